Background: an optimization exercise with open tools, aiming at small area, a short achievable clock period and few clock cycles per item. Do not read the settings as production practice. At most, simulation tests tie the RTL to the original design; equivalence was not proved. Order is by start time. A run may have started before the one above it ended, and the first run may already hold edits. Not every run is shown, and edits may drop behaviour that the tests do not exercise. Only the layout flow was run in runs 2 to 5, 9, 10, 14, 16, 17, 20, 22 to 25, 30, 31, 33 and 35 to 37; the RTL was not checked for function there. Power figures rest on the tool's default switching activity, not on a simulated workload.

==> flow/design.v <==
`default_nettype none
module aes_inv_round
(
    input  logic [127:0] state_in,
    input  logic [127:0] round_key,
    input  logic   last,
    output logic [127:0] state_out
);
    localparam logic [7:0] gf_poly = 8'h1b;  
    function automatic logic [7:0] inv_sbox(input logic [7:0] b);
        logic [7:0] r;
        case (b)
            8'h00: r = 8'h52;
            8'h01: r = 8'h09;
            8'h02: r = 8'h6a;
            8'h03: r = 8'hd5;
            8'h04: r = 8'h30;
            8'h05: r = 8'h36;
            8'h06: r = 8'ha5;
            8'h07: r = 8'h38;
            8'h08: r = 8'hbf;
            8'h09: r = 8'h40;
            8'h0a: r = 8'ha3;
            8'h0b: r = 8'h9e;
            8'h0c: r = 8'h81;
            8'h0d: r = 8'hf3;
            8'h0e: r = 8'hd7;
            8'h0f: r = 8'hfb;
            8'h10: r = 8'h7c;
            8'h11: r = 8'he3;
            8'h12: r = 8'h39;
            8'h13: r = 8'h82;
            8'h14: r = 8'h9b;
            8'h15: r = 8'h2f;
            8'h16: r = 8'hff;
            8'h17: r = 8'h87;
            8'h18: r = 8'h34;
            8'h19: r = 8'h8e;
            8'h1a: r = 8'h43;
            8'h1b: r = 8'h44;
            8'h1c: r = 8'hc4;
            8'h1d: r = 8'hde;
            8'h1e: r = 8'he9;
            8'h1f: r = 8'hcb;
            8'h20: r = 8'h54;
            8'h21: r = 8'h7b;
            8'h22: r = 8'h94;
            8'h23: r = 8'h32;
            8'h24: r = 8'ha6;
            8'h25: r = 8'hc2;
            8'h26: r = 8'h23;
            8'h27: r = 8'h3d;
            8'h28: r = 8'hee;
            8'h29: r = 8'h4c;
            8'h2a: r = 8'h95;
            8'h2b: r = 8'h0b;
            8'h2c: r = 8'h42;
            8'h2d: r = 8'hfa;
            8'h2e: r = 8'hc3;
            8'h2f: r = 8'h4e;
            8'h30: r = 8'h08;
            8'h31: r = 8'h2e;
            8'h32: r = 8'ha1;
            8'h33: r = 8'h66;
            8'h34: r = 8'h28;
            8'h35: r = 8'hd9;
            8'h36: r = 8'h24;
            8'h37: r = 8'hb2;
            8'h38: r = 8'h76;
            8'h39: r = 8'h5b;
            8'h3a: r = 8'ha2;
            8'h3b: r = 8'h49;
            8'h3c: r = 8'h6d;
            8'h3d: r = 8'h8b;
            8'h3e: r = 8'hd1;
            8'h3f: r = 8'h25;
            8'h40: r = 8'h72;
            8'h41: r = 8'hf8;
            8'h42: r = 8'hf6;
            8'h43: r = 8'h64;
            8'h44: r = 8'h86;
            8'h45: r = 8'h68;
            8'h46: r = 8'h98;
            8'h47: r = 8'h16;
            8'h48: r = 8'hd4;
            8'h49: r = 8'ha4;
            8'h4a: r = 8'h5c;
            8'h4b: r = 8'hcc;
            8'h4c: r = 8'h5d;
            8'h4d: r = 8'h65;
            8'h4e: r = 8'hb6;
            8'h4f: r = 8'h92;
            8'h50: r = 8'h6c;
            8'h51: r = 8'h70;
            8'h52: r = 8'h48;
            8'h53: r = 8'h50;
            8'h54: r = 8'hfd;
            8'h55: r = 8'hed;
            8'h56: r = 8'hb9;
            8'h57: r = 8'hda;
            8'h58: r = 8'h5e;
            8'h59: r = 8'h15;
            8'h5a: r = 8'h46;
            8'h5b: r = 8'h57;
            8'h5c: r = 8'ha7;
            8'h5d: r = 8'h8d;
            8'h5e: r = 8'h9d;
            8'h5f: r = 8'h84;
            8'h60: r = 8'h90;
            8'h61: r = 8'hd8;
            8'h62: r = 8'hab;
            8'h63: r = 8'h00;
            8'h64: r = 8'h8c;
            8'h65: r = 8'hbc;
            8'h66: r = 8'hd3;
            8'h67: r = 8'h0a;
            8'h68: r = 8'hf7;
            8'h69: r = 8'he4;
            8'h6a: r = 8'h58;
            8'h6b: r = 8'h05;
            8'h6c: r = 8'hb8;
            8'h6d: r = 8'hb3;
            8'h6e: r = 8'h45;
            8'h6f: r = 8'h06;
            8'h70: r = 8'hd0;
            8'h71: r = 8'h2c;
            8'h72: r = 8'h1e;
            8'h73: r = 8'h8f;
            8'h74: r = 8'hca;
            8'h75: r = 8'h3f;
            8'h76: r = 8'h0f;
            8'h77: r = 8'h02;
            8'h78: r = 8'hc1;
            8'h79: r = 8'haf;
            8'h7a: r = 8'hbd;
            8'h7b: r = 8'h03;
            8'h7c: r = 8'h01;
            8'h7d: r = 8'h13;
            8'h7e: r = 8'h8a;
            8'h7f: r = 8'h6b;
            8'h80: r = 8'h3a;
            8'h81: r = 8'h91;
            8'h82: r = 8'h11;
            8'h83: r = 8'h41;
            8'h84: r = 8'h4f;
            8'h85: r = 8'h67;
            8'h86: r = 8'hdc;
            8'h87: r = 8'hea;
            8'h88: r = 8'h97;
            8'h89: r = 8'hf2;
            8'h8a: r = 8'hcf;
            8'h8b: r = 8'hce;
            8'h8c: r = 8'hf0;
            8'h8d: r = 8'hb4;
            8'h8e: r = 8'he6;
            8'h8f: r = 8'h73;
            8'h90: r = 8'h96;
            8'h91: r = 8'hac;
            8'h92: r = 8'h74;
            8'h93: r = 8'h22;
            8'h94: r = 8'he7;
            8'h95: r = 8'had;
            8'h96: r = 8'h35;
            8'h97: r = 8'h85;
            8'h98: r = 8'he2;
            8'h99: r = 8'hf9;
            8'h9a: r = 8'h37;
            8'h9b: r = 8'he8;
            8'h9c: r = 8'h1c;
            8'h9d: r = 8'h75;
            8'h9e: r = 8'hdf;
            8'h9f: r = 8'h6e;
            8'ha0: r = 8'h47;
            8'ha1: r = 8'hf1;
            8'ha2: r = 8'h1a;
            8'ha3: r = 8'h71;
            8'ha4: r = 8'h1d;
            8'ha5: r = 8'h29;
            8'ha6: r = 8'hc5;
            8'ha7: r = 8'h89;
            8'ha8: r = 8'h6f;
            8'ha9: r = 8'hb7;
            8'haa: r = 8'h62;
            8'hab: r = 8'h0e;
            8'hac: r = 8'haa;
            8'had: r = 8'h18;
            8'hae: r = 8'hbe;
            8'haf: r = 8'h1b;
            8'hb0: r = 8'hfc;
            8'hb1: r = 8'h56;
            8'hb2: r = 8'h3e;
            8'hb3: r = 8'h4b;
            8'hb4: r = 8'hc6;
            8'hb5: r = 8'hd2;
            8'hb6: r = 8'h79;
            8'hb7: r = 8'h20;
            8'hb8: r = 8'h9a;
            8'hb9: r = 8'hdb;
            8'hba: r = 8'hc0;
            8'hbb: r = 8'hfe;
            8'hbc: r = 8'h78;
            8'hbd: r = 8'hcd;
            8'hbe: r = 8'h5a;
            8'hbf: r = 8'hf4;
            8'hc0: r = 8'h1f;
            8'hc1: r = 8'hdd;
            8'hc2: r = 8'ha8;
            8'hc3: r = 8'h33;
            8'hc4: r = 8'h88;
            8'hc5: r = 8'h07;
            8'hc6: r = 8'hc7;
            8'hc7: r = 8'h31;
            8'hc8: r = 8'hb1;
            8'hc9: r = 8'h12;
            8'hca: r = 8'h10;
            8'hcb: r = 8'h59;
            8'hcc: r = 8'h27;
            8'hcd: r = 8'h80;
            8'hce: r = 8'hec;
            8'hcf: r = 8'h5f;
            8'hd0: r = 8'h60;
            8'hd1: r = 8'h51;
            8'hd2: r = 8'h7f;
            8'hd3: r = 8'ha9;
            8'hd4: r = 8'h19;
            8'hd5: r = 8'hb5;
            8'hd6: r = 8'h4a;
            8'hd7: r = 8'h0d;
            8'hd8: r = 8'h2d;
            8'hd9: r = 8'he5;
            8'hda: r = 8'h7a;
            8'hdb: r = 8'h9f;
            8'hdc: r = 8'h93;
            8'hdd: r = 8'hc9;
            8'hde: r = 8'h9c;
            8'hdf: r = 8'hef;
            8'he0: r = 8'ha0;
            8'he1: r = 8'he0;
            8'he2: r = 8'h3b;
            8'he3: r = 8'h4d;
            8'he4: r = 8'hae;
            8'he5: r = 8'h2a;
            8'he6: r = 8'hf5;
            8'he7: r = 8'hb0;
            8'he8: r = 8'hc8;
            8'he9: r = 8'heb;
            8'hea: r = 8'hbb;
            8'heb: r = 8'h3c;
            8'hec: r = 8'h83;
            8'hed: r = 8'h53;
            8'hee: r = 8'h99;
            8'hef: r = 8'h61;
            8'hf0: r = 8'h17;
            8'hf1: r = 8'h2b;
            8'hf2: r = 8'h04;
            8'hf3: r = 8'h7e;
            8'hf4: r = 8'hba;
            8'hf5: r = 8'h77;
            8'hf6: r = 8'hd6;
            8'hf7: r = 8'h26;
            8'hf8: r = 8'he1;
            8'hf9: r = 8'h69;
            8'hfa: r = 8'h14;
            8'hfb: r = 8'h63;
            8'hfc: r = 8'h55;
            8'hfd: r = 8'h21;
            8'hfe: r = 8'h0c;
            8'hff: r = 8'h7d;
            default: r = 8'h00;
        endcase
        inv_sbox = r;
    endfunction
    function automatic logic [7:0] gf_mul2(input logic [7:0] b);
        gf_mul2 = {b[6:0], 1'b0} ^ (gf_poly & {8{b[7]}});
    endfunction
    function automatic logic [7:0] gf_mul(input logic [7:0] b, input logic [3:0] c);
        logic [7:0] acc;
        logic [7:0] pow;
        acc = '0;
        pow = b;
        for (int i = 0; i < 4; i++)
        begin
            if (c[i])
            begin
                acc = acc ^ pow;
            end
            pow = gf_mul2(pow);
        end
        gf_mul = acc;
    endfunction
    logic [127:0] sub_state;
    logic [127:0] keyed;
    logic [127:0] mixed;
    always_comb
    begin
        for (int c = 0; c < 4; c++)
        begin
            for (int r = 0; r < 4; r++)
            begin
                sub_state[127 - 32 * c - 8 * r -: 8] =
                    inv_sbox(state_in[127 - 32 * ((c + 4 - r) % 4) - 8 * r -: 8]);
            end
        end
    end
    assign keyed = sub_state ^ round_key;
    always_comb
    begin
        for (int c = 0; c < 4; c++)
        begin
            for (int r = 0; r < 4; r++)
            begin
                mixed[127 - 32 * c - 8 * r -: 8] =
                    gf_mul(keyed[127 - 32 * c - 8 * r -: 8], 4'd14) ^
                    gf_mul(keyed[127 - 32 * c - 8 * ((r + 1) % 4) -: 8], 4'd11) ^
                    gf_mul(keyed[127 - 32 * c - 8 * ((r + 2) % 4) -: 8], 4'd13) ^
                    gf_mul(keyed[127 - 32 * c - 8 * ((r + 3) % 4) -: 8], 4'd9);
            end
        end
    end
    assign state_out = last ? keyed : mixed;  
endmodule
`default_nettype wire
`default_nettype none
module aes_round_key_store
#(
    parameter int num_rounds = 10
)
(
    input  logic       clk,
    input  logic       key_we,
    input  logic [5:0] key_addr,
    input  logic [31:0]      key_wdata,
    input  logic [3:0] round_sel,
    output logic [127:0]     round_key
);
    localparam int num_words = 4 * (num_rounds + 1);
    logic [31:0] mem [num_words];
    always_ff @(posedge clk)
    begin
        if (key_we)
        begin
            mem[key_addr] <= key_wdata;
        end
    end
    assign round_key = {
        mem[{round_sel, 2'd0}],
        mem[{round_sel, 2'd1}],
        mem[{round_sel, 2'd2}],
        mem[{round_sel, 2'd3}]
    };
endmodule
`default_nettype wire
`default_nettype none
module aes_dec_regs
#(
    parameter int num_rounds = 10
)
(
    input  logic       clk,
    input  logic       reset,
    input  logic [11:0]  paddr,
    input  logic       psel,
    input  logic       penable,
    input  logic       pwrite,
    input  logic [31:0]      pwdata,
    output logic [31:0]      prdata,
    output logic       pready,
    output logic       pslverr,
    input  logic       busy,
    input  logic       done_pulse,
    input  logic [127:0]     plaintext,
    output logic       key_we,
    output logic [5:0] key_addr,
    output logic [31:0]      key_wdata,
    output logic       start,
    output logic [127:0]     ciphertext
);
    localparam logic [11:0] key_base      = 12'h000;
    localparam logic [11:0] data_in_base  = 12'h100;
    localparam logic [11:0] ctrl_addr     = 12'h110;
    localparam logic [11:0] status_addr   = 12'h114;
    localparam logic [11:0] data_out_base = 12'h120;
    localparam logic [11:0] key_end = 12'(key_base + 16 * (num_rounds + 1));
    logic       access;
    logic       key_hit;
    logic       din_hit;
    logic       ctrl_hit;
    logic       stat_hit;
    logic       dout_hit;
    logic       err;
    logic       wr_ok;
    logic [1:0] word_sel;
    logic       done;
    logic [127:0]     plaintext_q;
    assign access   = psel && penable;
    assign word_sel = paddr[3:2];  
    assign key_hit  = (paddr >= key_base) && (paddr < key_end);
    assign din_hit  = (paddr[11:4] == data_in_base[11:4]);
    assign ctrl_hit = (paddr[11:2] == ctrl_addr[11:2]);
    assign stat_hit = (paddr[11:2] == status_addr[11:2]);
    assign dout_hit = (paddr[11:4] == data_out_base[11:4]);
    assign err = access && (!(key_hit || din_hit || ctrl_hit || stat_hit || dout_hit)
                 || (pwrite && busy && (key_hit || din_hit || ctrl_hit))
                 || (pwrite && (stat_hit || dout_hit)));
    assign wr_ok   = access && pwrite && !err;
    assign pready  = 1'b1;  
    assign pslverr = err;
    assign key_we    = wr_ok && key_hit;
    assign key_addr  = paddr[7:2];
    assign key_wdata = pwdata;
    assign start     = wr_ok && ctrl_hit && pwdata[0];
    always_ff @(posedge clk)
    begin
        if (wr_ok && din_hit)
        begin
            ciphertext[127 - 32 * word_sel -: 32] <= pwdata;
        end
        if (done_pulse)
        begin
            plaintext_q <= plaintext;
        end
    end
    always_ff @(posedge clk)
    begin
        if (reset)
        begin
            done <= 1'b0;
        end
        else if (start)
        begin
            done <= 1'b0;
        end
        else if (done_pulse)
        begin
            done <= 1'b1;
        end
    end
    always_comb
    begin
        prdata = '0;  
        if (stat_hit)
        begin
            prdata = {30'd0, done, busy};
        end
        else if (din_hit)
        begin
            prdata = ciphertext[127 - 32 * word_sel -: 32];
        end
        else if (dout_hit)
        begin
            prdata = plaintext_q[127 - 32 * word_sel -: 32];
        end
    end
endmodule
`default_nettype wire
`default_nettype none
module aes_dec_engine
#(
    parameter int num_rounds = 10
)
(
    input  logic       clk,
    input  logic       reset,
    input  logic       start,
    input  logic [127:0]     ciphertext,
    input  logic [127:0]     round_key,
    output logic [3:0] round_sel,
    output logic       busy,
    output logic       done_pulse,
    output logic [127:0]     plaintext
);
    typedef enum logic [1:0] {idle, first, round} engine_state_t;
    localparam logic [3:0] top_round = 4'(num_rounds);
    engine_state_t fsm;
    logic [3:0]    round_cnt;
    logic [127:0]        state_q;
    logic [127:0]        round_out;
    logic          last;
    assign round_sel  = round_cnt;
    assign last       = (round_cnt == '0);
    assign busy       = (fsm != idle);
    assign done_pulse = busy && last;
    assign plaintext  = round_out;  
    aes_inv_round i_aes_inv_round (
        .state_in  (state_q),
        .round_key (round_key),
        .last      (last),
        .state_out (round_out)
    );
    always_ff @(posedge clk)
    begin
        if (reset)
        begin
            fsm       <= idle;
            round_cnt <= top_round;
        end
        else
        begin
            case (fsm)
                idle:
                begin
                    if (start)
                    begin
                        fsm       <= first;
                        round_cnt <= top_round - 1'b1;
                    end
                end
                first, round:
                begin
                    if (last)
                    begin
                        fsm       <= idle;
                        round_cnt <= top_round;
                    end
                    else
                    begin
                        fsm       <= round;
                        round_cnt <= round_cnt - 1'b1;
                    end
                end
                default:
                begin
                    fsm       <= idle;
                    round_cnt <= top_round;
                end
            endcase
        end
    end
    always_ff @(posedge clk)
    begin
        if (fsm == idle && start)
        begin
            state_q <= ciphertext ^ round_key;
        end
        else if (busy)
        begin
            state_q <= round_out;
        end
    end
endmodule
`default_nettype wire
`default_nettype none
module aes_dec_top
#(
    parameter int num_rounds = 10  
)
(
    input  logic      clk,
    input  logic      reset,
    input  logic [11:0] paddr,
    input  logic      psel,
    input  logic      penable,
    input  logic      pwrite,
    input  logic [31:0]     pwdata,
    output logic [31:0]     prdata,
    output logic      pready,
    output logic      pslverr
);
    logic       key_we;
    logic [5:0] key_addr;
    logic [31:0]      key_wdata;
    logic       start;
    logic       busy;
    logic       done_pulse;
    logic [127:0]     ciphertext;
    logic [127:0]     plaintext;
    logic [127:0]     round_key;
    logic [3:0] round_sel;
    aes_dec_regs #(
        .num_rounds (num_rounds)
    ) i_aes_dec_regs (
        .clk        (clk),
        .reset      (reset),
        .paddr      (paddr),
        .psel       (psel),
        .penable    (penable),
        .pwrite     (pwrite),
        .pwdata     (pwdata),
        .prdata     (prdata),
        .pready     (pready),
        .pslverr    (pslverr),
        .busy       (busy),
        .done_pulse (done_pulse),
        .plaintext  (plaintext),
        .key_we     (key_we),
        .key_addr   (key_addr),
        .key_wdata  (key_wdata),
        .start      (start),
        .ciphertext (ciphertext)
    );
    aes_round_key_store #(
        .num_rounds (num_rounds)
    ) i_aes_round_key_store (
        .clk       (clk),
        .key_we    (key_we),
        .key_addr  (key_addr),
        .key_wdata (key_wdata),
        .round_sel (round_sel),
        .round_key (round_key)
    );
    aes_dec_engine #(
        .num_rounds (num_rounds)
    ) i_aes_dec_engine (
        .clk        (clk),
        .reset      (reset),
        .start      (start),
        .ciphertext (ciphertext),
        .round_key  (round_key),
        .round_sel  (round_sel),
        .busy       (busy),
        .done_pulse (done_pulse),
        .plaintext  (plaintext)
    );
endmodule
`default_nettype wire
==> flow/run.sh <==
#!/bin/bash
# synth_recipe.tcl (not shown) runs the flow's synth.tcl, then flattens the netlist and writes it again
# the make line also repeats each setting of config.mk as NAME=value (left out here)
make -C /OpenROAD-flow-scripts/flow DESIGN_CONFIG=/design/flow/config.mk WORK_HOME=/design/flow/orfs CLKGATE_MAP_FILE= SYNTH_SCRIPT=/design/flow/synth_recipe.tcl finish
==> flow/config.mk <==
export PLATFORM = sky130hd
export DESIGN_NAME = aes_dec_top
export DESIGN_NICKNAME = aes_dec_top
export VERILOG_FILES = /design/flow/design.v
export SDC_FILE = /design/flow/constraint.sdc
export NUM_CORES = 8
export LEC_CHECK = 0
export CAP_MARGIN = 20
export CORE_MARGIN = 2
export CORE_UTILIZATION = 40
export SLEW_MARGIN = 20
==> flow/constraint.sdc <==
create_clock -name core_clock -period 10.0 [get_ports {clk}]
set_input_delay 2.0000 -clock core_clock [delete_from_list [all_inputs] [get_ports {clk}]]
set_output_delay 2.0000 -clock core_clock [all_outputs]
set_load 0.01 [all_outputs]
==> metrics.csv, run 1 <==
metric,value,unit
status,no timing/DRC/antenna violations,
grt met3 use,0.0767,
gr usage total,0.346,
Synthesized Nets,15500,
CTS resizes,0,
post-route antenna net violation count,0,
Critical Path AT,9360,ps
Final Wtd Congestion,1.03,
placed cells,19300,
Routed WL,661,mm
Netlist Area Pre-Place,0.145,mm²
Initial Util,0.401,
Final Critical Period,8640,ps
Crit Path Category,reg2reg,
Avg Inst Size Synth,9.63,µm²
vias in the first global route,124000,
dpl ws,1690,ps
reg2reg setup slack,1360,ps
number of buffers created by CTS,210,
CTS tree,built,
min-delay worst type,reg2reg,
# clock sinks,1931,
postcts setup bufs,0,
Final Hold Fails,0,
met2 usage,0.516,
Layout Utilization,0.438,
vias per cell,6.82,
Post-CTS Hold Fix Bufs,0,
Post-synth EDFFs,1792,
IO Pins,83,
Pre-antenna DRT Iters,9,
grt met1 use,0.466,
# H-tree levels,4,
setup repair after global routing missed its margin,false,
Die Area,0.368,mm²
first-pass GRT wire length,934,mm
Iter 0 DRT Violations,23400,
Post-route DRC,0,
clock root buffer,clkbuf_16,
core area,0.362,mm²
worst slew pin tran,1220,ps
"Distinct cells, synth",138,
Clock Latency Late Sink,930,ps
total grt overflow,0,
Die Wd,606,µm
max frequency,116,MHz
Area Overhead vs Synth,9.25,%
antenna violations before repair,37,
Routed WL per cell,33.4,µm
main flop type after synthesis,edfxtp_1,
Vias,135000,
largest net degree at the start of global routing,139,
setup TNS,0,ps
Relative slew margins,0.180,
final setup vio count,0,
number of max-cap violations,0,
Startpoint Class,flip-flop,
fin cells,19800,
critical path required time,10720,ps
Crit. End Element,flip-flop,
share of cells above drive strength 1,0.137,
Die Ht,606,µm
Yosys reg bits,1931,
CP Max Fanout,51,
dpl hpwl,459,mm
synth warn,4,
grt peak-use layer,met2,
Post-Synthesis Cells,15100,
sequential fraction of the synthesis area,0.390,
Layout fillers,34700,
Final WS setup,1360,ps
# rows,221,
clock slew at reported path FFs,70,ps
Final Max Tran Viols,0,
Setup Skew,125,ps
Final nets,15200,
crit share post-route,0.864,
Post-synth ARST share,0,
port buffer count,79,
Max Root-Sink Buffers,4,
-- cell usage after synthesis (all sizes together), types with 132 or more instances --
cell type	instances	area share
xnor3	162	0.025
nor3	361	0.013
dfxtp	139	0.019
o22ai	247	0.011
clkbuf	590	0.015
xor2	245	0.020
nand2b	180	0.0078
xnor2	589	0.039
a21oi	1096	0.038
mux2i	292	0.020
nor2	1303	0.034
inv	223	0.0058
a211oi	254	0.013
o31ai	183	0.014
a31oi	278	0.012
buf	743	0.033
mux4	132	0.021
o21ai	1163	0.041
ha	359	0.031
nand3	348	0.012
nand2	1733	0.045
o211ai	354	0.019
edfxtp	1792	0.37
mux2	338	0.026
o311ai	158	0.0095
-- metrics by stage --
step	hold slack (ps)	cell area (µm²)
after floorplan	431	145000
after global placement	505	152000
after detailed placement	515	152000
after CTS	532	158000
after global routing	580	159000
final	537	159000
-- worst paths after layout --
kind	start	to	cells after the start
hold reg to reg	i_aes_dec_engine.fsm[1]	i_aes_dec_engine.fsm[1]	2
hold / removal	i_aes_dec_engine.fsm[1]	i_aes_dec_engine.fsm[1]	2
setup / recovery	flip-flop	i_aes_dec_engine.i_aes_inv_round.sub_state[76]	19
setup reg to reg	flip-flop	i_aes_dec_engine.i_aes_inv_round.sub_state[76]	19
-- worst max-delay path: stages (launching register included) --
cell       delay [ps]
dfxtp_4           830
nand2b_4          760
buf_4             370
o22ai_1           120
o31ai_2           770
xor2_2            590
xnor3_1           420
xnor3_2           450
xor3_1            520
o2bb2ai_1         190
o21ai_2           320
inv_1             370
ha_1              440
nor2_1            810
nor2_1            210
o2bb2ai_1         180
a211oi_1          320
a211oi_1          110
a22oi_1           340
o211ai_1          200
-- state kept, by name (all words and copies together), names as in the netlist, named ones only --
signal and flops:
i_aes_round_key_store.mem 1408, i_aes_dec_engine.i_aes_inv_round.sub_state 128, i_aes_dec_engine.state_q 128, i_aes_dec_regs.ciphertext 128, i_aes_dec_regs.plaintext_q 128, i_aes_dec_engine.round_cnt 4, i_aes_dec_engine.fsm 2, i_aes_dec_regs.done 1
-- cells by family (layout without fill, tap and decap cells) --
kind of cell	count (synthesis)	in the layout	synth area share
flip-flops	1931	1931	0.390
AND/OR/NAND/NOR	4435	4435	0.135
XOR/XNOR	1021	1021	0.0887
other	1	65	0.0000258
adder cells (fa/ha/maj)	361	361	0.0311
AO/OA/AOI/OAI	4996	4996	0.234
multiplexers	762	762	0.0670
buffers and inverters	1571	1418	0.0544
-- cells in the final DEF (no fill, tap or decap), drive strengths merged, types with 338 or more instances in the layout --
cell type / Yosys / routed
ha: 359 / 359
mux2: 338 / 338
o21ai: 1163 / 1163
nand3: 348 / 348
xnor2: 589 / 589
nand2: 1733 / 1733
nor2: 1303 / 1303
edfxtp: 1792 / 1792
a21oi: 1096 / 1096
o211ai: 354 / 354
nor3: 361 / 361
buf: 743 / 760
-- layout make-up --
type / instances / area, µm² / area share
antenna: 64 / 160 / 0.00101
clock buffer: 253 / 5460 / 0.0344
clock inverter: 124 / 1300 / 0.00822
inverter: 235 / 896 / 0.00565
multi-input combinational: 11600 / 81600 / 0.514
sequential: 1931 / 56600 / 0.357
tap: 4794 / 6000 / 0.0378
timing repair buffer: 806 / 6590 / 0.0416
-- per-layer routing --
layer	part of all wire	vias up
met3	0.12	2066
met4	0.066	14
met1	0.39	65500
li1	-	56700
met2	0.43	10600
met5	0.00012	-
Testbench counts, summed over its fixed seeds: cycles 5,760, blocks 192.
Power of run 1 is not shown: the default activity estimate is doubtful for this run.
## Run 2: large edit since run 1, in outline
flow/design.v: 615 -> 853 lines; modules unchanged: 0
  aes_tmi_byte: new, 20 lines, not shown
  aes_mt_byte: new, 20 lines, not shown
  aes_g_byte: new, 21 lines, not shown
  aes_tinv_byte: new, 21 lines, not shown
  aes_lin_col: new, 211 lines, shown in part
  aes_s1_byte: new, 37 lines, not shown
  aes_s2_byte: new, 18 lines, not shown
  aes_inv_s1: new, 22 lines, not shown
  aes_inv_s2: new, 67 lines, not shown
  aes_z0: new, 23 lines, not shown
  aes_tmi_word: new, 10 lines, not shown
  aes_mt_word: new, 10 lines, not shown
  aes_g_word: new, 10 lines, not shown
  aes_tinv_word: new, 10 lines, not shown
  aes_kc_word: new, 6 lines
  aes_c63_word: new, 6 lines
  aes_round_key_store: edited, 28 -> 49 lines, not shown
  aes_dec_regs: edited, 101 -> 128 lines, not shown
  aes_dec_engine: edited, 84 -> 88 lines, not shown
  aes_dec_top: edited, 72 -> 66 lines, not shown
  removed: aes_inv_round
==> module aes_lin_col as of run 2, first 10 of 211 lines <==
module aes_lin_col
(
    input  wire [31:0] i,
    output wire [31:0] o
);
    wire t1 = i[0] ^ i[28];
    wire t2 = i[16] ^ i[21];
    wire t3 = i[4] ^ i[8];
    wire t4 = i[20] ^ i[24];
    wire t5 = i[13] ^ i[29];
==> module aes_kc_word as of run 2 <==
module aes_kc_word
(
    output wire [31:0] o
);
    assign o = 32'haeaeaeae;
endmodule
==> module aes_c63_word as of run 2 <==
module aes_c63_word
(
    output wire [31:0] o
);
    assign o = {4{8'h55}};
endmodule
--- a/flow/config.mk
+++ b/flow/config.mk
@@ -5,7 +5,9 @@
 export SDC_FILE = /design/flow/constraint.sdc
 export NUM_CORES = 8
 export LEC_CHECK = 0
+export ABC_CLOCK_PERIOD_IN_PS = 3000
 export CAP_MARGIN = 20
 export CORE_MARGIN = 2
 export CORE_UTILIZATION = 40
+export SETUP_SLACK_MARGIN = 5
 export SLEW_MARGIN = 20
==> run 2 against run 1 <==
Compared with the run above:
- design area is 27% lower
- die area is 30% lower
- synthesized cell count is 46% lower
- largest cell class is now registers
- sequential share of layout area is 12 points higher
- final cell count is 40% lower
- still clean
- routed wire length down 42%
- clock skew shrank 42 ps
- via count fell by 48%
- flip-flop and latch count shrank 23
==> metrics.csv, run 2 <==
metric,value,unit,change
Pre-antenna DRT Iters,8,,was 9
Hold WS,561,ps,was 537 ps
# clock sinks,1908,,was 1931
Netlist Area Pre-Place,0.101,mm²,was 0.145 mm²
Routed WL per cell,32.1,µm,was 33.4 µm
Final Critical Period,5120,ps,was 8640 ps
min-delay worst type,reg2reg,,unchanged
crit share post-route,0.512,,was 0.864
clock slew at reported path FFs,60,ps,was 70 ps
Routed WL,381,mm,was 661 mm
crit-path cells,buf_12 -> nor3_4 -> buf_4 -> mux2i_1 -> o211ai_1 -> xnor2_1 -> xor2_1 -> xor2_1 -> xnor2_1 -> xnor2_1 -> o21ai_0,,was nand2b_4 -> buf_4 -> o22ai_1 -> o31ai_2 -> xor2_2 -> xnor3_1 -> xnor3_2 -> xor3_1 -> o2bb2ai_1 -> o21ai_2 -> inv_1 -> ha_1 -> nor2_1 -> nor2_1 -> o2bb2ai_1 -> a211oi_1 -> a211oi_1 -> a22oi_1 -> o211ai_1
Crit Path Category,reg2reg,,unchanged
WHS Endpoint,i_aes_dec_engine.ph,,was i_aes_dec_engine.fsm[1]
Relative slew margins,0.171,,was 0.180
dpl hpwl,252,mm,was 459 mm
post-synth top area cell,edfxtp_1,,unchanged
crit-path most repeated cell,xnor2_1,,
Post-route DRC,0,,unchanged
Post-synth ARST share,0,,unchanged
port buffer count,79,,unchanged
critical path required time,10530,ps,was 10720 ps
sequential fraction of the synthesis area,0.542,,was 0.390
max reg flops,1408,,unchanged
Final Max Tran Viols,0,,unchanged
Post-CTS Hold Fix Bufs,0,,unchanged
Die Ht,507,µm,was 606 µm
PwrDens,153,mW/mm²,
Final nets,8485,,was 15200
vias in the first global route,65300,,was 124000
# H-tree levels,4,,unchanged
status,no timing/DRC/antenna violations,,unchanged
Die Area,0.257,mm²,was 0.368 mm²
total grt overflow,0,,unchanged
core area,0.251,mm²,was 0.362 mm²
most common cell in the synthesized netlist,edfxtp_1,,unchanged
worst r2r src,i_aes_dec_engine.rnd[2],,
Startpoint Class,flip-flop,,unchanged
setup TNS,0,ps,unchanged
number of max-cap violations,0,,unchanged
Crit path largest cell delay,960,ps,was 830 ps
post-route antenna net violation count,0,,unchanged
Setup Skew,83.0,ps,was 125 ps
Synthesized Nets,8314,,was 15500
share of cells above drive strength 1,0.137,,about the same
CP Max Fanout,76,,was 51
Yosys reg bits,1908,,was 1931
Clock Latency Late Sink,910,ps,was 930 ps
Post-Synthesis Cells,8180,,was 15100
max frequency,195,MHz,was 116 MHz
top flop regs,"i_aes_round_key_store.mem x1408, i_aes_dec_engine.a_q x192",,
Avg Inst Size Synth,12.4,µm²,was 9.63 µm²
hold wc startpoint,i_aes_dec_engine.ph,,was i_aes_dec_engine.fsm[1]
largest cells by area after synthesis,"edfxtp_1 (49%), xnor2_1 (11%), dfxtp_1 (4.8%)",,"was edfxtp_1 (37%), nand2_1 (4.4%), o21ai_0 (3.8%)"
"Distinct cells, synth",102,,was 138
Die Wd,507,µm,was 606 µm
Final Wtd Congestion,0.983,,was 1.03
IO Pins,83,,unchanged
worst slew pin tran,1240,ps,was 1220 ps
Layout Utilization,0.459,,was 0.438
clock root buffer,clkbuf_16,,unchanged
Layout fillers,22400,,was 34700
vias per cell,5.91,,was 6.82
R2R Path End,i_aes_dec_engine.state_q[125],,was i_aes_dec_engine.i_aes_inv_round.sub_state[76]
Critical Path AT,5650,ps,was 9360 ps
final setup vio count,0,,unchanged
R2R depth,11,,was 19
Final Hold Fails,0,,unchanged
synth warn,4,,unchanged
# rows,184,,was 221
Largest Register,i_aes_round_key_store.mem,,unchanged
first-pass GRT wire length,521,mm,was 934 mm
Peak VDD IR,171,µV,
Initial Util,0.402,,was 0.401
"most common cell after layout, fill and taps aside",edfxtp_1,,unchanged
Iter 0 DRT Violations,9703,,was 23400
Post-synth EDFFs,1664,,was 1792
antenna violations before repair,29,,was 37
Vias,70100,,was 135000
main flop type after synthesis,edfxtp_1,,unchanged
most frequent cells in the layout,"edfxtp_1 (1664), xnor2_1 (1215), nand2_1 (669)",,"was edfxtp_1 (1792), nand2_1 (1712), nor2_1 (1234)"
number of buffers created by CTS,196,,was 210
Static Leakage,39.9,nW,
synth cell count leaders,"edfxtp_1 (1664), xnor2_1 (1249), nand2_1 (672)",,"was edfxtp_1 (1792), nand2_1 (1718), nor2_1 (1289)"
gr usage total,0.288,,was 0.346
Area Overhead vs Synth,14.1,%,was 9.25%
reg2reg setup slack,4880,ps,was 1360 ps
Crit. End Element,flip-flop,,unchanged
CP max-delay cell,o211ai_1,,was dfxtp_4
largest net degree at the start of global routing,77,,was 139
setup repair after global routing missed its margin,false,,unchanged
crit path launch,i_aes_dec_engine.rnd[2],,
Max Root-Sink Buffers,3,,was 4
hold depth,2,,unchanged
post-synth top area share,0.494,,was 0.371
CTS tree,built,,unchanged
-- run 2: cell count changes after synthesis, sizes merged, moves of 305 or more --
cell,before,now
a21oi,1096,329
buf,743,195
clkbuf,590,223
nand2,1733,672
nand3,348,43
nor2,1303,443
nor3,361,24
o211ai,354,24
o21ai,1163,340
xnor2,589,1323
-- run 2: where the power goes --
group | switching (W) | leakage [nW] | internal, W
sequential | 0.00000519 | 17.0 | 0.00893
clock | 0.00334 | 3.22 | 0.00427
combinational | 0.000886 | 19.7 | 0.000226
-- run 2: area by class of cell --
class,instances,area (µm²),share of cell area
clock buffers,235,5100,0.0442
repair buffers,389,3560,0.0309
multi-input cells,5561,45000,0.390
inverters,295,1110,0.00962
flip-flops and latches,1908,54900,0.476
well taps,3348,4190,0.0363
clock inverters,125,1510,0.0131
diodes,8,20.0,0.000173
-- run 2: worst max-delay path: cells and delay by family (launching register included) --
family,cells,cell delay [ps]
flip-flops,1,380
buffers and inverters,2,730
multiplexers,1,150
XOR/XNOR,5,1350
AO/OA/AOI/OAI,2,1580
AND/OR/NAND/NOR,1,350
-- run 2: metrics by stage --
step | power [W] | instance area (µm²) | instances | setup WS [ps]
floorplan | 0.00958 | 101000 | 8180 | 5110
global placement | 0.0102 | 107000 | 11400 | 3730
detailed placement | 0.0102 | 107000 | 11400 | 3730
CTS | 0.0177 | 115000 | 11800 | 4920
global route | 0.0180 | 115000 | 11900 | 4990
finish | 0.0177 | 115000 | 11900 | 4880
-- run 2: logic make-up after synthesis --
| group | Yosys count | share of synthesized area |
|---|---|---|
| buffers and inverters | 713 | 0.0321 |
| adder cells (fa/ha/maj) | 85 | 0.0105 |
| other | 1 | 0.0000371 |
| XOR/XNOR | 1909 | 0.185 |
| flip-flops | 1908 | 0.542 |
| multiplexers | 521 | 0.0638 |
| AND/OR/NAND/NOR | 1477 | 0.0652 |
| AO/OA/AOI/OAI | 1566 | 0.101 |
-- run 2: timing repair --
action | in CTS | in global routing
endpoints found under the hold margin | 0 | 0
setup endpoints to repair | 128 | 60
gates cloned | 5 | 2
setup buffers | 42 | 25
gates resized for setup | 163 | 20
pin swaps | 20 | 8
-- run 2: how the worst max path moves through the flow --
stage / to / slack [ps] / depth (start not counted)
after floorplan: i_aes_round_key_store.mem[0][28] / 5110 / 4
after global placement: i_aes_dec_engine.state_q[79] / 3730 / 12
after detailed placement: i_aes_dec_engine.state_q[98] / 3730 / 12
after CTS: i_aes_dec_engine.state_q[30] / 4920 / 12
after global routing: i_aes_dec_engine.state_q[108] / 4990 / 12
final: i_aes_dec_engine.state_q[125] / 4880 / 11
-- run 2: layer usage --
| layer | track usage | vias up | part of all wire |
|---|---|---|---|
| met4 | 0.136 | 10 | 0.054 |
| met1 | 0.391 | 35500 | 0.39 |
| met5 | 0 | - | 0.00068 |
| met2 | 0.434 | 4057 | 0.44 |
| met3 | 0.0701 | 729 | 0.11 |
| li1 | - | 29800 | - |
==> run 3: changes to the inputs <==
==> flow/flow/run.sh (new file) <==
#!/bin/bash
# The standard layout (standard.sh, standard synthesis included), with timing repair
# aiming well below the 10 ns clock: repair_timing works until the setup slack reaches the margin.
set -euo pipefail
export SETUP_SLACK_MARGIN=6.6
bash standard.sh > standard.log 2>&1
==> flow/standard.sh (new file) <==
#!/bin/bash
# synth_recipe.tcl (not shown) runs the flow's synth.tcl, then flattens the netlist and writes it again
# the make line also repeats each setting of config.mk as NAME=value (left out here)
make -C /OpenROAD-flow-scripts/flow DESIGN_CONFIG=/design/flow/config.mk WORK_HOME=/design/flow/orfs CLKGATE_MAP_FILE= SYNTH_SCRIPT=/design/flow/synth_recipe.tcl "${@:-finish}"
--- a/flow/config.mk
+++ b/flow/config.mk
@@ -9,5 +9,4 @@
 export CAP_MARGIN = 20
 export CORE_MARGIN = 2
 export CORE_UTILIZATION = 40
-export SETUP_SLACK_MARGIN = 5
 export SLEW_MARGIN = 20
removed: flow/run.sh
==> run 3 against run 2 <==
Compared with the run above:
- critical endpoint is now i_aes_dec_engine.state_q[70]
- sequential power about the same
- first-iteration DRC count up 21%
- still clean on timing, DRC and antenna
- die area unchanged
- largest power group unchanged
- synthesized cell count unchanged
==> metrics.csv, run 3 <==
metric,value,unit,change
Hold WS,509,ps,was 561 ps
Layout Utilization,0.556,,was 0.459
antenna violations before repair,27,,was 29
top flop regs,"i_aes_round_key_store.mem x1408, i_aes_dec_engine.a_q x192",,unchanged
Post-synth EDFFs,1664,,unchanged
reg2reg setup slack,5590,ps,was 4880 ps
Post-route DRC,0,,unchanged
Static Leakage,50.8,nW,was 39.9 nW
post-synth top area share,0.494,,unchanged
# rows,184,,unchanged
"most common cell after layout, fill and taps aside",edfxtp_1,,unchanged
min-delay worst type,reg2reg,,unchanged
largest cells by area after synthesis,"edfxtp_1 (49%), xnor2_1 (11%), dfxtp_1 (4.8%)",,unchanged
crit path launch,i_aes_dec_engine.rnd[0],,was i_aes_dec_engine.rnd[2]
R2R Path End,i_aes_dec_engine.state_q[70],,was i_aes_dec_engine.state_q[125]
Pre-antenna DRT Iters,6,,was 8
main flop type after synthesis,edfxtp_1,,unchanged
WHS Endpoint,i_aes_dec_regs.done,,was i_aes_dec_engine.ph
simple logic cell fraction of the synthesized area,0.0652,,unchanged
Clock Latency Late Sink,910,ps,about the same
Setup Skew,93.1,ps,was 83.0 ps
most frequent cells in the layout,"edfxtp_1 (1664), xnor2_1 (798), buf_4 (694)",,"was edfxtp_1 (1664), xnor2_1 (1215), nand2_1 (669)"
clock slew at reported path FFs,60,ps,about the same
first-pass GRT wire length,580,mm,was 521 mm
Routed WL per cell,33.9,µm,was 32.1 µm
max frequency,227,MHz,was 195 MHz
worst slew pin tran,1190,ps,was 1240 ps
status,no timing/DRC/antenna violations,,unchanged
port buffer count,79,,unchanged
Crit Path Category,reg2reg,,unchanged
largest net degree at the start of global routing,74,,was 77
Final nets,9498,,was 8485
IO Pins,83,,unchanged
Die Wd,507,µm,unchanged
Post-Synthesis Cells,8180,,unchanged
largest family of logic cells by synthesized area,XOR/XNOR gates,,unchanged
sequential fraction of the synthesis area,0.542,,unchanged
Yosys reg bits,1908,,unchanged
crit-path cells,buf_12 -> buf_16 -> or4b_4 -> buf_12 -> o32a_1 -> o32a_1 -> xnor3_2 -> xnor3_2 -> xor3_2 -> xor2_4 -> xnor3_1 -> xnor2_2 -> mux2i_1,,was buf_12 -> nor3_4 -> buf_4 -> mux2i_1 -> o211ai_1 -> xnor2_1 -> xor2_1 -> xor2_1 -> xnor2_1 -> xnor2_1 -> o21ai_0
share of cells above drive strength 1,0.338,,was 0.137
complex-gate fraction of the synthesized area,0.101,,unchanged
CP max-delay cell,or4b_4,,was o211ai_1
PwrDens,128,mW/mm²,was 153 mW/mm²
Crit. End Element,flip-flop,,unchanged
worst r2r src,i_aes_dec_engine.rnd[0],,was i_aes_dec_engine.rnd[2]
core area,0.251,mm²,unchanged
# clock sinks,1908,,unchanged
Max Root-Sink Buffers,3,,unchanged
CTS tree,built,,unchanged
Final Hold Fails,0,,unchanged
Vias,78000,,was 70100
total grt overflow,0,,unchanged
gr usage total,0.322,,was 0.288
multiplexer share of the synthesized area,0.0638,,unchanged
Initial Util,0.402,,unchanged
crit share post-route,0.441,,was 0.512
Critical path buffers and inverters,3,,was 2
Netlist Area Pre-Place,0.101,mm²,unchanged
dpl hpwl,248,mm,was 252 mm
Tot Pwr,0.0178,W,was 0.0177 W
"Distinct cells, synth",102,,unchanged
max reg flops,1408,,unchanged
Iter 0 DRT Violations,11800,,was 9703
CP Max Fanout,7,,was 76
Synthesized Nets,8314,,unchanged
post-route antenna net violation count,0,,unchanged
synth cell count leaders,"edfxtp_1 (1664), xnor2_1 (1249), nand2_1 (672)",,unchanged
number of max-cap violations,0,,unchanged
Routed WL,436,mm,was 381 mm
Post-synth ARST share,0,,unchanged
critical path required time,10540,ps,was 10530 ps
synth warn,4,,unchanged
Critical Path AT,4960,ps,was 5650 ps
# H-tree levels,4,,unchanged
hold wc startpoint,i_aes_dec_regs.done,,was i_aes_dec_engine.ph
R2R depth,13,,was 11
Crit path largest cell delay,530,ps,was 960 ps
Startpoint Class,flip-flop,,unchanged
final setup vio count,0,,unchanged
kind of cell adding the most delay to the critical path,XOR/XNOR gates,,was compound AO/OA/AOI/OAI gates
Final WS setup,5590,ps,was 4880 ps
setup TNS,0,ps,unchanged
most common cell in the synthesized netlist,edfxtp_1,,unchanged
Relative slew margins,0.209,,was 0.171
hold depth,2,,unchanged
number of buffers created by CTS,195,,was 196
Final Max Tran Viols,0,,unchanged
Die Ht,507,µm,unchanged
Avg Inst Size Synth,12.4,µm²,unchanged
vias in the first global route,72700,,was 65300
Largest Register,i_aes_round_key_store.mem,,unchanged
adder-cell share of the synthesized area,0.0105,,unchanged
setup repair after global routing missed its margin,true,,was false
vias per cell,6.05,,was 5.91
Peak VDD IR,189,µV,was 171 µV
Final Wtd Congestion,0.996,,was 0.983
clock root buffer,clkbuf_16,,unchanged
post-synth top area cell,edfxtp_1,,unchanged
Area Overhead vs Synth,38.1,%,was 14.1%
Final Critical Period,4410,ps,was 5120 ps
Die Area,0.257,mm²,unchanged
dpl ws,3930,ps,was 3730 ps
XOR/XNOR Fraction of Synth Area,0.185,,unchanged
-- run 3: cell types whose count changed in the layout (fill, tap and decap cells not counted), sizes merged, moves of 2 or more --
cell           delta
buf             +998
bufbuf           +28
bufinv            -4
clkbuf           +23
clkdlybuf4s15     +4
clkdlybuf4s50    -57
clkinv            -8
clkinvlp          +7
dlygate4sd2      +10
dlymetal6s2s      +7
inv               +6
nand2             +2
-- run 3: layer usage --
layer	up-vias	GRT usage	wire, µm
li1	31900	-	-
met1	38900	0.401	152000
met2	5806	0.478	188000
met3	1449	0.100	58000
met4	6	0.222	38200
met5	-	0	38
-- run 3: how the worst max path moves through the flow --
| stage | endpoint | cells past startpoint | slack [ps] |
|---|---|---|---|
| after CTS | i_aes_dec_engine.state_q[70] | 13 | 5760 |
| final | i_aes_dec_engine.state_q[70] | 13 | 5590 |
| after floorplan | i_aes_round_key_store.mem[16][0] | 5 | 5990 |
| after global routing | i_aes_dec_engine.state_q[92] | 14 | 5590 |
| after global placement | i_aes_dec_engine.state_q[11] | 11 | 4000 |
| after detailed placement | i_aes_dec_engine.state_q[11] | 11 | 3930 |
-- run 3: cells by family after synthesis --
| logic type | count (synthesis) |
|---|---|
| buffers and inverters | 713 |
| DFF | 1908 |
| xor gates and xnor gates | 1909 |
| and+or+nand+nor | 1477 |
| muxes | 521 |
| AOI/OAI and AO/OA | 1566 |
| other | 1 |
| adders and majority gates | 85 |
-- run 3: tightest hold or removal path, delay by kind of cell, from the launching register on --
kind	cells	cell delay, ps
flops	1	310
simple gates	2	170
-- run 3: power by group --
group | internal [W] | switching, W | total, W
combinational | 0.000367 | 0.000936 | 0.00130
sequential | 0.00893 | 0.00000491 | 0.00893
clock | 0.00420 | 0.00338 | 0.00758
total | 0.0135 | 0.00432 | 0.0178
-- run 3: cell type report --
type,count,area (µm²)
timing repair buffer,1399,17000
antenna,9,22.5
sequential,1908,54900
tap,3348,4190
inverter,295,1120
fill,19500,112000
clock buffer,238,5150
multi-input combinational,5565,55900
clock inverter,126,1410
-- run 3: what timing repair did --
action	in CTS	in global routing
gates cloned	77	15
setup buffers	740	293
pin swaps	576	416
setup endpoints to repair	2734	1798
hold buffers	0	0
resized for setup	1847	560
-- run 3: per-stage QoR --
| stage | cells | cell area, µm² |
|---|---|---|
| 2_1_floorplan | 8180 | 104000 |
| 3_3_place_gp | 11400 | 108000 |
| 3_5_place_dp | 11400 | 108000 |
| 4_1_cts | 12600 | 134000 |
| 5_1_grt | 12900 | 140000 |
| 6_report | 12900 | 140000 |
--- run 4: outline of the changes from run 3 ---
flow/design.v: 853 -> 826 lines; modules unchanged: 13
  aes_s1_byte: edited, 37 -> 44 lines, not shown
  aes_inv_s1: edited, 22 -> 25 lines, not shown
  aes_inv_s2: edited, 67 -> 47 lines, not shown
  aes_round_key_store: edited, 49 -> 45 lines, not shown
  aes_dec_engine: edited, 88 -> 93 lines, shown in part
  aes_dec_top: edited, 66 -> 66 lines
  removed: aes_s2_byte
==> module aes_dec_engine, changes in run 4, first 18 of 108 lines <==
@@ -6,24 +6,25 @@
     input  logic [127:0] ciphertext,
     input  logic [127:0] last_key,
     input  logic [127:0] round_key,
-    output logic [3:0]   round_sel,
-    output logic         fin,
+    output logic [9:0]   round_sel,   
+    output logic         fin,         
     output logic [127:0] plaintext
 );
     logic         run;
     logic         ph;        
-    logic [3:0]   rnd;       
-    logic         fin_q;
+    logic [9:0]   rsel;      
+    logic         pend_q;
+    logic         a_z_q;
+    logic         go;
==> module aes_dec_top, changes in run 4 <==
@@ -21,7 +21,7 @@
     logic [127:0] round_key;
     logic [127:0] last_key;
     logic [31:0]  wdata_z;
-    logic [3:0]   round_sel;
+    logic [9:0]   round_sel;
     aes_dec_regs i_aes_dec_regs (
         .clk        (clk),
         .reset      (reset),
removed: flow/flow/run.sh
removed: flow/standard.sh
==> flow/run.sh (new file) <==
#!/bin/bash
# synth_recipe.tcl (not shown) runs the flow's synth.tcl, then flattens the netlist and writes it again
# the make line also repeats each setting of config.mk as NAME=value (left out here)
make -C /OpenROAD-flow-scripts/flow DESIGN_CONFIG=/design/flow/config.mk WORK_HOME=/design/flow/orfs CLKGATE_MAP_FILE= SYNTH_SCRIPT=/design/flow/synth_recipe.tcl finish
--- a/flow/config.mk
+++ b/flow/config.mk
@@ -9,4 +9,5 @@
 export CAP_MARGIN = 20
 export CORE_MARGIN = 2
 export CORE_UTILIZATION = 40
+export SETUP_SLACK_MARGIN = 5
 export SLEW_MARGIN = 20
==> run 4 against run 3 <==
Compared with the run above:
- flip-flop and latch count decreased by 57
- global-route usage shrank 4.7 points
- die area shrank 4.9%
- first-iteration DRC count shrank 24%
- clock-buffer cell count increased by 12
- register-to-register slack worse by 470 ps
- via count shrank 16%
- synthesized cell count decreased by 4.5%
- combinational power decreased by 12%
- final cell count down 13%
- critical path type is now in2reg
- largest power group unchanged
==> metrics.csv, run 4 <==
metric,value,unit,change
status,no timing/DRC/antenna violations,,unchanged
# rows,179,,was 184
Final Wtd Congestion,0.984,,was 0.996
gr usage total,0.275,,was 0.322
Pre-antenna DRT Iters,8,,was 6
"most common cell after layout, fill and taps aside",edfxtp_1,,unchanged
Die Ht,494,µm,was 507 µm
storage element area,0.0538,mm²,was 0.0549 mm²
synth cell count leaders,"edfxtp_1 (1664), xnor2_1 (1446), nor2_1 (549)",,"was edfxtp_1 (1664), xnor2_1 (1249), nand2_1 (672)"
total grt overflow,0,,unchanged
Crit. End Element,flip-flop,,unchanged
Vias,65300,,was 78000
min-delay worst type,reg2reg,,unchanged
largest cells by area after synthesis,"edfxtp_1 (52%), xnor2_1 (13%), xor2_1 (4.0%)",,"was edfxtp_1 (49%), xnor2_1 (11%), dfxtp_1 (4.8%)"
Critical Path AT,5490,ps,was 4960 ps
vias per cell,5.85,,was 6.05
setup repair after global routing missed its margin,true,,unchanged
"Distinct cells, synth",90,,was 102
Final Critical Period,4950,ps,was 4410 ps
Clock Latency Late Sink,890,ps,was 910 ps
post-synth top area share,0.520,,was 0.494
sequential fraction of the synthesis area,0.559,,was 0.542
clock root buffer,clkbuf_16,,unchanged
# clock sinks,1851,,was 1908
Final Max Tran Viols,0,,unchanged
dpl ws,3820,ps,was 3930 ps
Post-synth EDFFs,1664,,unchanged
number of max-cap violations,0,,unchanged
Final nets,7997,,was 9498
post-route antenna net violation count,0,,unchanged
most common cell in the synthesized netlist,edfxtp_1,,unchanged
R2R depth,15,,was 13
R2R Path End,i_aes_dec_engine.a_q[13],,was i_aes_dec_engine.state_q[70]
Layout fillers,21500,,was 19500
Routed WL,345,mm,was 436 mm
final setup vio count,0,,unchanged
Post-CTS Hold Fix Bufs,0,,unchanged
Peak VDD IR,162,µV,was 189 µV
hold wc startpoint,i_aes_dec_engine.pend_q,,was i_aes_dec_regs.done
reg2reg setup slack,5120,ps,was 5590 ps
Relative slew margins,0.225,,was 0.209
Post-synth ARST share,0,,unchanged
Yosys reg bits,1851,,was 1908
first-pass GRT wire length,477,mm,was 580 mm
Max Root-Sink Buffers,3,,unchanged
Crit Path Category,in2reg,,was reg2reg
critical path required time,10540,ps,about the same
Routed WL per cell,31.0,µm,was 33.9 µm
Hold WS,485,ps,was 509 ps
Post-route DRC,0,,unchanged
most frequent cells in the layout,"edfxtp_1 (1664), xnor2_1 (1425), nor2_1 (504)",,"was edfxtp_1 (1664), xnor2_1 (798), buf_4 (694)"
synth warn,4,,unchanged
worst slew pin tran,1150,ps,was 1190 ps
hold depth,2,,unchanged
largest net degree at the start of global routing,105,,was 74
Synthesized Nets,7990,,was 8314
vias in the first global route,61500,,was 72700
port buffer count,79,,unchanged
max reg flops,1408,,unchanged
antenna violations before repair,29,,was 27
area of the multi-input gates,0.0404,mm²,was 0.0559 mm²
dpl hpwl,229,mm,was 248 mm
max frequency,202,MHz,was 227 MHz
share of cells above drive strength 1,0.109,,was 0.338
post-synth top area cell,edfxtp_1,,unchanged
WHS Endpoint,i_aes_dec_engine.pend_q,,was i_aes_dec_regs.done
CP Max Fanout,44,,was 7
Post-Synthesis Cells,7808,,was 8180
main flop type after synthesis,edfxtp_1,,unchanged
Setup Skew,63.4,ps,was 93.1 ps
Avg Inst Size Synth,12.3,µm²,was 12.4 µm²
Iter 0 DRT Violations,8975,,was 11800
Final WS setup,5050,ps,was 5590 ps
CTS tree,built,,unchanged
PwrDens,158,mW/mm²,was 128 mW/mm²
Largest Register,i_aes_round_key_store.mem,,unchanged
Static Leakage,35.5,nW,was 50.8 nW
# H-tree levels,4,,unchanged
Final Hold Fails,0,,unchanged
Startpoint Class,input port,,was flip-flop
IO Pins,83,,unchanged
crit share post-route,0.495,,was 0.441
Die Wd,494,µm,was 507 µm
core area,0.238,mm²,was 0.251 mm²
Tot Pwr,0.0171,W,was 0.0178 W
Layout Utilization,0.454,,was 0.556
clock slew at reported path FFs,60,ps,about the same
setup TNS,0,ps,unchanged
Initial Util,0.403,,was 0.402
Netlist Area Pre-Place,0.0961,mm²,was 0.101 mm²
number of buffers created by CTS,189,,was 195
worst r2r src,i_aes_dec_engine.run,,was i_aes_dec_engine.rnd[0]
Die Area,0.244,mm²,was 0.257 mm²
Area Overhead vs Synth,12.6,%,was 38.1%
## run 4: final cells by class
cell class | instances | area share
clock buffers | 250 | 0.0474
diodes | 7 | 0.000162
well taps | 3167 | 0.0366
flip-flops and latches | 1851 | 0.497
inverters | 280 | 0.00977
multi-input cells | 5187 | 0.373
clock inverters | 103 | 0.0108
repair buffers | 306 | 0.0251
## run 4: cell families after synthesis
kind of cell             after synthesis  synth area share
XOR/XNOR                            1923             0.180
flip-flops                          1851             0.559
AO/OA/AOI/OAI                       1520             0.112
AND/OR/NAND/NOR                     1409            0.0652
buffers and inverters                770            0.0331
multiplexers                         201            0.0330
adder cells (fa/ha/maj)              133            0.0173
other                                  1         0.0000390
## run 4: worst max path at each step
stage	slack, ps	depth (start not counted)	startpoint	to
after floorplan	5060	5	psel	i_aes_dec_engine.state_q[0]
after global placement	3870	16	i_aes_dec_engine.run	i_aes_dec_engine.a_q[113]
after detailed placement	3820	16	i_aes_dec_engine.run	i_aes_dec_engine.a_q[113]
after CTS	4940	16	i_aes_dec_engine.run	i_aes_dec_engine.a_q[69]
after global routing	4850	16	i_aes_dec_engine.run	i_aes_dec_engine.a_q[62]
final	5050	8	pwdata[9]	i_aes_round_key_store.mem[42][14]
## run 4: what timing repair did
| action | 4_1_cts | 5_1_grt |
|---|---|---|
| setup buffers | 18 | 18 |
| gates resized for setup | 49 | 37 |
| pin swaps | 5 | 8 |
| setup endpoints to repair | 154 | 94 |
| cloned | 1 | 2 |
## run 4: metal layers
metal  global-route usage  share of wire
met1                0.377           0.41
met2                0.418           0.44
met3               0.0646           0.10
met4                0.114          0.047
met5                    0        0.00025
## run 4: metrics by stage
stage	cell area, µm²	cells
after global placement	101000	10800
after floorplan	96100	7808
after CTS	108000	11100
after global routing	108000	11100
final	108000	11200
after detailed placement	101000	10800
## run 4: report_power, final
part	leakage, nW	internal [W]	switching, W
Combinational	15.9	0.000235	0.000907
Sequential	16.5	0.00871	0.00000636
Clock	3.04	0.00402	0.00318
Total	35.5	0.0130	0.00410
## run 4: worst max-delay path, stage by stage
cell and delay [ps]:
clkdlybuf4s50_1 700, xnor2_1 510, xnor2_1 170, buf_4 250, xor2_1 890, nor2_1 160
a21oi_4 150, buf_4 580
--- run 5: outline of the changes from run 4 ---
flow/design.v: 826 -> 949 lines; modules unchanged: 14
  aes_tinv_byte: edited, 21 -> 21 lines
  aes_s1_byte: edited, 44 -> 83 lines, not shown
  aes_s2_byte: new, 84 lines, shown in part
  aes_inv_s1: edited, 25 -> 22 lines, not shown
  aes_inv_s2: edited, 47 -> 50 lines, not shown
  aes_dec_engine: edited, 93 -> 93 lines, not shown
==> module aes_tinv_byte as of run 5 <==
module aes_tinv_byte
(
    input  wire [7:0] i,
    output wire [7:0] o
);
    wire t1 = i[1] ^ i[7];
    wire t2 = i[2] ^ i[3];
    wire t3 = i[5] ^ t1;
    wire t4 = i[4] ^ i[6];
    wire t5 = t2 ^ t3;
    wire t6 = i[3] ^ t3;
    wire t7 = i[0] ^ i[4];
    assign o[0] = t7 ^ t5;
    assign o[1] = i[7] ^ t4;
    assign o[2] = i[6] ^ t6;
    assign o[3] = t6;
    assign o[4] = t1;
    assign o[5] = i[7] ^ t2;
    assign o[6] = t4 ^ t5;
    assign o[7] = t2;
endmodule
==> module aes_s2_byte as of run 5, first 30 of 84 lines <==
module aes_s2_byte
(
    input  wire [11:0] a,
    output wire [7:0]  o
);
    wire [7:0] z = a[11:4];
    wire [3:0] th = a[3:0];
    wire m13 = th[0] & z[0];
    wire m14 = th[3] & z[1];
    wire m15 = m13 ^ m14;
    wire m16 = th[2] & z[2];
    wire m17 = m15 ^ m16;
    wire m18 = th[1] & z[3];
    wire m19 = m17 ^ m18;
    wire m20 = th[1] & z[0];
    wire m21 = th[0] & z[1];
    wire m22 = m20 ^ m21;
    wire m23 = m14 ^ m22;
    wire m24 = m16 ^ m23;
    wire m25 = th[3] & z[2];
    wire m26 = m24 ^ m25;
    wire m27 = m18 ^ m26;
    wire m28 = th[2] & z[3];
    wire m29 = m27 ^ m28;
    wire m30 = th[2] & z[0];
    wire m31 = th[1] & z[1];
    wire m32 = m30 ^ m31;
    wire m33 = th[0] & z[2];
    wire m34 = m32 ^ m33;
    wire m35 = m25 ^ m34;
==> run 5 against run 4 <==
Compared with the run above:
- clock-buffer cell count grew 27
- critical path depth grew 3
- flip-flop and latch count grew 64
- largest power group unchanged
- utilization shrank 0.46 points
- critical endpoint is now i_aes_dec_engine.state_q[98]
- fmax shrank 1.3%
- synthesized cell count shrank 7.5%
- sequential share of layout area grew 0.67 points
- final cell count shrank 4.2%
- global-route usage shrank 1.7 points
==> metrics.csv, run 5 <==
metric,value,unit,change
Die Area,0.248,mm²,was 0.244 mm²
CP Max Fanout,85,,was 44
post-synth top area cell,edfxtp_1,,unchanged
crit-path most repeated cell,xor3_1,,
Tot Pwr,0.0175,W,was 0.0171 W
Area Overhead vs Synth,11.8,%,was 12.6%
Netlist Area Pre-Place,0.0978,mm²,was 0.0961 mm²
"most common cell after layout, fill and taps aside",edfxtp_1,,unchanged
dpl hpwl,216,mm,was 229 mm
# rows,181,,was 179
Max Root-Sink Buffers,3,,unchanged
max reg flops,1408,,unchanged
dpl ws,4340,ps,was 3820 ps
Routed WL,328,mm,was 345 mm
critical path required time,10570,ps,was 10540 ps
Setup Skew,71.7,ps,was 63.4 ps
IO Pins,83,,unchanged
main flop type after synthesis,edfxtp_1,,unchanged
Peak VDD IR,168,µV,was 162 µV
sequential fraction of the synthesis area,0.562,,was 0.559
final setup vio count,0,,unchanged
number of max-cap violations,0,,unchanged
share of cells above drive strength 1,0.109,,about the same
vias per cell,5.78,,was 5.85
worst slew pin tran,1270,ps,was 1150 ps
top flop regs,"i_aes_round_key_store.mem x1408, i_aes_dec_engine.a_q x192",,
synth cell count leaders,"edfxtp_1 (1664), xnor2_1 (997), nand2_1 (629)",,"was edfxtp_1 (1664), xnor2_1 (1446), nor2_1 (549)"
setup repair after global routing missed its margin,false,,was true
crit share post-route,0.502,,was 0.495
post-synth top area share,0.511,,was 0.520
Final nets,7496,,was 7997
max frequency,199,MHz,was 202 MHz
core area,0.243,mm²,was 0.238 mm²
CP max-delay cell,xor3_1,,was xor2_1
antenna violations before repair,24,,was 29
min-delay worst type,reg2reg,,unchanged
Critical Path AT,5590,ps,was 5490 ps
# H-tree levels,4,,unchanged
largest net degree at the start of global routing,114,,was 105
Crit Path Category,reg2reg,,was in2reg
number of buffers created by CTS,197,,was 189
setup TNS,0,ps,unchanged
Vias,61700,,was 65300
clock root buffer,clkbuf_16,,unchanged
gr usage total,0.258,,was 0.275
Initial Util,0.402,,was 0.403
Die Ht,498,µm,was 494 µm
most common cell in the synthesized netlist,edfxtp_1,,unchanged
Clock Latency Late Sink,880,ps,was 890 ps
Post-synth ARST share,0,,unchanged
port buffer count,79,,unchanged
synth warn,4,,unchanged
Static Leakage,38.4,nW,was 35.5 nW
# clock sinks,1915,,was 1851
Crit path largest cell delay,550,ps,was 890 ps
largest cells by area after synthesis,"edfxtp_1 (51%), xnor2_1 (8.9%), dfxtp_1 (5.1%)",,"was edfxtp_1 (52%), xnor2_1 (13%), xor2_1 (4.0%)"
Post-route DRC,0,,unchanged
Final Critical Period,5020,ps,was 4950 ps
Post-Synthesis Cells,7222,,was 7808
Post-synth EDFFs,1664,,unchanged
Routed WL per cell,30.7,µm,was 31.0 µm
Final Hold Fails,0,,unchanged
status,no timing/DRC/antenna violations,,unchanged
Die Wd,498,µm,was 494 µm
Final Max Tran Viols,0,,unchanged
crit-path cells,buf_12 -> buf_4 -> a22o_1 -> a221oi_1 -> nand4_1 -> xor2_1 -> xor3_1 -> xor3_1 -> xnor3_1 -> nor2_1 -> a21oi_1,,was clkdlybuf4s50_1 -> xnor2_1 -> xnor2_1 -> buf_4 -> xor2_1 -> nor2_1 -> a21oi_4 -> buf_4
Hold WS,472,ps,was 485 ps
Final Wtd Congestion,0.988,,was 0.984
Synthesized Nets,7420,,was 7990
Startpoint Class,flip-flop,,was input port
"Distinct cells, synth",72,,was 90
first-pass GRT wire length,456,mm,was 477 mm
post-route antenna net violation count,0,,unchanged
Crit. End Element,flip-flop,,unchanged
PwrDens,160,mW/mm²,was 158 mW/mm²
Pre-antenna DRT Iters,8,,unchanged
total grt overflow,0,,unchanged
clock slew at reported path FFs,60,ps,about the same
CTS tree,built,,unchanged
Yosys reg bits,1915,,was 1851
most frequent cells in the layout,"edfxtp_1 (1664), xnor2_1 (994), nand2_1 (627)",,"was edfxtp_1 (1664), xnor2_1 (1425), nor2_1 (504)"
vias in the first global route,58500,,was 61500
Largest Register,i_aes_round_key_store.mem,,unchanged
Avg Inst Size Synth,13.5,µm²,was 12.3 µm²
Iter 0 DRT Violations,8097,,was 8975
Relative slew margins,0.150,,was 0.225
Final WS setup,4980,ps,was 5050 ps
run 5: cell types whose count changed after synthesis, sizes merged, moves of 72 or more:
| cell | change |
|---|---|
| o21ai | -72 |
| nor2 | -250 |
| xnor2 | -398 |
| clkbuf | -210 |
| nand2 | +176 |
| xnor3 | +199 |
run 5: path summary, 6_finish.rpt:
kind,from,endpoint,slack [ps],depth (start not counted)
min reg2reg,i_aes_dec_engine.pend_q,i_aes_dec_engine.pend_q,470,2
min,i_aes_dec_engine.pend_q,i_aes_dec_engine.pend_q,470,2
max,i_aes_dec_engine.rsel[9],i_aes_dec_engine.state_q[98],4980,11
max reg2reg,i_aes_dec_engine.rsel[9],i_aes_dec_engine.state_q[98],4980,11
run 5: report_power, final:
group          internal (W)  switching (W)  total [W]
Sequential          0.00896     0.00000468    0.00897
Clock               0.00404        0.00327    0.00731
Combinational      0.000238       0.000937    0.00117
run 5: cell families (layout without fill, tap and decap cells):
group                    count (synthesis)  after routing  synth area share
XOR/XNOR                              1710           1710             0.197
AO/OA/AOI/OAI                         1267           1267            0.0930
buffers and inverters                  656            905            0.0307
AND/OR/NAND/NOR                       1245           1245            0.0565
multiplexers                           279            279            0.0412
flip-flops                            1915           1915             0.562
adder cells (fa/ha/maj)                149            149            0.0191
other                                    1              9         0.0000384
run 5: final cells by class:
class	count	area, µm²
antenna	8	20.0
clock buffer	277	5340
clock inverter	95	1090
fill	21500	134000
inverter	320	1200
multi-input combinational	4651	40600
sequential	1915	55000
tap	3202	4010
timing repair buffer	213	2030
run 5: metrics by stage:
step,utilization,cells,instance area (µm²)
after detailed placement,0.422,10300,103000
final,0.449,10700,109000
after global routing,0.449,10700,109000
after floorplan,-,7222,97800
after global placement,0.422,10300,103000
after CTS,0.449,10700,109000
run 5: worst max-delay path, delay by kind of cell (launching register included):
family | cells | cell delay, ps
and+or+nand+nor | 2 | 360
buffers and inverters | 2 | 710
xor gates and xnor gates | 4 | 2000
DFF | 1 | 480
AOI/OAI and AO/OA | 3 | 810
run 5: per-layer routing:
layer  part of all wire  track usage
met1               0.40        0.356
met2               0.45        0.394
met3              0.094       0.0495
met4              0.052        0.119
met5            0.00090            0
run 5: repair_timing:
| action | 4_1_cts | 5_1_grt |
|---|---|---|
| resized for setup | 4 | 9 |
| setup buffers | 4 | 0 |
| hold buffers | 0 | 0 |
| setup endpoints to repair | 15 | 30 |
| gates cloned | 0 | 0 |
==> run 6: changes to the inputs <==
--- a/flow/design.v
+++ b/flow/design.v
@@ -294,8 +294,8 @@
 endmodule
 module aes_s1_byte
 (
-    input  wire [7:0]  z,
-    output wire [11:0] a
+    input  wire [7:0] z,
+    output wire [7:0] o
 );
     wire [3:0] d;
     reg  [3:0] th;
@@ -373,15 +373,6 @@
             default: th = 4'd0;
         endcase
     end
-    assign a = {z, th};
-endmodule
-module aes_s2_byte
-(
-    input  wire [11:0] a,
-    output wire [7:0]  o
-);
-    wire [7:0] z = a[11:4];
-    wire [3:0] th = a[3:0];
     wire m13 = th[0] & z[0];
     wire m14 = th[3] & z[1];
     wire m15 = m13 ^ m14;
@@ -462,74 +453,54 @@
 module aes_inv_s1
 (
     input  wire [127:0] x,
-    output wire [191:0] a
+    input  wire [127:0] kg,
+    output wire [127:0] a
 );
-    aes_s1_byte u_0_0 (.z(x[127:120]), .a(a[11:0]));
-    aes_s1_byte u_0_1 (.z(x[119:112]), .a(a[23:12]));
-    aes_s1_byte u_0_2 (.z(x[111:104]), .a(a[35:24]));
-    aes_s1_byte u_0_3 (.z(x[103:96]), .a(a[47:36]));
-    aes_s1_byte u_1_0 (.z(x[95:88]), .a(a[59:48]));
-    aes_s1_byte u_1_1 (.z(x[87:80]), .a(a[71:60]));
-    aes_s1_byte u_1_2 (.z(x[79:72]), .a(a[83:72]));
-    aes_s1_byte u_1_3 (.z(x[71:64]), .a(a[95:84]));
-    aes_s1_byte u_2_0 (.z(x[63:56]), .a(a[107:96]));
-    aes_s1_byte u_2_1 (.z(x[55:48]), .a(a[119:108]));
-    aes_s1_byte u_2_2 (.z(x[47:40]), .a(a[131:120]));
-    aes_s1_byte u_2_3 (.z(x[39:32]), .a(a[143:132]));
-    aes_s1_byte u_3_0 (.z(x[31:24]), .a(a[155:144]));
-    aes_s1_byte u_3_1 (.z(x[23:16]), .a(a[167:156]));
-    aes_s1_byte u_3_2 (.z(x[15:8]), .a(a[179:168]));
-    aes_s1_byte u_3_3 (.z(x[7:0]), .a(a[191:180]));
+    wire [127:0] q;
+    aes_s1_byte u_0_0 (.z(x[127:120]), .o(q[127:120]));
+    aes_s1_byte u_0_1 (.z(x[119:112]), .o(q[119:112]));
+    aes_s1_byte u_0_2 (.z(x[111:104]), .o(q[111:104]));
+    aes_s1_byte u_0_3 (.z(x[103:96]), .o(q[103:96]));
+    aes_s1_byte u_1_0 (.z(x[95:88]), .o(q[95:88]));
+    aes_s1_byte u_1_1 (.z(x[87:80]), .o(q[87:80]));
+    aes_s1_byte u_1_2 (.z(x[79:72]), .o(q[79:72]));
+    aes_s1_byte u_1_3 (.z(x[71:64]), .o(q[71:64]));
+    aes_s1_byte u_2_0 (.z(x[63:56]), .o(q[63:56]));
+    aes_s1_byte u_2_1 (.z(x[55:48]), .o(q[55:48]));
+    aes_s1_byte u_2_2 (.z(x[47:40]), .o(q[47:40]));
+    aes_s1_byte u_2_3 (.z(x[39:32]), .o(q[39:32]));
+    aes_s1_byte u_3_0 (.z(x[31:24]), .o(q[31:24]));
+    aes_s1_byte u_3_1 (.z(x[23:16]), .o(q[23:16]));
+    aes_s1_byte u_3_2 (.z(x[15:8]), .o(q[15:8]));
+    aes_s1_byte u_3_3 (.z(x[7:0]), .o(q[7:0]));
+    assign a = q ^ kg;
 endmodule
 module aes_inv_s2
 (
-    input  wire [191:0] a,
-    input  wire [127:0] kg,
-    input  wire         last,
+    input  wire [127:0] a,
     output wire [127:0] y
 );
-    wire [127:0] q;
-    wire [127:0] sk;
     wire [127:0] v;
-    wire [127:0] zn;
-    aes_s2_byte s_0_0 (.a(a[11:0]), .o(q[127:120]));
-    aes_s2_byte s_0_1 (.a(a[23:12]), .o(q[119:112]));
-    aes_s2_byte s_0_2 (.a(a[35:24]), .o(q[111:104]));
-    aes_s2_byte s_0_3 (.a(a[47:36]), .o(q[103:96]));
-    aes_s2_byte s_1_0 (.a(a[59:48]), .o(q[95:88]));
-    aes_s2_byte s_1_1 (.a(a[71:60]), .o(q[87:80]));
-    aes_s2_byte s_1_2 (.a(a[83:72]), .o(q[79:72]));
-    aes_s2_byte s_1_3 (.a(a[95:84]), .o(q[71:64]));
-    aes_s2_byte s_2_0 (.a(a[107:96]), .o(q[63:56]));
-    aes_s2_byte s_2_1 (.a(a[119:108]), .o(q[55:48]));
-    aes_s2_byte s_2_2 (.a(a[131:120]), .o(q[47:40]));
-    aes_s2_byte s_2_3 (.a(a[143:132]), .o(q[39:32]));
-    aes_s2_byte s_3_0 (.a(a[155:144]), .o(q[31:24]));
-    aes_s2_byte s_3_1 (.a(a[167:156]), .o(q[23:16]));
-    aes_s2_byte s_3_2 (.a(a[179:168]), .o(q[15:8]));
-    aes_s2_byte s_3_3 (.a(a[191:180]), .o(q[7:0]));
-    assign sk = q ^ kg;
-    aes_lin_col l_0 (.i({sk[103:96], sk[111:104], sk[119:112], sk[127:120]}), .o({v[103:96], v[111:104], v[119:112], v[127:120]}));
-    aes_lin_col l_1 (.i({sk[71:64], sk[79:72], sk[87:80], sk[95:88]}), .o({v[71:64], v[79:72], v[87:80], v[95:88]}));
-    aes_lin_col l_2 (.i({sk[39:32], sk[47:40], sk[55:48], sk[63:56]}), .o({v[39:32], v[47:40], v[55:48], v[63:56]}));
-    aes_lin_col l_3 (.i({sk[7:0], sk[15:8], sk[23:16], sk[31:24]}), .o({v[7:0], v[15:8], v[23:16], v[31:24]}));
-    assign zn[127:120] = v[127:120];
-    assign zn[119:112] = v[23:16];
-    assign zn[111:104] = v[47:40];
-    assign zn[103:96] = v[71:64];
-    assign zn[95:88] = v[95:88];
-    assign zn[87:80] = v[119:112];
-    assign zn[79:72] = v[15:8];
-    assign zn[71:64] = v[39:32];
-    assign zn[63:56] = v[63:56];
-    assign zn[55:48] = v[87:80];
-    assign zn[47:40] = v[111:104];
-    assign zn[39:32] = v[7:0];
-    assign zn[31:24] = v[31:24];
-    assign zn[23:16] = v[55:48];
-    assign zn[15:8] = v[79:72];
-    assign zn[7:0] = v[103:96];
-    assign y = last ? sk : zn;
+    aes_lin_col l_0 (.i({a[103:96], a[111:104], a[119:112], a[127:120]}), .o({v[103:96], v[111:104], v[119:112], v[127:120]}));
+    aes_lin_col l_1 (.i({a[71:64], a[79:72], a[87:80], a[95:88]}), .o({v[71:64], v[79:72], v[87:80], v[95:88]}));
+    aes_lin_col l_2 (.i({a[39:32], a[47:40], a[55:48], a[63:56]}), .o({v[39:32], v[47:40], v[55:48], v[63:56]}));
+    aes_lin_col l_3 (.i({a[7:0], a[15:8], a[23:16], a[31:24]}), .o({v[7:0], v[15:8], v[23:16], v[31:24]}));
+    assign y[127:120] = v[127:120];
+    assign y[119:112] = v[23:16];
+    assign y[111:104] = v[47:40];
+    assign y[103:96] = v[71:64];
+    assign y[95:88] = v[95:88];
+    assign y[87:80] = v[119:112];
+    assign y[79:72] = v[15:8];
+    assign y[71:64] = v[39:32];
+    assign y[63:56] = v[63:56];
+    assign y[55:48] = v[87:80];
+    assign y[47:40] = v[111:104];
+    assign y[39:32] = v[7:0];
+    assign y[31:24] = v[31:24];
+    assign y[23:16] = v[55:48];
+    assign y[15:8] = v[79:72];
+    assign y[7:0] = v[103:96];
 endmodule
 module aes_z0
 (
@@ -635,9 +606,23 @@
     );
     always_ff @(posedge clk)
     begin
-        if (key_we)
+        for (int i = 0; i < 44; i++)
         begin
-            mem[key_addr] <= (key_addr >= 6'd40) ? (wdata_z ^ c63) : (key_addr >= 6'd4) ? (wdata_g ^ kc) : wdata_g;
+            if (key_we && (key_addr == 6'(i)))
+            begin
+                if (i >= 40)
+                begin
+                    mem[i] <= wdata_z ^ c63;
+                end
+                else if (i >= 4)
+                begin
+                    mem[i] <= wdata_g ^ kc;
+                end
+                else
+                begin
+                    mem[i] <= wdata_g;
+                end
+            end
         end
     end
     assign last_key = {mem[40], mem[41], mem[42], mem[43]};
@@ -801,70 +786,65 @@
     logic         ph;        
     logic [9:0]   rsel;      
     logic         pend_q;
-    logic         a_z_q;
+    logic         z_ok_q;    
     logic         go;
-    logic         last;
     logic [127:0] state_q;
-    logic [191:0] a_q;
+    logic [127:0] a_q;
     logic [127:0] z0;
-    logic [127:0] s1_in;
-    logic [191:0] s1_out;
+    logic [127:0] s1_out;
     logic [127:0] s2_out;
     assign round_sel = rsel;
-    assign last      = rsel[0];
-    assign plaintext = state_q;
+    assign plaintext = a_q;
     aes_z0 i_z0 (
         .ct  (ciphertext),
         .k10 (last_key),
         .z   (z0)
     );
-    assign s1_in = run ? state_q : z0;
     aes_inv_s1 i_s1 (
-        .x (s1_in),
-        .a (s1_out)
+        .x  (state_q),
+        .kg (round_key),
+        .a  (s1_out)
     );
     aes_inv_s2 i_s2 (
-        .a    (a_q),
-        .kg   (round_key),
-        .last (last),
-        .y    (s2_out)
+        .a (a_q),
+        .y (s2_out)
     );
-    assign go  = (start || pend_q) && a_z_q && !run;
-    assign fin = run && !ph && last;
+    assign go  = (start || pend_q) && z_ok_q && !run;
+    assign fin = run && ph && rsel[0];
     always_ff @(posedge clk)
     begin
-        a_q <= s1_out;
-        if (go || (run && ph))
+        state_q <= run ? s2_out : z0;
+        if (go || (run && !ph))
         begin
-            state_q <= s2_out;
+            a_q <= s1_out;
         end
     end
     always_ff @(posedge clk)
     begin
         if (reset)
         begin
-            run     <= 1'b0;
-            ph      <= 1'b0;
-            rsel    <= 10'b10_0000_0000;
-            pend_q  <= 1'b0;
-            a_z_q   <= 1'b0;
+            run    <= 1'b0;
+            ph     <= 1'b0;
+            rsel   <= 10'b10_0000_0000;
+            pend_q <= 1'b0;
+            z_ok_q <= 1'b0;
         end
         else
         begin
-            pend_q  <= (start || pend_q) && !go;
-            a_z_q   <= !run;
+            pend_q <= (start || pend_q) && !go;
+            z_ok_q <= !run;
             if (go)
             begin
                 run  <= 1'b1;
-                ph   <= 1'b0;
+                ph   <= 1'b1;
                 rsel <= 10'b01_0000_0000;
             end
             else if (run)
             begin
                 ph <= !ph;
-                if (ph)
+                if (!ph)
                 begin
-                    if (last)
+                    if (rsel[0])
                     begin
                         run  <= 1'b0;
                         rsel <= 10'b10_0000_0000;
==> run 6 against run 5 <==
Compared with the run above:
- global-route usage fell by 0.21 points
- sequential power fell by 3.3%
- critical endpoint is now i_aes_round_key_store.mem[43][15]
- clock power fell by 3%
- highest routed layer unchanged
- largest cell class unchanged
- non-clock buffer count down 1
- critical path type is now in2reg
==> metrics.csv, run 6 <==
metric,value,unit,change
status,no timing/DRC/antenna violations,,unchanged
main flop type after synthesis,edfxtp_1,,unchanged
max frequency,205,MHz,was 199 MHz
Peak VDD IR,190,µV,was 168 µV
synth warn,5,,was 4
dpl ws,4070,ps,was 4340 ps
Pre-antenna DRT Iters,5,,was 8
# H-tree levels,4,,unchanged
crit share post-route,0.487,,was 0.502
"Distinct cells, synth",70,,was 72
Vias,60100,,was 61700
Final Critical Period,4870,ps,was 5020 ps
Final Max Tran Viols,0,,unchanged
most frequent cells in the layout,"edfxtp_1 (1664), xnor2_1 (1251), nand2_1 (557)",,"was edfxtp_1 (1664), xnor2_1 (994), nand2_1 (627)"
Switching Share,0.228,,was 0.242
Final WS setup,5130,ps,was 4980 ps
Netlist Area Pre-Place,0.0937,mm²,was 0.0978 mm²
CP Max Fanout,5,,was 85
Critical Path AT,5410,ps,was 5590 ps
post-synth top area cell,edfxtp_1,,unchanged
M1 wire length,127,mm,was 132 mm
PwrDens,159,mW/mm²,was 160 mW/mm²
Layout Utilization,0.450,,was 0.449
Clock Latency Late Sink,880,ps,about the same
CTS tree,built,,unchanged
reg2reg setup slack,5470,ps,was 4980 ps
Crit Path Category,in2reg,,was reg2reg
first-pass GRT wire length,433,mm,was 456 mm
Hold WS,502,ps,was 472 ps
max layer used,met5,,unchanged
Static Leakage,35.5,nW,was 38.4 nW
Post-synth EDFFs,1664,,unchanged
antenna violations before repair,16,,was 24
Post-synth ARST share,0,,unchanged
total grt overflow,0,,unchanged
worst slew pin tran,1280,ps,was 1270 ps
setup repair after global routing missed its margin,false,,unchanged
largest cells by area after synthesis,"edfxtp_1 (53%), xnor2_1 (12%), xor2_1 (4.3%)",,"was edfxtp_1 (51%), xnor2_1 (8.9%), dfxtp_1 (5.1%)"
Logic pwr share,0.050,,was 0.067
vias in the first global route,56900,,was 58500
Die Ht,488,µm,was 498 µm
Initial Util,0.403,,was 0.402
Final Hold Fails,0,,unchanged
Area Overhead vs Synth,11.6,%,was 11.8%
Sequential Power Share,0.522,,was 0.514
sequential fraction of the synthesis area,0.573,,was 0.562
P_sw,0.00380,W,was 0.00421 W
met2 WL,136,mm,was 147 mm
Routed WL per cell,29.5,µm,was 30.7 µm
Yosys reg bits,1851,,was 1915
number of max-cap violations,0,,unchanged
Final nets,7447,,was 7496
largest net degree at the start of global routing,130,,was 114
setup TNS,0,ps,unchanged
Post-DP Area,0.0982,mm²,was 0.103 mm²
Crit. End Element,flip-flop,,unchanged
synth cell count leaders,"edfxtp_1 (1664), xnor2_1 (1271), nand2_1 (557)",,"was edfxtp_1 (1664), xnor2_1 (997), nand2_1 (629)"
met3 WL,32.4,mm,was 30.9 mm
P_int,0.0128,W,was 0.0132 W
Iter 0 DRT Violations,7288,,was 8097
Die Wd,488,µm,was 498 µm
core area,0.233,mm²,was 0.243 mm²
post-synth top area share,0.533,,was 0.511
port buffer count,79,,unchanged
clock root buffer,clkbuf_16,,unchanged
post-route antenna net violation count,0,,unchanged
Setup Skew,105,ps,was 71.7 ps
clock slew at reported path FFs,60,ps,about the same
gr usage total,0.256,,was 0.258
Startpoint Class,input port,,was flip-flop
Post-route DRC,0,,unchanged
max reg flops,1408,,unchanged
min-delay worst type,reg2reg,,unchanged
share of cells above drive strength 1,0.0899,,was 0.109
final setup vio count,0,,unchanged
fin area,0.105,mm²,was 0.109 mm²
Synthesized Nets,7524,,was 7420
dpl hpwl,205,mm,was 216 mm
Clock Power Share,0.428,,was 0.419
Relative slew margins,0.142,,was 0.150
IO Pins,83,,unchanged
Largest Register,i_aes_round_key_store.mem,,unchanged
Avg Inst Size Synth,12.8,µm²,was 13.5 µm²
"most common cell after layout, fill and taps aside",edfxtp_1,,unchanged
Max Root-Sink Buffers,3,,unchanged
number of buffers created by CTS,188,,was 197
postcts setup bufs,0,,was 4
# rows,177,,was 181
Routed WL,311,mm,was 328 mm
most common cell in the synthesized netlist,edfxtp_1,,unchanged
# clock sinks,1851,,was 1915
Die Area,0.238,mm²,was 0.248 mm²
vias per cell,5.71,,was 5.78
critical path required time,10540,ps,was 10570 ps
Post-Synthesis Cells,7310,,was 7222
Final Wtd Congestion,1.00,,was 0.988
## run 6: cell types whose count changed in the layout (fill, tap and decap cells not counted), sizes merged, moves of 53 or more
cell   delta
dfxtp    -64
mux2i    -53
nand2    -66
nor2b    +91
xnor2   +215
xnor3   -147
xor2     +68
## run 6: final cells by class
cell class	instances	area, µm²
Sequential cell	1851	53800
Fill cell	20700	128000
Inverter	289	1090
Timing Repair Buffer	212	1880
Tap cell	3132	3920
Multi-Input combinational cell	4689	37700
Clock inverter	114	1210
Timing Repair inverter	2	12.5
Antenna cell	9	22.5
Clock buffer	236	5090
## run 6: logic make-up after synthesis
group / share of synthesized area
flops: 0.573
xor+xnor: 0.184
simple gates: 0.0667
compound gates: 0.0917
buf+inv: 0.0320
mux: 0.0309
fa+ha+maj: 0.0220
other cells: 0.0000400
## run 6: layer usage
layer | vias to the layer above | global-route usage
met5 | - | 0
met4 | 8 | 0.112
met3 | 497 | 0.0693
met2 | 2918 | 0.380
met1 | 30500 | 0.350
li1 | 26300 | -
## run 6: worst paths after layout
path,startpoint,end,cells past startpoint
max,pwdata[9],i_aes_round_key_store.mem[43][15],5
min,i_aes_dec_regs.ctrl_q,i_aes_dec_regs.busy,2
max reg2reg,i_aes_dec_engine.state_q[75],i_aes_dec_engine.a_q[77],12
min reg2reg,i_aes_dec_regs.ctrl_q,i_aes_dec_regs.busy,2
## run 6: power by group through the flow
| stage | combinational [W] | sequential (W) | clock, W |
|---|---|---|---|
| floorplan | 0.000418 | 0.00885 | 0 |
| global placement | 0.000768 | 0.00884 | 0 |
| detailed placement | 0.000797 | 0.00884 | 0 |
| CTS | 0.000801 | 0.00868 | 0.00720 |
| global route | 0.000877 | 0.00867 | 0.00752 |
| finish | 0.000830 | 0.00867 | 0.00712 |
## run 6: critical path, cell delays in order
cell	delay (ps)
clkdlybuf4s50_1	950
xor2_1	280
xnor2_1	970
xor2_1	950
inv_1	240
## run 6: per-stage QoR
stage / std cells / total power (W)
after floorplan: 7310 / 0.00926
after global placement: 10200 / 0.00961
after detailed placement: 10200 / 0.00964
after CTS: 10500 / 0.0167
after global routing: 10500 / 0.0171
final: 10500 / 0.0166
## run 6: repair_timing
item                       in CTS  in global routing
gates cloned                    1                  1
hold buffers                    0                  0
setup endpoints to repair      36                 36
gates resized for setup         2                  3
Testbench counts for the RTL of run 6, summed over its fixed seeds: cycles 6,912, blocks 192.
==> run 7: changes to the inputs <==
==> flow/flow/run.sh (new file) <==
#!/bin/bash
# The standard layout (standard.sh, its synthesis unchanged) with two changes to how the layout
# is made: the port buffers are buf_2 cells, and timing repair works until the setup slack reaches
# SETUP_SLACK_MARGIN, well above zero at the 10 ns clock. The tools' output goes to standard.log.
set -euo pipefail
export SETUP_SLACK_MARGIN=6.4
export BUFFER_PORTS_ARGS="-buffer_cell sky130_fd_sc_hd__buf_2"
bash standard.sh > standard.log 2>&1
==> flow/standard.sh (new file) <==
#!/bin/bash
# synth_recipe.tcl (not shown) runs the flow's synth.tcl, then flattens the netlist and writes it again
# the make line also repeats each setting of config.mk as NAME=value (left out here)
make -C /OpenROAD-flow-scripts/flow DESIGN_CONFIG=/design/flow/config.mk WORK_HOME=/design/flow/orfs CLKGATE_MAP_FILE= SYNTH_SCRIPT=/design/flow/synth_recipe.tcl "${@:-finish}"
--- a/flow/config.mk
+++ b/flow/config.mk
@@ -9,5 +9,4 @@
 export CAP_MARGIN = 20
 export CORE_MARGIN = 2
 export CORE_UTILIZATION = 40
-export SETUP_SLACK_MARGIN = 5
 export SLEW_MARGIN = 20
removed: flow/run.sh
==> run 7 against run 6 <==
Compared with the run above:
- still clean
- clock skew shrank 61 ps
- clock-buffer cell count shrank 3
- first-iteration DRC count grew 0.36%
- flip-flop and latch count is the same
- critical path depth grew 1
- routed wire length grew 0.20%
- worst setup slack gained 1200 ps
==> metrics.csv, run 7 <==
metric,value,unit,change
vias per cell,5.72,,was 5.71
dpl ws,4180,ps,was 4070 ps
clock root buffer,clkbuf_16,,unchanged
Layout fillers,20400,,was 20700
Final Max Tran Viols,0,,unchanged
dpl hpwl,200,mm,was 205 mm
post-route antenna net violation count,0,,unchanged
sequential fraction of the synthesis area,0.573,,unchanged
fin cells,10700,,was 10500
Avg Inst Size Synth,12.8,µm²,unchanged
crit share post-route,0.366,,was 0.487
Iter 0 DRT Violations,7314,,was 7288
Pre-antenna DRT Iters,6,,was 5
gr usage total,0.254,,was 0.256
Yosys reg bits,1851,,unchanged
clock slew at reported path FFs,60,ps,about the same
CP Max Fanout,24,,was 5
post-synth top area cell,edfxtp_1,,unchanged
share of cells above drive strength 1,0.157,,was 0.0899
storage element area,0.0540,mm²,was 0.0538 mm²
area of the multi-input gates,0.0394,mm²,was 0.0377 mm²
PwrDens,156,mW/mm²,was 159 mW/mm²
Vias,61100,,was 60100
setup TNS,0,ps,unchanged
Final Hold Fails,0,,unchanged
"Distinct cells, synth",70,,unchanged
Final Wtd Congestion,0.967,,was 1.00
largest cells by area after synthesis,"edfxtp_1 (53%), xnor2_1 (12%), xor2_1 (4.3%)",,unchanged
Post-synth EDFFs,1664,,unchanged
port buffer count,79,,unchanged
Die Ht,488,µm,unchanged
Critical Path AT,4150,ps,was 5410 ps
Final nets,7595,,was 7447
core area,0.233,mm²,unchanged
placed cells,10200,,about the same
antenna violations before repair,25,,was 16
most common cell in the synthesized netlist,edfxtp_1,,unchanged
Crit. End Element,flip-flop,,unchanged
Largest Register,i_aes_round_key_store.mem,,unchanged
Final Critical Period,3660,ps,was 4870 ps
worst slew pin tran,1190,ps,was 1280 ps
min-delay worst type,reg2reg,,unchanged
Crit Path Category,in2reg,,unchanged
Startpoint Class,input port,,unchanged
synth cell count leaders,"edfxtp_1 (1664), xnor2_1 (1271), nand2_1 (557)",,unchanged
"most common cell after layout, fill and taps aside",edfxtp_1,,unchanged
Synthesized Nets,7524,,unchanged
setup repair after global routing missed its margin,true,,was false
# clock sinks,1851,,unchanged
Post-route DRC,0,,unchanged
Routed WL per cell,29.1,µm,was 29.5 µm
Area Overhead vs Synth,14.9,%,was 11.6%
Initial Util,0.403,,unchanged
final setup vio count,0,,unchanged
vias in the first global route,57600,,was 56900
# H-tree levels,4,,unchanged
synth warn,5,,unchanged
Post-Synthesis Cells,7310,,unchanged
main flop type after synthesis,edfxtp_1,,unchanged
Die Wd,488,µm,unchanged
reg2reg setup slack,6480,ps,was 5470 ps
Peak VDD IR,156,µV,was 190 µV
Setup Skew,44.9,ps,was 105 ps
status,no timing/DRC/antenna violations,,unchanged
Die Area,0.238,mm²,unchanged
largest net degree at the start of global routing,110,,was 130
critical path required time,10490,ps,was 10540 ps
Hold WS,502,ps,about the same
max reg flops,1408,,unchanged
Tot Pwr,0.0168,W,was 0.0166 W
number of buffers created by CTS,188,,unchanged
Netlist Area Pre-Place,0.0937,mm²,unchanged
Clock Latency Late Sink,860,ps,was 880 ps
Post-synth ARST share,0,,unchanged
first-pass GRT wire length,433,mm,about the same
number of max-cap violations,0,,unchanged
CTS tree,built,,unchanged
Static Leakage,37.0,nW,was 35.5 nW
# rows,177,,unchanged
max frequency,273,MHz,was 205 MHz
Max Root-Sink Buffers,3,,unchanged
Routed WL,311,mm,about the same
post-synth top area share,0.533,,unchanged
Final WS setup,6340,ps,was 5130 ps
total grt overflow,0,,unchanged
most frequent cells in the layout,"edfxtp_1 (1664), xnor2_1 (1180), nand2_1 (554)",,"was edfxtp_1 (1664), xnor2_1 (1251), nand2_1 (557)"
Relative slew margins,0.202,,was 0.142
IO Pins,83,,unchanged
run 7: cell counts after synthesis:
No cell type changed its count.
run 7: routing by layer:
layer	share of wire	up-vias	GRT usage
li1	-	26500	-
met1	0.42	31000	0.358
met2	0.45	3029	0.384
met3	0.093	498	0.0500
met4	0.044	10	0.104
met5	0.00022	-	0
run 7: layout make-up:
cell class              instances  share of cell area
multi-input cells            4694               0.365
repair buffers                349              0.0270
diodes                         11            0.000256
well taps                    3132              0.0364
inverters                     289              0.0104
clock inverters               117              0.0116
repair inverters                8            0.000511
clock buffers                 233              0.0472
flip-flops and latches       1851               0.501
run 7: path summary, 6_finish.rpt:
path	endpoint	from	cells past startpoint
worst max register to register	i_aes_dec_engine.a_q[45]	i_aes_dec_engine.state_q[43]	11
worst min register to register	i_aes_dec_regs.busy	i_aes_dec_regs.ctrl_q	2
worst min-delay path	i_aes_dec_regs.busy	i_aes_dec_regs.ctrl_q	2
worst max-delay path	i_aes_round_key_store.mem[34][9]	psel	6
run 7: metrics by stage:
stage                util  cell area [µm²]
floorplan               -            94200
global placement    0.421            97900
detailed placement  0.421            97900
CTS                 0.455           106000
global route        0.463           108000
finish              0.463           108000
run 7: cells by family after synthesis:
group / after synthesis / synth area share
xor+xnor: 1827 / 0.184
compound gates: 1196 / 0.0917
mux: 183 / 0.0309
simple gates: 1317 / 0.0667
other cells: 1 / 0.0000400
fa+ha+maj: 165 / 0.0220
buf+inv: 770 / 0.0320
flops: 1851 / 0.573
run 7: power by group:
group / switching, W / internal, W / total (W)
logic: 0.000680 / 0.000257 / 0.000938
clock network: 0.00309 / 0.00411 / 0.00720
registers: 0.00000329 / 0.00866 / 0.00866
total: 0.00377 / 0.0130 / 0.0168
run 7: repair_timing:
item | CTS | global route
cloned | 13 | 6
hold buffers | 0 | 0
pin swaps | 23 | 39
setup buffers | 47 | 91
endpoints found under the setup margin | 600 | 521
endpoints found under the hold margin | 0 | 0
resized for setup | 253 | 170
run 7: critical path, cell delays in order:
cell and delay (ps):
buf_2 70, and3_2 500, and3_1 290, nand2_1 200, nor2_4 480, buf_4 550
==> run 8: changes to the inputs <==
--- a/flow/flow/run.sh
+++ b/flow/flow/run.sh
@@ -3,6 +3,6 @@
 # is made: the port buffers are buf_2 cells, and timing repair works until the setup slack reaches
 # SETUP_SLACK_MARGIN, well above zero at the 10 ns clock. The tools' output goes to standard.log.
 set -euo pipefail
-export SETUP_SLACK_MARGIN=6.4
+export SETUP_SLACK_MARGIN=6.8
 export BUFFER_PORTS_ARGS="-buffer_cell sky130_fd_sc_hd__buf_2"
 bash standard.sh > standard.log 2>&1
==> run 8 against run 7 <==
Compared with the run above:
- clock skew up 16 ps
- combinational power up about 20%
- clock power down 2%
- global-route usage up 1.5 points
- largest power group unchanged
- critical endpoint is now i_aes_dec_engine.a_q[41]
==> metrics.csv, run 8 <==
metric,value,unit,change
status,no timing/DRC/antenna violations,,unchanged
Iter 0 DRT Violations,8435,,was 7314
critical path required time,10540,ps,was 10490 ps
Tot Pwr,0.0168,W,about the same
P_sw,0.00388,W,was 0.00377 W
crit-path cells,buf_4 -> buf_4 -> nand2_1 -> xnor2_1 -> xnor2_1 -> xnor2_2 -> buf_4 -> ha_4 -> mux2_4 -> mux2i_4 -> nand2_1 -> xnor2_1 -> xnor3_1,,was buf_2 -> and3_2 -> and3_1 -> nand2_1 -> nor2_4 -> buf_4
antenna violations before repair,16,,was 25
most common cell in the synthesized netlist,edfxtp_1,,unchanged
min-delay worst type,reg2reg,,unchanged
post-route antenna net violation count,0,,unchanged
# clock sinks,1851,,unchanged
Post-synth ARST share,0,,unchanged
largest cells by area after synthesis,"edfxtp_1 (53%), xnor2_1 (12%), xor2_1 (4.3%)",,unchanged
Hold WS,512,ps,was 502 ps
Routed WL per cell,30.3,µm,was 29.1 µm
"Distinct cells, synth",70,,unchanged
Die Area,0.238,mm²,unchanged
vias in the first global route,60700,,was 57600
Netlist Area Pre-Place,0.0937,mm²,unchanged
PwrDens,142,mW/mm²,was 156 mW/mm²
Final Hold Fails,0,,unchanged
Crit path largest cell delay,480,ps,was 550 ps
crit share post-route,0.346,,was 0.366
port buffer count,79,,unchanged
Logic pwr share,0.067,,was 0.056
Crit. path cell count,13,,was 6
Critical Path AT,3990,ps,was 4150 ps
Routed WL,340,mm,was 311 mm
Setup Skew,61.2,ps,was 44.9 ps
Yosys reg bits,1851,,unchanged
Final Wtd Congestion,1.02,,was 0.967
Post-Synthesis Cells,7310,,unchanged
worst slew pin tran,1210,ps,was 1190 ps
synth cell count leaders,"edfxtp_1 (1664), xnor2_1 (1271), nand2_1 (557)",,unchanged
largest net degree at the start of global routing,129,,was 110
share of cells above drive strength 1,0.300,,was 0.157
Startpoint Class,flip-flop,,was input port
Avg Inst Size Synth,12.8,µm²,unchanged
Peak VDD IR,175,µV,was 156 µV
CP max-delay cell,xnor3_1,,was buf_4
P_int,0.0129,W,was 0.0130 W
Die Ht,488,µm,unchanged
post-synth top area share,0.533,,unchanged
Switching Share,0.231,,was 0.225
final setup vio count,0,,unchanged
core area,0.233,mm²,unchanged
Clock Latency Late Sink,880,ps,was 860 ps
Synthesized Nets,7524,,unchanged
first-pass GRT wire length,458,mm,was 433 mm
most frequent cells in the layout,"edfxtp_1 (1664), xnor2_1 (987), buf_4 (527)",,"was edfxtp_1 (1664), xnor2_1 (1180), nand2_1 (554)"
# H-tree levels,4,,unchanged
number of max-cap violations,0,,unchanged
Relative slew margins,0.191,,was 0.202
synth warn,5,,unchanged
gr usage total,0.269,,was 0.254
Final Critical Period,3460,ps,was 3660 ps
Clock Power Share,0.419,,was 0.429
area of the multi-input gates,0.0451,mm²,was 0.0394 mm²
Crit Path Category,reg2reg,,was in2reg
clock root buffer,clkbuf_16,,unchanged
"most common cell after layout, fill and taps aside",edfxtp_1,,unchanged
Max Root-Sink Buffers,3,,unchanged
IO Pins,83,,unchanged
dpl hpwl,200,mm,about the same
setup TNS,0,ps,unchanged
Area Overhead vs Synth,26.9,%,was 14.9%
post-synth top area cell,edfxtp_1,,unchanged
reg2reg setup slack,6540,ps,was 6480 ps
sequential fraction of the synthesis area,0.573,,unchanged
vias per cell,5.83,,was 5.72
hold depth,2,,unchanged
main flop type after synthesis,edfxtp_1,,unchanged
Pre-antenna DRT Iters,6,,unchanged
CTS tree,built,,unchanged
Vias,65400,,was 61100
Post-synth EDFFs,1664,,unchanged
Layout fillers,19100,,was 20400
Die Wd,488,µm,unchanged
Post-route DRC,0,,unchanged
CP Max Fanout,6,,was 24
Final Max Tran Viols,0,,unchanged
max frequency,289,MHz,was 273 MHz
Sequential Power Share,0.513,,was 0.516
number of buffers created by CTS,187,,was 188
Initial Util,0.403,,unchanged
setup repair after global routing missed its margin,true,,unchanged
Critical path buffers and inverters,3,,was 2
R2R depth,13,,was 11
Final nets,8140,,was 7595
Crit. End Element,flip-flop,,unchanged
storage element area,0.0542,mm²,was 0.0540 mm²
clock slew at reported path FFs,60,ps,about the same
Largest Register,i_aes_round_key_store.mem,,unchanged
kind of cell adding the most delay to the critical path,XOR/XNOR gates,,was simple AND/OR/NAND/NOR gates
Static Leakage,41.7,nW,was 37.0 nW
max reg flops,1408,,unchanged
total grt overflow,0,,unchanged
# rows,177,,unchanged
## run 8: changes by cell type in the layout (fill, tap and decap cells not counted), moves of 54 or more
| cell | delta |
|---|---|
| nand2_1 | -113 |
| xnor2_1 | -193 |
| xnor2_2 | +151 |
| nand2_2 | +69 |
| buf_4 | +293 |
| dfxtp_4 | +75 |
| buf_6 | +206 |
| xor2_1 | -54 |
| ha_4 | +73 |
| ha_1 | -87 |
## run 8: kinds of logic (layout without fill, tap and decap cells)
family	Yosys count	in the layout	synth area share
AND/OR/NAND/NOR	1317	1318	0.0667
flip-flops	1851	1851	0.573
adder cells (fa/ha/maj)	165	165	0.0220
multiplexers	183	195	0.0309
AO/OA/AOI/OAI	1196	1196	0.0917
buffers and inverters	770	1513	0.0320
XOR/XNOR	1827	1839	0.184
other	1	10	0.0000400
## run 8: cell type report
type,count,area share
clock buffers,224,0.0409
inverters,289,0.00974
well taps,3132,0.0330
flip-flops and latches,1851,0.456
repair buffers,870,0.0694
multi-input cells,4714,0.379
repair inverters,13,0.000758
diodes,9,0.000189
clock inverters,117,0.0108
## run 8: through the flow
step	instances	setup slack, ps	instance area (µm²)	util
floorplan	7310	4920	94000	-
global placement	10200	4580	97800	0.420
detailed placement	10200	4560	97800	0.420
CTS	10900	6580	112000	0.483
global route	11200	6500	119000	0.511
finish	11200	6540	119000	0.511
## run 8: final timing paths
kind                           startpoint                          to
max          i_aes_dec_engine.state_q[45]    i_aes_dec_engine.a_q[41]
min                   i_aes_dec_regs.done  i_aes_dec_regs.prdata_q[1]
max reg2reg  i_aes_dec_engine.state_q[45]    i_aes_dec_engine.a_q[41]
min reg2reg           i_aes_dec_regs.done  i_aes_dec_regs.prdata_q[1]
## run 8: power by group through the flow
| stage | combinational, W | clock (W) | sequential (W) |
|---|---|---|---|
| detailed placement | 0.000781 | 0 | 0.00884 |
| CTS | 0.000992 | 0.00712 | 0.00864 |
| floorplan | 0.000438 | 0 | 0.00884 |
| finish | 0.00113 | 0.00706 | 0.00864 |
| global route | 0.00117 | 0.00741 | 0.00863 |
| global placement | 0.000757 | 0 | 0.00884 |
## run 8: worst reg2reg max path, cell delays in order (launching register included)
cell and delay [ps]:
dfxtp_4 390, buf_4 160, buf_4 130, nand2_1 70, xnor2_1 220, xnor2_1 210
xnor2_2 180, buf_4 210, ha_4 210, mux2_4 280, mux2i_4 290, nand2_1 110
xnor2_1 200, xnor3_1 480
## run 8: repair_timing
item / CTS / global route
cloned: 34 / 17
pin swaps: 266 / 408
resized for setup: 989 / 798
setup buffers: 408 / 254
hold buffers: 0 / 0
setup endpoints to repair: 2294 / 1089
## run 8: layer usage
layer	part of all wire	track usage
met5	0.00015	0
met4	0.052	0.120
met3	0.11	0.0644
met2	0.44	0.401
met1	0.40	0.373
==> run 9: changes to the inputs <==
--- a/flow/design.v
+++ b/flow/design.v
@@ -292,13 +292,11 @@
     wire t173 = t171 ^ t172;
     assign o[31] = t26 ^ t173;
 endmodule
-module aes_s1_byte
+module aes_norm_byte
 (
     input  wire [7:0] z,
-    output wire [7:0] o
+    output wire [3:0] d
 );
-    wire [3:0] d;
-    reg  [3:0] th;
     wire n9 = z[0] ^ z[2];
     wire n10 = z[6] ^ n9;
     wire n11 = z[2] ^ z[5];
@@ -351,28 +349,18 @@
     assign d[1] = n54;
     assign d[2] = n55;
     assign d[3] = n56;
-    always @*
-    begin
-        case (d)
-            4'd0: th = 4'd0;
-            4'd1: th = 4'd1;
-            4'd2: th = 4'd9;
-            4'd3: th = 4'd14;
-            4'd4: th = 4'd13;
-            4'd5: th = 4'd11;
-            4'd6: th = 4'd7;
-            4'd7: th = 4'd6;
-            4'd8: th = 4'd15;
-            4'd9: th = 4'd2;
-            4'd10: th = 4'd12;
-            4'd11: th = 4'd5;
-            4'd12: th = 4'd10;
-            4'd13: th = 4'd4;
-            4'd14: th = 4'd3;
-            4'd15: th = 4'd8;
-            default: th = 4'd0;
-        endcase
-    end
+endmodule
+module aes_s1_byte
+(
+    input  wire [7:0] z,
+    input  wire [3:0] d,
+    output wire [7:0] o
+);
+    wire [3:0] th;
+    assign th[0] = (d == 4'd1) | (d == 4'd2) | (d == 4'd4) | (d == 4'd5) | (d == 4'd6) | (d == 4'd8) | (d == 4'd11) | (d == 4'd14);
+    assign th[1] = (d == 4'd3) | (d == 4'd5) | (d == 4'd6) | (d == 4'd7) | (d == 4'd8) | (d == 4'd9) | (d == 4'd12) | (d == 4'd14);
+    assign th[2] = (d == 4'd3) | (d == 4'd4) | (d == 4'd6) | (d == 4'd7) | (d == 4'd8) | (d == 4'd10) | (d == 4'd11) | (d == 4'd13);
+    assign th[3] = (d == 4'd2) | (d == 4'd3) | (d == 4'd4) | (d == 4'd5) | (d == 4'd8) | (d == 4'd10) | (d == 4'd12) | (d == 4'd15);
     wire m13 = th[0] & z[0];
     wire m14 = th[3] & z[1];
     wire m15 = m13 ^ m14;
@@ -453,28 +441,51 @@
 module aes_inv_s1
 (
     input  wire [127:0] x,
+    input  wire [63:0]  d,
     input  wire [127:0] kg,
     output wire [127:0] a
 );
     wire [127:0] q;
-    aes_s1_byte u_0_0 (.z(x[127:120]), .o(q[127:120]));
-    aes_s1_byte u_0_1 (.z(x[119:112]), .o(q[119:112]));
-    aes_s1_byte u_0_2 (.z(x[111:104]), .o(q[111:104]));
-    aes_s1_byte u_0_3 (.z(x[103:96]), .o(q[103:96]));
-    aes_s1_byte u_1_0 (.z(x[95:88]), .o(q[95:88]));
-    aes_s1_byte u_1_1 (.z(x[87:80]), .o(q[87:80]));
-    aes_s1_byte u_1_2 (.z(x[79:72]), .o(q[79:72]));
-    aes_s1_byte u_1_3 (.z(x[71:64]), .o(q[71:64]));
-    aes_s1_byte u_2_0 (.z(x[63:56]), .o(q[63:56]));
-    aes_s1_byte u_2_1 (.z(x[55:48]), .o(q[55:48]));
-    aes_s1_byte u_2_2 (.z(x[47:40]), .o(q[47:40]));
-    aes_s1_byte u_2_3 (.z(x[39:32]), .o(q[39:32]));
-    aes_s1_byte u_3_0 (.z(x[31:24]), .o(q[31:24]));
-    aes_s1_byte u_3_1 (.z(x[23:16]), .o(q[23:16]));
-    aes_s1_byte u_3_2 (.z(x[15:8]), .o(q[15:8]));
-    aes_s1_byte u_3_3 (.z(x[7:0]), .o(q[7:0]));
+    aes_s1_byte u_0_0 (.z(x[127:120]), .d(d[63:60]), .o(q[127:120]));
+    aes_s1_byte u_0_1 (.z(x[119:112]), .d(d[59:56]), .o(q[119:112]));
+    aes_s1_byte u_0_2 (.z(x[111:104]), .d(d[55:52]), .o(q[111:104]));
+    aes_s1_byte u_0_3 (.z(x[103:96]), .d(d[51:48]), .o(q[103:96]));
+    aes_s1_byte u_1_0 (.z(x[95:88]), .d(d[47:44]), .o(q[95:88]));
+    aes_s1_byte u_1_1 (.z(x[87:80]), .d(d[43:40]), .o(q[87:80]));
+    aes_s1_byte u_1_2 (.z(x[79:72]), .d(d[39:36]), .o(q[79:72]));
+    aes_s1_byte u_1_3 (.z(x[71:64]), .d(d[35:32]), .o(q[71:64]));
+    aes_s1_byte u_2_0 (.z(x[63:56]), .d(d[31:28]), .o(q[63:56]));
+    aes_s1_byte u_2_1 (.z(x[55:48]), .d(d[27:24]), .o(q[55:48]));
+    aes_s1_byte u_2_2 (.z(x[47:40]), .d(d[23:20]), .o(q[47:40]));
+    aes_s1_byte u_2_3 (.z(x[39:32]), .d(d[19:16]), .o(q[39:32]));
+    aes_s1_byte u_3_0 (.z(x[31:24]), .d(d[15:12]), .o(q[31:24]));
+    aes_s1_byte u_3_1 (.z(x[23:16]), .d(d[11:8]), .o(q[23:16]));
+    aes_s1_byte u_3_2 (.z(x[15:8]), .d(d[7:4]), .o(q[15:8]));
+    aes_s1_byte u_3_3 (.z(x[7:0]), .d(d[3:0]), .o(q[7:0]));
     assign a = q ^ kg;
 endmodule
+module aes_norms
+(
+    input  wire [127:0] x,
+    output wire [63:0]  d
+);
+    aes_norm_byte n_0_0 (.z(x[127:120]), .d(d[63:60]));
+    aes_norm_byte n_0_1 (.z(x[119:112]), .d(d[59:56]));
+    aes_norm_byte n_0_2 (.z(x[111:104]), .d(d[55:52]));
+    aes_norm_byte n_0_3 (.z(x[103:96]), .d(d[51:48]));
+    aes_norm_byte n_1_0 (.z(x[95:88]), .d(d[47:44]));
+    aes_norm_byte n_1_1 (.z(x[87:80]), .d(d[43:40]));
+    aes_norm_byte n_1_2 (.z(x[79:72]), .d(d[39:36]));
+    aes_norm_byte n_1_3 (.z(x[71:64]), .d(d[35:32]));
+    aes_norm_byte n_2_0 (.z(x[63:56]), .d(d[31:28]));
+    aes_norm_byte n_2_1 (.z(x[55:48]), .d(d[27:24]));
+    aes_norm_byte n_2_2 (.z(x[47:40]), .d(d[23:20]));
+    aes_norm_byte n_2_3 (.z(x[39:32]), .d(d[19:16]));
+    aes_norm_byte n_3_0 (.z(x[31:24]), .d(d[15:12]));
+    aes_norm_byte n_3_1 (.z(x[23:16]), .d(d[11:8]));
+    aes_norm_byte n_3_2 (.z(x[15:8]), .d(d[7:4]));
+    aes_norm_byte n_3_3 (.z(x[7:0]), .d(d[3:0]));
+endmodule
 module aes_inv_s2
 (
     input  wire [127:0] a,
@@ -594,8 +605,11 @@
     logic [31:0] wdata_g;
     logic [31:0] c63;
     logic [31:0] kc;
+    logic        pend_q;
+    logic [5:0]  pend_addr_q;
+    logic [31:0] pend_data_q;
     aes_g_word i_g (
-        .i (key_wdata),
+        .i (pend_data_q),
         .o (wdata_g)
     );
     aes_kc_word i_kc (
@@ -606,22 +620,24 @@
     );
     always_ff @(posedge clk)
     begin
+        pend_q      <= key_we && (key_addr < 6'd40);
+        pend_addr_q <= key_addr;
+        pend_data_q <= key_wdata;
+    end
+    always_ff @(posedge clk)
+    begin
         for (int i = 0; i < 44; i++)
         begin
-            if (key_we && (key_addr == 6'(i)))
+            if (i >= 40)
             begin
-                if (i >= 40)
+                if (key_we && (key_addr == 6'(i)))
                 begin
                     mem[i] <= wdata_z ^ c63;
                 end
-                else if (i >= 4)
-                begin
-                    mem[i] <= wdata_g ^ kc;
-                end
-                else
-                begin
-                    mem[i] <= wdata_g;
-                end
+            end
+            else if (pend_q && (pend_addr_q == 6'(i)))
+            begin
+                mem[i] <= (i >= 4) ? (wdata_g ^ kc) : wdata_g;
             end
         end
     end
@@ -789,6 +805,9 @@
     logic         z_ok_q;    
     logic         go;
     logic [127:0] state_q;
+    logic [63:0]  norm_q;    
+    logic [127:0] state_d;
+    logic [63:0]  norm_d;
     logic [127:0] a_q;
     logic [127:0] z0;
     logic [127:0] s1_out;
@@ -802,6 +821,7 @@
     );
     aes_inv_s1 i_s1 (
         .x  (state_q),
+        .d  (norm_q),
         .kg (round_key),
         .a  (s1_out)
     );
@@ -811,9 +831,15 @@
     );
     assign go  = (start || pend_q) && z_ok_q && !run;
     assign fin = run && ph && rsel[0];
+    assign state_d = run ? s2_out : z0;
+    aes_norms i_norms (
+        .x (state_d),
+        .d (norm_d)
+    );
     always_ff @(posedge clk)
     begin
-        state_q <= run ? s2_out : z0;
+        state_q <= state_d;
+        norm_q  <= norm_d;
         if (go || (run && !ph))
         begin
             a_q <= s1_out;
--- a/flow/flow/run.sh
+++ b/flow/flow/run.sh
@@ -3,6 +3,6 @@
 # is made: the port buffers are buf_2 cells, and timing repair works until the setup slack reaches
 # SETUP_SLACK_MARGIN, well above zero at the 10 ns clock. The tools' output goes to standard.log.
 set -euo pipefail
-export SETUP_SLACK_MARGIN=6.8
+export SETUP_SLACK_MARGIN=6.4
 export BUFFER_PORTS_ARGS="-buffer_cell sky130_fd_sc_hd__buf_2"
 bash standard.sh > standard.log 2>&1
==> run 9 against run 8 <==
Compared with the run above:
- sequential power grew 5.3%
- first-iteration DRC count shrank 12%
- hold slack lost 140 ps
- register-to-register slack lost 170 ps
- synthesized area grew 1.0%
- die area grew 1.0%
- largest cell class unchanged
- highest routed layer unchanged
==> metrics.csv, run 9 <==
metric,value,unit,change
setup TNS,0,ps,unchanged
hold depth,0,,was 2
Tot Pwr,0.0173,W,was 0.0168 W
number of max-cap violations,0,,unchanged
Layout Utilization,0.459,,was 0.511
Static Leakage,37.4,nW,was 41.7 nW
largest family of logic cells by synthesized area,XOR/XNOR gates,,unchanged
core area,0.235,mm²,was 0.233 mm²
vias per cell,5.70,,was 5.83
Post-Synthesis Cells,7298,,was 7310
Routed WL per cell,28.4,µm,was 30.3 µm
number of buffers created by CTS,193,,was 187
worst slew pin tran,1140,ps,was 1210 ps
Post-DP Area,0.0991,mm²,was 0.0978 mm²
Final Critical Period,3640,ps,was 3460 ps
gr usage total,0.245,,was 0.269
dpl ws,4450,ps,was 4560 ps
Pre-antenna DRT Iters,6,,unchanged
main flop type after synthesis,edfxtp_1,,unchanged
sequential fraction of the synthesis area,0.589,,was 0.573
crit share post-route,0.364,,was 0.346
antenna violations before repair,15,,was 16
Area Overhead vs Synth,14.0,%,was 26.9%
fin area,0.108,mm²,was 0.119 mm²
clock root buffer,clkbuf_16,,unchanged
Crit Path Category,in2reg,,was reg2reg
IO Pins,83,,unchanged
status,no timing/DRC/antenna violations,,unchanged
Die Wd,491,µm,was 488 µm
adder-cell share of the synthesized area,0.00515,,was 0.0220
Final Max Tran Viols,0,,unchanged
"most common cell after layout, fill and taps aside",edfxtp_1,,unchanged
Setup Skew,47.9,ps,was 61.2 ps
Post-synth ARST share,0,,unchanged
"Distinct cells, synth",77,,was 70
largest net degree at the start of global routing,114,,was 129
most frequent cells in the layout,"edfxtp_1 (1664), xnor2_1 (1126), nand2_1 (613)",,"was edfxtp_1 (1664), xnor2_1 (987), buf_4 (527)"
first-pass GRT wire length,429,mm,was 458 mm
CP max-delay cell,and2_4,,was xnor3_1
clock slew at reported path FFs,70,ps,was 60 ps
most common cell in the synthesized netlist,edfxtp_1,,unchanged
Crit path largest cell delay,860,ps,was 480 ps
Post-CTS Hold Fix Bufs,0,,unchanged
dpl hpwl,199,mm,was 200 mm
R2R Path End,i_aes_dec_engine.norm_q[7],,was i_aes_dec_engine.a_q[41]
CTS tree,built,,unchanged
hold wc startpoint,i_aes_dec_regs.widx_q[4],,was i_aes_dec_regs.done
reg2reg setup slack,6370,ps,was 6540 ps
Relative slew margins,0.233,,was 0.191
worst r2r src,i_aes_dec_engine.a_q[69],,was i_aes_dec_engine.state_q[45]
critical path required time,10470,ps,was 10540 ps
largest cells by area after synthesis,"edfxtp_1 (53%), xnor2_1 (11%), dfxtp_1 (6.1%)",,"was edfxtp_1 (53%), xnor2_1 (12%), xor2_1 (4.3%)"
Vias,61200,,was 65400
post-synth top area cell,edfxtp_1,,unchanged
Die Ht,491,µm,was 488 µm
Post-synth EDFFs,1664,,unchanged
# clock sinks,1954,,was 1851
Die Area,0.241,mm²,was 0.238 mm²
Netlist Area Pre-Place,0.0947,mm²,was 0.0937 mm²
Final Wtd Congestion,0.944,,was 1.02
synth cell count leaders,"edfxtp_1 (1664), xnor2_1 (1194), nand2_1 (614)",,"was edfxtp_1 (1664), xnor2_1 (1271), nand2_1 (557)"
Critical path buffers and inverters,2,,was 3
share of cells above drive strength 1,0.130,,was 0.300
crit-path cells,buf_2 -> and3_1 -> and2_4 -> buf_6,,was buf_4 -> buf_4 -> nand2_1 -> xnor2_1 -> xnor2_1 -> xnor2_2 -> buf_4 -> ha_4 -> mux2_4 -> mux2i_4 -> nand2_1 -> xnor2_1 -> xnor3_1
Synthesized Nets,7386,,was 7524
kind of cell adding the most delay to the critical path,simple AND/OR/NAND/NOR gates,,was XOR/XNOR gates
# H-tree levels,4,,unchanged
Crit. End Element,flip-flop,,unchanged
Peak VDD IR,160,µV,was 175 µV
complex-gate fraction of the synthesized area,0.106,,was 0.0917
max frequency,274,MHz,was 289 MHz
vias in the first global route,57700,,was 60700
synth warn,4,,was 5
max reg flops,1408,,unchanged
Post-route DRC,0,,unchanged
Initial Util,0.402,,was 0.403
Critical Path AT,4110,ps,was 3990 ps
Largest Register,i_aes_round_key_store.mem,,unchanged
XOR/XNOR Fraction of Synth Area,0.192,,was 0.184
R2R depth,10,,was 13
Startpoint Class,input port,,was flip-flop
multiplexer share of the synthesized area,0.0220,,was 0.0309
Iter 0 DRT Violations,7445,,was 8435
min-delay worst type,reg2reg,,unchanged
total grt overflow,0,,unchanged
WHS Endpoint,i_aes_round_key_store.pend_addr_q[4],,was i_aes_dec_regs.prdata_q[1]
setup repair after global routing missed its margin,true,,unchanged
Final Hold Fails,0,,unchanged
Routed WL,305,mm,was 340 mm
Final nets,7500,,was 8140
Avg Inst Size Synth,13.0,µm²,was 12.8 µm²
post-synth top area share,0.528,,was 0.533
# rows,178,,was 177
CP Max Fanout,65,,was 6
simple logic cell fraction of the synthesized area,0.0566,,was 0.0667
Clock Latency Late Sink,860,ps,was 880 ps
PwrDens,160,mW/mm²,was 142 mW/mm²
post-route antenna net violation count,0,,unchanged
Max Root-Sink Buffers,3,,unchanged
port buffer count,79,,unchanged
Final WS setup,6360,ps,was 6540 ps
Yosys reg bits,1954,,was 1851
final setup vio count,0,,unchanged
-- run 9: cell count changes in the layout (fill, tap and decap cells not counted), moves of 58 or more --
cell and delta:
xor2_1 +58, buf_6 -211, o21ai_0 +107, nand2_1 +172, buf_4 -301, dfxtp_4 -111, xnor2_1 +139, nand2_2 -77
a22oi_1 +63, xnor3_1 +66, dfxtp_1 +258, ha_4 -76, xnor2_2 -164
-- run 9: worst max-delay path by stage --
stage                                  start                             end  cells after the start
floorplan                           paddr[2]      i_aes_dec_regs.prdata_q[4]                      9
global placement                    paddr[2]      i_aes_dec_regs.prdata_q[0]                      9
detailed placement                  paddr[2]      i_aes_dec_regs.prdata_q[0]                      9
CTS                                 paddr[2]      i_aes_dec_regs.prdata_q[0]                      9
global route        i_aes_dec_engine.a_q[69]      i_aes_dec_engine.norm_q[7]                     10
finish                                  psel  i_aes_dec_regs.ciphertext[120]                      4
-- run 9: routing by layer --
layer | share of wire | global-route usage | up-vias
li1 | - | - | 26800
met1 | 0.42 | 0.347 | 31000
met2 | 0.45 | 0.377 | 2846
met3 | 0.085 | 0.0445 | 461
met4 | 0.037 | 0.0905 | 4
met5 | 0.000089 | 0 | -
-- run 9: logic make-up after synthesis --
logic type | Yosys count
DFF | 1954
xor gates and xnor gates | 1818
AOI/OAI and AO/OA | 1435
and+or+nand+nor | 1219
buffers and inverters | 708
muxes | 124
adders and majority gates | 39
other | 1
-- run 9: worst register-to-register path, stage by stage, from the launching register on --
cell      delay (ps)
edfxtp_1         660
xnor2_1          420
xnor3_1          420
xor2_1           400
xnor2_1          270
o21ai_2          440
ha_1             320
xor2_1           170
xnor2_1          200
xnor2_1          160
xnor2_1           90
-- run 9: repair_timing --
action                     4_1_cts  5_1_grt
setup buffers                   64       87
gates resized for setup         96       37
pin swaps                        4        3
cloned                           1        2
setup endpoints to repair      243      105
-- run 9: power breakdown --
| part | total, W | internal [W] | switching (W) |
|---|---|---|---|
| clock network | 0.00737 | 0.00414 | 0.00323 |
| registers | 0.00910 | 0.00909 | 0.0000152 |
| logic | 0.000806 | 0.000209 | 0.000597 |
-- run 9: area by class of cell --
class	count	area [µm²]
well taps	3150	3940
multi-input cells	4637	37700
fillers	20800	127000
clock buffers	252	5150
repair buffers	358	3120
inverters	268	1010
clock inverters	109	1220
diodes	3	7.51
flip-flops and latches	1954	55800
-- run 9: stage by stage --
stage	instances	hold WS, ps
final	10700	377
after CTS	10600	372
after floorplan	7298	332
after detailed placement	10200	363
after global placement	10200	368
after global routing	10700	379
==> run 10: changes to the inputs <==
--- a/flow/flow/run.sh
+++ b/flow/flow/run.sh
@@ -3,6 +3,6 @@
 # is made: the port buffers are buf_2 cells, and timing repair works until the setup slack reaches
 # SETUP_SLACK_MARGIN, well above zero at the 10 ns clock. The tools' output goes to standard.log.
 set -euo pipefail
-export SETUP_SLACK_MARGIN=6.4
+export SETUP_SLACK_MARGIN=6.6
 export BUFFER_PORTS_ARGS="-buffer_cell sky130_fd_sc_hd__buf_2"
 bash standard.sh > standard.log 2>&1
==> run 10 against run 9 <==
Compared with the run above:
- total power rose by 1.7%
- combinational power rose by 5.1%
- critical path depth grew 4
- worst setup slack improved by 170 ps
- critical endpoint is now i_aes_dec_regs.prdata_q[0]
- clock skew grew 7.1 ps
- register-to-register slack improved by 200 ps
==> metrics.csv, run 10 <==
metric,value,unit,change
Final Max Tran Viols,0,,unchanged
post-synth top area share,0.528,,unchanged
Avg Inst Size Synth,13.0,µm²,unchanged
min-delay worst type,reg2reg,,unchanged
Critical path buffers and inverters,1,,was 2
Startpoint Class,input port,,unchanged
"Distinct cells, synth",77,,unchanged
CP max-delay cell,mux4_2,,was and2_4
Post-Synthesis Cells,7298,,unchanged
Relative slew margins,0.243,,was 0.233
Initial Util,0.402,,unchanged
max frequency,288,MHz,was 274 MHz
reg2reg setup slack,6570,ps,was 6370 ps
dpl ws,4350,ps,was 4450 ps
Post-synth EDFFs,1664,,unchanged
Hold WS,399,ps,was 377 ps
Area Overhead vs Synth,16.3,%,was 14.0%
total grt overflow,0,,unchanged
dpl hpwl,200,mm,was 199 mm
status,no timing/DRC/antenna violations,,unchanged
Largest Register,i_aes_round_key_store.mem,,unchanged
Final WS setup,6530,ps,was 6360 ps
most frequent cells in the layout,"edfxtp_1 (1664), xnor2_1 (1107), nand2_1 (613)",,"was edfxtp_1 (1664), xnor2_1 (1126), nand2_1 (613)"
antenna violations before repair,12,,was 15
synth cell count leaders,"edfxtp_1 (1664), xnor2_1 (1194), nand2_1 (614)",,unchanged
Crit path largest cell delay,590,ps,was 860 ps
Die Wd,491,µm,unchanged
worst slew pin tran,1130,ps,was 1140 ps
hold depth,0,,unchanged
port buffer count,79,,unchanged
PwrDens,160,mW/mm²,about the same
post-route antenna net violation count,0,,unchanged
"most common cell after layout, fill and taps aside",edfxtp_1,,unchanged
# H-tree levels,4,,unchanged
Tot Pwr,0.0176,W,was 0.0173 W
setup TNS,0,ps,unchanged
Crit. path cell count,8,,was 4
critical path required time,10690,ps,was 10470 ps
Iter 0 DRT Violations,8266,,was 7445
worst r2r src,i_aes_dec_engine.rsel[9],,was i_aes_dec_engine.a_q[69]
max reg flops,1408,,unchanged
gr usage total,0.251,,was 0.245
clock slew at reported path FFs,60,ps,was 70 ps
Netlist Area Pre-Place,0.0947,mm²,unchanged
largest cells by area after synthesis,"edfxtp_1 (53%), xnor2_1 (11%), dfxtp_1 (6.1%)",,unchanged
Critical Path AT,4160,ps,was 4110 ps
R2R depth,8,,was 10
Yosys reg bits,1954,,unchanged
Final Wtd Congestion,0.962,,was 0.944
clock root buffer,clkbuf_16,,unchanged
Final Hold Fails,0,,unchanged
Synthesized Nets,7386,,unchanged
Final Critical Period,3470,ps,was 3640 ps
Max Root-Sink Buffers,3,,unchanged
number of buffers created by CTS,199,,was 193
main flop type after synthesis,edfxtp_1,,unchanged
Post-route DRC,0,,unchanged
# rows,178,,unchanged
Crit Path Category,in2reg,,unchanged
# clock sinks,1954,,unchanged
share of cells above drive strength 1,0.152,,was 0.130
sequential fraction of the synthesis area,0.589,,unchanged
crit-path most repeated cell,xnor2_2,,
Setup Skew,55.0,ps,was 47.9 ps
CTS tree,built,,unchanged
crit share post-route,0.347,,was 0.364
Post-CTS Hold Fix Bufs,0,,unchanged
Post-synth ARST share,0,,unchanged
kind of cell adding the most delay to the critical path,multiplexers,,was simple AND/OR/NAND/NOR gates
Crit. End Element,flip-flop,,unchanged
synth warn,4,,unchanged
Static Leakage,38.4,nW,was 37.4 nW
WHS Endpoint,i_aes_round_key_store.pend_addr_q[4],,unchanged
core area,0.235,mm²,unchanged
vias per cell,5.72,,was 5.70
Die Ht,491,µm,unchanged
first-pass GRT wire length,437,mm,was 429 mm
largest net degree at the start of global routing,111,,was 114
IO Pins,83,,unchanged
Routed WL,312,mm,was 305 mm
crit-path cells,buf_16 -> mux4_2 -> xor2_4 -> xnor2_2 -> xnor2_2 -> xnor2_1 -> a22oi_2 -> mux2i_1,,was buf_2 -> and3_1 -> and2_4 -> buf_6
Clock Latency Late Sink,880,ps,was 860 ps
most common cell in the synthesized netlist,edfxtp_1,,unchanged
post-synth top area cell,edfxtp_1,,unchanged
vias in the first global route,58200,,was 57700
Pre-antenna DRT Iters,6,,unchanged
CP Max Fanout,8,,was 65
Routed WL per cell,28.7,µm,was 28.4 µm
Die Area,0.241,mm²,unchanged
Vias,62100,,was 61200
hold wc startpoint,i_aes_dec_regs.widx_q[4],,unchanged
Peak VDD IR,141,µV,was 160 µV
Final nets,7615,,was 7500
final setup vio count,0,,unchanged
number of max-cap violations,0,,unchanged
setup repair after global routing missed its margin,true,,unchanged
R2R Path End,i_aes_dec_engine.a_q[122],,was i_aes_dec_engine.norm_q[7]
[run 10: cell counts after synthesis]
Identical to the previous run, type by type.
[run 10: worst reg2reg max path, cell delays in order, from the launching register on]
cell and delay (ps):
dfxtp_4 490, buf_6 360, buf_6 450, a22o_1 270, a221oi_1 260, nand4_1 570, xnor2_1 440, xnor2_1 180
xnor2_1 130
[run 10: per-layer routing]
layer	track usage	wire (µm)	up-vias
li1	-	-	27100
met5	0	18	-
met3	0.0475	27800	495
met1	0.359	133000	31500
met2	0.376	138000	3066
met4	0.102	13000	4
[run 10: where the power goes]
part	internal, W	switching [W]
Clock	0.00437	0.00325
Sequential	0.00909	0.0000184
Combinational	0.000239	0.000608
Total	0.0137	0.00388
[run 10: kinds of logic (layout without fill, tap and decap cells)]
family / Yosys count / after routing / share of synthesized area
multiplexers: 124 / 124 / 0.0220
buffers and inverters: 708 / 1111 / 0.0295
XOR/XNOR: 1818 / 1818 / 0.192
adder cells (fa/ha/maj): 39 / 39 / 0.00515
AND/OR/NAND/NOR: 1219 / 1220 / 0.0566
AO/OA/AOI/OAI: 1435 / 1435 / 0.106
flip-flops: 1954 / 1954 / 0.589
other: 1 / 5 / 0.0000396
[run 10: area by class of cell]
type                       instances  area (µm²)
timing repair buffer             467        4180
multi-input combinational       4637       38400
tap                             3150        3940
clock buffer                     263        5440
sequential                      1954       55800
clock inverter                   113        1270
fill                           20600      125000
inverter                         268        1010
antenna                            4        10.0
[run 10: metrics by stage]
| stage | util | instances | area [µm²] |
|---|---|---|---|
| 2_1_floorplan | - | 7298 | 95300 |
| 3_3_place_gp | 0.421 | 10200 | 99200 |
| 3_5_place_dp | 0.421 | 10200 | 99200 |
| 4_1_cts | 0.459 | 10700 | 108000 |
| 5_1_grt | 0.468 | 10900 | 110000 |
| 6_report | 0.468 | 10900 | 110000 |
[run 10: worst max-delay path by stage]
| stage | end | startpoint | slack, ps |
|---|---|---|---|
| 6_report | i_aes_dec_regs.prdata_q[0] | paddr[3] | 6530 |
| 5_1_grt | i_aes_dec_engine.norm_q[47] | i_aes_dec_engine.a_q[92] | 6520 |
| 4_1_cts | i_aes_dec_engine.norm_q[33] | i_aes_dec_engine.run | 6460 |
| 3_5_place_dp | i_aes_dec_regs.prdata_q[0] | paddr[3] | 4350 |
| 3_3_place_gp | i_aes_dec_regs.prdata_q[0] | paddr[3] | 4390 |
| 2_1_floorplan | i_aes_dec_regs.prdata_q[4] | paddr[2] | 6280 |
[run 10: what timing repair did]
action / CTS / global route
setup buffers: 122 / 131
pin swaps: 6 / 26
setup endpoints to repair: 241 / 93
gates resized for setup: 169 / 96
gates cloned: 4 / 1
==> run 11: changes to the inputs <==
--- a/flow/design.v
+++ b/flow/design.v
@@ -19,26 +19,6 @@
     assign o[6] = t3 ^ t6;
     assign o[7] = i[6] ^ t3;
 endmodule
-module aes_mt_byte
-(
-    input  wire [7:0] i,
-    output wire [7:0] o
-);
-    wire t1 = i[4] ^ i[5];
-    wire t2 = i[0] ^ i[1];
-    wire t3 = i[6] ^ t1;
-    wire t4 = i[2] ^ i[3];
-    wire t5 = t3 ^ t4;
-    assign o[0] = t2 ^ t3;
-    assign o[1] = i[0];
-    assign o[2] = i[2] ^ t2;
-    assign o[3] = i[4] ^ t2;
-    assign o[4] = i[0] ^ t5;
-    assign o[5] = i[1] ^ t5;
-    assign o[6] = i[7] ^ t1;
-    wire t6 = i[1] ^ i[2];
-    assign o[7] = t1 ^ t6;
-endmodule
 module aes_g_byte
 (
     input  wire [7:0] i,
@@ -308,47 +288,44 @@
     wire n17 = z[6] ^ n16;
     wire n18 = z[7] ^ n17;
     wire n19 = z[0] & z[4];
-    wire n20 = z[3] & z[5];
-    wire n21 = n19 ^ n20;
-    wire n22 = z[2] & z[6];
-    wire n23 = n21 ^ n22;
-    wire n24 = z[1] & z[7];
-    wire n25 = n23 ^ n24;
-    wire n26 = z[1] & z[4];
-    wire n27 = z[0] & z[5];
-    wire n28 = n26 ^ n27;
-    wire n29 = n20 ^ n28;
-    wire n30 = n22 ^ n29;
-    wire n31 = z[3] & z[6];
-    wire n32 = n30 ^ n31;
-    wire n33 = n24 ^ n32;
-    wire n34 = z[2] & z[7];
-    wire n35 = n33 ^ n34;
-    wire n36 = z[2] & z[4];
-    wire n37 = z[1] & z[5];
-    wire n38 = n36 ^ n37;
-    wire n39 = z[0] & z[6];
-    wire n40 = n38 ^ n39;
-    wire n41 = n31 ^ n40;
-    wire n42 = n34 ^ n41;
+    wire n20 = z[1] & z[4];
+    wire n21 = z[0] & z[5];
+    wire n22 = n20 ^ n21;
+    wire n23 = z[2] & z[4];
+    wire n24 = z[1] & z[5];
+    wire n25 = z[0] & z[6];
+    wire n26 = n23 ^ n24;
+    wire n27 = n25 ^ n26;
+    wire n28 = z[3] & z[4];
+    wire n29 = z[2] & z[5];
+    wire n30 = z[1] & z[6];
+    wire n31 = z[0] & z[7];
+    wire n32 = n28 ^ n29;
+    wire n33 = n30 ^ n31;
+    wire n34 = n32 ^ n33;
+    wire n35 = z[3] & z[5];
+    wire n36 = z[2] & z[6];
+    wire n37 = z[1] & z[7];
+    wire n38 = n35 ^ n36;
+    wire n39 = n37 ^ n38;
+    wire n40 = z[3] & z[6];
+    wire n41 = z[2] & z[7];
+    wire n42 = n40 ^ n41;
     wire n43 = z[3] & z[7];
-    wire n44 = n42 ^ n43;
-    wire n45 = z[3] & z[4];
-    wire n46 = z[2] & z[5];
-    wire n47 = n45 ^ n46;
-    wire n48 = z[1] & z[6];
-    wire n49 = n47 ^ n48;
-    wire n50 = z[0] & z[7];
-    wire n51 = n49 ^ n50;
-    wire n52 = n43 ^ n51;
-    wire n53 = n10 ^ n25;
-    wire n54 = n13 ^ n35;
-    wire n55 = n15 ^ n44;
-    wire n56 = n18 ^ n52;
-    assign d[0] = n53;
-    assign d[1] = n54;
-    assign d[2] = n55;
-    assign d[3] = n56;
+    wire n44 = n19 ^ n39;
+    wire n45 = n22 ^ n42;
+    wire n46 = n39 ^ n45;
+    wire n47 = n27 ^ n43;
+    wire n48 = n42 ^ n47;
+    wire n49 = n34 ^ n43;
+    wire n50 = n10 ^ n44;
+    wire n51 = n13 ^ n46;
+    wire n52 = n15 ^ n48;
+    wire n53 = n18 ^ n49;
+    assign d[0] = n50;
+    assign d[1] = n51;
+    assign d[2] = n52;
+    assign d[3] = n53;
 endmodule
 module aes_s1_byte
 (
@@ -361,82 +338,76 @@
     assign th[1] = (d == 4'd3) | (d == 4'd5) | (d == 4'd6) | (d == 4'd7) | (d == 4'd8) | (d == 4'd9) | (d == 4'd12) | (d == 4'd14);
     assign th[2] = (d == 4'd3) | (d == 4'd4) | (d == 4'd6) | (d == 4'd7) | (d == 4'd8) | (d == 4'd10) | (d == 4'd11) | (d == 4'd13);
     assign th[3] = (d == 4'd2) | (d == 4'd3) | (d == 4'd4) | (d == 4'd5) | (d == 4'd8) | (d == 4'd10) | (d == 4'd12) | (d == 4'd15);
-    wire m13 = th[0] & z[0];
-    wire m14 = th[3] & z[1];
+    wire m12 = th[0] & z[0];
+    wire m13 = th[1] & z[0];
+    wire m14 = th[0] & z[1];
     wire m15 = m13 ^ m14;
-    wire m16 = th[2] & z[2];
-    wire m17 = m15 ^ m16;
-    wire m18 = th[1] & z[3];
-    wire m19 = m17 ^ m18;
-    wire m20 = th[1] & z[0];
-    wire m21 = th[0] & z[1];
-    wire m22 = m20 ^ m21;
-    wire m23 = m14 ^ m22;
-    wire m24 = m16 ^ m23;
-    wire m25 = th[3] & z[2];
-    wire m26 = m24 ^ m25;
-    wire m27 = m18 ^ m26;
-    wire m28 = th[2] & z[3];
-    wire m29 = m27 ^ m28;
-    wire m30 = th[2] & z[0];
-    wire m31 = th[1] & z[1];
+    wire m16 = th[2] & z[0];
+    wire m17 = th[1] & z[1];
+    wire m18 = th[0] & z[2];
+    wire m19 = m16 ^ m17;
+    wire m20 = m18 ^ m19;
+    wire m21 = th[3] & z[0];
+    wire m22 = th[2] & z[1];
+    wire m23 = th[1] & z[2];
+    wire m24 = th[0] & z[3];
+    wire m25 = m21 ^ m22;
+    wire m26 = m23 ^ m24;
+    wire m27 = m25 ^ m26;
+    wire m28 = th[3] & z[1];
+    wire m29 = th[2] & z[2];
+    wire m30 = th[1] & z[3];
+    wire m31 = m28 ^ m29;
     wire m32 = m30 ^ m31;
-    wire m33 = th[0] & z[2];
-    wire m34 = m32 ^ m33;
-    wire m35 = m25 ^ m34;
-    wire m36 = m28 ^ m35;
-    wire m37 = th[3] & z[3];
-    wire m38 = m36 ^ m37;
-    wire m39 = th[3] & z[0];
-    wire m40 = th[2] & z[1];
-    wire m41 = m39 ^ m40;
-    wire m42 = th[1] & z[2];
-    wire m43 = m41 ^ m42;
-    wire m44 = th[0] & z[3];
-    wire m45 = m43 ^ m44;
-    wire m46 = m37 ^ m45;
-    wire m47 = th[0] & z[4];
-    wire m48 = th[3] & z[5];
-    wire m49 = m47 ^ m48;
-    wire m50 = th[2] & z[6];
+    wire m33 = th[3] & z[2];
+    wire m34 = th[2] & z[3];
+    wire m35 = m33 ^ m34;
+    wire m36 = th[3] & z[3];
+    wire m37 = m12 ^ m32;
+    wire m38 = m15 ^ m35;
+    wire m39 = m32 ^ m38;
+    wire m40 = m20 ^ m36;
+    wire m41 = m35 ^ m40;
+    wire m42 = m27 ^ m36;
+    wire m43 = th[0] & z[4];
+    wire m44 = th[1] & z[4];
+    wire m45 = th[0] & z[5];
+    wire m46 = m44 ^ m45;
+    wire m47 = th[2] & z[4];
+    wire m48 = th[1] & z[5];
+    wire m49 = th[0] & z[6];
+    wire m50 = m47 ^ m48;
     wire m51 = m49 ^ m50;
-    wire m52 = th[1] & z[7];
-    wire m53 = m51 ^ m52;
-    wire m54 = th[1] & z[4];
-    wire m55 = th[0] & z[5];
-    wire m56 = m54 ^ m55;
-    wire m57 = m48 ^ m56;
-    wire m58 = m50 ^ m57;
-    wire m59 = th[3] & z[6];
-    wire m60 = m58 ^ m59;
-    wire m61 = m52 ^ m60;
-    wire m62 = th[2] & z[7];
+    wire m52 = th[3] & z[4];
+    wire m53 = th[2] & z[5];
+    wire m54 = th[1] & z[6];
+    wire m55 = th[0] & z[7];
+    wire m56 = m52 ^ m53;
+    wire m57 = m54 ^ m55;
+    wire m58 = m56 ^ m57;
+    wire m59 = th[3] & z[5];
+    wire m60 = th[2] & z[6];
+    wire m61 = th[1] & z[7];
+    wire m62 = m59 ^ m60;
     wire m63 = m61 ^ m62;
-    wire m64 = th[2] & z[4];
-    wire m65 = th[1] & z[5];
+    wire m64 = th[3] & z[6];
+    wire m65 = th[2] & z[7];
     wire m66 = m64 ^ m65;
-    wire m67 = th[0] & z[6];
-    wire m68 = m66 ^ m67;
-    wire m69 = m59 ^ m68;
-    wire m70 = m62 ^ m69;
-    wire m71 = th[3] & z[7];
-    wire m72 = m70 ^ m71;
-    wire m73 = th[3] & z[4];
-    wire m74 = th[2] & z[5];
-    wire m75 = m73 ^ m74;
-    wire m76 = th[1] & z[6];
-    wire m77 = m75 ^ m76;
-    wire m78 = th[0] & z[7];
-    wire m79 = m77 ^ m78;
-    wire m80 = m71 ^ m79;
-    assign o[0] = m19;
-    assign o[1] = m29;
-    assign o[2] = m38;
-    assign o[3] = m46;
-    assign o[4] = m53;
-    assign o[5] = m63;
+    wire m67 = th[3] & z[7];
+    wire m68 = m43 ^ m63;
+    wire m69 = m46 ^ m66;
+    wire m70 = m63 ^ m69;
+    wire m71 = m51 ^ m67;
+    wire m72 = m66 ^ m71;
+    wire m73 = m58 ^ m67;
+    assign o[0] = m37;
+    assign o[1] = m39;
+    assign o[2] = m41;
+    assign o[3] = m42;
+    assign o[4] = m68;
+    assign o[5] = m70;
     assign o[6] = m72;
-    assign o[7] = m80;
+    assign o[7] = m73;
 endmodule
 module aes_inv_s1
 (
@@ -519,42 +490,24 @@
     input  wire [127:0] k10,
     output wire [127:0] z
 );
-    assign z[127:120] = ct[127:120] ^ k10[127:120];
-    assign z[119:112] = ct[23:16] ^ k10[23:16];
-    assign z[111:104] = ct[47:40] ^ k10[47:40];
-    assign z[103:96] = ct[71:64] ^ k10[71:64];
-    assign z[95:88] = ct[95:88] ^ k10[95:88];
-    assign z[87:80] = ct[119:112] ^ k10[119:112];
-    assign z[79:72] = ct[15:8] ^ k10[15:8];
-    assign z[71:64] = ct[39:32] ^ k10[39:32];
-    assign z[63:56] = ct[63:56] ^ k10[63:56];
-    assign z[55:48] = ct[87:80] ^ k10[87:80];
-    assign z[47:40] = ct[111:104] ^ k10[111:104];
-    assign z[39:32] = ct[7:0] ^ k10[7:0];
-    assign z[31:24] = ct[31:24] ^ k10[31:24];
-    assign z[23:16] = ct[55:48] ^ k10[55:48];
-    assign z[15:8] = ct[79:72] ^ k10[79:72];
-    assign z[7:0] = ct[103:96] ^ k10[103:96];
-endmodule
-module aes_tmi_word
-(
-    input  wire [31:0] i,
-    output wire [31:0] o
-);
-    aes_tmi_byte b0 (.i(i[31:24]), .o(o[31:24]));
-    aes_tmi_byte b1 (.i(i[23:16]), .o(o[23:16]));
-    aes_tmi_byte b2 (.i(i[15:8]), .o(o[15:8]));
-    aes_tmi_byte b3 (.i(i[7:0]), .o(o[7:0]));
-endmodule
-module aes_mt_word
-(
-    input  wire [31:0] i,
-    output wire [31:0] o
-);
-    aes_mt_byte b0 (.i(i[31:24]), .o(o[31:24]));
-    aes_mt_byte b1 (.i(i[23:16]), .o(o[23:16]));
-    aes_mt_byte b2 (.i(i[15:8]), .o(o[15:8]));
-    aes_mt_byte b3 (.i(i[7:0]), .o(o[7:0]));
+    wire [127:0] t;
+    aes_tmi_byte m_0_0 (.i(ct[127:120] ^ k10[127:120]), .o(t[127:120]));
+    aes_tmi_byte m_0_1 (.i(ct[23:16] ^ k10[23:16]), .o(t[119:112]));
+    aes_tmi_byte m_0_2 (.i(ct[47:40] ^ k10[47:40]), .o(t[111:104]));
+    aes_tmi_byte m_0_3 (.i(ct[71:64] ^ k10[71:64]), .o(t[103:96]));
+    aes_tmi_byte m_1_0 (.i(ct[95:88] ^ k10[95:88]), .o(t[95:88]));
+    aes_tmi_byte m_1_1 (.i(ct[119:112] ^ k10[119:112]), .o(t[87:80]));
+    aes_tmi_byte m_1_2 (.i(ct[15:8] ^ k10[15:8]), .o(t[79:72]));
+    aes_tmi_byte m_1_3 (.i(ct[39:32] ^ k10[39:32]), .o(t[71:64]));
+    aes_tmi_byte m_2_0 (.i(ct[63:56] ^ k10[63:56]), .o(t[63:56]));
+    aes_tmi_byte m_2_1 (.i(ct[87:80] ^ k10[87:80]), .o(t[55:48]));
+    aes_tmi_byte m_2_2 (.i(ct[111:104] ^ k10[111:104]), .o(t[47:40]));
+    aes_tmi_byte m_2_3 (.i(ct[7:0] ^ k10[7:0]), .o(t[39:32]));
+    aes_tmi_byte m_3_0 (.i(ct[31:24] ^ k10[31:24]), .o(t[31:24]));
+    aes_tmi_byte m_3_1 (.i(ct[55:48] ^ k10[55:48]), .o(t[23:16]));
+    aes_tmi_byte m_3_2 (.i(ct[79:72] ^ k10[79:72]), .o(t[15:8]));
+    aes_tmi_byte m_3_3 (.i(ct[103:96] ^ k10[103:96]), .o(t[7:0]));
+    assign z = t ^ {16{8'h55}};
 endmodule
 module aes_g_word
 (
@@ -582,12 +535,6 @@
 );
     assign o = 32'haeaeaeae;
 endmodule
-module aes_c63_word
-(
-    output wire [31:0] o
-);
-    assign o = {4{8'h55}};
-endmodule
 `default_nettype wire
 `default_nettype none
 module aes_round_key_store
@@ -596,14 +543,12 @@
     input  logic         key_we,
     input  logic [5:0]   key_addr,
     input  logic [31:0]  key_wdata,
-    input  logic [31:0]  wdata_z,      
     input  logic [9:0]   round_sel,    
     output logic [127:0] round_key,    
     output logic [127:0] last_key      
 );
     logic [31:0] mem [44];
     logic [31:0] wdata_g;
-    logic [31:0] c63;
     logic [31:0] kc;
     logic        pend_q;
     logic [5:0]  pend_addr_q;
@@ -615,9 +560,6 @@
     aes_kc_word i_kc (
         .o (kc)
     );
-    aes_c63_word i_c63 (
-        .o (c63)
-    );
     always_ff @(posedge clk)
     begin
         pend_q      <= key_we && (key_addr < 6'd40);
@@ -632,7 +574,7 @@
             begin
                 if (key_we && (key_addr == 6'(i)))
                 begin
-                    mem[i] <= wdata_z ^ c63;
+                    mem[i] <= key_wdata;
                 end
             end
             else if (pend_q && (pend_addr_q == 6'(i)))
@@ -674,8 +616,7 @@
     output logic [5:0]   key_addr,
     output logic [31:0]  key_wdata,
     output logic         start,
-    output logic [31:0]  wdata_z,     
-    output logic [127:0] ciphertext   
+    output logic [127:0] ciphertext
 );
     logic        busy;
     logic        done;
@@ -698,7 +639,6 @@
     logic        we;
     logic [31:0] ct_word;
     logic [31:0] pt_word;
-    logic [31:0] ct_std;
     logic [31:0] pt_std;
     assign busy_n = busy && !fin;
     assign done_n = done || fin;
@@ -712,18 +652,10 @@
                    || (pwrite && (stat_hit || dout_hit));
     assign ct_word = ciphertext[127 - 32 * paddr[3:2] -: 32];
     assign pt_word = plaintext[127 - 32 * paddr[3:2] -: 32];
-    aes_mt_word i_ct_back (
-        .i (ct_word),
-        .o (ct_std)
-    );
     aes_tinv_word i_pt_back (
         .i (pt_word),
         .o (pt_std)
     );
-    aes_tmi_word i_wdata_z (
-        .i (pwdata),
-        .o (wdata_z)
-    );
     always_comb
     begin
         rd_n = '0;  
@@ -733,7 +665,7 @@
         end
         else if (din_hit)
         begin
-            rd_n = ct_std;
+            rd_n = ct_word;
         end
         else if (dout_hit)
         begin
@@ -762,7 +694,7 @@
     begin
         if (we && din_q)
         begin
-            ciphertext[127 - 32 * widx_q[1:0] -: 32] <= wdata_z;
+            ciphertext[127 - 32 * widx_q[1:0] -: 32] <= pwdata;
         end
     end
     always_ff @(posedge clk)
@@ -908,7 +840,6 @@
     logic [127:0] plaintext;
     logic [127:0] round_key;
     logic [127:0] last_key;
-    logic [31:0]  wdata_z;
     logic [9:0]   round_sel;
     aes_dec_regs i_aes_dec_regs (
         .clk        (clk),
@@ -927,7 +858,6 @@
         .key_addr   (key_addr),
         .key_wdata  (key_wdata),
         .start      (start),
-        .wdata_z    (wdata_z),
         .ciphertext (ciphertext)
     );
     aes_round_key_store i_aes_round_key_store (
@@ -935,7 +865,6 @@
         .key_we    (key_we),
         .key_addr  (key_addr),
         .key_wdata (key_wdata),
-        .wdata_z   (wdata_z),
         .round_sel (round_sel),
         .round_key (round_key),
         .last_key  (last_key)
--- a/flow/config.mk
+++ b/flow/config.mk
@@ -5,8 +5,9 @@
 export SDC_FILE = /design/flow/constraint.sdc
 export NUM_CORES = 8
 export LEC_CHECK = 0
-export ABC_CLOCK_PERIOD_IN_PS = 3000
 export CAP_MARGIN = 20
 export CORE_MARGIN = 2
 export CORE_UTILIZATION = 40
+export CTS_CLUSTER_DIAMETER = 100
+export CTS_CLUSTER_SIZE = 25
 export SLEW_MARGIN = 20
==> run 11 against run 10 <==
Compared with the run above:
- combinational power is 18% lower
- still clean on timing, DRC and antenna
- design area is 2.3% lower
- highest routed layer is now met4
- die area is 1.6% higher
- hold slack got worse by 13 ps
==> metrics.csv, run 11 <==
metric,value,unit,change
status,no timing/DRC/antenna violations,,unchanged
Die Area,0.244,mm²,was 0.241 mm²
clock root buffer,clkbuf_16,,unchanged
min-delay worst type,reg2reg,,unchanged
Die Ht,494,µm,was 491 µm
Final Wtd Congestion,0.981,,was 0.962
main flop type after synthesis,edfxtp_1,,unchanged
# H-tree levels,3,,was 4
vias in the first global route,57600,,was 58200
largest net degree at the start of global routing,108,,was 111
# rows,180,,was 178
vias per cell,5.75,,was 5.72
sequential fraction of the synthesis area,0.580,,was 0.589
CP Max Fanout,6,,was 8
Post-Synthesis Cells,7383,,was 7298
Netlist Area Pre-Place,0.0962,mm²,was 0.0947 mm²
Static Leakage,36.8,nW,was 38.4 nW
Layout fillers,21500,,was 20600
antenna violations before repair,16,,was 12
Yosys reg bits,1954,,unchanged
share of cells above drive strength 1,0.134,,was 0.152
synth cell count leaders,"edfxtp_1 (1664), xnor2_1 (1312), nand2_1 (776)",,"was edfxtp_1 (1664), xnor2_1 (1194), nand2_1 (614)"
Relative slew margins,0.217,,was 0.243
CTS tree,built,,unchanged
Crit Path Category,reg2reg,,was in2reg
port buffer count,79,,unchanged
setup repair after global routing missed its margin,true,,unchanged
"most common cell after layout, fill and taps aside",edfxtp_1,,unchanged
core area,0.240,mm²,was 0.235 mm²
Routed WL per cell,29.8,µm,was 28.7 µm
final setup vio count,0,,unchanged
Final Critical Period,3490,ps,was 3470 ps
Final nets,7608,,was 7615
Largest Register,i_aes_round_key_store.mem,,unchanged
number of max-cap violations,0,,unchanged
first-pass GRT wire length,446,mm,was 437 mm
Post-CTS Hold Fix Bufs,0,,unchanged
Post-synth EDFFs,1664,,unchanged
post-route antenna net violation count,0,,unchanged
Iter 0 DRT Violations,7682,,was 8266
Vias,62000,,was 62100
Crit. End Element,flip-flop,,unchanged
most frequent cells in the layout,"edfxtp_1 (1664), xnor2_1 (1207), nand2_1 (774)",,"was edfxtp_1 (1664), xnor2_1 (1107), nand2_1 (613)"
critical path required time,10760,ps,was 10690 ps
post-synth top area cell,edfxtp_1,,unchanged
number of buffers created by CTS,94,,was 199
Final Hold Fails,0,,unchanged
Post-DP Area,0.101,mm²,was 0.0992 mm²
Initial Util,0.401,,was 0.402
total grt overflow,0,,unchanged
Max Root-Sink Buffers,3,,unchanged
Final WS setup,6510,ps,was 6530 ps
worst slew pin tran,1180,ps,was 1130 ps
Area Overhead vs Synth,11.8,%,was 16.3%
Pre-antenna DRT Iters,6,,unchanged
Avg Inst Size Synth,13.0,µm²,about the same
Synthesized Nets,7471,,was 7386
dpl ws,4340,ps,was 4350 ps
Hold WS,386,ps,was 399 ps
Peak VDD IR,152,µV,was 141 µV
Post-synth ARST share,0,,unchanged
IO Pins,83,,unchanged
gr usage total,0.256,,was 0.251
Die Wd,494,µm,was 491 µm
Routed WL,322,mm,was 312 mm
max reg flops,1408,,unchanged
synth warn,4,,unchanged
post-synth top area share,0.519,,was 0.528
most common cell in the synthesized netlist,edfxtp_1,,unchanged
max frequency,286,MHz,was 288 MHz
Final Max Tran Viols,0,,unchanged
Post-route DRC,0,,unchanged
setup TNS,0,ps,unchanged
Clock Latency Late Sink,810,ps,was 880 ps
PwrDens,133,mW/mm²,was 160 mW/mm²
# clock sinks,1954,,unchanged
dpl hpwl,209,mm,was 200 mm
fin area,0.108,mm²,was 0.110 mm²
clock slew at reported path FFs,100,ps,was 60 ps
Startpoint Class,flip-flop,,was input port
crit share post-route,0.349,,was 0.347
Setup Skew,66.6,ps,was 55.0 ps
"Distinct cells, synth",78,,was 77
Critical Path AT,4250,ps,was 4160 ps
largest cells by area after synthesis,"edfxtp_1 (52%), xnor2_1 (12%), dfxtp_1 (6.0%)",,"was edfxtp_1 (53%), xnor2_1 (11%), dfxtp_1 (6.1%)"
[run 11: cell types whose count changed in the layout (fill, tap and decap cells not counted), sizes merged, moves of 47 or more]
cell	previous run	this run
inv	273	226
clkinv	84	13
clkbuf	266	149
o21ai	269	354
nand2	615	777
nor2	293	205
xnor2	1217	1337
o22ai	148	17
[run 11: repair_timing]
| item | 4_1_cts | 5_1_grt |
|---|---|---|
| pin swaps | 10 | 19 |
| endpoints found under the setup margin | 365 | 171 |
| resized for setup | 168 | 96 |
| setup buffers | 130 | 116 |
| cloned | 8 | 1 |
[run 11: area by class of cell]
type	instances	area [µm²]	share of cell area
tap	3185	3990	0.0370
timing repair buffer	453	3890	0.0362
antenna	13	32.5	0.000302
multi-input combinational	4796	40000	0.372
timing repair inverter	2	15.0	0.000140
clock inverter	24	369	0.00343
clock buffer	146	2570	0.0239
sequential	1954	55800	0.519
inverter	219	836	0.00777
[run 11: kinds of logic after synthesis]
kind of cell,after synthesis,synth area share
adder cells (fa/ha/maj),39,0.00507
multiplexers,175,0.0286
AO/OA/AOI/OAI,1349,0.0974
other,1,0.0000390
flip-flops,1954,0.580
AND/OR/NAND/NOR,1295,0.0588
buffers and inverters,636,0.0264
XOR/XNOR,1934,0.204
[run 11: path summary, 6_finish.rpt]
path                                   from                                    to  slack [ps]  cells past startpoint
setup / recovery  i_aes_dec_engine.a_q[109]            i_aes_dec_engine.norm_q[3]        6510                     10
hold / removal     i_aes_dec_regs.widx_q[3]  i_aes_round_key_store.pend_addr_q[3]         390                      0
hold reg to reg    i_aes_dec_regs.widx_q[3]  i_aes_round_key_store.pend_addr_q[3]         390                      0
setup reg to reg  i_aes_dec_engine.a_q[109]            i_aes_dec_engine.norm_q[3]        6510                     10
[run 11: layer usage]
metal | track usage | part of all wire | vias up
met2 | 0.383 | 0.44 | 3124
li1 | - | - | 26900
met3 | 0.0492 | 0.096 | 536
met5 | 0 | 0 | -
met1 | 0.363 | 0.42 | 31400
met4 | 0.110 | 0.047 | 0
[run 11: worst max-delay path, cell delays in order, from the launching register on]
cell      delay, ps
edfxtp_1        620
xnor2_1         530
xnor3_1         430
xnor3_1         390
nand2_1          70
o21ai_1         500
ha_1            300
xor2_1          180
xnor2_1         160
xnor2_1         150
xnor2_1         130
[run 11: metrics by stage]
step | std cells | util | total power [W]
floorplan | 7383 | - | 0.00956
finish | 10800 | 0.448 | 0.0143
global route | 10800 | 0.448 | 0.0147
global placement | 10300 | 0.419 | 0.00987
detailed placement | 10300 | 0.419 | 0.00990
CTS | 10700 | 0.441 | 0.0143
[run 11: report_power, final]
part | internal (W) | switching (W) | leakage, nW
combinational | 0.000167 | 0.000531 | 18.0
sequential | 0.00905 | 0.0000259 | 17.4
clock | 0.00186 | 0.00270 | 1.39
total | 0.0111 | 0.00326 | 36.8
Testbench counts for the RTL of run 11, summed over its fixed seeds: cycles 6,912, blocks 192.
==> run 12: changes to the inputs <==
--- a/flow/flow/run.sh
+++ b/flow/flow/run.sh
@@ -3,6 +3,6 @@
 # is made: the port buffers are buf_2 cells, and timing repair works until the setup slack reaches
 # SETUP_SLACK_MARGIN, well above zero at the 10 ns clock. The tools' output goes to standard.log.
 set -euo pipefail
-export SETUP_SLACK_MARGIN=6.6
+export SETUP_SLACK_MARGIN=6.8
 export BUFFER_PORTS_ARGS="-buffer_cell sky130_fd_sc_hd__buf_2"
 bash standard.sh > standard.log 2>&1
==> run 12 against run 11 <==
Compared with the run above:
- design area is 3.2% higher
- flip-flop and latch count stayed put
- die area did not move
- critical path depth shrank 9
- critical path type is now reg2out
- still clean
- utilization rose by 1.4 points
- sequential share of layout area fell by 1.6 points
- final cell count increased by 1.3%
- total power about the same
==> metrics.csv, run 12 <==
metric,value,unit,change
number of max-cap violations,0,,unchanged
synth cell count leaders,"edfxtp_1 (1664), xnor2_1 (1312), nand2_1 (776)",,unchanged
setup repair after global routing missed its margin,true,,unchanged
final setup vio count,0,,unchanged
first-pass GRT wire length,453,mm,was 446 mm
Critical Path AT,1380,ps,was 4250 ps
Clock Latency Late Sink,790,ps,was 810 ps
main flop type after synthesis,edfxtp_1,,unchanged
status,no timing/DRC/antenna violations,,unchanged
setup TNS,0,ps,unchanged
Post-route DRC,0,,unchanged
max frequency,295,MHz,was 286 MHz
Die Wd,494,µm,unchanged
fin cells,10900,,was 10800
Final Critical Period,3380,ps,was 3490 ps
gr usage total,0.261,,was 0.256
Routed WL per cell,30.0,µm,was 29.8 µm
Static Leakage,38.3,nW,was 36.8 nW
# rows,180,,unchanged
Sequential Power Share,0.634,,was 0.633
Final Max Tran Viols,0,,unchanged
Pre-antenna DRT Iters,5,,was 6
critical path required time,8000,ps,was 10760 ps
kind of cell adding the most delay to the critical path,flip-flops,,was XOR/XNOR gates
Logic pwr share,0.051,,was 0.049
P_int,0.0111,W,about the same
Relative slew margins,0.283,,was 0.217
clock root buffer,clkbuf_16,,unchanged
sequential fraction of the synthesis area,0.580,,unchanged
Startpoint Class,flip-flop,,unchanged
antenna violations before repair,15,,was 16
post-route antenna net violation count,0,,unchanged
Avg Inst Size Synth,13.0,µm²,unchanged
vias per cell,5.74,,was 5.75
Setup Skew,46.9,ps,was 66.6 ps
largest cells by area after synthesis,"edfxtp_1 (52%), xnor2_1 (12%), dfxtp_1 (6.0%)",,unchanged
most frequent cells in the layout,"edfxtp_1 (1664), xnor2_1 (1148), nand2_1 (755)",,"was edfxtp_1 (1664), xnor2_1 (1207), nand2_1 (774)"
Iter 0 DRT Violations,7944,,was 7682
Netlist Area Pre-Place,0.0962,mm²,unchanged
Critical path buffers and inverters,1,,was 0
Clock Power Share,0.315,,was 0.318
largest net degree at the start of global routing,85,,was 108
synth warn,4,,unchanged
Switching Share,0.226,,was 0.227
share of cells above drive strength 1,0.178,,was 0.134
worst slew pin tran,1080,ps,was 1180 ps
Crit. End Element,output pin,,was flip-flop
Yosys reg bits,1954,,unchanged
Post-synth ARST share,0,,unchanged
Area Overhead vs Synth,15.4,%,was 11.8%
dpl hpwl,211,mm,was 209 mm
Post-CTS Hold Fix Bufs,0,,unchanged
Post-synth EDFFs,1664,,unchanged
placed cells,10300,,about the same
number of buffers created by CTS,93,,was 94
Largest Register,i_aes_round_key_store.mem,,unchanged
most common cell in the synthesized netlist,edfxtp_1,,unchanged
crit share post-route,0.338,,was 0.349
Initial Util,0.401,,unchanged
IO Pins,83,,unchanged
vias in the first global route,58100,,was 57600
Final Hold Fails,0,,unchanged
PwrDens,129,mW/mm²,was 133 mW/mm²
CP max-delay cell,dfxtp_4,,was edfxtp_1
Synthesized Nets,7471,,unchanged
total grt overflow,0,,unchanged
port buffer count,79,,unchanged
# clock sinks,1954,,unchanged
Max Root-Sink Buffers,3,,unchanged
Crit path largest cell delay,460,ps,was 620 ps
CP Max Fanout,1,,was 6
min-delay worst type,reg2reg,,unchanged
post-synth top area share,0.519,,unchanged
P_sw,0.00324,W,was 0.00326 W
Crit Path Category,reg2out,,was reg2reg
CTS tree,built,,unchanged
Post-Synthesis Cells,7383,,unchanged
max reg flops,1408,,unchanged
Final Wtd Congestion,0.951,,was 0.981
"Distinct cells, synth",78,,unchanged
Die Area,0.244,mm²,unchanged
Die Ht,494,µm,unchanged
crit-path cells,buf_6,,was xnor2_1 -> xnor3_1 -> xnor3_1 -> nand2_1 -> o21ai_1 -> ha_1 -> xor2_1 -> xnor2_1 -> xnor2_1 -> xnor2_1
Peak VDD IR,138,µV,was 152 µV
clock slew at reported path FFs,110,ps,was 100 ps
"most common cell after layout, fill and taps aside",edfxtp_1,,unchanged
Routed WL,328,mm,was 322 mm
Vias,62800,,was 62000
post-synth top area cell,edfxtp_1,,unchanged
core area,0.240,mm²,unchanged
Final nets,7779,,was 7608
# H-tree levels,3,,unchanged
## run 12: cell counts after synthesis
Identical to the previous run, type by type.
## run 12: repair_timing
item / in CTS / in global routing
pin swaps: 40 / 74
endpoints found under the setup margin: 465 / 339
setup buffers: 275 / 131
gates resized for setup: 382 / 222
hold endpoints to repair: 0 / 0
cloned: 18 / 3
## run 12: final cells by class
cell class              instances  area, µm²
well taps                    3185       3990
diodes                          3       7.51
repair inverters                3       22.5
clock inverters                16        290
repair buffers                618       5860
clock buffers                 137       2540
inverters                     219        845
fillers                     21000     129000
multi-input cells            4802      41600
flip-flops and latches       1954      55900
## run 12: path summary, 6_finish.rpt
kind | start | end | slack, ps | cells past startpoint
setup / recovery | i_aes_dec_regs.prdata_q[23] | prdata[23] | 6620 | 1
hold / removal | i_aes_dec_regs.widx_q[3] | i_aes_round_key_store.pend_addr_q[3] | 420 | 0
setup reg to reg | i_aes_dec_engine.rsel[8] | i_aes_dec_engine.a_q[122] | 6680 | 7
hold reg to reg | i_aes_dec_regs.widx_q[3] | i_aes_round_key_store.pend_addr_q[3] | 420 | 0
## run 12: layer usage
layer	GRT usage	part of all wire	wire [µm]	vias up
met4	0.109	0.050	16400	2
li1	-	-	-	27300
met1	0.370	0.42	137000	31800
met3	0.0467	0.091	30000	526
met2	0.393	0.44	145000	3165
met5	0	0.000037	12	-
## run 12: power by group through the flow
stage / Combinational, W / Clock (W) / Sequential (W)
floorplan: 0.000308 / 0 / 0.00925
global route: 0.000764 / 0.00482 / 0.00908
CTS: 0.000672 / 0.00457 / 0.00908
global placement: 0.000615 / 0 / 0.00927
finish: 0.000729 / 0.00451 / 0.00907
detailed placement: 0.000638 / 0 / 0.00927
## run 12: per-stage QoR
stage	setup slack [ps]	instance area [µm²]	total power [W]	hold WS, ps	util
floorplan	6210	96600	0.00956	345	-
finish	6620	111000	0.0143	424	0.463
global route	6590	111000	0.0147	433	0.463
global placement	4600	101000	0.00988	394	0.419
CTS	6570	109000	0.0143	416	0.452
detailed placement	4570	101000	0.00990	388	0.419
## run 12: cell families after synthesis
kind of cell	share of synthesized area
compound gates	0.0974
xor+xnor	0.204
fa+ha+maj	0.00507
buf+inv	0.0264
flops	0.580
mux	0.0286
other cells	0.0000390
simple gates	0.0588
==> run 13: changes to the inputs <==
--- a/flow/config.mk
+++ b/flow/config.mk
@@ -11,3 +11,4 @@
 export CTS_CLUSTER_DIAMETER = 100
 export CTS_CLUSTER_SIZE = 25
 export SLEW_MARGIN = 20
+export TNS_END_PERCENT = 5
==> run 13 against run 12 <==
Compared with the run above:
- still clean
- sequential share of layout area is 1.1 points higher
- clock skew down 4.8 ps
- clock power increased by 0.9%
- flip-flop and latch count did not move
- critical path depth rose by 8
- hold slack lost 39 ps
- global-route usage decreased by 0.59 points
- routed wire length down 2.6%
- final cell count fell by 1.1%
- synthesized area did not move
- sequential power about the same
- synthesized cell count did not move
- critical path type is now reg2reg
==> metrics.csv, run 13 <==
metric,value,unit,change
status,no timing/DRC/antenna violations,,unchanged
synth warn,4,,unchanged
antenna violations before repair,19,,was 15
Netlist Area Pre-Place,0.0962,mm²,unchanged
max reg flops,1408,,unchanged
total grt overflow,0,,unchanged
core area,0.240,mm²,unchanged
Post-synth EDFFs,1664,,unchanged
setup repair after global routing missed its margin,true,,unchanged
Crit Path Category,reg2reg,,was reg2out
Layout fillers,21400,,was 21000
P_int,0.0111,W,about the same
sequential fraction of the synthesis area,0.580,,unchanged
vias per cell,5.71,,was 5.74
final setup vio count,0,,unchanged
dpl hpwl,207,mm,was 211 mm
most common cell in the synthesized netlist,edfxtp_1,,unchanged
vias in the first global route,57700,,was 58100
Static Leakage,37.2,nW,was 38.3 nW
CP max-delay cell,edfxtp_1,,was dfxtp_4
P_sw,0.00319,W,was 0.00324 W
hold wc startpoint,i_aes_dec_regs.widx_q[3],,unchanged
first-pass GRT wire length,444,mm,was 453 mm
number of max-cap violations,0,,unchanged
Sequential Power Share,0.637,,was 0.634
gr usage total,0.255,,was 0.261
Routed WL,320,mm,was 328 mm
worst slew pin tran,1130,ps,was 1080 ps
Routed WL per cell,29.5,µm,was 30.0 µm
Logic pwr share,0.044,,was 0.051
Relative slew margins,0.250,,was 0.283
min-delay worst type,reg2reg,,unchanged
"most common cell after layout, fill and taps aside",edfxtp_1,,unchanged
share of cells above drive strength 1,0.145,,was 0.178
CTS tree,built,,unchanged
post-synth top area share,0.519,,unchanged
Yosys reg bits,1954,,unchanged
R2R depth,9,,was 7
clock root buffer,clkbuf_16,,unchanged
Post-route DRC,0,,unchanged
Final Critical Period,3510,ps,was 3380 ps
synth cell count leaders,"edfxtp_1 (1664), xnor2_1 (1312), nand2_1 (776)",,unchanged
Startpoint Class,flip-flop,,unchanged
largest cells by area after synthesis,"edfxtp_1 (52%), xnor2_1 (12%), dfxtp_1 (6.0%)",,unchanged
Final Hold Fails,0,,unchanged
Hold WS,385,ps,was 424 ps
Die Area,0.244,mm²,unchanged
Post-Synthesis Cells,7383,,unchanged
# rows,180,,unchanged
setup TNS,0,ps,unchanged
Final nets,7646,,was 7779
Initial Util,0.401,,unchanged
hold depth,0,,unchanged
R2R Path End,i_aes_dec_engine.norm_q[62],,was i_aes_dec_engine.a_q[122]
number of buffers created by CTS,93,,unchanged
max frequency,285,MHz,was 295 MHz
IO Pins,83,,unchanged
Tot Pwr,0.0143,W,about the same
Vias,61800,,was 62800
Crit path largest cell delay,600,ps,was 460 ps
crit share post-route,0.351,,was 0.338
CP Max Fanout,5,,was 1
clock slew at reported path FFs,100,ps,was 110 ps
Clock Latency Late Sink,790,ps,about the same
# H-tree levels,3,,unchanged
port buffer count,79,,unchanged
Pre-antenna DRT Iters,6,,was 5
most frequent cells in the layout,"edfxtp_1 (1664), xnor2_1 (1201), nand2_1 (770)",,"was edfxtp_1 (1664), xnor2_1 (1148), nand2_1 (755)"
main flop type after synthesis,edfxtp_1,,unchanged
Post-DP Area,0.100,mm²,was 0.101 mm²
Peak VDD IR,143,µV,was 138 µV
Iter 0 DRT Violations,7620,,was 7944
Post-synth ARST share,0,,unchanged
Switching Share,0.223,,was 0.226
PwrDens,131,mW/mm²,was 129 mW/mm²
Die Wd,494,µm,unchanged
WHS Endpoint,i_aes_round_key_store.pend_addr_q[3],,unchanged
Largest Register,i_aes_round_key_store.mem,,unchanged
Post-CTS Hold Fix Bufs,0,,unchanged
fin cells,10800,,was 10900
fin area,0.109,mm²,was 0.111 mm²
Die Ht,494,µm,unchanged
post-route antenna net violation count,0,,unchanged
placed cells,10300,,about the same
Max Root-Sink Buffers,3,,unchanged
"Distinct cells, synth",78,,unchanged
reg2reg setup slack,6490,ps,was 6680 ps
# clock sinks,1954,,unchanged
Avg Inst Size Synth,13.0,µm²,unchanged
Synthesized Nets,7471,,unchanged
Crit. End Element,flip-flop,,was output pin
critical path required time,10680,ps,was 8000 ps
post-synth top area cell,edfxtp_1,,unchanged
largest net degree at the start of global routing,123,,was 85
Setup Skew,42.1,ps,was 46.9 ps
crit-path most repeated cell,xnor2_1,,
Final Max Tran Viols,0,,unchanged
crit-path cells,xnor2_1 -> xnor3_1 -> xnor2_1 -> nand2_1 -> o21ai_1 -> nand2_1 -> xnor2_1 -> xnor2_1 -> xnor2_1,,was buf_6
Final Wtd Congestion,0.982,,was 0.951
Area Overhead vs Synth,12.8,%,was 15.4%
worst r2r src,i_aes_dec_engine.a_q[108],,was i_aes_dec_engine.rsel[8]
Critical Path AT,4180,ps,was 1380 ps
Clock Power Share,0.319,,was 0.315
run 13: cell counts after synthesis:
Identical to the previous run, type by type.
run 13: final cells by class:
class / count / area, µm² / area share
diodes: 5 / 12.5 / 0.000115
clock buffers: 148 / 2640 / 0.0243
clock inverters: 17 / 260 / 0.00240
inverters: 219 / 835 / 0.00769
multi-input cells: 4797 / 40400 / 0.372
flip-flops and latches: 1954 / 55900 / 0.515
well taps: 3185 / 3990 / 0.0367
repair buffers: 492 / 4530 / 0.0417
repair inverters: 1 / 7.51 / 0.0000692
run 13: routing by layer:
metal | share of wire | track usage | vias to the layer above
met3 | 0.097 | 0.0544 | 455
li1 | - | - | 27000
met4 | 0.042 | 0.0948 | 10
met2 | 0.44 | 0.377 | 3036
met1 | 0.42 | 0.366 | 31300
met5 | 0.00021 | 0 | -
run 13: critical path, delay by kind of cell (launching register included):
family	cells	cell delay [ps]
flip-flops	1	600
AND/OR/NAND/NOR	2	310
AO/OA/AOI/OAI	1	370
XOR/XNOR	6	2150
run 13: power groups by stage:
stage	registers, W	logic (W)	clock network [W]
finish	0.00908	0.000624	0.00455
global route	0.00909	0.000667	0.00486
CTS	0.00908	0.000603	0.00461
detailed placement	0.00927	0.000573	0
global placement	0.00927	0.000550	0
floorplan	0.00925	0.000291	0
run 13: cell families after synthesis:
kind of cell             count (synthesis)  share of synthesized area
other                                    1                  0.0000390
AND/OR/NAND/NOR                       1295                     0.0588
multiplexers                           175                     0.0286
flip-flops                            1954                      0.580
buffers and inverters                  636                     0.0264
adder cells (fa/ha/maj)                 39                    0.00507
XOR/XNOR                              1934                      0.204
AO/OA/AOI/OAI                         1349                     0.0974
run 13: repair_timing:
action	4_1_cts	5_1_grt
cloned	10	1
endpoints found under the setup margin	541	560
pin swaps	22	25
gates resized for setup	258	136
setup buffers	196	85
run 13: worst max-delay path by stage:
stage / cells after the start / slack (ps) / endpoint / from
6_report: 9 / 6490 / i_aes_dec_engine.norm_q[62] / i_aes_dec_engine.a_q[108]
5_1_grt: 8 / 6510 / i_aes_dec_engine.norm_q[25] / i_aes_dec_engine.a_q[84]
4_1_cts: 10 / 6620 / i_aes_dec_engine.norm_q[47] / i_aes_dec_engine.a_q[85]
3_5_place_dp: 8 / 4500 / i_aes_dec_regs.prdata_q[22] / paddr[3]
3_3_place_gp: 8 / 4520 / i_aes_dec_regs.prdata_q[22] / paddr[3]
2_1_floorplan: 10 / 5940 / i_aes_dec_regs.prdata_q[19] / paddr[3]
run 13: stage by stage:
step                worst slack (ps)  utilization
floorplan                       5940            -
global placement                4520        0.418
detailed placement              4500        0.418
CTS                             6620        0.445
global route                    6510        0.452
finish                          6490        0.452
--- run 14: outline of the changes from run 13 ---
flow/design.v: 884 -> 881 lines; modules unchanged: 10
  aes_tmi_byte: edited, 20 -> 22 lines, not shown
  aes_g_byte: edited, 21 -> 21 lines, not shown
  aes_tinv_byte: edited, 21 -> 21 lines, not shown
  aes_lin_col: edited, 211 -> 207 lines, not shown
  aes_norm_byte: edited, 55 -> 54 lines, not shown
  aes_z0: edited, 25 -> 25 lines, not shown
  aes_kc_word: edited, 6 -> 6 lines
==> module aes_kc_word as of run 14 <==
module aes_kc_word
(
    output wire [31:0] o
);
    assign o = 32'ha8a8a8a8;
endmodule
--- a/flow/flow/run.sh
+++ b/flow/flow/run.sh
@@ -3,6 +3,6 @@
 # is made: the port buffers are buf_2 cells, and timing repair works until the setup slack reaches
 # SETUP_SLACK_MARGIN, well above zero at the 10 ns clock. The tools' output goes to standard.log.
 set -euo pipefail
-export SETUP_SLACK_MARGIN=6.8
+export SETUP_SLACK_MARGIN=7.0
 export BUFFER_PORTS_ARGS="-buffer_cell sky130_fd_sc_hd__buf_2"
 bash standard.sh > standard.log 2>&1
==> run 14 against run 13 <==
Compared with the run above:
- largest cell class unchanged
- critical path type unchanged
- first-iteration DRC count grew 3.9%
- flip-flop and latch count is the same
- worst setup slack gained 89 ps
- final cell count grew 1.7%
- clock power shrank 1%
- non-clock buffer count grew 138
- via count grew 1.4%
==> metrics.csv, run 14 <==
metric,value,unit,change
Vias,62600,,was 61800
max reg flops,1408,,unchanged
largest cells by area after synthesis,"edfxtp_1 (52%), xnor2_1 (13%), dfxtp_1 (6.1%)",,"was edfxtp_1 (52%), xnor2_1 (12%), dfxtp_1 (6.0%)"
P_sw,0.00312,W,was 0.00319 W
post-route antenna net violation count,0,,unchanged
Sequential Power Share,0.640,,was 0.637
Largest Register,i_aes_round_key_store.mem,,unchanged
dpl hpwl,203,mm,was 207 mm
Die Area,0.244,mm²,about the same
min-delay worst type,reg2reg,,unchanged
core area,0.238,mm²,was 0.240 mm²
"most common cell after layout, fill and taps aside",edfxtp_1,,unchanged
Post-Synthesis Cells,7455,,was 7383
Post-CTS Hold Fix Bufs,0,,unchanged
crit-path most repeated cell,xnor2_1,,unchanged
number of buffers created by CTS,91,,was 93
clock slew at reported path FFs,100,ps,about the same
met2 WL,140,mm,was 139 mm
setup TNS,0,ps,unchanged
Post-synth ARST share,0,,unchanged
Netlist Area Pre-Place,0.0959,mm²,was 0.0962 mm²
Startpoint Class,flip-flop,,unchanged
Iter 0 DRT Violations,7916,,was 7620
Die Wd,494,µm,about the same
Max Root-Sink Buffers,3,,unchanged
main flop type after synthesis,edfxtp_1,,unchanged
Crit. End Element,flip-flop,,unchanged
Final Hold Fails,0,,unchanged
critical path required time,10520,ps,was 10680 ps
total grt overflow,0,,unchanged
Avg Inst Size Synth,12.9,µm²,was 13.0 µm²
first-pass GRT wire length,435,mm,was 444 mm
Layout Utilization,0.465,,was 0.452
Clock Latency Late Sink,810,ps,was 790 ps
crit-path cells,buf_12 -> buf_4 -> a22o_1 -> a221oi_1 -> nand4_1 -> xnor2_1 -> xnor2_1 -> xnor2_1 -> xnor2_1,,was xnor2_1 -> xnor3_1 -> xnor2_1 -> nand2_1 -> o21ai_1 -> nand2_1 -> xnor2_1 -> xnor2_1 -> xnor2_1
Routed WL per cell,28.8,µm,was 29.5 µm
CP Max Fanout,93,,was 5
worst slew pin tran,1240,ps,was 1130 ps
Final Max Tran Viols,0,,unchanged
CP max-delay cell,buf_4,,was edfxtp_1
antenna violations before repair,9,,was 19
PwrDens,128,mW/mm²,was 131 mW/mm²
share of cells above drive strength 1,0.174,,was 0.145
max frequency,293,MHz,was 285 MHz
Relative slew margins,0.168,,was 0.250
crit share post-route,0.342,,was 0.351
P_int,0.0110,W,was 0.0111 W
setup repair after global routing missed its margin,true,,unchanged
number of max-cap violations,0,,unchanged
gr usage total,0.249,,was 0.255
M1 wire length,136,mm,about the same
Logic pwr share,0.042,,was 0.044
# H-tree levels,3,,unchanged
CTS tree,built,,unchanged
Clock Power Share,0.318,,was 0.319
Yosys reg bits,1954,,unchanged
Die Ht,494,µm,about the same
Post-synth EDFFs,1664,,unchanged
Final Wtd Congestion,1.01,,was 0.982
final setup vio count,0,,unchanged
most frequent cells in the layout,"edfxtp_1 (1664), xnor2_1 (1223), nand2_1 (779)",,"was edfxtp_1 (1664), xnor2_1 (1201), nand2_1 (770)"
post-synth top area cell,edfxtp_1,,unchanged
hold depth,0,,unchanged
largest net degree at the start of global routing,95,,was 123
Initial Util,0.403,,was 0.401
clock root buffer,clkbuf_16,,unchanged
sequential fraction of the synthesis area,0.582,,was 0.580
synth cell count leaders,"edfxtp_1 (1664), xnor2_1 (1421), nand2_1 (783)",,"was edfxtp_1 (1664), xnor2_1 (1312), nand2_1 (776)"
port buffer count,79,,unchanged
# rows,179,,was 180
synth warn,4,,unchanged
Post-route DRC,0,,unchanged
Crit Path Category,reg2reg,,unchanged
Static Leakage,38.1,nW,was 37.2 nW
Switching Share,0.220,,was 0.223
"Distinct cells, synth",67,,was 78
vias in the first global route,57400,,was 57700
max layer used,met5,,unchanged
Area Overhead vs Synth,15.5,%,was 12.8%
post-synth top area share,0.521,,was 0.519
Crit path largest cell delay,470,ps,was 600 ps
reg2reg setup slack,6580,ps,was 6490 ps
Routed WL,317,mm,was 320 mm
Final nets,7855,,was 7646
Critical Path AT,3940,ps,was 4180 ps
most common cell in the synthesized netlist,edfxtp_1,,unchanged
R2R depth,9,,unchanged
Final Critical Period,3420,ps,was 3510 ps
Pre-antenna DRT Iters,5,,was 6
met3 WL,27.2,mm,was 30.9 mm
vias per cell,5.69,,was 5.71
status,no timing/DRC/antenna violations,,unchanged
# clock sinks,1954,,unchanged
Setup Skew,45.7,ps,was 42.1 ps
Peak VDD IR,141,µV,was 143 µV
IO Pins,83,,unchanged
Synthesized Nets,7543,,was 7471
run 14: cell types whose count changed in the layout (fill, tap and decap cells not counted), moves of 21 or more:
cell     delta
xnor2_4    +22
xnor2_1    +22
xnor3_1    -36
mux2i_4    -21
xor2_1     -21
buf_4     +119
xnor2_2    +57
nor2_1     +36
nor2b_1    +23
run 14: power groups by stage:
stage	clock network [W]	registers, W	logic (W)
finish	0.00450	0.00906	0.000594
global route	0.00482	0.00907	0.000636
CTS	0.00457	0.00906	0.000586
global placement	0	0.00925	0.000545
floorplan	0	0.00925	0.000281
detailed placement	0	0.00925	0.000567
run 14: worst max-delay path, delay by kind of cell (launching register included):
kind,cells,cell delay [ps]
XOR/XNOR,4,860
buffers and inverters,2,700
flip-flops,1,390
AO/OA/AOI/OAI,2,510
AND/OR/NAND/NOR,1,450
run 14: path summary, 6_finish.rpt:
check / from / endpoint
worst max-delay path: i_aes_dec_engine.rsel[7] / i_aes_dec_engine.a_q[57]
worst min-delay path: i_aes_dec_regs.widx_q[4] / i_aes_round_key_store.pend_addr_q[4]
worst max register to register: i_aes_dec_engine.rsel[7] / i_aes_dec_engine.a_q[57]
worst min register to register: i_aes_dec_regs.widx_q[4] / i_aes_round_key_store.pend_addr_q[4]
run 14: cell type report:
type                       instances  area [µm²]
clock inverter                    13         240
tap                             3167        3960
multi-input combinational       4874       41700
clock buffer                     148        2610
sequential                      1954       55800
antenna                            5        12.5
inverter                         216         823
fill                           20900      127000
timing repair buffer             630        5570
run 14: routing by layer:
metal	GRT usage	vias to the layer above
met2	0.372	2952
met1	0.361	31800
met3	0.0413	484
li1	-	27300
met4	0.0944	2
met5	0	-
run 14: metrics by stage:
stage	std cells	area [µm²]	hold WS (ps)	setup slack (ps)	total power (W)
after floorplan	7455	95900	332	6070	0.00953
after global placement	10400	100000	377	4860	0.00979
after detailed placement	10400	100000	379	4830	0.00982
after CTS	10800	107000	398	6620	0.0142
after global routing	11000	111000	431	6620	0.0145
final	11000	111000	426	6580	0.0142
run 14: cell families (layout without fill, tap and decap cells):
logic type / Yosys count / count (layout) / share of synthesized area
XOR/XNOR: 2019 / 2019 / 0.208
flip-flops: 1954 / 1954 / 0.582
AND/OR/NAND/NOR: 1343 / 1345 / 0.0609
AO/OA/AOI/OAI: 1327 / 1327 / 0.0950
buffers and inverters: 629 / 1007 / 0.0253
multiplexers: 143 / 143 / 0.0237
adder cells (fa/ha/maj): 39 / 39 / 0.00509
other: 1 / 6 / 0.0000391
run 14: what timing repair did:
action / in CTS / in global routing
gates resized for setup: 244 / 355
setup buffers: 195 / 224
endpoints found under the setup margin: 944 / 858
pin swaps: 35 / 146
cloned: 5 / 2
==> run 15: changes to the inputs <==
==> flow/design.v: back to that of run 11 <==
--- a/flow/flow/run.sh
+++ b/flow/flow/run.sh
@@ -3,6 +3,6 @@
 # is made: the port buffers are buf_2 cells, and timing repair works until the setup slack reaches
 # SETUP_SLACK_MARGIN, well above zero at the 10 ns clock. The tools' output goes to standard.log.
 set -euo pipefail
-export SETUP_SLACK_MARGIN=7.0
+export SETUP_SLACK_MARGIN=7.3
 export BUFFER_PORTS_ARGS="-buffer_cell sky130_fd_sc_hd__buf_2"
 bash standard.sh > standard.log 2>&1
==> run 15 against run 14 <==
Compared with the run above:
- clock skew is 0.88 ps higher
- first-iteration DRC count grew 15%
- critical path type is now in2reg
- still clean
- critical endpoint is now i_aes_dec_regs.prdata_q[18]
- global-route usage up 0.83 points
- final cell count increased by 0.19%
- synthesized cell count is 0.97% lower
- hold slack got worse by 53 ps
==> metrics.csv, run 15 <==
metric,value,unit,change
P_int,0.0110,W,about the same
final setup vio count,0,,unchanged
P_sw,0.00320,W,was 0.00312 W
Vias,64400,,was 62600
Die Area,0.244,mm²,about the same
Final Wtd Congestion,0.993,,was 1.01
Routed WL,337,mm,was 317 mm
Max Root-Sink Buffers,3,,unchanged
Sequential Power Share,0.637,,was 0.640
Layout fillers,20900,,about the same
gr usage total,0.257,,was 0.249
synth warn,4,,unchanged
synth cell count leaders,"edfxtp_1 (1664), xnor2_1 (1312), nand2_1 (776)",,"was edfxtp_1 (1664), xnor2_1 (1421), nand2_1 (783)"
worst slew pin tran,1090,ps,was 1240 ps
antenna violations before repair,34,,was 9
largest net degree at the start of global routing,109,,was 95
Largest Register,i_aes_round_key_store.mem,,unchanged
most common cell in the synthesized netlist,edfxtp_1,,unchanged
dpl hpwl,205,mm,was 203 mm
setup TNS,0,ps,unchanged
port buffer count,79,,unchanged
# H-tree levels,3,,unchanged
Static Leakage,38.8,nW,was 38.1 nW
Critical Path AT,4150,ps,was 3940 ps
Yosys reg bits,1954,,unchanged
Startpoint Class,input port,,was flip-flop
total grt overflow,0,,unchanged
Area Overhead vs Synth,16.1,%,was 15.5%
crit share post-route,0.344,,was 0.342
min-delay worst type,reg2reg,,unchanged
vias in the first global route,58000,,was 57400
CP Max Fanout,15,,was 93
placed cells,10300,,was 10400
critical path required time,10710,ps,was 10520 ps
core area,0.240,mm²,was 0.238 mm²
Logic pwr share,0.044,,was 0.042
IO Pins,83,,unchanged
Tot Pwr,0.0142,W,about the same
Pre-antenna DRT Iters,6,,was 5
setup repair after global routing missed its margin,true,,unchanged
vias per cell,5.84,,was 5.69
Final Critical Period,3440,ps,was 3420 ps
Final Max Tran Viols,0,,unchanged
Post-Synthesis Cells,7383,,was 7455
largest cells by area after synthesis,"edfxtp_1 (52%), xnor2_1 (12%), dfxtp_1 (6.0%)",,"was edfxtp_1 (52%), xnor2_1 (13%), dfxtp_1 (6.1%)"
Post-route DRC,0,,unchanged
Die Wd,494,µm,about the same
"most common cell after layout, fill and taps aside",edfxtp_1,,unchanged
number of max-cap violations,0,,unchanged
# rows,180,,was 179
post-synth top area cell,edfxtp_1,,unchanged
Netlist Area Pre-Place,0.0962,mm²,was 0.0959 mm²
Post-synth EDFFs,1664,,unchanged
CTS tree,built,,unchanged
Clock Power Share,0.319,,was 0.318
clock slew at reported path FFs,100,ps,about the same
Iter 0 DRT Violations,9083,,was 7916
Relative slew margins,0.277,,was 0.168
PwrDens,128,mW/mm²,about the same
Synthesized Nets,7471,,was 7543
max frequency,291,MHz,was 293 MHz
post-synth top area share,0.519,,was 0.521
Clock Latency Late Sink,820,ps,was 810 ps
post-route antenna net violation count,0,,unchanged
Die Ht,494,µm,about the same
main flop type after synthesis,edfxtp_1,,unchanged
Crit Path Category,in2reg,,was reg2reg
Routed WL per cell,30.5,µm,was 28.8 µm
Peak VDD IR,134,µV,was 141 µV
# clock sinks,1954,,unchanged
fin area,0.112,mm²,was 0.111 mm²
Switching Share,0.225,,was 0.220
status,no timing/DRC/antenna violations,,unchanged
fin cells,11000,,about the same
Post-DP Area,0.100,mm²,about the same
sequential fraction of the synthesis area,0.580,,was 0.582
max reg flops,1408,,unchanged
Avg Inst Size Synth,13.0,µm²,was 12.9 µm²
Post-synth ARST share,0,,unchanged
share of cells above drive strength 1,0.182,,was 0.174
Final nets,7853,,was 7855
Crit. End Element,flip-flop,,unchanged
most frequent cells in the layout,"edfxtp_1 (1664), xnor2_1 (1148), nand2_1 (770)",,"was edfxtp_1 (1664), xnor2_1 (1223), nand2_1 (779)"
Final Hold Fails,0,,unchanged
clock root buffer,clkbuf_16,,unchanged
"Distinct cells, synth",78,,was 67
Setup Skew,46.5,ps,was 45.7 ps
Initial Util,0.401,,was 0.403
number of buffers created by CTS,93,,was 91
first-pass GRT wire length,448,mm,was 435 mm
[run 15: path summary, 6_finish.rpt]
| path | from | endpoint | slack [ps] | cells past startpoint |
|---|---|---|---|---|
| setup / recovery | paddr[9] | i_aes_dec_regs.prdata_q[18] | 6560 | 8 |
| hold / removal | i_aes_dec_regs.widx_q[3] | i_aes_round_key_store.pend_addr_q[3] | 370 | 0 |
| setup reg to reg | i_aes_round_key_store.pend_data_q[6] | i_aes_round_key_store.mem[15][2] | 6590 | 6 |
| hold reg to reg | i_aes_dec_regs.widx_q[3] | i_aes_round_key_store.pend_addr_q[3] | 370 | 0 |
[run 15: kinds of logic (layout without fill, tap and decap cells)]
family          after synthesis  in the layout  share of synthesized area
buf+inv                     636           1061                     0.0264
fa+ha+maj                    39             39                    0.00507
other cells                   1             19                  0.0000390
flops                      1954           1954                      0.580
xor+xnor                   1934           1934                      0.204
simple gates               1295           1312                     0.0588
compound gates             1349           1349                     0.0974
mux                         175            175                     0.0286
[run 15: critical path, stage by stage]
cell and delay (ps):
buf_6 90, or3_4 380, or4b_4 610, or2_4 310, nor2_4 210, bufbuf_16 370, nand2_1 70, o21ai_0 80
[run 15: what timing repair did]
action	in CTS	in global routing
hold buffers	0	0
setup endpoints to repair	1611	1701
pin swaps	41	113
setup buffers	218	269
gates cloned	12	17
gates resized for setup	255	356
[run 15: cell type report]
cell class | instances | area [µm²] | area share
Sequential cell | 1954 | 55900 | 0.500
Clock buffer | 135 | 2550 | 0.0228
Multi-Input combinational cell | 4810 | 41700 | 0.374
Inverter | 219 | 832 | 0.00745
Antenna cell | 18 | 45.0 | 0.000403
Timing Repair Buffer | 687 | 6390 | 0.0572
Clock inverter | 20 | 302 | 0.00270
Tap cell | 3185 | 3990 | 0.0357
[run 15: metal layers]
metal  share of wire  vias up  track usage  routed length [µm]
met3            0.11      574       0.0490               35700
met4           0.046        6       0.0986               15600
met1            0.41    32800        0.373              138000
met2            0.44     3609        0.379              147000
li1                -    27400            -                   -
met5         0.00011        -            0                  36
[run 15: metrics by stage]
step           setup slack (ps)   util  hold slack, ps
2_1_floorplan              6180      -             332
3_3_place_gp               5090  0.418             355
3_5_place_dp               5060  0.418             356
4_1_cts                    6600  0.446             372
5_1_grt                    6580  0.465             388
6_report                   6560  0.466             373
[run 15: power groups by stage]
stage | registers (W) | clock network [W] | logic [W]
after global placement | 0.00926 | 0 | 0.000567
after floorplan | 0.00925 | 0 | 0.000293
final | 0.00907 | 0.00454 | 0.000632
after global routing | 0.00908 | 0.00483 | 0.000672
after detailed placement | 0.00926 | 0 | 0.000590
after CTS | 0.00907 | 0.00458 | 0.000619
Testbench counts for the RTL of run 15, summed over its fixed seeds: cycles 6,912, blocks 192.
--- run 16: outline of the changes from run 15 ---
flow/design.v: 884 -> 903 lines; modules unchanged: 7
  aes_tmi_byte: edited, 20 -> 22 lines, not shown
  aes_g_byte: edited, 21 -> 21 lines, not shown
  aes_tinv_byte: edited, 21 -> 21 lines, not shown
  aes_lin_col: edited, 211 -> 207 lines, not shown
  aes_norm_byte: edited, 55 -> 54 lines, not shown
  aes_z0: edited, 25 -> 25 lines, not shown
  aes_kc_word: edited, 6 -> 6 lines
  aes_round_key_store: edited, 59 -> 62 lines, not shown
  aes_dec_engine: edited, 98 -> 117 lines, not shown
  aes_dec_top: edited, 63 -> 63 lines
==> module aes_kc_word as of run 16 <==
module aes_kc_word
(
    output wire [31:0] o
);
    assign o = 32'ha8a8a8a8;
endmodule
==> module aes_dec_top, changes in run 16 <==
@@ -20,7 +20,7 @@
     logic [127:0] plaintext;
     logic [127:0] round_key;
     logic [127:0] last_key;
-    logic [9:0]   round_sel;
+    logic [39:0]  round_sel;
     aes_dec_regs i_aes_dec_regs (
         .clk        (clk),
         .reset      (reset),
--- a/flow/flow/run.sh
+++ b/flow/flow/run.sh
@@ -3,6 +3,6 @@
 # is made: the port buffers are buf_2 cells, and timing repair works until the setup slack reaches
 # SETUP_SLACK_MARGIN, well above zero at the 10 ns clock. The tools' output goes to standard.log.
 set -euo pipefail
-export SETUP_SLACK_MARGIN=7.3
+export SETUP_SLACK_MARGIN=7.0
 export BUFFER_PORTS_ARGS="-buffer_cell sky130_fd_sc_hd__buf_2"
 bash standard.sh > standard.log 2>&1
==> run 16 against run 15 <==
Compared with the run above:
- synthesized cell count is 1.7% higher
- hold slack better by 7.1 ps
- final cell count is 1.3% higher
- fmax is 3.1% higher
- largest power group unchanged
- highest routed layer unchanged
==> metrics.csv, run 16 <==
metric,value,unit,change
status,no timing/DRC/antenna violations,,unchanged
Post-CTS Hold Fix Bufs,0,,unchanged
setup TNS,0,ps,unchanged
core area,0.246,mm²,was 0.240 mm²
Post-route DRC,0,,unchanged
Yosys reg bits,1994,,was 1954
share of cells above drive strength 1,0.177,,was 0.182
Post-synth ARST share,0,,unchanged
Synthesized Nets,7599,,was 7471
post-route antenna net violation count,0,,unchanged
vias per cell,5.76,,was 5.84
clock root buffer,clkbuf_16,,unchanged
Sequential Power Share,0.631,,was 0.637
# H-tree levels,3,,unchanged
port buffer count,79,,unchanged
Initial Util,0.402,,was 0.401
Post-synth EDFFs,1664,,unchanged
"Distinct cells, synth",79,,was 78
CP Max Fanout,7,,was 15
largest cells by area after synthesis,"edfxtp_1 (51%), xnor2_1 (10%), dfxtp_1 (6.7%)",,"was edfxtp_1 (52%), xnor2_1 (12%), dfxtp_1 (6.0%)"
Crit. End Element,flip-flop,,unchanged
Max Root-Sink Buffers,3,,unchanged
most common cell in the synthesized netlist,edfxtp_1,,unchanged
dpl hpwl,217,mm,was 205 mm
IO Pins,83,,unchanged
number of buffers created by CTS,94,,was 93
Final Wtd Congestion,0.987,,was 0.993
crit share post-route,0.333,,was 0.344
Routed WL per cell,29.5,µm,was 30.5 µm
Die Wd,501,µm,was 494 µm
synth warn,5,,was 4
largest net degree at the start of global routing,91,,was 109
first-pass GRT wire length,455,mm,was 448 mm
Hold WS,380,ps,was 373 ps
# rows,182,,was 180
# clock sinks,1994,,was 1954
Iter 0 DRT Violations,8626,,was 9083
Clock Power Share,0.315,,was 0.319
clock slew at reported path FFs,110,ps,was 100 ps
Avg Inst Size Synth,13.2,µm²,was 13.0 µm²
Static Leakage,40.6,nW,was 38.8 nW
Final Hold Fails,0,,unchanged
Die Ht,501,µm,was 494 µm
number of max-cap violations,0,,unchanged
Final nets,7943,,was 7853
post-synth top area cell,edfxtp_1,,unchanged
antenna violations before repair,19,,was 34
total grt overflow,0,,unchanged
P_int,0.0113,W,was 0.0110 W
Routed WL,329,mm,was 337 mm
Area Overhead vs Synth,15.0,%,was 16.1%
Pre-antenna DRT Iters,8,,was 6
synth cell count leaders,"edfxtp_1 (1664), xnor2_1 (1184), nand2_1 (793)",,"was edfxtp_1 (1664), xnor2_1 (1312), nand2_1 (776)"
Startpoint Class,flip-flop,,was input port
vias in the first global route,59500,,was 58000
sequential fraction of the synthesis area,0.572,,was 0.580
Netlist Area Pre-Place,0.0989,mm²,was 0.0962 mm²
max reg flops,1408,,unchanged
worst slew pin tran,1200,ps,was 1090 ps
CTS tree,built,,unchanged
Logic pwr share,0.054,,was 0.044
max frequency,300,MHz,was 291 MHz
Post-Synthesis Cells,7511,,was 7383
main flop type after synthesis,edfxtp_1,,unchanged
PwrDens,128,mW/mm²,about the same
Clock Latency Late Sink,820,ps,about the same
setup repair after global routing missed its margin,true,,unchanged
Critical Path AT,4090,ps,was 4150 ps
Vias,64400,,about the same
P_sw,0.00336,W,was 0.00320 W
gr usage total,0.254,,was 0.257
most frequent cells in the layout,"edfxtp_1 (1664), xnor2_1 (1010), nand2_1 (791)",,"was edfxtp_1 (1664), xnor2_1 (1148), nand2_1 (770)"
critical path required time,10760,ps,was 10710 ps
"most common cell after layout, fill and taps aside",edfxtp_1,,unchanged
Relative slew margins,0.195,,was 0.277
min-delay worst type,reg2reg,,unchanged
Switching Share,0.230,,was 0.225
post-synth top area share,0.505,,was 0.519
Final Max Tran Viols,0,,unchanged
Peak VDD IR,157,µV,was 134 µV
Die Area,0.251,mm²,was 0.244 mm²
Crit Path Category,reg2reg,,was in2reg
Largest Register,i_aes_round_key_store.mem,,unchanged
final setup vio count,0,,unchanged
Setup Skew,61.0,ps,was 46.5 ps
Final Critical Period,3330,ps,was 3440 ps
==> run 16: kinds of logic (layout without fill, tap and decap cells) <==
| group | after synthesis | in the layout | synth area share |
|---|---|---|---|
| other cells | 1 | 15 | 0.0000379 |
| buf+inv | 664 | 1086 | 0.0264 |
| simple gates | 1390 | 1393 | 0.0621 |
| fa+ha+maj | 39 | 39 | 0.00493 |
| flops | 1994 | 1994 | 0.572 |
| xor+xnor | 1908 | 1908 | 0.214 |
| compound gates | 1339 | 1339 | 0.0933 |
| mux | 176 | 176 | 0.0273 |
==> run 16: repair_timing <==
| action | 4_1_cts | 5_1_grt |
|---|---|---|
| pin swaps | 52 | 115 |
| gates cloned | 11 | 0 |
| setup buffers | 273 | 162 |
| resized for setup | 282 | 276 |
| setup endpoints to repair | 531 | 511 |
==> run 16: layer usage <==
metal,track usage,wire length [µm]
met3,0.0439,30100
met1,0.353,135000
met5,0,35
met2,0.389,147000
met4,0.115,17200
==> run 16: area by class of cell <==
class                   count  area [µm²]
fillers                 21300      132000
repair buffers            689        5720
inverters                 220         840
clock buffers             159        2650
well taps                3220        4030
flip-flops and latches   1994       56600
multi-input cells        4856       43600
diodes                     14        35.0
clock inverters            18         284
==> run 16: path summary, 6_finish.rpt <==
kind | end | startpoint | slack, ps | depth (start not counted)
max reg2reg | i_aes_dec_engine.norm_q[11] | i_aes_dec_engine.a_q[52] | 6670 | 10
min | i_aes_round_key_store.pend_addr_q[3] | i_aes_dec_regs.widx_q[3] | 380 | 0
max | i_aes_dec_engine.norm_q[11] | i_aes_dec_engine.a_q[52] | 6670 | 10
min reg2reg | i_aes_round_key_store.pend_addr_q[3] | i_aes_dec_regs.widx_q[3] | 380 | 0
==> run 16: critical path, cell delays in order (launching register included) <==
cell and delay, ps:
edfxtp_1 400, buf_4 170, xnor3_1 500, xnor2_1 460
xor2_1 170, a21oi_2 610, inv_1 150, ha_1 320
xnor2_1 190, xnor2_1 160, xnor2_1 140
==> run 16: power groups by stage <==
| stage | sequential (W) | clock [W] | combinational, W |
|---|---|---|---|
| 2_1_floorplan | 0.00941 | 0 | 0.000282 |
| 3_3_place_gp | 0.00941 | 0 | 0.000728 |
| 3_5_place_dp | 0.00941 | 0 | 0.000752 |
| 4_1_cts | 0.00922 | 0.00468 | 0.000785 |
| 5_1_grt | 0.00922 | 0.00493 | 0.000819 |
| 6_report | 0.00922 | 0.00460 | 0.000788 |
==> run 16: per-stage QoR <==
step / total power (W) / setup WS (ps) / cells / cell area, µm² / utilization
2_1_floorplan: 0.00969 / 6090 / 7511 / 99000 / -
3_3_place_gp: 0.0101 / 4890 / 10500 / 103000 / 0.421
3_5_place_dp: 0.0102 / 4870 / 10500 / 103000 / 0.421
4_1_cts: 0.0147 / 6620 / 11000 / 111000 / 0.450
5_1_grt: 0.0150 / 6660 / 11200 / 114000 / 0.462
6_report: 0.0146 / 6670 / 11200 / 114000 / 0.462
==> run 17: changes to the inputs <==
--- a/flow/config.mk
+++ b/flow/config.mk
@@ -7,7 +7,7 @@
 export LEC_CHECK = 0
 export CAP_MARGIN = 20
 export CORE_MARGIN = 2
-export CORE_UTILIZATION = 40
+export CORE_UTILIZATION = 60
 export CTS_CLUSTER_DIAMETER = 100
 export CTS_CLUSTER_SIZE = 25
 export SLEW_MARGIN = 20
==> run 17 against run 16 <==
Compared with the run above:
- via count grew 0.76%
- synthesized area unchanged
- final cell count decreased by 8.7%
- routed wire length fell by 1.4%
- utilization is 23 points higher
- total power decreased by 0.44%
- critical endpoint is now prdata[3]
- largest cell class unchanged
==> metrics.csv, run 17 <==
metric,value,unit,change
Max Root-Sink Buffers,3,,unchanged
IO Pins,83,,unchanged
most frequent cells in the layout,"edfxtp_1 (1664), xnor2_1 (989), nand2_1 (790)",,"was edfxtp_1 (1664), xnor2_1 (1010), nand2_1 (791)"
vias per cell,6.36,,was 5.76
most common cell in the synthesized netlist,edfxtp_1,,unchanged
Routed WL per cell,31.9,µm,was 29.5 µm
Setup Skew,75.1,ps,was 61.0 ps
status,no timing/DRC/antenna violations,,unchanged
max reg flops,1408,,unchanged
core area,0.164,mm²,was 0.246 mm²
crit-path cells,buf_6,,was buf_4 -> xnor3_1 -> xnor2_1 -> xor2_1 -> a21oi_2 -> inv_1 -> ha_1 -> xnor2_1 -> xnor2_1 -> xnor2_1
"most common cell after layout, fill and taps aside",edfxtp_1,,unchanged
Peak VDD IR,208,µV,was 157 µV
Final Wtd Congestion,1.05,,was 0.987
total grt overflow,0,,unchanged
CP max-delay cell,dfxtp_4,,was a21oi_2
Post-synth EDFFs,1664,,unchanged
max frequency,305,MHz,was 300 MHz
Area Overhead vs Synth,14.8,%,was 15.0%
number of buffers created by CTS,92,,was 94
antenna violations before repair,22,,was 19
clock root buffer,clkbuf_16,,unchanged
Final Critical Period,3280,ps,was 3330 ps
post-synth top area cell,edfxtp_1,,unchanged
setup repair after global routing missed its margin,true,,unchanged
dpl hpwl,209,mm,was 217 mm
PwrDens,128,mW/mm²,about the same
R2R depth,8,,was 10
worst slew pin tran,1140,ps,was 1200 ps
gr usage total,0.378,,was 0.254
post-synth top area share,0.505,,unchanged
# H-tree levels,3,,unchanged
Final nets,8005,,was 7943
port buffer count,79,,unchanged
Largest Register,i_aes_round_key_store.mem,,unchanged
Post-route DRC,0,,unchanged
Final WS setup,6720,ps,was 6670 ps
largest cells by area after synthesis,"edfxtp_1 (51%), xnor2_1 (10%), dfxtp_1 (6.7%)",,unchanged
Initial Util,0.602,,was 0.402
Synthesized Nets,7599,,unchanged
Post-Synthesis Cells,7511,,unchanged
Layout Utilization,0.691,,was 0.462
Tot Pwr,0.0145,W,was 0.0146 W
main flop type after synthesis,edfxtp_1,,unchanged
Final Hold Fails,0,,unchanged
first-pass GRT wire length,447,mm,was 455 mm
Pre-antenna DRT Iters,7,,was 8
Crit path largest cell delay,410,ps,was 610 ps
hold depth,0,,unchanged
Crit Path Category,reg2out,,was reg2reg
CP Max Fanout,1,,was 7
setup TNS,0,ps,unchanged
post-route antenna net violation count,0,,unchanged
Clock Latency Late Sink,790,ps,was 820 ps
number of max-cap violations,0,,unchanged
Die Area,0.168,mm²,was 0.251 mm²
Static Leakage,41.0,nW,was 40.6 nW
reg2reg setup slack,6750,ps,was 6670 ps
vias in the first global route,59500,,about the same
fin area,0.114,mm²,about the same
clock slew at reported path FFs,100,ps,was 110 ps
Crit. End Element,output pin,,was flip-flop
Critical Path AT,1280,ps,was 4090 ps
crit share post-route,0.328,,was 0.333
synth cell count leaders,"edfxtp_1 (1664), xnor2_1 (1184), nand2_1 (793)",,unchanged
# rows,149,,was 182
WHS Endpoint,i_aes_round_key_store.pend_addr_q[3],,unchanged
final setup vio count,0,,unchanged
sequential fraction of the synthesis area,0.572,,unchanged
Vias,64900,,was 64400
Post-DP Area,0.102,mm²,was 0.103 mm²
Die Wd,410,µm,was 501 µm
CTS tree,built,,unchanged
Post-synth ARST share,0,,unchanged
Avg Inst Size Synth,13.2,µm²,unchanged
critical path required time,8000,ps,was 10760 ps
Startpoint Class,flip-flop,,unchanged
Layout fillers,11400,,was 21300
Critical path buffers and inverters,1,,was 2
"Distinct cells, synth",79,,unchanged
Final Max Tran Viols,0,,unchanged
Routed WL,325,mm,was 329 mm
R2R Path End,i_aes_dec_engine.norm_q[29],,was i_aes_dec_engine.norm_q[11]
# clock sinks,1994,,unchanged
kind of cell adding the most delay to the critical path,flip-flops,,was XOR/XNOR gates
hold wc startpoint,i_aes_dec_regs.widx_q[3],,unchanged
Yosys reg bits,1994,,unchanged
largest net degree at the start of global routing,73,,was 91
worst r2r src,i_aes_dec_engine.a_q[57],,was i_aes_dec_engine.a_q[52]
Die Ht,410,µm,was 501 µm
share of cells above drive strength 1,0.193,,was 0.177
dpl ws,5100,ps,was 4870 ps
Netlist Area Pre-Place,0.0989,mm²,unchanged
min-delay worst type,reg2reg,,unchanged
Iter 0 DRT Violations,8714,,was 8626
synth warn,5,,unchanged
Relative slew margins,0.236,,was 0.195
-- run 17: cell counts after synthesis --
Identical to the previous run, type by type.
-- run 17: worst max-delay path by stage --
stage	end	cells past startpoint	slack, ps	startpoint
floorplan	i_aes_dec_regs.prdata_q[10]	8	6090	paddr[2]
global placement	i_aes_dec_regs.prdata_q[0]	7	5140	paddr[3]
detailed placement	i_aes_dec_regs.prdata_q[0]	7	5100	paddr[3]
CTS	prdata[3]	1	6690	i_aes_dec_regs.prdata_q[3]
global route	i_aes_dec_engine.norm_q[29]	8	6660	i_aes_dec_engine.a_q[57]
finish	prdata[3]	1	6720	i_aes_dec_regs.prdata_q[3]
-- run 17: kinds of logic after synthesis --
kind of cell    count (synthesis)  share of synthesized area
compound gates               1339                     0.0933
xor+xnor                     1908                      0.214
fa+ha+maj                      39                    0.00493
buf+inv                       664                     0.0264
flops                        1994                      0.572
mux                           176                     0.0273
other cells                     1                  0.0000379
simple gates                 1390                     0.0621
-- run 17: timing repair --
item,CTS,global route
endpoints found under the hold margin,0,0
endpoints found under the setup margin,641,600
pin swaps,56,178
setup buffers,276,234
hold buffers,0,0
cloned,8,0
resized for setup,313,368
-- run 17: layout make-up --
cell class | instances | area, µm² | share of cell area
sequential | 1994 | 56600 | 0.498
multi-input combinational | 4856 | 44500 | 0.391
timing repair buffer | 752 | 6090 | 0.0536
tap | 2189 | 2740 | 0.0241
clock buffer | 157 | 2570 | 0.0226
inverter | 220 | 852 | 0.00750
clock inverter | 15 | 265 | 0.00233
antenna | 16 | 40.0 | 0.000352
timing repair inverter | 1 | 8.76 | 0.0000771
-- run 17: through the flow --
stage	hold WS, ps	instances
after floorplan	332	7511
after global placement	360	9493
after detailed placement	363	9494
after CTS	398	9950
after global routing	407	10200
final	405	10200
-- run 17: worst reg2reg max path: cells and delay by family (launching register included) --
kind	cells	cell delay, ps
compound gates	1	300
flops	1	560
fa+ha+maj	1	300
xor+xnor	6	1930
-- run 17: where the power goes --
group / switching (W) / internal, W / leakage (nW)
logic: 0.000735 / 0.000148 / 22.0
registers: 0.0000114 / 0.00920 / 17.7
clock network: 0.00263 / 0.00182 / 1.33
total: 0.00338 / 0.0112 / 41.0
-- run 17: routing by layer --
metal | vias to the layer above | share of wire | global-route usage
met5 | - | 0.00014 | 0
met3 | 684 | 0.11 | 0.0919
li1 | 28000 | - | -
met4 | 8 | 0.074 | 0.237
met2 | 3630 | 0.44 | 0.551
met1 | 32600 | 0.38 | 0.512
==> run 18: changes to the inputs <==
==> flow/design.v: back to that of run 11 <==
--- a/flow/config.mk
+++ b/flow/config.mk
@@ -7,7 +7,7 @@
 export LEC_CHECK = 0
 export CAP_MARGIN = 20
 export CORE_MARGIN = 2
-export CORE_UTILIZATION = 60
+export CORE_UTILIZATION = 40
 export CTS_CLUSTER_DIAMETER = 100
 export CTS_CLUSTER_SIZE = 25
 export SLEW_MARGIN = 20
==> run 18 against run 17 <==
Compared with the run above:
- global-route usage fell by 12 points
- largest cell class unchanged
- worst setup slack got worse by 56 ps
- via count down 3.2%
- critical path type unchanged
- critical path depth is the same
- sequential power is 1% lower
- fmax is 1.7% lower
- clock skew down 34 ps
- die area increased by 45%
==> metrics.csv, run 18 <==
metric,value,unit,change
Final Wtd Congestion,1.02,,was 1.05
largest net degree at the start of global routing,117,,was 73
P_int,0.0111,W,was 0.0112 W
Post-Synthesis Cells,7383,,was 7511
Layout fillers,21200,,was 11400
XOR/XNOR Fraction of Synth Area,0.204,,was 0.214
Relative slew margins,0.258,,was 0.236
Logic pwr share,0.045,,was 0.061
critical path required time,8000,ps,about the same
min-delay worst type,reg2reg,,unchanged
Synthesized Nets,7471,,was 7599
sequential fraction of the synthesis area,0.580,,was 0.572
number of buffers created by CTS,95,,was 92
M1 wire length,137,mm,was 123 mm
met2 WL,142,mm,about the same
Hold WS,413,ps,was 405 ps
Post-route DRC,0,,unchanged
setup TNS,0,ps,unchanged
Routed WL per cell,29.7,µm,was 31.9 µm
adder-cell share of the synthesized area,0.00507,,was 0.00493
Crit. End Element,output pin,,unchanged
post-route antenna net violation count,0,,unchanged
Final Hold Fails,0,,unchanged
worst r2r src,i_aes_dec_engine.rsel[9],,was i_aes_dec_engine.a_q[57]
antenna violations before repair,21,,was 22
Clock Latency Late Sink,810,ps,was 790 ps
max layer used,met5,,unchanged
largest family of logic cells by synthesized area,XOR/XNOR gates,,unchanged
complex-gate fraction of the synthesized area,0.0974,,was 0.0933
post-synth top area share,0.519,,was 0.505
IO Pins,83,,unchanged
Area Overhead vs Synth,14.7,%,was 14.8%
Tot Pwr,0.0144,W,was 0.0145 W
Avg Inst Size Synth,13.0,µm²,was 13.2 µm²
Initial Util,0.401,,was 0.602
Switching Share,0.225,,was 0.232
synth warn,4,,was 5
Post-synth EDFFs,1664,,unchanged
"most common cell after layout, fill and taps aside",edfxtp_1,,unchanged
clock root buffer,clkbuf_16,,unchanged
kind of cell adding the most delay to the critical path,flip-flops,,unchanged
Max Root-Sink Buffers,3,,unchanged
final setup vio count,0,,unchanged
Die Ht,494,µm,was 410 µm
Critical path buffers and inverters,1,,unchanged
# clock sinks,1954,,was 1994
crit path launch,i_aes_dec_regs.prdata_q[0],,was i_aes_dec_regs.prdata_q[3]
worst slew pin tran,1110,ps,was 1140 ps
R2R depth,8,,unchanged
Final Max Tran Viols,0,,unchanged
multiplexer share of the synthesized area,0.0286,,was 0.0273
Iter 0 DRT Violations,8030,,was 8714
Critical Path AT,1330,ps,was 1280 ps
Static Leakage,38.0,nW,was 41.0 nW
port buffer count,79,,unchanged
post-synth top area cell,edfxtp_1,,unchanged
Startpoint Class,flip-flop,,unchanged
clock slew at reported path FFs,100,ps,about the same
CP Max Fanout,1,,unchanged
status,no timing/DRC/antenna violations,,unchanged
Yosys reg bits,1954,,was 1994
max reg flops,1408,,unchanged
Die Wd,494,µm,was 410 µm
P_sw,0.00324,W,was 0.00338 W
number of max-cap violations,0,,unchanged
Routed WL,324,mm,was 325 mm
crit-path cells,buf_2,,was buf_6
PwrDens,130,mW/mm²,was 128 mW/mm²
fin area,0.110,mm²,was 0.114 mm²
dpl hpwl,209,mm,about the same
Setup Skew,40.6,ps,was 75.1 ps
Largest Register,i_aes_round_key_store.mem,,unchanged
"Distinct cells, synth",78,,was 79
CTS tree,built,,unchanged
# rows,180,,was 149
max frequency,300,MHz,was 305 MHz
first-pass GRT wire length,448,mm,was 447 mm
reg2reg setup slack,6670,ps,was 6750 ps
synth cell count leaders,"edfxtp_1 (1664), xnor2_1 (1312), nand2_1 (776)",,"was edfxtp_1 (1664), xnor2_1 (1184), nand2_1 (793)"
Post-DP Area,0.100,mm²,was 0.102 mm²
Crit. path cell count,1,,unchanged
# H-tree levels,3,,unchanged
most frequent cells in the layout,"edfxtp_1 (1664), xnor2_1 (1150), nand2_1 (772)",,"was edfxtp_1 (1664), xnor2_1 (989), nand2_1 (790)"
Sequential Power Share,0.632,,was 0.633
gr usage total,0.257,,was 0.378
Clock Power Share,0.323,,was 0.306
Peak VDD IR,136,µV,was 208 µV
Crit path largest cell delay,390,ps,was 410 ps
CP max-delay cell,dfxtp_2,,was dfxtp_4
Final nets,7734,,was 8005
crit share post-route,0.333,,was 0.328
vias per cell,5.76,,was 6.36
main flop type after synthesis,edfxtp_1,,unchanged
most common cell in the synthesized netlist,edfxtp_1,,unchanged
crit path capture,prdata[0],,was prdata[3]
Vias,62800,,was 64900
Pre-antenna DRT Iters,6,,was 7
Die Area,0.244,mm²,was 0.168 mm²
R2R Path End,i_aes_dec_engine.a_q[57],,was i_aes_dec_engine.norm_q[29]
setup repair after global routing missed its margin,true,,unchanged
total grt overflow,0,,unchanged
simple logic cell fraction of the synthesized area,0.0588,,was 0.0621
Crit Path Category,reg2out,,unchanged
Netlist Area Pre-Place,0.0962,mm²,was 0.0989 mm²
met3 WL,30.7,mm,was 35.4 mm
share of cells above drive strength 1,0.170,,was 0.193
Final Critical Period,3330,ps,was 3280 ps
Post-synth ARST share,0,,unchanged
core area,0.240,mm²,was 0.164 mm²
vias in the first global route,58300,,was 59500
largest cells by area after synthesis,"edfxtp_1 (52%), xnor2_1 (12%), dfxtp_1 (6.0%)",,"was edfxtp_1 (51%), xnor2_1 (10%), dfxtp_1 (6.7%)"
run 18: worst min path at each step:
stage                             startpoint                                   end  slack, ps  cells after the start
floorplan           i_aes_dec_regs.widx_q[2]  i_aes_round_key_store.pend_addr_q[2]        330                      0
global placement    i_aes_dec_regs.widx_q[5]  i_aes_round_key_store.pend_addr_q[5]        380                      0
detailed placement  i_aes_dec_regs.widx_q[4]  i_aes_round_key_store.pend_addr_q[4]        380                      0
CTS                 i_aes_dec_regs.widx_q[5]  i_aes_round_key_store.pend_addr_q[5]        410                      0
global route        i_aes_dec_regs.widx_q[5]  i_aes_round_key_store.pend_addr_q[5]        410                      0
finish              i_aes_dec_regs.widx_q[5]  i_aes_round_key_store.pend_addr_q[5]        410                      0
run 18: cells by family (layout without fill, tap and decap cells):
kind of cell	Yosys count	in the layout
and+or+nand+nor	1295	1298
buffers and inverters	636	953
muxes	175	175
adders and majority gates	39	39
AOI/OAI and AO/OA	1349	1350
other	1	11
xor gates and xnor gates	1934	1934
DFF	1954	1954
run 18: timing repair:
| action | in CTS | in global routing |
|---|---|---|
| pin swaps | 52 | 97 |
| gates resized for setup | 326 | 240 |
| setup endpoints to repair | 873 | 921 |
| hold buffers | 0 | 0 |
| setup buffers | 246 | 128 |
| cloned | 5 | 5 |
run 18: metrics by stage:
step	utilization	cells	setup slack [ps]
floorplan	-	7383	6060
global placement	0.418	10300	4990
detailed placement	0.418	10300	4970
CTS	0.449	10800	6620
global route	0.460	10900	6610
finish	0.460	10900	6670
run 18: final cells by class:
type / instances / area (µm²) / area share
timing repair buffer: 575 / 5190 / 0.0470
clock buffer: 131 / 2580 / 0.0234
timing repair inverter: 4 / 30.0 / 0.000272
inverter: 219 / 848 / 0.00769
antenna: 10 / 25.0 / 0.000227
multi-input combinational: 4797 / 41400 / 0.375
tap: 3185 / 3990 / 0.0361
clock inverter: 24 / 412 / 0.00373
sequential: 1954 / 55900 / 0.506
run 18: power by group through the flow:
stage,Clock (W),Sequential (W),Combinational (W)
after floorplan,0,0.00925,0.000292
after CTS,0.00470,0.00908,0.000598
after global routing,0.00497,0.00908,0.000681
final,0.00464,0.00908,0.000640
after global placement,0,0.00927,0.000542
after detailed placement,0,0.00927,0.000571
run 18: per-layer routing:
| metal | GRT usage | vias up |
|---|---|---|
| met4 | 0.0990 | 2 |
| met5 | 0 | - |
| li1 | - | 27200 |
| met3 | 0.0508 | 486 |
| met2 | 0.380 | 3098 |
| met1 | 0.370 | 32000 |
Testbench counts for the RTL of run 18, summed over its fixed seeds: cycles 6,912, blocks 192.
==> run 19: changes to the inputs <==
--- a/flow/config.mk
+++ b/flow/config.mk
@@ -7,7 +7,7 @@
 export LEC_CHECK = 0
 export CAP_MARGIN = 20
 export CORE_MARGIN = 2
-export CORE_UTILIZATION = 40
+export CORE_UTILIZATION = 60
 export CTS_CLUSTER_DIAMETER = 100
 export CTS_CLUSTER_SIZE = 25
 export SLEW_MARGIN = 20
==> run 19 against run 18 <==
Compared with the run above:
- largest cell class unchanged
- combinational power up 9.4%
- register-to-register slack about the same
- critical endpoint is now prdata[9]
- via count up 1.5%
- critical path depth stayed put
- largest power group unchanged
- synthesized area unchanged
==> metrics.csv, run 19 <==
metric,value,unit,change
Final Critical Period,3390,ps,was 3330 ps
Crit path largest cell delay,430,ps,was 390 ps
Relative slew margins,0.219,,was 0.258
"most common cell after layout, fill and taps aside",edfxtp_1,,unchanged
sequential fraction of the synthesis area,0.580,,unchanged
# rows,146,,was 180
crit share post-route,0.339,,was 0.333
CTS tree,built,,unchanged
Final Wtd Congestion,0.968,,was 1.02
Crit. End Element,output pin,,unchanged
Setup Skew,68.2,ps,was 40.6 ps
reg2reg setup slack,6670,ps,about the same
Die Wd,404,µm,was 494 µm
Die Ht,404,µm,was 494 µm
Avg Inst Size Synth,13.0,µm²,unchanged
Area Overhead vs Synth,14.0,%,was 14.7%
Critical Path AT,1390,ps,was 1330 ps
Routed WL,320,mm,was 324 mm
Final Hold Fails,0,,unchanged
post-route antenna net violation count,0,,unchanged
Peak VDD IR,257,µV,was 136 µV
Clock Latency Late Sink,790,ps,was 810 ps
largest cells by area after synthesis,"edfxtp_1 (52%), xnor2_1 (12%), dfxtp_1 (6.0%)",,unchanged
PwrDens,128,mW/mm²,was 130 mW/mm²
complex-gate fraction of the synthesized area,0.0974,,unchanged
crit-path cells,buf_2,,unchanged
kind of cell adding the most delay to the critical path,flip-flops,,unchanged
CP Max Fanout,1,,unchanged
CP max-delay cell,dfxtp_1,,was dfxtp_2
Startpoint Class,flip-flop,,unchanged
Tot Pwr,0.0141,W,was 0.0144 W
max frequency,295,MHz,was 300 MHz
Iter 0 DRT Violations,8544,,was 8030
worst slew pin tran,1170,ps,was 1110 ps
Hold WS,390,ps,was 413 ps
Pre-antenna DRT Iters,8,,was 6
critical path required time,8000,ps,about the same
clock slew at reported path FFs,100,ps,about the same
clock root buffer,clkbuf_16,,unchanged
status,no timing/DRC/antenna violations,,unchanged
adder-cell share of the synthesized area,0.00507,,unchanged
Vias,63700,,was 62800
Initial Util,0.606,,was 0.401
post-synth top area cell,edfxtp_1,,unchanged
# clock sinks,1954,,unchanged
Crit Path Category,reg2out,,unchanged
# H-tree levels,3,,unchanged
Final WS setup,6610,ps,was 6670 ps
IO Pins,83,,unchanged
Synthesized Nets,7471,,unchanged
vias in the first global route,58500,,was 58300
Die Area,0.164,mm²,was 0.244 mm²
Max Root-Sink Buffers,3,,unchanged
Final nets,7817,,was 7734
Layout Utilization,0.691,,was 0.460
Largest Register,i_aes_round_key_store.mem,,unchanged
main flop type after synthesis,edfxtp_1,,unchanged
Netlist Area Pre-Place,0.0962,mm²,unchanged
XOR/XNOR Fraction of Synth Area,0.204,,unchanged
most common cell in the synthesized netlist,edfxtp_1,,unchanged
Yosys reg bits,1954,,unchanged
largest family of logic cells by synthesized area,XOR/XNOR gates,,unchanged
synth warn,4,,unchanged
final setup vio count,0,,unchanged
dpl ws,4530,ps,was 4970 ps
Post-synth EDFFs,1664,,unchanged
Routed WL per cell,32.4,µm,was 29.7 µm
port buffer count,79,,unchanged
total grt overflow,0,,unchanged
max reg flops,1408,,unchanged
number of buffers created by CTS,89,,was 95
antenna violations before repair,21,,unchanged
multiplexer share of the synthesized area,0.0286,,unchanged
setup TNS,0,ps,unchanged
dpl hpwl,205,mm,was 209 mm
Final Max Tran Viols,0,,unchanged
simple logic cell fraction of the synthesized area,0.0588,,unchanged
largest net degree at the start of global routing,87,,was 117
"Distinct cells, synth",78,,unchanged
vias per cell,6.46,,was 5.76
post-synth top area share,0.519,,unchanged
core area,0.159,mm²,was 0.240 mm²
Critical path buffers and inverters,1,,unchanged
synth cell count leaders,"edfxtp_1 (1664), xnor2_1 (1312), nand2_1 (776)",,unchanged
Post-CTS Hold Fix Bufs,0,,unchanged
number of max-cap violations,0,,unchanged
share of cells above drive strength 1,0.177,,was 0.170
setup repair after global routing missed its margin,true,,unchanged
Post-synth ARST share,0,,unchanged
min-delay worst type,reg2reg,,unchanged
first-pass GRT wire length,437,mm,was 448 mm
Post-route DRC,0,,unchanged
most frequent cells in the layout,"edfxtp_1 (1664), xnor2_1 (1157), nand2_1 (758)",,"was edfxtp_1 (1664), xnor2_1 (1150), nand2_1 (772)"
Static Leakage,38.3,nW,was 38.0 nW
Post-Synthesis Cells,7383,,unchanged
gr usage total,0.379,,was 0.257
[run 19: cell counts after synthesis]
Identical to the previous run, type by type.
[run 19: power breakdown]
part | switching [W] | internal (W) | leakage (nW)
Sequential | 0.0000236 | 0.00905 | 17.4
Combinational | 0.000541 | 0.000159 | 19.7
Clock | 0.00258 | 0.00174 | 1.26
Total | 0.00314 | 0.0109 | 38.3
[run 19: final cells by class]
class,instances,area (µm²)
Tap cell,2072,2590
Fill cell,11100,49100
Antenna cell,15,37.5
Clock buffer,129,2390
Sequential cell,1954,55800
Clock inverter,14,260
Inverter,219,846
Timing Repair Buffer,668,6080
Multi-Input combinational cell,4796,41600
Timing Repair inverter,1,7.51
[run 19: what timing repair did]
action,CTS,global route
setup endpoints to repair,777,675
resized for setup,318,308
pin swaps,58,100
cloned,9,5
setup buffers,273,173
[run 19: final timing paths]
check | startpoint | end | depth (start not counted)
hold reg to reg | i_aes_dec_regs.widx_q[3] | i_aes_round_key_store.pend_addr_q[3] | 0
hold / removal | i_aes_dec_regs.widx_q[3] | i_aes_round_key_store.pend_addr_q[3] | 0
setup reg to reg | i_aes_dec_engine.rsel[6] | i_aes_dec_engine.a_q[127] | 8
setup / recovery | i_aes_dec_regs.prdata_q[9] | prdata[9] | 1
[run 19: cell families (layout without fill, tap and decap cells)]
group	after synthesis	after routing
compound gates	1349	1349
xor+xnor	1934	1934
simple gates	1295	1298
mux	175	175
buf+inv	636	1031
fa+ha+maj	39	39
other cells	1	16
flops	1954	1954
[run 19: metal layers]
layer	global-route usage	vias up	wire length [µm]
met4	0.190	16	18900
met2	0.563	3757	142000
li1	-	27300	-
met3	0.0899	696	36300
met5	0	-	102
met1	0.526	31900	123000
[run 19: metrics by stage]
step / cell area [µm²] / cells
final: 110000 / 9868
after global routing: 110000 / 9865
after CTS: 106000 / 9670
after detailed placement: 99000 / 9245
after global placement: 99000 / 9245
after floorplan: 96300 / 7383
--- run 20: outline of the changes from run 19 ---
flow/design.v: 884 -> 900 lines; modules unchanged: 10
  aes_tmi_byte: edited, 20 -> 21 lines, not shown
  aes_g_byte: edited, 21 -> 22 lines, not shown
  aes_tinv_byte: edited, 21 -> 21 lines, not shown
  aes_lin_col: edited, 211 -> 224 lines, not shown
  aes_norm_byte: edited, 55 -> 56 lines, not shown
  aes_z0: edited, 25 -> 25 lines
  aes_kc_word: edited, 6 -> 6 lines
==> module aes_z0, changes in run 20 <==
@@ -21,5 +21,5 @@
     aes_tmi_byte m_3_1 (.i(ct[55:48] ^ k10[55:48]), .o(t[23:16]));
     aes_tmi_byte m_3_2 (.i(ct[79:72] ^ k10[79:72]), .o(t[15:8]));
     aes_tmi_byte m_3_3 (.i(ct[103:96] ^ k10[103:96]), .o(t[7:0]));
-    assign z = t ^ {16{8'h55}};
+    assign z = t ^ {16{8'h33}};
 endmodule
==> module aes_kc_word as of run 20 <==
module aes_kc_word
(
    output wire [31:0] o
);
    assign o = 32'hfdfdfdfd;
endmodule
==> run 20 against run 19 <==
Compared with the run above:
- final cell count is 0.99% higher
- fmax is 0.99% higher
- global-route usage is 0.58 points higher
- register-to-register slack worse by 20 ps
- first-iteration DRC count is 7.6% higher
- utilization is 1.1 points lower
- highest routed layer unchanged
==> metrics.csv, run 20 <==
metric,value,unit,change
R2R Path End,i_aes_dec_engine.norm_q[22],,was i_aes_dec_engine.a_q[127]
Post-route DRC,0,,unchanged
gr usage total,0.385,,was 0.379
Final Hold Fails,0,,unchanged
synth warn,4,,unchanged
fin cells,9966,,was 9868
final setup vio count,0,,unchanged
reg2reg setup slack,6650,ps,was 6670 ps
antenna violations before repair,18,,was 21
Final nets,7815,,was 7817
vias in the first global route,59000,,was 58500
port buffer count,79,,unchanged
Initial Util,0.604,,was 0.606
clock root buffer,clkbuf_16,,unchanged
Static Leakage,38.4,nW,was 38.3 nW
# H-tree levels,3,,unchanged
kind of cell adding the most delay to the critical path,flip-flops,,unchanged
crit path launch,i_aes_dec_regs.prdata_q[12],,was i_aes_dec_regs.prdata_q[9]
min-delay worst type,reg2reg,,unchanged
crit share post-route,0.336,,was 0.339
Netlist Area Pre-Place,0.0970,mm²,was 0.0962 mm²
Relative slew margins,0.239,,was 0.219
status,no timing/DRC/antenna violations,,unchanged
share of cells above drive strength 1,0.163,,was 0.177
largest net degree at the start of global routing,103,,was 87
largest cells by area after synthesis,"edfxtp_1 (51%), xnor2_1 (13%), dfxtp_1 (6.0%)",,"was edfxtp_1 (52%), xnor2_1 (12%), dfxtp_1 (6.0%)"
sequential fraction of the synthesis area,0.575,,was 0.580
max frequency,298,MHz,was 295 MHz
Critical path buffers and inverters,1,,unchanged
most common cell in the synthesized netlist,edfxtp_1,,unchanged
CP max-delay cell,dfxtp_2,,was dfxtp_1
Routed WL,320,mm,about the same
Post-CTS Hold Fix Bufs,0,,unchanged
Critical Path AT,1360,ps,was 1390 ps
vias per cell,6.39,,was 6.46
number of max-cap violations,0,,unchanged
Layout fillers,11400,,was 11100
IO Pins,83,,unchanged
total grt overflow,0,,unchanged
dpl hpwl,204,mm,was 205 mm
Clock Latency Late Sink,780,ps,was 790 ps
"most common cell after layout, fill and taps aside",edfxtp_1,,unchanged
Setup Skew,54.6,ps,was 68.2 ps
Crit path largest cell delay,430,ps,about the same
Post-DP Area,0.0999,mm²,was 0.0990 mm²
Area Overhead vs Synth,12.5,%,was 14.0%
crit path capture,prdata[12],,was prdata[9]
Pre-antenna DRT Iters,6,,was 8
Post-synth ARST share,0,,unchanged
max reg flops,1408,,unchanged
setup TNS,0,ps,unchanged
Routed WL per cell,32.1,µm,was 32.4 µm
number of buffers created by CTS,91,,was 89
Yosys reg bits,1954,,unchanged
main flop type after synthesis,edfxtp_1,,unchanged
clock slew at reported path FFs,100,ps,about the same
post-synth top area share,0.515,,was 0.519
Crit. path cell count,1,,unchanged
Startpoint Class,flip-flop,,unchanged
Iter 0 DRT Violations,9195,,was 8544
core area,0.161,mm²,was 0.159 mm²
Crit Path Category,reg2out,,unchanged
post-route antenna net violation count,0,,unchanged
placed cells,9403,,was 9245
Post-synth EDFFs,1664,,unchanged
CP Max Fanout,1,,unchanged
Synthesized Nets,7541,,was 7471
critical path required time,8000,ps,about the same
Final Wtd Congestion,1.01,,was 0.968
area of the multi-input gates,0.0418,mm²,was 0.0416 mm²
Vias,63700,,about the same
Final Critical Period,3360,ps,was 3390 ps
PwrDens,131,mW/mm²,was 128 mW/mm²
setup repair after global routing missed its margin,true,,unchanged
crit-path cells,buf_2,,unchanged
Peak VDD IR,187,µV,was 257 µV
Post-Synthesis Cells,7453,,was 7383
CTS tree,built,,unchanged
Final Max Tran Viols,0,,unchanged
Die Area,0.165,mm²,was 0.164 mm²
first-pass GRT wire length,446,mm,was 437 mm
Crit. End Element,output pin,,unchanged
post-synth top area cell,edfxtp_1,,unchanged
Die Wd,406,µm,was 404 µm
Avg Inst Size Synth,13.0,µm²,about the same
most frequent cells in the layout,"edfxtp_1 (1664), xnor2_1 (1271), nand2_1 (781)",,"was edfxtp_1 (1664), xnor2_1 (1157), nand2_1 (758)"
"Distinct cells, synth",75,,was 78
worst r2r src,i_aes_dec_regs.ciphertext[111],,was i_aes_dec_engine.rsel[6]
storage element area,0.0559,mm²,was 0.0558 mm²
Die Ht,406,µm,was 404 µm
synth cell count leaders,"edfxtp_1 (1664), xnor2_1 (1415), nand2_1 (783)",,"was edfxtp_1 (1664), xnor2_1 (1312), nand2_1 (776)"
worst slew pin tran,1130,ps,was 1170 ps
# clock sinks,1954,,unchanged
Largest Register,i_aes_round_key_store.mem,,unchanged
R2R depth,9,,was 8
# rows,147,,was 146
fin area,0.109,mm²,was 0.110 mm²
Tot Pwr,0.0143,W,was 0.0141 W
Max Root-Sink Buffers,3,,unchanged
-- run 20: cell types whose count changed after synthesis, moves of 14 or more --
cell      delta
buf_2       -22
xnor2_1    +103
mux2i_1     -14
clkbuf_1    +29
nor2b_1     +19
xor2_1      -22
o21ai_0     -67
nor2_1      +52
a21oi_1     +14
xnor3_1     +36
a22oi_1     -18
xnor2_2     -14
a211oi_1    +19
-- run 20: cell families after synthesis --
logic type      count (synthesis)  synth area share
compound gates               1248            0.0895
xor+xnor                     2048             0.218
fa+ha+maj                      39           0.00503
buf+inv                       649            0.0265
flops                        1954             0.575
mux                           151            0.0248
other cells                     1         0.0000386
simple gates                 1363            0.0613
-- run 20: worst min path at each step --
stage / start / endpoint / slack (ps) / cells after the start
2_1_floorplan: i_aes_dec_regs.widx_q[2] / i_aes_round_key_store.pend_addr_q[2] / 330 / 0
3_3_place_gp: i_aes_dec_engine.run / i_aes_dec_engine.z_ok_q / 480 / 1
3_5_place_dp: i_aes_dec_engine.run / i_aes_dec_engine.z_ok_q / 480 / 1
4_1_cts: i_aes_dec_regs.widx_q[4] / i_aes_round_key_store.pend_addr_q[4] / 480 / 0
5_1_grt: i_aes_dec_regs.widx_q[4] / i_aes_round_key_store.pend_addr_q[4] / 520 / 0
6_report: i_aes_dec_engine.run / i_aes_dec_engine.z_ok_q / 500 / 1
-- run 20: per-stage QoR --
step	setup WS (ps)	utilization	hold WS [ps]
floorplan	6090	-	332
global placement	5220	0.622	477
detailed placement	5180	0.622	479
CTS	6630	0.676	478
global route	6630	0.680	516
finish	6640	0.680	502
-- run 20: layout make-up --
| cell class | instances | area share |
|---|---|---|
| Antenna cell | 12 | 0.000275 |
| Tap cell | 2160 | 0.0248 |
| Timing Repair inverter | 4 | 0.000229 |
| Multi-Input combinational cell | 4852 | 0.383 |
| Timing Repair Buffer | 595 | 0.0462 |
| Sequential cell | 1954 | 0.512 |
| Inverter | 229 | 0.00814 |
| Clock buffer | 144 | 0.0229 |
| Clock inverter | 16 | 0.00314 |
-- run 20: where the power goes --
part	internal (W)	leakage, nW	total [W]	switching, W
Sequential	0.00906	17.4	0.00909	0.0000222
Combinational	0.000142	19.6	0.000684	0.000542
Clock	0.00186	1.34	0.00451	0.00265
Total	0.0111	38.4	0.0143	0.00321
-- run 20: timing repair --
action / in CTS / in global routing
setup buffers: 348 / 29
resized for setup: 463 / 51
setup endpoints to repair: 821 / 927
pin swaps: 123 / 20
cloned: 7 / 3
-- run 20: metal layers --
layer,vias up,global-route usage,share of wire
li1,27200,-,-
met1,31900,0.541,0.39
met2,3789,0.563,0.43
met3,692,0.0893,0.12
met4,4,0.197,0.063
met5,-,0,0.000047
==> run 21: too many edits to list; what changed since run 20 <==
flow/design.v: 900 -> 887 lines; modules unchanged: 9
  aes_tmi_byte: edited, 21 -> 20 lines, not shown
  aes_g_byte: edited, 22 -> 21 lines, not shown
  aes_tinv_byte: edited, 21 -> 21 lines, not shown
  aes_lin_col: edited, 224 -> 211 lines, not shown
  aes_norm_byte: edited, 56 -> 55 lines, not shown
  aes_z0: edited, 25 -> 25 lines
  aes_kc_word: edited, 6 -> 6 lines
  aes_dec_engine: edited, 98 -> 101 lines, not shown
==> module aes_z0, changes in run 21 <==
@@ -21,5 +21,5 @@
     aes_tmi_byte m_3_1 (.i(ct[55:48] ^ k10[55:48]), .o(t[23:16]));
     aes_tmi_byte m_3_2 (.i(ct[79:72] ^ k10[79:72]), .o(t[15:8]));
     aes_tmi_byte m_3_3 (.i(ct[103:96] ^ k10[103:96]), .o(t[7:0]));
-    assign z = t ^ {16{8'h33}};
+    assign z = t ^ {16{8'h55}};
 endmodule
==> module aes_kc_word as of run 21 <==
module aes_kc_word
(
    output wire [31:0] o
);
    assign o = 32'haeaeaeae;
endmodule
--- a/flow/config.mk
+++ b/flow/config.mk
@@ -7,7 +7,7 @@
 export LEC_CHECK = 0
 export CAP_MARGIN = 20
 export CORE_MARGIN = 2
-export CORE_UTILIZATION = 60
+export CORE_UTILIZATION = 40
 export CTS_CLUSTER_DIAMETER = 100
 export CTS_CLUSTER_SIZE = 25
 export SLEW_MARGIN = 20
==> run 21 against run 20 <==
Compared with the run above:
- largest power group unchanged
- global-route usage fell by 13 points
- flip-flop and latch count increased by 1
- highest routed layer unchanged
- non-clock buffer count is 2 higher
- final cell count rose by 9.5%
- combinational power fell by 8.3%
- critical path depth rose by 5
- utilization down 22 points
- die area rose by 48%
- clock skew decreased by 13 ps
==> metrics.csv, run 21 <==
metric,value,unit,change
reg2reg setup slack,6540,ps,was 6650 ps
hold depth,1,,unchanged
IO Pins,83,,unchanged
Synthesized Nets,7461,,was 7541
worst r2r src,i_aes_dec_engine.a_q[100],,was i_aes_dec_regs.ciphertext[111]
post-route antenna net violation count,0,,unchanged
Iter 0 DRT Violations,8022,,was 9195
status,no timing/DRC/antenna violations,,unchanged
Layout Utilization,0.461,,was 0.680
Clock Latency Late Sink,790,ps,was 780 ps
# clock sinks,1955,,was 1954
crit share post-route,0.350,,was 0.336
final setup vio count,0,,unchanged
port buffer count,79,,unchanged
Max Root-Sink Buffers,3,,unchanged
min-delay worst type,reg2reg,,unchanged
Routed WL per cell,29.6,µm,was 32.1 µm
Area Overhead vs Synth,14.7,%,was 12.5%
max reg flops,1408,,unchanged
"most common cell after layout, fill and taps aside",edfxtp_1,,unchanged
clock slew at reported path FFs,100,ps,about the same
Avg Inst Size Synth,13.0,µm²,about the same
Setup Skew,41.2,ps,was 54.6 ps
largest net degree at the start of global routing,116,,was 103
total grt overflow,0,,unchanged
setup TNS,0,ps,unchanged
CTS tree,built,,unchanged
PwrDens,130,mW/mm²,was 131 mW/mm²
grt met3 use,0.0396,,was 0.0893
Largest Register,i_aes_round_key_store.mem,,unchanged
synth cell count leaders,"edfxtp_1 (1664), xnor2_1 (1304), nand2_1 (806)",,"was edfxtp_1 (1664), xnor2_1 (1415), nand2_1 (783)"
Final nets,7748,,was 7815
Peak VDD IR,161,µV,was 187 µV
antenna violations before repair,12,,was 18
Pre-antenna DRT Iters,6,,unchanged
Netlist Area Pre-Place,0.0958,mm²,was 0.0970 mm²
Routed WL,322,mm,was 320 mm
hold wc startpoint,i_aes_dec_engine.ph,,was i_aes_dec_engine.run
CP Max Fanout,24,,was 1
share of cells above drive strength 1,0.162,,was 0.163
post-synth top area cell,edfxtp_1,,unchanged
Hold WS,477,ps,was 502 ps
Crit Path Category,in2reg,,was reg2out
setup repair after global routing missed its margin,true,,unchanged
max frequency,286,MHz,was 298 MHz
Die Area,0.243,mm²,was 0.165 mm²
Post-synth EDFFs,1664,,unchanged
"Distinct cells, synth",77,,was 75
vias per cell,5.70,,was 6.39
# rows,179,,was 147
R2R depth,10,,was 9
gr usage total,0.255,,was 0.385
main flop type after synthesis,edfxtp_1,,unchanged
Final Wtd Congestion,0.986,,was 1.01
grt peak-use layer,met2,,unchanged
Post-route DRC,0,,unchanged
clock root buffer,clkbuf_16,,unchanged
Static Leakage,38.1,nW,was 38.4 nW
critical path required time,10400,ps,was 8000 ps
Final Critical Period,3500,ps,was 3360 ps
WHS Endpoint,i_aes_dec_engine.ph,,was i_aes_dec_engine.z_ok_q
core area,0.238,mm²,was 0.161 mm²
Initial Util,0.402,,was 0.604
largest cells by area after synthesis,"edfxtp_1 (52%), xnor2_1 (12%), dfxtp_1 (6.1%)",,"was edfxtp_1 (51%), xnor2_1 (13%), dfxtp_1 (6.0%)"
Yosys reg bits,1955,,was 1954
most frequent cells in the layout,"edfxtp_1 (1664), xnor2_1 (1150), nand2_1 (804)",,"was edfxtp_1 (1664), xnor2_1 (1271), nand2_1 (781)"
most common cell in the synthesized netlist,edfxtp_1,,unchanged
synth warn,4,,unchanged
Die Wd,493,µm,was 406 µm
Relative slew margins,0.177,,was 0.239
# H-tree levels,3,,unchanged
met2 usage,0.386,,was 0.563
Post-Synthesis Cells,7373,,was 7453
Vias,62200,,was 63700
Die Ht,493,µm,was 406 µm
R2R Path End,i_aes_dec_engine.norm_q[21],,was i_aes_dec_engine.norm_q[22]
Startpoint Class,input port,,was flip-flop
sequential fraction of the synthesis area,0.583,,was 0.575
first-pass GRT wire length,444,mm,was 446 mm
Final Max Tran Viols,0,,unchanged
number of max-cap violations,0,,unchanged
dpl hpwl,205,mm,was 204 mm
Crit. End Element,flip-flop,,was output pin
Post-synth ARST share,0,,unchanged
number of buffers created by CTS,92,,was 91
worst slew pin tran,1230,ps,was 1130 ps
Final Hold Fails,0,,unchanged
post-synth top area share,0.522,,was 0.515
Critical Path AT,3900,ps,was 1360 ps
grt met1 use,0.366,,was 0.541
vias in the first global route,58000,,was 59000
==> run 21: cell types whose count changed in the layout (fill, tap and decap cells not counted), moves of 17 or more <==
cell | before | now
xnor3_2 | 49 | 30
mux2i_1 | 23 | 40
nand2_1 | 781 | 804
a21oi_1 | 115 | 138
buf_4 | 441 | 420
xnor2_1 | 1271 | 1150
nor2_1 | 213 | 182
dfxtp_1 | 261 | 280
xnor3_1 | 144 | 120
o21ai_0 | 247 | 269
xor2_1 | 365 | 397
==> run 21: what timing repair did <==
| item | in CTS | in global routing |
|---|---|---|
| setup buffers | 325 | 57 |
| pin swaps | 121 | 29 |
| hold buffers | 0 | 0 |
| cloned | 6 | 11 |
| resized for setup | 388 | 104 |
| setup endpoints to repair | 650 | 850 |
==> run 21: layout make-up <==
cell class	count	area (µm²)
Timing Repair Buffer	597	5520
Clock buffer	154	2570
Multi-Input combinational cell	4781	40700
Inverter	233	897
Sequential cell	1955	55800
Clock inverter	19	334
Tap cell	3167	3960
Antenna cell	6	15.0
Fill cell	20900	128000
==> run 21: metrics by stage <==
step                cells  area, µm²  total power (W)  setup WS (ps)
floorplan            7373      95800          0.00956           6050
global placement    10300     100000          0.00982           4790
global route        10900     110000           0.0146           6440
CTS                 10800     108000           0.0143           6500
detailed placement  10300     100000          0.00985           4770
finish              10900     110000           0.0142           6500
==> run 21: critical path, stage by stage <==
cell,delay (ps)
buf_2,80
and3_4,250
nand2_1,80
nor4_2,560
and2_2,440
buf_4,450
==> run 21: routing by layer <==
| layer | share of wire | routed length (µm) |
|---|---|---|
| met5 | 0.000040 | 13 |
| met4 | 0.047 | 15100 |
| met3 | 0.087 | 28200 |
| met2 | 0.44 | 143000 |
| met1 | 0.42 | 136000 |
==> run 21: cell families after synthesis <==
| logic type | share of synthesized area |
|---|---|
| AOI/OAI and AO/OA | 0.0930 |
| xor gates and xnor gates | 0.204 |
| adders and majority gates | 0.00510 |
| buffers and inverters | 0.0266 |
| DFF | 0.583 |
| muxes | 0.0280 |
| other | 0.0000392 |
| and+or+nand+nor | 0.0608 |
==> run 21: worst max-delay path by stage <==
stage | to | startpoint | slack (ps)
3_3_place_gp | i_aes_dec_regs.prdata_q[6] | paddr[3] | 4790
6_report | i_aes_round_key_store.mem[43][8] | psel | 6500
2_1_floorplan | i_aes_dec_regs.prdata_q[0] | paddr[3] | 6050
5_1_grt | i_aes_dec_engine.norm_q[15] | i_aes_dec_engine.a_q[5] | 6440
4_1_cts | prdata[6] | i_aes_dec_regs.prdata_q[6] | 6500
3_5_place_dp | i_aes_dec_regs.prdata_q[30] | paddr[3] | 4770
==> run 21: report_power, final <==
| part | total, W | switching, W | internal, W |
|---|---|---|---|
| logic | 0.000627 | 0.000477 | 0.000151 |
| registers | 0.00909 | 0.0000331 | 0.00906 |
| clock network | 0.00453 | 0.00265 | 0.00188 |
| total | 0.0142 | 0.00316 | 0.0111 |
Testbench counts for the RTL of run 21, summed over its fixed seeds: cycles 7,296, blocks 192.
--- run 22: outline of the changes from run 21 ---
flow/design.v: 887 -> 900 lines; modules unchanged: 8
  aes_tmi_byte: edited, 20 -> 21 lines, not shown
  aes_g_byte: edited, 21 -> 22 lines, not shown
  aes_tinv_byte: edited, 21 -> 21 lines, not shown
  aes_lin_col: edited, 211 -> 224 lines, not shown
  aes_norm_byte: edited, 55 -> 56 lines, not shown
  aes_z0: edited, 25 -> 25 lines
  aes_kc_word: edited, 6 -> 6 lines
  aes_dec_regs: edited, 118 -> 118 lines, not shown
  aes_dec_engine: edited, 101 -> 98 lines, not shown
==> module aes_z0, changes in run 22 <==
@@ -21,5 +21,5 @@
     aes_tmi_byte m_3_1 (.i(ct[55:48] ^ k10[55:48]), .o(t[23:16]));
     aes_tmi_byte m_3_2 (.i(ct[79:72] ^ k10[79:72]), .o(t[15:8]));
     aes_tmi_byte m_3_3 (.i(ct[103:96] ^ k10[103:96]), .o(t[7:0]));
-    assign z = t ^ {16{8'h55}};
+    assign z = t ^ {16{8'h33}};
 endmodule
==> module aes_kc_word as of run 22 <==
module aes_kc_word
(
    output wire [31:0] o
);
    assign o = 32'hfdfdfdfd;
endmodule
==> run 22 against run 21 <==
Compared with the run above:
- first-iteration DRC count is 0.84% higher
- hold slack worse by 100 ps
- largest power group unchanged
- utilization is 0.94 points lower
- clock skew is 6.6 ps lower
- highest routed layer unchanged
- fmax is 1.5% higher
- non-clock buffer count is 66 lower
- worst setup slack better by 51 ps
- combinational power is 8.6% higher
- flip-flop and latch count is 1 lower
- still clean on timing, DRC and antenna
- design area is 0.19% lower
==> metrics.csv, run 22 <==
metric,value,unit,change
Final Max Tran Viols,0,,unchanged
R2R Path End,i_aes_dec_engine.norm_q[45],,was i_aes_dec_engine.norm_q[21]
number of max-cap violations,0,,unchanged
largest cells by area after synthesis,"edfxtp_1 (51%), xnor2_1 (12%), dfxtp_1 (6.0%)",,"was edfxtp_1 (52%), xnor2_1 (12%), dfxtp_1 (6.1%)"
largest net degree at the start of global routing,130,,was 116
Peak VDD IR,140,µV,was 161 µV
most frequent cells in the layout,"edfxtp_1 (1664), xnor2_1 (1273), nand2_1 (780)",,"was edfxtp_1 (1664), xnor2_1 (1150), nand2_1 (804)"
Area Overhead vs Synth,12.6,%,was 14.7%
Clock Latency Late Sink,790,ps,about the same
total grt overflow,0,,unchanged
Static Leakage,37.9,nW,was 38.1 nW
Crit Path Category,reg2reg,,was in2reg
status,no timing/DRC/antenna violations,,unchanged
post-synth top area cell,edfxtp_1,,unchanged
min-delay worst type,reg2reg,,unchanged
worst slew pin tran,1100,ps,was 1230 ps
crit share post-route,0.344,,was 0.350
Startpoint Class,flip-flop,,was input port
Critical Path AT,4150,ps,was 3900 ps
PwrDens,130,mW/mm²,about the same
synth cell count leaders,"edfxtp_1 (1664), xnor2_1 (1357), nand2_1 (782)",,"was edfxtp_1 (1664), xnor2_1 (1304), nand2_1 (806)"
vias per cell,5.76,,was 5.70
# clock sinks,1954,,was 1955
"Distinct cells, synth",73,,was 77
Layout fillers,21400,,was 20900
Post-synth EDFFs,1664,,unchanged
Final Critical Period,3440,ps,was 3500 ps
Final nets,7736,,was 7748
hold depth,0,,was 1
critical path required time,10710,ps,was 10400 ps
most common cell in the synthesized netlist,edfxtp_1,,unchanged
WHS Endpoint,i_aes_round_key_store.pend_addr_q[5],,was i_aes_dec_engine.ph
Post-Synthesis Cells,7437,,was 7373
# rows,181,,was 179
Relative slew margins,0.269,,was 0.177
clock slew at reported path FFs,100,ps,about the same
gr usage total,0.255,,about the same
Avg Inst Size Synth,13.1,µm²,was 13.0 µm²
Iter 0 DRT Violations,8089,,was 8022
"most common cell after layout, fill and taps aside",edfxtp_1,,unchanged
max reg flops,1408,,unchanged
IO Pins,83,,unchanged
port buffer count,79,,unchanged
first-pass GRT wire length,453,mm,was 444 mm
Post-route DRC,0,,unchanged
final setup vio count,0,,unchanged
worst r2r src,i_aes_dec_regs.ciphertext[92],,was i_aes_dec_engine.a_q[100]
Routed WL,325,mm,was 322 mm
dpl hpwl,209,mm,was 205 mm
antenna violations before repair,35,,was 12
reg2reg setup slack,6560,ps,was 6540 ps
number of buffers created by CTS,93,,was 92
Post-CTS Hold Fix Bufs,0,,unchanged
R2R depth,9,,was 10
clock root buffer,clkbuf_16,,unchanged
Netlist Area Pre-Place,0.0974,mm²,was 0.0958 mm²
Post-synth ARST share,0,,unchanged
Vias,62900,,was 62200
max frequency,290,MHz,was 286 MHz
Die Ht,497,µm,was 493 µm
Die Wd,497,µm,was 493 µm
Setup Skew,34.6,ps,was 41.2 ps
core area,0.243,mm²,was 0.238 mm²
Max Root-Sink Buffers,3,,unchanged
Hold WS,374,ps,was 477 ps
# H-tree levels,3,,unchanged
Routed WL per cell,29.7,µm,was 29.6 µm
Final Hold Fails,0,,unchanged
Yosys reg bits,1954,,was 1955
synth warn,4,,unchanged
share of cells above drive strength 1,0.149,,was 0.162
post-synth top area share,0.513,,was 0.522
setup TNS,0,ps,unchanged
vias in the first global route,59200,,was 58000
CP Max Fanout,5,,was 24
Final Wtd Congestion,0.977,,was 0.986
sequential fraction of the synthesis area,0.573,,was 0.583
setup repair after global routing missed its margin,true,,unchanged
hold wc startpoint,i_aes_dec_regs.widx_q[5],,was i_aes_dec_engine.ph
Pre-antenna DRT Iters,6,,unchanged
Crit. End Element,flip-flop,,unchanged
Largest Register,i_aes_round_key_store.mem,,unchanged
main flop type after synthesis,edfxtp_1,,unchanged
Tot Pwr,0.0143,W,was 0.0142 W
Synthesized Nets,7525,,was 7461
Die Area,0.247,mm²,was 0.243 mm²
Initial Util,0.401,,was 0.402
CTS tree,built,,unchanged
post-route antenna net violation count,0,,unchanged
-- run 22: how the worst max path moves through the flow --
stage / from / end / slack [ps] / cells past startpoint
2_1_floorplan: paddr[2] / i_aes_dec_regs.prdata_q[1] / 6050 / 6
3_3_place_gp: paddr[2] / i_aes_dec_regs.prdata_q[0] / 4990 / 8
3_5_place_dp: paddr[2] / i_aes_dec_regs.prdata_q[0] / 4930 / 8
4_1_cts: i_aes_dec_regs.prdata_q[28] / prdata[28] / 6580 / 1
5_1_grt: paddr[9] / i_aes_dec_regs.wr_q / 6520 / 10
6_report: i_aes_dec_regs.ciphertext[92] / i_aes_dec_engine.norm_q[45] / 6560 / 9
-- run 22: logic make-up after synthesis --
kind of cell               after synthesis  synth area share
muxes                                  157            0.0257
xor gates and xnor gates              2039             0.219
buffers and inverters                  643            0.0264
AOI/OAI and AO/OA                     1244            0.0900
adders and majority gates               39           0.00501
DFF                                   1954             0.573
other                                    1         0.0000385
and+or+nand+nor                       1360            0.0610
-- run 22: per-layer routing --
layer / GRT usage / vias to the layer above / part of all wire / routed length, µm
li1: - / 27100 / - / -
met1: 0.360 / 32000 / 0.41 / 135000
met2: 0.382 / 3248 / 0.44 / 143000
met3: 0.0454 / 558 / 0.094 / 30500
met4: 0.116 / 4 / 0.052 / 16800
met5: 0 / - / 0.000068 / 22
-- run 22: stage by stage --
| stage | instances | setup slack (ps) | utilization | cell area, µm² |
|---|---|---|---|---|
| final | 10900 | 6560 | 0.452 | 110000 |
| after global routing | 10900 | 6520 | 0.452 | 110000 |
| after CTS | 10900 | 6580 | 0.448 | 109000 |
| after detailed placement | 10400 | 4930 | 0.418 | 101000 |
| after global placement | 10400 | 4990 | 0.418 | 101000 |
| after floorplan | 7437 | 6050 | - | 97400 |
-- run 22: area by class of cell --
type	count	area, µm²	area share
Sequential cell	1954	55800	0.509
Multi-Input combinational cell	4841	41400	0.378
Timing Repair Buffer	531	4580	0.0418
Tap cell	3202	4010	0.0365
Clock buffer	135	2530	0.0231
Inverter	218	866	0.00790
Clock inverter	18	305	0.00278
Timing Repair inverter	9	60.1	0.000548
Antenna cell	16	40.0	0.000365
-- run 22: repair_timing --
item,in CTS,in global routing
cloned,9,7
setup endpoints to repair,968,1066
gates resized for setup,294,93
pin swaps,72,26
setup buffers,294,33
-- run 22: worst max-delay path, cell delays in order (launching register included) --
cell and delay, ps:
edfxtp_1 450, xnor2_1 210, xnor2_1 790, xnor2_1 420, xnor2_1 240, mux2i_1 500
mux2i_1 280, xor2_1 170, o22ai_1 110, xnor2_1 200
-- run 22: report_power, final --
| group | switching [W] | total (W) | internal, W |
|---|---|---|---|
| sequential | 0.0000196 | 0.00908 | 0.00906 |
| combinational | 0.000527 | 0.000681 | 0.000153 |
| clock | 0.00268 | 0.00452 | 0.00185 |
| total | 0.00322 | 0.0143 | 0.0111 |
==> run 23: changes to the inputs <==
--- a/flow/design.v
+++ b/flow/design.v
@@ -20,6 +20,27 @@
     assign o[6] = t3 ^ t7;
     assign o[7] = i[6] ^ t3;
 endmodule
+module aes_mt_byte
+(
+    input  wire [7:0] i,
+    output wire [7:0] o
+);
+    wire t1 = i[4] ^ i[7];
+    wire t2 = i[1] ^ i[2];
+    wire t3 = i[5] ^ t1;
+    wire t4 = i[0] ^ t3;
+    assign o[0] = t4;
+    assign o[1] = i[0] ^ i[2];
+    wire t5 = i[0] ^ i[1];
+    assign o[2] = i[3] ^ t5;
+    wire t6 = i[0] ^ i[4];
+    assign o[3] = i[6] ^ t6;
+    assign o[4] = t2 ^ t4;
+    assign o[5] = t2 ^ t3;
+    assign o[6] = t1;
+    wire t7 = i[3] ^ i[4];
+    assign o[7] = t2 ^ t7;
+endmodule
 module aes_g_byte
 (
     input  wire [7:0] i,
@@ -506,24 +527,42 @@
     input  wire [127:0] k10,
     output wire [127:0] z
 );
-    wire [127:0] t;
-    aes_tmi_byte m_0_0 (.i(ct[127:120] ^ k10[127:120]), .o(t[127:120]));
-    aes_tmi_byte m_0_1 (.i(ct[23:16] ^ k10[23:16]), .o(t[119:112]));
-    aes_tmi_byte m_0_2 (.i(ct[47:40] ^ k10[47:40]), .o(t[111:104]));
-    aes_tmi_byte m_0_3 (.i(ct[71:64] ^ k10[71:64]), .o(t[103:96]));
-    aes_tmi_byte m_1_0 (.i(ct[95:88] ^ k10[95:88]), .o(t[95:88]));
-    aes_tmi_byte m_1_1 (.i(ct[119:112] ^ k10[119:112]), .o(t[87:80]));
-    aes_tmi_byte m_1_2 (.i(ct[15:8] ^ k10[15:8]), .o(t[79:72]));
-    aes_tmi_byte m_1_3 (.i(ct[39:32] ^ k10[39:32]), .o(t[71:64]));
-    aes_tmi_byte m_2_0 (.i(ct[63:56] ^ k10[63:56]), .o(t[63:56]));
-    aes_tmi_byte m_2_1 (.i(ct[87:80] ^ k10[87:80]), .o(t[55:48]));
-    aes_tmi_byte m_2_2 (.i(ct[111:104] ^ k10[111:104]), .o(t[47:40]));
-    aes_tmi_byte m_2_3 (.i(ct[7:0] ^ k10[7:0]), .o(t[39:32]));
-    aes_tmi_byte m_3_0 (.i(ct[31:24] ^ k10[31:24]), .o(t[31:24]));
-    aes_tmi_byte m_3_1 (.i(ct[55:48] ^ k10[55:48]), .o(t[23:16]));
-    aes_tmi_byte m_3_2 (.i(ct[79:72] ^ k10[79:72]), .o(t[15:8]));
-    aes_tmi_byte m_3_3 (.i(ct[103:96] ^ k10[103:96]), .o(t[7:0]));
-    assign z = t ^ {16{8'h33}};
+    assign z[127:120] = ct[127:120] ^ k10[127:120];
+    assign z[119:112] = ct[23:16] ^ k10[23:16];
+    assign z[111:104] = ct[47:40] ^ k10[47:40];
+    assign z[103:96] = ct[71:64] ^ k10[71:64];
+    assign z[95:88] = ct[95:88] ^ k10[95:88];
+    assign z[87:80] = ct[119:112] ^ k10[119:112];
+    assign z[79:72] = ct[15:8] ^ k10[15:8];
+    assign z[71:64] = ct[39:32] ^ k10[39:32];
+    assign z[63:56] = ct[63:56] ^ k10[63:56];
+    assign z[55:48] = ct[87:80] ^ k10[87:80];
+    assign z[47:40] = ct[111:104] ^ k10[111:104];
+    assign z[39:32] = ct[7:0] ^ k10[7:0];
+    assign z[31:24] = ct[31:24] ^ k10[31:24];
+    assign z[23:16] = ct[55:48] ^ k10[55:48];
+    assign z[15:8] = ct[79:72] ^ k10[79:72];
+    assign z[7:0] = ct[103:96] ^ k10[103:96];
+endmodule
+module aes_tmi_word
+(
+    input  wire [31:0] i,
+    output wire [31:0] o
+);
+    aes_tmi_byte b0 (.i(i[31:24]), .o(o[31:24]));
+    aes_tmi_byte b1 (.i(i[23:16]), .o(o[23:16]));
+    aes_tmi_byte b2 (.i(i[15:8]), .o(o[15:8]));
+    aes_tmi_byte b3 (.i(i[7:0]), .o(o[7:0]));
+endmodule
+module aes_mt_word
+(
+    input  wire [31:0] i,
+    output wire [31:0] o
+);
+    aes_mt_byte b0 (.i(i[31:24]), .o(o[31:24]));
+    aes_mt_byte b1 (.i(i[23:16]), .o(o[23:16]));
+    aes_mt_byte b2 (.i(i[15:8]), .o(o[15:8]));
+    aes_mt_byte b3 (.i(i[7:0]), .o(o[7:0]));
 endmodule
 module aes_g_word
 (
@@ -551,6 +590,12 @@
 );
     assign o = 32'hfdfdfdfd;
 endmodule
+module aes_c63_word
+(
+    output wire [31:0] o
+);
+    assign o = {4{8'h33}};
+endmodule
 `default_nettype wire
 `default_nettype none
 module aes_round_key_store
@@ -559,12 +604,14 @@
     input  logic         key_we,
     input  logic [5:0]   key_addr,
     input  logic [31:0]  key_wdata,
+    input  logic [31:0]  wdata_z,      
     input  logic [9:0]   round_sel,    
     output logic [127:0] round_key,    
     output logic [127:0] last_key      
 );
     logic [31:0] mem [44];
     logic [31:0] wdata_g;
+    logic [31:0] c63;
     logic [31:0] kc;
     logic        pend_q;
     logic [5:0]  pend_addr_q;
@@ -576,6 +623,9 @@
     aes_kc_word i_kc (
         .o (kc)
     );
+    aes_c63_word i_c63 (
+        .o (c63)
+    );
     always_ff @(posedge clk)
     begin
         pend_q      <= key_we && (key_addr < 6'd40);
@@ -590,7 +640,7 @@
             begin
                 if (key_we && (key_addr == 6'(i)))
                 begin
-                    mem[i] <= key_wdata;
+                    mem[i] <= wdata_z ^ c63;
                 end
             end
             else if (pend_q && (pend_addr_q == 6'(i)))
@@ -632,7 +682,8 @@
     output logic [5:0]   key_addr,
     output logic [31:0]  key_wdata,
     output logic         start,
-    output logic [127:0] ciphertext
+    output logic [31:0]  wdata_z,     
+    output logic [127:0] ciphertext   
 );
     logic        busy;
     logic        done;
@@ -655,6 +706,7 @@
     logic        we;
     logic [31:0] ct_word;
     logic [31:0] pt_word;
+    logic [31:0] ct_std;
     logic [31:0] pt_std;
     assign busy_n = busy && !fin;
     assign done_n = done || fin;
@@ -668,10 +720,18 @@
                    || (pwrite && (stat_hit || dout_hit));
     assign ct_word = ciphertext[127 - 32 * paddr[3:2] -: 32];
     assign pt_word = plaintext[127 - 32 * paddr[3:2] -: 32];
+    aes_mt_word i_ct_back (
+        .i (ct_word),
+        .o (ct_std)
+    );
     aes_tinv_word i_pt_back (
         .i (pt_word),
         .o (pt_std)
     );
+    aes_tmi_word i_wdata_z (
+        .i (pwdata),
+        .o (wdata_z)
+    );
     always_comb
     begin
         rd_n = '0;  
@@ -681,7 +741,7 @@
         end
         else if (din_hit)
         begin
-            rd_n = ct_word;
+            rd_n = ct_std;
         end
         else if (dout_hit)
         begin
@@ -710,7 +770,7 @@
     begin
         if (we && din_q)
         begin
-            ciphertext[127 - 32 * widx_q[1:0] -: 32] <= pwdata;
+            ciphertext[127 - 32 * widx_q[1:0] -: 32] <= wdata_z;
         end
     end
     always_ff @(posedge clk)
@@ -856,6 +916,7 @@
     logic [127:0] plaintext;
     logic [127:0] round_key;
     logic [127:0] last_key;
+    logic [31:0]  wdata_z;
     logic [9:0]   round_sel;
     aes_dec_regs i_aes_dec_regs (
         .clk        (clk),
@@ -874,6 +935,7 @@
         .key_addr   (key_addr),
         .key_wdata  (key_wdata),
         .start      (start),
+        .wdata_z    (wdata_z),
         .ciphertext (ciphertext)
     );
     aes_round_key_store i_aes_round_key_store (
@@ -881,6 +943,7 @@
         .key_we    (key_we),
         .key_addr  (key_addr),
         .key_wdata (key_wdata),
+        .wdata_z   (wdata_z),
         .round_sel (round_sel),
         .round_key (round_key),
         .last_key  (last_key)
==> run 23 against run 22 <==
Compared with the run above:
- final cell count shrank 1.0%
- utilization up 0.85 points
- worst setup slack improved by 43 ps
- critical endpoint is now i_aes_dec_regs.ciphertext[30]
- clock power grew 2%
- largest power group unchanged
==> metrics.csv, run 23 <==
metric,value,unit,change
Crit Path Category,reg2reg,,unchanged
Initial Util,0.401,,about the same
status,no timing/DRC/antenna violations,,unchanged
critical path required time,10640,ps,was 10710 ps
largest cells by area after synthesis,"edfxtp_1 (52%), xnor2_1 (11%), dfxtp_1 (6.1%)",,"was edfxtp_1 (51%), xnor2_1 (12%), dfxtp_1 (6.0%)"
Final Wtd Congestion,0.964,,was 0.977
synth cell count leaders,"edfxtp_1 (1664), xnor2_1 (1236), nand2_1 (654)",,"was edfxtp_1 (1664), xnor2_1 (1357), nand2_1 (782)"
Tot Pwr,0.0145,W,was 0.0143 W
Post-Synthesis Cells,7293,,was 7437
worst r2r src,i_aes_dec_regs.widx_q[0],,was i_aes_dec_regs.ciphertext[92]
Post-synth EDFFs,1664,,unchanged
clock root buffer,clkbuf_16,,unchanged
dpl hpwl,207,mm,was 209 mm
CTS tree,built,,unchanged
sequential fraction of the synthesis area,0.586,,was 0.573
post-synth top area share,0.525,,was 0.513
min-delay worst type,reg2reg,,unchanged
Logic pwr share,0.052,,was 0.048
number of buffers created by CTS,93,,unchanged
Final WS setup,6600,ps,was 6560 ps
clock slew at reported path FFs,110,ps,was 100 ps
Routed WL,337,mm,was 325 mm
CP Max Fanout,35,,was 5
Layout fillers,20900,,was 21400
Netlist Area Pre-Place,0.0952,mm²,was 0.0974 mm²
crit share post-route,0.340,,was 0.344
Die Wd,492,µm,was 497 µm
Synthesized Nets,7381,,was 7525
hold wc startpoint,i_aes_dec_regs.busy,,was i_aes_dec_regs.widx_q[5]
Routed WL per cell,31.2,µm,was 29.7 µm
P_sw,0.00330,W,was 0.00322 W
setup TNS,0,ps,unchanged
setup repair after global routing missed its margin,true,,unchanged
vias per cell,5.83,,was 5.76
share of cells above drive strength 1,0.161,,was 0.149
final setup vio count,0,,unchanged
Pre-antenna DRT Iters,6,,unchanged
Iter 0 DRT Violations,8266,,was 8089
max reg flops,1408,,unchanged
dpl ws,4860,ps,was 4930 ps
Switching Share,0.228,,was 0.226
Relative slew margins,0.183,,was 0.269
Clock Latency Late Sink,810,ps,was 790 ps
Vias,63100,,was 62900
Area Overhead vs Synth,14.8,%,was 12.6%
antenna violations before repair,16,,was 35
gr usage total,0.267,,was 0.255
# clock sinks,1954,,unchanged
core area,0.237,mm²,was 0.243 mm²
worst slew pin tran,1220,ps,was 1100 ps
vias in the first global route,59100,,was 59200
Avg Inst Size Synth,13.1,µm²,about the same
Largest Register,i_aes_round_key_store.mem,,unchanged
number of max-cap violations,0,,unchanged
Die Area,0.242,mm²,was 0.247 mm²
max frequency,294,MHz,was 290 MHz
Peak VDD IR,153,µV,was 140 µV
Startpoint Class,flip-flop,,unchanged
Critical Path AT,4050,ps,was 4150 ps
most frequent cells in the layout,"edfxtp_1 (1664), xnor2_1 (1117), nand2_1 (647)",,"was edfxtp_1 (1664), xnor2_1 (1273), nand2_1 (780)"
Post-synth ARST share,0,,unchanged
largest net degree at the start of global routing,101,,was 130
most common cell in the synthesized netlist,edfxtp_1,,unchanged
Clock Power Share,0.318,,was 0.317
Final Hold Fails,0,,unchanged
Post-route DRC,0,,unchanged
PwrDens,132,mW/mm²,was 130 mW/mm²
total grt overflow,0,,unchanged
port buffer count,79,,unchanged
P_int,0.0112,W,was 0.0111 W
Static Leakage,37.9,nW,about the same
IO Pins,83,,unchanged
Crit. End Element,flip-flop,,unchanged
Yosys reg bits,1954,,unchanged
"Distinct cells, synth",78,,was 73
main flop type after synthesis,edfxtp_1,,unchanged
synth warn,4,,unchanged
Setup Skew,54.1,ps,was 34.6 ps
# rows,179,,was 181
Die Ht,492,µm,was 497 µm
post-route antenna net violation count,0,,unchanged
"most common cell after layout, fill and taps aside",edfxtp_1,,unchanged
Sequential Power Share,0.630,,was 0.636
Final Max Tran Viols,0,,unchanged
Final Critical Period,3400,ps,was 3440 ps
crit path launch,i_aes_dec_regs.widx_q[0],,was i_aes_dec_regs.ciphertext[92]
first-pass GRT wire length,460,mm,was 453 mm
post-synth top area cell,edfxtp_1,,unchanged
Max Root-Sink Buffers,3,,unchanged
# H-tree levels,3,,unchanged
Final nets,7650,,was 7736
==> run 23: worst paths after layout <==
path                              endpoint  slack [ps]  cells past startpoint
min reg2reg            i_aes_dec_regs.busy         500                      2
max reg2reg  i_aes_dec_regs.ciphertext[30]        6600                      5
min                    i_aes_dec_regs.busy         500                      2
max          i_aes_dec_regs.ciphertext[30]        6600                      5
==> run 23: cell families (layout without fill, tap and decap cells) <==
group / count (synthesis) / in the layout / share of synthesized area
flops: 1954 / 1954 / 0.586
other cells: 1 / 9 / 0.0000394
fa+ha+maj: 39 / 39 / 0.00512
mux: 116 / 116 / 0.0211
buf+inv: 693 / 1035 / 0.0285
xor+xnor: 1904 / 1904 / 0.202
compound gates: 1382 / 1382 / 0.102
simple gates: 1204 / 1208 / 0.0557
==> run 23: power groups by stage <==
stage          logic [W]  registers, W  clock network, W
2_1_floorplan   0.000391       0.00929                 0
3_3_place_gp    0.000657       0.00930                 0
3_5_place_dp    0.000686       0.00930                 0
4_1_cts         0.000736       0.00911           0.00463
5_1_grt         0.000806       0.00912           0.00491
6_report        0.000757       0.00911           0.00459
==> run 23: final cells by class <==
class                           count  area (µm²)  area share
Multi-Input combinational cell   4650       39500       0.362
Tap cell                         3167        3960      0.0362
Timing Repair inverter              4        22.5    0.000206
Clock inverter                     21         347     0.00317
Clock buffer                      151        2600      0.0237
Inverter                          256        1000     0.00917
Antenna cell                        8        20.0    0.000183
Timing Repair Buffer              603        5990      0.0548
Sequential cell                  1954       55800       0.511
==> run 23: what timing repair did <==
action / 4_1_cts / 5_1_grt
hold buffers: 0 / 0
pin swaps: 111 / 20
setup buffers: 326 / 60
gates cloned: 18 / 9
endpoints found under the setup margin: 835 / 1013
gates resized for setup: 395 / 89
==> run 23: critical path: stages, from the launching register on <==
cell      delay [ps]
dfxtp_1          810
ha_1             390
buf_4            570
nand3b_1         700
buf_4            520
o22ai_1          190
==> run 23: metrics by stage <==
step | util | cells | hold WS [ps] | instance area [µm²]
4_1_cts | 0.455 | 10700 | 501 | 108000
3_3_place_gp | 0.418 | 10200 | 471 | 99200
6_report | 0.460 | 10800 | 500 | 109000
3_5_place_dp | 0.418 | 10200 | 478 | 99200
2_1_floorplan | - | 7293 | 332 | 95300
5_1_grt | 0.460 | 10800 | 530 | 109000
==> run 23: layer usage <==
layer	routed length [µm]	up-vias	GRT usage
met5	57	-	0
met4	18000	10	0.127
met3	34000	627	0.0550
met2	150000	3419	0.404
met1	135000	32100	0.367
li1	-	27000	-
==> run 24: changes to the inputs <==
--- a/flow/design.v
+++ b/flow/design.v
@@ -605,7 +605,7 @@
     input  logic [5:0]   key_addr,
     input  logic [31:0]  key_wdata,
     input  logic [31:0]  wdata_z,      
-    input  logic [9:0]   round_sel,    
+    input  logic [39:0]  round_sel,    
     output logic [127:0] round_key,    
     output logic [127:0] last_key      
 );
@@ -655,9 +655,12 @@
         round_key = '0;
         for (int r = 0; r < 10; r++)
         begin
-            if (round_sel[r])
+            for (int c = 0; c < 4; c++)
             begin
-                round_key = round_key | {mem[4 * r], mem[4 * r + 1], mem[4 * r + 2], mem[4 * r + 3]};
+                if (round_sel[10 * c + r])
+                begin
+                    round_key[127 - 32 * c -: 32] = round_key[127 - 32 * c -: 32] | mem[4 * r + c];
+                end
             end
         end
     end
@@ -802,13 +805,14 @@
     input  logic [127:0] ciphertext,
     input  logic [127:0] last_key,
     input  logic [127:0] round_key,
-    output logic [9:0]   round_sel,   
+    output logic [39:0]  round_sel,   
     output logic         fin,         
     output logic [127:0] plaintext
 );
     logic         run;
     logic         ph;        
     logic [9:0]   rsel;      
+    logic [9:0]   ksel [4];  
     logic         pend_q;
     logic         z_ok_q;    
     logic         go;
@@ -820,7 +824,7 @@
     logic [127:0] z0;
     logic [127:0] s1_out;
     logic [127:0] s2_out;
-    assign round_sel = rsel;
+    assign round_sel = {ksel[3], ksel[2], ksel[1], ksel[0]};
     assign plaintext = a_q;
     aes_z0 i_z0 (
         .ct  (ciphertext),
@@ -855,6 +859,24 @@
     end
     always_ff @(posedge clk)
     begin
+        for (int c = 0; c < 4; c++)
+        begin
+            if (reset)
+            begin
+                ksel[c] <= 10'b10_0000_0000;
+            end
+            else if (go)
+            begin
+                ksel[c] <= 10'b01_0000_0000;
+            end
+            else if (run && !ph)
+            begin
+                ksel[c] <= ksel[c][0] ? 10'b10_0000_0000 : (ksel[c] >> 1);
+            end
+        end
+    end
+    always_ff @(posedge clk)
+    begin
         if (reset)
         begin
             run    <= 1'b0;
@@ -917,7 +939,7 @@
     logic [127:0] round_key;
     logic [127:0] last_key;
     logic [31:0]  wdata_z;
-    logic [9:0]   round_sel;
+    logic [39:0]  round_sel;
     aes_dec_regs i_aes_dec_regs (
         .clk        (clk),
         .reset      (reset),
==> run 24 against run 23 <==
Compared with the run above:
- largest cell class unchanged
- still clean
- die area is 2.7% higher
- combinational power is about 40% higher
- design area is 1.5% higher
- critical path type is now reg2out
==> metrics.csv, run 24 <==
metric,value,unit,change
"Distinct cells, synth",87,,was 78
area of the multi-input gates,0.0409,mm²,was 0.0395 mm²
share of cells above drive strength 1,0.169,,was 0.161
gr usage total,0.266,,was 0.267
synth warn,5,,was 4
# H-tree levels,3,,unchanged
Critical path buffers and inverters,1,,was 2
Pre-antenna DRT Iters,6,,unchanged
Logic pwr share,0.071,,was 0.052
port buffer count,79,,unchanged
setup TNS,0,ps,unchanged
Initial Util,0.402,,was 0.401
Final Critical Period,3320,ps,was 3400 ps
Relative slew margins,0.213,,was 0.183
CTS tree,built,,unchanged
Routed WL,341,mm,was 337 mm
Crit path largest cell delay,410,ps,was 810 ps
Post-route DRC,0,,unchanged
Critical Path AT,1320,ps,was 4050 ps
Iter 0 DRT Violations,8580,,was 8266
max reg flops,1408,,unchanged
clock slew at reported path FFs,110,ps,about the same
Crit. End Element,output pin,,was flip-flop
largest net degree at the start of global routing,73,,was 101
Largest Register,i_aes_round_key_store.mem,,unchanged
synth cell count leaders,"edfxtp_1 (1664), xnor2_1 (1144), nand2_1 (659)",,"was edfxtp_1 (1664), xnor2_1 (1236), nand2_1 (654)"
max frequency,301,MHz,was 294 MHz
crit-path cells,buf_6,,was ha_1 -> buf_4 -> nand3b_1 -> buf_4 -> o22ai_1
first-pass GRT wire length,470,mm,was 460 mm
Clock Latency Late Sink,810,ps,about the same
main flop type after synthesis,edfxtp_1,,unchanged
Post-synth ARST share,0,,unchanged
Setup Skew,43.6,ps,was 54.1 ps
Post-Synthesis Cells,7520,,was 7293
post-synth top area cell,edfxtp_1,,unchanged
antenna violations before repair,23,,was 16
vias in the first global route,59800,,was 59100
# rows,181,,was 179
Die Area,0.249,mm²,was 0.242 mm²
Die Wd,499,µm,was 492 µm
largest cells by area after synthesis,"edfxtp_1 (51%), xnor2_1 (10%), dfxtp_1 (6.7%)",,"was edfxtp_1 (52%), xnor2_1 (11%), dfxtp_1 (6.1%)"
Final Wtd Congestion,0.967,,was 0.964
Sequential Power Share,0.618,,was 0.630
Max Root-Sink Buffers,3,,unchanged
Routed WL per cell,30.7,µm,was 31.2 µm
final setup vio count,0,,unchanged
dpl ws,4680,ps,was 4860 ps
post-route antenna net violation count,0,,unchanged
Netlist Area Pre-Place,0.0979,mm²,was 0.0952 mm²
worst slew pin tran,1180,ps,was 1220 ps
Startpoint Class,flip-flop,,unchanged
Synthesized Nets,7608,,was 7381
Clock Power Share,0.311,,was 0.318
Crit Path Category,reg2out,,was reg2reg
"most common cell after layout, fill and taps aside",edfxtp_1,,unchanged
storage element area,0.0566,mm²,was 0.0558 mm²
sequential fraction of the synthesis area,0.578,,was 0.586
status,no timing/DRC/antenna violations,,unchanged
Die Ht,499,µm,was 492 µm
Final nets,7900,,was 7650
Area Overhead vs Synth,13.4,%,was 14.8%
Yosys reg bits,1994,,was 1954
P_sw,0.00358,W,was 0.00330 W
Final Max Tran Viols,0,,unchanged
Layout fillers,21500,,was 20900
clock root buffer,clkbuf_16,,unchanged
Static Leakage,39.1,nW,was 37.9 nW
number of buffers created by CTS,95,,was 93
Vias,64800,,was 63100
crit share post-route,0.332,,was 0.340
dpl hpwl,223,mm,was 207 mm
# clock sinks,1994,,was 1954
IO Pins,83,,unchanged
Switching Share,0.239,,was 0.228
post-synth top area share,0.511,,was 0.525
vias per cell,5.83,,about the same
number of max-cap violations,0,,unchanged
total grt overflow,0,,unchanged
min-delay worst type,reg2reg,,unchanged
Peak VDD IR,139,µV,was 153 µV
Avg Inst Size Synth,13.0,µm²,was 13.1 µm²
core area,0.243,mm²,was 0.237 mm²
most common cell in the synthesized netlist,edfxtp_1,,unchanged
most frequent cells in the layout,"edfxtp_1 (1664), xnor2_1 (1040), nand2_1 (656)",,"was edfxtp_1 (1664), xnor2_1 (1117), nand2_1 (647)"
CP Max Fanout,1,,was 35
Final Hold Fails,0,,unchanged
setup repair after global routing missed its margin,true,,unchanged
PwrDens,135,mW/mm²,was 132 mW/mm²
P_int,0.0114,W,was 0.0112 W
Post-synth EDFFs,1664,,unchanged
kind of cell adding the most delay to the critical path,flip-flops,,was buffers and inverters
CP max-delay cell,dfxtp_4,,was dfxtp_1
critical path required time,8000,ps,was 10640 ps
Final WS setup,6680,ps,was 6600 ps
Hold WS,409,ps,was 500 ps
==> run 24: cell types whose count changed in the layout (fill, tap and decap cells not counted), sizes merged, moves of 19 or more <==
cell,previous run,this run
o21ai,225,268
xnor2,1251,1172
nor3b,13,40
xor3,23,42
buf,583,663
a21oi,149,186
dfxtp,290,330
a211oi,22,48
nor2b,34,53
xnor3,148,177
o22ai,162,138
nor2,241,313
==> run 24: cell families after synthesis <==
kind of cell             Yosys count  synth area share
AND/OR/NAND/NOR                 1324            0.0603
buffers and inverters            721            0.0297
flip-flops                      1994             0.578
adder cells (fa/ha/maj)           39           0.00499
AO/OA/AOI/OAI                   1461             0.105
multiplexers                     111            0.0200
XOR/XNOR                        1869             0.202
other                              1         0.0000383
==> run 24: layout make-up <==
class / count / area share
antenna: 7 / 0.000158
clock buffer: 160 / 0.0242
clock inverter: 17 / 0.00264
inverter: 239 / 0.00824
multi-input combinational: 4812 / 0.368
sequential: 1994 / 0.510
tap: 3202 / 0.0361
timing repair buffer: 670 / 0.0505
==> run 24: through the flow <==
| step | cell area (µm²) | total power, W | utilization | cells |
|---|---|---|---|---|
| final | 111000 | 0.0150 | 0.456 | 11100 |
| after global routing | 111000 | 0.0153 | 0.456 | 11100 |
| after CTS | 110000 | 0.0150 | 0.451 | 11000 |
| after detailed placement | 102000 | 0.0104 | 0.420 | 10500 |
| after global placement | 102000 | 0.0104 | 0.420 | 10500 |
| after floorplan | 97900 | 0.00985 | - | 7520 |
==> run 24: power groups by stage <==
stage	sequential [W]	clock, W	combinational, W
6_report	0.00926	0.00466	0.00106
5_1_grt	0.00926	0.00496	0.00108
4_1_cts	0.00926	0.00470	0.00103
3_5_place_dp	0.00945	0	0.000987
3_3_place_gp	0.00945	0	0.000954
2_1_floorplan	0.00945	0	0.000404
==> run 24: timing repair <==
action / CTS / global route
pin swaps: 92 / 32
setup buffers: 311 / 89
setup endpoints to repair: 573 / 678
cloned: 14 / 0
gates resized for setup: 323 / 87
hold buffers: 0 / 0
==> run 24: final timing paths <==
kind              cells after the start                        from                                   end  slack [ps]
setup reg to reg                     10    i_aes_dec_engine.a_q[12]           i_aes_dec_engine.norm_q[37]        6680
setup / recovery                      1  i_aes_dec_regs.prdata_q[5]                             prdata[5]        6680
hold / removal                        0    i_aes_dec_regs.widx_q[2]  i_aes_round_key_store.pend_addr_q[2]         410
hold reg to reg                       0    i_aes_dec_regs.widx_q[2]  i_aes_round_key_store.pend_addr_q[2]         410
==> run 24: layer usage <==
| metal | vias to the layer above | share of wire | global-route usage |
|---|---|---|---|
| met2 | 3501 | 0.44 | 0.396 |
| met3 | 598 | 0.096 | 0.0505 |
| met5 | - | 0.00030 | 0 |
| met4 | 14 | 0.060 | 0.136 |
| met1 | 32800 | 0.41 | 0.372 |
| li1 | 27800 | - | - |
==> run 25: changes to the inputs <==
--- a/flow/design.v
+++ b/flow/design.v
@@ -771,9 +771,12 @@
     assign start     = we && ctrl_q && pwdata[0];
     always_ff @(posedge clk)
     begin
-        if (we && din_q)
+        for (int w = 0; w < 4; w++)
         begin
-            ciphertext[127 - 32 * widx_q[1:0] -: 32] <= wdata_z;
+            if (we && din_q && (widx_q[1:0] == 2'(w)))
+            begin
+                ciphertext[127 - 32 * w -: 32] <= wdata_z;
+            end
         end
     end
     always_ff @(posedge clk)
==> run 25 against run 24 <==
Compared with the run above:
- routed wire length fell by 4.8%
- clock skew rose by 28 ps
- flip-flop and latch count did not move
- highest routed layer unchanged
==> metrics.csv, run 25 <==
metric,value,unit,change
status,no timing/DRC/antenna violations,,unchanged
main flop type after synthesis,edfxtp_1,,unchanged
hold wc startpoint,i_aes_dec_regs.widx_q[3],,was i_aes_dec_regs.widx_q[2]
Vias,61600,,was 64800
Relative slew margins,0.229,,was 0.213
Post-synth EDFFs,1664,,unchanged
vias in the first global route,57200,,was 59800
most common cell in the synthesized netlist,edfxtp_1,,unchanged
complex-gate fraction of the synthesized area,0.0917,,was 0.105
clock root buffer,clkbuf_16,,unchanged
Die Wd,494,µm,was 499 µm
# H-tree levels,3,,unchanged
share of cells above drive strength 1,0.176,,was 0.169
min-delay worst type,reg2reg,,unchanged
post-route antenna net violation count,0,,unchanged
setup repair after global routing missed its margin,true,,unchanged
Crit. End Element,flip-flop,,was output pin
Final nets,7633,,was 7900
Max Root-Sink Buffers,3,,unchanged
Iter 0 DRT Violations,8712,,was 8580
Post-route DRC,0,,unchanged
sequential fraction of the synthesis area,0.590,,was 0.578
Yosys reg bits,1994,,unchanged
clock slew at reported path FFs,100,ps,was 110 ps
antenna violations before repair,28,,was 23
synth warn,5,,unchanged
Die Area,0.244,mm²,was 0.249 mm²
vias per cell,5.69,,was 5.83
Final Critical Period,3380,ps,was 3320 ps
setup TNS,0,ps,unchanged
gr usage total,0.259,,was 0.266
Static Leakage,38.0,nW,was 39.1 nW
CTS tree,built,,unchanged
Final Wtd Congestion,0.965,,was 0.967
XOR/XNOR Fraction of Synth Area,0.208,,was 0.202
Netlist Area Pre-Place,0.0959,mm²,was 0.0979 mm²
# rows,179,,was 181
adder-cell share of the synthesized area,0.00418,,was 0.00499
largest net degree at the start of global routing,73,,unchanged
Final Hold Fails,0,,unchanged
number of max-cap violations,0,,unchanged
synth cell count leaders,"edfxtp_1 (1664), xnor2_1 (1259), nand2_1 (650)",,"was edfxtp_1 (1664), xnor2_1 (1144), nand2_1 (659)"
IO Pins,83,,unchanged
critical path required time,10640,ps,was 8000 ps
first-pass GRT wire length,447,mm,was 470 mm
post-synth top area share,0.521,,was 0.511
Final Max Tran Viols,0,,unchanged
core area,0.238,mm²,was 0.243 mm²
"Distinct cells, synth",76,,was 87
most frequent cells in the layout,"edfxtp_1 (1664), xnor2_1 (1135), nand2_1 (646)",,"was edfxtp_1 (1664), xnor2_1 (1040), nand2_1 (656)"
simple logic cell fraction of the synthesized area,0.0618,,was 0.0603
Post-Synthesis Cells,7218,,was 7520
largest family of logic cells by synthesized area,XOR/XNOR gates,,unchanged
Crit Path Category,in2reg,,was reg2out
Routed WL per cell,30.0,µm,was 30.7 µm
Routed WL,324,mm,was 341 mm
total grt overflow,0,,unchanged
Peak VDD IR,188,µV,was 139 µV
max frequency,296,MHz,was 301 MHz
multiplexer share of the synthesized area,0.0206,,was 0.0200
Setup Skew,71.9,ps,was 43.6 ps
# clock sinks,1994,,unchanged
number of buffers created by CTS,95,,unchanged
port buffer count,79,,unchanged
Critical Path AT,4010,ps,was 1320 ps
largest cells by area after synthesis,"edfxtp_1 (52%), xnor2_1 (12%), dfxtp_1 (6.9%)",,"was edfxtp_1 (51%), xnor2_1 (10%), dfxtp_1 (6.7%)"
Post-synth ARST share,0,,unchanged
reg2reg setup slack,6680,ps,about the same
PwrDens,137,mW/mm²,was 135 mW/mm²
Post-CTS Hold Fix Bufs,0,,unchanged
Layout Utilization,0.460,,was 0.456
crit path launch,paddr[2],,was i_aes_dec_regs.prdata_q[5]
"most common cell after layout, fill and taps aside",edfxtp_1,,unchanged
Avg Inst Size Synth,13.3,µm²,was 13.0 µm²
Synthesized Nets,7299,,was 7608
Clock Latency Late Sink,830,ps,was 810 ps
worst slew pin tran,1160,ps,was 1180 ps
worst r2r src,i_aes_dec_engine.a_q[115],,was i_aes_dec_engine.a_q[12]
Area Overhead vs Synth,14.2,%,was 13.4%
Initial Util,0.403,,was 0.402
max reg flops,1408,,unchanged
Startpoint Class,input port,,was flip-flop
Die Ht,494,µm,was 499 µm
Pre-antenna DRT Iters,6,,unchanged
crit share post-route,0.338,,was 0.332
Largest Register,i_aes_round_key_store.mem,,unchanged
CP Max Fanout,8,,was 1
dpl hpwl,213,mm,was 223 mm
final setup vio count,0,,unchanged
post-synth top area cell,edfxtp_1,,unchanged
-- run 25: changes by cell type in the layout (fill, tap and decap cells not counted), sizes merged, moves of 15 or more --
cell | previous run | this run
nand2b | 29 | 46
o22ai | 138 | 13
a22oi | 452 | 431
buf | 663 | 678
xnor2 | 1172 | 1285
a21oi | 186 | 220
inv | 243 | 131
xor2 | 478 | 451
mux2 | 21 | 36
o21ai | 268 | 183
-- run 25: critical path, cell delays in order --
cell      delay [ps]
buf_16           140
mux4_2           580
xnor2_1          400
xnor2_1          220
a211oi_1         650
-- run 25: path summary, 6_finish.rpt --
kind | end | depth (start not counted)
worst max-delay path | i_aes_dec_regs.prdata_q[7] | 5
worst min-delay path | i_aes_round_key_store.pend_addr_q[3] | 0
worst max register to register | i_aes_dec_engine.norm_q[63] | 9
worst min register to register | i_aes_round_key_store.pend_addr_q[3] | 0
-- run 25: cell families (layout without fill, tap and decap cells) --
logic type | count (synthesis) | count (layout)
other | 1 | 17
adder cells (fa/ha/maj) | 32 | 32
multiplexers | 112 | 112
AND/OR/NAND/NOR | 1328 | 1330
buffers and inverters | 576 | 991
XOR/XNOR | 1930 | 1930
flip-flops | 1994 | 1994
AO/OA/AOI/OAI | 1245 | 1245
-- run 25: metal layers --
metal / vias to the layer above / part of all wire / global-route usage
li1: 26700 / - / -
met1: 31400 / 0.42 / 0.374
met2: 3025 / 0.44 / 0.389
met3: 450 / 0.087 / 0.0392
met4: 4 / 0.048 / 0.107
met5: - / 0.000086 / 0
-- run 25: stage by stage --
stage                     instances  hold WS, ps  worst slack [ps]  cell area [µm²]  power (W)
after floorplan                7218          332              6050            96000    0.00983
after global placement        10200          400              4820           100000     0.0104
after detailed placement      10200          394              4800           100000     0.0104
after CTS                     10700          408              6610           108000     0.0150
after global routing          10800          423              6600           109000     0.0153
final                         10800          412              6620           109000     0.0150
-- run 25: area by class of cell --
class                   count  area [µm²]
clock inverters            21         412
repair buffers            684        5530
flip-flops and latches   1994       56600
clock buffers             159        2660
diodes                     16        40.0
fillers                 20900      129000
well taps                3167        3960
inverters                 127         497
multi-input cells        4650       39800
-- run 25: power breakdown --
part	switching [W]	total (W)	internal, W
Combinational	0.000767	0.000982	0.000215
Clock	0.00275	0.00470	0.00195
Sequential	0.0000222	0.00929	0.00927
Total	0.00354	0.0150	0.0114
-- run 25: what timing repair did --
action,CTS,global route
pin swaps,94,43
cloned,8,3
gates resized for setup,319,103
endpoints found under the setup margin,519,523
setup buffers,367,56
==> run 26: changes to the inputs <==
--- a/flow/design.v
+++ b/flow/design.v
@@ -605,7 +605,7 @@
     input  logic [5:0]   key_addr,
     input  logic [31:0]  key_wdata,
     input  logic [31:0]  wdata_z,      
-    input  logic [39:0]  round_sel,    
+    input  logic [9:0]   round_sel,    
     output logic [127:0] round_key,    
     output logic [127:0] last_key      
 );
@@ -655,12 +655,9 @@
         round_key = '0;
         for (int r = 0; r < 10; r++)
         begin
-            for (int c = 0; c < 4; c++)
+            if (round_sel[r])
             begin
-                if (round_sel[10 * c + r])
-                begin
-                    round_key[127 - 32 * c -: 32] = round_key[127 - 32 * c -: 32] | mem[4 * r + c];
-                end
+                round_key = round_key | {mem[4 * r], mem[4 * r + 1], mem[4 * r + 2], mem[4 * r + 3]};
             end
         end
     end
@@ -808,14 +805,13 @@
     input  logic [127:0] ciphertext,
     input  logic [127:0] last_key,
     input  logic [127:0] round_key,
-    output logic [39:0]  round_sel,   
+    output logic [9:0]   round_sel,   
     output logic         fin,         
     output logic [127:0] plaintext
 );
     logic         run;
     logic         ph;        
     logic [9:0]   rsel;      
-    logic [9:0]   ksel [4];  
     logic         pend_q;
     logic         z_ok_q;    
     logic         go;
@@ -827,7 +823,7 @@
     logic [127:0] z0;
     logic [127:0] s1_out;
     logic [127:0] s2_out;
-    assign round_sel = {ksel[3], ksel[2], ksel[1], ksel[0]};
+    assign round_sel = rsel;
     assign plaintext = a_q;
     aes_z0 i_z0 (
         .ct  (ciphertext),
@@ -862,24 +858,6 @@
     end
     always_ff @(posedge clk)
     begin
-        for (int c = 0; c < 4; c++)
-        begin
-            if (reset)
-            begin
-                ksel[c] <= 10'b10_0000_0000;
-            end
-            else if (go)
-            begin
-                ksel[c] <= 10'b01_0000_0000;
-            end
-            else if (run && !ph)
-            begin
-                ksel[c] <= ksel[c][0] ? 10'b10_0000_0000 : (ksel[c] >> 1);
-            end
-        end
-    end
-    always_ff @(posedge clk)
-    begin
         if (reset)
         begin
             run    <= 1'b0;
@@ -942,7 +920,7 @@
     logic [127:0] round_key;
     logic [127:0] last_key;
     logic [31:0]  wdata_z;
-    logic [39:0]  round_sel;
+    logic [9:0]   round_sel;
     aes_dec_regs i_aes_dec_regs (
         .clk        (clk),
         .reset      (reset),
==> run 26 against run 25 <==
Compared with the run above:
- design area is 2.7% lower
- die area shrank 1.8%
- sequential power shrank 2%
- final cell count down 3.4%
- clock skew down 32 ps
==> metrics.csv, run 26 <==
metric,value,unit,change
status,no timing/DRC/antenna violations,,unchanged
share of cells above drive strength 1,0.154,,was 0.176
Max Root-Sink Buffers,3,,unchanged
port buffer count,79,,unchanged
Setup Skew,39.9,ps,was 71.9 ps
Final Critical Period,3370,ps,was 3380 ps
min-delay worst type,reg2reg,,unchanged
PwrDens,134,mW/mm²,was 137 mW/mm²
Netlist Area Pre-Place,0.0942,mm²,was 0.0959 mm²
max frequency,296,MHz,about the same
Post-synth EDFFs,1664,,unchanged
crit-path most repeated cell,xnor2_1,,unchanged
total grt overflow,0,,unchanged
Post-Synthesis Cells,6993,,was 7218
dpl hpwl,195,mm,was 213 mm
Crit Path Category,reg2reg,,was in2reg
Synthesized Nets,7074,,was 7299
Crit. End Element,flip-flop,,unchanged
# H-tree levels,3,,unchanged
Routed WL per cell,29.4,µm,was 30.0 µm
setup repair after global routing missed its margin,true,,unchanged
clock root buffer,clkbuf_16,,unchanged
Pre-antenna DRT Iters,6,,unchanged
dpl ws,4610,ps,was 4800 ps
# clock sinks,1954,,was 1994
Area Overhead vs Synth,13.2,%,was 14.2%
largest cells by area after synthesis,"edfxtp_1 (53%), xnor2_1 (11%), dfxtp_1 (6.2%)",,"was edfxtp_1 (52%), xnor2_1 (12%), dfxtp_1 (6.9%)"
setup TNS,0,ps,unchanged
Post-route DRC,0,,unchanged
"most common cell after layout, fill and taps aside",edfxtp_1,,unchanged
Yosys reg bits,1954,,was 1994
worst slew pin tran,1100,ps,was 1160 ps
antenna violations before repair,4,,was 28
number of buffers created by CTS,91,,was 95
CP max-delay cell,nand4_1,,was a211oi_1
vias in the first global route,55500,,was 57200
Final Wtd Congestion,1.00,,was 0.965
max reg flops,1408,,unchanged
vias per cell,5.73,,was 5.69
Layout fillers,20800,,was 20900
Final nets,7299,,was 7633
first-pass GRT wire length,422,mm,was 447 mm
area of the multi-input gates,0.0387,mm²,was 0.0398 mm²
Routed WL,307,mm,was 324 mm
post-synth top area cell,edfxtp_1,,unchanged
Clock Latency Late Sink,780,ps,was 830 ps
sequential fraction of the synthesis area,0.592,,was 0.590
Final WS setup,6630,ps,was 6620 ps
IO Pins,83,,unchanged
crit-path cells,buf_8 -> buf_12 -> a22o_1 -> a221oi_1 -> nand4_1 -> xnor2_1 -> xnor2_1 -> xnor2_1 -> xnor2_1,,was buf_16 -> mux4_2 -> xnor2_1 -> xnor2_1 -> a211oi_1
critical path required time,10490,ps,was 10640 ps
number of max-cap violations,0,,unchanged
CTS tree,built,,unchanged
"Distinct cells, synth",84,,was 76
crit share post-route,0.337,,was 0.338
Post-synth ARST share,0,,unchanged
Vias,59900,,was 61600
post-synth top area share,0.531,,was 0.521
clock slew at reported path FFs,100,ps,about the same
Die Ht,489,µm,was 494 µm
main flop type after synthesis,edfxtp_1,,unchanged
Peak VDD IR,154,µV,was 188 µV
gr usage total,0.247,,was 0.259
Critical Path AT,3860,ps,was 4010 ps
core area,0.235,mm²,was 0.238 mm²
Final Max Tran Viols,0,,unchanged
Relative slew margins,0.266,,was 0.229
synth cell count leaders,"edfxtp_1 (1664), xnor2_1 (1207), nand2_1 (651)",,"was edfxtp_1 (1664), xnor2_1 (1259), nand2_1 (650)"
Die Wd,489,µm,was 494 µm
largest net degree at the start of global routing,99,,was 73
Initial Util,0.401,,was 0.403
Final Hold Fails,0,,unchanged
Startpoint Class,flip-flop,,was input port
post-route antenna net violation count,0,,unchanged
most common cell in the synthesized netlist,edfxtp_1,,unchanged
synth warn,4,,was 5
Crit path largest cell delay,520,ps,was 650 ps
Avg Inst Size Synth,13.5,µm²,was 13.3 µm²
# rows,178,,was 179
Iter 0 DRT Violations,7661,,was 8712
Die Area,0.239,mm²,was 0.244 mm²
Post-CTS Hold Fix Bufs,0,,unchanged
storage element area,0.0558,mm²,was 0.0566 mm²
CP Max Fanout,74,,was 8
Static Leakage,36.5,nW,was 38.0 nW
most frequent cells in the layout,"edfxtp_1 (1664), xnor2_1 (1103), nand2_1 (650)",,"was edfxtp_1 (1664), xnor2_1 (1135), nand2_1 (646)"
Largest Register,i_aes_round_key_store.mem,,unchanged
Tot Pwr,0.0143,W,was 0.0150 W
final setup vio count,0,,unchanged
==> run 26: cell types whose count changed after synthesis, moves of 13 or more <==
cell,previous run,this run
nor2b_1,50,37
dfxtp_1,330,290
nor2_1,322,275
a21oi_1,208,142
nor3b_1,40,7
buf_1,38,63
xnor2_1,1259,1207
a22oi_1,431,452
o21ai_0,138,202
clkbuf_1,311,234
==> run 26: cells by family after synthesis <==
logic type / synth area share
buf+inv: 0.0225
mux: 0.0209
fa+ha+maj: 0.00425
simple gates: 0.0571
other cells: 0.0000398
xor+xnor: 0.207
flops: 0.592
compound gates: 0.0962
==> run 26: final cells by class <==
cell class | instances | area share
Sequential cell | 1954 | 0.524
Clock buffer | 158 | 0.0239
Tap cell | 3150 | 0.0370
Multi-Input combinational cell | 4525 | 0.363
Timing Repair inverter | 4 | 0.000235
Clock inverter | 13 | 0.00236
Inverter | 114 | 0.00424
Timing Repair Buffer | 528 | 0.0457
Antenna cell | 2 | 0.0000470
==> run 26: worst paths after layout <==
check                            from                              endpoint  slack [ps]  cells after the start
max          i_aes_dec_engine.rsel[8]             i_aes_dec_engine.a_q[109]        6630                      9
min          i_aes_dec_regs.widx_q[2]  i_aes_round_key_store.pend_addr_q[2]         400                      0
max reg2reg  i_aes_dec_engine.rsel[8]             i_aes_dec_engine.a_q[109]        6630                      9
min reg2reg  i_aes_dec_regs.widx_q[2]  i_aes_round_key_store.pend_addr_q[2]         400                      0
==> run 26: stage by stage <==
step	hold slack (ps)	std cells	area [µm²]	util
6_report	399	10400	107000	0.454
4_1_cts	395	10300	104000	0.444
3_3_place_gp	380	9938	98300	0.419
2_1_floorplan	332	6993	94200	-
3_5_place_dp	377	9938	98300	0.419
5_1_grt	404	10400	107000	0.454
==> run 26: power breakdown <==
part           switching (W)  internal, W
Clock                0.00262      0.00181
Sequential         0.0000146      0.00911
Combinational       0.000554     0.000184
==> run 26: what timing repair did <==
item                       CTS  global route
pin swaps                   16            64
gates resized for setup    233           176
setup endpoints to repair  691           628
cloned                       6             7
setup buffers              195           127
==> run 26: layer usage <==
layer	GRT usage	routed length (µm)
met5	0	0
met4	0.104	15300
met3	0.0369	27600
met2	0.376	136000
met1	0.352	128000
==> run 26: worst max-delay path, delay by kind of cell, from the launching register on <==
| kind | cells | cell delay, ps |
|---|---|---|
| buffers and inverters | 2 | 480 |
| and+or+nand+nor | 1 | 520 |
| AOI/OAI and AO/OA | 2 | 590 |
| DFF | 1 | 460 |
| xor gates and xnor gates | 4 | 810 |
Testbench counts for the RTL of run 26, summed over its fixed seeds: cycles 6,912, blocks 192.
==> run 27: changes to the inputs <==
--- a/flow/config.mk
+++ b/flow/config.mk
@@ -7,7 +7,7 @@
 export LEC_CHECK = 0
 export CAP_MARGIN = 20
 export CORE_MARGIN = 2
-export CORE_UTILIZATION = 40
+export CORE_UTILIZATION = 55
 export CTS_CLUSTER_DIAMETER = 100
 export CTS_CLUSTER_SIZE = 25
 export SLEW_MARGIN = 20
==> run 27 against run 26 <==
Compared with the run above:
- hold slack improved by 18 ps
- utilization increased by 16 points
- sequential power about the same
- first-iteration DRC count increased by 1.6%
- critical path depth increased by 1
==> metrics.csv, run 27 <==
metric,value,unit,change
main flop type after synthesis,edfxtp_1,,unchanged
setup repair after global routing missed its margin,true,,unchanged
final setup vio count,0,,unchanged
Post-route DRC,0,,unchanged
Die Ht,418,µm,was 489 µm
Netlist Area Pre-Place,0.0942,mm²,unchanged
worst slew pin tran,1180,ps,was 1100 ps
Routed WL,314,mm,was 307 mm
gr usage total,0.350,,was 0.247
# rows,151,,was 178
R2R depth,10,,was 9
R2R Path End,i_aes_dec_engine.norm_q[1],,was i_aes_dec_engine.a_q[109]
Final Hold Fails,0,,unchanged
post-synth top area cell,edfxtp_1,,unchanged
"most common cell after layout, fill and taps aside",edfxtp_1,,unchanged
Vias,59700,,was 59900
share of cells above drive strength 1,0.144,,was 0.154
Tot Pwr,0.0143,W,about the same
vias per cell,6.31,,was 5.73
Setup Skew,42.2,ps,was 39.9 ps
clock slew at reported path FFs,110,ps,was 100 ps
Relative slew margins,0.211,,was 0.266
PwrDens,136,mW/mm²,was 134 mW/mm²
synth warn,4,,unchanged
setup TNS,0,ps,unchanged
sequential fraction of the synthesis area,0.592,,unchanged
crit-path most repeated cell,xnor3_1,,was xnor2_1
worst r2r src,i_aes_dec_engine.a_q[99],,was i_aes_dec_engine.rsel[8]
core area,0.170,mm²,was 0.235 mm²
# H-tree levels,3,,unchanged
status,no timing/DRC/antenna violations,,unchanged
Layout fillers,13100,,was 20800
number of buffers created by CTS,90,,was 91
crit-path cells,buf_4 -> xnor3_1 -> xor2_1 -> xnor3_1 -> a21o_1 -> inv_1 -> nor3_1 -> a21oi_1 -> o22ai_1 -> xnor2_1,,was buf_8 -> buf_12 -> a22o_1 -> a221oi_1 -> nand4_1 -> xnor2_1 -> xnor2_1 -> xnor2_1 -> xnor2_1
CP Max Fanout,8,,was 74
Yosys reg bits,1954,,unchanged
Final Wtd Congestion,0.972,,was 1.00
Avg Inst Size Synth,13.5,µm²,unchanged
Crit path largest cell delay,600,ps,was 520 ps
Final nets,7255,,was 7299
post-route antenna net violation count,0,,unchanged
Final Max Tran Viols,0,,unchanged
max frequency,290,MHz,was 296 MHz
first-pass GRT wire length,427,mm,was 422 mm
Iter 0 DRT Violations,7785,,was 7661
WHS Endpoint,i_aes_round_key_store.pend_addr_q[4],,was i_aes_round_key_store.pend_addr_q[2]
largest cells by area after synthesis,"edfxtp_1 (53%), xnor2_1 (11%), dfxtp_1 (6.2%)",,unchanged
Post-Synthesis Cells,6993,,unchanged
"Distinct cells, synth",84,,unchanged
max reg flops,1408,,unchanged
Critical Path AT,4120,ps,was 3860 ps
CTS tree,built,,unchanged
Initial Util,0.555,,was 0.401
hold depth,0,,unchanged
Crit Path Category,reg2reg,,unchanged
Crit. End Element,flip-flop,,unchanged
# clock sinks,1954,,unchanged
hold wc startpoint,i_aes_dec_regs.widx_q[4],,was i_aes_dec_regs.widx_q[2]
Area Overhead vs Synth,11.3,%,was 13.2%
IO Pins,83,,unchanged
Max Root-Sink Buffers,3,,unchanged
Largest Register,i_aes_round_key_store.mem,,unchanged
Static Leakage,36.2,nW,was 36.5 nW
Routed WL per cell,33.2,µm,was 29.4 µm
number of max-cap violations,0,,unchanged
Post-CTS Hold Fix Bufs,0,,unchanged
most common cell in the synthesized netlist,edfxtp_1,,unchanged
dpl hpwl,197,mm,was 195 mm
post-synth top area share,0.531,,unchanged
Post-synth ARST share,0,,unchanged
Synthesized Nets,7074,,unchanged
Peak VDD IR,197,µV,was 154 µV
clock root buffer,clkbuf_16,,unchanged
antenna violations before repair,11,,was 4
most frequent cells in the layout,"edfxtp_1 (1664), xnor2_1 (1120), nand2_1 (650)",,"was edfxtp_1 (1664), xnor2_1 (1103), nand2_1 (650)"
min-delay worst type,reg2reg,,unchanged
Pre-antenna DRT Iters,5,,was 6
Post-synth EDFFs,1664,,unchanged
CP max-delay cell,edfxtp_1,,was nand4_1
Startpoint Class,flip-flop,,unchanged
synth cell count leaders,"edfxtp_1 (1664), xnor2_1 (1207), nand2_1 (651)",,unchanged
reg2reg setup slack,6550,ps,was 6630 ps
Final Critical Period,3450,ps,was 3370 ps
critical path required time,10680,ps,was 10490 ps
crit share post-route,0.345,,was 0.337
Die Area,0.175,mm²,was 0.239 mm²
Clock Latency Late Sink,780,ps,about the same
Die Wd,418,µm,was 489 µm
total grt overflow,0,,unchanged
port buffer count,79,,unchanged
vias in the first global route,55000,,was 55500
largest net degree at the start of global routing,110,,was 99
run 27: critical path: cells and delay by family (launching register included):
family,cells,cell delay (ps)
DFF,1,600
buffers and inverters,2,430
AOI/OAI and AO/OA,3,700
xor gates and xnor gates,4,1420
and+or+nand+nor,1,200
run 27: power breakdown:
part           switching [W]  internal, W  leakage [nW]  total [W]
logic               0.000573     0.000184          17.5   0.000757
registers          0.0000156      0.00911          17.4    0.00913
clock network        0.00258      0.00181          1.31    0.00439
total                0.00317       0.0111          36.2     0.0143
run 27: final cells by class:
type                            instances  area [µm²]  share of cell area
Antenna cell                            3        7.51           0.0000716
Clock buffer                          134        2520              0.0240
Timing Repair Buffer                  481        4660              0.0444
Tap cell                             2218        2780              0.0265
Sequential cell                      1954       55800               0.533
Timing Repair inverter                  6        37.5            0.000358
Inverter                              114         453             0.00432
Clock inverter                         13         220             0.00210
Multi-Input combinational cell       4527       38300               0.366
run 27: repair_timing:
item | CTS | global route
setup buffers | 231 | 31
gates cloned | 14 | 8
resized for setup | 275 | 80
pin swaps | 28 | 20
endpoints found under the setup margin | 654 | 847
run 27: metal layers:
metal / part of all wire / vias up / global-route usage / routed length, µm
li1: - / 25800 / - / -
met3: 0.099 / 497 / 0.0695 / 31100
met5: 0.000070 / - / 0 / 22
met1: 0.42 / 30300 / 0.517 / 131000
met4: 0.054 / 4 / 0.156 / 16800
met2: 0.43 / 3042 / 0.502 / 134000
run 27: kinds of logic after synthesis:
logic type,share of synthesized area
flip-flops,0.592
XOR/XNOR,0.207
AO/OA/AOI/OAI,0.0962
AND/OR/NAND/NOR,0.0571
buffers and inverters,0.0225
multiplexers,0.0209
adder cells (fa/ha/maj),0.00425
other,0.0000398
run 27: metrics by stage:
step           hold WS [ps]  setup slack [ps]  cell area [µm²]  utilization  instances
2_1_floorplan           332              6070            94200            -       6993
3_3_place_gp            422              4790            97100        0.572       9012
3_5_place_dp            422              4720            97100        0.572       9012
4_1_cts                 433              6630           104000        0.612       9404
5_1_grt                 438              6520           105000        0.618       9447
6_report                417              6550           105000        0.618       9450
run 27: worst max-delay path by stage:
| stage | startpoint | end | slack (ps) | cells after the start |
|---|---|---|---|---|
| 2_1_floorplan | paddr[2] | i_aes_dec_regs.prdata_q[3] | 6070 | 8 |
| 3_3_place_gp | paddr[2] | i_aes_dec_regs.prdata_q[28] | 4790 | 9 |
| 3_5_place_dp | paddr[2] | i_aes_dec_regs.prdata_q[28] | 4720 | 9 |
| 4_1_cts | i_aes_dec_regs.prdata_q[7] | prdata[7] | 6630 | 1 |
| 5_1_grt | i_aes_dec_engine.a_q[109] | i_aes_dec_engine.norm_q[42] | 6520 | 10 |
| 6_report | i_aes_dec_engine.a_q[99] | i_aes_dec_engine.norm_q[1] | 6550 | 10 |
==> run 28: changes to the inputs <==
--- a/flow/flow/run.sh
+++ b/flow/flow/run.sh
@@ -3,6 +3,6 @@
 # is made: the port buffers are buf_2 cells, and timing repair works until the setup slack reaches
 # SETUP_SLACK_MARGIN, well above zero at the 10 ns clock. The tools' output goes to standard.log.
 set -euo pipefail
-export SETUP_SLACK_MARGIN=7.0
+export SETUP_SLACK_MARGIN=6.8
 export BUFFER_PORTS_ARGS="-buffer_cell sky130_fd_sc_hd__buf_2"
 bash standard.sh > standard.log 2>&1
--- a/flow/config.mk
+++ b/flow/config.mk
@@ -7,7 +7,7 @@
 export LEC_CHECK = 0
 export CAP_MARGIN = 20
 export CORE_MARGIN = 2
-export CORE_UTILIZATION = 55
+export CORE_UTILIZATION = 40
 export CTS_CLUSTER_DIAMETER = 100
 export CTS_CLUSTER_SIZE = 25
 export SLEW_MARGIN = 20
==> run 28 against run 27 <==
Compared with the run above:
- hold slack worse by 41 ps
- still clean
- critical path depth is 1 lower
- clock skew is 35 ps higher
- combinational power is 0.5% higher
- fmax is 1.3% lower
==> metrics.csv, run 28 <==
metric,value,unit,change
"most common cell after layout, fill and taps aside",edfxtp_1,,unchanged
total grt overflow,0,,unchanged
Largest Register,i_aes_round_key_store.mem,,unchanged
M1 wire length,132,mm,was 131 mm
min-delay worst type,reg2reg,,unchanged
Die Area,0.239,mm²,was 0.175 mm²
most common cell in the synthesized netlist,edfxtp_1,,unchanged
share of cells above drive strength 1,0.136,,was 0.144
Post-route DRC,0,,unchanged
Final Hold Fails,0,,unchanged
Crit. End Element,flip-flop,,unchanged
Final WS setup,6510,ps,was 6550 ps
fin cells,10400,,was 9450
Yosys reg bits,1954,,unchanged
status,no timing/DRC/antenna violations,,unchanged
"Distinct cells, synth",84,,unchanged
Final nets,7238,,was 7255
Layout fillers,21000,,was 13100
placed cells,9938,,was 9012
sequential fraction of the synthesis area,0.592,,unchanged
antenna violations before repair,11,,unchanged
gr usage total,0.253,,was 0.350
setup repair after global routing missed its margin,true,,unchanged
# clock sinks,1954,,unchanged
Final Wtd Congestion,0.927,,was 0.972
CP Max Fanout,36,,was 8
XOR/XNOR Fraction of Synth Area,0.207,,unchanged
synth warn,4,,unchanged
Area Overhead vs Synth,11.9,%,was 11.3%
complex-gate fraction of the synthesized area,0.0962,,unchanged
most frequent cells in the layout,"edfxtp_1 (1664), xnor2_1 (1136), nand2_1 (650)",,"was edfxtp_1 (1664), xnor2_1 (1120), nand2_1 (650)"
clock root buffer,clkbuf_16,,unchanged
Post-synth EDFFs,1664,,unchanged
Vias,59300,,was 59700
Routed WL per cell,29.7,µm,was 33.2 µm
post-synth top area share,0.531,,unchanged
storage element area,0.0558,mm²,about the same
simple logic cell fraction of the synthesized area,0.0571,,unchanged
# rows,178,,was 151
Post-synth ARST share,0,,unchanged
worst slew pin tran,1140,ps,was 1180 ps
Crit Path Category,reg2reg,,unchanged
setup TNS,0,ps,unchanged
largest family of logic cells by synthesized area,XOR/XNOR gates,,unchanged
IO Pins,83,,unchanged
CTS tree,built,,unchanged
Max Root-Sink Buffers,3,,unchanged
Final Critical Period,3490,ps,was 3450 ps
clock slew at reported path FFs,110,ps,about the same
main flop type after synthesis,edfxtp_1,,unchanged
largest net degree at the start of global routing,106,,was 110
Static Leakage,36.0,nW,was 36.2 nW
core area,0.235,mm²,was 0.170 mm²
Relative slew margins,0.241,,was 0.211
number of max-cap violations,0,,unchanged
Final Max Tran Viols,0,,unchanged
max layer used,met5,,unchanged
critical path required time,10520,ps,was 10680 ps
Pre-antenna DRT Iters,6,,was 5
met3 WL,24.9,mm,was 31.1 mm
vias per cell,5.71,,was 6.31
met2 WL,137,mm,was 134 mm
Avg Inst Size Synth,13.5,µm²,unchanged
Layout Utilization,0.449,,was 0.618
# H-tree levels,3,,unchanged
Die Wd,489,µm,was 418 µm
dpl ws,4760,ps,was 4720 ps
post-route antenna net violation count,0,,unchanged
Critical Path AT,4020,ps,was 4120 ps
Peak VDD IR,136,µV,was 197 µV
Synthesized Nets,7074,,unchanged
reg2reg setup slack,6510,ps,was 6550 ps
Startpoint Class,flip-flop,,unchanged
vias in the first global route,55400,,was 55000
Setup Skew,76.7,ps,was 42.2 ps
Initial Util,0.401,,was 0.555
Clock Latency Late Sink,810,ps,was 780 ps
number of buffers created by CTS,92,,was 90
max reg flops,1408,,unchanged
adder-cell share of the synthesized area,0.00425,,unchanged
max frequency,286,MHz,was 290 MHz
PwrDens,137,mW/mm²,was 136 mW/mm²
Post-CTS Hold Fix Bufs,0,,unchanged
Routed WL,309,mm,was 314 mm
area of the multi-input gates,0.0380,mm²,was 0.0383 mm²
post-synth top area cell,edfxtp_1,,unchanged
multiplexer share of the synthesized area,0.0209,,unchanged
Post-Synthesis Cells,6993,,unchanged
Iter 0 DRT Violations,6941,,was 7785
Die Ht,489,µm,was 418 µm
synth cell count leaders,"edfxtp_1 (1664), xnor2_1 (1207), nand2_1 (651)",,unchanged
port buffer count,79,,unchanged
crit share post-route,0.349,,was 0.345
dpl hpwl,199,mm,was 197 mm
first-pass GRT wire length,429,mm,was 427 mm
final setup vio count,0,,unchanged
Netlist Area Pre-Place,0.0942,mm²,unchanged
largest cells by area after synthesis,"edfxtp_1 (53%), xnor2_1 (11%), dfxtp_1 (6.2%)",,unchanged
## run 28: changes by cell type in the layout (fill, tap and decap cells not counted), moves of 6 or more
cell / change
clkbuf_1: +26
xnor2_1: +16
dfxtp_1: +13
dfxtp_2: -12
xnor2_4: -9
buf_2: +8
buf_16: -7
clkbuf_16: -7
xnor2_2: -7
clkinvlp_4: -6
xor2_1: -6
xor2_2: +6
## run 28: path summary, 6_finish.rpt
path	cells past startpoint	from	to
hold reg to reg	0	i_aes_dec_regs.widx_q[5]	i_aes_round_key_store.pend_addr_q[5]
hold / removal	0	i_aes_dec_regs.widx_q[5]	i_aes_round_key_store.pend_addr_q[5]
setup / recovery	9	i_aes_dec_engine.rsel[6]	i_aes_dec_engine.a_q[85]
setup reg to reg	9	i_aes_dec_engine.rsel[6]	i_aes_dec_engine.a_q[85]
## run 28: routing by layer
layer | vias to the layer above | track usage
li1 | 25800 | -
met1 | 30400 | 0.362
met2 | 2674 | 0.384
met3 | 421 | 0.0362
met4 | 4 | 0.105
met5 | - | 0
## run 28: worst max-delay path, cell delays in order, from the launching register on
cell	delay, ps
dfxtp_4	490
buf_4	320
buf_6	290
a22o_1	260
a221oi_1	230
nand4_1	620
xnor2_1	440
xnor2_1	190
xnor2_1	180
xnor2_1	130
## run 28: logic make-up after synthesis
kind of cell	after synthesis
buffers and inverters	516
adders and majority gates	32
AOI/OAI and AO/OA	1271
other	1
DFF	1954
xor gates and xnor gates	1879
and+or+nand+nor	1229
muxes	111
## run 28: power by group
part / internal, W / leakage [nW] / switching [W]
clock network: 0.00182 / 1.35 / 0.00268
logic: 0.000185 / 17.2 / 0.000576
registers: 0.00911 / 17.4 / 0.0000138
total: 0.0111 / 36.0 / 0.00327
## run 28: timing repair
action | 4_1_cts | 5_1_grt
gates cloned | 7 | 1
gates resized for setup | 202 | 46
setup buffers | 209 | 51
pin swaps | 33 | 11
endpoints found under the setup margin | 406 | 374
## run 28: cell type report
cell class                 count  share of cell area
sequential                  1954               0.530
multi-input combinational   4523               0.360
timing repair buffer         470              0.0410
tap                         3150              0.0374
clock buffer                 157              0.0244
inverter                     114             0.00424
clock inverter                16             0.00274
timing repair inverter         2           0.0000950
antenna                        4           0.0000950
## run 28: stage by stage
stage | instance area (µm²) | hold slack, ps | total power [W]
2_1_floorplan | 94200 | 332 | 0.00966
3_3_place_gp | 98200 | 374 | 0.00998
3_5_place_dp | 98200 | 365 | 0.0100
4_1_cts | 105000 | 378 | 0.0144
5_1_grt | 105000 | 396 | 0.0148
6_report | 105000 | 376 | 0.0144
==> run 29: changes to the inputs <==
--- a/flow/flow/run.sh
+++ b/flow/flow/run.sh
@@ -3,6 +3,6 @@
 # is made: the port buffers are buf_2 cells, and timing repair works until the setup slack reaches
 # SETUP_SLACK_MARGIN, well above zero at the 10 ns clock. The tools' output goes to standard.log.
 set -euo pipefail
-export SETUP_SLACK_MARGIN=6.8
+export SETUP_SLACK_MARGIN=7.0
 export BUFFER_PORTS_ARGS="-buffer_cell sky130_fd_sc_hd__buf_2"
 bash standard.sh > standard.log 2>&1
--- a/flow/config.mk
+++ b/flow/config.mk
@@ -11,4 +11,4 @@
 export CTS_CLUSTER_DIAMETER = 100
 export CTS_CLUSTER_SIZE = 25
 export SLEW_MARGIN = 20
-export TNS_END_PERCENT = 5
+export TNS_END_PERCENT = 20
==> run 29 against run 28 <==
Compared with the run above:
- still clean on timing, DRC and antenna
- design area rose by 5.3%
- combinational power is 2% higher
- non-clock buffer count up 294
- die area unchanged
- worst setup slack improved by 190 ps
- synthesized cell count unchanged
==> metrics.csv, run 29 <==
metric,value,unit,change
number of max-cap violations,0,,unchanged
worst slew pin tran,1120,ps,was 1140 ps
Critical path buffers and inverters,1,,was 2
crit share post-route,0.330,,was 0.349
Iter 0 DRT Violations,8621,,was 6941
vias per cell,5.82,,was 5.71
Post-route DRC,0,,unchanged
Crit. End Element,output pin,,was flip-flop
setup repair after global routing missed its margin,true,,unchanged
Die Ht,489,µm,unchanged
final setup vio count,0,,unchanged
port buffer count,79,,unchanged
Area Overhead vs Synth,17.8,%,was 11.9%
first-pass GRT wire length,441,mm,was 429 mm
Critical Path AT,1300,ps,was 4020 ps
clock root buffer,clkbuf_16,,unchanged
CP Max Fanout,1,,was 36
min-delay worst type,reg2reg,,unchanged
largest net degree at the start of global routing,99,,was 106
critical path required time,8000,ps,was 10520 ps
Clock Latency Late Sink,790,ps,was 810 ps
Relative slew margins,0.252,,was 0.241
largest cells by area after synthesis,"edfxtp_1 (53%), xnor2_1 (11%), dfxtp_1 (6.2%)",,unchanged
Post-CTS Hold Fix Bufs,0,,unchanged
Peak VDD IR,155,µV,was 136 µV
crit path launch,i_aes_dec_regs.prdata_q[3],,was i_aes_dec_engine.rsel[6]
Layout Utilization,0.473,,was 0.449
synth warn,4,,unchanged
Routed WL per cell,30.6,µm,was 29.7 µm
"most common cell after layout, fill and taps aside",edfxtp_1,,unchanged
Setup Skew,41.0,ps,was 76.7 ps
core area,0.235,mm²,unchanged
Hold WS,401,ps,was 376 ps
PwrDens,129,mW/mm²,was 137 mW/mm²
vias in the first global route,57900,,was 55400
Routed WL,327,mm,was 309 mm
WHS Endpoint,i_aes_round_key_store.pend_addr_q[3],,was i_aes_round_key_store.pend_addr_q[5]
Netlist Area Pre-Place,0.0942,mm²,unchanged
R2R depth,11,,was 9
crit-path cells,buf_6,,was buf_4 -> buf_6 -> a22o_1 -> a221oi_1 -> nand4_1 -> xnor2_1 -> xnor2_1 -> xnor2_1 -> xnor2_1
Pre-antenna DRT Iters,6,,unchanged
dpl ws,4610,ps,was 4760 ps
# H-tree levels,3,,unchanged
most frequent cells in the layout,"edfxtp_1 (1664), xnor2_1 (1036), nand2_1 (645)",,"was edfxtp_1 (1664), xnor2_1 (1136), nand2_1 (650)"
Largest Register,i_aes_round_key_store.mem,,unchanged
hold depth,0,,unchanged
main flop type after synthesis,edfxtp_1,,unchanged
worst r2r src,i_aes_dec_engine.a_q[83],,was i_aes_dec_engine.rsel[6]
post-route antenna net violation count,0,,unchanged
CP max-delay cell,dfxtp_4,,was nand4_1
Static Leakage,38.5,nW,was 36.0 nW
Post-synth ARST share,0,,unchanged
Max Root-Sink Buffers,3,,unchanged
Crit path largest cell delay,390,ps,was 620 ps
Initial Util,0.401,,unchanged
Yosys reg bits,1954,,unchanged
synth cell count leaders,"edfxtp_1 (1664), xnor2_1 (1207), nand2_1 (651)",,unchanged
Final Critical Period,3300,ps,was 3490 ps
Vias,62200,,was 59300
share of cells above drive strength 1,0.204,,was 0.136
Synthesized Nets,7074,,unchanged
max frequency,303,MHz,was 286 MHz
clock slew at reported path FFs,110,ps,about the same
dpl hpwl,195,mm,was 199 mm
setup TNS,0,ps,unchanged
reg2reg setup slack,6750,ps,was 6510 ps
CTS tree,built,,unchanged
Crit Path Category,reg2out,,was reg2reg
sequential fraction of the synthesis area,0.592,,unchanged
Avg Inst Size Synth,13.5,µm²,unchanged
# rows,178,,unchanged
Final nets,7539,,was 7238
most common cell in the synthesized netlist,edfxtp_1,,unchanged
Final Hold Fails,0,,unchanged
Die Wd,489,µm,unchanged
status,no timing/DRC/antenna violations,,unchanged
antenna violations before repair,6,,was 11
IO Pins,83,,unchanged
gr usage total,0.258,,was 0.253
R2R Path End,i_aes_dec_engine.norm_q[45],,was i_aes_dec_engine.a_q[85]
max reg flops,1408,,unchanged
Post-Synthesis Cells,6993,,unchanged
Post-synth EDFFs,1664,,unchanged
post-synth top area cell,edfxtp_1,,unchanged
Final Wtd Congestion,1.00,,was 0.927
Tot Pwr,0.0144,W,about the same
Final Max Tran Viols,0,,unchanged
kind of cell adding the most delay to the critical path,flip-flops,,was XOR/XNOR gates
Die Area,0.239,mm²,unchanged
# clock sinks,1954,,unchanged
post-synth top area share,0.531,,unchanged
"Distinct cells, synth",84,,unchanged
hold wc startpoint,i_aes_dec_regs.widx_q[3],,was i_aes_dec_regs.widx_q[5]
number of buffers created by CTS,91,,was 92
total grt overflow,0,,unchanged
Final WS setup,6700,ps,was 6510 ps
Crit. path cell count,1,,was 9
Startpoint Class,flip-flop,,unchanged
run 29: cell count changes in the layout (fill, tap and decap cells not counted), moves of 44 or more:
| cell | previous run | this run |
|---|---|---|
| xnor2_4 | 20 | 64 |
| buf_4 | 316 | 521 |
| buf_6 | 8 | 62 |
| xnor2_2 | 71 | 127 |
| xnor2_1 | 1136 | 1036 |
run 29: power breakdown:
| part | internal (W) | switching [W] | leakage, nW |
|---|---|---|---|
| Combinational | 0.000201 | 0.000572 | 19.8 |
| Sequential | 0.00911 | 0.0000148 | 17.4 |
| Clock | 0.00181 | 0.00265 | 1.32 |
| Total | 0.0111 | 0.00323 | 38.5 |
run 29: final cells by class:
class                           instances  area (µm²)
Fill cell                           20300      124000
Sequential cell                      1954       55800
Multi-Input combinational cell       4528       40300
Timing Repair Buffer                  764        7560
Tap cell                             3150        3940
Clock buffer                          158        2550
Inverter                              114         454
Clock inverter                         13         251
Timing Repair inverter                  5        30.0
Antenna cell                            4        10.0
run 29: per-stage QoR:
step	std cells	area [µm²]
final	10700	111000
after global routing	10700	111000
after CTS	10600	109000
after detailed placement	9938	98300
after global placement	9938	98300
after floorplan	6993	94200
run 29: kinds of logic (layout without fill, tap and decap cells):
logic type | after synthesis | in the layout | share of synthesized area
flops | 1954 | 1954 | 0.592
mux | 111 | 111 | 0.0209
xor+xnor | 1879 | 1879 | 0.207
simple gates | 1229 | 1234 | 0.0571
other cells | 1 | 5 | 0.0000398
compound gates | 1271 | 1271 | 0.0962
fa+ha+maj | 32 | 32 | 0.00425
buf+inv | 516 | 1054 | 0.0225
run 29: worst max path at each step:
stage | to
after floorplan | i_aes_dec_regs.prdata_q[3]
after global placement | i_aes_dec_regs.prdata_q[0]
after detailed placement | i_aes_dec_regs.prdata_q[0]
after CTS | prdata[4]
after global routing | prdata[3]
final | prdata[3]
run 29: what timing repair did:
item | 4_1_cts | 5_1_grt
endpoints found under the setup margin | 691 | 599
gates resized for setup | 667 | 93
setup buffers | 473 | 65
pin swaps | 261 | 39
endpoints found under the hold margin | 0 | 0
gates cloned | 17 | 19
run 29: routing by layer:
layer / GRT usage / vias up / wire [µm]
li1: - / 26400 / -
met1: 0.361 / 31800 / 132000
met2: 0.391 / 3386 / 146000
met3: 0.0433 / 595 / 31100
met4: 0.125 / 4 / 18600
met5: 0 / - / 22
## Run 30: large edit since run 29, in outline
flow/design.v: 966 -> 957 lines; modules unchanged: 13
  aes_tmi_byte: edited, 21 -> 21 lines, not shown
  aes_mt_byte: edited, 21 -> 22 lines, not shown
  aes_g_byte: edited, 22 -> 21 lines, not shown
  aes_tinv_byte: edited, 21 -> 20 lines, not shown
  aes_lin_col: edited, 224 -> 217 lines, not shown
  aes_norm_byte: edited, 56 -> 55 lines, not shown
  aes_kc_word: edited, 6 -> 6 lines
  aes_c63_word: edited, 6 -> 6 lines
==> module aes_kc_word as of run 30 <==
module aes_kc_word
(
    output wire [31:0] o
);
    assign o = 32'hc9c9c9c9;
endmodule
==> module aes_c63_word as of run 30 <==
module aes_c63_word
(
    output wire [31:0] o
);
    assign o = {4{8'h44}};
endmodule
--- a/flow/config.mk
+++ b/flow/config.mk
@@ -11,4 +11,4 @@
 export CTS_CLUSTER_DIAMETER = 100
 export CTS_CLUSTER_SIZE = 25
 export SLEW_MARGIN = 20
-export TNS_END_PERCENT = 20
+export TNS_END_PERCENT = 5
==> run 30 against run 29 <==
Compared with the run above:
- still clean on timing, DRC and antenna
- first-iteration DRC count down 11%
- fmax shrank 4.3%
- hold slack better by 18 ps
- sequential share of layout area rose by 0.53 points
- final cell count shrank 0.81%
- flip-flop and latch count unchanged
- non-clock buffer count is 66 lower
- total power is essentially flat
- clock power about the same
- global-route usage shrank 0.39 points
- die area is essentially flat
- largest power group unchanged
==> metrics.csv, run 30 <==
metric,value,unit,change
Avg Inst Size Synth,13.6,µm²,was 13.5 µm²
met2 usage,0.386,,was 0.391
Vias,60100,,was 62200
crit-path most repeated cell,xnor2_1,,
crit path capture,i_aes_round_key_store.mem[40][7],,was prdata[3]
Relative slew margins,0.200,,was 0.252
Logic pwr share,0.054,,about the same
grt met3 use,0.0345,,was 0.0433
sequential fraction of the synthesis area,0.592,,about the same
max reg flops,1408,,unchanged
Final Hold Fails,0,,unchanged
Final Max Tran Viols,0,,unchanged
grt met1 use,0.362,,was 0.361
grt peak-use layer,met2,,unchanged
gr usage total,0.255,,was 0.258
crit-path cells,buf_2 -> xor2_1 -> xnor2_1 -> xnor2_1,,was buf_6
Sequential Power Share,0.635,,was 0.636
port buffer count,79,,unchanged
P_int,0.0112,W,was 0.0111 W
max frequency,290,MHz,was 303 MHz
Post-CTS Hold Fix Bufs,0,,unchanged
crit path launch,pwdata[2],,was i_aes_dec_regs.prdata_q[3]
share of cells above drive strength 1,0.198,,was 0.204
"Distinct cells, synth",77,,was 84
Clock Power Share,0.311,,about the same
most common cell in the synthesized netlist,edfxtp_1,,unchanged
Post-synth ARST share,0,,unchanged
synth cell count leaders,"edfxtp_1 (1664), xnor2_1 (1248), nand2_1 (639)",,"was edfxtp_1 (1664), xnor2_1 (1207), nand2_1 (651)"
synth warn,4,,unchanged
crit share post-route,0.345,,was 0.330
clock slew at reported path FFs,100,ps,was 110 ps
Clock Latency Late Sink,790,ps,about the same
core area,0.235,mm²,unchanged
dpl hpwl,200,mm,was 195 mm
CP Max Fanout,8,,was 1
P_sw,0.00319,W,was 0.00323 W
Post-synth EDFFs,1664,,unchanged
Static Leakage,37.9,nW,was 38.5 nW
setup repair after global routing missed its margin,true,,unchanged
Iter 0 DRT Violations,7663,,was 8621
status,no timing/DRC/antenna violations,,unchanged
Largest Register,i_aes_round_key_store.mem,,unchanged
Final Critical Period,3450,ps,was 3300 ps
number of max-cap violations,0,,unchanged
Critical Path AT,3850,ps,was 1300 ps
Hold WS,419,ps,was 401 ps
Routed WL,314,mm,was 327 mm
Crit Path Category,in2reg,,was reg2out
total grt overflow,0,,unchanged
setup TNS,0,ps,unchanged
post-route antenna net violation count,0,,unchanged
vias in the first global route,55600,,was 57900
reg2reg setup slack,6590,ps,was 6750 ps
# clock sinks,1954,,unchanged
R2R depth,13,,was 11
Final Wtd Congestion,0.960,,was 1.00
# H-tree levels,3,,unchanged
number of buffers created by CTS,91,,unchanged
Netlist Area Pre-Place,0.0942,mm²,about the same
antenna violations before repair,15,,was 6
largest net degree at the start of global routing,76,,was 99
Max Root-Sink Buffers,3,,unchanged
Die Ht,489,µm,about the same
vias per cell,5.67,,was 5.82
post-synth top area share,0.531,,about the same
Die Area,0.239,mm²,about the same
most frequent cells in the layout,"edfxtp_1 (1664), xnor2_1 (1107), nand2_1 (636)",,"was edfxtp_1 (1664), xnor2_1 (1036), nand2_1 (645)"
Pre-antenna DRT Iters,6,,unchanged
Die Wd,489,µm,about the same
Initial Util,0.401,,about the same
worst r2r src,i_aes_dec_engine.a_q[117],,was i_aes_dec_engine.a_q[83]
final setup vio count,0,,unchanged
Switching Share,0.222,,was 0.225
main flop type after synthesis,edfxtp_1,,unchanged
critical path required time,10400,ps,was 8000 ps
first-pass GRT wire length,431,mm,was 441 mm
Post-route DRC,0,,unchanged
largest cells by area after synthesis,"edfxtp_1 (53%), xnor2_1 (12%), dfxtp_1 (6.2%)",,"was edfxtp_1 (53%), xnor2_1 (11%), dfxtp_1 (6.2%)"
Routed WL per cell,29.6,µm,was 30.6 µm
"most common cell after layout, fill and taps aside",edfxtp_1,,unchanged
clock root buffer,clkbuf_16,,unchanged
Crit path largest cell delay,1020,ps,was 390 ps
Yosys reg bits,1954,,unchanged
Crit. End Element,flip-flop,,was output pin
Startpoint Class,input port,,was flip-flop
CTS tree,built,,unchanged
Final nets,7445,,was 7539
Peak VDD IR,129,µV,was 155 µV
Area Overhead vs Synth,16.6,%,was 17.8%
Setup Skew,59.2,ps,was 41.0 ps
R2R Path End,i_aes_dec_engine.norm_q[23],,was i_aes_dec_engine.norm_q[45]
IO Pins,83,,unchanged
# rows,178,,unchanged
CP max-delay cell,xnor2_1,,was dfxtp_4
Post-Synthesis Cells,6942,,was 6993
Synthesized Nets,7023,,was 7074
min-delay worst type,reg2reg,,unchanged
post-synth top area cell,edfxtp_1,,unchanged
PwrDens,131,mW/mm²,was 129 mW/mm²
worst slew pin tran,1190,ps,was 1120 ps
run 30: changes by cell type after synthesis, sizes merged, moves of 32 or more:
cell   change
o21ai     -76
buf       -32
xnor2     +70
a22oi     -36
nor2      +50
run 30: cells by family after synthesis:
logic type	Yosys count	share of synthesized area
flops	1954	0.592
xor+xnor	1941	0.214
simple gates	1263	0.0585
compound gates	1169	0.0906
buf+inv	477	0.0204
mux	105	0.0202
fa+ha+maj	32	0.00425
other cells	1	0.0000398
run 30: power groups by stage:
stage               sequential, W  clock (W)  combinational, W
global route              0.00912    0.00479          0.000819
floorplan                 0.00931          0          0.000357
global placement          0.00931          0          0.000654
finish                    0.00912    0.00447          0.000772
detailed placement        0.00931          0          0.000681
CTS                       0.00912    0.00453          0.000745
run 30: repair_timing:
| action | 4_1_cts | 5_1_grt |
|---|---|---|
| pin swaps | 114 | 137 |
| cloned | 13 | 4 |
| endpoints found under the setup margin | 419 | 676 |
| gates resized for setup | 420 | 195 |
| hold endpoints to repair | 0 | 0 |
| setup buffers | 317 | 155 |
run 30: worst min path at each step:
stage,to,depth (start not counted),startpoint,slack (ps)
after floorplan,i_aes_round_key_store.pend_addr_q[2],0,i_aes_dec_regs.widx_q[2],330
after detailed placement,i_aes_round_key_store.pend_addr_q[5],0,i_aes_dec_regs.widx_q[5],400
after global routing,i_aes_round_key_store.pend_addr_q[4],0,i_aes_dec_regs.widx_q[4],420
after CTS,i_aes_round_key_store.pend_addr_q[5],0,i_aes_dec_regs.widx_q[5],410
after global placement,i_aes_round_key_store.pend_addr_q[2],0,i_aes_dec_regs.widx_q[2],400
final,i_aes_round_key_store.pend_addr_q[5],0,i_aes_dec_regs.widx_q[5],420
run 30: layout make-up:
cell class | count | area (µm²)
fillers | 20500 | 125000
flip-flops and latches | 1954 | 55800
multi-input cells | 4513 | 40300
repair buffers | 698 | 6460
well taps | 3150 | 3940
clock buffers | 156 | 2570
inverters | 106 | 408
clock inverters | 15 | 279
diodes | 11 | 27.5
run 30: routing by layer:
layer | part of all wire | up-vias
met5 | 0.00017 | -
met4 | 0.053 | 8
met3 | 0.085 | 489
met2 | 0.45 | 2945
met1 | 0.41 | 30700
li1 | - | 26000
run 30: critical path: cells and delay by family:
family / cells / cell delay, ps
XOR/XNOR: 3 / 1580
buffers and inverters: 1 / 250
run 30: stage by stage:
stage               cell area (µm²)  utilization  total power [W]  setup slack [ps]  std cells
floorplan                     94200            -          0.00967              6050       6942
global placement              98500        0.420          0.00996              4640       9929
detailed placement            98600        0.420          0.00999              4620       9930
CTS                          107000        0.457           0.0144              6640      10400
global route                 110000        0.468           0.0147              6500      10600
finish                       110000        0.468           0.0144              6550      10600
==> run 31: changes to the inputs <==
--- a/flow/flow/run.sh
+++ b/flow/flow/run.sh
@@ -3,6 +3,6 @@
 # is made: the port buffers are buf_2 cells, and timing repair works until the setup slack reaches
 # SETUP_SLACK_MARGIN, well above zero at the 10 ns clock. The tools' output goes to standard.log.
 set -euo pipefail
-export SETUP_SLACK_MARGIN=7.0
+export SETUP_SLACK_MARGIN=7.2
 export BUFFER_PORTS_ARGS="-buffer_cell sky130_fd_sc_hd__buf_2"
 bash standard.sh > standard.log 2>&1
==> run 31 against run 30 <==
Compared with the run above:
- the layout now fails its checks (capacitance limit, slew limit)
- sequential share of layout area decreased by 0.66 points
- design area grew 1.3%
- non-clock buffer count increased by 79
- utilization grew 0.60 points
- clock power about the same
- first-iteration DRC count rose by 1.5%
- final cell count grew 0.74%
- global-route usage down 0.26 points
- largest cell class unchanged
==> metrics.csv, run 31 <==
metric,value,unit,change
post-synth top area share,0.531,,unchanged
Iter 0 DRT Violations,7781,,was 7663
Routed WL,312,mm,was 314 mm
layout check failures,"capacitance limit, slew limit",,
synth cell count leaders,"edfxtp_1 (1664), xnor2_1 (1248), nand2_1 (639)",,unchanged
PwrDens,129,mW/mm²,was 131 mW/mm²
# rows,178,,unchanged
Crit. End Element,flip-flop,,unchanged
IO Pins,83,,unchanged
# clock sinks,1954,,unchanged
total grt overflow,0,,unchanged
Layout fillers,20200,,was 20500
most frequent cells in the layout,"edfxtp_1 (1664), xnor2_1 (1067), nand2_1 (633)",,"was edfxtp_1 (1664), xnor2_1 (1107), nand2_1 (636)"
Largest Register,i_aes_round_key_store.mem,,unchanged
kind of cell adding the most delay to the critical path,XOR/XNOR gates,,unchanged
largest cells by area after synthesis,"edfxtp_1 (53%), xnor2_1 (12%), dfxtp_1 (6.2%)",,unchanged
CTS tree,built,,unchanged
max frequency,288,MHz,was 290 MHz
vias per cell,5.72,,was 5.67
status,failed layout checks,,was no timing/DRC/antenna violations
antenna violations before repair,12,,was 15
crit share post-route,0.348,,was 0.345
Critical Path AT,3980,ps,was 3850 ps
# H-tree levels,3,,unchanged
CP max-delay cell,xnor2_1,,unchanged
"most common cell after layout, fill and taps aside",edfxtp_1,,unchanged
Max Root-Sink Buffers,3,,unchanged
most common cell in the synthesized netlist,edfxtp_1,,unchanged
storage element area,0.0558,mm²,about the same
Die Area,0.239,mm²,unchanged
Avg Inst Size Synth,13.6,µm²,unchanged
Static Leakage,38.6,nW,was 37.9 nW
Final Wtd Congestion,0.959,,was 0.960
min-delay worst type,reg2reg,,unchanged
port buffer count,79,,unchanged
Startpoint Class,input port,,unchanged
Post-Synthesis Cells,6942,,unchanged
"Distinct cells, synth",77,,unchanged
XOR/XNOR Fraction of Synth Area,0.214,,unchanged
post-route antenna net violation count,0,,unchanged
Final Max Tran Viols,22,,was 0
crit-path cells,buf_2 -> xnor2_1 -> xor2_1 -> xnor2_1,,was buf_2 -> xor2_1 -> xnor2_1 -> xnor2_1
gr usage total,0.252,,was 0.255
number of max-cap violations,1,,was 0
Synthesized Nets,7023,,unchanged
critical path required time,10510,ps,was 10400 ps
Pre-antenna DRT Iters,7,,was 6
clock slew at reported path FFs,100,ps,about the same
Netlist Area Pre-Place,0.0942,mm²,unchanged
Critical path buffers and inverters,1,,unchanged
Crit Path Category,in2reg,,unchanged
share of cells above drive strength 1,0.215,,was 0.198
Final Hold Fails,0,,unchanged
Crit path largest cell delay,710,ps,was 1020 ps
Post-route DRC,0,,unchanged
simple logic cell fraction of the synthesized area,0.0585,,unchanged
Routed WL per cell,29.2,µm,was 29.6 µm
Post-CTS Hold Fix Bufs,0,,unchanged
Area Overhead vs Synth,18.1,%,was 16.6%
number of buffers created by CTS,91,,unchanged
synth warn,4,,unchanged
area of the multi-input gates,0.0411,mm²,was 0.0403 mm²
worst slew pin tran,1530,ps,was 1190 ps
largest net degree at the start of global routing,101,,was 76
Peak VDD IR,129,µV,about the same
Die Wd,489,µm,unchanged
Post-synth ARST share,0,,unchanged
adder-cell share of the synthesized area,0.00425,,unchanged
dpl hpwl,192,mm,was 200 mm
post-synth top area cell,edfxtp_1,,unchanged
core area,0.235,mm²,unchanged
Post-synth EDFFs,1664,,unchanged
multiplexer share of the synthesized area,0.0202,,unchanged
clock root buffer,clkbuf_16,,unchanged
Clock Latency Late Sink,800,ps,was 790 ps
setup repair after global routing missed its margin,true,,unchanged
Hold WS,411,ps,was 419 ps
Final Critical Period,3480,ps,was 3450 ps
Vias,61100,,was 60100
Yosys reg bits,1954,,unchanged
sequential fraction of the synthesis area,0.592,,unchanged
largest family of logic cells by synthesized area,XOR/XNOR gates,,unchanged
final setup vio count,0,,unchanged
Initial Util,0.401,,unchanged
complex-gate fraction of the synthesized area,0.0906,,unchanged
crit-path most repeated cell,xnor2_1,,unchanged
Setup Skew,59.5,ps,was 59.2 ps
max reg flops,1408,,unchanged
Relative slew margins,-0.0216,,was 0.200
CP Max Fanout,8,,unchanged
main flop type after synthesis,edfxtp_1,,unchanged
vias in the first global route,57400,,was 55600
Die Ht,489,µm,unchanged
Final nets,7525,,was 7445
first-pass GRT wire length,430,mm,was 431 mm
setup TNS,0,ps,unchanged
==> run 31: cell count changes in the layout (fill, tap and decap cells not counted), sizes merged <==
cell / previous run / this run
bufbuf: 5 / 6
clkinvlp: 0 / 1
buf: 690 / 766
nand2: 642 / 644
inv: 108 / 106
clkbuf: 159 / 161
bufinv: 2 / 1
a21oi: 149 / 148
==> run 31: per-stage QoR <==
stage	util	cell area [µm²]	power (W)	instances	worst slack, ps
floorplan	-	94300	0.00967	6942	6120
global placement	0.420	98500	0.00996	9906	4720
detailed placement	0.420	98500	0.0100	9908	4710
CTS	0.465	109000	0.0144	10500	6590
global route	0.474	111000	0.0147	10700	6560
finish	0.474	111000	0.0144	10700	6520
==> run 31: timing repair <==
| action | in CTS | in global routing |
|---|---|---|
| resized for setup | 567 | 149 |
| pin swaps | 256 | 120 |
| cloned | 13 | 6 |
| setup buffers | 443 | 126 |
| setup endpoints to repair | 896 | 1047 |
==> run 31: power breakdown <==
group,internal (W),switching [W]
clock network,0.00186,0.00264
registers,0.00911,0.0000142
logic,0.000203,0.000572
total,0.0112,0.00322
==> run 31: logic make-up (layout without fill, tap and decap cells) <==
| kind of cell | count (synthesis) | count (layout) |
|---|---|---|
| AOI/OAI and AO/OA | 1169 | 1169 |
| adders and majority gates | 32 | 32 |
| muxes | 105 | 105 |
| buffers and inverters | 477 | 1052 |
| other | 1 | 12 |
| xor gates and xnor gates | 1941 | 1941 |
| DFF | 1954 | 1954 |
| and+or+nand+nor | 1263 | 1266 |
==> run 31: routing by layer <==
metal / up-vias / GRT usage / part of all wire
met5: - / 0 / 0.000035
met3: 625 / 0.0398 / 0.087
li1: 26200 / - / -
met1: 31200 / 0.350 / 0.41
met2: 3096 / 0.390 / 0.45
met4: 2 / 0.112 / 0.055
==> run 31: cell type report <==
| cell class | count | area share |
|---|---|---|
| clock buffer | 156 | 0.0234 |
| timing repair buffer | 777 | 0.0641 |
| sequential | 1954 | 0.502 |
| tap | 3150 | 0.0354 |
| multi-input combinational | 4514 | 0.369 |
| inverter | 106 | 0.00371 |
| antenna | 11 | 0.000247 |
| clock inverter | 13 | 0.00219 |
==> run 31: path summary, 6_finish.rpt <==
| path | startpoint | to | slack, ps | depth (start not counted) |
|---|---|---|---|---|
| setup / recovery | pwdata[22] | i_aes_dec_regs.ciphertext[116] | 6520 | 4 |
| hold reg to reg | i_aes_dec_regs.widx_q[5] | i_aes_round_key_store.pend_addr_q[5] | 410 | 0 |
| setup reg to reg | i_aes_dec_engine.rsel[2] | i_aes_dec_engine.a_q[89] | 6580 | 9 |
| hold / removal | i_aes_dec_regs.widx_q[5] | i_aes_round_key_store.pend_addr_q[5] | 410 | 0 |
==> run 32: too many edits to list; what changed since run 31 <==
flow/design.v: 957 -> 969 lines; modules unchanged: 12
  aes_tmi_byte: edited, 21 -> 21 lines, not shown
  aes_mt_byte: edited, 22 -> 21 lines, not shown
  aes_g_byte: edited, 21 -> 22 lines, not shown
  aes_tinv_byte: edited, 20 -> 21 lines, not shown
  aes_lin_col: edited, 217 -> 224 lines, not shown
  aes_norm_byte: edited, 55 -> 56 lines, not shown
  aes_kc_word: edited, 6 -> 6 lines
  aes_c63_word: edited, 6 -> 6 lines
  aes_dec_engine: edited, 98 -> 101 lines, not shown
==> module aes_kc_word as of run 32 <==
module aes_kc_word
(
    output wire [31:0] o
);
    assign o = 32'hfdfdfdfd;
endmodule
==> module aes_c63_word as of run 32 <==
module aes_c63_word
(
    output wire [31:0] o
);
    assign o = {4{8'h33}};
endmodule
--- a/flow/flow/run.sh
+++ b/flow/flow/run.sh
@@ -3,6 +3,6 @@
 # is made: the port buffers are buf_2 cells, and timing repair works until the setup slack reaches
 # SETUP_SLACK_MARGIN, well above zero at the 10 ns clock. The tools' output goes to standard.log.
 set -euo pipefail
-export SETUP_SLACK_MARGIN=7.2
+export SETUP_SLACK_MARGIN=7.0
 export BUFFER_PORTS_ARGS="-buffer_cell sky130_fd_sc_hd__buf_2"
 bash standard.sh > standard.log 2>&1
==> run 32 against run 31 <==
Compared with the run above:
- now clean on timing, DRC and antenna
- non-clock buffer count decreased by 73
- routed wire length grew 5.8%
- register-to-register slack better by 150 ps
- utilization down 0.17 points
- combinational power down 11%
- via count up 1.3%
- total power fell by 1.2%
- sequential share of layout area grew 0.59 points
- highest routed layer unchanged
==> metrics.csv, run 32 <==
metric,value,unit,change
port buffer count,79,,unchanged
setup repair after global routing missed its margin,true,,unchanged
Crit. End Element,flip-flop,,unchanged
P_int,0.0111,W,was 0.0112 W
# clock sinks,1955,,was 1954
Post-synth EDFFs,1664,,unchanged
Post-synth ARST share,0,,unchanged
reg2reg setup slack,6730,ps,was 6580 ps
number of buffers created by CTS,91,,unchanged
Netlist Area Pre-Place,0.0939,mm²,was 0.0942 mm²
Die Ht,489,µm,about the same
"most common cell after layout, fill and taps aside",edfxtp_1,,unchanged
Yosys reg bits,1955,,was 1954
Routed WL per cell,31.2,µm,was 29.2 µm
crit share post-route,0.330,,was 0.348
Iter 0 DRT Violations,8377,,was 7781
Layout fillers,20200,,about the same
CP Max Fanout,15,,was 8
Final nets,7470,,was 7525
total grt overflow,0,,unchanged
gr usage total,0.258,,was 0.252
Synthesized Nets,7066,,was 7023
antenna violations before repair,15,,was 12
worst slew pin tran,1190,ps,was 1530 ps
hold depth,0,,unchanged
CTS tree,built,,unchanged
Relative slew margins,0.201,,was -0.0216
Final Hold Fails,0,,unchanged
Final Wtd Congestion,0.973,,was 0.959
most common cell in the synthesized netlist,edfxtp_1,,unchanged
most frequent cells in the layout,"edfxtp_1 (1664), xnor2_1 (1077), nand2_1 (658)",,"was edfxtp_1 (1664), xnor2_1 (1067), nand2_1 (633)"
Area Overhead vs Synth,17.2,%,was 18.1%
Critical Path AT,3990,ps,was 3980 ps
Initial Util,0.403,,was 0.401
Routed WL,330,mm,was 312 mm
clock slew at reported path FFs,100,ps,about the same
Sequential Power Share,0.642,,was 0.634
post-synth top area cell,edfxtp_1,,unchanged
Final Max Tran Viols,0,,was 22
final setup vio count,0,,unchanged
Post-CTS Hold Fix Bufs,0,,unchanged
Post-route DRC,0,,unchanged
Static Leakage,38.0,nW,was 38.6 nW
clock root buffer,clkbuf_16,,unchanged
P_sw,0.00317,W,was 0.00322 W
dpl ws,4840,ps,was 4710 ps
R2R depth,5,,was 9
Peak VDD IR,121,µV,was 129 µV
# rows,177,,was 178
synth cell count leaders,"edfxtp_1 (1664), xnor2_1 (1235), nand2_1 (661)",,"was edfxtp_1 (1664), xnor2_1 (1248), nand2_1 (639)"
Die Wd,489,µm,about the same
max reg flops,1408,,unchanged
share of cells above drive strength 1,0.193,,was 0.215
post-route antenna net violation count,0,,unchanged
Final WS setup,6700,ps,was 6520 ps
setup TNS,0,ps,unchanged
first-pass GRT wire length,435,mm,was 430 mm
Crit Path Category,in2reg,,unchanged
PwrDens,129,mW/mm²,about the same
Pre-antenna DRT Iters,6,,was 7
status,no timing/DRC/antenna violations,,was failed layout checks
Startpoint Class,input port,,unchanged
post-synth top area share,0.532,,was 0.531
core area,0.233,mm²,was 0.235 mm²
dpl hpwl,200,mm,was 192 mm
Vias,61800,,was 61100
vias per cell,5.84,,was 5.72
sequential fraction of the synthesis area,0.594,,was 0.592
min-delay worst type,reg2reg,,unchanged
IO Pins,83,,unchanged
critical path required time,10690,ps,was 10510 ps
"Distinct cells, synth",74,,was 77
# H-tree levels,3,,unchanged
Max Root-Sink Buffers,3,,unchanged
number of max-cap violations,0,,was 1
Die Area,0.239,mm²,about the same
largest cells by area after synthesis,"edfxtp_1 (53%), xnor2_1 (12%), dfxtp_1 (6.2%)",,unchanged
Largest Register,i_aes_round_key_store.mem,,unchanged
Clock Latency Late Sink,790,ps,was 800 ps
Avg Inst Size Synth,13.4,µm²,was 13.6 µm²
Switching Share,0.223,,was 0.224
Final Critical Period,3300,ps,was 3480 ps
vias in the first global route,55900,,was 57400
Post-Synthesis Cells,6985,,was 6942
main flop type after synthesis,edfxtp_1,,unchanged
largest net degree at the start of global routing,105,,was 101
Clock Power Share,0.310,,was 0.313
Setup Skew,39.9,ps,was 59.5 ps
Logic pwr share,0.048,,was 0.054
synth warn,4,,unchanged
max frequency,303,MHz,was 288 MHz
==> run 32: path summary, 6_finish.rpt <==
path,startpoint,endpoint
setup / recovery,paddr[9],i_aes_dec_regs.prdata_q[8]
setup reg to reg,i_aes_round_key_store.pend_addr_q[5],i_aes_round_key_store.mem[25][13]
hold / removal,i_aes_dec_regs.widx_q[2],i_aes_round_key_store.pend_addr_q[2]
hold reg to reg,i_aes_dec_regs.widx_q[2],i_aes_round_key_store.pend_addr_q[2]
==> run 32: logic make-up (layout without fill, tap and decap cells) <==
logic type / count (synthesis) / count (layout) / share of synthesized area
adders and majority gates: 32 / 32 / 0.00426
xor gates and xnor gates: 1911 / 1911 / 0.209
other: 1 / 7 / 0.0000399
buffers and inverters: 523 / 994 / 0.0223
AOI/OAI and AO/OA: 1224 / 1224 / 0.0922
muxes: 112 / 112 / 0.0211
DFF: 1955 / 1955 / 0.594
and+or+nand+nor: 1227 / 1227 / 0.0572
==> run 32: routing by layer <==
layer  up-vias  wire, µm  track usage
met1     31400    133000        0.368
met3       665     35200       0.0524
met2      3666    144000        0.379
met4         8     18300        0.111
met5         -       120            0
li1      26100         -            -
==> run 32: layout make-up <==
class / count / area (µm²) / share of cell area
Sequential cell: 1955 / 55900 / 0.508
Multi-Input combinational cell: 4507 / 40000 / 0.364
Timing Repair Buffer: 704 / 6940 / 0.0631
Tap cell: 3132 / 3920 / 0.0356
Clock buffer: 145 / 2500 / 0.0227
Inverter: 123 / 498 / 0.00453
Clock inverter: 15 / 224 / 0.00204
Timing Repair inverter: 7 / 45.0 / 0.000409
Antenna cell: 6 / 15.0 / 0.000136
==> run 32: through the flow <==
step,hold slack [ps],utilization,cell area (µm²),cells,power [W]
detailed placement,356,0.421,98000,9901,0.00994
floorplan,332,-,94000,6985,0.00966
CTS,374,0.451,105000,10300,0.0142
global route,379,0.472,110000,10600,0.0146
global placement,361,0.420,98000,9901,0.00991
finish,371,0.472,110000,10600,0.0142
==> run 32: power groups by stage <==
| stage | Combinational, W | Clock [W] | Sequential [W] |
|---|---|---|---|
| 2_1_floorplan | 0.000347 | 0 | 0.00931 |
| 3_3_place_gp | 0.000593 | 0 | 0.00932 |
| 3_5_place_dp | 0.000619 | 0 | 0.00932 |
| 4_1_cts | 0.000666 | 0.00444 | 0.00913 |
| 5_1_grt | 0.000734 | 0.00471 | 0.00914 |
| 6_report | 0.000690 | 0.00440 | 0.00913 |
==> run 32: worst max-delay path: stages <==
cell,delay [ps]
buf_2,90
or3_4,390
or4b_4,600
nor2_2,190
and2_2,470
nand2_1,120
o21ai_0,110
==> run 32: repair_timing <==
item                       in CTS  in global routing
setup endpoints to repair     791                779
resized for setup             299                395
pin swaps                      68                193
cloned                          9                 14
setup buffers                 262                238
Testbench counts for the RTL of run 32, summed over its fixed seeds: cycles 7,296, blocks 192.
==> run 33: changes to the inputs <==
--- a/flow/design.v
+++ b/flow/design.v
@@ -607,6 +607,7 @@
     input  logic [31:0]  wdata_z,      
     input  logic [9:0]   round_sel,    
     output logic [127:0] round_key,    
+    output logic         key_landing,  
     output logic [127:0] last_key      
 );
     logic [31:0] mem [44];
@@ -649,6 +650,7 @@
             end
         end
     end
+    assign key_landing = pend_q;
     assign last_key = {mem[40], mem[41], mem[42], mem[43]};
     always_comb
     begin
@@ -805,6 +807,7 @@
     input  logic [127:0] ciphertext,
     input  logic [127:0] last_key,
     input  logic [127:0] round_key,
+    input  logic         key_landing,
     output logic [9:0]   round_sel,   
     output logic         fin,         
     output logic [127:0] plaintext
@@ -815,12 +818,12 @@
     logic         pend_q;
     logic         z_ok_q;    
     logic         go;
-    logic         fin_q;     
     logic [127:0] state_q;
     logic [63:0]  norm_q;    
     logic [127:0] state_d;
     logic [63:0]  norm_d;
     logic [127:0] a_q;
+    logic [127:0] kreg_q;    
     logic [127:0] z0;
     logic [127:0] s1_out;
     logic [127:0] s2_out;
@@ -834,7 +837,7 @@
     aes_inv_s1 i_s1 (
         .x  (state_q),
         .d  (norm_q),
-        .kg (round_key),
+        .kg (kreg_q),
         .a  (s1_out)
     );
     aes_inv_s2 i_s2 (
@@ -842,7 +845,7 @@
         .y (s2_out)
     );
     assign go  = (start || pend_q) && z_ok_q && !run;
-    assign fin = fin_q;
+    assign fin = run && ph && rsel[0];
     assign state_d = run ? s2_out : z0;
     aes_norms i_norms (
         .x (state_d),
@@ -850,6 +853,7 @@
     );
     always_ff @(posedge clk)
     begin
+        kreg_q  <= round_key;
         state_q <= state_d;
         norm_q  <= norm_d;
         if (go || (run && !ph))
@@ -866,13 +870,11 @@
             rsel   <= 10'b10_0000_0000;
             pend_q <= 1'b0;
             z_ok_q <= 1'b0;
-            fin_q  <= 1'b0;
         end
         else
         begin
             pend_q <= (start || pend_q) && !go;
-            fin_q  <= run && !ph && rsel[0];
-            z_ok_q <= !run;
+            z_ok_q <= !run && !key_landing;  
             if (go)
             begin
                 run  <= 1'b1;
@@ -921,6 +923,7 @@
     logic [127:0] ciphertext;
     logic [127:0] plaintext;
     logic [127:0] round_key;
+    logic         key_landing;
     logic [127:0] last_key;
     logic [31:0]  wdata_z;
     logic [9:0]   round_sel;
@@ -952,6 +955,7 @@
         .wdata_z   (wdata_z),
         .round_sel (round_sel),
         .round_key (round_key),
+        .key_landing (key_landing),
         .last_key  (last_key)
     );
     aes_dec_engine i_aes_dec_engine (
@@ -961,6 +965,7 @@
         .ciphertext (ciphertext),
         .last_key   (last_key),
         .round_key  (round_key),
+        .key_landing (key_landing),
         .round_sel  (round_sel),
         .fin        (fin),
         .plaintext  (plaintext)
==> run 33 against run 32 <==
Compared with the run above:
- sequential power is 5.6% higher
- combinational power grew 7.7%
- hold slack better by 4.7 ps
- clock skew is 35 ps higher
- first-iteration DRC count shrank 1.2%
- flip-flop and latch count is 127 higher
- non-clock buffer count decreased by 117
- final cell count grew 0.97%
- synthesized cell count is 1.9% higher
- design area up 0.48%
==> metrics.csv, run 33 <==
metric,value,unit,change
status,no timing/DRC/antenna violations,,unchanged
Iter 0 DRT Violations,8277,,was 8377
Pre-antenna DRT Iters,7,,was 6
CP Max Fanout,8,,was 15
Final nets,7501,,was 7470
Sequential Power Share,0.637,,was 0.642
Layout fillers,20900,,was 20200
"Distinct cells, synth",81,,was 74
setup TNS,0,ps,unchanged
Startpoint Class,flip-flop,,was input port
Crit. End Element,flip-flop,,unchanged
Final Critical Period,3430,ps,was 3300 ps
port buffer count,79,,unchanged
most frequent cells in the layout,"edfxtp_1 (1664), xnor2_1 (1084), nand2_1 (582)",,"was edfxtp_1 (1664), xnor2_1 (1077), nand2_1 (658)"
worst slew pin tran,1090,ps,was 1190 ps
Die Ht,496,µm,was 489 µm
Peak VDD IR,150,µV,was 121 µV
max reg flops,1408,,unchanged
Post-route DRC,0,,unchanged
Critical Path AT,4100,ps,was 3990 ps
area of the multi-input gates,0.0392,mm²,was 0.0400 mm²
Routed WL,319,mm,was 330 mm
vias in the first global route,57500,,was 55900
Netlist Area Pre-Place,0.0969,mm²,was 0.0939 mm²
post-route antenna net violation count,0,,unchanged
max frequency,291,MHz,was 303 MHz
Clock Latency Late Sink,810,ps,was 790 ps
gr usage total,0.254,,was 0.258
post-synth top area cell,edfxtp_1,,unchanged
Routed WL per cell,29.8,µm,was 31.2 µm
min-delay worst type,reg2reg,,unchanged
largest cells by area after synthesis,"edfxtp_1 (52%), xnor2_1 (11%), dfxtp_1 (8.6%)",,"was edfxtp_1 (53%), xnor2_1 (12%), dfxtp_1 (6.2%)"
# H-tree levels,3,,unchanged
Area Overhead vs Synth,14.1,%,was 17.2%
Crit Path Category,reg2reg,,was in2reg
Max Root-Sink Buffers,3,,unchanged
dpl hpwl,200,mm,about the same
main flop type after synthesis,edfxtp_1,,unchanged
Critical path buffers and inverters,1,,unchanged
first-pass GRT wire length,443,mm,was 435 mm
number of buffers created by CTS,98,,was 91
Relative slew margins,0.272,,was 0.201
share of cells above drive strength 1,0.170,,was 0.193
core area,0.241,mm²,was 0.233 mm²
Post-synth EDFFs,1664,,unchanged
P_int,0.0118,W,was 0.0111 W
final setup vio count,0,,unchanged
vias per cell,5.76,,was 5.84
Switching Share,0.223,,about the same
Avg Inst Size Synth,13.6,µm²,was 13.4 µm²
Post-Synthesis Cells,7118,,was 6985
# clock sinks,2082,,was 1955
number of max-cap violations,0,,unchanged
Logic pwr share,0.049,,was 0.048
crit-path most repeated cell,xnor2_1,,
clock slew at reported path FFs,110,ps,was 100 ps
Setup Skew,75.2,ps,was 39.9 ps
Yosys reg bits,2082,,was 1955
Final Hold Fails,0,,unchanged
Layout Utilization,0.459,,was 0.472
PwrDens,137,mW/mm²,was 129 mW/mm²
CTS tree,built,,unchanged
synth warn,4,,unchanged
antenna violations before repair,19,,was 15
IO Pins,83,,unchanged
sequential fraction of the synthesis area,0.602,,was 0.594
Final Max Tran Viols,0,,unchanged
Final Wtd Congestion,0.984,,was 0.973
crit-path cells,xnor3_2 -> buf_4 -> xnor2_1 -> xnor2_2 -> o21bai_2 -> a21oi_1 -> o22ai_1 -> a222oi_1 -> xnor2_1,,was buf_2 -> or3_4 -> or4b_4 -> nor2_2 -> and2_2 -> nand2_1 -> o21ai_0
synth cell count leaders,"edfxtp_1 (1664), xnor2_1 (1219), nand2_1 (585)",,"was edfxtp_1 (1664), xnor2_1 (1235), nand2_1 (661)"
Clock Power Share,0.314,,was 0.310
Largest Register,i_aes_round_key_store.mem,,unchanged
total grt overflow,0,,unchanged
Synthesized Nets,7199,,was 7066
largest net degree at the start of global routing,106,,was 105
Tot Pwr,0.0151,W,was 0.0142 W
storage element area,0.0584,mm²,was 0.0559 mm²
Crit path largest cell delay,770,ps,was 600 ps
P_sw,0.00338,W,was 0.00317 W
Die Wd,496,µm,was 489 µm
clock root buffer,clkbuf_16,,unchanged
Initial Util,0.402,,was 0.403
Post-synth ARST share,0,,unchanged
"most common cell after layout, fill and taps aside",edfxtp_1,,unchanged
setup repair after global routing missed its margin,true,,unchanged
CP max-delay cell,xnor2_2,,was or4b_4
crit share post-route,0.343,,was 0.330
kind of cell adding the most delay to the critical path,XOR/XNOR gates,,was simple AND/OR/NAND/NOR gates
Static Leakage,38.6,nW,was 38.0 nW
post-synth top area share,0.516,,was 0.532
Vias,61600,,was 61800
Die Area,0.246,mm²,was 0.239 mm²
critical path required time,10670,ps,was 10690 ps
# rows,180,,was 177
most common cell in the synthesized netlist,edfxtp_1,,unchanged
Hold WS,376,ps,was 371 ps
run 33: changes by cell type after synthesis, sizes merged, moves of 20 or more:
cell,delta
a211oi,+26
dfxtp,+127
inv,+32
mux2,+20
nand2,-77
nor2,+76
o21ai,-46
o22ai,-22
run 33: cells by family after synthesis:
kind of cell             count (synthesis)  share of synthesized area
adder cells (fa/ha/maj)                 32                    0.00413
multiplexers                           140                     0.0233
XOR/XNOR                              1892                      0.202
other                                    1                  0.0000387
AO/OA/AOI/OAI                         1194                     0.0890
flip-flops                            2082                      0.602
AND/OR/NAND/NOR                       1227                     0.0556
buffers and inverters                  550                     0.0237
run 33: per-layer routing:
| metal | vias up | global-route usage | wire length (µm) |
|---|---|---|---|
| met2 | 3269 | 0.383 | 141000 |
| met1 | 31400 | 0.357 | 131000 |
| met5 | - | 0 | 10 |
| met4 | 2 | 0.112 | 16500 |
| met3 | 569 | 0.0469 | 30900 |
| li1 | 26400 | - | - |
run 33: final cells by class:
class                   instances  area share
clock buffers                 167      0.0249
clock inverters                16     0.00258
repair inverters                2    0.000113
diodes                          9    0.000204
multi-input cells            4491       0.355
inverters                     158     0.00552
flip-flops and latches       2082       0.528
well taps                    3185      0.0361
repair buffers                587      0.0473
run 33: power by group through the flow:
stage	combinational [W]	clock (W)	sequential, W
after global placement	0.000639	0	0.00984
after floorplan	0.000355	0	0.00983
after CTS	0.000725	0.00481	0.00964
after global routing	0.000795	0.00509	0.00964
final	0.000743	0.00475	0.00964
after detailed placement	0.000664	0	0.00984
run 33: final timing paths:
check | cells after the start | to | from | slack (ps)
hold / removal | 0 | i_aes_round_key_store.pend_addr_q[3] | i_aes_dec_regs.widx_q[3] | 380
setup / recovery | 9 | i_aes_dec_engine.norm_q[34] | i_aes_dec_engine.a_q[51] | 6570
setup reg to reg | 9 | i_aes_dec_engine.norm_q[34] | i_aes_dec_engine.a_q[51] | 6570
hold reg to reg | 0 | i_aes_round_key_store.pend_addr_q[3] | i_aes_dec_regs.widx_q[3] | 380
run 33: per-stage QoR:
step	cells	cell area [µm²]	worst slack [ps]
floorplan	7118	97000	6030
global placement	10100	101000	4660
detailed placement	10100	101000	4610
CTS	10600	110000	6620
global route	10700	111000	6560
finish	10700	111000	6570
run 33: what timing repair did:
item                       in CTS  in global routing
gates cloned                   15                  2
resized for setup             391                 83
setup endpoints to repair     544                929
setup buffers                 321                 51
pin swaps                     117                 31
hold buffers                    0                  0
==> run 34: changes to the inputs <==
--- a/flow/design.v
+++ b/flow/design.v
@@ -607,7 +607,6 @@
     input  logic [31:0]  wdata_z,      
     input  logic [9:0]   round_sel,    
     output logic [127:0] round_key,    
-    output logic         key_landing,  
     output logic [127:0] last_key      
 );
     logic [31:0] mem [44];
@@ -650,7 +649,6 @@
             end
         end
     end
-    assign key_landing = pend_q;
     assign last_key = {mem[40], mem[41], mem[42], mem[43]};
     always_comb
     begin
@@ -684,6 +682,7 @@
     output logic [5:0]   key_addr,
     output logic [31:0]  key_wdata,
     output logic         start,
+    output logic         ctrl_wr,     
     output logic [31:0]  wdata_z,     
     output logic [127:0] ciphertext   
 );
@@ -767,7 +766,8 @@
     assign key_we    = we && key_q;
     assign key_addr  = widx_q;
     assign key_wdata = pwdata;
-    assign start     = we && ctrl_q && pwdata[0];
+    assign ctrl_wr   = we && ctrl_q;
+    assign start     = ctrl_wr && pwdata[0];
     always_ff @(posedge clk)
     begin
         for (int w = 0; w < 4; w++)
@@ -804,10 +804,11 @@
     input  logic         clk,
     input  logic         reset,
     input  logic         start,
+    input  logic         ctrl_wr,     
+    input  logic         start_bit,
     input  logic [127:0] ciphertext,
     input  logic [127:0] last_key,
     input  logic [127:0] round_key,
-    input  logic         key_landing,
     output logic [9:0]   round_sel,   
     output logic         fin,         
     output logic [127:0] plaintext
@@ -818,12 +819,13 @@
     logic         pend_q;
     logic         z_ok_q;    
     logic         go;
+    logic         rdy;
+    logic         a_en;
     logic [127:0] state_q;
     logic [63:0]  norm_q;    
     logic [127:0] state_d;
     logic [63:0]  norm_d;
     logic [127:0] a_q;
-    logic [127:0] kreg_q;    
     logic [127:0] z0;
     logic [127:0] s1_out;
     logic [127:0] s2_out;
@@ -837,14 +839,16 @@
     aes_inv_s1 i_s1 (
         .x  (state_q),
         .d  (norm_q),
-        .kg (kreg_q),
+        .kg (round_key),
         .a  (s1_out)
     );
     aes_inv_s2 i_s2 (
         .a (a_q),
         .y (s2_out)
     );
-    assign go  = (start || pend_q) && z_ok_q && !run;
+    assign rdy = z_ok_q && !run;
+    assign go  = (start || pend_q) && rdy;
+    assign a_en = (start_bit && (ctrl_wr && rdy)) || ((pend_q && rdy) || (run && !ph));
     assign fin = run && ph && rsel[0];
     assign state_d = run ? s2_out : z0;
     aes_norms i_norms (
@@ -853,10 +857,9 @@
     );
     always_ff @(posedge clk)
     begin
-        kreg_q  <= round_key;
         state_q <= state_d;
         norm_q  <= norm_d;
-        if (go || (run && !ph))
+        if (a_en)
         begin
             a_q <= s1_out;
         end
@@ -874,7 +877,7 @@
         else
         begin
             pend_q <= (start || pend_q) && !go;
-            z_ok_q <= !run && !key_landing;  
+            z_ok_q <= !run;
             if (go)
             begin
                 run  <= 1'b1;
@@ -919,11 +922,11 @@
     logic [5:0]   key_addr;
     logic [31:0]  key_wdata;
     logic         start;
+    logic         ctrl_wr;
     logic         fin;
     logic [127:0] ciphertext;
     logic [127:0] plaintext;
     logic [127:0] round_key;
-    logic         key_landing;
     logic [127:0] last_key;
     logic [31:0]  wdata_z;
     logic [9:0]   round_sel;
@@ -944,6 +947,7 @@
         .key_addr   (key_addr),
         .key_wdata  (key_wdata),
         .start      (start),
+        .ctrl_wr    (ctrl_wr),
         .wdata_z    (wdata_z),
         .ciphertext (ciphertext)
     );
@@ -955,17 +959,17 @@
         .wdata_z   (wdata_z),
         .round_sel (round_sel),
         .round_key (round_key),
-        .key_landing (key_landing),
         .last_key  (last_key)
     );
     aes_dec_engine i_aes_dec_engine (
         .clk        (clk),
         .reset      (reset),
         .start      (start),
+        .ctrl_wr    (ctrl_wr),
+        .start_bit  (pwdata[0]),
         .ciphertext (ciphertext),
         .last_key   (last_key),
         .round_key  (round_key),
-        .key_landing (key_landing),
         .round_sel  (round_sel),
         .fin        (fin),
         .plaintext  (plaintext)
==> run 34 against run 33 <==
Compared with the run above:
- combinational power rose by 3.8%
- fmax rose by 2.1%
- clock skew fell by 16 ps
- clock-buffer cell count fell by 10
- register-to-register slack improved by 120 ps
- clock power fell by 6.1%
- non-clock buffer count rose by 17
- synthesized area fell by 3.0%
- die area fell by 3.0%
- largest power group unchanged
- final cell count fell by 1.1%
- still clean
==> metrics.csv, run 34 <==
metric,value,unit,change
CP Max Fanout,1,,was 8
number of buffers created by CTS,91,,was 98
Clock Latency Late Sink,810,ps,about the same
main flop type after synthesis,edfxtp_1,,unchanged
Avg Inst Size Synth,13.3,µm²,was 13.6 µm²
kind of cell adding the most delay to the critical path,flip-flops,,was XOR/XNOR gates
post-synth top area share,0.532,,was 0.516
Die Wd,489,µm,was 496 µm
Netlist Area Pre-Place,0.0940,mm²,was 0.0969 mm²
Clock Power Share,0.311,,was 0.314
Area Overhead vs Synth,14.5,%,was 14.1%
Final Wtd Congestion,0.928,,was 0.984
Final Hold Fails,0,,unchanged
status,no timing/DRC/antenna violations,,unchanged
Post-synth EDFFs,1664,,unchanged
max reg flops,1408,,unchanged
vias per cell,5.71,,was 5.76
multiplexer share of the synthesized area,0.0209,,was 0.0233
Relative slew margins,0.195,,was 0.272
storage element area,0.0558,mm²,was 0.0584 mm²
Peak VDD IR,121,µV,was 150 µV
vias in the first global route,56000,,was 57500
R2R Path End,i_aes_dec_engine.norm_q[45],,was i_aes_dec_engine.norm_q[34]
Setup Skew,58.9,ps,was 75.2 ps
first-pass GRT wire length,430,mm,was 443 mm
reg2reg setup slack,6690,ps,was 6570 ps
clock slew at reported path FFs,100,ps,was 110 ps
core area,0.233,mm²,was 0.241 mm²
Final Critical Period,3360,ps,was 3430 ps
most frequent cells in the layout,"edfxtp_1 (1664), xnor2_1 (1249), nand2_1 (618)",,"was edfxtp_1 (1664), xnor2_1 (1084), nand2_1 (582)"
largest cells by area after synthesis,"edfxtp_1 (53%), xnor2_1 (13%), dfxtp_1 (6.2%)",,"was edfxtp_1 (52%), xnor2_1 (11%), dfxtp_1 (8.6%)"
CTS tree,built,,unchanged
Iter 0 DRT Violations,7526,,was 8277
PwrDens,133,mW/mm²,was 137 mW/mm²
Max Root-Sink Buffers,3,,unchanged
Final Max Tran Viols,0,,unchanged
most common cell in the synthesized netlist,edfxtp_1,,unchanged
hold depth,0,,unchanged
area of the multi-input gates,0.0387,mm²,was 0.0392 mm²
WHS Endpoint,i_aes_round_key_store.pend_addr_q[2],,was i_aes_round_key_store.pend_addr_q[3]
antenna violations before repair,16,,was 19
Synthesized Nets,7130,,was 7199
post-route antenna net violation count,0,,unchanged
simple logic cell fraction of the synthesized area,0.0582,,was 0.0556
IO Pins,83,,unchanged
largest family of logic cells by synthesized area,XOR/XNOR gates,,unchanged
# rows,177,,was 180
min-delay worst type,reg2reg,,unchanged
post-synth top area cell,edfxtp_1,,unchanged
Critical Path AT,1360,ps,was 4100 ps
R2R depth,10,,was 9
worst r2r src,i_aes_dec_engine.a_q[65],,was i_aes_dec_engine.a_q[51]
sequential fraction of the synthesis area,0.593,,was 0.602
Crit Path Category,reg2out,,was reg2reg
Crit. path cell count,1,,was 9
number of max-cap violations,0,,unchanged
synth warn,4,,unchanged
adder-cell share of the synthesized area,0.00426,,was 0.00413
Vias,60400,,was 61600
hold wc startpoint,i_aes_dec_regs.widx_q[2],,was i_aes_dec_regs.widx_q[3]
total grt overflow,0,,unchanged
Sequential Power Share,0.636,,was 0.637
max frequency,297,MHz,was 291 MHz
Die Area,0.239,mm²,was 0.246 mm²
Crit. End Element,output pin,,was flip-flop
Startpoint Class,flip-flop,,unchanged
gr usage total,0.253,,was 0.254
Logic pwr share,0.054,,was 0.049
Final WS setup,6640,ps,was 6570 ps
synth cell count leaders,"edfxtp_1 (1664), xnor2_1 (1356), nand2_1 (621)",,"was edfxtp_1 (1664), xnor2_1 (1219), nand2_1 (585)"
dpl ws,4680,ps,was 4610 ps
Routed WL,318,mm,was 319 mm
Largest Register,i_aes_round_key_store.mem,,unchanged
Pre-antenna DRT Iters,5,,was 7
crit-path cells,buf_6,,was xnor3_2 -> buf_4 -> xnor2_1 -> xnor2_2 -> o21bai_2 -> a21oi_1 -> o22ai_1 -> a222oi_1 -> xnor2_1
crit share post-route,0.336,,was 0.343
XOR/XNOR Fraction of Synth Area,0.208,,was 0.202
"Distinct cells, synth",83,,was 81
Post-Synthesis Cells,7049,,was 7118
P_int,0.0111,W,was 0.0118 W
largest net degree at the start of global routing,85,,was 106
P_sw,0.00323,W,was 0.00338 W
"most common cell after layout, fill and taps aside",edfxtp_1,,unchanged
Static Leakage,36.3,nW,was 38.6 nW
Crit path largest cell delay,440,ps,was 770 ps
CP max-delay cell,dfxtp_4,,was xnor2_2
dpl hpwl,198,mm,was 200 mm
setup repair after global routing missed its margin,true,,unchanged
Critical path buffers and inverters,1,,unchanged
port buffer count,79,,unchanged
worst slew pin tran,1210,ps,was 1090 ps
Initial Util,0.403,,was 0.402
share of cells above drive strength 1,0.170,,about the same
Routed WL per cell,30.0,µm,was 29.8 µm
Yosys reg bits,1954,,was 2082
final setup vio count,0,,unchanged
Post-CTS Hold Fix Bufs,0,,unchanged
# clock sinks,1954,,was 2082
Final nets,7447,,was 7501
clock root buffer,clkbuf_16,,unchanged
# H-tree levels,3,,unchanged
Post-route DRC,0,,unchanged
Layout fillers,20500,,was 20900
critical path required time,8000,ps,was 10670 ps
setup TNS,0,ps,unchanged
Switching Share,0.225,,was 0.223
complex-gate fraction of the synthesized area,0.0926,,was 0.0890
Post-synth ARST share,0,,unchanged
Die Ht,489,µm,was 496 µm
[run 34: power by group through the flow]
stage | logic (W) | registers (W) | clock network, W
after floorplan | 0.000356 | 0.00931 | 0
after global placement | 0.000654 | 0.00932 | 0
after detailed placement | 0.000678 | 0.00932 | 0
after CTS | 0.000730 | 0.00913 | 0.00452
after global routing | 0.000815 | 0.00913 | 0.00477
final | 0.000771 | 0.00913 | 0.00446
[run 34: stage by stage]
stage	hold WS [ps]	util	instances	power, W	area [µm²]
finish	385	0.461	10600	0.0144	108000
global route	394	0.461	10600	0.0147	108000
CTS	382	0.454	10500	0.0144	106000
detailed placement	367	0.421	9999	0.0100	98200
global placement	371	0.421	9999	0.00997	98200
floorplan	332	-	7049	0.00966	94000
[run 34: how the worst max path moves through the flow]
stage	slack [ps]	endpoint	startpoint
after CTS	6600	prdata[1]	i_aes_dec_regs.prdata_q[1]
after detailed placement	4680	i_aes_dec_regs.prdata_q[28]	paddr[2]
final	6640	prdata[1]	i_aes_dec_regs.prdata_q[1]
after global placement	4680	i_aes_dec_regs.prdata_q[28]	paddr[2]
after global routing	6610	i_aes_dec_engine.norm_q[25]	i_aes_dec_engine.a_q[67]
after floorplan	6060	i_aes_dec_regs.prdata_q[26]	paddr[9]
[run 34: timing repair]
action,CTS,global route
setup endpoints to repair,525,604
gates resized for setup,309,114
setup buffers,302,73
gates cloned,11,15
pin swaps,82,37
[run 34: layout make-up]
type | count | share of cell area
clock buffer | 157 | 0.0240
sequential | 1954 | 0.519
antenna | 8 | 0.000186
timing repair buffer | 604 | 0.0542
multi-input combinational | 4587 | 0.359
inverter | 124 | 0.00459
clock inverter | 14 | 0.00206
timing repair inverter | 4 | 0.000256
tap | 3132 | 0.0364
[run 34: kinds of logic (layout without fill, tap and decap cells)]
logic type | after synthesis | after routing
simple gates | 1246 | 1250
other cells | 1 | 9
buf+inv | 512 | 903
compound gates | 1193 | 1193
flops | 1954 | 1954
xor+xnor | 2000 | 2000
mux | 111 | 111
fa+ha+maj | 32 | 32
[run 34: layer usage]
layer  track usage  wire length, µm  vias to the layer above
met4        0.0975            14300                        6
met2         0.384           141000                     3102
li1              -                -                    26100
met1         0.363           131000                    30700
met3        0.0426            30900                      515
met5             0               45                        -
Testbench counts for the RTL of run 34, summed over its fixed seeds: cycles 6,912, blocks 192.
==> run 35: changes to the inputs <==
--- a/flow/design.v
+++ b/flow/design.v
@@ -607,6 +607,7 @@
     input  logic [31:0]  wdata_z,      
     input  logic [9:0]   round_sel,    
     output logic [127:0] round_key,    
+    output logic         key_landing,  
     output logic [127:0] last_key      
 );
     logic [31:0] mem [44];
@@ -649,6 +650,7 @@
             end
         end
     end
+    assign key_landing = pend_q;
     assign last_key = {mem[40], mem[41], mem[42], mem[43]};
     always_comb
     begin
@@ -809,6 +811,7 @@
     input  logic [127:0] ciphertext,
     input  logic [127:0] last_key,
     input  logic [127:0] round_key,
+    input  logic         key_landing,
     output logic [9:0]   round_sel,   
     output logic         fin,         
     output logic [127:0] plaintext
@@ -826,6 +829,7 @@
     logic [127:0] state_d;
     logic [63:0]  norm_d;
     logic [127:0] a_q;
+    logic [127:0] kreg_q;    
     logic [127:0] z0;
     logic [127:0] s1_out;
     logic [127:0] s2_out;
@@ -839,7 +843,7 @@
     aes_inv_s1 i_s1 (
         .x  (state_q),
         .d  (norm_q),
-        .kg (round_key),
+        .kg (kreg_q),
         .a  (s1_out)
     );
     aes_inv_s2 i_s2 (
@@ -857,6 +861,7 @@
     );
     always_ff @(posedge clk)
     begin
+        kreg_q  <= round_key;
         state_q <= state_d;
         norm_q  <= norm_d;
         if (a_en)
@@ -877,7 +882,7 @@
         else
         begin
             pend_q <= (start || pend_q) && !go;
-            z_ok_q <= !run;
+            z_ok_q <= !run && !key_landing;  
             if (go)
             begin
                 run  <= 1'b1;
@@ -927,6 +932,7 @@
     logic [127:0] ciphertext;
     logic [127:0] plaintext;
     logic [127:0] round_key;
+    logic         key_landing;
     logic [127:0] last_key;
     logic [31:0]  wdata_z;
     logic [9:0]   round_sel;
@@ -959,6 +965,7 @@
         .wdata_z   (wdata_z),
         .round_sel (round_sel),
         .round_key (round_key),
+        .key_landing (key_landing),
         .last_key  (last_key)
     );
     aes_dec_engine i_aes_dec_engine (
@@ -970,6 +977,7 @@
         .ciphertext (ciphertext),
         .last_key   (last_key),
         .round_key  (round_key),
+        .key_landing (key_landing),
         .round_sel  (round_sel),
         .fin        (fin),
         .plaintext  (plaintext)
==> run 35 against run 34 <==
Compared with the run above:
- hold slack gained 18 ps
- combinational power shrank 4.0%
- synthesized area grew 3.0%
- final cell count grew 0.71%
- clock skew shrank 23 ps
- first-iteration DRC count shrank 0.28%
- non-clock buffer count shrank 7
- design area grew 2.5%
- clock-buffer cell count grew 12
- die area grew 3.0%
- largest power group unchanged
- highest routed layer unchanged
==> metrics.csv, run 35 <==
metric,value,unit,change
CP Max Fanout,5,,was 1
most common cell in the synthesized netlist,edfxtp_1,,unchanged
Final nets,7457,,was 7447
"Distinct cells, synth",80,,was 83
Final Wtd Congestion,0.984,,was 0.928
clock slew at reported path FFs,100,ps,about the same
Final Max Tran Viols,0,,unchanged
placed cells,10100,,was 9999
CTS tree,built,,unchanged
post-synth top area share,0.516,,was 0.532
min-delay worst type,reg2reg,,unchanged
largest net degree at the start of global routing,99,,was 85
port buffer count,79,,unchanged
Layout fillers,21200,,was 20500
dpl hpwl,201,mm,was 198 mm
Post-synth ARST share,0,,unchanged
number of buffers created by CTS,99,,was 91
crit share post-route,0.340,,was 0.336
number of max-cap violations,0,,unchanged
Crit. End Element,flip-flop,,was output pin
# rows,180,,was 177
max reg flops,1408,,unchanged
Routed WL per cell,29.2,µm,was 30.0 µm
Die Area,0.246,mm²,was 0.239 mm²
Final Critical Period,3400,ps,was 3360 ps
sequential fraction of the synthesis area,0.603,,was 0.593
Initial Util,0.402,,was 0.403
Relative slew margins,0.266,,was 0.195
Crit Path Category,in2reg,,was reg2out
Peak VDD IR,137,µV,was 121 µV
main flop type after synthesis,edfxtp_1,,unchanged
Max Root-Sink Buffers,3,,unchanged
Iter 0 DRT Violations,7505,,was 7526
clock root buffer,clkbuf_16,,unchanged
post-route antenna net violation count,0,,unchanged
Final Hold Fails,0,,unchanged
Yosys reg bits,2082,,was 1954
Post-Synthesis Cells,7062,,was 7049
Post-route DRC,0,,unchanged
share of cells above drive strength 1,0.168,,was 0.170
hold depth,0,,unchanged
# H-tree levels,3,,unchanged
Post-synth EDFFs,1664,,unchanged
"most common cell after layout, fill and taps aside",edfxtp_1,,unchanged
vias per cell,5.66,,was 5.71
max frequency,294,MHz,was 297 MHz
most frequent cells in the layout,"edfxtp_1 (1664), xnor2_1 (1107), nand2_1 (594)",,"was edfxtp_1 (1664), xnor2_1 (1249), nand2_1 (618)"
setup TNS,0,ps,unchanged
PwrDens,138,mW/mm²,was 133 mW/mm²
Netlist Area Pre-Place,0.0968,mm²,was 0.0940 mm²
Routed WL,311,mm,was 318 mm
# clock sinks,2082,,was 1954
Vias,60400,,about the same
Area Overhead vs Synth,13.9,%,was 14.5%
Setup Skew,35.7,ps,was 58.9 ps
status,no timing/DRC/antenna violations,,unchanged
Static Leakage,38.5,nW,was 36.3 nW
IO Pins,83,,unchanged
largest cells by area after synthesis,"edfxtp_1 (52%), xnor2_1 (11%), dfxtp_1 (8.6%)",,"was edfxtp_1 (53%), xnor2_1 (13%), dfxtp_1 (6.2%)"
Avg Inst Size Synth,13.7,µm²,was 13.3 µm²
vias in the first global route,57200,,was 56000
Post-CTS Hold Fix Bufs,0,,unchanged
post-synth top area cell,edfxtp_1,,unchanged
synth warn,4,,unchanged
final setup vio count,0,,unchanged
Tot Pwr,0.0153,W,was 0.0144 W
Largest Register,i_aes_round_key_store.mem,,unchanged
core area,0.241,mm²,was 0.233 mm²
gr usage total,0.248,,was 0.253
fin cells,10700,,was 10600
setup repair after global routing missed its margin,true,,unchanged
Startpoint Class,input port,,was flip-flop
total grt overflow,0,,unchanged
first-pass GRT wire length,435,mm,was 430 mm
antenna violations before repair,23,,was 16
Die Wd,496,µm,was 489 µm
synth cell count leaders,"edfxtp_1 (1664), xnor2_1 (1214), nand2_1 (601)",,"was edfxtp_1 (1664), xnor2_1 (1356), nand2_1 (621)"
R2R depth,11,,was 10
Die Ht,496,µm,was 489 µm
critical path required time,10720,ps,was 8000 ps
Clock Latency Late Sink,800,ps,was 810 ps
Pre-antenna DRT Iters,6,,was 5
Critical Path AT,4130,ps,was 1360 ps
worst slew pin tran,1100,ps,was 1210 ps
Synthesized Nets,7143,,was 7130
-- run 35: cell types whose count changed after synthesis, sizes merged, moves of 17 or more --
cell | previous run | this run
xnor2 | 1399 | 1234
dfxtp | 290 | 418
xnor3 | 91 | 163
xor2 | 496 | 433
nor2 | 323 | 271
inv | 121 | 163
buf | 148 | 115
clkbuf | 240 | 273
a211oi | 44 | 14
xor3 | 14 | 43
mux2i | 17 | 37
nand2 | 623 | 603
a22oi | 426 | 445
o21a | 23 | 6
-- run 35: what timing repair did --
item                                   4_1_cts  5_1_grt
setup endpoints to repair                  496      756
gates cloned                                 9        4
setup buffers                              339       16
endpoints found under the hold margin        0        0
pin swaps                                  147        8
gates resized for setup                    379       48
-- run 35: per-stage QoR --
stage	cell area [µm²]	setup slack, ps	hold WS, ps	util
6_report	110000	6600	403	0.458
5_1_grt	110000	6570	406	0.458
4_1_cts	110000	6510	406	0.456
3_5_place_dp	101000	4630	389	0.420
3_3_place_gp	101000	4690	385	0.420
2_1_floorplan	96800	6030	332	-
-- run 35: kinds of logic (layout without fill, tap and decap cells) --
| family | Yosys count | count (layout) | synth area share |
|---|---|---|---|
| flops | 2082 | 2082 | 0.603 |
| other cells | 1 | 13 | 0.0000387 |
| buf+inv | 551 | 951 | 0.0235 |
| mux | 144 | 144 | 0.0242 |
| compound gates | 1189 | 1189 | 0.0891 |
| xor+xnor | 1873 | 1873 | 0.202 |
| fa+ha+maj | 32 | 32 | 0.00414 |
| simple gates | 1190 | 1190 | 0.0547 |
-- run 35: layout make-up --
| type | instances | area [µm²] | share of cell area |
|---|---|---|---|
| multi-input cells | 4429 | 38800 | 0.352 |
| diodes | 12 | 30.0 | 0.000272 |
| clock buffers | 169 | 2820 | 0.0255 |
| inverters | 163 | 637 | 0.00578 |
| clock inverters | 18 | 370 | 0.00336 |
| repair buffers | 597 | 5200 | 0.0472 |
| repair inverters | 4 | 25.0 | 0.000227 |
| well taps | 3185 | 3990 | 0.0361 |
| flip-flops and latches | 2082 | 58400 | 0.530 |
-- run 35: power by group --
| group | switching [W] | total (W) | internal (W) |
|---|---|---|---|
| combinational | 0.000556 | 0.000740 | 0.000184 |
| clock | 0.00283 | 0.00489 | 0.00206 |
| sequential | 0.0000126 | 0.00964 | 0.00962 |
| total | 0.00340 | 0.0153 | 0.0119 |
-- run 35: final timing paths --
check / from / to / slack [ps]
max reg2reg: i_aes_dec_engine.a_q[90] / i_aes_dec_engine.norm_q[5] / 6610
min reg2reg: i_aes_dec_regs.widx_q[5] / i_aes_round_key_store.pend_addr_q[5] / 400
min: i_aes_dec_regs.widx_q[5] / i_aes_round_key_store.pend_addr_q[5] / 400
max: paddr[9] / i_aes_dec_regs.prdata_q[10] / 6600
-- run 35: metal layers --
| metal | share of wire | track usage | wire (µm) | up-vias |
|---|---|---|---|---|
| li1 | - | - | - | 26200 |
| met1 | 0.42 | 0.350 | 130000 | 30900 |
| met2 | 0.45 | 0.382 | 140000 | 2803 |
| met3 | 0.085 | 0.0369 | 26600 | 462 |
| met4 | 0.046 | 0.103 | 14200 | 8 |
| met5 | 0.00017 | 0 | 53 | - |
-- run 35: worst max-delay path, stage by stage --
cell and delay, ps:
buf_6 90, or3_4 380, or4b_4 520, or3_4 370, buf_12 150, clkinvlp_4 190, bufbuf_16 290, a32o_1 120
==> run 36: changes to the inputs <==
--- a/flow/design.v
+++ b/flow/design.v
@@ -607,18 +607,14 @@
     input  logic [31:0]  wdata_z,      
     input  logic [9:0]   round_sel,    
     output logic [127:0] round_key,    
-    output logic         key_landing,  
     output logic [127:0] last_key      
 );
     logic [31:0] mem [44];
     logic [31:0] wdata_g;
     logic [31:0] c63;
     logic [31:0] kc;
-    logic        pend_q;
-    logic [5:0]  pend_addr_q;
-    logic [31:0] pend_data_q;
     aes_g_word i_g (
-        .i (pend_data_q),
+        .i (key_wdata),
         .o (wdata_g)
     );
     aes_kc_word i_kc (
@@ -629,28 +625,21 @@
     );
     always_ff @(posedge clk)
     begin
-        pend_q      <= key_we && (key_addr < 6'd40);
-        pend_addr_q <= key_addr;
-        pend_data_q <= key_wdata;
-    end
-    always_ff @(posedge clk)
-    begin
         for (int i = 0; i < 44; i++)
         begin
-            if (i >= 40)
+            if (key_we && (key_addr == 6'(i)))
             begin
-                if (key_we && (key_addr == 6'(i)))
+                if (i >= 40)
                 begin
                     mem[i] <= wdata_z ^ c63;
                 end
-            end
-            else if (pend_q && (pend_addr_q == 6'(i)))
-            begin
-                mem[i] <= (i >= 4) ? (wdata_g ^ kc) : wdata_g;
+                else
+                begin
+                    mem[i] <= (i >= 4) ? (wdata_g ^ kc) : wdata_g;
+                end
             end
         end
     end
-    assign key_landing = pend_q;
     assign last_key = {mem[40], mem[41], mem[42], mem[43]};
     always_comb
     begin
@@ -684,7 +673,6 @@
     output logic [5:0]   key_addr,
     output logic [31:0]  key_wdata,
     output logic         start,
-    output logic         ctrl_wr,     
     output logic [31:0]  wdata_z,     
     output logic [127:0] ciphertext   
 );
@@ -768,8 +756,7 @@
     assign key_we    = we && key_q;
     assign key_addr  = widx_q;
     assign key_wdata = pwdata;
-    assign ctrl_wr   = we && ctrl_q;
-    assign start     = ctrl_wr && pwdata[0];
+    assign start     = we && ctrl_q && pwdata[0];
     always_ff @(posedge clk)
     begin
         for (int w = 0; w < 4; w++)
@@ -806,12 +793,9 @@
     input  logic         clk,
     input  logic         reset,
     input  logic         start,
-    input  logic         ctrl_wr,     
-    input  logic         start_bit,
     input  logic [127:0] ciphertext,
     input  logic [127:0] last_key,
     input  logic [127:0] round_key,
-    input  logic         key_landing,
     output logic [9:0]   round_sel,   
     output logic         fin,         
     output logic [127:0] plaintext
@@ -822,14 +806,11 @@
     logic         pend_q;
     logic         z_ok_q;    
     logic         go;
-    logic         rdy;
-    logic         a_en;
     logic [127:0] state_q;
     logic [63:0]  norm_q;    
     logic [127:0] state_d;
     logic [63:0]  norm_d;
     logic [127:0] a_q;
-    logic [127:0] kreg_q;    
     logic [127:0] z0;
     logic [127:0] s1_out;
     logic [127:0] s2_out;
@@ -843,16 +824,14 @@
     aes_inv_s1 i_s1 (
         .x  (state_q),
         .d  (norm_q),
-        .kg (kreg_q),
+        .kg (round_key),
         .a  (s1_out)
     );
     aes_inv_s2 i_s2 (
         .a (a_q),
         .y (s2_out)
     );
-    assign rdy = z_ok_q && !run;
-    assign go  = (start || pend_q) && rdy;
-    assign a_en = (start_bit && (ctrl_wr && rdy)) || ((pend_q && rdy) || (run && !ph));
+    assign go  = (start || pend_q) && z_ok_q && !run;
     assign fin = run && ph && rsel[0];
     assign state_d = run ? s2_out : z0;
     aes_norms i_norms (
@@ -861,10 +840,9 @@
     );
     always_ff @(posedge clk)
     begin
-        kreg_q  <= round_key;
         state_q <= state_d;
         norm_q  <= norm_d;
-        if (a_en)
+        if (go || (run && !ph))
         begin
             a_q <= s1_out;
         end
@@ -882,7 +860,7 @@
         else
         begin
             pend_q <= (start || pend_q) && !go;
-            z_ok_q <= !run && !key_landing;  
+            z_ok_q <= !run;
             if (go)
             begin
                 run  <= 1'b1;
@@ -927,12 +905,10 @@
     logic [5:0]   key_addr;
     logic [31:0]  key_wdata;
     logic         start;
-    logic         ctrl_wr;
     logic         fin;
     logic [127:0] ciphertext;
     logic [127:0] plaintext;
     logic [127:0] round_key;
-    logic         key_landing;
     logic [127:0] last_key;
     logic [31:0]  wdata_z;
     logic [9:0]   round_sel;
@@ -953,7 +929,6 @@
         .key_addr   (key_addr),
         .key_wdata  (key_wdata),
         .start      (start),
-        .ctrl_wr    (ctrl_wr),
         .wdata_z    (wdata_z),
         .ciphertext (ciphertext)
     );
@@ -965,19 +940,15 @@
         .wdata_z   (wdata_z),
         .round_sel (round_sel),
         .round_key (round_key),
-        .key_landing (key_landing),
         .last_key  (last_key)
     );
     aes_dec_engine i_aes_dec_engine (
         .clk        (clk),
         .reset      (reset),
         .start      (start),
-        .ctrl_wr    (ctrl_wr),
-        .start_bit  (pwdata[0]),
         .ciphertext (ciphertext),
         .last_key   (last_key),
         .round_key  (round_key),
-        .key_landing (key_landing),
         .round_sel  (round_sel),
         .fin        (fin),
         .plaintext  (plaintext)
==> run 36 against run 35 <==
Compared with the run above:
- still clean
- clock power decreased by 7.8%
- design area decreased by 2.3%
- routed wire length increased by 4.5%
- via count increased by 1.9%
- clock-buffer cell count decreased by 26
- critical path depth decreased by 3
- largest cell class unchanged
==> metrics.csv, run 36 <==
metric,value,unit,change
CP Max Fanout,18,,was 5
P_int,0.0110,W,was 0.0119 W
max frequency,294,MHz,about the same
post-synth top area cell,edfxtp_1,,unchanged
max reg flops,1408,,unchanged
Post-synth EDFFs,1664,,unchanged
worst r2r src,i_aes_dec_engine.a_q[2],,was i_aes_dec_engine.a_q[90]
antenna violations before repair,18,,was 23
gr usage total,0.263,,was 0.248
Startpoint Class,input port,,unchanged
worst slew pin tran,1120,ps,was 1100 ps
most frequent cells in the layout,"edfxtp_1 (1664), xnor2_1 (1166), nand2_1 (647)",,"was edfxtp_1 (1664), xnor2_1 (1107), nand2_1 (594)"
Initial Util,0.403,,was 0.402
hold wc startpoint,i_aes_dec_regs.busy,,was i_aes_dec_regs.widx_q[5]
Area Overhead vs Synth,16.1,%,was 13.9%
largest net degree at the start of global routing,102,,was 99
Netlist Area Pre-Place,0.0927,mm²,was 0.0968 mm²
most common cell in the synthesized netlist,edfxtp_1,,unchanged
Die Ht,485,µm,was 496 µm
share of cells above drive strength 1,0.188,,was 0.168
Final WS setup,6600,ps,about the same
PwrDens,132,mW/mm²,was 138 mW/mm²
dpl hpwl,197,mm,was 201 mm
core area,0.230,mm²,was 0.241 mm²
critical path required time,10450,ps,was 10720 ps
setup repair after global routing missed its margin,true,,unchanged
Die Wd,485,µm,was 496 µm
Crit Path Category,in2reg,,unchanged
Clock Latency Late Sink,810,ps,was 800 ps
Setup Skew,37.9,ps,was 35.7 ps
Routed WL,325,mm,was 311 mm
largest cells by area after synthesis,"edfxtp_1 (54%), xnor2_1 (13%), dfxtp_1 (5.4%)",,"was edfxtp_1 (52%), xnor2_1 (11%), dfxtp_1 (8.6%)"
Switching Share,0.227,,was 0.223
# clock sinks,1915,,was 2082
Die Area,0.236,mm²,was 0.246 mm²
Peak VDD IR,119,µV,was 137 µV
IO Pins,83,,unchanged
grt met3 use,0.0446,,was 0.0369
post-synth top area share,0.539,,was 0.516
sequential fraction of the synthesis area,0.593,,was 0.603
WHS Endpoint,i_aes_dec_regs.busy,,was i_aes_round_key_store.pend_addr_q[5]
main flop type after synthesis,edfxtp_1,,unchanged
Post-CTS Hold Fix Bufs,0,,unchanged
Relative slew margins,0.249,,was 0.266
Post-Synthesis Cells,7091,,was 7062
grt peak-use layer,met2,,unchanged
Final Wtd Congestion,1.00,,was 0.984
Sequential Power Share,0.628,,was 0.631
Logic pwr share,0.055,,was 0.048
Clock Power Share,0.317,,was 0.320
total grt overflow,0,,unchanged
Routed WL per cell,30.8,µm,was 29.2 µm
clock slew at reported path FFs,100,ps,about the same
Crit. End Element,flip-flop,,unchanged
Iter 0 DRT Violations,8220,,was 7505
setup TNS,0,ps,unchanged
P_sw,0.00324,W,was 0.00340 W
Final Max Tran Viols,0,,unchanged
synth warn,4,,unchanged
# rows,176,,was 180
min-delay worst type,reg2reg,,unchanged
Pre-antenna DRT Iters,5,,was 6
Hold WS,499,ps,was 403 ps
Static Leakage,36.4,nW,was 38.5 nW
Max Root-Sink Buffers,3,,unchanged
R2R depth,11,,unchanged
"Distinct cells, synth",76,,was 80
first-pass GRT wire length,440,mm,was 435 mm
number of max-cap violations,0,,unchanged
# H-tree levels,3,,unchanged
Final Hold Fails,0,,unchanged
number of buffers created by CTS,92,,was 99
Post-synth ARST share,0,,unchanged
vias in the first global route,56600,,was 57200
Synthesized Nets,7172,,was 7143
grt met1 use,0.370,,was 0.350
Critical Path AT,3850,ps,was 4130 ps
"most common cell after layout, fill and taps aside",edfxtp_1,,unchanged
Final nets,7523,,was 7457
Tot Pwr,0.0142,W,was 0.0153 W
Largest Register,i_aes_round_key_store.mem,,unchanged
port buffer count,79,,unchanged
status,no timing/DRC/antenna violations,,unchanged
reg2reg setup slack,6610,ps,about the same
vias per cell,5.83,,was 5.66
synth cell count leaders,"edfxtp_1 (1664), xnor2_1 (1344), nand2_1 (653)",,"was edfxtp_1 (1664), xnor2_1 (1214), nand2_1 (601)"
final setup vio count,0,,unchanged
Avg Inst Size Synth,13.1,µm²,was 13.7 µm²
Post-route DRC,0,,unchanged
post-route antenna net violation count,0,,unchanged
CTS tree,built,,unchanged
clock root buffer,clkbuf_16,,unchanged
R2R Path End,i_aes_dec_engine.norm_q[37],,was i_aes_dec_engine.norm_q[5]
Yosys reg bits,1915,,was 2082
Vias,61500,,was 60400
Final Critical Period,3400,ps,about the same
crit share post-route,0.340,,about the same
dpl ws,4900,ps,was 4630 ps
hold depth,2,,was 0
met2 usage,0.402,,was 0.382
run 36: changes by cell type after synthesis, sizes merged, moves of 36 or more:
cell / change
o21ai: +36
inv: -41
xnor3: -88
buf: +46
dfxtp: -167
xnor2: +139
xor2: +90
nand2: +50
run 36: cells by family (layout without fill, tap and decap cells):
family | Yosys count | count (layout) | synth area share
AOI/OAI and AO/OA | 1247 | 1247 | 0.0952
xor gates and xnor gates | 1983 | 1986 | 0.204
adders and majority gates | 32 | 32 | 0.00432
buffers and inverters | 546 | 959 | 0.0235
DFF | 1915 | 1915 | 0.593
muxes | 116 | 116 | 0.0215
other | 1 | 8 | 0.0000404
and+or+nand+nor | 1251 | 1255 | 0.0588
run 36: worst max path at each step:
stage | endpoint | slack, ps | startpoint | cells past startpoint
floorplan | i_aes_dec_regs.prdata_q[28] | 6350 | paddr[10] | 6
global placement | i_aes_dec_regs.prdata_q[12] | 4910 | paddr[2] | 9
detailed placement | i_aes_dec_regs.prdata_q[5] | 4900 | paddr[2] | 9
CTS | i_aes_round_key_store.mem[8][15] | 6630 | pwdata[15] | 3
global route | i_aes_dec_engine.norm_q[62] | 6590 | i_aes_dec_engine.a_q[97] | 11
finish | i_aes_round_key_store.mem[10][28] | 6600 | pwdata[26] | 5
run 36: timing repair:
action | in CTS | in global routing
gates cloned | 22 | 13
pin swaps | 108 | 55
endpoints found under the hold margin | 0 | 0
setup buffers | 366 | 95
setup endpoints to repair | 1787 | 1420
gates resized for setup | 428 | 157
run 36: per-layer routing:
| metal | vias to the layer above | share of wire |
|---|---|---|
| met5 | - | 0.00013 |
| met4 | 6 | 0.048 |
| met3 | 581 | 0.098 |
| met2 | 3317 | 0.45 |
| met1 | 31300 | 0.41 |
| li1 | 26300 | - |
run 36: worst max-delay path: stages:
cell        delay, ps
buf_2             170
xnor2_2           500
xnor2_1           240
xnor2_2           460
clkinvlp_4        470
run 36: power groups by stage:
stage | Sequential, W | Clock, W | Combinational, W
after floorplan | 0.00913 | 0 | 0.000379
after global placement | 0.00914 | 0 | 0.000608
after detailed placement | 0.00914 | 0 | 0.000635
after CTS | 0.00895 | 0.00456 | 0.000733
after global routing | 0.00895 | 0.00482 | 0.000837
final | 0.00895 | 0.00451 | 0.000788
run 36: metrics by stage:
stage	utilization	std cells	instance area, µm²
CTS	0.459	10400	106000
finish	0.468	10500	108000
floorplan	-	7091	93200
global placement	0.420	9877	96700
global route	0.468	10500	108000
detailed placement	0.420	9877	96700
run 36: layout make-up:
cell class | count | area (µm²)
well taps | 3026 | 3790
clock buffers | 143 | 2540
flip-flops and latches | 1915 | 55100
clock inverters | 20 | 307
inverters | 125 | 536
multi-input cells | 4637 | 39400
fillers | 20100 | 123000
repair inverters | 14 | 105
repair buffers | 657 | 5990
diodes | 7 | 17.5
==> run 37: changes to the inputs <==
--- a/flow/design.v
+++ b/flow/design.v
@@ -673,6 +673,7 @@
     output logic [5:0]   key_addr,
     output logic [31:0]  key_wdata,
     output logic         start,
+    output logic         ctrl_wr,     
     output logic [31:0]  wdata_z,     
     output logic [127:0] ciphertext   
 );
@@ -756,7 +757,8 @@
     assign key_we    = we && key_q;
     assign key_addr  = widx_q;
     assign key_wdata = pwdata;
-    assign start     = we && ctrl_q && pwdata[0];
+    assign ctrl_wr   = we && ctrl_q;
+    assign start     = ctrl_wr && pwdata[0];
     always_ff @(posedge clk)
     begin
         for (int w = 0; w < 4; w++)
@@ -793,6 +795,8 @@
     input  logic         clk,
     input  logic         reset,
     input  logic         start,
+    input  logic         ctrl_wr,     
+    input  logic         start_bit,
     input  logic [127:0] ciphertext,
     input  logic [127:0] last_key,
     input  logic [127:0] round_key,
@@ -806,6 +810,8 @@
     logic         pend_q;
     logic         z_ok_q;    
     logic         go;
+    logic         rdy;
+    logic         a_en;
     logic [127:0] state_q;
     logic [63:0]  norm_q;    
     logic [127:0] state_d;
@@ -831,7 +837,9 @@
         .a (a_q),
         .y (s2_out)
     );
-    assign go  = (start || pend_q) && z_ok_q && !run;
+    assign rdy = z_ok_q && !run;
+    assign go  = (start || pend_q) && rdy;
+    assign a_en = (start_bit && (ctrl_wr && rdy)) || ((pend_q && rdy) || (run && !ph));
     assign fin = run && ph && rsel[0];
     assign state_d = run ? s2_out : z0;
     aes_norms i_norms (
@@ -842,7 +850,7 @@
     begin
         state_q <= state_d;
         norm_q  <= norm_d;
-        if (go || (run && !ph))
+        if (a_en)
         begin
             a_q <= s1_out;
         end
@@ -905,6 +913,7 @@
     logic [5:0]   key_addr;
     logic [31:0]  key_wdata;
     logic         start;
+    logic         ctrl_wr;
     logic         fin;
     logic [127:0] ciphertext;
     logic [127:0] plaintext;
@@ -929,6 +938,7 @@
         .key_addr   (key_addr),
         .key_wdata  (key_wdata),
         .start      (start),
+        .ctrl_wr    (ctrl_wr),
         .wdata_z    (wdata_z),
         .ciphertext (ciphertext)
     );
@@ -946,6 +956,8 @@
         .clk        (clk),
         .reset      (reset),
         .start      (start),
+        .ctrl_wr    (ctrl_wr),
+        .start_bit  (pwdata[0]),
         .ciphertext (ciphertext),
         .last_key   (last_key),
         .round_key  (round_key),
==> run 37 against run 36 <==
Compared with the run above:
- routed wire length down 0.19%
- total power down 0.76%
- clock-buffer cell count up 4
- critical path type is now reg2reg
- critical endpoint is now i_aes_dec_engine.norm_q[52]
- largest power group unchanged
==> metrics.csv, run 37 <==
metric,value,unit,change
Die Wd,488,µm,was 485 µm
IO Pins,83,,unchanged
Netlist Area Pre-Place,0.0935,mm²,was 0.0927 mm²
# clock sinks,1915,,unchanged
Critical path buffers and inverters,1,,was 2
Final nets,7442,,was 7523
"most common cell after layout, fill and taps aside",edfxtp_1,,unchanged
gr usage total,0.263,,about the same
Initial Util,0.402,,was 0.403
area of the multi-input gates,0.0402,mm²,was 0.0394 mm²
Post-Synthesis Cells,7012,,was 7091
share of cells above drive strength 1,0.191,,was 0.188
Die Ht,488,µm,was 485 µm
max frequency,293,MHz,was 294 MHz
"Distinct cells, synth",76,,unchanged
Clock Power Share,0.308,,was 0.317
# H-tree levels,3,,unchanged
R2R depth,10,,was 11
worst slew pin tran,1100,ps,was 1120 ps
Pre-antenna DRT Iters,8,,was 5
antenna violations before repair,12,,was 18
kind of cell adding the most delay to the critical path,XOR/XNOR gates,,unchanged
Post-synth ARST share,0,,unchanged
max reg flops,1408,,unchanged
Critical Path AT,4140,ps,was 3850 ps
Switching Share,0.225,,was 0.227
largest net degree at the start of global routing,110,,was 102
R2R Path End,i_aes_dec_engine.norm_q[52],,was i_aes_dec_engine.norm_q[37]
PwrDens,130,mW/mm²,was 132 mW/mm²
crit-path cells,buf_12 -> xor2_2 -> xnor2_1 -> xnor3_1 -> xnor2_1 -> mux2i_1 -> nor2_1 -> xnor2_1 -> xnor2_1 -> xnor2_1,,was buf_2 -> xnor2_2 -> xnor2_1 -> xnor2_2 -> clkinvlp_4
Startpoint Class,flip-flop,,was input port
number of max-cap violations,0,,unchanged
P_int,0.0110,W,about the same
min-delay worst type,reg2reg,,unchanged
first-pass GRT wire length,442,mm,was 440 mm
setup TNS,0,ps,unchanged
vias in the first global route,56700,,was 56600
Final Critical Period,3410,ps,was 3400 ps
port buffer count,79,,unchanged
clock root buffer,clkbuf_16,,unchanged
Yosys reg bits,1915,,unchanged
Crit path largest cell delay,580,ps,was 500 ps
Avg Inst Size Synth,13.3,µm²,was 13.1 µm²
hold depth,2,,unchanged
P_sw,0.00318,W,was 0.00324 W
Vias,61100,,was 61500
post-synth top area share,0.534,,was 0.539
Final Hold Fails,0,,unchanged
post-route antenna net violation count,0,,unchanged
Area Overhead vs Synth,16.3,%,was 16.1%
Post-CTS Hold Fix Bufs,0,,unchanged
synth cell count leaders,"edfxtp_1 (1664), xnor2_1 (1233), nand2_1 (638)",,"was edfxtp_1 (1664), xnor2_1 (1344), nand2_1 (653)"
Crit. End Element,flip-flop,,unchanged
# rows,177,,was 176
reg2reg setup slack,6590,ps,was 6610 ps
critical path required time,10720,ps,was 10450 ps
Crit. path cell count,10,,was 5
Post-route DRC,0,,unchanged
Routed WL per cell,30.9,µm,was 30.8 µm
storage element area,0.0551,mm²,about the same
status,no timing/DRC/antenna violations,,unchanged
dpl hpwl,197,mm,about the same
largest cells by area after synthesis,"edfxtp_1 (53%), xnor2_1 (12%), dfxtp_1 (5.4%)",,"was edfxtp_1 (54%), xnor2_1 (13%), dfxtp_1 (5.4%)"
Routed WL,324,mm,was 325 mm
Setup Skew,80.6,ps,was 37.9 ps
Relative slew margins,0.261,,was 0.249
main flop type after synthesis,edfxtp_1,,unchanged
Post-synth EDFFs,1664,,unchanged
Sequential Power Share,0.633,,was 0.628
post-synth top area cell,edfxtp_1,,unchanged
Static Leakage,37.4,nW,was 36.4 nW
Iter 0 DRT Violations,8772,,was 8220
synth warn,4,,unchanged
hold wc startpoint,i_aes_dec_regs.done,,was i_aes_dec_regs.busy
CP Max Fanout,7,,was 18
CP max-delay cell,xnor2_1,,was xnor2_2
crit-path most repeated cell,xnor2_1,,was xnor2_2
Clock Latency Late Sink,800,ps,was 810 ps
WHS Endpoint,i_aes_dec_regs.done,,was i_aes_dec_regs.busy
Max Root-Sink Buffers,3,,unchanged
final setup vio count,0,,unchanged
Peak VDD IR,139,µV,was 119 µV
Logic pwr share,0.059,,was 0.055
sequential fraction of the synthesis area,0.588,,was 0.593
Layout fillers,20300,,was 20100
CTS tree,built,,unchanged
Final Wtd Congestion,0.989,,was 1.00
core area,0.233,mm²,was 0.230 mm²
total grt overflow,0,,unchanged
Tot Pwr,0.0141,W,was 0.0142 W
most frequent cells in the layout,"edfxtp_1 (1664), xnor2_1 (1058), nand2_1 (632)",,"was edfxtp_1 (1664), xnor2_1 (1166), nand2_1 (647)"
vias per cell,5.83,,about the same
clock slew at reported path FFs,110,ps,was 100 ps
Crit Path Category,reg2reg,,was in2reg
crit share post-route,0.341,,was 0.340
Synthesized Nets,7093,,was 7172
most common cell in the synthesized netlist,edfxtp_1,,unchanged
Final Max Tran Viols,0,,unchanged
worst r2r src,i_aes_dec_engine.a_q[34],,was i_aes_dec_engine.a_q[2]
Largest Register,i_aes_round_key_store.mem,,unchanged
number of buffers created by CTS,89,,was 92
Die Area,0.238,mm²,was 0.236 mm²
setup repair after global routing missed its margin,true,,unchanged
-- run 37: changes by cell type after synthesis, sizes merged, moves of 9 or more --
cell and delta:
mux2i -13, xor3 +16, nor2 +9, xor2 -54, xnor3 +85, a21oi -17
nand2 -15, nand3 +11, xnor2 -118
-- run 37: worst reg2reg max path: cells and delay by family (launching register included) --
family	cells	cell delay, ps
flops	1	430
mux	1	390
xor+xnor	7	2160
buf+inv	1	170
simple gates	1	210
-- run 37: worst max path at each step --
stage                                            from                     endpoint  slack (ps)
final                        i_aes_dec_engine.a_q[34]  i_aes_dec_engine.norm_q[52]        6590
after global routing         i_aes_dec_engine.a_q[99]  i_aes_dec_engine.norm_q[63]        6580
after CTS                 i_aes_dec_regs.prdata_q[15]                   prdata[15]        6660
after detailed placement                     paddr[3]  i_aes_dec_regs.prdata_q[12]        4660
after global placement                       paddr[3]  i_aes_dec_regs.prdata_q[12]        4680
after floorplan                             paddr[10]  i_aes_dec_regs.prdata_q[28]        6350
-- run 37: area by class of cell --
type / instances / area share
well taps: 3043 / 0.0350
clock buffers: 147 / 0.0231
repair inverters: 15 / 0.00104
inverters: 126 / 0.00498
repair buffers: 665 / 0.0583
multi-input cells: 4549 / 0.369
clock inverters: 10 / 0.00198
diodes: 15 / 0.000345
flip-flops and latches: 1915 / 0.506
-- run 37: kinds of logic (layout without fill, tap and decap cells) --
logic type,count (synthesis),in the layout,share of synthesized area
compound gates,1245,1245,0.0948
xor+xnor,1912,1915,0.210
fa+ha+maj,32,32,0.00428
buf+inv,552,963,0.0239
flops,1915,1915,0.588
mux,109,109,0.0207
other cells,1,16,0.0000401
simple gates,1246,1247,0.0580
-- run 37: metal layers --
layer | wire [µm] | GRT usage
met1 | 131000 | 0.370
met2 | 142000 | 0.393
met3 | 33100 | 0.0501
met4 | 17500 | 0.124
met5 | 0 | 0
-- run 37: timing repair --
action | CTS | global route
gates resized for setup | 473 | 170
setup buffers | 350 | 113
setup endpoints to repair | 1701 | 1429
cloned | 24 | 11
pin swaps | 117 | 86
-- run 37: power groups by stage --
stage,Clock (W),Combinational [W],Sequential (W)
6_report,0.00435,0.000837,0.00895
5_1_grt,0.00465,0.000890,0.00895
4_1_cts,0.00441,0.000778,0.00895
3_5_place_dp,0,0.000634,0.00914
3_3_place_gp,0,0.000608,0.00914
2_1_floorplan,0,0.000379,0.00913
-- run 37: stage by stage --
step | area [µm²] | utilization | std cells | worst slack (ps) | hold WS, ps
2_1_floorplan | 94000 | - | 7012 | 6350 | 455
3_3_place_gp | 97500 | 0.420 | 9813 | 4680 | 467
3_5_place_dp | 97600 | 0.420 | 9813 | 4660 | 507
4_1_cts | 107000 | 0.458 | 10300 | 6660 | 520
5_1_grt | 109000 | 0.468 | 10500 | 6580 | 541
6_report | 109000 | 0.468 | 10500 | 6590 | 522
==> run 38: changes to the inputs <==
==> flow/design.v: back to that of run 26 <==
--- a/flow/config.mk
+++ b/flow/config.mk
@@ -11,4 +11,4 @@
 export CTS_CLUSTER_DIAMETER = 100
 export CTS_CLUSTER_SIZE = 25
 export SLEW_MARGIN = 20
-export TNS_END_PERCENT = 5
+export TNS_END_PERCENT = 0
==> run 38 against run 37 <==
Compared with the run above:
- still clean on timing, DRC and antenna
- final cell count shrank 0.59%
- first-iteration DRC count shrank 14%
- sequential power grew 2%
- die area grew 0.71%
- via count shrank 1.5%
- critical path depth grew 1
- hold slack lost 140 ps
- register-to-register slack gained 40 ps
- largest power group unchanged
==> metrics.csv, run 38 <==
metric,value,unit,change
"Distinct cells, synth",84,,was 76
synth cell count leaders,"edfxtp_1 (1664), xnor2_1 (1207), nand2_1 (651)",,"was edfxtp_1 (1664), xnor2_1 (1233), nand2_1 (638)"
Critical Path AT,4100,ps,was 4140 ps
min-delay worst type,reg2reg,,unchanged
critical path required time,10730,ps,was 10720 ps
CP Max Fanout,8,,was 7
total grt overflow,0,,unchanged
Layout fillers,20800,,was 20300
# clock sinks,1954,,was 1915
largest net degree at the start of global routing,111,,was 110
grt peak-use layer,met2,,unchanged
Peak VDD IR,135,µV,was 139 µV
main flop type after synthesis,edfxtp_1,,unchanged
grt met1 use,0.359,,was 0.370
R2R depth,11,,was 10
# rows,178,,was 177
Static Leakage,36.2,nW,was 37.4 nW
IO Pins,83,,unchanged
vias in the first global route,55800,,was 56700
Die Wd,489,µm,was 488 µm
Final Wtd Congestion,0.963,,was 0.989
Iter 0 DRT Violations,7562,,was 8772
Crit Path Category,reg2reg,,unchanged
# H-tree levels,3,,unchanged
"most common cell after layout, fill and taps aside",edfxtp_1,,unchanged
max reg flops,1408,,unchanged
post-route antenna net violation count,0,,unchanged
Post-synth ARST share,0,,unchanged
share of cells above drive strength 1,0.150,,was 0.191
post-synth top area cell,edfxtp_1,,unchanged
PwrDens,135,mW/mm²,was 130 mW/mm²
Avg Inst Size Synth,13.5,µm²,was 13.3 µm²
most common cell in the synthesized netlist,edfxtp_1,,unchanged
Setup Skew,38.6,ps,was 80.6 ps
grt met3 use,0.0443,,was 0.0501
Max Root-Sink Buffers,3,,unchanged
status,no timing/DRC/antenna violations,,unchanged
Final Hold Fails,0,,unchanged
Startpoint Class,flip-flop,,unchanged
Pre-antenna DRT Iters,6,,was 8
largest cells by area after synthesis,"edfxtp_1 (53%), xnor2_1 (11%), dfxtp_1 (6.2%)",,"was edfxtp_1 (53%), xnor2_1 (12%), dfxtp_1 (5.4%)"
Clock Latency Late Sink,810,ps,was 800 ps
setup repair after global routing missed its margin,true,,unchanged
Routed WL,317,mm,was 324 mm
hold depth,0,,was 2
Final Critical Period,3370,ps,was 3410 ps
Post-route DRC,0,,unchanged
first-pass GRT wire length,435,mm,was 442 mm
most frequent cells in the layout,"edfxtp_1 (1664), xnor2_1 (1122), nand2_1 (650)",,"was edfxtp_1 (1664), xnor2_1 (1058), nand2_1 (632)"
port buffer count,79,,unchanged
Synthesized Nets,7074,,was 7093
Die Area,0.239,mm²,was 0.238 mm²
clock root buffer,clkbuf_16,,unchanged
Die Ht,489,µm,was 488 µm
Post-synth EDFFs,1664,,unchanged
Relative slew margins,0.291,,was 0.261
Post-CTS Hold Fix Bufs,0,,unchanged
post-synth top area share,0.531,,was 0.534
clock slew at reported path FFs,100,ps,was 110 ps
vias per cell,5.78,,was 5.83
dpl hpwl,201,mm,was 197 mm
gr usage total,0.257,,was 0.263
Tot Pwr,0.0143,W,was 0.0141 W
CTS tree,built,,unchanged
Yosys reg bits,1954,,was 1915
max frequency,296,MHz,was 293 MHz
Crit. End Element,flip-flop,,unchanged
Largest Register,i_aes_round_key_store.mem,,unchanged
number of max-cap violations,0,,unchanged
final setup vio count,0,,unchanged
Final nets,7276,,was 7442
synth warn,4,,unchanged
crit share post-route,0.337,,was 0.341
met2 usage,0.399,,was 0.393
Netlist Area Pre-Place,0.0942,mm²,was 0.0935 mm²
Initial Util,0.401,,was 0.402
core area,0.235,mm²,was 0.233 mm²
worst slew pin tran,1060,ps,was 1100 ps
setup TNS,0,ps,unchanged
number of buffers created by CTS,93,,was 89
Final Max Tran Viols,0,,unchanged
Vias,60200,,was 61100
Hold WS,382,ps,was 522 ps
Post-Synthesis Cells,6993,,was 7012
Area Overhead vs Synth,12.7,%,was 16.3%
Routed WL per cell,30.4,µm,was 30.9 µm
sequential fraction of the synthesis area,0.592,,was 0.588
antenna violations before repair,13,,was 12
-- run 38: area by class of cell --
type                            count  area, µm²  share of cell area
Tap cell                         3150       3940              0.0371
Timing Repair Buffer              498       4560              0.0429
Sequential cell                  1954      55900               0.526
Timing Repair inverter              7       42.5            0.000401
Multi-Input combinational cell   4527      38400               0.362
Clock buffer                      145       2520              0.0238
Clock inverter                     21        329             0.00310
Inverter                          114        463             0.00436
Antenna cell                        7       17.5            0.000165
-- run 38: cell families (layout without fill, tap and decap cells) --
kind of cell    after synthesis  count (layout)  synth area share
xor+xnor                   1879            1879             0.207
other cells                   1               8         0.0000398
simple gates               1229            1233            0.0571
compound gates             1271            1271            0.0962
flops                      1954            1954             0.592
buf+inv                     516             785            0.0225
mux                         111             111            0.0209
fa+ha+maj                    32              32           0.00425
-- run 38: repair_timing --
action | 4_1_cts | 5_1_grt
pin swaps | 20 | 44
gates cloned | 13 | 4
gates resized for setup | 265 | 120
setup buffers | 221 | 85
endpoints found under the setup margin | 956 | 1149
-- run 38: report_power, final --
group          leakage (nW)  internal (W)  total [W]  switching [W]
Sequential             17.4       0.00911    0.00913      0.0000147
Combinational          17.5      0.000155   0.000689       0.000534
Clock                  1.36       0.00181    0.00449        0.00268
-- run 38: worst paths after layout --
kind                        startpoint                                    to  slack [ps]
max          i_aes_dec_engine.a_q[114]            i_aes_dec_engine.norm_q[1]        6630
min reg2reg   i_aes_dec_regs.widx_q[5]  i_aes_round_key_store.pend_addr_q[5]         380
max reg2reg  i_aes_dec_engine.a_q[114]            i_aes_dec_engine.norm_q[1]        6630
min           i_aes_dec_regs.widx_q[5]  i_aes_round_key_store.pend_addr_q[5]         380
-- run 38: layer usage --
metal / up-vias / part of all wire
met3: 457 / 0.092
met4: 4 / 0.045
met1: 30900 / 0.41
met2: 2990 / 0.45
li1: 25900 / -
met5: - / 0.000085
-- run 38: per-stage QoR --
step           utilization  instance area (µm²)  cells  worst slack, ps
2_1_floorplan            -                94200   6993             6070
3_3_place_gp         0.418                98100   9926             4690
3_5_place_dp         0.418                98100   9926             4640
4_1_cts              0.445               105000  10300             6650
5_1_grt              0.452               106000  10400             6610
6_report             0.452               106000  10400             6630
-- run 38: critical path, cell delays in order (launching register included) --
cell and delay (ps):
edfxtp_1 570, buf_4 250, xor2_1 450, xnor2_1 180
xnor2_1 170, xnor2_1 570, a21oi_4 190, inv_1 140
ha_1 240, xor2_1 170, xnor2_1 200, xnor2_1 170
Testbench counts for the RTL of run 38, summed over its fixed seeds: cycles 6,912, blocks 192.
==> run 39: changes to the inputs <==
--- a/flow/config.mk
+++ b/flow/config.mk
@@ -11,4 +11,4 @@
 export CTS_CLUSTER_DIAMETER = 100
 export CTS_CLUSTER_SIZE = 25
 export SLEW_MARGIN = 20
-export TNS_END_PERCENT = 0
+export TNS_END_PERCENT = 2
==> run 39 against run 38 <==
Compared with the run above:
- still clean
- critical path depth shrank 2
- clock skew grew 4.0 ps
- total power is essentially flat
- synthesized area is the same
- die area is the same
- fmax shrank 0.19%
- non-clock buffer count grew 21
- clock-buffer cell count grew 13
- final cell count grew 0.14%
- critical path type unchanged
- critical endpoint is now i_aes_dec_engine.a_q[109]
==> metrics.csv, run 39 <==
metric,value,unit,change
CP max-delay cell,nand4_1,,was edfxtp_1
Die Ht,489,µm,unchanged
Avg Inst Size Synth,13.5,µm²,unchanged
max reg flops,1408,,unchanged
Final Hold Fails,0,,unchanged
Largest Register,i_aes_round_key_store.mem,,unchanged
CP Max Fanout,74,,was 8
Yosys reg bits,1954,,unchanged
dpl ws,4610,ps,was 4640 ps
Post-route DRC,0,,unchanged
"most common cell after layout, fill and taps aside",edfxtp_1,,unchanged
most common cell in the synthesized netlist,edfxtp_1,,unchanged
post-synth top area cell,edfxtp_1,,unchanged
crit share post-route,0.338,,was 0.337
storage element area,0.0558,mm²,was 0.0559 mm²
Post-synth ARST share,0,,unchanged
Vias,59900,,was 60200
final setup vio count,0,,unchanged
Final Max Tran Viols,0,,unchanged
Relative slew margins,0.261,,was 0.291
Crit Path Category,reg2reg,,unchanged
setup TNS,0,ps,unchanged
CTS tree,built,,unchanged
share of cells above drive strength 1,0.152,,was 0.150
Synthesized Nets,7074,,unchanged
Post-Synthesis Cells,6993,,unchanged
Peak VDD IR,154,µV,was 135 µV
area of the multi-input gates,0.0386,mm²,was 0.0384 mm²
crit-path cells,buf_8 -> buf_12 -> a22o_1 -> a221oi_1 -> nand4_1 -> xnor2_1 -> xnor2_1 -> xnor2_1 -> xnor2_1,,was buf_4 -> xor2_1 -> xnor2_1 -> xnor2_1 -> xnor2_1 -> a21oi_4 -> inv_1 -> ha_1 -> xor2_1 -> xnor2_1 -> xnor2_1
Crit. End Element,flip-flop,,unchanged
Layout fillers,20800,,about the same
Final WS setup,6620,ps,was 6630 ps
Startpoint Class,flip-flop,,unchanged
clock root buffer,clkbuf_16,,unchanged
Final Wtd Congestion,1.00,,was 0.963
Pre-antenna DRT Iters,7,,was 6
Routed WL per cell,29.4,µm,was 30.4 µm
Critical Path AT,3870,ps,was 4100 ps
# rows,178,,unchanged
Post-CTS Hold Fix Bufs,0,,unchanged
Final nets,7290,,was 7276
Netlist Area Pre-Place,0.0942,mm²,unchanged
Area Overhead vs Synth,13.0,%,was 12.7%
Routed WL,307,mm,was 317 mm
vias per cell,5.74,,was 5.78
worst slew pin tran,1110,ps,was 1060 ps
largest net degree at the start of global routing,99,,was 111
dpl hpwl,195,mm,was 201 mm
critical path required time,10490,ps,was 10730 ps
post-synth top area share,0.531,,unchanged
Final Critical Period,3380,ps,was 3370 ps
sequential fraction of the synthesis area,0.592,,unchanged
most frequent cells in the layout,"edfxtp_1 (1664), xnor2_1 (1108), nand2_1 (650)",,"was edfxtp_1 (1664), xnor2_1 (1122), nand2_1 (650)"
synth cell count leaders,"edfxtp_1 (1664), xnor2_1 (1207), nand2_1 (651)",,unchanged
PwrDens,134,mW/mm²,was 135 mW/mm²
IO Pins,83,,unchanged
main flop type after synthesis,edfxtp_1,,unchanged
setup repair after global routing missed its margin,true,,unchanged
Die Area,0.239,mm²,unchanged
post-route antenna net violation count,0,,unchanged
kind of cell adding the most delay to the critical path,XOR/XNOR gates,,unchanged
port buffer count,79,,unchanged
largest cells by area after synthesis,"edfxtp_1 (53%), xnor2_1 (11%), dfxtp_1 (6.2%)",,unchanged
Die Wd,489,µm,unchanged
# H-tree levels,3,,unchanged
# clock sinks,1954,,unchanged
number of max-cap violations,0,,unchanged
Clock Latency Late Sink,790,ps,was 810 ps
antenna violations before repair,4,,was 13
crit-path most repeated cell,xnor2_1,,unchanged
vias in the first global route,55500,,was 55800
gr usage total,0.247,,was 0.257
core area,0.235,mm²,unchanged
Static Leakage,36.4,nW,was 36.2 nW
status,no timing/DRC/antenna violations,,unchanged
min-delay worst type,reg2reg,,unchanged
Layout Utilization,0.453,,was 0.452
synth warn,4,,unchanged
Crit path largest cell delay,530,ps,was 570 ps
Post-synth EDFFs,1664,,unchanged
Critical path buffers and inverters,2,,unchanged
Iter 0 DRT Violations,7407,,was 7562
Max Root-Sink Buffers,3,,unchanged
Setup Skew,42.6,ps,was 38.6 ps
max frequency,296,MHz,about the same
total grt overflow,0,,unchanged
number of buffers created by CTS,91,,was 93
clock slew at reported path FFs,100,ps,about the same
"Distinct cells, synth",84,,unchanged
Initial Util,0.401,,unchanged
first-pass GRT wire length,422,mm,was 435 mm
-- run 39: logic make-up (layout without fill, tap and decap cells) --
kind of cell,Yosys count,after routing,share of synthesized area
buf+inv,516,808,0.0225
simple gates,1229,1231,0.0571
mux,111,111,0.0209
compound gates,1271,1271,0.0962
fa+ha+maj,32,32,0.00425
flops,1954,1954,0.592
xor+xnor,1879,1879,0.207
other cells,1,2,0.0000398
-- run 39: cell type report --
cell class,instances,share of cell area
flip-flops and latches,1954,0.525
multi-input cells,4525,0.362
repair buffers,519,0.0450
well taps,3150,0.0370
clock buffers,158,0.0240
inverters,114,0.00424
clock inverters,13,0.00236
repair inverters,4,0.000235
diodes,1,0.0000235
-- run 39: metal layers --
layer | vias to the layer above | global-route usage | part of all wire
met3 | 471 | 0.0369 | 0.088
met2 | 2936 | 0.376 | 0.44
li1 | 25900 | - | -
met4 | 0 | 0.104 | 0.050
met1 | 30600 | 0.352 | 0.42
met5 | - | 0 | 0
-- run 39: final timing paths --
path / from / endpoint / slack [ps] / depth (start not counted)
setup / recovery: i_aes_dec_engine.rsel[8] / i_aes_dec_engine.a_q[109] / 6620 / 9
hold / removal: i_aes_dec_regs.widx_q[2] / i_aes_round_key_store.pend_addr_q[2] / 400 / 0
setup reg to reg: i_aes_dec_engine.rsel[8] / i_aes_dec_engine.a_q[109] / 6620 / 9
hold reg to reg: i_aes_dec_regs.widx_q[2] / i_aes_round_key_store.pend_addr_q[2] / 400 / 0
-- run 39: worst reg2reg max path: stages (launching register included) --
cell      delay, ps
dfxtp_4         460
buf_8           260
buf_12          250
a22o_1          520
a221oi_1        270
nand4_1         530
xnor2_1         380
xnor2_1         160
xnor2_1         160
xnor2_1         120
-- run 39: metrics by stage --
stage / total power [W] / area, µm² / cells / hold slack (ps)
after floorplan: 0.00967 / 94200 / 6993 / 332
after detailed placement: 0.00998 / 98300 / 9938 / 377
after global placement: 0.00996 / 98300 / 9938 / 380
after CTS: 0.0143 / 104000 / 10300 / 395
after global routing: 0.0147 / 106000 / 10400 / 404
final: 0.0143 / 106000 / 10400 / 398
-- run 39: repair_timing --
| item | in CTS | in global routing |
|---|---|---|
| setup buffers | 195 | 118 |
| endpoints found under the setup margin | 691 | 628 |
| resized for setup | 233 | 162 |
| gates cloned | 6 | 7 |
| pin swaps | 16 | 58 |
-- run 39: power by group --
part,internal [W],switching [W],total (W)
Clock,0.00181,0.00263,0.00444
Sequential,0.00911,0.0000148,0.00913
Combinational,0.000184,0.000554,0.000738
Total,0.0111,0.00319,0.0143
==> run 40: changes to the inputs <==
--- a/flow/config.mk
+++ b/flow/config.mk
@@ -10,5 +10,6 @@
 export CORE_UTILIZATION = 40
 export CTS_CLUSTER_DIAMETER = 100
 export CTS_CLUSTER_SIZE = 25
+export PLACE_DENSITY = 0.85
 export SLEW_MARGIN = 20
-export TNS_END_PERCENT = 2
+export TNS_END_PERCENT = 5
==> run 40 against run 39 <==
Compared with the run above:
- highest routed layer is now met5
- sequential power is essentially flat
- critical path type unchanged
- first-iteration DRC count rose by 28%
- flip-flop and latch count unchanged
- global-route usage decreased by 0.76 points
- clock power is 3% lower
==> metrics.csv, run 40 <==
metric,value,unit,change
status,no timing/DRC/antenna violations,,unchanged
main flop type after synthesis,edfxtp_1,,unchanged
"Distinct cells, synth",84,,unchanged
post-route antenna net violation count,0,,unchanged
Final Wtd Congestion,0.971,,was 1.00
synth cell count leaders,"edfxtp_1 (1664), xnor2_1 (1207), nand2_1 (651)",,unchanged
max frequency,290,MHz,was 296 MHz
simple logic cell fraction of the synthesized area,0.0571,,unchanged
Startpoint Class,flip-flop,,unchanged
XOR/XNOR Fraction of Synth Area,0.207,,unchanged
max reg flops,1408,,unchanged
Die Wd,489,µm,unchanged
most common cell in the synthesized netlist,edfxtp_1,,unchanged
Final Critical Period,3450,ps,was 3380 ps
crit-path cells,buf_6 -> buf_6 -> a22oi_1 -> nand4_1 -> xnor2_1 -> xnor2_1 -> xnor2_1 -> xnor2_1,,was buf_8 -> buf_12 -> a22o_1 -> a221oi_1 -> nand4_1 -> xnor2_1 -> xnor2_1 -> xnor2_1 -> xnor2_1
Post-Synthesis Cells,6993,,unchanged
CTS tree,built,,unchanged
Post-synth EDFFs,1664,,unchanged
Iter 0 DRT Violations,9517,,was 7407
sequential fraction of the synthesis area,0.592,,unchanged
Largest Register,i_aes_round_key_store.mem,,unchanged
Final nets,7233,,was 7290
total grt overflow,0,,unchanged
Layout fillers,20100,,was 20800
Avg Inst Size Synth,13.5,µm²,unchanged
synth warn,4,,unchanged
Die Area,0.239,mm²,unchanged
gr usage total,0.239,,was 0.247
Final Max Tran Viols,0,,unchanged
largest cells by area after synthesis,"edfxtp_1 (53%), xnor2_1 (11%), dfxtp_1 (6.2%)",,unchanged
Peak VDD IR,136,µV,was 154 µV
first-pass GRT wire length,414,mm,was 422 mm
CP max-delay cell,dfxtp_4,,was nand4_1
port buffer count,79,,unchanged
setup repair after global routing missed its margin,true,,unchanged
antenna violations before repair,17,,was 4
placed cells,9918,,was 9938
Final Hold Fails,0,,unchanged
Tot Pwr,0.0142,W,was 0.0143 W
complex-gate fraction of the synthesized area,0.0962,,unchanged
dpl hpwl,191,mm,was 195 mm
Initial Util,0.401,,unchanged
Post-route DRC,0,,unchanged
PwrDens,134,mW/mm²,about the same
fin cells,10400,,about the same
setup TNS,0,ps,unchanged
# rows,178,,unchanged
Pre-antenna DRT Iters,6,,was 7
min-delay worst type,reg2reg,,unchanged
number of buffers created by CTS,90,,was 91
vias per cell,5.93,,was 5.74
CP Max Fanout,44,,was 74
IO Pins,83,,unchanged
number of max-cap violations,0,,unchanged
Relative slew margins,0.182,,was 0.261
Crit Path Category,reg2reg,,unchanged
multiplexer share of the synthesized area,0.0209,,unchanged
core area,0.235,mm²,unchanged
Synthesized Nets,7074,,unchanged
Hold WS,412,ps,was 398 ps
largest net degree at the start of global routing,106,,was 99
vias in the first global route,57700,,was 55500
Static Leakage,35.9,nW,was 36.4 nW
Area Overhead vs Synth,11.9,%,was 13.0%
clock slew at reported path FFs,100,ps,about the same
most frequent cells in the layout,"edfxtp_1 (1664), xnor2_1 (1126), nand2_1 (650)",,"was edfxtp_1 (1664), xnor2_1 (1108), nand2_1 (650)"
# H-tree levels,3,,unchanged
Vias,61600,,was 59900
Netlist Area Pre-Place,0.0942,mm²,unchanged
Post-synth ARST share,0,,unchanged
share of cells above drive strength 1,0.136,,was 0.152
final setup vio count,0,,unchanged
Setup Skew,59.3,ps,was 42.6 ps
post-synth top area share,0.531,,unchanged
post-synth top area cell,edfxtp_1,,unchanged
crit-path most repeated cell,xnor2_1,,unchanged
worst slew pin tran,1220,ps,was 1110 ps
"most common cell after layout, fill and taps aside",edfxtp_1,,unchanged
critical path required time,10570,ps,was 10490 ps
Clock Latency Late Sink,790,ps,about the same
Crit path largest cell delay,640,ps,was 530 ps
Crit. End Element,flip-flop,,unchanged
clock root buffer,clkbuf_16,,unchanged
Critical Path AT,4010,ps,was 3870 ps
Max Root-Sink Buffers,3,,unchanged
# clock sinks,1954,,unchanged
crit share post-route,0.345,,was 0.338
Routed WL per cell,28.6,µm,was 29.4 µm
adder-cell share of the synthesized area,0.00425,,unchanged
Post-CTS Hold Fix Bufs,0,,unchanged
Yosys reg bits,1954,,unchanged
Routed WL,297,mm,was 307 mm
largest family of logic cells by synthesized area,XOR/XNOR gates,,unchanged
Die Ht,489,µm,unchanged
## run 40: final timing paths
kind / depth (start not counted) / endpoint / slack (ps) / from
setup reg to reg: 8 / i_aes_dec_engine.a_q[13] / 6550 / i_aes_dec_engine.rsel[4]
hold / removal: 0 / i_aes_round_key_store.pend_addr_q[2] / 410 / i_aes_dec_regs.widx_q[2]
hold reg to reg: 0 / i_aes_round_key_store.pend_addr_q[2] / 410 / i_aes_dec_regs.widx_q[2]
setup / recovery: 8 / i_aes_dec_engine.a_q[13] / 6550 / i_aes_dec_engine.rsel[4]
## run 40: what timing repair did
item | in CTS | in global routing
gates cloned | 10 | 4
resized for setup | 220 | 65
pin swaps | 26 | 14
setup buffers | 237 | 40
endpoints found under the setup margin | 557 | 605
hold endpoints to repair | 0 | 0
## run 40: logic make-up (layout without fill, tap and decap cells)
logic type / count (synthesis) / after routing
AND/OR/NAND/NOR: 1229 / 1232
AO/OA/AOI/OAI: 1271 / 1271
adder cells (fa/ha/maj): 32 / 32
buffers and inverters: 516 / 747
XOR/XNOR: 1879 / 1879
flip-flops: 1954 / 1954
other: 1 / 14
multiplexers: 111 / 111
## run 40: critical path, delay by kind of cell (launching register included)
kind,cells,cell delay [ps]
XOR/XNOR,4,810
flip-flops,1,640
buffers and inverters,2,1010
AND/OR/NAND/NOR,1,510
AO/OA/AOI/OAI,1,140
## run 40: cell type report
class / instances / area (µm²) / area share
antenna: 13 / 32.5 / 0.000309
clock buffer: 155 / 2520 / 0.0239
clock inverter: 12 / 236 / 0.00224
inverter: 114 / 458 / 0.00435
multi-input combinational: 4526 / 38100 / 0.362
sequential: 1954 / 55800 / 0.530
tap: 3150 / 3940 / 0.0374
timing repair buffer: 462 / 4230 / 0.0401
timing repair inverter: 4 / 25.0 / 0.000237
## run 40: layer usage
layer	share of wire	GRT usage
met3	0.14	0.0636
met2	0.44	0.368
met1	0.36	0.309
met4	0.066	0.127
met5	0.00020	0
## run 40: report_power, final
group	internal [W]	total [W]	switching [W]
clock	0.00177	0.00432	0.00255
sequential	0.00912	0.00913	0.0000136
combinational	0.000158	0.000698	0.000540
## run 40: metrics by stage
step                      setup WS, ps  instance area [µm²]  utilization
final                             6550               105000        0.449
after global routing              6550               105000        0.449
after CTS                         6620               105000        0.445
after detailed placement          4750                98100        0.418
after global placement            4790                98100        0.418
after floorplan                   6070                94200            -
==> run 41: changes to the inputs <==
--- a/flow/config.mk
+++ b/flow/config.mk
@@ -10,6 +10,6 @@
 export CORE_UTILIZATION = 40
 export CTS_CLUSTER_DIAMETER = 100
 export CTS_CLUSTER_SIZE = 25
-export PLACE_DENSITY = 0.85
+export PLACE_DENSITY = 0.75
 export SLEW_MARGIN = 20
 export TNS_END_PERCENT = 5
==> run 41 against run 40 <==
Compared with the run above:
- combinational power is 11% higher
- via count is 1.3% lower
- hold slack worse by 40 ps
- total power is 0.98% higher
- synthesized cell count stayed put
- fmax is 3.0% higher
- global-route usage is 0.26 points lower
- critical path depth is 3 higher
- clock skew is 8.3 ps lower
- critical endpoint is now i_aes_dec_engine.norm_q[59]
==> metrics.csv, run 41 <==
metric,value,unit,change
Die Area,0.239,mm²,unchanged
Peak VDD IR,132,µV,was 136 µV
gr usage total,0.237,,was 0.239
post-synth top area share,0.531,,unchanged
max frequency,299,MHz,was 290 MHz
Critical Path AT,4000,ps,was 4010 ps
Post-synth EDFFs,1664,,unchanged
PwrDens,134,mW/mm²,about the same
Crit. End Element,flip-flop,,unchanged
Pre-antenna DRT Iters,5,,was 6
final setup vio count,0,,unchanged
Die Ht,489,µm,unchanged
setup repair after global routing missed its margin,true,,unchanged
Static Leakage,36.5,nW,was 35.9 nW
largest net degree at the start of global routing,115,,was 106
Netlist Area Pre-Place,0.0942,mm²,unchanged
Die Wd,489,µm,unchanged
Final WS setup,6650,ps,was 6550 ps
# H-tree levels,3,,unchanged
Vias,60800,,was 61600
Switching Share,0.222,,was 0.219
min-delay worst type,reg2reg,,unchanged
crit-path most repeated cell,xnor2_1,,unchanged
P_int,0.0111,W,was 0.0110 W
grt met1 use,0.328,,was 0.309
Setup Skew,51.1,ps,was 59.3 ps
core area,0.235,mm²,unchanged
Post-Synthesis Cells,6993,,unchanged
kind of cell adding the most delay to the critical path,XOR/XNOR gates,,was buffers and inverters
CTS tree,built,,unchanged
Routed WL per cell,28.3,µm,was 28.6 µm
Final Critical Period,3350,ps,was 3450 ps
Clock Power Share,0.307,,was 0.306
CP max-delay cell,edfxtp_1,,was dfxtp_4
critical path required time,10660,ps,was 10570 ps
Relative slew margins,0.222,,was 0.182
Final Max Tran Viols,0,,unchanged
Crit path largest cell delay,510,ps,was 640 ps
Post-synth ARST share,0,,unchanged
Routed WL,296,mm,was 297 mm
Logic pwr share,0.054,,was 0.049
first-pass GRT wire length,410,mm,was 414 mm
Sequential Power Share,0.639,,was 0.645
vias per cell,5.82,,was 5.93
most frequent cells in the layout,"edfxtp_1 (1664), xnor2_1 (1108), nand2_1 (650)",,"was edfxtp_1 (1664), xnor2_1 (1126), nand2_1 (650)"
setup TNS,0,ps,unchanged
grt peak-use layer,met2,,unchanged
# rows,178,,unchanged
number of buffers created by CTS,90,,unchanged
dpl ws,4810,ps,was 4750 ps
CP Max Fanout,5,,was 44
vias in the first global route,56400,,was 57700
post-route antenna net violation count,0,,unchanged
crit share post-route,0.335,,was 0.345
Post-CTS Hold Fix Bufs,0,,unchanged
IO Pins,83,,unchanged
Iter 0 DRT Violations,9319,,was 9517
Clock Latency Late Sink,770,ps,was 790 ps
antenna violations before repair,8,,was 17
Critical path buffers and inverters,1,,was 2
max reg flops,1408,,unchanged
synth warn,4,,unchanged
Final Hold Fails,0,,unchanged
Largest Register,i_aes_round_key_store.mem,,unchanged
P_sw,0.00317,W,was 0.00310 W
most common cell in the synthesized netlist,edfxtp_1,,unchanged
largest cells by area after synthesis,"edfxtp_1 (53%), xnor2_1 (11%), dfxtp_1 (6.2%)",,unchanged
clock slew at reported path FFs,100,ps,about the same
Tot Pwr,0.0143,W,was 0.0142 W
met2 usage,0.359,,was 0.368
share of cells above drive strength 1,0.156,,was 0.136
total grt overflow,0,,unchanged
Max Root-Sink Buffers,3,,unchanged
main flop type after synthesis,edfxtp_1,,unchanged
crit-path cells,buf_12 -> xnor2_1 -> xnor3_1 -> xnor2_2 -> xnor2_2 -> o21ai_4 -> ha_1 -> xnor2_1 -> xnor2_1 -> xnor2_1 -> xnor2_1,,was buf_6 -> buf_6 -> a22oi_1 -> nand4_1 -> xnor2_1 -> xnor2_1 -> xnor2_1 -> xnor2_1
Area Overhead vs Synth,13.1,%,was 11.9%
Yosys reg bits,1954,,unchanged
Final Wtd Congestion,0.987,,was 0.971
Initial Util,0.401,,unchanged
status,no timing/DRC/antenna violations,,unchanged
clock root buffer,clkbuf_16,,unchanged
Post-route DRC,0,,unchanged
Avg Inst Size Synth,13.5,µm²,unchanged
post-synth top area cell,edfxtp_1,,unchanged
"most common cell after layout, fill and taps aside",edfxtp_1,,unchanged
worst slew pin tran,1160,ps,was 1220 ps
sequential fraction of the synthesis area,0.592,,unchanged
number of max-cap violations,0,,unchanged
dpl hpwl,188,mm,was 191 mm
Layout Utilization,0.454,,was 0.449
synth cell count leaders,"edfxtp_1 (1664), xnor2_1 (1207), nand2_1 (651)",,unchanged
Crit Path Category,reg2reg,,unchanged
Startpoint Class,flip-flop,,unchanged
"Distinct cells, synth",84,,unchanged
# clock sinks,1954,,unchanged
grt met3 use,0.0465,,was 0.0636
Synthesized Nets,7074,,unchanged
port buffer count,79,,unchanged
Final nets,7297,,was 7233
-- run 41: area by class of cell --
type                       instances  area, µm²
clock inverter                     9        184
timing repair buffer             525       4810
tap                             3150       3940
antenna                            1       2.50
sequential                      1954      55800
fill                           20300     128000
clock buffer                     160       2610
inverter                         114        459
timing repair inverter             5       32.5
multi-input combinational       4526      38700
-- run 41: layer usage --
layer  share of wire  vias up
li1                -    25900
met1            0.38    30300
met2            0.44     4027
met3            0.12      577
met4           0.053        2
met5        0.000044        -
-- run 41: what timing repair did --
| item | CTS | global route |
|---|---|---|
| pin swaps | 19 | 47 |
| setup endpoints to repair | 538 | 576 |
| setup buffers | 213 | 119 |
| resized for setup | 242 | 159 |
| cloned | 10 | 6 |
-- run 41: path summary, 6_finish.rpt --
check                                 from                              endpoint  slack [ps]  depth (start not counted)
setup / recovery  i_aes_dec_engine.a_q[11]           i_aes_dec_engine.norm_q[59]        6650                         11
hold / removal    i_aes_dec_regs.widx_q[2]  i_aes_round_key_store.pend_addr_q[2]         370                          0
setup reg to reg  i_aes_dec_engine.a_q[11]           i_aes_dec_engine.norm_q[59]        6650                         11
hold reg to reg   i_aes_dec_regs.widx_q[2]  i_aes_round_key_store.pend_addr_q[2]         370                          0
-- run 41: metrics by stage --
stage               area, µm²  hold WS, ps  cells
global placement        98100          343   9921
floorplan               94200          332   6993
CTS                    104000          368  10300
global route           107000          383  10400
detailed placement      98100          354   9921
finish                 107000          372  10400
-- run 41: logic make-up after synthesis --
family,synth area share
xor+xnor,0.207
compound gates,0.0962
buf+inv,0.0225
simple gates,0.0571
other cells,0.0000398
flops,0.592
fa+ha+maj,0.00425
mux,0.0209
-- run 41: worst register-to-register path, stage by stage (launching register included) --
cell,delay [ps]
edfxtp_1,510
buf_12,190
xnor2_1,280
xnor3_1,500
xnor2_2,180
xnor2_2,370
o21ai_4,150
ha_1,340
xnor2_1,200
xnor2_1,170
xnor2_1,190
xnor2_1,180
-- run 41: power groups by stage --
| stage | clock network, W | logic [W] | registers (W) |
|---|---|---|---|
| global route | 0.00466 | 0.000812 | 0.00913 |
| CTS | 0.00441 | 0.000721 | 0.00913 |
| global placement | 0 | 0.000648 | 0.00932 |
| floorplan | 0 | 0.000357 | 0.00931 |
| finish | 0.00439 | 0.000773 | 0.00913 |
| detailed placement | 0 | 0.000681 | 0.00932 |
==> run 42: changes to the inputs <==
--- a/flow/design.v
+++ b/flow/design.v
@@ -682,6 +682,7 @@
     output logic [5:0]   key_addr,
     output logic [31:0]  key_wdata,
     output logic         start,
+    output logic         ctrl_wr,     
     output logic [31:0]  wdata_z,     
     output logic [127:0] ciphertext   
 );
@@ -765,7 +766,8 @@
     assign key_we    = we && key_q;
     assign key_addr  = widx_q;
     assign key_wdata = pwdata;
-    assign start     = we && ctrl_q && pwdata[0];
+    assign ctrl_wr   = we && ctrl_q;
+    assign start     = ctrl_wr && pwdata[0];
     always_ff @(posedge clk)
     begin
         for (int w = 0; w < 4; w++)
@@ -802,6 +804,8 @@
     input  logic         clk,
     input  logic         reset,
     input  logic         start,
+    input  logic         ctrl_wr,     
+    input  logic         start_bit,
     input  logic [127:0] ciphertext,
     input  logic [127:0] last_key,
     input  logic [127:0] round_key,
@@ -815,6 +819,8 @@
     logic         pend_q;
     logic         z_ok_q;    
     logic         go;
+    logic         rdy;
+    logic         a_en;
     logic [127:0] state_q;
     logic [63:0]  norm_q;    
     logic [127:0] state_d;
@@ -840,7 +846,9 @@
         .a (a_q),
         .y (s2_out)
     );
-    assign go  = (start || pend_q) && z_ok_q && !run;
+    assign rdy = z_ok_q && !run;
+    assign go  = (start || pend_q) && rdy;
+    assign a_en = (start_bit && (ctrl_wr && rdy)) || ((pend_q && rdy) || (run && !ph));
     assign fin = run && ph && rsel[0];
     assign state_d = run ? s2_out : z0;
     aes_norms i_norms (
@@ -851,7 +859,7 @@
     begin
         state_q <= state_d;
         norm_q  <= norm_d;
-        if (go || (run && !ph))
+        if (a_en)
         begin
             a_q <= s1_out;
         end
@@ -914,6 +922,7 @@
     logic [5:0]   key_addr;
     logic [31:0]  key_wdata;
     logic         start;
+    logic         ctrl_wr;
     logic         fin;
     logic [127:0] ciphertext;
     logic [127:0] plaintext;
@@ -938,6 +947,7 @@
         .key_addr   (key_addr),
         .key_wdata  (key_wdata),
         .start      (start),
+        .ctrl_wr    (ctrl_wr),
         .wdata_z    (wdata_z),
         .ciphertext (ciphertext)
     );
@@ -955,6 +965,8 @@
         .clk        (clk),
         .reset      (reset),
         .start      (start),
+        .ctrl_wr    (ctrl_wr),
+        .start_bit  (pwdata[0]),
         .ciphertext (ciphertext),
         .last_key   (last_key),
         .round_key  (round_key),
==> run 42 against run 41 <==
Compared with the run above:
- hold slack better by 19 ps
- clock power about the same
- sequential share of layout area up 0.31 points
- first-iteration DRC count down 8.9%
- utilization hardly changed
- combinational power down 7.4%
- critical path depth is 10 lower
- die area down 0.21%
- critical endpoint is now prdata[23]
- largest power group unchanged
- highest routed layer unchanged
==> metrics.csv, run 42 <==
metric,value,unit,change
synth cell count leaders,"edfxtp_1 (1664), xnor2_1 (1356), nand2_1 (621)",,"was edfxtp_1 (1664), xnor2_1 (1207), nand2_1 (651)"
Critical path buffers and inverters,1,,unchanged
Netlist Area Pre-Place,0.0940,mm²,was 0.0942 mm²
P_int,0.0111,W,about the same
Post-synth EDFFs,1664,,unchanged
Post-Synthesis Cells,7049,,was 6993
main flop type after synthesis,edfxtp_1,,unchanged
Post-route DRC,0,,unchanged
worst slew pin tran,1080,ps,was 1160 ps
Area Overhead vs Synth,12.7,%,was 13.1%
post-synth top area cell,edfxtp_1,,unchanged
Peak VDD IR,135,µV,was 132 µV
largest family of logic cells by synthesized area,XOR/XNOR gates,,unchanged
Pre-antenna DRT Iters,6,,was 5
Final nets,7361,,was 7297
Post-CTS Hold Fix Bufs,0,,unchanged
complex-gate fraction of the synthesized area,0.0926,,was 0.0962
Setup Skew,48.1,ps,was 51.1 ps
share of cells above drive strength 1,0.156,,about the same
CP Max Fanout,1,,was 5
Initial Util,0.403,,was 0.401
CTS tree,built,,unchanged
crit share post-route,0.335,,about the same
Startpoint Class,flip-flop,,unchanged
Crit Path Category,reg2out,,was reg2reg
PwrDens,134,mW/mm²,about the same
min-delay worst type,reg2reg,,unchanged
largest cells by area after synthesis,"edfxtp_1 (53%), xnor2_1 (13%), dfxtp_1 (6.2%)",,"was edfxtp_1 (53%), xnor2_1 (11%), dfxtp_1 (6.2%)"
Post-synth ARST share,0,,unchanged
P_sw,0.00309,W,was 0.00317 W
CP max-delay cell,dfxtp_2,,was edfxtp_1
simple logic cell fraction of the synthesized area,0.0582,,was 0.0571
synth warn,4,,unchanged
# clock sinks,1954,,unchanged
number of buffers created by CTS,90,,unchanged
kind of cell adding the most delay to the critical path,flip-flops,,was XOR/XNOR gates
post-synth top area share,0.532,,was 0.531
Final Critical Period,3350,ps,about the same
multiplexer share of the synthesized area,0.0209,,about the same
Max Root-Sink Buffers,3,,unchanged
most frequent cells in the layout,"edfxtp_1 (1664), xnor2_1 (1263), nand2_1 (620)",,"was edfxtp_1 (1664), xnor2_1 (1108), nand2_1 (650)"
sequential fraction of the synthesis area,0.593,,was 0.592
most common cell in the synthesized netlist,edfxtp_1,,unchanged
final setup vio count,0,,unchanged
Clock Power Share,0.307,,about the same
IO Pins,83,,unchanged
Hold WS,391,ps,was 372 ps
Relative slew margins,0.282,,was 0.222
Die Ht,489,µm,about the same
adder-cell share of the synthesized area,0.00426,,was 0.00425
crit-path cells,buf_2,,was buf_12 -> xnor2_1 -> xnor3_1 -> xnor2_2 -> xnor2_2 -> o21ai_4 -> ha_1 -> xnor2_1 -> xnor2_1 -> xnor2_1 -> xnor2_1
# rows,177,,was 178
status,no timing/DRC/antenna violations,,unchanged
Final Max Tran Viols,0,,unchanged
# H-tree levels,3,,unchanged
Layout Utilization,0.454,,about the same
XOR/XNOR Fraction of Synth Area,0.208,,was 0.207
Sequential Power Share,0.642,,was 0.639
Routed WL,291,mm,was 296 mm
port buffer count,79,,unchanged
Final Wtd Congestion,1.00,,was 0.987
antenna violations before repair,15,,was 8
Synthesized Nets,7130,,was 7074
Die Wd,489,µm,about the same
core area,0.233,mm²,was 0.235 mm²
Switching Share,0.217,,was 0.222
max frequency,299,MHz,about the same
vias in the first global route,57100,,was 56400
clock root buffer,clkbuf_16,,unchanged
Crit. End Element,output pin,,was flip-flop
max reg flops,1408,,unchanged
post-route antenna net violation count,0,,unchanged
Largest Register,i_aes_round_key_store.mem,,unchanged
dpl hpwl,185,mm,was 188 mm
Vias,60500,,was 60800
Crit path largest cell delay,420,ps,was 510 ps
total grt overflow,0,,unchanged
number of max-cap violations,0,,unchanged
"Distinct cells, synth",83,,was 84
first-pass GRT wire length,410,mm,about the same
vias per cell,5.77,,was 5.82
largest net degree at the start of global routing,113,,was 115
Routed WL per cell,27.7,µm,was 28.3 µm
Yosys reg bits,1954,,unchanged
critical path required time,8000,ps,was 10660 ps
Critical Path AT,1350,ps,was 4000 ps
Logic pwr share,0.050,,was 0.054
Avg Inst Size Synth,13.3,µm²,was 13.5 µm²
"most common cell after layout, fill and taps aside",edfxtp_1,,unchanged
Static Leakage,35.6,nW,was 36.5 nW
Iter 0 DRT Violations,8492,,was 9319
setup TNS,0,ps,unchanged
Clock Latency Late Sink,790,ps,was 770 ps
clock slew at reported path FFs,100,ps,about the same
gr usage total,0.237,,about the same
Die Area,0.239,mm²,about the same
setup repair after global routing missed its margin,true,,unchanged
Final Hold Fails,0,,unchanged
-- run 42: stage by stage --
stage	worst slack [ps]	instance area, µm²	total power (W)	cells
6_report	6650	106000	0.0142	10500
5_1_grt	6600	106000	0.0145	10500
4_1_cts	6620	105000	0.0142	10400
3_5_place_dp	4880	98000	0.00995	9983
3_3_place_gp	4860	98000	0.00992	9983
2_1_floorplan	6060	94000	0.00966	7049
-- run 42: area by class of cell --
type / instances / area (µm²)
repair inverters: 2 / 12.5
flip-flops and latches: 1954 / 55800
clock inverters: 11 / 226
diodes: 7 / 17.5
multi-input cells: 4586 / 38300
fillers: 20100 / 127000
clock buffers: 159 / 2580
inverters: 124 / 479
repair buffers: 522 / 4590
well taps: 3132 / 3920
-- run 42: kinds of logic after synthesis --
family                     Yosys count
AOI/OAI and AO/OA                 1193
muxes                              111
DFF                               1954
other                                1
buffers and inverters              512
xor gates and xnor gates          2000
adders and majority gates           32
and+or+nand+nor                   1246
-- run 42: path summary, 6_finish.rpt --
| path | to | cells after the start | slack [ps] | startpoint |
|---|---|---|---|---|
| worst min-delay path | i_aes_round_key_store.pend_addr_q[2] | 0 | 390 | i_aes_dec_regs.widx_q[2] |
| worst max register to register | i_aes_dec_engine.norm_q[13] | 11 | 6680 | i_aes_dec_engine.a_q[5] |
| worst max-delay path | prdata[23] | 1 | 6650 | i_aes_dec_regs.prdata_q[23] |
| worst min register to register | i_aes_round_key_store.pend_addr_q[2] | 0 | 390 | i_aes_dec_regs.widx_q[2] |
-- run 42: timing repair --
item	4_1_cts	5_1_grt
setup buffers	281	43
hold endpoints to repair	0	0
resized for setup	271	66
gates cloned	8	2
endpoints found under the setup margin	399	597
pin swaps	77	16
-- run 42: layer usage --
metal / track usage / up-vias / wire length (µm)
met4: 0.122 / 12 / 17200
met2: 0.360 / 3876 / 129000
li1: - / 25900 / -
met3: 0.0542 / 708 / 35200
met5: 0 / - / 80
met1: 0.319 / 30100 / 110000
-- run 42: power by group through the flow --
stage                     clock (W)  sequential (W)  combinational, W
after global placement            0         0.00931          0.000606
final                       0.00437         0.00913          0.000716
after CTS                   0.00439         0.00913          0.000683
after global routing        0.00465         0.00913          0.000762
after detailed placement          0         0.00932          0.000638
after floorplan                   0         0.00931          0.000356
Testbench counts for the RTL of run 42, summed over its fixed seeds: cycles 6,912, blocks 192.
==> run 43: changes to the inputs <==
--- a/flow/config.mk
+++ b/flow/config.mk
@@ -10,6 +10,6 @@
 export CORE_UTILIZATION = 40
 export CTS_CLUSTER_DIAMETER = 100
 export CTS_CLUSTER_SIZE = 25
-export PLACE_DENSITY = 0.75
+export PLACE_DENSITY = 0.8
 export SLEW_MARGIN = 20
 export TNS_END_PERCENT = 5
==> run 43 against run 42 <==
Compared with the run above:
- still clean
- clock skew up 8.3 ps
- synthesized area unchanged
- hold slack better by 25 ps
- flip-flop and latch count did not move
- highest routed layer unchanged
==> metrics.csv, run 43 <==
metric,value,unit,change
Critical Path AT,4060,ps,was 1350 ps
main flop type after synthesis,edfxtp_1,,unchanged
fin cells,10500,,about the same
Post-route DRC,0,,unchanged
largest cells by area after synthesis,"edfxtp_1 (53%), xnor2_1 (13%), dfxtp_1 (6.2%)",,unchanged
critical path required time,10630,ps,was 8000 ps
clock slew at reported path FFs,100,ps,about the same
fin area,0.106,mm²,about the same
antenna violations before repair,16,,was 15
Avg Inst Size Synth,13.3,µm²,unchanged
number of buffers created by CTS,90,,unchanged
synth warn,4,,unchanged
clock root buffer,clkbuf_16,,unchanged
share of cells above drive strength 1,0.154,,was 0.156
first-pass GRT wire length,415,mm,was 410 mm
vias in the first global route,57800,,was 57100
Post-synth EDFFs,1664,,unchanged
Vias,61500,,was 60500
Startpoint Class,flip-flop,,unchanged
Final nets,7334,,was 7361
Final Max Tran Viols,0,,unchanged
post-synth top area cell,edfxtp_1,,unchanged
PwrDens,134,mW/mm²,about the same
Post-DP Area,0.0980,mm²,about the same
most common cell in the synthesized netlist,edfxtp_1,,unchanged
Crit Path Category,reg2reg,,was reg2out
core area,0.233,mm²,unchanged
P_int,0.0111,W,about the same
synth cell count leaders,"edfxtp_1 (1664), xnor2_1 (1356), nand2_1 (621)",,unchanged
Logic pwr share,0.051,,was 0.050
Post-Synthesis Cells,7049,,unchanged
Netlist Area Pre-Place,0.0940,mm²,unchanged
Relative slew margins,0.205,,was 0.282
gr usage total,0.239,,was 0.237
Final Critical Period,3430,ps,was 3350 ps
max frequency,292,MHz,was 299 MHz
max reg flops,1408,,unchanged
Post-CTS Hold Fix Bufs,0,,unchanged
Clock Latency Late Sink,780,ps,was 790 ps
IO Pins,83,,unchanged
CTS tree,built,,unchanged
Yosys reg bits,1954,,unchanged
min-delay worst type,reg2reg,,unchanged
most frequent cells in the layout,"edfxtp_1 (1664), xnor2_1 (1255), nand2_1 (618)",,"was edfxtp_1 (1664), xnor2_1 (1263), nand2_1 (620)"
Post-synth ARST share,0,,unchanged
Static Leakage,35.5,nW,was 35.6 nW
Iter 0 DRT Violations,9410,,was 8492
vias per cell,5.87,,was 5.77
Die Ht,489,µm,unchanged
setup repair after global routing missed its margin,true,,unchanged
status,no timing/DRC/antenna violations,,unchanged
Routed WL per cell,28.1,µm,was 27.7 µm
total grt overflow,0,,unchanged
# H-tree levels,3,,unchanged
number of max-cap violations,0,,unchanged
Clock Power Share,0.306,,was 0.307
Die Area,0.239,mm²,unchanged
dpl hpwl,186,mm,was 185 mm
Sequential Power Share,0.642,,about the same
Final WS setup,6570,ps,was 6650 ps
Largest Register,i_aes_round_key_store.mem,,unchanged
worst slew pin tran,1180,ps,was 1080 ps
final setup vio count,0,,unchanged
Switching Share,0.220,,was 0.217
sequential fraction of the synthesis area,0.593,,unchanged
P_sw,0.00312,W,was 0.00309 W
# clock sinks,1954,,unchanged
post-route antenna net violation count,0,,unchanged
Setup Skew,56.4,ps,was 48.1 ps
# rows,177,,unchanged
Layout fillers,19700,,was 20100
Layout Utilization,0.454,,about the same
Area Overhead vs Synth,12.7,%,about the same
CP Max Fanout,8,,was 1
Die Wd,489,µm,unchanged
post-synth top area share,0.532,,unchanged
Crit. End Element,flip-flop,,was output pin
dpl ws,4480,ps,was 4880 ps
port buffer count,79,,unchanged
Synthesized Nets,7130,,unchanged
Peak VDD IR,132,µV,was 135 µV
"most common cell after layout, fill and taps aside",edfxtp_1,,unchanged
Routed WL,294,mm,was 291 mm
setup TNS,0,ps,unchanged
crit share post-route,0.343,,was 0.335
Initial Util,0.403,,unchanged
Final Wtd Congestion,0.992,,was 1.00
Pre-antenna DRT Iters,6,,unchanged
largest net degree at the start of global routing,104,,was 113
Final Hold Fails,0,,unchanged
Max Root-Sink Buffers,3,,unchanged
placed cells,9977,,was 9983
"Distinct cells, synth",83,,unchanged
run 43: cell type report:
class,count,area (µm²),share of cell area
multi-input cells,4585,38300,0.362
clock buffers,154,2510,0.0237
repair buffers,492,4460,0.0421
diodes,10,25.0,0.000236
well taps,3132,3920,0.0370
flip-flops and latches,1954,55900,0.528
clock inverters,14,262,0.00247
repair inverters,6,40.0,0.000378
inverters,124,504,0.00476
run 43: path summary, 6_finish.rpt:
path	from	to	slack, ps	depth (start not counted)
setup / recovery	i_aes_dec_engine.a_q[17]	i_aes_dec_engine.norm_q[57]	6570	9
hold / removal	i_aes_dec_regs.widx_q[2]	i_aes_round_key_store.pend_addr_q[2]	420	0
setup reg to reg	i_aes_dec_engine.a_q[17]	i_aes_dec_engine.norm_q[57]	6570	9
hold reg to reg	i_aes_dec_regs.widx_q[2]	i_aes_round_key_store.pend_addr_q[2]	420	0
run 43: worst max-delay path: stages, from the launching register on:
cell	delay (ps)
edfxtp_1	910
xnor2_4	230
xnor2_1	350
xnor2_2	180
xnor2_2	560
o21ai_4	170
nor2b_4	170
xnor2_2	160
xnor2_2	150
xnor3_1	430
run 43: stage by stage:
stage                     power [W]  hold WS (ps)
after floorplan             0.00966           332
after global placement      0.00991           384
after detailed placement    0.00995           386
after CTS                    0.0142           408
after global routing         0.0145           412
final                        0.0142           416
run 43: logic make-up (layout without fill, tap and decap cells):
kind of cell               count (synthesis)  after routing  synth area share
muxes                                    111            111            0.0209
other                                      1             11         0.0000399
buffers and inverters                    512            790            0.0222
and+or+nand+nor                         1246           1248            0.0582
xor gates and xnor gates                2000           2000             0.208
adders and majority gates                 32             32           0.00426
AOI/OAI and AO/OA                       1193           1193            0.0926
DFF                                     1954           1954             0.593
run 43: timing repair:
| item | 4_1_cts | 5_1_grt |
|---|---|---|
| setup buffers | 271 | 28 |
| endpoints found under the setup margin | 574 | 554 |
| pin swaps | 75 | 15 |
| gates resized for setup | 336 | 41 |
| gates cloned | 12 | 3 |
run 43: power groups by stage:
stage / Combinational [W] / Sequential, W / Clock [W]
2_1_floorplan: 0.000356 / 0.00931 / 0
3_3_place_gp: 0.000595 / 0.00931 / 0
3_5_place_dp: 0.000635 / 0.00932 / 0
4_1_cts: 0.000694 / 0.00913 / 0.00436
5_1_grt: 0.000775 / 0.00913 / 0.00462
6_report: 0.000730 / 0.00913 / 0.00435
run 43: per-layer routing:
metal  track usage  vias to the layer above  wire [µm]
li1              -                    25800          -
met1         0.316                    30400     107000
met2         0.359                     4469     129000
met3        0.0644                      756      39800
met4         0.127                        6      18200
met5             0                        -         36
==> run 44: changes to the inputs <==
--- a/flow/config.mk
+++ b/flow/config.mk
@@ -10,6 +10,7 @@
 export CORE_UTILIZATION = 40
 export CTS_CLUSTER_DIAMETER = 100
 export CTS_CLUSTER_SIZE = 25
-export PLACE_DENSITY = 0.8
+export GPL_ROUTABILITY_DRIVEN = 0
+export PLACE_DENSITY = 0.75
 export SLEW_MARGIN = 20
 export TNS_END_PERCENT = 5
==> run 44 against run 43 <==
Compared with the run above:
- still clean
- clock power about the same
- routed wire length increased by 3.2%
- worst setup slack got worse by 160 ps
- clock skew decreased by 25 ps
- register-to-register slack got worse by 160 ps
- clock-buffer cell count increased by 2
- utilization increased by 1.0 points
- via count increased by 1.7%
- critical endpoint is now i_aes_dec_engine.norm_q[53]
- highest routed layer unchanged
==> metrics.csv, run 44 <==
metric,value,unit,change
status,no timing/DRC/antenna violations,,unchanged
max frequency,279,MHz,was 292 MHz
vias per cell,5.90,,was 5.87
Post-synth EDFFs,1664,,unchanged
"most common cell after layout, fill and taps aside",edfxtp_1,,unchanged
final setup vio count,0,,unchanged
crit-path most repeated cell,xnor2_1,,was xnor2_2
Avg Inst Size Synth,13.3,µm²,unchanged
CTS tree,built,,unchanged
max reg flops,1408,,unchanged
gr usage total,0.238,,was 0.239
kind of cell adding the most delay to the critical path,XOR/XNOR gates,,unchanged
post-route antenna net violation count,0,,unchanged
Post-Synthesis Cells,7049,,unchanged
Max Root-Sink Buffers,3,,unchanged
CP Max Fanout,8,,unchanged
number of max-cap violations,0,,unchanged
Post-DP Area,0.0980,mm²,about the same
Startpoint Class,flip-flop,,unchanged
core area,0.233,mm²,unchanged
Routed WL per cell,28.7,µm,was 28.1 µm
dpl hpwl,184,mm,was 186 mm
Relative slew margins,0.275,,was 0.205
Hold WS,415,ps,was 416 ps
most common cell in the synthesized netlist,edfxtp_1,,unchanged
sequential fraction of the synthesis area,0.593,,unchanged
port buffer count,79,,unchanged
Static Leakage,36.5,nW,was 35.5 nW
Netlist Area Pre-Place,0.0940,mm²,unchanged
min-delay worst type,reg2reg,,unchanged
Crit Path Category,reg2reg,,unchanged
clock slew at reported path FFs,100,ps,about the same
# rows,177,,unchanged
worst slew pin tran,1080,ps,was 1180 ps
setup repair after global routing missed its margin,true,,unchanged
Critical path buffers and inverters,1,,was 0
Peak VDD IR,165,µV,was 132 µV
clock root buffer,clkbuf_16,,unchanged
first-pass GRT wire length,413,mm,was 415 mm
Crit path largest cell delay,660,ps,was 910 ps
Area Overhead vs Synth,15.3,%,was 12.7%
Clock Latency Late Sink,780,ps,about the same
Vias,62500,,was 61500
IO Pins,83,,unchanged
"Distinct cells, synth",83,,unchanged
Yosys reg bits,1954,,unchanged
# H-tree levels,3,,unchanged
Die Wd,489,µm,unchanged
Post-synth ARST share,0,,unchanged
Routed WL,303,mm,was 294 mm
Tot Pwr,0.0142,W,about the same
Die Area,0.239,mm²,unchanged
Iter 0 DRT Violations,9231,,was 9410
antenna violations before repair,19,,was 16
synth warn,4,,unchanged
Setup Skew,31.6,ps,was 56.4 ps
# clock sinks,1954,,unchanged
Pre-antenna DRT Iters,9,,was 6
vias in the first global route,58000,,was 57800
CP max-delay cell,xnor2_1,,was edfxtp_1
crit share post-route,0.358,,was 0.343
main flop type after synthesis,edfxtp_1,,unchanged
Final Hold Fails,0,,unchanged
Synthesized Nets,7130,,unchanged
Largest Register,i_aes_round_key_store.mem,,unchanged
fin area,0.108,mm²,was 0.106 mm²
Die Ht,489,µm,unchanged
setup TNS,0,ps,unchanged
Final Critical Period,3580,ps,was 3430 ps
post-synth top area share,0.532,,unchanged
Post-route DRC,0,,unchanged
crit-path cells,buf_4 -> xnor3_2 -> xnor2_1 -> xnor2_1 -> xnor2_1 -> mux2_2 -> mux2_2 -> nand2_1 -> o221ai_1 -> a21oi_2 -> xnor2_1,,was xnor2_4 -> xnor2_1 -> xnor2_2 -> xnor2_2 -> o21ai_4 -> nor2b_4 -> xnor2_2 -> xnor2_2 -> xnor3_1
PwrDens,131,mW/mm²,was 134 mW/mm²
largest cells by area after synthesis,"edfxtp_1 (53%), xnor2_1 (13%), dfxtp_1 (6.2%)",,unchanged
Final Max Tran Viols,0,,unchanged
largest net degree at the start of global routing,109,,was 104
number of buffers created by CTS,90,,unchanged
most frequent cells in the layout,"edfxtp_1 (1664), xnor2_1 (1199), nand2_1 (618)",,"was edfxtp_1 (1664), xnor2_1 (1255), nand2_1 (618)"
critical path required time,10710,ps,was 10630 ps
synth cell count leaders,"edfxtp_1 (1664), xnor2_1 (1356), nand2_1 (621)",,unchanged
Layout Utilization,0.464,,was 0.454
Crit. End Element,flip-flop,,unchanged
share of cells above drive strength 1,0.186,,was 0.154
Critical Path AT,4300,ps,was 4060 ps
total grt overflow,0,,unchanged
post-synth top area cell,edfxtp_1,,unchanged
Final nets,7452,,was 7334
Initial Util,0.403,,unchanged
## run 44: cell counts after synthesis
No cell type changed its count.
## run 44: logic make-up after synthesis
kind of cell	share of synthesized area
AOI/OAI and AO/OA	0.0926
xor gates and xnor gates	0.208
adders and majority gates	0.00426
buffers and inverters	0.0222
DFF	0.593
muxes	0.0209
other	0.0000399
and+or+nand+nor	0.0582
## run 44: layout make-up
class	count	area, µm²
clock inverters	12	224
well taps	3132	3920
repair buffers	612	5550
repair inverters	4	27.5
clock buffers	156	2520
fillers	19400	125000
flip-flops and latches	1954	55800
multi-input cells	4585	39700
inverters	124	502
diodes	8	20.0
## run 44: timing repair
| action | 4_1_cts | 5_1_grt |
|---|---|---|
| gates cloned | 9 | 5 |
| resized for setup | 367 | 224 |
| hold buffers | 0 | 0 |
| setup endpoints to repair | 542 | 621 |
| pin swaps | 91 | 99 |
| setup buffers | 313 | 101 |
## run 44: worst reg2reg max path, delay by kind of cell, from the launching register on
kind,cells,cell delay (ps)
AO/OA/AOI/OAI,2,340
XOR/XNOR,5,1700
buffers and inverters,1,270
flip-flops,1,350
multiplexers,2,820
AND/OR/NAND/NOR,1,70
## run 44: power breakdown
part           total (W)  leakage [nW]  switching, W  internal [W]
registers        0.00913          17.4     0.0000144       0.00911
logic           0.000737          17.8      0.000555      0.000183
clock network    0.00435          1.30       0.00256       0.00180
total             0.0142          36.5       0.00313        0.0111
## run 44: worst paths after layout
kind	startpoint	end	slack, ps	depth (start not counted)
setup / recovery	i_aes_dec_engine.a_q[45]	i_aes_dec_engine.norm_q[53]	6420	11
hold / removal	i_aes_dec_regs.widx_q[2]	i_aes_round_key_store.pend_addr_q[2]	410	0
setup reg to reg	i_aes_dec_engine.a_q[45]	i_aes_dec_engine.norm_q[53]	6420	11
hold reg to reg	i_aes_dec_regs.widx_q[2]	i_aes_round_key_store.pend_addr_q[2]	410	0
## run 44: stage by stage
stage | cells | worst slack, ps
after floorplan | 7049 | 6060
after global placement | 9982 | 4830
after detailed placement | 9982 | 4800
after CTS | 10500 | 6690
after global routing | 10600 | 6350
final | 10600 | 6420
## run 44: per-layer routing
metal | track usage | wire length [µm] | vias up
li1 | - | - | 26100
met5 | 0 | 120 | -
met2 | 0.356 | 133000 | 4651
met4 | 0.136 | 20400 | 12
met3 | 0.0643 | 42500 | 876
met1 | 0.311 | 108000 | 30900
==> run 45: changes to the inputs <==
--- a/flow/config.mk
+++ b/flow/config.mk
@@ -10,7 +10,6 @@
 export CORE_UTILIZATION = 40
 export CTS_CLUSTER_DIAMETER = 100
 export CTS_CLUSTER_SIZE = 25
-export GPL_ROUTABILITY_DRIVEN = 0
-export PLACE_DENSITY = 0.75
+export PLACE_DENSITY = 0.7
 export SLEW_MARGIN = 20
 export TNS_END_PERCENT = 5
==> run 45 against run 44 <==
Compared with the run above:
- synthesized cell count unchanged
- worst setup slack improved by 140 ps
- die area unchanged
- highest routed layer unchanged
==> metrics.csv, run 45 <==
metric,value,unit,change
# clock sinks,1954,,unchanged
gr usage total,0.244,,was 0.238
Final Max Tran Viols,0,,unchanged
total grt overflow,0,,unchanged
Layout fillers,20300,,was 19400
Synthesized Nets,7130,,unchanged
number of buffers created by CTS,90,,unchanged
most common cell in the synthesized netlist,edfxtp_1,,unchanged
final setup vio count,0,,unchanged
largest net degree at the start of global routing,132,,was 109
max frequency,291,MHz,was 279 MHz
Max Root-Sink Buffers,3,,unchanged
Routed WL per cell,28.6,µm,was 28.7 µm
Sequential Power Share,0.643,,was 0.642
status,no timing/DRC/antenna violations,,unchanged
Yosys reg bits,1954,,unchanged
synth cell count leaders,"edfxtp_1 (1664), xnor2_1 (1356), nand2_1 (621)",,unchanged
Largest Register,i_aes_round_key_store.mem,,unchanged
post-synth top area cell,edfxtp_1,,unchanged
max reg flops,1408,,unchanged
Post-synth ARST share,0,,unchanged
clock root buffer,clkbuf_16,,unchanged
Post-DP Area,0.0981,mm²,was 0.0980 mm²
vias in the first global route,55800,,was 58000
Setup Skew,54.8,ps,was 31.6 ps
Post-Synthesis Cells,7049,,unchanged
Iter 0 DRT Violations,8225,,was 9231
Final Critical Period,3440,ps,was 3580 ps
IO Pins,83,,unchanged
min-delay worst type,reg2reg,,unchanged
main flop type after synthesis,edfxtp_1,,unchanged
storage element area,0.0559,mm²,was 0.0558 mm²
largest cells by area after synthesis,"edfxtp_1 (53%), xnor2_1 (13%), dfxtp_1 (6.2%)",,unchanged
Post-CTS Hold Fix Bufs,0,,unchanged
Initial Util,0.403,,unchanged
Final WS setup,6560,ps,was 6420 ps
Relative slew margins,0.221,,was 0.275
Netlist Area Pre-Place,0.0940,mm²,unchanged
port buffer count,79,,unchanged
Clock Latency Late Sink,770,ps,was 780 ps
"most common cell after layout, fill and taps aside",edfxtp_1,,unchanged
Static Leakage,35.8,nW,was 36.5 nW
area of the multi-input gates,0.0386,mm²,was 0.0397 mm²
core area,0.233,mm²,unchanged
Avg Inst Size Synth,13.3,µm²,unchanged
"Distinct cells, synth",83,,unchanged
CP Max Fanout,100,,was 8
Peak VDD IR,140,µV,was 165 µV
Startpoint Class,flip-flop,,unchanged
critical path required time,10510,ps,was 10710 ps
Final Hold Fails,0,,unchanged
Die Wd,489,µm,unchanged
# rows,177,,unchanged
P_int,0.0111,W,about the same
dpl hpwl,191,mm,was 184 mm
Final nets,7377,,was 7452
CTS tree,built,,unchanged
most frequent cells in the layout,"edfxtp_1 (1664), xnor2_1 (1239), nand2_1 (618)",,"was edfxtp_1 (1664), xnor2_1 (1199), nand2_1 (618)"
Post-route DRC,0,,unchanged
first-pass GRT wire length,417,mm,was 413 mm
Final Wtd Congestion,0.947,,
P_sw,0.00312,W,was 0.00313 W
clock slew at reported path FFs,100,ps,about the same
share of cells above drive strength 1,0.164,,was 0.186
vias per cell,5.71,,was 5.90
crit share post-route,0.344,,was 0.358
Crit. End Element,flip-flop,,unchanged
Routed WL,300,mm,was 303 mm
# H-tree levels,3,,unchanged
Critical Path AT,3950,ps,was 4300 ps
number of max-cap violations,0,,unchanged
Area Overhead vs Synth,13.3,%,was 15.3%
sequential fraction of the synthesis area,0.593,,unchanged
Switching Share,0.220,,about the same
Crit Path Category,reg2reg,,unchanged
fin area,0.106,mm²,was 0.108 mm²
dpl ws,4750,ps,was 4800 ps
antenna violations before repair,14,,was 19
Pre-antenna DRT Iters,7,,was 9
setup repair after global routing missed its margin,true,,unchanged
Logic pwr share,0.052,,about the same
Die Ht,489,µm,unchanged
Vias,60000,,was 62500
setup TNS,0,ps,unchanged
Die Area,0.239,mm²,unchanged
worst slew pin tran,1160,ps,was 1080 ps
Clock Power Share,0.305,,was 0.306
synth warn,4,,unchanged
post-route antenna net violation count,0,,unchanged
post-synth top area share,0.532,,unchanged
Post-synth EDFFs,1664,,unchanged
PwrDens,133,mW/mm²,was 131 mW/mm²
==> run 45: cell counts after synthesis <==
Identical to the previous run, type by type.
==> run 45: power by group through the flow <==
stage	Sequential [W]	Clock, W	Combinational (W)
finish	0.00912	0.00433	0.000734
detailed placement	0.00932	0	0.000646
CTS	0.00913	0.00437	0.000699
global placement	0.00931	0	0.000618
global route	0.00913	0.00463	0.000780
floorplan	0.00931	0	0.000356
==> run 45: metal layers <==
metal  track usage  share of wire  vias to the layer above
met2         0.380           0.45                     3433
met1         0.335           0.40                    30100
met4        0.0933          0.044                        6
li1              -              -                    25900
met5             0        0.00013                        -
met3        0.0506           0.11                      489
==> run 45: kinds of logic after synthesis <==
| kind of cell | share of synthesized area |
|---|---|
| buffers and inverters | 0.0222 |
| multiplexers | 0.0209 |
| flip-flops | 0.593 |
| XOR/XNOR | 0.208 |
| AO/OA/AOI/OAI | 0.0926 |
| adder cells (fa/ha/maj) | 0.00426 |
| AND/OR/NAND/NOR | 0.0582 |
| other | 0.0000399 |
==> run 45: per-stage QoR <==
step           utilization  instances  hold slack, ps  total power (W)
2_1_floorplan            -       7049             332          0.00966
4_1_cts              0.455      10500             397           0.0142
3_3_place_gp         0.421       9987             377          0.00993
5_1_grt              0.457      10500             406           0.0145
3_5_place_dp         0.421       9987             369          0.00996
6_report             0.457      10500             402           0.0142
==> run 45: layout make-up <==
| type | count | share of cell area |
|---|---|---|
| sequential | 1954 | 0.525 |
| multi-input combinational | 4586 | 0.362 |
| timing repair buffer | 536 | 0.0456 |
| tap | 3132 | 0.0368 |
| clock buffer | 142 | 0.0232 |
| inverter | 124 | 0.00464 |
| clock inverter | 13 | 0.00238 |
| antenna | 11 | 0.000258 |
| timing repair inverter | 4 | 0.000235 |
==> run 45: path summary, 6_finish.rpt <==
path | from | end | slack, ps | cells past startpoint
worst max-delay path | i_aes_dec_engine.rsel[6] | i_aes_dec_engine.a_q[125] | 6560 | 8
worst min-delay path | i_aes_dec_regs.widx_q[3] | i_aes_round_key_store.pend_addr_q[3] | 400 | 0
worst max register to register | i_aes_dec_engine.rsel[6] | i_aes_dec_engine.a_q[125] | 6560 | 8
worst min register to register | i_aes_dec_regs.widx_q[3] | i_aes_round_key_store.pend_addr_q[3] | 400 | 0
==> run 45: repair_timing <==
| action | 4_1_cts | 5_1_grt |
|---|---|---|
| resized for setup | 371 | 31 |
| pin swaps | 92 | 12 |
| setup buffers | 315 | 19 |
| endpoints found under the hold margin | 0 | 0 |
| endpoints found under the setup margin | 584 | 637 |
| cloned | 11 | 3 |
==> run 45: worst max-delay path: stages, from the launching register on <==
cell and delay (ps):
dfxtp_4 480, buf_12 260, a22o_1 370, a221oi_1 250, nand4_1 660, xnor2_1 440
xnor2_1 170, xnor2_1 160, xnor2_1 120

==> separate check: timing with driven ports <==
The flow's constraints put no driver on any port. The routed layouts listed below were extracted and timed again, unchanged, in two steps.
Step 1: set_driving_cell puts a clkbuf_16 on clk and a buf_2 on each other input, an assumption about the parent block.
Step 2, shift: input delay + t, output delay - t, t = (earliest + latest rising clock arrival at the registers) / 2. This alone moves slack from input paths to output paths.
Three values: no drivers, after step 1, after step 2; two values: the first two.
| run | t (ns) | setup WS [ns] | worst data-port slew with drivers (ns) |
|---|---|---|---|
| run 1 | 0.978 | 1.361 / 1.361 / 1.292 | 0.43 |
| run 2 | 0.957 | 4.883 / 4.883 / 4.195 | 0.09 |
| run 3 | 0.952 | 5.587 / 5.587 / 5.397 | 0.29 |
| run 4 | 0.942 | 5.047 / 5.102 / 4.160 | 0.08 |
| run 5 | 0.938 | 4.980 / 4.980 / 4.267 | 0.10 |
| run 6 | 0.913 | 5.129 / 5.169 / 4.256 | 0.34 |
| run 7 | 0.924 | 6.339 / 6.226 / 5.302 | 0.33 |
| run 8 | 0.947 | 6.544 / 6.525 / 5.590 | 0.34 |
| run 9 | 0.924 | 6.355 / 6.325 / 5.401 | 0.19 |
| run 10 | 0.949 | 6.525 / 6.426 / 5.477 | 0.21 |
| run 11 | 0.886 | 6.506 / 6.506 / 5.711 | 0.19 |
| run 12 | 0.851 | 6.615 / 6.531 / 5.788 | 0.18 |
| run 13 | 0.873 | 6.495 / 6.495 / 5.740 | 0.21 |
| run 14 | 0.889 | 6.584 / 6.558 / 5.724 | 0.25 |
| run 15 | 0.881 | 6.561 / 6.547 / 5.668 | 0.20 |
| run 16 | 0.884 | 6.665 / 6.516 / 5.632 | 0.33 |
| run 17 | 0.841 | 6.723 / 6.635 / 5.795 | 0.32 |
| run 18 | 0.873 | 6.667 / 6.582 / 5.747 | 0.21 |
| run 19 | 0.849 | 6.606 / 6.518 / 5.782 | 0.32 |
| run 20 | 0.838 | 6.640 / 6.557 / 5.890 | 0.27 |
| run 21 | 0.865 | 6.504 / 6.458 / 5.679 | 0.20 |
| run 22 | 0.865 | 6.555 / 6.519 / 5.795 | 0.24 |
| run 23 | 0.877 | 6.598 / 6.598 / 5.825 | 0.24 |
| run 24 | 0.877 | 6.679 / 6.589 / 5.827 | 0.23 |
| run 25 | 0.876 | 6.624 / 6.456 / 5.580 | 0.27 |
| run 26 | 0.853 | 6.627 / 6.522 / 5.669 | 0.26 |
| run 27 | 0.847 | 6.553 / 6.477 / 5.630 | 0.25 |
| run 28 | 0.857 | 6.507 / 6.462 / 5.666 | 0.25 |
| run 29 | 0.855 | 6.699 / 6.597 / 5.742 | 0.25 |
| run 30 | 0.857 | 6.550 / 6.439 / 5.583 | 0.34 |
| run 31 | 0.862 | 6.523 / 6.522 / 5.696 | 0.47 |
| run 32 | 0.865 | 6.695 / 6.614 / 5.864 | 0.19 |
| run 33 | 0.864 | 6.566 / 6.566 / 5.730 | 0.28 |
| run 34 | 0.872 | 6.638 / 6.547 / 5.720 | 0.26 |
| run 35 | 0.877 | 6.596 / 6.505 / 5.697 | 0.33 |
| run 36 | 0.885 | 6.599 / 6.561 / 5.769 | 0.30 |
| run 37 | 0.861 | 6.585 / 6.585 / 5.799 | 0.44 |
| run 38 | 0.880 | 6.627 / 6.544 / 5.664 | 0.22 |
| run 39 | 0.851 | 6.620 / 6.513 / 5.662 | 0.26 |
| run 40 | 0.845 | 6.555 / 6.444 / 5.599 | 0.32 |
| run 41 | 0.834 | 6.654 / 6.565 / 5.731 | 0.23 |
| run 42 | 0.855 | 6.652 / 6.524 / 5.670 | 0.26 |
| run 43 | 0.856 | 6.575 / 6.575 / 5.722 | 0.27 |
| run 44 | 0.867 | 6.416 / 6.416 / 5.749 | 0.28 |
| run 45 | 0.842 | 6.559 / 6.549 / 5.707 | 0.37 |
For run 10, which loses most, drivers alone change the setup slack by -0.099 ns; drivers and shift together by -1.048 ns.
